Context: an optimization exercise on an open-source flow, tuned for small area, a short achievable clock period and few clock cycles per item. The choices shown serve that exercise and are no tape-out recipe. Only simulation tests tie the RTL to the original design; equivalence was not proved. Order is by start time. A run may have started before the one above it ended, and the first run may already hold edits. Some runs may be left out. An edit can pass the tests and still lose a function that they never use. Power is estimated from default activity; no workload was simulated.

`flow/config.mk`:
```
export PLATFORM = sky130hd
export DESIGN_NAME = sorted_priority_queue
export DESIGN_NICKNAME = sorted_priority_queue
export VERILOG_FILES = /design/flow/design.v
export SDC_FILE = /design/flow/constraint.sdc
export NUM_CORES = 4
export LEC_CHECK = 0
export CAP_MARGIN = 20
export CORE_MARGIN = 2
export CORE_UTILIZATION = 40
export SLEW_MARGIN = 20
```
`flow/constraint.sdc`:
```
create_clock -name core_clock -period 5.0 [get_ports {clk_i}]
set_input_delay 1.0000 -clock core_clock [delete_from_list [all_inputs] [get_ports {clk_i}]]
set_output_delay 1.0000 -clock core_clock [all_outputs]
set_load 0.01 [all_outputs]
```
`flow/design.v`:
```
package spq_pkg;
  localparam int unsigned DEPTH      = 16;
  localparam int unsigned DATA_WIDTH = 32;
  localparam int unsigned PRIO_WIDTH = 16;
  localparam int unsigned CNT_W      = $clog2(DEPTH + 1);
  localparam int unsigned CMD_W      = 2;
  localparam int unsigned PAYLOAD_W  = 32;
  localparam int unsigned PRIO_IN_W  = 16;
  localparam int unsigned DOUT_W     = 32;
  localparam int unsigned COUNT_W    = 5;
  localparam int unsigned STATUS_W   = 2;
  localparam logic [CMD_W-1:0] CMD_INSERT = 2'd0;
  localparam logic [CMD_W-1:0] CMD_REMOVE = 2'd1;
  localparam logic [CMD_W-1:0] CMD_PEEK   = 2'd2;
  localparam logic [STATUS_W-1:0] ST_OK    = 2'd0;
  localparam logic [STATUS_W-1:0] ST_FULL  = 2'd1;
  localparam logic [STATUS_W-1:0] ST_EMPTY = 2'd2;
  typedef struct packed {
    logic        [DATA_WIDTH-1:0] payload;
    logic signed [PRIO_WIDTH-1:0] prio;
  } entry_t;
  typedef struct packed {
    logic insert;
    logic remove;
  } cell_ctrl_t;
endpackage
module spq_cell (
  input  logic                clk_i,
  input  spq_pkg::cell_ctrl_t ctrl_i,
  input  spq_pkg::entry_t     new_entry_i,
  input  logic                valid_i,
  input  logic                left_greater_i,
  input  spq_pkg::entry_t     left_entry_i,
  input  spq_pkg::entry_t     right_entry_i,
  output spq_pkg::entry_t     entry_o,
  output logic                greater_o
);
  spq_pkg::entry_t entry_q, entry_d;
  assign greater_o = !valid_i || ($signed(entry_q.prio) > $signed(new_entry_i.prio));
  always_comb begin
    entry_d = entry_q;
    if (ctrl_i.insert) begin
      if (greater_o && left_greater_i) begin
        entry_d = left_entry_i;
      end else if (greater_o) begin
        entry_d = new_entry_i;
      end
    end else if (ctrl_i.remove) begin
      entry_d = right_entry_i;
    end
  end
  always_ff @(posedge clk_i) begin
    entry_q <= entry_d;
  end
  assign entry_o = entry_q;
endmodule
module sorted_priority_queue (
  input  logic                                clk_i,
  input  logic                                rst_ni,
  input  logic                                start,
  output logic                                busy,
  input  logic [spq_pkg::CMD_W-1:0]           cmd_i,
  input  logic [spq_pkg::PAYLOAD_W-1:0]       payload_i,
  input  logic signed [spq_pkg::PRIO_IN_W-1:0] priority_req_i,
  output logic                                done_o,
  output logic [spq_pkg::DOUT_W-1:0]          data_out_o,
  output logic [spq_pkg::COUNT_W-1:0]         count_o,
  output logic [spq_pkg::STATUS_W-1:0]        status_o
);
  localparam int unsigned Depth = spq_pkg::DEPTH;
  localparam int unsigned CntW  = spq_pkg::CNT_W;
  logic                           accept;
  logic                           full, empty;
  spq_pkg::cell_ctrl_t            ctrl;
  spq_pkg::entry_t                new_entry;
  logic [spq_pkg::DATA_WIDTH+spq_pkg::PRIO_WIDTH-1:0] cell_entry [Depth];
  spq_pkg::entry_t                front_entry;
  logic [Depth-1:0]               cell_greater;
  logic [Depth-1:0]               cell_valid;
  logic [CntW-1:0]                count_q, count_d;
  logic                           done_q;
  logic [spq_pkg::DOUT_W-1:0]     data_q, data_d;
  logic [spq_pkg::STATUS_W-1:0]   status_q, status_d;
  assign busy   = 1'b0;
  assign accept = start && !busy;
  assign full   = (count_q == CntW'(Depth));
  assign empty  = (count_q == '0);
  assign new_entry.payload = spq_pkg::DATA_WIDTH'(payload_i);
  assign new_entry.prio    = spq_pkg::PRIO_WIDTH'(priority_req_i);
  assign front_entry = cell_entry[0];
  always_comb begin
    ctrl     = '0;
    count_d  = count_q;
    data_d   = '0;
    status_d = spq_pkg::ST_OK;
    if (accept) begin
      unique case (cmd_i)
        spq_pkg::CMD_INSERT: begin
          if (full) begin
            status_d = spq_pkg::ST_FULL;
          end else begin
            ctrl.insert = 1'b1;
            count_d     = count_q + 1'b1;
          end
        end
        spq_pkg::CMD_REMOVE, spq_pkg::CMD_PEEK: begin
          if (empty) begin
            status_d = spq_pkg::ST_EMPTY;
          end else begin
            data_d = spq_pkg::DOUT_W'(front_entry.payload);
            if (cmd_i == spq_pkg::CMD_REMOVE) begin
              ctrl.remove = 1'b1;
              count_d     = count_q - 1'b1;
            end
          end
        end
        default: begin
        end
      endcase
    end
  end
  for (genvar i = 0; i < Depth; i++) begin : g_cell
    spq_pkg::entry_t left_entry, right_entry;
    logic            left_greater;
    assign cell_valid[i] = (count_q > CntW'(i));
    if (i == 0) begin : g_first
      assign left_entry   = new_entry;
      assign left_greater = 1'b0;
    end else begin : g_mid
      assign left_entry   = cell_entry[i-1];
      assign left_greater = cell_greater[i-1];
    end
    if (i == Depth - 1) begin : g_last
      assign right_entry = cell_entry[i];
    end else begin : g_inner
      assign right_entry = cell_entry[i+1];
    end
    spq_cell u_cell (
      .clk_i          (clk_i),
      .ctrl_i         (ctrl),
      .new_entry_i    (new_entry),
      .valid_i        (cell_valid[i]),
      .left_greater_i (left_greater),
      .left_entry_i   (left_entry),
      .right_entry_i  (right_entry),
      .entry_o        (cell_entry[i]),
      .greater_o      (cell_greater[i])
    );
  end
  always_ff @(posedge clk_i or negedge rst_ni) begin
    if (!rst_ni) begin
      count_q <= '0;
      done_q  <= 1'b0;
    end else begin
      count_q <= count_d;
      done_q  <= accept;
    end
  end
  always_ff @(posedge clk_i) begin
    data_q   <= data_d;
    status_q <= status_d;
  end
  assign done_o     = done_q;
  assign data_out_o = data_q;
  assign status_o   = status_q;
  assign count_o    = spq_pkg::COUNT_W'(count_q);
endmodule
```
`flow/run.sh`:
```
#!/bin/bash
# synth_recipe.tcl (not shown) runs the flow's synth.tcl, then flattens the netlist and writes it again
# the make line also repeats each setting of config.mk as NAME=value (left out here)
make -C /OpenROAD-flow-scripts/flow DESIGN_CONFIG=/design/flow/config.mk WORK_HOME=/design/flow/orfs CLKGATE_MAP_FILE= SYNTH_SCRIPT=/design/flow/synth_recipe.tcl finish
```
==> notes.md, run 1 <==
Power Density - 437 nW/um2
Reg-to-Reg Start - g_cell[12].u_cell.entry_q[15]
Worst Hold Launch - g_cell[0].u_cell.entry_q[43]
Detail Route Antenna Nets - 0
Worst EP required - 5.50 ns
fin cells - 5934
Pleak - 19.5 nW
hold slack final - 0.492 ns
WHS Path Cells - 1
drt pass-1 iters - 6
number of global-route vias before repair - 36900
CTS sink cnt - 808
CP endpoint kind - flop
Worst path slowest cell - buf_12
CP Launch Type - input pin
Post-synth ARST share - 0.00743
layout cell share with drive strength beyond 1 - 0.130
global-route wire length before repair - 246000 um
Reg-to-Reg End - g_cell[13].u_cell.entry_q[17]
hold endpoint - data_q[27]
core area - 112000 um2
port bufs - 92
WP buf/inv - 5
Post-Synthesis Cells - 4276
CTS tree - done
final net count - 4671
CP Data Arrival Time - 4.75 ns
Fin Setup TNS - 0 ns
Worst-Margin Slew - 1.05 ns
Period minus WS final - 4.25 ns
Distinct cells, synth - 68
WL/cell - 28.2 um
Clock Latency Late Sink - 0.68 ns
critical path, cell by cell - clkdlybuf4s50_1 > inv_1 > buf_4 > buf_4 > ha_1 > and4_1 > nand4_1 > a21o_1 > and4b_1 > o32ai_4 > buf_12 > nand4_1 > o221ai_1
overall die width - 341 um
FF-to-FF setup slack - 1.45 ns
min-delay worst type - flop to flop
WS Path Type - input pin to flop
Synth Flop Type - edfxtp_1
RSZ-0062 raised after global routing - no
hold buffers post-CTS - 0
Area Growth Syn to Fin - 17.7%
area leader, netlist - edfxtp_1
Filler Cell Count - 10200
DR iter-0 viols - 4776
cts repair resizes - 0
Max Freq - 235 MHz
Max Clock Skew - 0.0238 ns
routed via count - 38500
Root Buffer - clkbuf_16
GRT Util Overall - 0.280
crit-path leading delay family - buffers and inverters
max_slew headroom - 0.294
Initial Utilization - 0.404
Post-Place Setup Slack - 0.126 ns
count of pins over their slew limit - 0
antenna violations before repair - 6
register area - 23900 um2
GP Congestion - 0.976
Post-synth EDFFs - 768
GRT overflow - 0
Num CTS Buffers - 92
IO Pins - 94
Multi-input gate area - 20000 um2
worst setup margin - 0.750 ns
dominant cells by area after synthesis - edfxtp_1 51%, o211ai_1 8.9%, ha_1 7.3%
synthesized net count - 4593
Detailed Place HPWL - 111000 um
CP Max Fanout - 94
Post-Syn Area - 45400 um2
post-synthesis register bit count - 808
Cells after DPL - 5760
R2R depth - 11
met1 Usage GRT - 0.388
M3 GR Usage - 0.0513
Die Height - 341 um
met2 Track Usage GR - 0.440
DIE AREA - 116000 um2
top cell type's share of synthesized area - 0.508
status - timing/DRC/antenna clean
drc violations - 0
row count - 123
postcts setup bufs - 0
H-tree levels - 3
post-synthesis sequential area ratio - 0.526
Synth Area per Inst - 10.6 um2
VDD IR max - 0.000524 V
total number of yosys warnings - 3
slowest stage delay, CP - 0.52 ns
largest net degree at the start of global routing - 148
clock slew at reported path FFs - 0.06 ns
period utilization - 0.850
final setup violation count - 0
CTS Buffer Depth - 3
Max Cap Viol - 0
Final Hold Viols - 0
Most Crowded Layer GR - met2
DRT Wirelength - 167000 um
vias per cell - 6.48
==> metal layers <==
layer	part of all wire	vias to the layer above	routed length, um
met5	0.000048	-	8
met4	0.039	2	6600
met3	0.093	371	15500
met2	0.46	2142	76200
met1	0.41	19200	68800
li1	-	16800	-
==> area by class of cell <==
cell class	count	share of cell area
Tap cell	1500	0.0351
Inverter	57	0.00400
Multi-Input combinational cell	3002	0.374
Sequential cell	808	0.447
Clock inverter	50	0.00780
Clock buffer	120	0.0476
Timing Repair Buffer	393	0.0843
Antenna cell	4	0.000187
==> cells by family after synthesis <==
group                    count (synthesis)  share of synthesized area
AO/OA/AOI/OAI                          914                      0.146
XOR/XNOR                                 4                   0.000771
adder cells (fa/ha/maj)                264                     0.0727
buffers and inverters                  466                     0.0416
flip-flops                             808                      0.526
multiplexers                           149                     0.0342
other                                    1                  0.0000826
AND/OR/NAND/NOR                       1670                      0.179
==> worst max-delay path by stage <==
stage,start,end,cells after the start
6_report,priority_req_i[5],g_cell[3].u_cell.entry_q[0],13
5_1_grt,priority_req_i[5],g_cell[4].u_cell.entry_q[42],13
4_1_cts,priority_req_i[5],g_cell[3].u_cell.entry_q[0],13
3_5_place_dp,priority_req_i[5],g_cell[3].u_cell.entry_q[0],13
3_3_place_gp,priority_req_i[5],g_cell[4].u_cell.entry_q[1],13
2_1_floorplan,priority_req_i[7],g_cell[12].u_cell.entry_q[0],10
==> synth_stat cells, drive strengths merged (50+ instances only) <==
| cell type | number |
|---|---|
| mux2 | 50 |
| o21ai | 116 |
| a21oi | 90 |
| clkbuf | 288 |
| nand4 | 519 |
| mux2i | 99 |
| buf | 121 |
| inv | 57 |
| o211ai | 581 |
| nand2 | 846 |
| nand3 | 125 |
| ha | 264 |
| edfxtp | 768 |
==> cell usage in the layout, fill, tap and decap left out, drive strengths merged, types with 59 or more instances in the layout <==
cell type,synthesis,layout
o21ai,116,116
edfxtp,768,768
mux2i,99,99
nand3,125,125
buf,121,301
clkdlybuf4s50,0,92
nand2,846,846
nand4,519,519
inv,57,59
ha,264,264
o211ai,581,581
a21oi,90,90
clkbuf,288,120
==> report_power, final <==
group / switching (mW) / total [mW] / internal, mW
sequential: 0.420 / 8.67 / 8.25
combinational: 5.26 / 7.86 / 2.60
clock: 2.93 / 6.82 / 3.89
==> stage by stage <==
step | utilization | instance area, um2 | power [mW]
after floorplan | - | 45500 | 12.5
after global placement | 0.449 | 50500 | 16.4
after detailed placement | 0.449 | 50500 | 16.5
after CTS | 0.475 | 53400 | 23.2
after global routing | 0.475 | 53400 | 24.0
final | 0.475 | 53400 | 23.4
==> flip-flops by register name, indices dropped and copies added, names as in the netlist <==
name                   flops
count_q                    5
done_q                     1
data_q                    32
status_q                   2
g_cell.u_cell.entry_q    768
==> worst reg2reg max path, cell delays in order (launching register included) <==
cell and delay [ns]:
edfxtp_1 0.53, ha_1 0.43, and4_1 0.23, and4_1 0.36, a21boi_0 0.26, buf_4 0.20
nor3_1 0.09, o31ai_4 0.35, buf_12 0.20, and2_2 0.22, buf_12 0.26, o211ai_1 0.15
Testbench counts, summed over its fixed seeds: cycles 16,000, items 16,000.
==> run 2, diff against run 1 <==
==> flow/design.v (replaced) <==
package spq_pkg;
  localparam int unsigned DEPTH      = 16;
  localparam int unsigned DATA_WIDTH = 32;
  localparam int unsigned PRIO_WIDTH = 16;
  localparam int unsigned CNT_W      = $clog2(DEPTH + 1);
  localparam int unsigned CMD_W      = 2;
  localparam int unsigned PAYLOAD_W  = 32;
  localparam int unsigned PRIO_IN_W  = 16;
  localparam int unsigned DOUT_W     = 32;
  localparam int unsigned COUNT_W    = 5;
  localparam int unsigned STATUS_W   = 2;
  localparam logic [CMD_W-1:0] CMD_INSERT = 2'd0;
  localparam logic [CMD_W-1:0] CMD_REMOVE = 2'd1;
  localparam logic [CMD_W-1:0] CMD_PEEK   = 2'd2;
  localparam logic [STATUS_W-1:0] ST_OK    = 2'd0;
  localparam logic [STATUS_W-1:0] ST_FULL  = 2'd1;
  localparam logic [STATUS_W-1:0] ST_EMPTY = 2'd2;
  typedef struct packed {
    logic        [DATA_WIDTH-1:0] payload;
    logic signed [PRIO_WIDTH-1:0] prio;
  } entry_t;
  typedef struct packed {
    logic insert;
    logic remove;
  } cell_ctrl_t;
endpackage
module spq_cell (
  input  logic                clk_i,
  input  logic                we_i,
  input  spq_pkg::entry_t     new_entry_i,
  output logic [spq_pkg::DATA_WIDTH-1:0] payload_o,
  output logic                le_o
);
  spq_pkg::entry_t entry_q;
  assign le_o = ($signed(entry_q.prio) <= $signed(new_entry_i.prio));
  always_ff @(posedge clk_i) begin
    if (we_i) entry_q <= new_entry_i;
  end
  assign payload_o = entry_q.payload;
endmodule
module sorted_priority_queue (
  input  logic                                clk_i,
  input  logic                                rst_ni,
  input  logic                                start,
  output logic                                busy,
  input  logic [spq_pkg::CMD_W-1:0]           cmd_i,
  input  logic [spq_pkg::PAYLOAD_W-1:0]       payload_i,
  input  logic signed [spq_pkg::PRIO_IN_W-1:0] priority_req_i,
  output logic                                done_o,
  output logic [spq_pkg::DOUT_W-1:0]          data_out_o,
  output logic [spq_pkg::COUNT_W-1:0]         count_o,
  output logic [spq_pkg::STATUS_W-1:0]        status_o
);
  localparam int unsigned Depth = spq_pkg::DEPTH;
  localparam int unsigned CntW  = spq_pkg::CNT_W;
  localparam int unsigned IdxW  = $clog2(Depth);
  logic                           accept;
  logic                           full, empty;
  logic                           ins1, rem1, rd1;
  spq_pkg::entry_t                new_entry;
  logic [spq_pkg::DATA_WIDTH-1:0] slot_pay [Depth];
  logic [Depth-1:0]               slot_le;
  logic [Depth-1:0]               slot_we;
  logic [CntW-1:0]                count_q, count_d;
  logic [spq_pkg::STATUS_W-1:0]   status_d;
  logic                           done2_q;
  logic                           ins2_q, rem2_q, rd2_q;
  logic [Depth-1:0]               le_q;
  logic [spq_pkg::STATUS_W-1:0]   status2_q;
  logic [IdxW-1:0]                order_q [Depth];
  logic [IdxW-1:0]                order_d [Depth];
  logic [IdxW-1:0]                free_slot;
  logic [Depth-1:0]               ahead;
  logic                           done_q;
  logic [spq_pkg::DOUT_W-1:0]     data_q;
  logic [spq_pkg::STATUS_W-1:0]   status_q;
  logic [CntW-1:0]                count_out_q;
  assign busy   = 1'b0;
  assign accept = start && !busy;
  assign full   = (count_q == CntW'(Depth));
  assign empty  = (count_q == '0);
  assign new_entry.payload = spq_pkg::DATA_WIDTH'(payload_i);
  assign new_entry.prio    = spq_pkg::PRIO_WIDTH'(priority_req_i);
  always_comb begin
    ins1     = 1'b0;
    rem1     = 1'b0;
    rd1      = 1'b0;
    count_d  = count_q;
    status_d = spq_pkg::ST_OK;
    if (accept) begin
      unique case (cmd_i)
        spq_pkg::CMD_INSERT: begin
          if (full) begin
            status_d = spq_pkg::ST_FULL;
          end else begin
            ins1    = 1'b1;
            count_d = count_q + 1'b1;
          end
        end
        spq_pkg::CMD_REMOVE, spq_pkg::CMD_PEEK: begin
          if (empty) begin
            status_d = spq_pkg::ST_EMPTY;
          end else begin
            rd1 = 1'b1;
            if (cmd_i == spq_pkg::CMD_REMOVE) begin
              rem1    = 1'b1;
              count_d = count_q - 1'b1;
            end
          end
        end
        default: begin
        end
      endcase
    end
  end
  always_comb begin
    if (ins2_q)      free_slot = order_q[Depth-2];
    else if (rem2_q) free_slot = order_q[0];
    else             free_slot = order_q[Depth-1];
  end
  for (genvar j = 0; j < Depth; j++) begin : g_slot
    assign slot_we[j] = ins1 && (free_slot == IdxW'(j));
    spq_cell u_cell (
      .clk_i       (clk_i),
      .we_i        (slot_we[j]),
      .new_entry_i (new_entry),
      .payload_o   (slot_pay[j]),
      .le_o        (slot_le[j])
    );
  end
  always_ff @(posedge clk_i or negedge rst_ni) begin
    if (!rst_ni) begin
      count_q  <= '0;
      done2_q  <= 1'b0;
      ins2_q   <= 1'b0;
      rem2_q   <= 1'b0;
      rd2_q    <= 1'b0;
    end else begin
      count_q  <= count_d;
      done2_q  <= accept;
      ins2_q   <= ins1;
      rem2_q   <= rem1;
      rd2_q    <= rd1;
    end
  end
  always_ff @(posedge clk_i) begin
    le_q      <= slot_le;
    status2_q <= status_d;
  end
  for (genvar i = 0; i < Depth; i++) begin : g_pos
    assign ahead[i] = le_q[order_q[i]] && (count_out_q > CntW'(i));
    logic prev_ahead;
    if (i == 0) begin : g_first
      assign prev_ahead = 1'b1;
    end else begin : g_rest
      assign prev_ahead = ahead[i-1];
    end
    always_comb begin
      order_d[i] = order_q[i];
      if (ins2_q) begin
        if (!ahead[i]) begin
          if (prev_ahead) begin
            order_d[i] = order_q[Depth-1];
          end else begin
            order_d[i] = order_q[(i+Depth-1) % Depth];
          end
        end
      end else if (rem2_q) begin
        order_d[i] = order_q[(i+1) % Depth];
      end
    end
    always_ff @(posedge clk_i or negedge rst_ni) begin
      if (!rst_ni) begin
        order_q[i] <= IdxW'(i);
      end else begin
        order_q[i] <= order_d[i];
      end
    end
  end
  always_ff @(posedge clk_i or negedge rst_ni) begin
    if (!rst_ni) begin
      done_q <= 1'b0;
    end else begin
      done_q <= done2_q;
    end
  end
  always_ff @(posedge clk_i) begin
    data_q      <= rd2_q ? spq_pkg::DOUT_W'(slot_pay[order_q[0]]) : '0;
    status_q    <= status2_q;
    count_out_q <= count_q;
  end
  assign done_o     = done_q;
  assign data_out_o = data_q;
  assign status_o   = status_q;
  assign count_o    = spq_pkg::COUNT_W'(count_out_q);
endmodule
==> notes.md, run 2 <==
Initial Utilization - 0.402 (-0.00182)
cts repair resizes - 0 (unchanged)
Detailed Place HPWL - 75100 um (-32%)
Worst-Margin Slew - 1.14 ns (+0.0936 ns)
IO Pins - 94 (unchanged)
WS Path Type - input pin to flop
GRT Util Overall - 0.231 (-0.0496)
min-delay worst type - flop to flop
WHS Path Cells - 0 (-1)
CP Data Arrival Time - 4.31 ns (-0.44 ns)
post-synthesis sequential area ratio - 0.630 (+0.104)
drt pass-1 iters - 6 (unchanged)
Reg-to-Reg Start - order_q[15][0]
port bufs - 92 (unchanged)
Reg-to-Reg End - g_slot[9].u_cell.entry_q[15]
hold endpoint - status_q[0]
critical path, cell by cell - clkdlybuf4s50_1 > buf_4 > inv_1 > buf_4 > ha_1 > nand4_1 > nor4_1 > o21ai_0 > nand4_1 > mux2i_1
Post-Synthesis Cells - 2923 (-32%)
M3 GR Usage - 0.0405 (-0.0108)
Final Hold Viols - 0 (unchanged)
WL/cell - 27.5 um (-2.4%)
count of pins over their slew limit - 0 (unchanged)
number of global-route vias before repair - 27300 (-26%)
DIE AREA - 106000 um2 (-8.7%)
post-synthesis adder-cell area fraction - 0.0796 (+0.00690)
post-synthesis register bit count - 899 (+11%)
row count - 118 (-4.1%)
crit-path leading delay family - buffers and inverters
CTS tree - done
postcts setup bufs - 0 (unchanged)
Area Growth Syn to Fin - 14.5%
FF-to-FF setup slack - 1.47 ns (+0.02 ns)
biggest regs - g_slot.u_cell.entry_q x768, order_q x64, data_q x32
core area - 103000 um2 (-8.4%)
mux share of post-synthesis cell area - 0.0637 (+0.0295)
vias per cell - 6.03 (-6.9%)
largest net degree at the start of global routing - 75 (-49%)
Cells after DPL - 4341 (-25%)
status - timing/DRC/antenna clean
Period minus WS final - 3.78 ns (-0.471 ns)
post-synthesis compound-gate area fraction - 0.131 (-0.0144)
RSZ-0062 raised after global routing - no
DRT Wirelength - 124000 um (-26%)
Post-synth EDFFs - 768 (unchanged)
Power Density - 499 nW/um2 (+14%)
CP Launch Type - input pin
Synth Flop Type - edfxtp_1
layout cell share with drive strength beyond 1 - 0.137 (+0.00619)
global-route wire length before repair - 183000 um (-26%)
met2 Track Usage GR - 0.364 (-0.0763)
WP buf/inv - 4 (-1)
final net count - 3375 (-28%)
clock slew at reported path FFs - 0.06 ns (about the same)
met1 Usage GRT - 0.326 (-0.0618)
XOR/XNOR share of the synthesized area - 0.00106 (+0.000286)
top cell type's share of synthesized area - 0.557 (+0.0490)
Max Cap Viol - 0 (unchanged)
Post-synth ARST share - 0.0823 (+0.0749)
Max Clock Skew - 0.0516 ns (+0.0277 ns)
CP endpoint kind - flop
CP Max Fanout - 17 (-82%)
CTS Buffer Depth - 3 (unchanged)
Fin Setup TNS - 0 ns (unchanged)
Worst Hold Launch - status2_q[0]
Largest Register - g_slot.u_cell.entry_q
Worst path slowest cell - nor4_1
synth cell count leaders - 768 x edfxtp_1, 262 x ha_1, 129 x nor2_1
fin cells - 4521 (-24%)
top-count cell post-synth - edfxtp_1
CTS sink cnt - 899 (+11%)
area leader, netlist - edfxtp_1
commonest non-fill, non-tap cell in the layout - edfxtp_1
R2R depth - 6 (-5)
synthesized net count - 3239 (-29%)
DR iter-0 viols - 3265 (-32%)
Most Crowded Layer GR - met2
Clock Latency Late Sink - 0.70 ns (+0.02 ns)
max_slew headroom - 0.238 (-0.0561)
drc violations - 0 (unchanged)
Max Freq - 265 MHz (+12%)
Post-Syn Area - 41400 um2 (-8.8%)
Synth Area per Inst - 14.2 um2 (+33%)
Filler Cell Count - 9020 (-12%)
most frequent cells in the layout - 768 x edfxtp_1, 262 x ha_1, 128 x nand2_1
overall die width - 326 um (-4.5%)
largest family of logic cells by synthesized area - compound AO/OA/AOI/OAI gates
slowest stage delay, CP - 0.49 ns (-0.03 ns)
Detail Route Antenna Nets - 0 (unchanged)
dominant cells by area after synthesis - edfxtp_1 56%, ha_1 7.9%, mux2i_1 2.8%
Root Buffer - clkbuf_16
max FFs per register - 768 (unchanged)
Die Height - 326 um (-4.5%)
Pleak - 16.7 nW (-14%)
final setup violation count - 0 (unchanged)
Num CTS Buffers - 96 (+4.3%)
GP Congestion - 0.833 (-15%)
hold buffers post-CTS - 0 (unchanged)
Worst EP required - 5.53 ns (+0.03 ns)
antenna violations before repair - 2 (-4)
GRT overflow - 0 (unchanged)
total number of yosys warnings - 7 (+4)
period utilization - 0.756 (-0.0943)
routed via count - 27300 (-29%)
Distinct cells, synth - 98 (+44%)
Simple-Gate Fraction of Synth Area - 0.0693 (-0.110)
H-tree levels - 3 (unchanged)
VDD IR max - 0.000330 V (-37%)
==> run 2: cell types whose count changed after synthesis, sizes merged, moves of 47 or more <==
cell,previous run,this run
nor2,40,131
a31oi,6,53
nand2,846,128
nand4,519,64
o211ai,581,7
a22oi,5,84
a22o,2,53
nand3,125,41
clkbuf,288,73
==> run 2: per-stage QoR <==
stage	instance area, um2	util	total power, mW	hold WS (ns)	worst slack, ns
final	47400	0.460	23.7	0.328	1.22
after CTS	47400	0.460	23.7	0.331	1.13
after floorplan	41400	-	14.3	0.310	0.713
after detailed placement	44400	0.431	16.9	0.315	0.423
after global placement	44400	0.431	16.8	0.316	0.424
after global routing	47400	0.460	24.7	0.349	1.00
==> run 2: worst max-delay path by stage <==
stage                       startpoint                            to  slack [ns]  depth (start not counted)
floorplan                     cmd_i[1]  g_slot[14].u_cell.entry_q[0]        0.71                          5
global placement    priority_req_i[12]                       le_q[9]        0.42                         10
detailed placement  priority_req_i[13]                       le_q[9]        0.42                          9
CTS                 priority_req_i[13]                       le_q[9]        1.13                          9
global route        priority_req_i[12]                       le_q[9]        1.00                         10
finish              priority_req_i[12]                       le_q[9]        1.22                         10
==> run 2: cell families (layout without fill, tap and decap cells) <==
kind of cell               Yosys count  after routing
AOI/OAI and AO/OA                  762            762
xor gates and xnor gates             5              5
adders and majority gates          263            263
buffers and inverters              230            446
DFF                                899            899
muxes                              209            209
other                                1              3
and+or+nand+nor                    554            554
==> run 2: metal layers <==
layer  share of wire  vias to the layer above
met5               0                        -
met4           0.028                        0
met3           0.088                      213
met2            0.46                     1310
met1            0.42                    13800
li1                -                    11900
==> run 2: report_power, final <==
group          total [mW]  internal, mW  switching, mW
Clock                6.76          3.71           3.06
Combinational        7.03          2.89           4.14
Sequential           9.88          8.79           1.09
Total                23.7          15.4           8.29
==> run 2: area by class of cell <==
type / count / area, um2 / share of cell area
antenna: 2 / 5.00 / 0.000106
clock buffer: 118 / 2510 / 0.0530
clock inverter: 60 / 474 / 0.0100
inverter: 75 / 282 / 0.00594
multi-input combinational: 1794 / 14500 / 0.305
sequential: 899 / 26100 / 0.550
tap: 1380 / 1730 / 0.0364
timing repair buffer: 193 / 1830 / 0.0386
Testbench counts for the RTL of run 2, summed over its fixed seeds: cycles 16,008, items 16,000.
==> run 3, diff against run 2 <==
--- a/flow/design.v
+++ b/flow/design.v
@@ -32,6 +32,30 @@
   output logic                le_o
 );
+  localparam int unsigned W = spq_pkg::PRIO_WIDTH;
   spq_pkg::entry_t entry_q;
-  assign le_o = ($signed(entry_q.prio) <= $signed(new_entry_i.prio));
+  logic [W-1:0]    a, b;
+  assign a = {~entry_q.prio[W-1], entry_q.prio[W-2:0]};
+  assign b = {~new_entry_i.prio[W-1], new_entry_i.prio[W-2:0]};
+  logic [W-1:0] gt0, eq0;
+  logic [W/2-1:0] gt1, eq1;
+  logic [W/4-1:0] gt2, eq2;
+  logic [W/8-1:0] gt3, eq3;
+  logic gt4;
+  assign gt0 = a & ~b;
+  assign eq0 = ~(a ^ b);
+  for (genvar k = 0; k < W/2; k++) begin : g_l1
+    assign gt1[k] = gt0[2*k+1] | (eq0[2*k+1] & gt0[2*k]);
+    assign eq1[k] = eq0[2*k+1] & eq0[2*k];
+  end
+  for (genvar k = 0; k < W/4; k++) begin : g_l2
+    assign gt2[k] = gt1[2*k+1] | (eq1[2*k+1] & gt1[2*k]);
+    assign eq2[k] = eq1[2*k+1] & eq1[2*k];
+  end
+  for (genvar k = 0; k < W/8; k++) begin : g_l3
+    assign gt3[k] = gt2[2*k+1] | (eq2[2*k+1] & gt2[2*k]);
+    assign eq3[k] = eq2[2*k+1] & eq2[2*k];
+  end
+  assign gt4 = gt3[1] | (eq3[1] & gt3[0]);
+  assign le_o = ~gt4;
   always_ff @(posedge clk_i) begin
     if (we_i) entry_q <= new_entry_i;
@@ -120,5 +144,5 @@
   end
   for (genvar j = 0; j < Depth; j++) begin : g_slot
-    assign slot_we[j] = ins1 && (free_slot == IdxW'(j));
+    assign slot_we[j] = !full && (free_slot == IdxW'(j));
     spq_cell u_cell (
       .clk_i       (clk_i),
--- a/flow/config.mk
+++ b/flow/config.mk
@@ -6,6 +6,8 @@
 export NUM_CORES = 4
 export LEC_CHECK = 0
+export ABC_CLOCK_PERIOD_IN_PS = 2500
 export CAP_MARGIN = 20
 export CORE_MARGIN = 2
 export CORE_UTILIZATION = 40
+export SETUP_SLACK_MARGIN = 2.5
 export SLEW_MARGIN = 20
==> notes.md, run 3 <==
biggest regs - g_slot.u_cell.entry_q x768, order_q x64, data_q x32
Num CTS Buffers - 96 (unchanged)
final setup violation count - 0 (unchanged)
CTS tree - done
Filler Cell Count - 8595 (-4.7%)
period utilization - 0.502 (-0.253)
Largest Register - g_slot.u_cell.entry_q
Clock Latency Late Sink - 0.70 ns (about the same)
area leader, netlist - edfxtp_1
Worst-Margin Slew - 0.820 ns (-0.323 ns)
Pleak - 17.4 nW (+4.0%)
IO Pins - 94 (unchanged)
largest net degree at the start of global routing - 49 (-35%)
Period minus WS final - 2.51 ns (-1.27 ns)
overall die width - 323 um (-0.91%)
WL/cell - 27.2 um (-1.2%)
Worst path slowest cell - dfstp_2
DIE AREA - 104000 um2 (-1.8%)
final core occ - 0.485 (+0.0252)
Detail Route Antenna Nets - 0 (unchanged)
Post-synth ARST share - 0.0823 (unchanged)
Post-Synthesis Cells - 2839 (-2.9%)
CP Launch Type - flop
critical path, cell by cell - mux4_2 > o22ai_2 > a311o_1 > o21a_4 > mux2_4 > a221o_1
final net count - 3363 (-0.36%)
core area - 100000 um2 (-2.5%)
synthesized net count - 3139 (-3.1%)
DRT Wirelength - 122000 um (-1.6%)
most frequent cells in the layout - 768 x edfxtp_1, 245 x ha_1, 128 x buf_4
Reg-to-Reg Start - order_q[7][0]
synth cell count leaders - 768 x edfxtp_1, 246 x ha_1, 149 x o21ai_0
max FFs per register - 768 (unchanged)
WS Path Type - flop to flop
post-synthesis sequential area ratio - 0.642 (+0.0118)
status - timing/DRC/antenna clean
top cell type's share of synthesized area - 0.567 (+0.0104)
antenna violations before repair - 6 (+4)
Root Buffer - clkbuf_16
slowest stage delay, CP - 0.62 ns (+0.13 ns)
count of pins over their slew limit - 0 (unchanged)
CP Max Fanout - 7 (-10)
Area Growth Syn to Fin - 19.9%
dominant cells by area after synthesis - edfxtp_1 57%, ha_1 7.6%, mux2i_1 3.2%
H-tree levels - 3 (unchanged)
RSZ-0062 raised after global routing - yes
drt pass-1 iters - 6 (unchanged)
Post-Syn Area - 40700 um2 (-1.8%)
layout cell share with drive strength beyond 1 - 0.198 (+0.0612)
commonest non-fill, non-tap cell in the layout - edfxtp_1
Die Height - 323 um (-0.91%)
vias per cell - 6.07 (+0.63%)
Worst EP required - 5.55 ns (+0.02 ns)
total number of yosys warnings - 7 (unchanged)
CTS Buffer Depth - 3 (unchanged)
clock slew at reported path FFs - 0.06 ns (about the same)
Synth Flop Type - edfxtp_1
CTS sink cnt - 899 (unchanged)
R2R depth - 6 (unchanged)
Max Clock Skew - 0.0593 ns (+0.00773 ns)
GP Congestion - 0.835 (+0.31%)
CP endpoint kind - flop
GRT Util Overall - 0.233 (+0.00246)
Distinct cells, synth - 92 (-6.1%)
Overall Power - 27.2 mW (+15%)
VDD IR max - 0.000301 V (-8.7%)
Initial Utilization - 0.405 (+0.00290)
Reg-to-Reg End - order_q[8][1]
top-count cell post-synth - edfxtp_1
min-delay worst type - input pin to asynchronous set/reset pin
hold buffers post-CTS - 0 (unchanged)
row count - 116 (-1.7%)
Fin Setup TNS - 0 ns (unchanged)
drc violations - 0 (unchanged)
port bufs - 92 (unchanged)
Final Hold Viols - 0 (unchanged)
Post-synth EDFFs - 768 (unchanged)
CP Data Arrival Time - 3.06 ns (-1.25 ns)
post-synthesis register bit count - 899 (unchanged)
Power Density - 558 nW/um2 (+12%)
routed via count - 27400 (+0.26%)
DR iter-0 viols - 3229 (-1.1%)
Max Freq - 398 MHz (+50%)
Synth Area per Inst - 14.3 um2 (+1.1%)
global-route wire length before repair - 180000 um (-1.6%)
number of global-route vias before repair - 27400 (+0.30%)
Detailed Place HPWL - 71000 um (-5.4%)
GRT overflow - 0 (unchanged)
Max Cap Viol - 0 (unchanged)
FF-to-FF setup slack - 2.49 ns (+1.02 ns)
max_slew headroom - 0.451 (+0.213)
==> run 3: cell types whose count changed after synthesis, moves of 15 or more <==
cell	previous run	this run
a211oi_1	27	47
a21o_1	64	37
a41oi_1	2	19
buf_2	48	33
clkbuf_1	70	100
ha_1	262	246
mux2_2	50	32
nand2b_1	22	48
nand4_1	64	27
nor2_1	129	88
nor2b_1	65	50
o21a_1	36	21
o21ai_0	109	149
o31a_1	2	18
==> run 3: cell type report <==
| cell class | count | area (um2) | share of cell area |
|---|---|---|---|
| repair buffers | 287 | 2980 | 0.0612 |
| flip-flops and latches | 899 | 26200 | 0.537 |
| clock inverters | 52 | 709 | 0.0146 |
| well taps | 1357 | 1700 | 0.0348 |
| multi-input cells | 1709 | 14200 | 0.292 |
| clock buffers | 127 | 2630 | 0.0539 |
| diodes | 3 | 7.51 | 0.000154 |
| inverters | 70 | 323 | 0.00662 |
==> run 3: worst max path at each step <==
| stage | from | endpoint | slack, ns | cells after the start |
|---|---|---|---|---|
| finish | order_q[7][0] | order_q[8][1] | 2.49 | 6 |
| detailed placement | priority_req_i[9] | le_q[3] | 1.00 | 9 |
| floorplan | order_q[0][1] | g_slot[0].u_cell.entry_q[0] | 2.32 | 9 |
| CTS | order_q[0][0] | g_slot[15].u_cell.entry_q[9] | 2.50 | 8 |
| global route | order_q[7][0] | order_q[8][1] | 2.47 | 6 |
| global placement | priority_req_i[9] | le_q[1] | 1.24 | 9 |
==> run 3: power by group <==
part / total (mW) / switching, mW / internal, mW
combinational: 9.03 / 5.45 / 3.58
clock: 7.45 / 3.05 / 4.40
sequential: 10.7 / 1.02 / 9.69
==> run 3: critical path: cells and delay by family (launching register included) <==
family / cells / cell delay (ns)
DFF: 1 / 0.62
muxes: 2 / 0.84
AOI/OAI and AO/OA: 4 / 0.92
==> run 3: timing repair <==
item / CTS / global route
endpoints found under the hold margin: 0 / 0
gates resized for setup: 182 / 102
endpoints found under the setup margin: 912 / 440
pin swaps: 26 / 16
gates cloned: 3 / 1
setup buffers: 86 / 13
==> run 3: routing by layer <==
| metal | GRT usage | part of all wire | routed length (um) | vias up |
|---|---|---|---|---|
| met3 | 0.0399 | 0.091 | 11100 | 241 |
| met2 | 0.368 | 0.46 | 56600 | 1399 |
| met4 | 0.0866 | 0.031 | 3760 | 4 |
| li1 | - | - | - | 11800 |
| met1 | 0.324 | 0.42 | 51000 | 13900 |
| met5 | 0 | 0.00018 | 22 | - |
==> run 3: kinds of logic (layout without fill, tap and decap cells) <==
logic type	count (synthesis)	in the layout	share of synthesized area
compound gates	803	803	0.139
simple gates	458	460	0.0578
fa+ha+maj	247	247	0.0762
flops	899	899	0.642
mux	193	193	0.0585
other cells	1	4	0.0000922
xor+xnor	5	5	0.00108
buf+inv	233	536	0.0254
==> run 3: stage by stage <==
| step | instances | setup slack [ns] | hold WS, ns | area (um2) |
|---|---|---|---|---|
| after floorplan | 2839 | 2.32 | 0.310 | 41000 |
| after global placement | 4219 | 1.24 | 0.318 | 43600 |
| after detailed placement | 4219 | 1.00 | 0.313 | 43600 |
| after CTS | 4487 | 2.50 | 0.327 | 48200 |
| after global routing | 4503 | 2.47 | 0.337 | 48800 |
| final | 4504 | 2.49 | 0.327 | 48800 |
Testbench counts for the RTL of run 3, summed over its fixed seeds: cycles 16,008, items 16,000.
==> run 4, diff against run 3 <==
--- a/flow/config.mk
+++ b/flow/config.mk
@@ -10,4 +10,4 @@
 export CORE_MARGIN = 2
 export CORE_UTILIZATION = 40
-export SETUP_SLACK_MARGIN = 2.5
+export SETUP_SLACK_MARGIN = 1.5
 export SLEW_MARGIN = 20
==> notes.md, run 4 <==
CP Capture Point - g_slot[5].u_cell.entry_q[12]
post-synthesis adder-cell area fraction - 0.0762 (unchanged)
WS Path Type - flop to flop
Die Height - 323 um (unchanged)
RSZ-0062 raised after global routing - no
worst setup margin - 1.59 ns (-0.894 ns)
GRT Util Overall - 0.228 (-0.00534)
clock group share of total power - 0.272 (-0.002)
Post-Synthesis Cells - 2839 (unchanged)
Max Freq - 294 MHz (-26%)
CTS tree - done
layout cell share with drive strength beyond 1 - 0.136 (-0.0621)
hold buffers post-CTS - 0 (unchanged)
Pleak - 16.5 nW (-5.1%)
CTS Buffer Depth - 3 (unchanged)
post-synthesis sequential area ratio - 0.642 (unchanged)
Detailed Place HPWL - 72700 um (+2.4%)
commonest non-fill, non-tap cell in the layout - edfxtp_1
CP Max Fanout - 32 (+25)
CP Data Arrival Time - 3.75 ns (+0.69 ns)
Internal - 16.8 mW (-5.1%)
VDD IR max - 0.000303 V (+0.70%)
antenna violations before repair - 3 (-3)
row count - 116 (unchanged)
Distinct cells, synth - 92 (unchanged)
most frequent cells in the layout - 768 x edfxtp_1, 246 x ha_1, 149 x o21ai_0
Synth Flop Type - edfxtp_1
R2R depth - 6 (unchanged)
IO Pins - 94 (unchanged)
post-synthesis register bit count - 899 (unchanged)
mux share of post-synthesis cell area - 0.0585 (unchanged)
synth cell count leaders - 768 x edfxtp_1, 246 x ha_1, 149 x o21ai_0
Initial Utilization - 0.405 (unchanged)
Reg-to-Reg Start - order_q[15][0]
vias per cell - 6.04 (-0.49%)
max_slew headroom - 0.207 (-0.244)
Root Buffer - clkbuf_16
Area Growth Syn to Fin - 15.2%
largest net degree at the start of global routing - 53 (+8.2%)
number of global-route vias before repair - 26600 (-3.0%)
GP Congestion - 0.816 (-2.4%)
min-delay worst type - flop to flop
WL/cell - 27.2 um (about the same)
FF-to-FF setup slack - 1.59 ns (-0.89 ns)
Final Hold Viols - 0 (unchanged)
Clock Latency Late Sink - 0.71 ns (about the same)
core area - 100000 um2 (unchanged)
Post-synth ARST share - 0.0823 (unchanged)
Num CTS Buffers - 96 (unchanged)
period utilization - 0.681 (+0.179)
XOR/XNOR share of the synthesized area - 0.00108 (unchanged)
CP endpoint kind - flop
drt pass-1 iters - 6 (unchanged)
DIE AREA - 104000 um2 (unchanged)
Post-Syn Area - 40700 um2 (unchanged)
Max Clock Skew - 0.0601 ns (+0.000827 ns)
status - timing/DRC/antenna clean
Worst EP required - 5.35 ns (-0.20 ns)
Switching Fraction - 0.352 (+0.00196)
largest family of logic cells by synthesized area - compound AO/OA/AOI/OAI gates
dominant cells by area after synthesis - edfxtp_1 57%, ha_1 7.6%, mux2i_1 3.2%
area leader, netlist - edfxtp_1
overall die width - 323 um (unchanged)
Period minus WS final - 3.41 ns (+0.894 ns)
Simple-Gate Fraction of Synth Area - 0.0578 (unchanged)
global-route wire length before repair - 176000 um (-2.3%)
Comb power frac - 0.304 (-0.028)
Overall Power - 25.9 mW (-4.8%)
top cell type's share of synthesized area - 0.567 (unchanged)
top-count cell post-synth - edfxtp_1
drc violations - 0 (unchanged)
max FFs per register - 768 (unchanged)
Largest Register - g_slot.u_cell.entry_q
hold slack final - 0.326 ns (-0.000458 ns)
Post-Place Setup Slack - 1.12 ns (+0.119 ns)
clock slew at reported path FFs - 0.06 ns (about the same)
Fin Setup TNS - 0 ns (unchanged)
final setup violation count - 0 (unchanged)
Detail Route Antenna Nets - 0 (unchanged)
Sw Pwr - 9.11 mW (-4.3%)
biggest regs - g_slot.u_cell.entry_q x768, order_q x64, data_q x32
total number of yosys warnings - 7 (unchanged)
Reg-to-Reg End - g_slot[5].u_cell.entry_q[12]
routed via count - 26700 (-2.5%)
DRT Wirelength - 120000 um (-1.9%)
Power Density - 553 nW/um2 (-0.93%)
crit path from - order_q[15][0]
DR iter-0 viols - 3109 (-3.7%)
GRT overflow - 0 (unchanged)
CTS sink cnt - 899 (unchanged)
Max Cap Viol - 0 (unchanged)
final net count - 3275 (-2.6%)
CP Launch Type - flop
Reg power frac - 0.424 (+0.030)
Synth Area per Inst - 14.3 um2 (unchanged)
Worst-Margin Slew - 1.19 ns (+0.368 ns)
H-tree levels - 3 (unchanged)
port bufs - 92 (unchanged)
Post-synth EDFFs - 768 (unchanged)
count of pins over their slew limit - 0 (unchanged)
post-synthesis compound-gate area fraction - 0.139 (unchanged)
synthesized net count - 3139 (unchanged)
==> run 4: cell count changes in the layout (fill, tap and decap cells not counted), moves of 15 or more <==
| cell | before | now |
|---|---|---|
| o21ai_0 | 124 | 149 |
| clkinvlp_4 | 21 | 3 |
| clkdlybuf4s50_1 | 46 | 91 |
| buf_4 | 128 | 99 |
| buf_12 | 37 | 11 |
| buf_6 | 20 | 0 |
| inv_1 | 54 | 70 |
| o21ai_2 | 15 | 0 |
| dlygate4sd2_1 | 39 | 0 |
==> run 4: power groups by stage <==
stage                     clock network, mW  registers, mW  logic, mW
after CTS                              7.15           10.9       7.78
after global placement                    0           11.0       7.55
after detailed placement                  0           11.1       7.75
after floorplan                           0           10.3       5.38
final                                  7.04           11.0       7.87
after global routing                   7.45           11.1       8.42
==> run 4: through the flow <==
stage | util | instance area (um2) | cells
2_1_floorplan | - | 40700 | 2839
3_3_place_gp | 0.434 | 43600 | 4228
3_5_place_dp | 0.434 | 43600 | 4228
4_1_cts | 0.465 | 46800 | 4408
5_1_grt | 0.466 | 46800 | 4414
6_report | 0.466 | 46800 | 4415
==> run 4: cells by family after synthesis <==
logic type      Yosys count
flops                   899
fa+ha+maj               247
xor+xnor                  5
other cells               1
mux                     193
simple gates            458
compound gates          803
buf+inv                 233
==> run 4: area by class of cell <==
class / count / area [um2]
sequential: 899 / 26100
multi-input combinational: 1707 / 13700
tap: 1357 / 1700
fill: 8752 / 53600
timing repair buffer: 201 / 1870
clock inverter: 49 / 488
inverter: 70 / 263
clock buffer: 131 / 2650
antenna: 1 / 2.50
==> run 4: what timing repair did <==
action | in CTS | in global routing
cloned | 0 | 0
pin swaps | 0 | 2
setup buffers | 0 | 6
resized for setup | 1 | 2
endpoints found under the setup margin | 87 | 99
==> run 4: critical path, cell delays in order (launching register included) <==
cell and delay (ns):
dfstp_2 1.03, mux2i_1 0.14, o21ai_0 0.28, and2_1 0.20, nand2_1 0.25, nor2_4 0.79
buf_12 0.36
==> run 4: how the worst min path moves through the flow <==
stage	cells after the start	endpoint	from
after global routing	0	status_q[0]	status2_q[0]
final	0	status_q[0]	status2_q[0]
after global placement	0	status_q[0]	status2_q[0]
after CTS	0	status_q[0]	status2_q[0]
after detailed placement	0	status_q[0]	status2_q[0]
after floorplan	0	status_q[0]	status2_q[0]
==> run 4: per-layer routing <==
metal	vias to the layer above	routed length, um	share of wire	GRT usage
li1	11600	-	-	-
met1	13500	50100	0.42	0.320
met2	1387	55800	0.46	0.363
met3	237	10900	0.091	0.0388
met4	4	3190	0.027	0.0677
met5	-	21	0.00017	0
==> run 5, diff against run 4 <==
--- a/flow/design.v
+++ b/flow/design.v
@@ -37,25 +37,23 @@
   assign a = {~entry_q.prio[W-1], entry_q.prio[W-2:0]};
   assign b = {~new_entry_i.prio[W-1], new_entry_i.prio[W-2:0]};
-  logic [W-1:0] gt0, eq0;
-  logic [W/2-1:0] gt1, eq1;
-  logic [W/4-1:0] gt2, eq2;
-  logic [W/8-1:0] gt3, eq3;
-  logic gt4;
-  assign gt0 = a & ~b;
-  assign eq0 = ~(a ^ b);
+  logic [W-1:0]   g0, p0;
+  logic [W/2-1:0] g1, p1;
+  logic [W/4-1:0] g2, p2;
+  logic [W/8-1:0] g3, p3;
+  assign g0 = b & ~a;
+  assign p0 = b | ~a;
   for (genvar k = 0; k < W/2; k++) begin : g_l1
-    assign gt1[k] = gt0[2*k+1] | (eq0[2*k+1] & gt0[2*k]);
-    assign eq1[k] = eq0[2*k+1] & eq0[2*k];
+    assign g1[k] = g0[2*k+1] | (p0[2*k+1] & g0[2*k]);
+    assign p1[k] = g0[2*k+1] | (p0[2*k+1] & p0[2*k]);
   end
   for (genvar k = 0; k < W/4; k++) begin : g_l2
-    assign gt2[k] = gt1[2*k+1] | (eq1[2*k+1] & gt1[2*k]);
-    assign eq2[k] = eq1[2*k+1] & eq1[2*k];
+    assign g2[k] = g1[2*k+1] | (p1[2*k+1] & g1[2*k]);
+    assign p2[k] = g1[2*k+1] | (p1[2*k+1] & p1[2*k]);
   end
   for (genvar k = 0; k < W/8; k++) begin : g_l3
-    assign gt3[k] = gt2[2*k+1] | (eq2[2*k+1] & gt2[2*k]);
-    assign eq3[k] = eq2[2*k+1] & eq2[2*k];
-  end
-  assign gt4 = gt3[1] | (eq3[1] & gt3[0]);
-  assign le_o = ~gt4;
+    assign g3[k] = g2[2*k+1] | (p2[2*k+1] & g2[2*k]);
+    assign p3[k] = g2[2*k+1] | (p2[2*k+1] & p2[2*k]);
+  end
+  assign le_o = g3[1] | (p3[1] & p3[0]);
   always_ff @(posedge clk_i) begin
     if (we_i) entry_q <= new_entry_i;
@@ -92,8 +90,10 @@
   logic [Depth-1:0]               le_q;
   logic [spq_pkg::STATUS_W-1:0]   status2_q;
-  logic [IdxW-1:0]                order_q [Depth];
-  logic [IdxW-1:0]                order_d [Depth];
-  logic [IdxW-1:0]                free_slot;
+  logic [IdxW-1:0]                rank_q [Depth];
+  logic [Depth-1:0]               held_q;
   logic [Depth-1:0]               ahead;
+  logic [CntW-1:0]                ahead_cnt;
+  logic [Depth-1:0]               is_front;
+  logic [spq_pkg::DATA_WIDTH-1:0] front_pay;
   logic                           done_q;
   logic [spq_pkg::DOUT_W-1:0]     data_q;
@@ -138,11 +138,12 @@
     end
   end
-  always_comb begin
-    if (ins2_q)      free_slot = order_q[Depth-2];
-    else if (rem2_q) free_slot = order_q[0];
-    else             free_slot = order_q[Depth-1];
-  end
   for (genvar j = 0; j < Depth; j++) begin : g_slot
-    assign slot_we[j] = !full && (free_slot == IdxW'(j));
+    logic free_here;
+    always_comb begin
+      if (ins2_q)      free_here = (rank_q[j] == IdxW'(Depth-2));
+      else if (rem2_q) free_here = (rank_q[j] == '0);
+      else             free_here = (rank_q[j] == IdxW'(Depth-1));
+    end
+    assign slot_we[j] = !full && free_here;
     spq_cell u_cell (
       .clk_i       (clk_i),
@@ -172,32 +173,36 @@
     status2_q <= status_d;
   end
-  for (genvar i = 0; i < Depth; i++) begin : g_pos
-    assign ahead[i] = le_q[order_q[i]] && (count_out_q > CntW'(i));
-    logic prev_ahead;
-    if (i == 0) begin : g_first
-      assign prev_ahead = 1'b1;
-    end else begin : g_rest
-      assign prev_ahead = ahead[i-1];
-    end
-    always_comb begin
-      order_d[i] = order_q[i];
-      if (ins2_q) begin
-        if (!ahead[i]) begin
-          if (prev_ahead) begin
-            order_d[i] = order_q[Depth-1];
-          end else begin
-            order_d[i] = order_q[(i+Depth-1) % Depth];
-          end
-        end
-      end else if (rem2_q) begin
-        order_d[i] = order_q[(i+1) % Depth];
-      end
-    end
+  assign ahead = le_q & held_q;
+  always_comb begin
+    ahead_cnt = '0;
+    for (int j = 0; j < Depth; j++) begin
+      ahead_cnt = ahead_cnt + CntW'(ahead[j]);
+    end
+  end
+  for (genvar j = 0; j < Depth; j++) begin : g_rank
+    logic last;
+    assign last        = (rank_q[j] == IdxW'(Depth-1));
+    assign is_front[j] = (rank_q[j] == '0);
     always_ff @(posedge clk_i or negedge rst_ni) begin
       if (!rst_ni) begin
-        order_q[i] <= IdxW'(i);
-      end else begin
-        order_q[i] <= order_d[i];
+        rank_q[j] <= IdxW'(j);
+        held_q[j] <= 1'b0;
+      end else if (ins2_q) begin
+        if (last) begin
+          rank_q[j] <= IdxW'(ahead_cnt);
+          held_q[j] <= 1'b1;
+        end else if (!ahead[j]) begin
+          rank_q[j] <= rank_q[j] + 1'b1;
+        end
+      end else if (rem2_q) begin
+        rank_q[j] <= rank_q[j] - 1'b1;
+        if (is_front[j]) held_q[j] <= 1'b0;
       end
+    end
+  end
+  always_comb begin
+    front_pay = '0;
+    for (int j = 0; j < Depth; j++) begin
+      front_pay = front_pay | (slot_pay[j] & {spq_pkg::DATA_WIDTH{is_front[j]}});
     end
   end
@@ -210,5 +215,5 @@
   end
   always_ff @(posedge clk_i) begin
-    data_q      <= rd2_q ? spq_pkg::DOUT_W'(slot_pay[order_q[0]]) : '0;
+    data_q      <= rd2_q ? spq_pkg::DOUT_W'(front_pay) : '0;
     status_q    <= status2_q;
     count_out_q <= count_q;
--- a/flow/config.mk
+++ b/flow/config.mk
@@ -6,8 +6,8 @@
 export NUM_CORES = 4
 export LEC_CHECK = 0
-export ABC_CLOCK_PERIOD_IN_PS = 2500
+export ABC_CLOCK_PERIOD_IN_PS = 2000
 export CAP_MARGIN = 20
 export CORE_MARGIN = 2
 export CORE_UTILIZATION = 40
-export SETUP_SLACK_MARGIN = 1.5
+export SETUP_SLACK_MARGIN = 2.8
 export SLEW_MARGIN = 20
==> notes.md, run 5 <==
status - timing/DRC/antenna clean
Detailed Place HPWL - 57300 um (-21%)
drt pass-1 iters - 5 (-1)
dominant cells by area after synthesis - edfxtp_1 59%, a22oi_1 3.9%, dfrtp_1 3.7%
layout cell share with drive strength beyond 1 - 0.273 (+0.137)
overall die width - 317 um (-1.8%)
CP endpoint kind - flop
synthesized net count - 2978 (-5.1%)
DRT Wirelength - 136000 um (+13%)
area leader, netlist - edfxtp_1
GP Congestion - 0.806 (-1.1%)
Reg-to-Reg Start - held_q[0]
Post-Syn Area - 39200 um2 (-3.6%)
vias per cell - 6.09 (+0.72%)
Num CTS Buffers - 95 (-1.0%)
Power Density - 538 nW/um2 (-2.6%)
Filler Cell Count - 7656 (-13%)
H-tree levels - 3 (unchanged)
CTS tree - done
Die Height - 317 um (-1.8%)
Detail Route Antenna Nets - 0 (unchanged)
port bufs - 92 (unchanged)
register area - 26500 um2 (+1.6%)
post-synthesis register bit count - 915 (+1.8%)
top cell type's share of synthesized area - 0.588 (+0.0210)
Initial Utilization - 0.404 (-0.000566)
VDD IR max - 0.000435 V (+43%)
Max Freq - 238 MHz (-19%)
CTS sink cnt - 915 (+1.8%)
hold buffers post-CTS - 0 (unchanged)
Synth Area per Inst - 13.8 um2 (-3.6%)
max_slew headroom - 0.367 (+0.160)
DR iter-0 viols - 3509 (+13%)
Clock Latency Late Sink - 0.70 ns (about the same)
Pleak - 18.0 nW (+9.0%)
Worst EP required - 5.56 ns (+0.21 ns)
synth cell count leaders - 768 x edfxtp_1, 205 x a22oi_1, 147 x nand2_1
Fin Setup TNS - 0 ns (unchanged)
Root Buffer - clkbuf_16
Area Growth Syn to Fin - 31.9%
Multi-input gate area - 13200 um2 (-4.3%)
hold slack final - 0.327 ns (+0.000901 ns)
Post-synth ARST share - 0.0984 (+0.0160)
Post-synth EDFFs - 768 (unchanged)
min-delay worst type - flop to flop
FF-to-FF setup slack - 0.80 ns (-0.79 ns)
RSZ-0062 raised after global routing - yes
drc violations - 0 (unchanged)
final core occ - 0.533 (+0.0671)
most frequent cells in the layout - 768 x edfxtp_1, 199 x a22oi_1, 150 x clkbuf_16
period utilization - 0.840 (+0.159)
clock slew at reported path FFs - 0.06 ns (about the same)
WS Path Type - flop to flop
DIE AREA - 101000 um2 (-3.5%)
antenna violations before repair - 5 (+2)
total number of yosys warnings - 5 (-2)
IO Pins - 94 (unchanged)
final net count - 3383 (+3.3%)
Worst Hold Launch - status2_q[1]
post-synthesis sequential area ratio - 0.676 (+0.0339)
largest net degree at the start of global routing - 80 (+51%)
Synth Flop Type - edfxtp_1
Max Clock Skew - 0.0436 ns (-0.0165 ns)
CP Launch Type - flop
Distinct cells, synth - 72 (-22%)
max FFs per register - 768 (unchanged)
commonest non-fill, non-tap cell in the layout - edfxtp_1
CP Data Arrival Time - 4.76 ns (+1.01 ns)
hold endpoint - status_q[1]
routed via count - 28000 (+4.9%)
Reg-to-Reg End - rank_q[4][1]
Largest Register - g_slot.u_cell.entry_q
Final Hold Viols - 0 (unchanged)
CTS Buffer Depth - 3 (unchanged)
GRT Util Overall - 0.241 (+0.0128)
R2R depth - 15 (+9)
GRT overflow - 0 (unchanged)
WHS Path Cells - 0 (unchanged)
fin area - 51700 um2 (+10%)
count of pins over their slew limit - 0 (unchanged)
area post-placement - 42200 um2 (-3.2%)
Period minus WS final - 4.20 ns (+0.793 ns)
number of global-route vias before repair - 26100 (-1.7%)
global-route wire length before repair - 177000 um (+0.31%)
Post-Synthesis Cells - 2839 (unchanged)
final setup violation count - 0 (unchanged)
WL/cell - 29.6 um (+8.8%)
top-count cell post-synth - edfxtp_1
biggest regs - g_slot.u_cell.entry_q x768, rank_q x64, data_q x32
Overall Power - 27.9 mW (+7.6%)
core area - 97000 um2 (-3.4%)
Max Cap Viol - 0 (unchanged)
row count - 114 (-1.7%)
CP Max Fanout - 6 (-81%)
Worst-Margin Slew - 0.950 ns (-0.238 ns)
run 5: changes by cell type after synthesis, sizes merged, moves of 41 or more:
| cell | delta |
|---|---|
| ha | -171 |
| a22oi | +122 |
| mux2i | -111 |
| maj3 | +92 |
| a21oi | -76 |
| nor2b | +71 |
| o21ai | -57 |
| inv | +54 |
| o21a | +44 |
| nand3 | +41 |
run 5: cell type report:
cell class | count | share of cell area
timing repair buffer | 461 | 0.130
clock inverter | 51 | 0.0133
sequential | 915 | 0.513
tap | 1276 | 0.0309
multi-input combinational | 1645 | 0.254
inverter | 126 | 0.0101
antenna | 5 | 0.000242
clock buffer | 119 | 0.0489
run 5: report_power, final:
part,internal (mW),switching (mW),leakage (nW),total (mW)
Clock,4.27,3.08,1.56,7.35
Sequential,9.75,0.949,8.46,10.7
Combinational,4.23,5.58,7.97,9.81
run 5: stage by stage:
step                      setup slack [ns]  instances
after floorplan                       1.09       2839
after global placement               0.656       4125
after detailed placement             0.584       4125
after CTS                            0.784       4451
after global routing                 0.690       4594
final                                0.801       4598
run 5: how the worst max path moves through the flow:
stage	cells after the start	to	slack (ns)	from
after global placement	14	rank_q[0][2]	0.66	held_q[9]
after floorplan	14	rank_q[8][1]	1.09	held_q[11]
after global routing	15	rank_q[4][1]	0.69	held_q[1]
after detailed placement	14	rank_q[4][1]	0.58	held_q[9]
after CTS	15	rank_q[8][2]	0.78	held_q[0]
final	15	rank_q[4][1]	0.80	held_q[0]
run 5: cell families after synthesis:
logic type | after synthesis | share of synthesized area
AND/OR/NAND/NOR | 674 | 0.0916
XOR/XNOR | 15 | 0.00335
other | 1 | 0.0000956
adder cells (fa/ha/maj) | 178 | 0.0533
flip-flops | 915 | 0.676
buffers and inverters | 280 | 0.0293
AO/OA/AOI/OAI | 757 | 0.142
multiplexers | 19 | 0.00511
run 5: critical path, stage by stage (launching register included):
cell and delay [ns]:
dfrtp_1 0.38, and2_4 0.15, fa_2 0.50, fa_1 0.59, inv_2 0.06, fa_1 0.47
inv_1 0.05, fa_1 0.48, ha_2 0.19, inv_2 0.05, fa_2 0.62, buf_12 0.15
nand2b_4 0.14, o21ai_1 0.06, nor2_1 0.12, o21ai_1 0.07
run 5: routing by layer:
metal / global-route usage / vias to the layer above / share of wire
li1: - / 11800 / -
met1: 0.322 / 14200 / 0.38
met2: 0.397 / 1564 / 0.46
met3: 0.0421 / 335 / 0.11
met4: 0.0819 / 4 / 0.051
met5: 0 / - / 0.00021
run 5: what timing repair did:
item	4_1_cts	5_1_grt
pin swaps	66	70
gates resized for setup	502	218
setup endpoints to repair	939	879
cloned	40	72
setup buffers	116	70
Testbench counts for the RTL of run 5, summed over its fixed seeds: cycles 16,008, items 16,000.
==> run 6, diff against run 5 <==
--- a/flow/design.v
+++ b/flow/design.v
@@ -94,4 +94,5 @@
   logic [Depth-1:0]               ahead;
   logic [CntW-1:0]                ahead_cnt;
+  logic [Depth-1:0]               ahead_srt;
   logic [Depth-1:0]               is_front;
   logic [spq_pkg::DATA_WIDTH-1:0] front_pay;
@@ -100,10 +101,26 @@
   logic [spq_pkg::STATUS_W-1:0]   status_q;
   logic [CntW-1:0]                count_out_q;
+  logic                           start_q;
+  logic [spq_pkg::CMD_W-1:0]      cmd_q;
+  logic [spq_pkg::PAYLOAD_W-1:0]  payload_q;
+  logic [spq_pkg::PRIO_IN_W-1:0]  prio_q;
   assign busy   = 1'b0;
-  assign accept = start && !busy;
+  always_ff @(posedge clk_i or negedge rst_ni) begin
+    if (!rst_ni) begin
+      start_q <= 1'b0;
+    end else begin
+      start_q <= start && !busy;
+    end
+  end
+  always_ff @(posedge clk_i) begin
+    cmd_q     <= cmd_i;
+    payload_q <= payload_i;
+    prio_q    <= priority_req_i;
+  end
+  assign accept = start_q;
   assign full   = (count_q == CntW'(Depth));
   assign empty  = (count_q == '0);
-  assign new_entry.payload = spq_pkg::DATA_WIDTH'(payload_i);
-  assign new_entry.prio    = spq_pkg::PRIO_WIDTH'(priority_req_i);
+  assign new_entry.payload = spq_pkg::DATA_WIDTH'(payload_q);
+  assign new_entry.prio    = spq_pkg::PRIO_WIDTH'(prio_q);
   always_comb begin
     ins1     = 1'b0;
@@ -113,5 +130,5 @@
     status_d = spq_pkg::ST_OK;
     if (accept) begin
-      unique case (cmd_i)
+      unique case (cmd_q)
         spq_pkg::CMD_INSERT: begin
           if (full) begin
@@ -127,5 +144,5 @@
           end else begin
             rd1 = 1'b1;
-            if (cmd_i == spq_pkg::CMD_REMOVE) begin
+            if (cmd_q == spq_pkg::CMD_REMOVE) begin
               rem1    = 1'b1;
               count_d = count_q - 1'b1;
@@ -175,7 +192,25 @@
   assign ahead = le_q & held_q;
   always_comb begin
+    logic hi, lo;
+    ahead_srt = ahead;
+    for (int p = 1; p < Depth; p = 2 * p) begin
+      for (int k = p; k >= 1; k = k / 2) begin
+        for (int j = k % p; j + k < Depth; j = j + 2 * k) begin
+          for (int i = 0; i < k; i++) begin
+            if (i + j + k < Depth && ((i + j) / (2 * p)) == ((i + j + k) / (2 * p))) begin
+              hi = ahead_srt[i+j] | ahead_srt[i+j+k];
+              lo = ahead_srt[i+j] & ahead_srt[i+j+k];
+              ahead_srt[i+j]   = hi;
+              ahead_srt[i+j+k] = lo;
+            end
+          end
+        end
+      end
+    end
+  end
+  always_comb begin
     ahead_cnt = '0;
-    for (int j = 0; j < Depth; j++) begin
-      ahead_cnt = ahead_cnt + CntW'(ahead[j]);
+    for (int k = 1; k <= Depth; k++) begin
+      if (ahead_srt[k-1] && (k == Depth || !ahead_srt[k])) ahead_cnt = ahead_cnt | CntW'(k);
     end
   end
==> notes.md, run 6 <==
status - timing/DRC/antenna clean
top cell type's share of synthesized area - 0.577 (-0.0113)
area leader, netlist - edfxtp_1
vias per cell - 6.02 (-1.1%)
Worst-Margin Slew - 0.902 ns (-0.0485 ns)
Fin Setup TNS - 0 ns (unchanged)
slowest stage delay, CP - 0.43 ns (-0.19 ns)
CP endpoint kind - flop
Distinct cells, synth - 85 (+18%)
Post-synth EDFFs - 768 (unchanged)
Synth Area per Inst - 13.8 um2 (about the same)
GP Congestion - 0.842 (+4.4%)
overall die width - 320 um (+0.96%)
count of pins over their slew limit - 0 (unchanged)
Power Density - 546 nW/um2 (+1.5%)
WS Path Type - flop to flop
fin area - 53800 um2 (+4.1%)
synthesized net count - 3029 (+1.7%)
Largest Register - g_slot.u_cell.entry_q
CP most frequent cell - nand2_4
top-count cell post-synth - edfxtp_1
Max Clock Skew - 0.0695 ns (+0.0259 ns)
layout cell share with drive strength beyond 1 - 0.333 (+0.0609)
CTS sink cnt - 966 (+5.6%)
max FFs per register - 768 (unchanged)
fin cells - 4748 (+3.3%)
Worst Hold Launch - status2_q[1]
commonest non-fill, non-tap cell in the layout - edfxtp_1
Synth Flop Type - edfxtp_1
Clock Latency Late Sink - 0.70 ns (about the same)
CP Max Fanout - 5 (-1)
DIE AREA - 102000 um2 (+1.9%)
CTS tree - done
synth cell count leaders - 768 x edfxtp_1, 139 x a21oi_1, 136 x a22oi_1, 136 x nor2_1, 134 x nand2_1
WL/cell - 28.3 um (-4.2%)
Max Freq - 296 MHz (+24%)
min-delay worst type - flop to flop
DR iter-0 viols - 3901 (+11%)
period utilization - 0.676 (-0.164)
H-tree levels - 3 (unchanged)
antenna violations before repair - 3 (-2)
row count - 115 (+0.88%)
Max Cap Viol - 0 (unchanged)
GRT Util Overall - 0.237 (-0.00330)
Detailed Place HPWL - 56700 um (-1.1%)
number of global-route vias before repair - 26600 (+1.8%)
post-synthesis register bit count - 966 (+5.6%)
RSZ-0062 raised after global routing - yes
Final Hold Viols - 0 (unchanged)
IO Pins - 94 (unchanged)
Post-Syn Area - 40000 um2 (+2.0%)
most frequent cells in the layout - 768 x edfxtp_1, 219 x buf_4, 129 x clkbuf_16
final setup violation count - 0 (unchanged)
Post-Synthesis Cells - 2897 (+2.0%)
final net count - 3503 (+3.5%)
critical path, cell by cell - a222oi_1 > buf_4 > o22ai_1 > nor3_2 > nand3_2 > and3_4 > and2_4 > ha_4 > nand2_4 > nand2_4 > nor2_4 > o2111a_2 > buf_12 > buf_16 > a211oi_2 > nor3_1 > a21oi_1
drc violations - 0 (unchanged)
Worst path slowest cell - dfrtp_1
area post-placement - 43200 um2 (+2.4%)
CP Data Arrival Time - 3.94 ns (-0.82 ns)
largest net degree at the start of global routing - 60 (-25%)
drt pass-1 iters - 6 (+1)
clock slew at reported path FFs - 0.07 ns (about the same)
global-route wire length before repair - 180000 um (+1.9%)
Cells after DPL - 4191 (+1.6%)
Die Height - 320 um (+0.96%)
crit path from - held_q[1]
biggest regs - g_slot.u_cell.entry_q x768, rank_q x64
Overall Power - 29.4 mW (+5.6%)
VDD IR max - 0.000369 V (-15%)
routed via count - 28600 (+2.1%)
dominant cells by area after synthesis - edfxtp_1 58%, dfxtp_1 5.4%, dfrtp_1 3.7%
Filler Cell Count - 7720 (+0.84%)
Reg-to-Reg Start - held_q[1]
port bufs - 92 (unchanged)
GRT overflow - 0 (unchanged)
Initial Utilization - 0.405 (+0.000737)
CP Launch Type - flop
Worst EP required - 5.56 ns (about the same)
post-synthesis sequential area ratio - 0.688 (+0.0127)
Area Growth Syn to Fin - 34.7%
Num CTS Buffers - 99 (+4.2%)
DRT Wirelength - 135000 um (-1.1%)
Post-synth ARST share - 0.0942 (-0.00416)
Detail Route Antenna Nets - 0 (unchanged)
total number of yosys warnings - 7 (+2)
core area - 98700 um2 (+1.8%)
max_slew headroom - 0.399 (+0.0324)
Root Buffer - clkbuf_16
Pleak - 18.8 nW (+4.8%)
Period minus WS final - 3.38 ns (-0.821 ns)
CTS Buffer Depth - 3 (unchanged)
[run 6: cell count changes in the layout (fill, tap and decap cells not counted), sizes merged, moves of 29 or more]
cell | before | now
a21oi | 59 | 139
nor2b | 121 | 44
o21ai | 95 | 135
a22oi | 205 | 137
dfxtp | 57 | 107
nand3 | 74 | 105
o21a | 66 | 37
buf | 357 | 435
nand2b | 72 | 40
[run 6: what timing repair did]
| item | 4_1_cts | 5_1_grt |
|---|---|---|
| hold buffers | 0 | 0 |
| setup endpoints to repair | 926 | 783 |
| setup buffers | 173 | 118 |
| gates resized for setup | 588 | 240 |
| gates cloned | 43 | 32 |
| hold endpoints to repair | 0 | 0 |
| pin swaps | 166 | 182 |
[run 6: worst paths after layout]
kind,end,slack (ns),cells after the start
min in group asynchronous,held_q[15],0.43,1
max in group asynchronous,rank_q[5][1],3.48,2
max reg2reg,rank_q[0][1],1.62,17
min reg2reg,status_q[1],0.34,0
max,rank_q[0][1],1.62,17
min,status_q[1],0.34,0
[run 6: kinds of logic after synthesis]
logic type,Yosys count,share of synthesized area
flip-flops,966,0.688
other,1,0.0000938
adder cells (fa/ha/maj),195,0.0542
buffers and inverters,267,0.0256
AND/OR/NAND/NOR,598,0.0741
XOR/XNOR,27,0.00591
AO/OA/AOI/OAI,818,0.145
multiplexers,25,0.00642
[run 6: layer usage]
metal	global-route usage	up-vias	share of wire
li1	-	12300	-
met1	0.322	14500	0.40
met2	0.375	1534	0.46
met3	0.0489	309	0.098
met4	0.0922	4	0.046
met5	0	-	0.00020
[run 6: critical path: cells and delay by family, from the launching register on]
family / cells / cell delay (ns)
and+or+nand+nor: 8 / 1.26
adders and majority gates: 1 / 0.16
buffers and inverters: 3 / 0.46
AOI/OAI and AO/OA: 5 / 0.93
DFF: 1 / 0.43
[run 6: report_power, final]
group          internal, mW  total [mW]  switching [mW]
clock network          4.46        7.67            3.21
logic                  4.68        10.4            5.69
registers              10.3        11.4            1.12
total                  19.4        29.4            10.0
[run 6: cell type report]
cell class,count,area [um2],area share
Clock inverter,37,529,0.00983
Antenna cell,3,7.51,0.000139
Timing Repair Buffer,518,6660,0.124
Multi-Input combinational cell,1664,14000,0.261
Sequential cell,966,27600,0.513
Timing Repair inverter,1,8.76,0.000163
Inverter,121,522,0.00969
Tap cell,1287,1610,0.0299
Clock buffer,151,2870,0.0532
[run 6: per-stage QoR]
stage / utilization / worst slack (ns) / hold slack [ns]
final: 0.545 / 1.62 / 0.335
after CTS: 0.517 / 1.80 / 0.332
after detailed placement: 0.438 / 1.03 / 0.320
after global routing: 0.545 / 1.49 / 0.349
after floorplan: - / 2.04 / 0.310
after global placement: 0.438 / 1.13 / 0.313
Testbench counts for the RTL of run 6, summed over its fixed seeds: cycles 16,016, items 16,000.
==> run 7, diff against run 6 <==
--- a/flow/design.v
+++ b/flow/design.v
@@ -90,11 +90,8 @@
   logic [Depth-1:0]               le_q;
   logic [spq_pkg::STATUS_W-1:0]   status2_q;
-  logic [IdxW-1:0]                rank_q [Depth];
-  logic [Depth-1:0]               held_q;
+  logic [IdxW-1:0]                order_q [Depth];
+  logic [IdxW-1:0]                order_d [Depth];
+  logic [IdxW-1:0]                free_slot;
   logic [Depth-1:0]               ahead;
-  logic [CntW-1:0]                ahead_cnt;
-  logic [Depth-1:0]               ahead_srt;
-  logic [Depth-1:0]               is_front;
-  logic [spq_pkg::DATA_WIDTH-1:0] front_pay;
   logic                           done_q;
   logic [spq_pkg::DOUT_W-1:0]     data_q;
@@ -155,12 +152,11 @@
     end
   end
+  always_comb begin
+    if (ins2_q)      free_slot = order_q[Depth-2];
+    else if (rem2_q) free_slot = order_q[0];
+    else             free_slot = order_q[Depth-1];
+  end
   for (genvar j = 0; j < Depth; j++) begin : g_slot
-    logic free_here;
-    always_comb begin
-      if (ins2_q)      free_here = (rank_q[j] == IdxW'(Depth-2));
-      else if (rem2_q) free_here = (rank_q[j] == '0);
-      else             free_here = (rank_q[j] == IdxW'(Depth-1));
-    end
-    assign slot_we[j] = !full && free_here;
+    assign slot_we[j] = !full && (free_slot == IdxW'(j));
     spq_cell u_cell (
       .clk_i       (clk_i),
@@ -190,54 +186,32 @@
     status2_q <= status_d;
   end
-  assign ahead = le_q & held_q;
-  always_comb begin
-    logic hi, lo;
-    ahead_srt = ahead;
-    for (int p = 1; p < Depth; p = 2 * p) begin
-      for (int k = p; k >= 1; k = k / 2) begin
-        for (int j = k % p; j + k < Depth; j = j + 2 * k) begin
-          for (int i = 0; i < k; i++) begin
-            if (i + j + k < Depth && ((i + j) / (2 * p)) == ((i + j + k) / (2 * p))) begin
-              hi = ahead_srt[i+j] | ahead_srt[i+j+k];
-              lo = ahead_srt[i+j] & ahead_srt[i+j+k];
-              ahead_srt[i+j]   = hi;
-              ahead_srt[i+j+k] = lo;
-            end
+  for (genvar i = 0; i < Depth; i++) begin : g_pos
+    assign ahead[i] = le_q[order_q[i]] && (count_out_q > CntW'(i));
+    logic prev_ahead;
+    if (i == 0) begin : g_first
+      assign prev_ahead = 1'b1;
+    end else begin : g_rest
+      assign prev_ahead = ahead[i-1];
+    end
+    always_comb begin
+      order_d[i] = order_q[i];
+      if (ins2_q) begin
+        if (!ahead[i]) begin
+          if (prev_ahead) begin
+            order_d[i] = order_q[Depth-1];
+          end else begin
+            order_d[i] = order_q[(i+Depth-1) % Depth];
           end
         end
+      end else if (rem2_q) begin
+        order_d[i] = order_q[(i+1) % Depth];
       end
     end
-  end
-  always_comb begin
-    ahead_cnt = '0;
-    for (int k = 1; k <= Depth; k++) begin
-      if (ahead_srt[k-1] && (k == Depth || !ahead_srt[k])) ahead_cnt = ahead_cnt | CntW'(k);
-    end
-  end
-  for (genvar j = 0; j < Depth; j++) begin : g_rank
-    logic last;
-    assign last        = (rank_q[j] == IdxW'(Depth-1));
-    assign is_front[j] = (rank_q[j] == '0);
     always_ff @(posedge clk_i or negedge rst_ni) begin
       if (!rst_ni) begin
-        rank_q[j] <= IdxW'(j);
-        held_q[j] <= 1'b0;
-      end else if (ins2_q) begin
-        if (last) begin
-          rank_q[j] <= IdxW'(ahead_cnt);
-          held_q[j] <= 1'b1;
-        end else if (!ahead[j]) begin
-          rank_q[j] <= rank_q[j] + 1'b1;
-        end
-      end else if (rem2_q) begin
-        rank_q[j] <= rank_q[j] - 1'b1;
-        if (is_front[j]) held_q[j] <= 1'b0;
+        order_q[i] <= IdxW'(i);
+      end else begin
+        order_q[i] <= order_d[i];
       end
-    end
-  end
-  always_comb begin
-    front_pay = '0;
-    for (int j = 0; j < Depth; j++) begin
-      front_pay = front_pay | (slot_pay[j] & {spq_pkg::DATA_WIDTH{is_front[j]}});
     end
   end
@@ -250,5 +224,5 @@
   end
   always_ff @(posedge clk_i) begin
-    data_q      <= rd2_q ? spq_pkg::DOUT_W'(front_pay) : '0;
+    data_q      <= rd2_q ? spq_pkg::DOUT_W'(slot_pay[order_q[0]]) : '0;
     status_q    <= status2_q;
     count_out_q <= count_q;
--- a/flow/config.mk
+++ b/flow/config.mk
@@ -10,4 +10,6 @@
 export CORE_MARGIN = 2
 export CORE_UTILIZATION = 40
+export CTS_CLUSTER_DIAMETER = 100
+export CTS_CLUSTER_SIZE = 30
 export SETUP_SLACK_MARGIN = 2.8
 export SLEW_MARGIN = 20
==> notes.md, run 7 <==
status - timing/DRC/antenna clean
Power Density - 547 nW/um2 (+0.18%)
DIE AREA - 104000 um2 (+1.4%)
antenna violations before repair - 1 (-2)
layout cell share with drive strength beyond 1 - 0.268 (-0.0656)
GRT Util Overall - 0.245 (+0.00720)
Post-Syn Area - 40600 um2 (+1.4%)
Worst EP required - 5.41 ns (-0.15 ns)
RSZ-0062 raised after global routing - yes
Detailed Place HPWL - 68200 um (+20%)
Synth Flop Type - edfxtp_1
Distinct cells, synth - 100 (+18%)
CP endpoint kind - flop
max FFs per register - 768 (unchanged)
GRT overflow - 0 (unchanged)
most frequent cells in the layout - 768 x edfxtp_1, 184 x buf_4, 136 x maj3_1
Fin Setup TNS - 0 ns (unchanged)
CTS Buffer Depth - 3 (unchanged)
area post-placement - 43300 um2 (about the same)
Num CTS Buffers - 42 (-58%)
final setup violation count - 0 (unchanged)
critical path, cell by cell - buf_12 > a211oi_4 > a21oi_2 > nor2_2 > buf_6 > nand2_8 > buf_6 > nor2_4 > buf_12 > clkbuf_16
Root Buffer - clkbuf_16
Post-synth EDFFs - 768 (unchanged)
Largest Register - g_slot.u_cell.entry_q
Worst Hold Launch - status2_q[1]
synthesized net count - 2893 (-4.5%)
Worst path slowest cell - dfrtp_4
Post-synth ARST share - 0.0789 (-0.0153)
global-route wire length before repair - 187000 um (+3.9%)
total number of yosys warnings - 7 (unchanged)
synth cell count leaders - 768 x edfxtp_1, 142 x maj3_1, 126 x a22oi_1
Die Height - 322 um (+0.71%)
DR iter-0 viols - 4000 (+2.5%)
clock slew at reported path FFs - 0.11 ns (+0.04 ns)
fin area - 50700 um2 (-5.8%)
post-synthesis sequential area ratio - 0.669 (-0.0197)
max_slew headroom - 0.470 (+0.0713)
drc violations - 0 (unchanged)
Period minus WS final - 2.35 ns (-1.03 ns)
Pleak - 17.1 nW (-9.3%)
hold slack final - 0.345 ns (+0.0100 ns)
area leader, netlist - edfxtp_1
CTS tree - done
FF-to-FF setup slack - 2.65 ns (+1.03 ns)
row count - 116 (+0.87%)
biggest regs - g_slot.u_cell.entry_q x768, order_q x64
Max Cap Viol - 0 (unchanged)
Max Freq - 425 MHz (+44%)
IO Pins - 94 (unchanged)
Max Clock Skew - 0.0889 ns (+0.0194 ns)
fin cells - 4587 (-3.4%)
dominant cells by area after synthesis - edfxtp_1 57%, dfxtp_1 5.3%, maj3_1 3.5%
Detail Route Antenna Nets - 0 (unchanged)
hold endpoint - status_q[1]
core area - 100000 um2 (+1.6%)
GP Congestion - 0.830 (-1.4%)
CP Max Fanout - 8 (+3)
routed via count - 28700 (+0.28%)
CTS sink cnt - 950 (-1.7%)
Worst-Margin Slew - 0.795 ns (-0.107 ns)
Synth Area per Inst - 14.3 um2 (+3.7%)
WL/cell - 30.4 um (+7.3%)
port bufs - 92 (unchanged)
CP Data Arrival Time - 2.76 ns (-1.18 ns)
slowest stage delay, CP - 0.55 ns (+0.12 ns)
R2R depth - 10 (-7)
Reg-to-Reg End - g_slot[2].u_cell.entry_q[18]
crit-path leading delay family - buffers and inverters
number of global-route vias before repair - 27200 (+2.2%)
Initial Utilization - 0.404 (-0.000633)
largest net degree at the start of global routing - 76 (+27%)
overall die width - 322 um (+0.71%)
Reg-to-Reg Start - order_q[0][0]
min-delay worst type - flop to flop
Post-Synthesis Cells - 2833 (-2.2%)
WHS Path Cells - 0 (unchanged)
WP buf/inv - 5 (+2)
Clock Latency Late Sink - 0.72 ns (+0.02 ns)
Cells after DPL - 4180 (-0.26%)
VDD IR max - 0.000408 V (+11%)
period utilization - 0.470 (-0.205)
count of pins over their slew limit - 0 (unchanged)
top cell type's share of synthesized area - 0.569 (-0.00822)
H-tree levels - 2 (-1)
final net count - 3253 (-7.1%)
Area Growth Syn to Fin - 25.1%
CP Launch Type - flop
post-synthesis register bit count - 950 (-1.7%)
vias per cell - 6.25 (+3.8%)
WS Path Type - flop to flop
drt pass-1 iters - 8 (+2)
top-count cell post-synth - edfxtp_1
DRT Wirelength - 140000 um (+3.7%)
Final Hold Viols - 0 (unchanged)
commonest non-fill, non-tap cell in the layout - edfxtp_1
## run 7: per-layer routing
metal | share of wire | vias to the layer above | track usage | routed length (um)
li1 | - | 11900 | - | -
met1 | 0.38 | 14500 | 0.335 | 53700
met2 | 0.46 | 1859 | 0.387 | 64400
met3 | 0.11 | 387 | 0.0515 | 15300
met4 | 0.044 | 2 | 0.0820 | 6150
met5 | 0.00027 | - | 0 | 38
## run 7: metrics by stage
| step | power, mW | setup slack (ns) | utilization |
|---|---|---|---|
| 4_1_cts | 25.6 | 2.70 | 0.479 |
| 5_1_grt | 28.6 | 2.65 | 0.506 |
| 3_3_place_gp | 18.9 | 1.76 | 0.431 |
| 3_5_place_dp | 19.1 | 1.77 | 0.431 |
| 2_1_floorplan | 16.4 | 2.32 | - |
| 6_report | 27.8 | 2.65 | 0.506 |
## run 7: where the power goes
part	total (mW)	internal, mW	switching (mW)
clock network	4.45	1.76	2.69
registers	11.3	10.1	1.13
logic	12.1	5.56	6.50
total	27.8	17.5	10.3
## run 7: layout make-up
class	count	area, um2
Inverter	69	328
Tap cell	1357	1700
Clock inverter	13	277
Antenna cell	4	10.0
Fill cell	8135	49600
Multi-Input combinational cell	1629	13400
Sequential cell	950	27300
Clock buffer	64	1160
Timing Repair Buffer	501	6590
## run 7: worst max path at each step
stage | from | endpoint | cells past startpoint
after detailed placement | order_q[0][0] | g_slot[2].u_cell.entry_q[38] | 7
after global placement | order_q[0][0] | data_q[29] | 7
final | order_q[0][0] | g_slot[2].u_cell.entry_q[18] | 10
after floorplan | order_q[0][0] | g_slot[2].u_cell.entry_q[0] | 9
after global routing | order_q[0][0] | g_slot[2].u_cell.entry_q[18] | 10
after CTS | count_out_q[2] | count_o[2] | 1
## run 7: worst reg2reg max path, delay by kind of cell, from the launching register on
family | cells | cell delay (ns)
buffers and inverters | 5 | 0.86
DFF | 1 | 0.55
and+or+nand+nor | 3 | 0.37
AOI/OAI and AO/OA | 2 | 0.33
## run 7: kinds of logic (layout without fill, tap and decap cells)
kind of cell / Yosys count / count (layout) / share of synthesized area
AOI/OAI and AO/OA: 714 / 715 / 0.128
xor gates and xnor gates: 5 / 5 / 0.00108
adders and majority gates: 151 / 151 / 0.0379
buffers and inverters: 258 / 647 / 0.0282
DFF: 950 / 950 / 0.669
muxes: 194 / 194 / 0.0631
other: 1 / 5 / 0.0000925
and+or+nand+nor: 560 / 563 / 0.0728
## run 7: what timing repair did
action                     4_1_cts  5_1_grt
setup endpoints to repair      924      796
pin swaps                       45       83
gates resized for setup        500      201
hold buffers                     0        0
setup buffers                  164       86
cloned                          27       49
Testbench counts for the RTL of run 7, summed over its fixed seeds: cycles 16,016, items 16,000.
==> run 8, diff against run 7 <==
--- a/flow/config.mk
+++ b/flow/config.mk
@@ -12,4 +12,5 @@
 export CTS_CLUSTER_DIAMETER = 100
 export CTS_CLUSTER_SIZE = 30
-export SETUP_SLACK_MARGIN = 2.8
+export SETUP_SLACK_MARGIN = 2.6
 export SLEW_MARGIN = 20
+export TNS_END_PERCENT = 5
==> notes.md, run 8 <==
row count - 116 (unchanged)
CP Max Fanout - 1 (-7)
slowest stage delay, CP - 0.55 ns (about the same)
Power Density - 530 nW/um2 (-3.2%)
total number of yosys warnings - 7 (unchanged)
Final Hold Viols - 0 (unchanged)
final core occ - 0.458 (-0.0482)
VDD IR max - 0.000303 V (-26%)
Clock Latency Late Sink - 0.69 ns (-0.03 ns)
post-synthesis sequential area ratio - 0.669 (unchanged)
Worst-Margin Slew - 0.870 ns (+0.0750 ns)
dominant cells by area after synthesis - edfxtp_1 57%, dfxtp_1 5.3%, maj3_1 3.5%
overall die width - 322 um (unchanged)
IO Pins - 94 (unchanged)
hold buffers post-CTS - 0 (unchanged)
GP Congestion - 0.828 (-0.26%)
biggest regs - g_slot.u_cell.entry_q x768, order_q x64
Worst EP required - 4.00 ns (-1.41 ns)
global-route wire length before repair - 173000 um (-7.5%)
Initial Utilization - 0.404 (unchanged)
Worst path slowest cell - clkdlybuf4s50_1
Max Cap Viol - 0 (unchanged)
status - timing/DRC/antenna clean
Synth Area per Inst - 14.3 um2 (unchanged)
top-count cell post-synth - edfxtp_1
Die Height - 322 um (unchanged)
count of pins over their slew limit - 0 (unchanged)
Synth Flop Type - edfxtp_1
Num CTS Buffers - 44 (+4.8%)
Detailed Place HPWL - 67800 um (-0.61%)
clock slew at reported path FFs - 0.12 ns (about the same)
DR iter-0 viols - 3222 (-19%)
Cells after DPL - 4181 (+0.024%)
post-synthesis register bit count - 950 (unchanged)
synthesized net count - 2893 (unchanged)
Area Growth Syn to Fin - 13.2%
antenna fix cells - 0 (-4)
WL/cell - 27.3 um (-10%)
Fin Setup TNS - 0 ns (unchanged)
GRT overflow - 0 (unchanged)
CTS tree - done
area leader, netlist - edfxtp_1
vias per cell - 6.10 (-2.3%)
CP Data Arrival Time - 1.61 ns (-1.15 ns)
WP buf/inv - 1 (-4)
GRT Util Overall - 0.223 (-0.0215)
CP endpoint kind - output pin
Period minus WS final - 2.61 ns (+0.256 ns)
Max Clock Skew - 0.0526 ns (-0.0363 ns)
routed via count - 26500 (-7.6%)
largest net degree at the start of global routing - 76 (unchanged)
H-tree levels - 2 (unchanged)
most frequent cells in the layout - 768 x edfxtp_1, 142 x maj3_1, 126 x a22oi_1
Root Buffer - clkbuf_16
commonest non-fill, non-tap cell in the layout - edfxtp_1
final net count - 3008 (-7.5%)
final setup violation count - 0 (unchanged)
CTS Buffer Depth - 3 (unchanged)
DIE AREA - 104000 um2 (unchanged)
crit-path leading delay family - buffers and inverters
CTS sink cnt - 950 (unchanged)
layout cell share with drive strength beyond 1 - 0.160 (-0.108)
RSZ-0062 raised after global routing - yes
DRT Wirelength - 119000 um (-15%)
drc violations - 0 (unchanged)
Detail Route Antenna Nets - 0 (unchanged)
WS Path Type - flop to output pin
Post-synth ARST share - 0.0789 (unchanged)
port bufs - 92 (unchanged)
antenna violations before repair - 2 (+1)
min-delay worst type - flop to flop
critical path, cell by cell - clkdlybuf4s50_1
Overall Power - 24.3 mW (-12%)
Distinct cells, synth - 100 (unchanged)
fin cells - 4341 (-5.4%)
top cell type's share of synthesized area - 0.569 (unchanged)
core area - 100000 um2 (unchanged)
max_slew headroom - 0.420 (-0.0507)
drt pass-1 iters - 8 (unchanged)
period utilization - 0.522 (+0.0513)
number of global-route vias before repair - 26000 (-4.4%)
Max Freq - 383 MHz (-9.8%)
Post-Syn Area - 40600 um2 (unchanged)
Post-synth EDFFs - 768 (unchanged)
Pleak - 15.1 nW (-12%)
Post-Synthesis Cells - 2833 (unchanged)
Largest Register - g_slot.u_cell.entry_q
max FFs per register - 768 (unchanged)
CP Launch Type - flop
synth cell count leaders - 768 x edfxtp_1, 142 x maj3_1, 126 x a22oi_1
## run 8: what timing repair did
action	4_1_cts	5_1_grt
pin swaps	13	11
setup buffers	36	38
cloned	1	3
setup endpoints to repair	900	882
endpoints found under the hold margin	0	0
gates resized for setup	97	78
## run 8: area by class of cell
type | count | area [um2]
clock inverters | 18 | 335
repair buffers | 256 | 2490
inverters | 69 | 287
multi-input cells | 1627 | 12700
fillers | 8706 | 54400
well taps | 1357 | 1700
clock buffers | 64 | 1180
flip-flops and latches | 950 | 27200
## run 8: power breakdown
| part | internal [mW] | total [mW] | switching [mW] |
|---|---|---|---|
| registers | 10.1 | 11.3 | 1.21 |
| clock network | 1.80 | 4.52 | 2.72 |
| logic | 3.47 | 8.46 | 5.00 |
## run 8: per-layer routing
layer	vias up	GRT usage	part of all wire	wire, um
met3	223	0.0360	0.091	10800
met5	-	0	0.00011	13
met4	2	0.0712	0.030	3610
met1	13600	0.311	0.42	49200
met2	1341	0.358	0.46	54900
li1	11400	-	-	-
## run 8: final timing paths
path                                start                       endpoint  slack (ns)  depth (start not counted)
min in group asynchronous          rst_ni                  order_q[2][3]        0.38                          1
max in group asynchronous          rst_ni                  order_q[0][0]        3.99                          1
max reg2reg                order_q[15][2]  g_slot[12].u_cell.entry_q[11]        2.48                          5
min                          status2_q[0]                    status_q[0]        0.35                          0
max                            data_q[17]                 data_out_o[17]        2.39                          1
min reg2reg                  status2_q[0]                    status_q[0]        0.35                          0
## run 8: per-stage QoR
step	instance area [um2]	hold WS, ns	setup slack, ns
2_1_floorplan	40700	0.310	2.31
3_5_place_dp	43100	0.314	1.48
4_1_cts	45300	0.356	2.34
5_1_grt	45900	0.355	2.34
6_report	45900	0.350	2.39
3_3_place_gp	43100	0.319	1.54
## run 8: cell families after synthesis
| logic type | synth area share |
|---|---|
| AOI/OAI and AO/OA | 0.128 |
| adders and majority gates | 0.0379 |
| other | 0.0000925 |
| DFF | 0.669 |
| muxes | 0.0631 |
| buffers and inverters | 0.0282 |
| xor gates and xnor gates | 0.00108 |
| and+or+nand+nor | 0.0728 |
==> run 9, diff against run 8 <==
--- a/flow/design.v
+++ b/flow/design.v
@@ -85,4 +85,5 @@
   logic [Depth-1:0]               slot_we;
   logic [CntW-1:0]                count_q, count_d;
+  logic                           full_q, empty_q;
   logic [spq_pkg::STATUS_W-1:0]   status_d;
   logic                           done2_q;
@@ -92,5 +93,4 @@
   logic [IdxW-1:0]                order_q [Depth];
   logic [IdxW-1:0]                order_d [Depth];
-  logic [IdxW-1:0]                free_slot;
   logic [Depth-1:0]               ahead;
   logic                           done_q;
@@ -116,6 +116,6 @@
   end
   assign accept = start_q;
-  assign full   = (count_q == CntW'(Depth));
-  assign empty  = (count_q == '0);
+  assign full   = full_q;
+  assign empty  = empty_q;
   assign new_entry.payload = spq_pkg::DATA_WIDTH'(payload_q);
   assign new_entry.prio    = spq_pkg::PRIO_WIDTH'(prio_q);
@@ -152,11 +152,11 @@
     end
   end
-  always_comb begin
-    if (ins2_q)      free_slot = order_q[Depth-2];
-    else if (rem2_q) free_slot = order_q[0];
-    else             free_slot = order_q[Depth-1];
-  end
   for (genvar j = 0; j < Depth; j++) begin : g_slot
-    assign slot_we[j] = !full && (free_slot == IdxW'(j));
+    logic at_last, at_next, at_front;
+    assign at_last  = (order_q[Depth-1] == IdxW'(j));
+    assign at_next  = (order_q[Depth-2] == IdxW'(j));
+    assign at_front = (order_q[0] == IdxW'(j));
+    assign slot_we[j] = !full && ((ins2_q && at_next) || (rem2_q && at_front) ||
+                                  (!ins2_q && !rem2_q && at_last));
     spq_cell u_cell (
       .clk_i       (clk_i),
@@ -170,4 +170,6 @@
     if (!rst_ni) begin
       count_q  <= '0;
+      full_q   <= 1'b0;
+      empty_q  <= 1'b1;
       done2_q  <= 1'b0;
       ins2_q   <= 1'b0;
@@ -176,4 +178,6 @@
     end else begin
       count_q  <= count_d;
+      full_q   <= (count_d == CntW'(Depth));
+      empty_q  <= (count_d == '0);
       done2_q  <= accept;
       ins2_q   <= ins1;
@@ -208,5 +212,5 @@
       end
     end
-    always_ff @(posedge clk_i or negedge rst_ni) begin
+    always_ff @(posedge clk_i) begin
       if (!rst_ni) begin
         order_q[i] <= IdxW'(i);
--- a/flow/config.mk
+++ b/flow/config.mk
@@ -10,7 +10,7 @@
 export CORE_MARGIN = 2
 export CORE_UTILIZATION = 40
-export CTS_CLUSTER_DIAMETER = 100
-export CTS_CLUSTER_SIZE = 30
-export SETUP_SLACK_MARGIN = 2.6
+export CTS_CLUSTER_DIAMETER = 80
+export CTS_CLUSTER_SIZE = 25
+export SETUP_SLACK_MARGIN = 2.7
 export SLEW_MARGIN = 20
 export TNS_END_PERCENT = 5
==> notes.md, run 9 <==
CTS Buffer Depth - 3 (unchanged)
DRT Wirelength - 128000 um (+8.2%)
CP Launch Type - flop
Fin Setup TNS - 0 ns (unchanged)
DR iter-0 viols - 4274 (+33%)
min-delay worst type - flop to flop
post-synthesis register bit count - 952 (+0.21%)
Cells after DPL - 4325 (+3.4%)
H-tree levels - 2 (unchanged)
GRT overflow - 0 (unchanged)
Worst EP required - 4.00 ns (about the same)
Post-synth EDFFs - 768 (unchanged)
met1 Usage GRT - 0.331 (+0.0202)
VDD IR max - 0.000293 V (-3.4%)
Detail Route Antenna Nets - 0 (unchanged)
dominant cells by area after synthesis - edfxtp_1 57%, dfxtp_1 8.4%, maj3_1 3.3%
row count - 117 (+0.86%)
GRT Util Overall - 0.237 (+0.0140)
Period minus WS final - 2.53 ns (-0.0763 ns)
max_slew headroom - 0.429 (+0.00972)
Max Cap Viol - 0 (unchanged)
Worst path slowest cell - clkdlybuf4s50_1
port bufs - 92 (unchanged)
CTS sink cnt - 952 (+0.21%)
Num CTS Buffers - 50 (+14%)
Most Crowded Layer GR - met2
status - timing/DRC/antenna clean
post-synthesis sequential area ratio - 0.657 (-0.0116)
global-route wire length before repair - 183000 um (+5.9%)
Power Density - 382 nW/um2 (-28%)
final setup violation count - 0 (unchanged)
Post-Syn Area - 40800 um2 (+0.60%)
Max Freq - 395 MHz (+3.0%)
most frequent cells in the layout - 768 x edfxtp_1, 147 x nor2_1, 134 x maj3_1
biggest regs - g_slot.u_cell.entry_q x768, order_q x64
hold slack final - 0.340 ns (-0.0100 ns)
count of pins over their slew limit - 0 (unchanged)
Synth Flop Type - edfxtp_1
CP Data Arrival Time - 1.53 ns (-0.08 ns)
CP Max Fanout - 1 (unchanged)
core area - 101000 um2 (+1.2%)
Root Buffer - clkbuf_16
drt pass-1 iters - 9 (+1)
CP endpoint kind - output pin
number of global-route vias before repair - 27300 (+5.1%)
drc violations - 0 (unchanged)
Initial Utilization - 0.402 (-0.00220)
synthesized net count - 3038 (+5.0%)
layout cell share with drive strength beyond 1 - 0.160 (about the same)
clock slew at reported path FFs - 0.09 ns (-0.03 ns)
WP buf/inv - 1 (unchanged)
critical path, cell by cell - clkdlybuf4s50_1
commonest non-fill, non-tap cell in the layout - edfxtp_1
largest net degree at the start of global routing - 69 (-9.2%)
top-count cell post-synth - edfxtp_1
Distinct cells, synth - 109 (+9.0%)
antenna violations before repair - 1 (-1)
WL/cell - 28.3 um (+3.6%)
Die Height - 323 um (+0.30%)
crit-path leading delay family - buffers and inverters
GP Congestion - 0.882 (+6.6%)
total number of yosys warnings - 7 (unchanged)
Synth Area per Inst - 13.7 um2 (-4.4%)
Max Clock Skew - 0.0653 ns (+0.0127 ns)
overall die width - 323 um (+0.30%)
vias per cell - 6.27 (+2.7%)
met2 Track Usage GR - 0.378 (+0.0201)
M3 GR Usage - 0.0394 (+0.00340)
Final Hold Viols - 0 (unchanged)
routed via count - 28400 (+7.3%)
period utilization - 0.506 (-0.0153)
Post-synth ARST share - 0.0137 (-0.0653)
Area Growth Syn to Fin - 15.8%
max FFs per register - 768 (unchanged)
IO Pins - 94 (unchanged)
WS Path Type - flop to output pin
Worst-Margin Slew - 0.855 ns (-0.0146 ns)
fin cells - 4534 (+4.4%)
area leader, netlist - edfxtp_1
Detailed Place HPWL - 70100 um (+3.3%)
Largest Register - g_slot.u_cell.entry_q
top cell type's share of synthesized area - 0.565 (-0.00342)
antenna fix cells - 0 (unchanged)
DIE AREA - 105000 um2 (+0.60%)
Clock Latency Late Sink - 0.69 ns (about the same)
Overall Power - 18.1 mW (-26%)
RSZ-0062 raised after global routing - yes
synth cell count leaders - 768 x edfxtp_1, 175 x nor2_1, 171 x dfxtp_1
Post-Synthesis Cells - 2980 (+5.2%)
Pleak - 15.5 nW (+2.5%)
CTS tree - done
final net count - 3183 (+5.8%)
slowest stage delay, CP - 0.54 ns (about the same)
hold buffers post-CTS - 0 (unchanged)
run 9: cell count changes in the layout (fill, tap and decap cells not counted), sizes merged, moves of 18 or more:
| cell | previous run | this run |
|---|---|---|
| a22oi | 127 | 109 |
| mux2i | 115 | 81 |
| nand2 | 105 | 126 |
| buf | 161 | 192 |
| dfstp | 32 | 1 |
| dlygate4sd2 | 6 | 29 |
| dfrtp | 43 | 12 |
| o22ai | 42 | 24 |
| a222oi | 18 | 45 |
| o21ai | 88 | 111 |
| nor2 | 125 | 178 |
| dfxtp | 107 | 171 |
run 9: final cells by class:
cell class	count	area, um2
clock buffers	77	1400
clock inverters	16	289
fillers	8707	54200
inverters	87	367
multi-input cells	1742	13400
flip-flops and latches	952	26900
well taps	1368	1710
repair buffers	291	3140
repair inverters	1	7.51
run 9: path summary, 6_finish.rpt:
check	start	endpoint	slack [ns]	cells after the start
min reg2reg	status2_q[1]	status_q[1]	0.34	0
min	status2_q[1]	status_q[1]	0.34	0
max in group asynchronous	rst_ni	done2_q	3.82	2
max reg2reg	order_q[0][2]	data_q[23]	2.47	8
max	data_q[12]	data_out_o[12]	2.47	1
min in group asynchronous	rst_ni	full_q	0.36	1
run 9: metal layers:
layer | up-vias | routed length, um
li1 | 12000 | -
met1 | 14400 | 52600
met2 | 1684 | 59000
met3 | 270 | 12500
met4 | 0 | 4180
met5 | - | 0
run 9: repair_timing:
action,CTS,global route
gates cloned,12,6
endpoints found under the setup margin,922,803
setup buffers,43,55
pin swaps,18,10
hold endpoints to repair,0,0
gates resized for setup,133,102
run 9: through the flow:
stage | setup slack (ns) | instance area (um2) | util
2_1_floorplan | 2.56 | 41100 | -
3_3_place_gp | 1.65 | 43700 | 0.430
3_5_place_dp | 1.55 | 43700 | 0.430
4_1_cts | 2.43 | 46300 | 0.456
5_1_grt | 2.41 | 47300 | 0.466
6_report | 2.47 | 47300 | 0.466
run 9: cell families after synthesis:
kind of cell / Yosys count / share of synthesized area
DFF: 952 / 0.657
AOI/OAI and AO/OA: 786 / 0.143
and+or+nand+nor: 651 / 0.0819
buffers and inverters: 288 / 0.0280
muxes: 161 / 0.0547
adders and majority gates: 141 / 0.0349
other: 1 / 0.0000919
run 9: report_power, final:
part           switching (mW)  internal, mW  leakage [nW]
registers               0.607          9.22          8.56
logic                    2.02          1.36          6.11
clock network            2.75          2.11         0.804
Testbench counts for the RTL of run 9, summed over its fixed seeds: cycles 16,016, items 16,000.
==> run 10, diff against run 9 <==
--- a/flow/config.mk
+++ b/flow/config.mk
@@ -9,7 +9,8 @@
 export CAP_MARGIN = 20
 export CORE_MARGIN = 2
-export CORE_UTILIZATION = 40
+export CORE_UTILIZATION = 60
 export CTS_CLUSTER_DIAMETER = 80
 export CTS_CLUSTER_SIZE = 25
+export PLACE_DENSITY = 0.7
 export SETUP_SLACK_MARGIN = 2.7
 export SLEW_MARGIN = 20
==> notes.md, run 10 <==
H-tree levels - 2 (unchanged)
max_slew headroom - 0.263 (-0.166)
Simple-Gate Fraction of Synth Area - 0.0819 (unchanged)
DR iter-0 viols - 4554 (+6.6%)
period utilization - 0.505 (-0.00161)
mux share of post-synthesis cell area - 0.0547 (unchanged)
RSZ-0062 raised after global routing - yes
min-delay worst type - input pin to asynchronous set/reset pin
row count - 95 (-19%)
Period minus WS final - 2.52 ns (-0.00804 ns)
Final Hold Viols - 0 (unchanged)
clock slew at reported path FFs - 0.10 ns (about the same)
top-count cell post-synth - edfxtp_1
Initial Utilization - 0.606 (+0.204)
critical path, cell by cell - clkdlybuf4s50_1
routed via count - 28700 (+1.0%)
post-synthesis compound-gate area fraction - 0.143 (unchanged)
global-route wire length before repair - 178000 um (-2.9%)
slowest stage delay, CP - 0.54 ns (about the same)
final net count - 3171 (-0.38%)
GP Congestion - 0.907 (+2.7%)
number of global-route vias before repair - 27300 (-0.084%)
Worst EP required - 4.00 ns (about the same)
area leader, netlist - edfxtp_1
Reg power frac - 0.550 (+0.006)
drt pass-1 iters - 7 (-2)
VDD IR max - 0.000397 V (+35%)
Detail Route Antenna Nets - 0 (unchanged)
CTS sink cnt - 952 (unchanged)
hold buffers post-CTS - 0 (unchanged)
GRT Util Overall - 0.342 (+0.105)
Worst-Margin Slew - 1.10 ns (+0.248 ns)
total number of yosys warnings - 7 (unchanged)
Largest Register - g_slot.u_cell.entry_q
Pleak - 15.3 nW (-0.89%)
CTS tree - done
Power Density - 384 nW/um2 (+0.41%)
worst setup margin - 2.48 ns (+0.00804 ns)
CP Launch Type - flop
vias per cell - 7.13 (+14%)
CP Data Arrival Time - 1.52 ns (about the same)
largest net degree at the start of global routing - 52 (-25%)
crit-path leading delay family - buffers and inverters
Fin Setup TNS - 0 ns (unchanged)
WS Path Type - flop to output pin
GRT overflow - 0 (unchanged)
CP Max Fanout - 1 (unchanged)
Detailed Place HPWL - 70200 um (+0.25%)
drc violations - 0 (unchanged)
core area - 67300 um2 (-34%)
Sw Pwr - 5.25 mW (-2.3%)
Root Buffer - clkbuf_16
IO Pins - 94 (unchanged)
Filler Cell Count - 4608 (-47%)
Synth Flop Type - edfxtp_1
Post-Synthesis Cells - 2980 (unchanged)
overall die width - 265 um (-18%)
Max Clock Skew - 0.0440 ns (-0.0213 ns)
Post-synth ARST share - 0.0137 (unchanged)
CP endpoint kind - output pin
post-synthesis register bit count - 952 (unchanged)
Max Cap Viol - 0 (unchanged)
Overall Power - 17.8 mW (-1.3%)
layout cell share with drive strength beyond 1 - 0.167 (+0.00700)
Clock Latency Late Sink - 0.66 ns (-0.03 ns)
post-synthesis adder-cell area fraction - 0.0349 (unchanged)
synth cell count leaders - 768 x edfxtp_1, 175 x nor2_1, 171 x dfxtp_1
hold slack final - 0.290 ns (-0.0497 ns)
commonest non-fill, non-tap cell in the layout - edfxtp_1
Cells after DPL - 3836 (-11%)
Synth Area per Inst - 13.7 um2 (unchanged)
port bufs - 92 (unchanged)
status - timing/DRC/antenna clean
Worst path slowest cell - clkdlybuf4s50_1
Post-Place Setup Slack - 1.46 ns (-0.0860 ns)
Post-synth EDFFs - 768 (unchanged)
Multi-input gate area - 13600 um2 (+1.1%)
Switching Fraction - 0.295 (-0.00283)
max FFs per register - 768 (unchanged)
area post-placement - 43000 um2 (-1.5%)
largest family of logic cells by synthesized area - compound AO/OA/AOI/OAI gates
XOR/XNOR share of the synthesized area - 0 (unchanged)
post-synthesis sequential area ratio - 0.657 (unchanged)
WP buf/inv - 1 (unchanged)
most frequent cells in the layout - 768 x edfxtp_1, 148 x nor2_1, 132 x maj3_1
final setup violation count - 0 (unchanged)
top cell type's share of synthesized area - 0.565 (unchanged)
Max Freq - 396 MHz (+0.32%)
fin cells - 4028 (-11%)
Area Growth Syn to Fin - 13.8%
WL/cell - 30.9 um (+9.2%)
CTS Buffer Depth - 3 (unchanged)
Distinct cells, synth - 109 (unchanged)
clock group share of total power - 0.256 (-0.013)
register area - 27000 um2 (+0.15%)
Internal - 12.6 mW (-0.92%)
final core occ - 0.690 (+0.225)
Comb power frac - 0.194 (+0.007)
fin area - 46400 um2 (-1.7%)
antenna violations before repair - 4 (+3)
Num CTS Buffers - 49 (-2.0%)
DIE AREA - 70100 um2 (-33%)
count of pins over their slew limit - 0 (unchanged)
DRT Wirelength - 124000 um (-2.9%)
Die Height - 265 um (-18%)
dominant cells by area after synthesis - edfxtp_1 57%, dfxtp_1 8.4%, maj3_1 3.3%
synthesized net count - 3038 (unchanged)
Post-Syn Area - 40800 um2 (unchanged)
biggest regs - g_slot.u_cell.entry_q x768, order_q x64
run 10: cell types whose count changed in the layout (fill, tap and decap cells not counted), sizes merged:
cell           delta
diode             +2
dlymetal6s2s      +4
clkdlybuf4s50     +9
bufbuf            -1
buf              -12
dlygate4sd2      -13
clkinv            +6
inv               -4
clkinvlp          +1
bufinv            -1
a32oi             +1
clkbuf            -3
run 10: routing by layer:
| layer | vias up | routed length (um) | global-route usage |
|---|---|---|---|
| met5 | - | 45 | 0 |
| met4 | 6 | 5460 | 0.136 |
| met3 | 366 | 15800 | 0.0739 |
| met2 | 2090 | 55500 | 0.521 |
| met1 | 14200 | 47600 | 0.486 |
| li1 | 12000 | - | - |
run 10: repair_timing:
item | CTS | global route
pin swaps | 14 | 20
endpoints found under the setup margin | 922 | 866
cloned | 5 | 9
setup buffers | 35 | 50
resized for setup | 122 | 175
run 10: worst paths after layout:
kind	startpoint	endpoint	slack [ns]	cells after the start
worst min-delay path	rst_ni	full_q	0.29	1
worst max-delay path	data_q[5]	data_out_o[5]	2.48	1
worst max register to register	order_q[15][1]	g_slot[3].u_cell.entry_q[0]	2.48	6
max in group asynchronous	rst_ni	rem2_q	3.80	2
worst min register to register	status2_q[1]	status_q[1]	0.33	0
min in group core_clock	status2_q[1]	status_q[1]	0.33	0
run 10: power by group through the flow:
stage | registers [mW] | clock network (mW) | logic, mW
2_1_floorplan | 9.64 | 0 | 2.02
3_3_place_gp | 9.96 | 0 | 2.81
3_5_place_dp | 9.98 | 0 | 2.88
4_1_cts | 9.79 | 4.61 | 3.04
5_1_grt | 9.86 | 4.85 | 3.63
6_report | 9.80 | 4.56 | 3.46
run 10: cell families (layout without fill, tap and decap cells):
logic type	after synthesis	count (layout)
AO/OA/AOI/OAI	786	787
buffers and inverters	288	458
adder cells (fa/ha/maj)	141	141
multiplexers	161	161
AND/OR/NAND/NOR	651	653
flip-flops	952	952
other	1	3
run 10: cell type report:
cell class,count,area share
Sequential cell,952,0.581
Multi-Input combinational cell,1743,0.292
Timing Repair Buffer,278,0.0619
Clock buffer,74,0.0286
Tap cell,873,0.0235
Inverter,87,0.00808
Clock inverter,17,0.00469
Timing Repair inverter,2,0.000269
Antenna cell,2,0.000108
==> run 11, diff against run 10 <==
==> flow/flow/run.sh (new file) <==
#!/bin/bash
# Layout flow: the standard flow (standard synthesis unchanged), with the
# port buffers made of plain buf_4 cells instead of the delay cells that
# buffer_ports picks by default. Every input and output port still gets its
# buffer; nothing else changes.
set -uo pipefail
export BUFFER_PORTS_ARGS="-buffer_cell sky130_fd_sc_hd__buf_4"
bash standard.sh finish > standard_flow.log 2>&1
status=$?
tail -n 20 standard_flow.log
exit $status
==> flow/standard.sh (new file) <==
#!/bin/bash
# synth_recipe.tcl (not shown) runs the flow's synth.tcl, then flattens the netlist and writes it again
# the make line also repeats each setting of config.mk as NAME=value (left out here)
make -C /OpenROAD-flow-scripts/flow DESIGN_CONFIG=/design/flow/config.mk WORK_HOME=/design/flow/orfs CLKGATE_MAP_FILE= SYNTH_SCRIPT=/design/flow/synth_recipe.tcl "${@:-finish}"
--- a/flow/config.mk
+++ b/flow/config.mk
@@ -9,9 +9,8 @@
 export CAP_MARGIN = 20
 export CORE_MARGIN = 2
-export CORE_UTILIZATION = 60
+export CORE_UTILIZATION = 40
 export CTS_CLUSTER_DIAMETER = 80
 export CTS_CLUSTER_SIZE = 25
-export PLACE_DENSITY = 0.7
-export SETUP_SLACK_MARGIN = 2.7
+export SETUP_SLACK_MARGIN = 2.8
 export SLEW_MARGIN = 20
 export TNS_END_PERCENT = 5
removed: flow/run.sh
==> notes.md, run 11 <==
status - timing/DRC/antenna clean
port bufs - 92 (unchanged)
Sw Pwr - 5.44 mW (+3.5%)
row count - 117 (+23%)
Detailed Place HPWL - 72500 um (+3.2%)
post-synthesis register bit count - 952 (unchanged)
vias per cell - 6.26 (-12%)
Period minus WS final - 2.35 ns (-0.178 ns)
Max Cap Viol - 0 (unchanged)
Worst EP required - 5.56 ns (+1.56 ns)
number of global-route vias before repair - 27500 (+0.66%)
CP Max Fanout - 9 (+8)
CTS sink cnt - 952 (unchanged)
Detail Route Antenna Nets - 0 (unchanged)
WS Path Type - flop to flop
Post-synth EDFFs - 768 (unchanged)
Internal - 12.7 mW (+0.72%)
Num CTS Buffers - 50 (+2.0%)
Max Clock Skew - 0.0517 ns (+0.00773 ns)
global-route wire length before repair - 188000 um (+5.4%)
commonest non-fill, non-tap cell in the layout - edfxtp_1
Synth Flop Type - edfxtp_1
total number of yosys warnings - 7 (unchanged)
Multi-input gate area - 13600 um2 (+0.12%)
RSZ-0062 raised after global routing - yes
Area Growth Syn to Fin - 16.5%
largest net degree at the start of global routing - 58 (+12%)
Die Height - 323 um (+22%)
Max Freq - 426 MHz (+7.6%)
clock slew at reported path FFs - 0.10 ns (about the same)
area leader, netlist - edfxtp_1
clock group share of total power - 0.262 (+0.006)
min-delay worst type - flop to flop
GRT Util Overall - 0.243 (-0.0995)
CP Launch Type - flop
final net count - 3215 (+1.4%)
WL/cell - 28.9 um (-6.4%)
register area - 27000 um2 (about the same)
VDD IR max - 0.000281 V (-29%)
routed via count - 28600 (-0.47%)
max_slew headroom - 0.445 (+0.182)
max FFs per register - 768 (unchanged)
Pleak - 15.6 nW (+1.8%)
CP endpoint kind - flop
layout cell share with drive strength beyond 1 - 0.210 (+0.0428)
Post-synth ARST share - 0.0137 (unchanged)
dominant cells by area after synthesis - edfxtp_1 57%, dfxtp_1 8.4%, maj3_1 3.3%
Switching Fraction - 0.300 (+0.00578)
Clock Latency Late Sink - 0.69 ns (+0.03 ns)
DIE AREA - 105000 um2 (+49%)
Initial Utilization - 0.402 (-0.204)
Distinct cells, synth - 109 (unchanged)
period utilization - 0.469 (-0.0355)
GRT overflow - 0 (unchanged)
Filler Cell Count - 8756 (+90%)
DR iter-0 viols - 4219 (-7.4%)
H-tree levels - 2 (unchanged)
CTS tree - done
DRT Wirelength - 132000 um (+6.1%)
biggest regs - g_slot.u_cell.entry_q x768, order_q x64
Power Density - 381 nW/um2 (-0.73%)
synthesized net count - 3038 (unchanged)
post-synthesis sequential area ratio - 0.657 (unchanged)
CTS Buffer Depth - 3 (unchanged)
Root Buffer - clkbuf_16
Post-Synthesis Cells - 2980 (unchanged)
antenna violations before repair - 2 (-2)
Post-Syn Area - 40800 um2 (unchanged)
count of pins over their slew limit - 0 (unchanged)
core area - 101000 um2 (+51%)
Final Hold Viols - 0 (unchanged)
GP Congestion - 0.895 (-1.3%)
top cell type's share of synthesized area - 0.565 (unchanged)
synth cell count leaders - 768 x edfxtp_1, 175 x nor2_1, 171 x dfxtp_1
drt pass-1 iters - 8 (+1)
Synth Area per Inst - 13.7 um2 (unchanged)
most frequent cells in the layout - 768 x edfxtp_1, 243 x buf_4, 145 x nor2_1
Worst-Margin Slew - 0.831 ns (-0.272 ns)
CP Data Arrival Time - 2.90 ns (+1.38 ns)
overall die width - 323 um (+22%)
Comb power frac - 0.196 (+0.002)
Fin Setup TNS - 0 ns (unchanged)
Reg power frac - 0.543 (-0.007)
drc violations - 0 (unchanged)
Largest Register - g_slot.u_cell.entry_q
top-count cell post-synth - edfxtp_1
final setup violation count - 0 (unchanged)
Overall Power - 18.1 mW (+1.6%)
IO Pins - 94 (unchanged)
## run 11: cell counts after synthesis
Identical to the previous run, type by type.
## run 11: per-layer routing
metal / global-route usage / up-vias / routed length, um
li1: - / 12100 / -
met1: 0.338 / 14400 / 53500
met2: 0.384 / 1754 / 60500
met3: 0.0435 / 299 / 13500
met4: 0.0825 / 0 / 4620
met5: 0 / - / 0
## run 11: critical path: stages, from the launching register on
cell	delay, ns
dfxtp_1	0.57
nand2b_1	0.20
o22a_1	0.26
a211oi_1	0.61
nor3_2	0.18
or2_0	0.24
a21o_1	0.18
## run 11: power groups by stage
stage                     combinational (mW)  sequential (mW)  clock (mW)
after floorplan                         2.02             9.64           0
after global placement                  2.79             10.0           0
after detailed placement                2.85             10.0           0
after CTS                               3.17             9.80        4.83
after global routing                    3.72             9.87        5.09
final                                   3.54             9.82        4.74
## run 11: cells by family (layout without fill, tap and decap cells)
| logic type | Yosys count | after routing | share of synthesized area |
|---|---|---|---|
| buffers and inverters | 288 | 500 | 0.0280 |
| muxes | 161 | 161 | 0.0547 |
| adders and majority gates | 141 | 141 | 0.0349 |
| other | 1 | 4 | 0.0000919 |
| DFF | 952 | 952 | 0.657 |
| AOI/OAI and AO/OA | 786 | 787 | 0.143 |
| and+or+nand+nor | 651 | 654 | 0.0819 |
## run 11: path summary, 6_finish.rpt
check	to	from	depth (start not counted)	slack (ns)
setup / recovery	order_q[14][1]	order_q[14][1]	6	2.65
hold / removal	status_q[0]	status2_q[0]	0	0.33
setup reg to reg	order_q[14][1]	order_q[14][1]	6	2.65
hold reg to reg	status_q[0]	status2_q[0]	0	0.33
max in group asynchronous	rem2_q	rst_ni	2	3.92
min in group asynchronous	count_q[3]	rst_ni	2	0.51
## run 11: area by class of cell
| cell class | instances | area share |
|---|---|---|
| Timing Repair inverter | 1 | 0.000158 |
| Clock buffer | 73 | 0.0284 |
| Inverter | 87 | 0.00785 |
| Multi-Input combinational cell | 1744 | 0.286 |
| Antenna cell | 3 | 0.000158 |
| Clock inverter | 18 | 0.00585 |
| Sequential cell | 952 | 0.567 |
| Timing Repair Buffer | 321 | 0.0683 |
| Tap cell | 1368 | 0.0360 |
## run 11: through the flow
stage | utilization | hold WS, ns | setup WS, ns | cells | instance area [um2]
floorplan | - | 0.310 | 2.56 | 2980 | 41100
global placement | 0.428 | 0.323 | 1.42 | 4326 | 43400
detailed placement | 0.428 | 0.314 | 1.32 | 4326 | 43400
CTS | 0.456 | 0.335 | 2.62 | 4490 | 46300
global route | 0.468 | 0.339 | 2.55 | 4564 | 47500
finish | 0.468 | 0.332 | 2.65 | 4567 | 47500
## run 11: what timing repair did
action,4_1_cts,5_1_grt
setup buffers,64,64
gates resized for setup,150,146
setup endpoints to repair,904,895
hold buffers,0,0
gates cloned,9,10
pin swaps,16,24
==> run 12, diff against run 11 <==
--- a/flow/design.v
+++ b/flow/design.v
@@ -94,4 +94,7 @@
   logic [IdxW-1:0]                order_d [Depth];
   logic [Depth-1:0]               ahead;
+  logic [Depth-1:0]               front_q, front_d;
+  logic [Depth-1:0]               last_dec, second_dec;
+  logic [spq_pkg::DATA_WIDTH-1:0] front_pay;
   logic                           done_q;
   logic [spq_pkg::DOUT_W-1:0]     data_q;
@@ -156,5 +159,5 @@
     assign at_last  = (order_q[Depth-1] == IdxW'(j));
     assign at_next  = (order_q[Depth-2] == IdxW'(j));
-    assign at_front = (order_q[0] == IdxW'(j));
+    assign at_front = front_q[j];
     assign slot_we[j] = !full && ((ins2_q && at_next) || (rem2_q && at_front) ||
                                   (!ins2_q && !rem2_q && at_last));
@@ -191,5 +194,9 @@
   end
   for (genvar i = 0; i < Depth; i++) begin : g_pos
-    assign ahead[i] = le_q[order_q[i]] && (count_out_q > CntW'(i));
+    if (i == 0) begin : g_front
+      assign ahead[i] = |(le_q & front_q) && (count_out_q != '0);
+    end else begin : g_other
+      assign ahead[i] = le_q[order_q[i]] && (count_out_q > CntW'(i));
+    end
     logic prev_ahead;
     if (i == 0) begin : g_first
@@ -220,4 +227,29 @@
     end
   end
+  for (genvar j = 0; j < Depth; j++) begin : g_dec
+    assign last_dec[j]   = (order_q[Depth-1] == IdxW'(j));
+    assign second_dec[j] = (order_q[1] == IdxW'(j));
+  end
+  always_comb begin
+    front_d = front_q;
+    if (ins2_q) begin
+      if (!ahead[0]) front_d = last_dec;
+    end else if (rem2_q) begin
+      front_d = second_dec;
+    end
+  end
+  always_ff @(posedge clk_i) begin
+    if (!rst_ni) begin
+      front_q <= Depth'(1);
+    end else begin
+      front_q <= front_d;
+    end
+  end
+  always_comb begin
+    front_pay = '0;
+    for (int j = 0; j < Depth; j++) begin
+      front_pay = front_pay | (slot_pay[j] & {spq_pkg::DATA_WIDTH{front_q[j]}});
+    end
+  end
   always_ff @(posedge clk_i or negedge rst_ni) begin
     if (!rst_ni) begin
@@ -228,5 +260,5 @@
   end
   always_ff @(posedge clk_i) begin
-    data_q      <= rd2_q ? spq_pkg::DOUT_W'(slot_pay[order_q[0]]) : '0;
+    data_q      <= rd2_q ? spq_pkg::DOUT_W'(front_pay) : '0;
     status_q    <= status2_q;
     count_out_q <= count_q;
==> notes.md, run 12 <==
core area - 100000 um2 (-1.0%)
Initial Utilization - 0.405 (+0.00283)
most frequent cells in the layout - 768 x edfxtp_1, 210 x buf_4, 183 x a22oi_1
top cell type's share of synthesized area - 0.567 (+0.00170)
WL/cell - 27.5 um (-4.9%)
area leader, netlist - edfxtp_1
Post-synth ARST share - 0.0134 (-0.000226)
Synth Area per Inst - 13.8 um2 (+0.95%)
slowest stage delay, CP - 0.55 ns (-0.06 ns)
Post-synth EDFFs - 768 (unchanged)
CTS Buffer Depth - 3 (unchanged)
layout cell share with drive strength beyond 1 - 0.210 (-0.000402)
CTS sink cnt - 968 (+1.7%)
dominant cells by area after synthesis - edfxtp_1 57%, dfxtp_1 9.2%, a22oi_1 3.5%
synthesized net count - 3001 (-1.2%)
Post-Place Setup Slack - 1.61 ns (+0.285 ns)
Post-Syn Area - 40700 um2 (-0.30%)
Synth Flop Type - edfxtp_1
CP Max Fanout - 21 (+12)
Period minus WS final - 2.34 ns (-0.00844 ns)
GRT Util Overall - 0.228 (-0.0150)
CTS tree - done
Worst-Margin Slew - 1.05 ns (+0.218 ns)
clock slew at reported path FFs - 0.08 ns (-0.02 ns)
port bufs - 92 (unchanged)
worst setup margin - 2.66 ns (+0.00844 ns)
post-synthesis register bit count - 968 (+1.7%)
CP Launch Type - flop
top-count cell post-synth - edfxtp_1
Distinct cells, synth - 89 (-18%)
Worst path slowest cell - a211oi_1
final net count - 3137 (-2.4%)
min-delay worst type - flop to flop
Final Hold Viols - 0 (unchanged)
DR iter-0 viols - 3622 (-14%)
total number of yosys warnings - 7 (unchanged)
Detailed Place HPWL - 63300 um (-13%)
period utilization - 0.468 (-0.00169)
drt pass-1 iters - 6 (-2)
DRT Wirelength - 123000 um (-6.7%)
Max Clock Skew - 0.0689 ns (+0.0171 ns)
Pleak - 15.4 nW (-1.2%)
global-route wire length before repair - 177000 um (-5.8%)
vias per cell - 6.16 (-1.6%)
max FFs per register - 768 (unchanged)
CP endpoint kind - flop
VDD IR max - 0.000389 V (+38%)
Worst EP required - 5.60 ns (+0.04 ns)
count of pins over their slew limit - 0 (unchanged)
post-synthesis sequential area ratio - 0.667 (+0.00985)
Clock Latency Late Sink - 0.73 ns (+0.04 ns)
final setup violation count - 0 (unchanged)
max_slew headroom - 0.300 (-0.145)
Post-Synthesis Cells - 2943 (-1.2%)
Root Buffer - clkbuf_16
hold buffers post-CTS - 0 (unchanged)
Area Growth Syn to Fin - 16.2%
synth cell count leaders - 768 x edfxtp_1, 187 x a22oi_1, 187 x dfxtp_1
row count - 116 (-0.85%)
hold slack final - 0.332 ns (-0.000153 ns)
Fin Setup TNS - 0 ns (unchanged)
biggest regs - g_slot.u_cell.entry_q x768, order_q x64
RSZ-0062 raised after global routing - yes
largest net degree at the start of global routing - 69 (+19%)
GP Congestion - 0.870 (-2.8%)
routed via count - 27600 (-3.5%)
CP Data Arrival Time - 2.94 ns (+0.04 ns)
commonest non-fill, non-tap cell in the layout - edfxtp_1
Power Density - 400 nW/um2 (+4.9%)
Max Freq - 428 MHz (+0.36%)
overall die width - 323 um (-0.15%)
WS Path Type - flop to flop
GRT overflow - 0 (unchanged)
antenna violations before repair - 1 (-1)
H-tree levels - 2 (unchanged)
Max Cap Viol - 0 (unchanged)
Num CTS Buffers - 51 (+2.0%)
Detail Route Antenna Nets - 0 (unchanged)
Largest Register - g_slot.u_cell.entry_q
IO Pins - 94 (unchanged)
number of global-route vias before repair - 26500 (-3.7%)
drc violations - 0 (unchanged)
status - timing/DRC/antenna clean
DIE AREA - 104000 um2 (-0.30%)
Die Height - 323 um (-0.15%)
critical path, cell by cell - buf_4 > nor2b_1 > maj3_1 > a211oi_1 > o211ai_1 > nand2_1
-- run 12: cell count changes after synthesis, sizes merged, moves of 29 or more --
cell / change
o21a: +44
a31oi: -29
nor2: -60
nand2: -30
a22oi: +78
a222oi: -43
-- run 12: metal layers --
layer | global-route usage | wire [um]
met1 | 0.320 | 52100
met4 | 0.0741 | 3530
met5 | 0 | 13
met3 | 0.0306 | 9450
met2 | 0.367 | 58100
-- run 12: kinds of logic (layout without fill, tap and decap cells) --
logic type,Yosys count,in the layout,synth area share
xor+xnor,1,1,0.000215
buf+inv,282,459,0.0278
fa+ha+maj,133,133,0.0336
simple gates,572,572,0.0724
flops,968,968,0.667
compound gates,848,849,0.152
other cells,1,2,0.0000922
mux,138,138,0.0466
-- run 12: cell type report --
type / count / area [um2]
well taps: 1357 / 1700
clock buffers: 77 / 1400
diodes: 1 / 2.50
repair buffers: 295 / 3140
clock inverters: 18 / 272
fillers: 8719 / 53200
repair inverters: 4 / 30.0
inverters: 65 / 294
flip-flops and latches: 968 / 27300
multi-input cells: 1694 / 13200
-- run 12: critical path, delay by kind of cell (launching register included) --
family | cells | cell delay [ns]
AOI/OAI and AO/OA | 2 | 0.92
DFF | 1 | 0.52
adders and majority gates | 1 | 0.39
buffers and inverters | 1 | 0.25
and+or+nand+nor | 2 | 0.20
-- run 12: final timing paths --
kind                               from           to  slack [ns]  cells past startpoint
setup reg to reg             prio_q[14]      le_q[9]        2.66                      6
hold / removal             status2_q[0]  status_q[0]        0.33                      0
hold reg to reg            status2_q[0]  status_q[0]        0.33                      0
setup / recovery             prio_q[14]      le_q[9]        2.66                      6
max in group asynchronous        rst_ni       ins2_q        3.88                      2
min in group asynchronous        rst_ni   count_q[2]        0.50                      2
-- run 12: what timing repair did --
action | CTS | global route
cloned | 11 | 6
setup endpoints to repair | 877 | 744
resized for setup | 161 | 167
pin swaps | 7 | 35
setup buffers | 67 | 45
-- run 12: through the flow --
stage,total power [mW],instance area [um2],util,cells
after floorplan,12.1,40900,-,2943
after detailed placement,13.4,43100,0.429,4254
after global placement,13.3,43100,0.429,4253
after global routing,19.5,47300,0.471,4478
after CTS,18.5,46100,0.459,4427
final,18.9,47300,0.471,4479
-- run 12: power breakdown --
group | internal (mW) | switching (mW) | total [mW]
clock network | 2.05 | 2.76 | 4.81
logic | 1.67 | 2.35 | 4.03
registers | 9.48 | 0.587 | 10.1
total | 13.2 | 5.69 | 18.9
Testbench counts for the RTL of run 12, summed over its fixed seeds: cycles 16,016, items 16,000.
==> run 13, diff against run 12 <==
--- a/flow/config.mk
+++ b/flow/config.mk
@@ -14,3 +14,3 @@
 export SETUP_SLACK_MARGIN = 2.8
 export SLEW_MARGIN = 20
-export TNS_END_PERCENT = 5
+export TNS_END_PERCENT = 25
==> notes.md, run 13 <==
status - timing/DRC/antenna clean
CP Launch Type - flop
RSZ-0062 raised after global routing - yes
worst setup margin - 2.65 ns (-0.00710 ns)
IO Pins - 94 (unchanged)
max FFs per register - 768 (unchanged)
Post-Place Setup Slack - 1.48 ns (-0.129 ns)
dominant cells by area after synthesis - edfxtp_1 57%, dfxtp_1 9.2%, a22oi_1 3.5%
CTS tree - done
DRT Wirelength - 127000 um (+3.0%)
Pleak - 15.6 nW (+1.0%)
hold buffers post-CTS - 0 (unchanged)
Fin Setup TNS - 0 ns (unchanged)
number of global-route vias before repair - 27200 (+2.6%)
layout cell share with drive strength beyond 1 - 0.218 (+0.00804)
met2 wire length - 59800 um (+2.9%)
routed via count - 28100 (+1.9%)
Die Height - 323 um (unchanged)
period utilization - 0.469 (+0.00142)
final core occ - 0.475 (+0.00390)
synthesized net count - 3001 (unchanged)
core area - 100000 um2 (unchanged)
WL/cell - 28.2 um (+2.6%)
Met1 Routed Length - 52000 um (-0.32%)
synth cell count leaders - 768 x edfxtp_1, 187 x a22oi_1, 187 x dfxtp_1
Worst EP required - 5.57 ns (-0.03 ns)
Max Clock Skew - 0.0756 ns (+0.00673 ns)
row count - 116 (unchanged)
CTS sink cnt - 968 (unchanged)
min-delay worst type - flop to flop
total number of yosys warnings - 7 (unchanged)
commonest non-fill, non-tap cell in the layout - edfxtp_1
post-synthesis sequential area ratio - 0.667 (unchanged)
Synth Flop Type - edfxtp_1
Post-synth ARST share - 0.0134 (unchanged)
Worst path slowest cell - mux4_2
Post-Syn Area - 40700 um2 (unchanged)
Initial Utilization - 0.405 (unchanged)
Filler Cell Count - 8689 (-0.34%)
port bufs - 92 (unchanged)
Clock Latency Late Sink - 0.71 ns (-0.02 ns)
global-route wire length before repair - 182000 um (+3.1%)
VDD IR max - 0.000266 V (-32%)
critical path, cell by cell - buf_12 > mux4_2 > mux2_4 > a22oi_2 > o31ai_4 > buf_6 > or3_1 > o31a_1
drc violations - 0 (unchanged)
GRT Util Overall - 0.234 (+0.00652)
Largest Register - g_slot.u_cell.entry_q
crit-path leading delay family - multiplexers
DIE AREA - 104000 um2 (unchanged)
Max Cap Viol - 0 (unchanged)
max_slew headroom - 0.314 (+0.0130)
largest net degree at the start of global routing - 69 (unchanged)
top cell type's share of synthesized area - 0.567 (unchanged)
CP endpoint kind - flop
Final Hold Viols - 0 (unchanged)
WP buf/inv - 2 (+1)
vias per cell - 6.25 (+1.5%)
count of pins over their slew limit - 0 (unchanged)
clock slew at reported path FFs - 0.10 ns (+0.02 ns)
Power Density - 398 nW/um2 (-0.36%)
met3 routed WL - 10600 um (+12%)
overall die width - 323 um (unchanged)
Post-synth EDFFs - 768 (unchanged)
area leader, netlist - edfxtp_1
CTS Buffer Depth - 3 (unchanged)
Worst-Margin Slew - 1.03 ns (-0.0196 ns)
GP Congestion - 0.892 (+2.5%)
post-synthesis register bit count - 968 (unchanged)
Max Freq - 426 MHz (-0.30%)
Post-Synthesis Cells - 2943 (unchanged)
slowest stage delay, CP - 0.46 ns (-0.09 ns)
WS Path Type - flop to flop
Detailed Place HPWL - 64300 um (+1.5%)
most frequent cells in the layout - 768 x edfxtp_1, 212 x buf_4, 180 x a22oi_1
final setup violation count - 0 (unchanged)
top-count cell post-synth - edfxtp_1
drt pass-1 iters - 6 (unchanged)
GRT overflow - 0 (unchanged)
Max Used Layer - met4
final net count - 3155 (+0.57%)
CP Data Arrival Time - 2.92 ns (-0.02 ns)
Distinct cells, synth - 89 (unchanged)
Num CTS Buffers - 50 (-2.0%)
CP Max Fanout - 7 (-67%)
Area Growth Syn to Fin - 17.2%
DR iter-0 viols - 3204 (-12%)
Synth Area per Inst - 13.8 um2 (unchanged)
Root Buffer - clkbuf_16
antenna violations before repair - 1 (unchanged)
biggest regs - g_slot.u_cell.entry_q x768, order_q x64
H-tree levels - 2 (unchanged)
Detail Route Antenna Nets - 0 (unchanged)
Period minus WS final - 2.35 ns (+0.00710 ns)
==> run 13: cell count changes in the layout (fill, tap and decap cells not counted), sizes merged, moves of 2 or more <==
cell,change
bufbuf,-2
a21oi,+5
buf,+15
clkbuf,+3
clkinvlp,-5
inv,+2
==> run 13: power by group <==
group | total, mW | leakage [nW] | internal, mW | switching [mW]
combinational | 4.12 | 6.09 | 1.69 | 2.43
clock | 4.82 | 0.780 | 2.06 | 2.76
sequential | 10.0 | 8.69 | 9.48 | 0.565
==> run 13: path summary, 6_finish.rpt <==
kind / depth (start not counted) / slack, ns / startpoint / end
max: 8 / 2.65 / le_q[15] / order_q[15][3]
min: 0 / 0.33 / status2_q[0] / status_q[0]
max reg2reg: 8 / 2.65 / le_q[15] / order_q[15][3]
min reg2reg: 0 / 0.33 / status2_q[0] / status_q[0]
max in group asynchronous: 2 / 3.88 / rst_ni / rem2_q
min in group asynchronous: 2 / 0.49 / rst_ni / done_q
==> run 13: final cells by class <==
| type | count | area [um2] | share of cell area |
|---|---|---|---|
| Sequential cell | 968 | 27300 | 0.573 |
| Multi-Input combinational cell | 1699 | 13400 | 0.280 |
| Timing Repair Buffer | 312 | 3390 | 0.0711 |
| Tap cell | 1357 | 1700 | 0.0356 |
| Clock buffer | 76 | 1370 | 0.0287 |
| Inverter | 65 | 279 | 0.00585 |
| Clock inverter | 18 | 275 | 0.00577 |
| Timing Repair inverter | 1 | 7.51 | 0.000157 |
| Antenna cell | 1 | 2.50 | 0.0000525 |
==> run 13: what timing repair did <==
action | in CTS | in global routing
setup endpoints to repair | 876 | 777
pin swaps | 23 | 36
setup buffers | 72 | 45
resized for setup | 165 | 193
gates cloned | 19 | 7
==> run 13: routing by layer <==
metal  GRT usage  vias up
li1            -    11900
met1       0.323    14400
met2       0.379     1492
met3      0.0347      288
met4      0.0809        0
met5           0        -
==> run 13: worst reg2reg max path, cell delays in order (launching register included) <==
cell and delay (ns):
dfxtp_4 0.39, buf_12 0.16, mux4_2 0.48, mux2_4 0.29
a22oi_2 0.20, o31ai_4 0.13, buf_6 0.15, or3_1 0.35
o31a_1 0.12
==> run 13: cell families after synthesis <==
| group | synth area share |
|---|---|
| muxes | 0.0466 |
| AOI/OAI and AO/OA | 0.152 |
| xor gates and xnor gates | 0.000215 |
| other | 0.0000922 |
| and+or+nand+nor | 0.0724 |
| adders and majority gates | 0.0336 |
| buffers and inverters | 0.0278 |
| DFF | 0.667 |
==> run 13: metrics by stage <==
step	total power [mW]	hold WS (ns)	cell area, um2	std cells
after floorplan	12.1	0.310	40900	2943
after global placement	13.3	0.318	43200	4258
after detailed placement	13.4	0.320	43200	4259
after CTS	18.5	0.337	46400	4444
after global routing	19.6	0.346	47700	4496
final	19.0	0.335	47700	4497
==> run 14, diff against run 13 <==
--- a/flow/config.mk
+++ b/flow/config.mk
@@ -12,5 +12,5 @@
 export CTS_CLUSTER_DIAMETER = 80
 export CTS_CLUSTER_SIZE = 25
-export SETUP_SLACK_MARGIN = 2.8
+export SETUP_SLACK_MARGIN = 3.0
 export SLEW_MARGIN = 20
 export TNS_END_PERCENT = 25
==> notes.md, run 14 <==
Worst-Margin Slew - 1.04 ns (+0.0104 ns)
H-tree levels - 2 (unchanged)
synth cell count leaders - 768 x edfxtp_1, 187 x a22oi_1, 187 x dfxtp_1
slowest stage delay, CP - 0.54 ns (+0.08 ns)
layout cell share with drive strength beyond 1 - 0.256 (+0.0382)
top-count cell post-synth - edfxtp_1
vias per cell - 6.32 (+1.2%)
Detailed Place HPWL - 64300 um (unchanged)
RSZ-0062 raised after global routing - yes
GP Congestion - 0.892 (unchanged)
Cells after DPL - 4259 (unchanged)
IO Pins - 94 (unchanged)
WS Path Type - flop to flop
R2R depth - 7 (-1)
Synth Area per Inst - 13.8 um2 (unchanged)
Worst path slowest cell - dfrtp_4
max_slew headroom - 0.307 (-0.00696)
Post-Synthesis Cells - 2943 (unchanged)
Max Cap Viol - 0 (unchanged)
status - timing/DRC/antenna clean
CP Launch Type - flop
critical path, cell by cell - or2_4 > buf_6 > nor3_4 > a22oi_2 > a21oi_4 > buf_12 > buf_4
CP Data Arrival Time - 2.69 ns (-0.23 ns)
Post-synth ARST share - 0.0134 (unchanged)
CP Capture Point - g_slot[0].u_cell.entry_q[23]
DRT Wirelength - 134000 um (+5.5%)
Final Hold Viols - 0 (unchanged)
Distinct cells, synth - 89 (unchanged)
port bufs - 92 (unchanged)
Max Freq - 431 MHz (+1.2%)
synthesized net count - 3001 (unchanged)
Num CTS Buffers - 50 (unchanged)
hold buffers post-CTS - 0 (unchanged)
DIE AREA - 104000 um2 (unchanged)
Post-Syn Area - 40700 um2 (unchanged)
commonest non-fill, non-tap cell in the layout - edfxtp_1
max FFs per register - 768 (unchanged)
GRT overflow - 0 (unchanged)
CTS Buffer Depth - 3 (unchanged)
WL/cell - 29.2 um (+3.3%)
Power Density - 392 nW/um2 (-1.7%)
period utilization - 0.464 (-0.00544)
WHS Path Cells - 0 (unchanged)
most frequent cells in the layout - 768 x edfxtp_1, 232 x buf_4, 176 x a22oi_1
Post-synth EDFFs - 768 (unchanged)
CTS tree - done
drt pass-1 iters - 6 (unchanged)
Period minus WS final - 2.32 ns (-0.0272 ns)
final core occ - 0.496 (+0.0212)
Fin Setup TNS - 0 ns (unchanged)
antenna fix cells - 0 (-1)
total number of yosys warnings - 7 (unchanged)
final net count - 3253 (+3.1%)
largest net degree at the start of global routing - 69 (unchanged)
area leader, netlist - edfxtp_1
Root Buffer - clkbuf_16
fin cells - 4594 (+2.2%)
global-route wire length before repair - 185000 um (+1.3%)
biggest regs - g_slot.u_cell.entry_q x768, order_q x64
core area - 100000 um2 (unchanged)
Largest Register - g_slot.u_cell.entry_q
crit path from - ins2_q
CP endpoint kind - flop
Worst EP required - 5.37 ns (-0.20 ns)
number of global-route vias before repair - 27400 (+0.89%)
row count - 116 (unchanged)
post-synthesis sequential area ratio - 0.667 (unchanged)
final setup violation count - 0 (unchanged)
DR iter-0 viols - 3787 (+18%)
Area Growth Syn to Fin - 22.4%
Pleak - 16.4 nW (+5.6%)
Detail Route Antenna Nets - 0 (unchanged)
Max Clock Skew - 0.0754 ns (-0.000205 ns)
antenna violations before repair - 4 (+3)
min-delay worst type - flop to flop
post-synthesis register bit count - 968 (unchanged)
Overall Power - 19.5 mW (+2.7%)
drc violations - 0 (unchanged)
top cell type's share of synthesized area - 0.567 (unchanged)
dominant cells by area after synthesis - edfxtp_1 57%, dfxtp_1 9.2%, a22oi_1 3.5%
FF-to-FF setup slack - 2.68 ns (+0.03 ns)
overall die width - 323 um (unchanged)
Reg-to-Reg Start - ins2_q
Clock Latency Late Sink - 0.71 ns (about the same)
Synth Flop Type - edfxtp_1
VDD IR max - 0.000264 V (-0.71%)
Reg-to-Reg End - g_slot[0].u_cell.entry_q[23]
routed via count - 29100 (+3.3%)
count of pins over their slew limit - 0 (unchanged)
Initial Utilization - 0.405 (unchanged)
clock slew at reported path FFs - 0.10 ns (about the same)
CTS sink cnt - 968 (unchanged)
CP Max Fanout - 13 (+6)
GRT Util Overall - 0.238 (+0.00365)
Die Height - 323 um (unchanged)
-- run 14: cell counts after synthesis --
Identical to the previous run, type by type.
-- run 14: critical path, delay by kind of cell, from the launching register on --
kind,cells,cell delay (ns)
DFF,1,0.54
AOI/OAI and AO/OA,2,0.32
buffers and inverters,3,0.54
and+or+nand+nor,2,0.56
-- run 14: routing by layer --
layer / share of wire / wire, um / vias up / GRT usage
met5: 0.00020 / 27 / - / 0
met3: 0.097 / 13000 / 324 / 0.0326
met2: 0.47 / 62700 / 1747 / 0.387
met4: 0.038 / 5130 / 4 / 0.0816
li1: - / - / 12200 / -
met1: 0.40 / 53000 / 14800 / 0.329
-- run 14: cells by family after synthesis --
family | count (synthesis) | synth area share
XOR/XNOR | 1 | 0.000215
adder cells (fa/ha/maj) | 133 | 0.0336
other | 1 | 0.0000922
AND/OR/NAND/NOR | 572 | 0.0724
buffers and inverters | 282 | 0.0278
AO/OA/AOI/OAI | 848 | 0.152
flip-flops | 968 | 0.667
multiplexers | 138 | 0.0466
-- run 14: timing repair --
action / CTS / global route
setup endpoints to repair: 908 / 907
gates resized for setup: 212 / 336
hold endpoints to repair: 0 / 0
gates cloned: 30 / 31
pin swaps: 27 / 74
setup buffers: 91 / 89
-- run 14: power by group --
| group | internal, mW | total [mW] | leakage, nW | switching [mW] |
|---|---|---|---|---|
| clock network | 2.06 | 4.83 | 0.780 | 2.77 |
| logic | 2.01 | 4.63 | 6.97 | 2.62 |
| registers | 9.48 | 10.0 | 8.69 | 0.567 |
| total | 13.5 | 19.5 | 16.4 | 5.96 |
-- run 14: through the flow --
stage	instance area [um2]	hold WS [ns]	setup WS (ns)
finish	49800	0.332	2.68
global route	49800	0.346	2.66
CTS	47100	0.337	2.68
detailed placement	43200	0.320	1.48
global placement	43200	0.318	1.60
floorplan	40900	0.310	2.49
-- run 14: how the worst min path moves through the flow --
stage | from | end | slack (ns)
detailed placement | status2_q[0] | status_q[0] | 0.32
global route | status2_q[0] | status_q[0] | 0.35
global placement | status2_q[1] | status_q[1] | 0.32
floorplan | status2_q[0] | status_q[0] | 0.31
CTS | status2_q[0] | status_q[0] | 0.34
finish | status2_q[0] | status_q[0] | 0.33
-- run 14: area by class of cell --
| cell class | instances | area [um2] |
|---|---|---|
| clock buffer | 76 | 1370 |
| clock inverter | 18 | 275 |
| fill | 8439 | 50600 |
| inverter | 65 | 279 |
| multi-input combinational | 1699 | 13600 |
| sequential | 968 | 27300 |
| tap | 1357 | 1700 |
| timing repair buffer | 410 | 5220 |
| timing repair inverter | 1 | 7.51 |
==> run 15, diff against run 14 <==
--- a/flow/config.mk
+++ b/flow/config.mk
@@ -12,5 +12,5 @@
 export CTS_CLUSTER_DIAMETER = 80
 export CTS_CLUSTER_SIZE = 25
-export SETUP_SLACK_MARGIN = 3.0
+export SETUP_SLACK_MARGIN = 2.8
 export SLEW_MARGIN = 20
-export TNS_END_PERCENT = 25
+export TNS_END_PERCENT = 100
==> notes.md, run 15 <==
most frequent cells in the layout - 768 x edfxtp_1, 209 x buf_4, 175 x a22oi_1
Largest Register - g_slot.u_cell.entry_q
CP Launch Type - flop
Reg-to-Reg End - le_q[0]
row count - 116 (unchanged)
WS Path Type - flop to flop
Detail Route Antenna Nets - 0 (unchanged)
crit-path leading delay family - adder cells
Overall Power - 20.0 mW (+2.6%)
period utilization - 0.478 (+0.0142)
R2R depth - 7 (unchanged)
Distinct cells, synth - 89 (unchanged)
max FFs per register - 768 (unchanged)
DRT Wirelength - 138000 um (+2.7%)
GRT overflow - 0 (unchanged)
CP endpoint kind - flop
count of pins over their slew limit - 0 (unchanged)
port bufs - 92 (unchanged)
H-tree levels - 2 (unchanged)
dominant cells by area after synthesis - edfxtp_1 57%, dfxtp_1 9.2%, a22oi_1 3.5%
Area Growth Syn to Fin - 23.9%
Final Hold Viols - 0 (unchanged)
area post-placement - 43200 um2 (about the same)
hold endpoint - status_q[0]
Reg-to-Reg Start - prio_q[10]
fin cells - 4617 (+0.50%)
Worst EP required - 5.57 ns (+0.20 ns)
max_slew headroom - 0.295 (-0.0114)
slowest stage delay, CP - 0.38 ns (-0.16 ns)
Post-Syn Area - 40700 um2 (unchanged)
routed via count - 29000 (-0.15%)
fin area - 50400 um2 (+1.2%)
CP Data Arrival Time - 2.96 ns (+0.27 ns)
hold slack final - 0.338 ns (+0.00588 ns)
CTS Buffer Depth - 3 (unchanged)
Period minus WS final - 2.39 ns (+0.0709 ns)
clock slew at reported path FFs - 0.10 ns (about the same)
Clock Latency Late Sink - 0.73 ns (+0.02 ns)
CP most frequent cell - maj3_2
WL/cell - 29.8 um (+2.2%)
VDD IR max - 0.000319 V (+21%)
number of global-route vias before repair - 27200 (-0.91%)
Worst path slowest cell - dfxtp_4
min-delay worst type - flop to flop
Filler Cell Count - 8417 (-0.26%)
WHS Path Cells - 0 (unchanged)
Max Freq - 419 MHz (-3.0%)
Worst-Margin Slew - 1.06 ns (+0.0171 ns)
synthesized net count - 3001 (unchanged)
largest net degree at the start of global routing - 70 (+1.4%)
top cell type's share of synthesized area - 0.567 (unchanged)
RSZ-0062 raised after global routing - yes
Num CTS Buffers - 52 (+4.0%)
GRT Util Overall - 0.239 (+0.000569)
DIE AREA - 104000 um2 (unchanged)
Max Cap Viol - 0 (unchanged)
antenna violations before repair - 1 (-3)
Detailed Place HPWL - 64500 um (+0.28%)
total number of yosys warnings - 7 (unchanged)
core area - 100000 um2 (unchanged)
GP Congestion - 0.868 (-2.6%)
status - timing/DRC/antenna clean
CTS sink cnt - 968 (unchanged)
Synth Area per Inst - 13.8 um2 (unchanged)
Max Clock Skew - 0.0463 ns (-0.0291 ns)
Power Density - 397 nW/um2 (+1.4%)
Root Buffer - clkbuf_16
post-synthesis sequential area ratio - 0.667 (unchanged)
final net count - 3274 (+0.65%)
Synth Flop Type - edfxtp_1
Die Height - 323 um (unchanged)
Fin Setup TNS - 0 ns (unchanged)
DR iter-0 viols - 3607 (-4.8%)
Pleak - 16.7 nW (+1.5%)
drt pass-1 iters - 6 (unchanged)
commonest non-fill, non-tap cell in the layout - edfxtp_1
hold buffers post-CTS - 0 (unchanged)
Initial Utilization - 0.405 (unchanged)
FF-to-FF setup slack - 2.61 ns (-0.07 ns)
vias per cell - 6.28 (-0.65%)
layout cell share with drive strength beyond 1 - 0.273 (+0.0169)
post-synthesis register bit count - 968 (unchanged)
drc violations - 0 (unchanged)
Cells after DPL - 4262 (+0.070%)
WP buf/inv - 1 (-2)
Post-synth ARST share - 0.0134 (unchanged)
synth cell count leaders - 768 x edfxtp_1, 187 x a22oi_1, 187 x dfxtp_1
Post-synth EDFFs - 768 (unchanged)
critical path, cell by cell - buf_12 > nor2b_4 > maj3_2 > maj3_2 > maj3_2 > maj3_2 > a221o_1
final setup violation count - 0 (unchanged)
CTS tree - done
area leader, netlist - edfxtp_1
overall die width - 323 um (unchanged)
Worst Hold Launch - status2_q[0]
top-count cell post-synth - edfxtp_1
global-route wire length before repair - 184000 um (-0.32%)
Post-Synthesis Cells - 2943 (unchanged)
IO Pins - 94 (unchanged)
antenna fix cells - 0 (unchanged)
biggest regs - g_slot.u_cell.entry_q x768, order_q x64
CP Max Fanout - 2 (-11)
==> run 15: changes by cell type in the layout (fill, tap and decap cells not counted), moves of 7 or more <==
cell / change
a311oi_1: -7
buf_12: -7
buf_16: -9
buf_4: -23
buf_6: +49
clkbuf_16: +13
dfxtp_1: -14
dfxtp_2: +19
==> run 15: what timing repair did <==
item                                    CTS  global route
gates cloned                             20            46
endpoints found under the setup margin  892           626
resized for setup                       300           259
setup buffers                           113            78
pin swaps                                52            89
==> run 15: how the worst max path moves through the flow <==
stage	from	end	slack, ns	cells past startpoint
6_report	prio_q[10]	le_q[0]	2.61	7
4_1_cts	prio_q[10]	le_q[0]	2.60	7
3_3_place_gp	prio_q[8]	le_q[1]	1.38	8
2_1_floorplan	rem2_q	g_slot[3].u_cell.entry_q[0]	2.49	6
3_5_place_dp	order_q[15][0]	g_slot[9].u_cell.entry_q[42]	1.63	5
5_1_grt	le_q[5]	order_q[1][0]	2.53	8
==> run 15: per-layer routing <==
layer / wire length, um / vias up / GRT usage
met1: 54200 / 14800 / 0.326
met5: 0 / - / 0
met2: 64300 / 1669 / 0.388
li1: - / 12200 / -
met3: 13100 / 344 / 0.0354
met4: 5910 / 0 / 0.0848
==> run 15: area by class of cell <==
class / count / area, um2 / area share
clock buffers: 76 / 1410 / 0.0280
multi-input cells: 1697 / 13800 / 0.274
inverters: 65 / 290 / 0.00576
clock inverters: 22 / 382 / 0.00757
well taps: 1357 / 1700 / 0.0337
repair inverters: 2 / 15.0 / 0.000298
repair buffers: 430 / 5490 / 0.109
flip-flops and latches: 968 / 27300 / 0.542
==> run 15: where the power goes <==
| group | switching [mW] | total [mW] | internal [mW] |
|---|---|---|---|
| combinational | 2.77 | 4.94 | 2.17 |
| clock | 2.83 | 5.03 | 2.20 |
| sequential | 0.571 | 10.0 | 9.48 |
| total | 6.17 | 20.0 | 13.8 |
==> run 15: cell families after synthesis <==
logic type	share of synthesized area
AND/OR/NAND/NOR	0.0724
multiplexers	0.0466
adder cells (fa/ha/maj)	0.0336
flip-flops	0.667
other	0.0000922
XOR/XNOR	0.000215
buffers and inverters	0.0278
AO/OA/AOI/OAI	0.152
==> run 15: metrics by stage <==
stage	utilization	setup WS (ns)
floorplan	-	2.49
global placement	0.430	1.38
detailed placement	0.430	1.63
CTS	0.475	2.60
global route	0.502	2.53
finish	0.502	2.61
==> run 16, diff against run 15 <==
--- a/flow/design.v
+++ b/flow/design.v
@@ -101,26 +101,10 @@
   logic [spq_pkg::STATUS_W-1:0]   status_q;
   logic [CntW-1:0]                count_out_q;
-  logic                           start_q;
-  logic [spq_pkg::CMD_W-1:0]      cmd_q;
-  logic [spq_pkg::PAYLOAD_W-1:0]  payload_q;
-  logic [spq_pkg::PRIO_IN_W-1:0]  prio_q;
   assign busy   = 1'b0;
-  always_ff @(posedge clk_i or negedge rst_ni) begin
-    if (!rst_ni) begin
-      start_q <= 1'b0;
-    end else begin
-      start_q <= start && !busy;
-    end
-  end
-  always_ff @(posedge clk_i) begin
-    cmd_q     <= cmd_i;
-    payload_q <= payload_i;
-    prio_q    <= priority_req_i;
-  end
-  assign accept = start_q;
+  assign accept = start && !busy;
   assign full   = full_q;
   assign empty  = empty_q;
-  assign new_entry.payload = spq_pkg::DATA_WIDTH'(payload_q);
-  assign new_entry.prio    = spq_pkg::PRIO_WIDTH'(prio_q);
+  assign new_entry.payload = spq_pkg::DATA_WIDTH'(payload_i);
+  assign new_entry.prio    = spq_pkg::PRIO_WIDTH'(priority_req_i);
   always_comb begin
     ins1     = 1'b0;
@@ -130,5 +114,5 @@
     status_d = spq_pkg::ST_OK;
     if (accept) begin
-      unique case (cmd_q)
+      unique case (cmd_i)
         spq_pkg::CMD_INSERT: begin
           if (full) begin
@@ -144,5 +128,5 @@
           end else begin
             rd1 = 1'b1;
-            if (cmd_q == spq_pkg::CMD_REMOVE) begin
+            if (cmd_i == spq_pkg::CMD_REMOVE) begin
               rem1    = 1'b1;
               count_d = count_q - 1'b1;
--- a/flow/config.mk
+++ b/flow/config.mk
@@ -14,3 +14,3 @@
 export SETUP_SLACK_MARGIN = 2.8
 export SLEW_MARGIN = 20
-export TNS_END_PERCENT = 100
+export TNS_END_PERCENT = 25
==> notes.md, run 16 <==
status - timing/DRC/antenna clean
min-delay worst type - flop to flop
drt pass-1 iters - 6 (unchanged)
vias per cell - 6.16 (-2.0%)
WS Path Type - flop to output pin
Detail Route Antenna Nets - 0 (unchanged)
top-count cell post-synth - edfxtp_1
antenna violations before repair - 2 (+1)
Die Height - 321 um (-0.65%)
row count - 116 (unchanged)
Post-synth ARST share - 0.0131 (-0.000344)
RSZ-0062 raised after global routing - yes
GRT Util Overall - 0.219 (-0.0193)
CP endpoint kind - output pin
Root Buffer - clkbuf_16
CP Max Fanout - 12 (+10)
core area - 99900 um2 (-0.58%)
Comb power frac - 0.227 (-0.020)
Synth Area per Inst - 13.7 um2 (-1.2%)
FF-to-FF setup slack - 2.72 ns (+0.11 ns)
synthesized net count - 2999 (-0.067%)
IO Pins - 94 (unchanged)
DR iter-0 viols - 3225 (-11%)
GP Congestion - 0.853 (-1.8%)
critical path, cell by cell - buf_6 > buf_4
area leader, netlist - edfxtp_1
Post-Syn Area - 40100 um2 (-1.3%)
register area - 26200 um2 (-4.1%)
Fin Setup TNS - 0 ns (unchanged)
routed via count - 26900 (-7.3%)
period utilization - 0.466 (-0.0121)
biggest regs - g_slot.u_cell.entry_q x768, order_q x64, data_q x32
GRT overflow - 0 (unchanged)
Area Growth Syn to Fin - 14.8%
Distinct cells, synth - 101 (+13%)
max FFs per register - 768 (unchanged)
Max Clock Skew - 0.0371 ns (-0.00919 ns)
overall die width - 321 um (-0.65%)
CP Launch Type - flop
Initial Utilization - 0.402 (-0.00297)
Max Freq - 429 MHz (+2.6%)
Post-Synthesis Cells - 2941 (-0.068%)
Post-synth EDFFs - 768 (unchanged)
top cell type's share of synthesized area - 0.574 (+0.00751)
CTS Buffer Depth - 3 (unchanged)
final setup violation count - 0 (unchanged)
most frequent cells in the layout - 768 x edfxtp_1, 189 x a22oi_1, 178 x buf_4
count of pins over their slew limit - 0 (unchanged)
WL/cell - 27.2 um (-8.7%)
Power Density - 399 nW/um2 (+0.49%)
Largest Register - g_slot.u_cell.entry_q
drc violations - 0 (unchanged)
max_slew headroom - 0.491 (+0.195)
final net count - 3085 (-5.8%)
post-synthesis register bit count - 917 (-5.3%)
Sw Pwr - 5.69 mW (-7.7%)
Clock Latency Late Sink - 0.68 ns (-0.05 ns)
H-tree levels - 2 (unchanged)
Internal - 12.7 mW (-8.2%)
clock slew at reported path FFs - 0.09 ns (about the same)
fin cells - 4365 (-5.5%)
Pleak - 14.9 nW (-11%)
post-synthesis sequential area ratio - 0.650 (-0.0167)
port bufs - 92 (unchanged)
DRT Wirelength - 119000 um (-14%)
DIE AREA - 103000 um2 (-1.3%)
total number of yosys warnings - 7 (unchanged)
Max Cap Viol - 0 (unchanged)
Worst path slowest cell - dfxtp_1
Period minus WS final - 2.33 ns (-0.0602 ns)
CP Data Arrival Time - 1.33 ns (-1.63 ns)
dominant cells by area after synthesis - edfxtp_1 57%, dfxtp_1 6.8%, a22oi_1 3.6%
Synth Flop Type - edfxtp_1
Detailed Place HPWL - 62000 um (-3.8%)
Multi-input gate area - 13700 um2 (-1.0%)
number of global-route vias before repair - 26100 (-3.8%)
Switching Fraction - 0.309 (+0.00125)
clock group share of total power - 0.251 (about the same)
largest net degree at the start of global routing - 77 (+10%)
VDD IR max - 0.000268 V (-16%)
Filler Cell Count - 8775 (+4.3%)
CTS sink cnt - 917 (-5.3%)
layout cell share with drive strength beyond 1 - 0.191 (-0.0816)
Num CTS Buffers - 49 (-5.8%)
synth cell count leaders - 768 x edfxtp_1, 195 x a22oi_1, 154 x clkbuf_1
Worst-Margin Slew - 0.764 ns (-0.293 ns)
commonest non-fill, non-tap cell in the layout - edfxtp_1
Final Hold Viols - 0 (unchanged)
Reg power frac - 0.522 (+0.020)
slowest stage delay, CP - 0.33 ns (-0.05 ns)
Worst EP required - 4.00 ns (-1.57 ns)
global-route wire length before repair - 171000 um (-7.0%)
CTS tree - done
Cells after DPL - 4174 (-2.1%)
run 16: changes by cell type in the layout (fill, tap and decap cells not counted), sizes merged, moves of 11 or more:
cell / change
a21oi: -38
a211oi: -16
maj3: +18
nand2: +46
dfxtp: -50
o221a: +11
nor2b: +34
buf: -147
clkbuf: -36
nand2b: +19
o21ai: -14
run 16: cell type report:
class                           count  area share
Clock inverter                     18     0.00678
Inverter                           72     0.00700
Timing Repair inverter              6    0.000923
Antenna cell                        1   0.0000543
Tap cell                         1298      0.0352
Multi-Input combinational cell   1731       0.296
Sequential cell                   917       0.568
Clock buffer                       72      0.0285
Timing Repair Buffer              250      0.0569
run 16: power groups by stage:
stage,clock (mW),sequential [mW],combinational [mW]
final,4.62,9.60,4.18
after global routing,4.95,9.67,4.41
after CTS,4.70,9.62,3.71
after detailed placement,0,9.80,3.51
after global placement,0,9.76,3.45
after floorplan,0,9.51,2.41
run 16: path summary, 6_finish.rpt:
kind                                 from                      endpoint  cells past startpoint
max                        count_out_q[3]                    count_o[3]                      2
min                          status2_q[0]                   status_q[0]                      0
max reg2reg                        rem2_q  g_slot[4].u_cell.entry_q[37]                      6
min reg2reg                  status2_q[0]                   status_q[0]                      0
max in group asynchronous          rst_ni                        ins2_q                      1
min in group asynchronous          rst_ni                         rd2_q                      1
run 16: worst max-delay path: cells and delay by family, from the launching register on:
kind                   cells  cell delay, ns
flip-flops                 1            0.33
buffers and inverters      2            0.34
run 16: metal layers:
metal / GRT usage / vias up / wire length, um
met2: 0.361 / 1162 / 56700
met5: 0 / - / 26
met1: 0.304 / 13800 / 50300
met4: 0.0628 / 4 / 3350
li1: - / 11700 / -
met3: 0.0293 / 200 / 8340
run 16: through the flow:
step	cell area, um2	util	power [mW]	worst slack (ns)	hold WS [ns]
2_1_floorplan	40500	-	11.9	2.47	0.310
3_3_place_gp	42400	0.425	13.2	1.49	0.326
3_5_place_dp	42400	0.425	13.3	1.45	0.323
4_1_cts	44900	0.449	18.0	2.58	0.344
5_1_grt	46100	0.462	19.0	2.65	0.346
6_report	46100	0.462	18.4	2.67	0.337
run 16: kinds of logic (layout without fill, tap and decap cells):
family,count (synthesis),after routing,share of synthesized area
DFF,917,917,0.650
AOI/OAI and AO/OA,779,781,0.148
and+or+nand+nor,656,656,0.0848
buffers and inverters,295,418,0.0301
adders and majority gates,151,151,0.0380
muxes,141,141,0.0485
other,1,2,0.0000934
xor gates and xnor gates,1,1,0.000218
run 16: timing repair:
action / CTS / global route
setup buffers: 33 / 49
endpoints found under the setup margin: 874 / 681
resized for setup: 92 / 177
hold buffers: 0 / 0
pin swaps: 18 / 40
cloned: 8 / 10
Testbench counts for the RTL of run 16, summed over its fixed seeds: cycles 16,008, items 16,000.
==> run 17, diff against run 16 <==
==> flow/flow/run.sh (replaced) <==
#!/bin/bash
# Layout flow: the standard flow (standard synthesis unchanged), with the
# port buffers made of plain buf_4 cells instead of the delay cells that
# buffer_ports picks by default, and clock tree synthesis without dummy
# loads. Every input and output port still gets its buffer.
set -uo pipefail
export BUFFER_PORTS_ARGS="-buffer_cell sky130_fd_sc_hd__buf_4"
export CTS_ARGS="-sink_clustering_enable -repair_clock_nets -sink_clustering_size 25 -sink_clustering_max_diameter 80 -dont_use_dummy_load"
bash standard.sh finish > standard_flow.log 2>&1
status=$?
tail -n 20 standard_flow.log
exit $status
==> notes.md, run 17 <==
Worst path slowest cell - dfxtp_4
CP Launch Type - flop
WP buf/inv - 1 (-1)
met2 Track Usage GR - 0.367 (+0.00625)
Post-Synthesis Cells - 2941 (unchanged)
CP Capture Point - count_o[0]
Num CTS Buffers - 49 (unchanged)
Period minus WS final - 2.27 ns (-0.0576 ns)
total number of yosys warnings - 7 (unchanged)
DIE AREA - 103000 um2 (unchanged)
Largest Register - g_slot.u_cell.entry_q
crit-path leading delay family - flip-flops
Cells after DPL - 4174 (unchanged)
Initial Utilization - 0.402 (unchanged)
count of pins over their slew limit - 0 (unchanged)
Post-synth ARST share - 0.0131 (unchanged)
Max Clock Skew - 0.0971 ns (+0.0600 ns)
met1 Usage GRT - 0.308 (+0.00425)
layout cell share with drive strength beyond 1 - 0.211 (+0.0194)
Most Crowded Layer GR - met2
CP endpoint kind - output pin
CTS sink cnt - 917 (unchanged)
Area Growth Syn to Fin - 16.3%
crit path from - count_out_q[0]
CP Max Fanout - 10 (-2)
fin cells - 4367 (+0.046%)
slowest stage delay, CP - 0.51 ns (+0.18 ns)
H-tree levels - 2 (unchanged)
final core occ - 0.467 (+0.00570)
clock slew at reported path FFs - 0.07 ns (-0.02 ns)
M3 GR Usage - 0.0306 (+0.00132)
final net count - 3128 (+1.4%)
Max Freq - 440 MHz (+2.5%)
overall die width - 321 um (unchanged)
WL/cell - 27.9 um (+2.4%)
GRT Util Overall - 0.222 (+0.00331)
R2R depth - 7 (+1)
Synth Flop Type - edfxtp_1
vias per cell - 6.26 (+1.7%)
Clock Latency Late Sink - 0.68 ns (about the same)
Reg-to-Reg End - order_q[6][1]
WS Path Type - flop to output pin
status - timing/DRC/antenna clean
global-route wire length before repair - 173000 um (+1.1%)
Synth Area per Inst - 13.7 um2 (unchanged)
Post-synth EDFFs - 768 (unchanged)
min-delay worst type - flop to flop
VDD IR max - 0.000270 V (+0.70%)
critical path, cell by cell - buf_4
final setup violation count - 0 (unchanged)
Final Hold Viols - 0 (unchanged)
core area - 99900 um2 (unchanged)
top-count cell post-synth - edfxtp_1
Root Buffer - clkbuf_16
period utilization - 0.454 (-0.0115)
FF-to-FF setup slack - 2.75 ns (+0.03 ns)
drc violations - 0 (unchanged)
number of global-route vias before repair - 26300 (+0.49%)
Die Height - 321 um (unchanged)
Distinct cells, synth - 101 (unchanged)
RSZ-0062 raised after global routing - yes
IO Pins - 94 (unchanged)
post-synthesis register bit count - 917 (unchanged)
Power Density - 390 nW/um2 (-2.2%)
biggest regs - g_slot.u_cell.entry_q x768, order_q x64, data_q x32
CTS tree - done
Fin Setup TNS - 0 ns (unchanged)
max FFs per register - 768 (unchanged)
area leader, netlist - edfxtp_1
row count - 116 (unchanged)
Reg-to-Reg Start - le_q[9]
Pleak - 15.2 nW (+1.5%)
dominant cells by area after synthesis - edfxtp_1 57%, dfxtp_1 6.8%, a22oi_1 3.6%
CP Data Arrival Time - 1.27 ns (-0.06 ns)
most frequent cells in the layout - 768 x edfxtp_1, 189 x a22oi_1, 189 x buf_4
Worst-Margin Slew - 0.758 ns (-0.00575 ns)
drt pass-1 iters - 5 (-1)
GP Congestion - 0.853 (unchanged)
DR iter-0 viols - 3452 (+7.0%)
Post-Syn Area - 40100 um2 (unchanged)
synthesized net count - 2999 (unchanged)
routed via count - 27300 (+1.7%)
top cell type's share of synthesized area - 0.574 (unchanged)
largest net degree at the start of global routing - 77 (unchanged)
max_slew headroom - 0.494 (+0.00383)
port bufs - 92 (unchanged)
critical path depth - 1 (-1)
commonest non-fill, non-tap cell in the layout - edfxtp_1
synth cell count leaders - 768 x edfxtp_1, 195 x a22oi_1, 154 x clkbuf_1
Worst EP required - 4.00 ns (about the same)
CTS Buffer Depth - 3 (unchanged)
Detailed Place HPWL - 62000 um (unchanged)
Detail Route Antenna Nets - 0 (unchanged)
Max Cap Viol - 0 (unchanged)
post-synthesis sequential area ratio - 0.650 (unchanged)
DRT Wirelength - 122000 um (+2.5%)
GRT overflow - 0 (unchanged)
antenna violations before repair - 2 (unchanged)
[run 17: cell counts after synthesis]
Identical to the previous run, type by type.
[run 17: how the worst min path moves through the flow]
stage	start	end	slack (ns)	depth (start not counted)
final	status2_q[0]	status_q[0]	0.33	0
after global routing	status2_q[0]	status_q[0]	0.34	0
after CTS	status2_q[0]	status_q[0]	0.34	0
after detailed placement	status2_q[0]	status_q[0]	0.32	0
after global placement	status2_q[0]	status_q[0]	0.33	0
after floorplan	status2_q[0]	status_q[0]	0.31	0
[run 17: kinds of logic after synthesis]
| logic type | after synthesis | share of synthesized area |
|---|---|---|
| AO/OA/AOI/OAI | 779 | 0.148 |
| XOR/XNOR | 1 | 0.000218 |
| adder cells (fa/ha/maj) | 151 | 0.0380 |
| buffers and inverters | 295 | 0.0301 |
| flip-flops | 917 | 0.650 |
| multiplexers | 141 | 0.0485 |
| other | 1 | 0.0000934 |
| AND/OR/NAND/NOR | 656 | 0.0848 |
[run 17: cell type report]
class                      count  area (um2)
timing repair buffer         293        3400
fill                        8651       53200
antenna                        1        2.50
timing repair inverter         6        45.0
clock buffer                  49        1230
multi-input combinational   1731       13800
sequential                   917       26200
inverter                      72         324
tap                         1298        1620
[run 17: per-layer routing]
layer,vias up,routed length [um]
li1,11800,-
met1,14000,50600
met2,1300,58200
met3,210,9540
met4,4,3340
met5,-,29
[run 17: where the power goes]
group | internal (mW) | leakage, nW | switching, mW
sequential | 9.11 | 8.26 | 0.516
clock | 1.74 | 0.604 | 2.33
combinational | 1.88 | 6.30 | 2.64
[run 17: what timing repair did]
action	4_1_cts	5_1_grt
hold buffers	0	0
gates resized for setup	147	206
cloned	15	15
setup endpoints to repair	871	541
setup buffers	46	67
hold endpoints to repair	0	0
pin swaps	33	66
[run 17: metrics by stage]
stage / instance area, um2 / setup WS (ns) / hold slack [ns] / power [mW]
global route: 46700 / 2.69 / 0.340 / 18.8
floorplan: 40500 / 2.47 / 0.310 / 11.9
CTS: 45000 / 2.67 / 0.338 / 17.6
detailed placement: 42400 / 1.45 / 0.323 / 13.3
global placement: 42400 / 1.49 / 0.326 / 13.2
finish: 46700 / 2.73 / 0.333 / 18.2
==> run 18, diff against run 17 <==
==> flow/flow/run.sh (replaced) <==
#!/bin/bash
# Layout flow: the standard flow (standard synthesis unchanged), with the
# port buffers made of plain buf_4 cells instead of the delay cells that
# buffer_ports picks by default. Every input and output port still gets its
# buffer; nothing else changes.
set -uo pipefail
export BUFFER_PORTS_ARGS="-buffer_cell sky130_fd_sc_hd__buf_4"
bash standard.sh finish > standard_flow.log 2>&1
status=$?
tail -n 20 standard_flow.log
exit $status
--- a/flow/config.mk
+++ b/flow/config.mk
@@ -12,5 +12,5 @@
 export CTS_CLUSTER_DIAMETER = 80
 export CTS_CLUSTER_SIZE = 25
-export SETUP_SLACK_MARGIN = 2.8
+export SETUP_SLACK_MARGIN = 2.9
 export SLEW_MARGIN = 20
 export TNS_END_PERCENT = 25
==> notes.md, run 18 <==
top cell type's share of synthesized area - 0.574 (unchanged)
fin cells - 4466 (+2.3%)
dominant cells by area after synthesis - edfxtp_1 57%, dfxtp_1 6.8%, a22oi_1 3.6%
Max Used Layer - met5
Distinct cells, synth - 101 (unchanged)
FF-to-FF setup slack - 2.75 ns (about the same)
core area - 99900 um2 (unchanged)
commonest non-fill, non-tap cell in the layout - edfxtp_1
top-count cell post-synth - edfxtp_1
biggest regs - g_slot.u_cell.entry_q x768, order_q x64, data_q x32
area post-placement - 42400 um2 (unchanged)
Largest Register - g_slot.u_cell.entry_q
WL/cell - 28.2 um (+1.1%)
Max Cap Viol - 0 (unchanged)
CTS tree - done
drt pass-1 iters - 6 (+1)
CP Data Arrival Time - 2.59 ns (+1.32 ns)
routed via count - 27800 (+1.7%)
slowest stage delay, CP - 0.53 ns (+0.02 ns)
Worst path slowest cell - dfrtp_4
count of pins over their slew limit - 0 (unchanged)
period utilization - 0.450 (-0.00392)
min-delay worst type - flop to flop
Initial Utilization - 0.402 (unchanged)
drc violations - 0 (unchanged)
VDD IR max - 0.000270 V (about the same)
WHS Path Cells - 0 (unchanged)
Power Density - 397 nW/um2 (+1.9%)
max FFs per register - 768 (unchanged)
synthesized net count - 2999 (unchanged)
Post-Synthesis Cells - 2941 (unchanged)
Period minus WS final - 2.25 ns (-0.0196 ns)
hold slack final - 0.337 ns (+0.00447 ns)
GRT Util Overall - 0.231 (+0.00839)
critical path, cell by cell - or2_4 > nor3_4 > a22oi_2 > a21oi_4 > buf_12 > buf_12
port bufs - 92 (unchanged)
Detailed Place HPWL - 62000 um (unchanged)
DIE AREA - 103000 um2 (unchanged)
DR iter-0 viols - 3560 (+3.1%)
Overall Power - 19.1 mW (+4.6%)
Fin Setup TNS - 0 ns (unchanged)
total number of yosys warnings - 7 (unchanged)
area leader, netlist - edfxtp_1
status - timing/DRC/antenna clean
Root Buffer - clkbuf_16
crit-path leading delay family - simple AND/OR/NAND/NOR gates
DRT Wirelength - 126000 um (+3.4%)
post-synthesis sequential area ratio - 0.650 (unchanged)
GP Congestion - 0.853 (unchanged)
R2R depth - 6 (-1)
Worst-Margin Slew - 0.758 ns (+0.000150 ns)
max_slew headroom - 0.494 (about the same)
Met1 Routed Length - 51000 um (+0.83%)
Clock Latency Late Sink - 0.69 ns (about the same)
final net count - 3185 (+1.8%)
Post-synth EDFFs - 768 (unchanged)
CTS sink cnt - 917 (unchanged)
Synth Area per Inst - 13.7 um2 (unchanged)
hold buffers post-CTS - 0 (unchanged)
most frequent cells in the layout - 768 x edfxtp_1, 230 x buf_4, 182 x a22oi_1
number of global-route vias before repair - 26800 (+2.0%)
Die Height - 321 um (unchanged)
Area Growth Syn to Fin - 19.4%
layout cell share with drive strength beyond 1 - 0.241 (+0.0304)
Max Freq - 444 MHz (+0.87%)
Synth Flop Type - edfxtp_1
IO Pins - 94 (unchanged)
hold endpoint - status_q[0]
RSZ-0062 raised after global routing - yes
CP Max Fanout - 24 (+14)
Worst EP required - 5.33 ns (+1.33 ns)
WP buf/inv - 2 (+1)
final setup violation count - 0 (unchanged)
Reg-to-Reg Start - ins2_q
clock slew at reported path FFs - 0.09 ns (+0.02 ns)
Detail Route Antenna Nets - 0 (unchanged)
CTS Buffer Depth - 3 (unchanged)
global-route wire length before repair - 179000 um (+3.3%)
CP endpoint kind - flop
Post-Syn Area - 40100 um2 (unchanged)
CP most frequent cell - buf_12
synth cell count leaders - 768 x edfxtp_1, 195 x a22oi_1, 154 x clkbuf_1
critical path depth - 6 (+5)
Cells after DPL - 4174 (unchanged)
met3 routed WL - 11000 um (+15%)
Reg-to-Reg End - g_slot[3].u_cell.entry_q[0]
Worst Hold Launch - status2_q[0]
largest net degree at the start of global routing - 77 (unchanged)
antenna violations before repair - 2 (unchanged)
GRT overflow - 0 (unchanged)
row count - 116 (unchanged)
Num CTS Buffers - 49 (unchanged)
H-tree levels - 2 (unchanged)
post-synthesis register bit count - 917 (unchanged)
fin area - 47900 um2 (+2.7%)
Final Hold Viols - 0 (unchanged)
Pleak - 15.7 nW (+3.5%)
Post-synth ARST share - 0.0131 (unchanged)
vias per cell - 6.23 (-0.56%)
Max Clock Skew - 0.0384 ns (-0.0587 ns)
WS Path Type - flop to flop
met2 wire length - 59400 um (+2.2%)
CP Launch Type - flop
overall die width - 321 um (unchanged)
run 18: how the worst max path moves through the flow:
stage	from	endpoint	slack, ns
4_1_cts	count_out_q[4]	count_o[4]	2.73
2_1_floorplan	cmd_i[1]	full_q	2.47
5_1_grt	le_q[14]	order_q[4][2]	2.70
6_report	ins2_q	g_slot[3].u_cell.entry_q[0]	2.75
3_5_place_dp	ins2_q	g_slot[0].u_cell.entry_q[29]	1.45
3_3_place_gp	priority_req_i[3]	le_q[2]	1.49
run 18: metal layers:
layer  vias to the layer above  track usage
met1                     14200        0.317
met4                         4       0.0720
met3                       258       0.0328
met2                      1378        0.379
met5                         -            0
li1                      12000            -
run 18: what timing repair did:
action / in CTS / in global routing
endpoints found under the setup margin: 904 / 786
setup buffers: 95 / 69
pin swaps: 44 / 92
gates cloned: 24 / 12
hold endpoints to repair: 0 / 0
resized for setup: 218 / 237
run 18: final cells by class:
class	instances	area, um2
clock buffers	72	1310
fillers	8517	51900
well taps	1298	1620
diodes	2	5.00
flip-flops and latches	917	26200
repair buffers	350	4010
inverters	72	335
clock inverters	18	313
multi-input cells	1731	14000
repair inverters	6	45.0
run 18: logic make-up after synthesis:
logic type               count (synthesis)  share of synthesized area
flip-flops                             917                      0.650
multiplexers                           141                     0.0485
buffers and inverters                  295                     0.0301
adder cells (fa/ha/maj)                151                     0.0380
other                                    1                  0.0000934
AND/OR/NAND/NOR                        656                     0.0848
XOR/XNOR                                 1                   0.000218
AO/OA/AOI/OAI                          779                      0.148
run 18: power breakdown:
group          internal [mW]  switching, mW  total, mW
clock                   1.96           2.67       4.63
sequential              9.10          0.489       9.59
combinational           2.02           2.81       4.83
run 18: through the flow:
step / worst slack (ns) / utilization
after CTS: 2.73 / 0.463
after global routing: 2.70 / 0.480
final: 2.75 / 0.480
after detailed placement: 1.45 / 0.425
after global placement: 1.49 / 0.425
after floorplan: 2.47 / -
run 18: worst register-to-register path, cell delays in order (launching register included):
cell and delay [ns]:
dfrtp_4 0.53, or2_4 0.34, nor3_4 0.32, a22oi_2 0.12, a21oi_4 0.22, buf_12 0.16
buf_12 0.22
==> run 19, diff against run 18 <==
--- a/flow/config.mk
+++ b/flow/config.mk
@@ -6,5 +6,5 @@
 export NUM_CORES = 4
 export LEC_CHECK = 0
-export ABC_CLOCK_PERIOD_IN_PS = 2000
+export ABC_CLOCK_PERIOD_IN_PS = 3000
 export CAP_MARGIN = 20
 export CORE_MARGIN = 2
@@ -12,5 +12,5 @@
 export CTS_CLUSTER_DIAMETER = 80
 export CTS_CLUSTER_SIZE = 25
-export SETUP_SLACK_MARGIN = 2.9
+export SETUP_SLACK_MARGIN = 2.8
 export SLEW_MARGIN = 20
 export TNS_END_PERCENT = 25
==> notes.md, run 19 <==
Post-Syn Area - 40100 um2 (unchanged)
antenna violations before repair - 2 (unchanged)
count of pins over their slew limit - 0 (unchanged)
GRT overflow - 0 (unchanged)
period utilization - 0.466 (+0.0155)
Worst-Margin Slew - 0.764 ns (+0.00560 ns)
RSZ-0062 raised after global routing - yes
hold slack final - 0.337 ns (-0.000105 ns)
M3 GR Usage - 0.0293 (-0.00353)
CP Launch Type - flop
IO Pins - 94 (unchanged)
max FFs per register - 768 (unchanged)
Max Freq - 429 MHz (-3.3%)
Post-Synthesis Cells - 2941 (unchanged)
Synth Area per Inst - 13.7 um2 (unchanged)
H-tree levels - 2 (unchanged)
Largest Register - g_slot.u_cell.entry_q
largest net degree at the start of global routing - 77 (unchanged)
CP endpoint kind - output pin
Fin Setup TNS - 0 ns (unchanged)
CTS sink cnt - 917 (unchanged)
routed via count - 26900 (-3.3%)
Synth Flop Type - edfxtp_1
Sw Pwr - 5.69 mW (-4.6%)
row count - 116 (unchanged)
DIE AREA - 103000 um2 (unchanged)
met2 Track Usage GR - 0.361 (-0.0184)
critical path, cell by cell - buf_6 > buf_4
FF-to-FF setup slack - 2.72 ns (-0.03 ns)
drc violations - 0 (unchanged)
Pleak - 14.9 nW (-4.8%)
Distinct cells, synth - 101 (unchanged)
area leader, netlist - edfxtp_1
Detail Route Antenna Nets - 0 (unchanged)
overall die width - 321 um (unchanged)
top-count cell post-synth - edfxtp_1
Initial Utilization - 0.402 (unchanged)
top cell type's share of synthesized area - 0.574 (unchanged)
Area Growth Syn to Fin - 14.8%
Max Clock Skew - 0.0371 ns (-0.00132 ns)
CP Data Arrival Time - 1.33 ns (-1.26 ns)
WS Path Type - flop to output pin
Reg-to-Reg Start - rem2_q
vias per cell - 6.16 (-1.1%)
WL/cell - 27.2 um (-3.4%)
Reg power frac - 0.522 (+0.018)
Die Height - 321 um (unchanged)
Post-synth ARST share - 0.0131 (unchanged)
DRT Wirelength - 119000 um (-5.6%)
Post-synth EDFFs - 768 (unchanged)
Post-Place Setup Slack - 1.45 ns (unchanged)
most frequent cells in the layout - 768 x edfxtp_1, 189 x a22oi_1, 178 x buf_4
met1 Usage GRT - 0.304 (-0.0134)
WHS Path Cells - 0 (unchanged)
clock slew at reported path FFs - 0.09 ns (about the same)
slowest stage delay, CP - 0.33 ns (-0.20 ns)
Overall Power - 18.4 mW (-3.4%)
CTS Buffer Depth - 3 (unchanged)
final setup violation count - 0 (unchanged)
CP Max Fanout - 12 (-50%)
GP Congestion - 0.853 (unchanged)
synth cell count leaders - 768 x edfxtp_1, 195 x a22oi_1, 154 x clkbuf_1
port bufs - 92 (unchanged)
hold buffers post-CTS - 0 (unchanged)
crit path from - count_out_q[3]
post-synthesis sequential area ratio - 0.650 (unchanged)
post-synthesis register bit count - 917 (unchanged)
Final Hold Viols - 0 (unchanged)
dominant cells by area after synthesis - edfxtp_1 57%, dfxtp_1 6.8%, a22oi_1 3.6%
final core occ - 0.462 (-0.0183)
global-route wire length before repair - 171000 um (-4.2%)
VDD IR max - 0.000268 V (-0.79%)
Most Crowded Layer GR - met2
biggest regs - g_slot.u_cell.entry_q x768, order_q x64, data_q x32
DR iter-0 viols - 3225 (-9.4%)
Clock Latency Late Sink - 0.68 ns (about the same)
core area - 99900 um2 (unchanged)
synthesized net count - 2999 (unchanged)
max_slew headroom - 0.491 (-0.00373)
status - timing/DRC/antenna clean
Reg-to-Reg End - g_slot[4].u_cell.entry_q[37]
number of global-route vias before repair - 26100 (-2.5%)
CTS tree - done
Max Cap Viol - 0 (unchanged)
min-delay worst type - flop to flop
Detailed Place HPWL - 62000 um (unchanged)
final net count - 3085 (-3.1%)
R2R depth - 6 (unchanged)
drt pass-1 iters - 6 (unchanged)
Root Buffer - clkbuf_16
commonest non-fill, non-tap cell in the layout - edfxtp_1
Worst EP required - 4.00 ns (-1.33 ns)
clock group share of total power - 0.251 (+0.008)
Worst path slowest cell - dfxtp_1
Internal - 12.7 mW (-2.9%)
total number of yosys warnings - 7 (unchanged)
Power Density - 399 nW/um2 (+0.41%)
Num CTS Buffers - 49 (unchanged)
Period minus WS final - 2.33 ns (+0.0773 ns)
worst setup margin - 2.67 ns (-0.0773 ns)
layout cell share with drive strength beyond 1 - 0.191 (-0.0499)
CP Capture Point - count_o[3]
Comb power frac - 0.227 (-0.027)
GRT Util Overall - 0.219 (-0.0117)
Switching Fraction - 0.309 (-0.00374)
run 19: worst min-delay path by stage:
stage / end / start
2_1_floorplan: status_q[0] / status2_q[0]
3_3_place_gp: status_q[0] / status2_q[0]
3_5_place_dp: status_q[0] / status2_q[0]
4_1_cts: status_q[0] / status2_q[0]
5_1_grt: status_q[0] / status2_q[0]
6_report: status_q[0] / status2_q[0]
run 19: worst max-delay path: cells and delay by family, from the launching register on:
family	cells	cell delay [ns]
flip-flops	1	0.33
buffers and inverters	2	0.34
run 19: what timing repair did:
item / in CTS / in global routing
pin swaps: 18 / 40
resized for setup: 92 / 177
hold endpoints to repair: 0 / 0
setup buffers: 33 / 49
endpoints found under the setup margin: 874 / 681
cloned: 8 / 10
run 19: layer usage:
metal / wire, um / vias to the layer above
met3: 8340 / 200
met5: 26 / -
met2: 56700 / 1162
li1: - / 11700
met1: 50300 / 13800
met4: 3350 / 4
run 19: metrics by stage:
| step | area (um2) | cells |
|---|---|---|
| 2_1_floorplan | 40500 | 2941 |
| 3_3_place_gp | 42400 | 4173 |
| 3_5_place_dp | 42400 | 4174 |
| 4_1_cts | 44900 | 4305 |
| 5_1_grt | 46100 | 4364 |
| 6_report | 46100 | 4365 |
run 19: cells by family (layout without fill, tap and decap cells):
| family | Yosys count | in the layout | share of synthesized area |
|---|---|---|---|
| flops | 917 | 917 | 0.650 |
| compound gates | 779 | 781 | 0.148 |
| simple gates | 656 | 656 | 0.0848 |
| buf+inv | 295 | 418 | 0.0301 |
| fa+ha+maj | 151 | 151 | 0.0380 |
| mux | 141 | 141 | 0.0485 |
| other cells | 1 | 2 | 0.0000934 |
| xor+xnor | 1 | 1 | 0.000218 |
run 19: power groups by stage:
stage	clock network, mW	logic, mW	registers (mW)
after floorplan	0	2.41	9.51
after CTS	4.70	3.71	9.62
final	4.62	4.18	9.60
after global placement	0	3.45	9.76
after detailed placement	0	3.51	9.80
after global routing	4.95	4.41	9.67
run 19: area by class of cell:
type / instances / area [um2]
inverter: 72 / 323
timing repair buffer: 250 / 2620
tap: 1298 / 1620
sequential: 917 / 26200
multi-input combinational: 1731 / 13700
timing repair inverter: 6 / 42.5
fill: 8775 / 53700
clock buffer: 72 / 1310
antenna: 1 / 2.50
clock inverter: 18 / 313
==> run 20, diff against run 19 <==
--- a/flow/config.mk
+++ b/flow/config.mk
@@ -6,5 +6,5 @@
 export NUM_CORES = 4
 export LEC_CHECK = 0
-export ABC_CLOCK_PERIOD_IN_PS = 3000
+export ABC_AREA = 1
 export CAP_MARGIN = 20
 export CORE_MARGIN = 2
==> notes.md, run 20 <==
post-synthesis register bit count - 917 (unchanged)
final setup violation count - 0 (unchanged)
Num CTS Buffers - 48 (-2.0%)
WP buf/inv - 1 (-1)
IO Pins - 94 (unchanged)
max FFs per register - 768 (unchanged)
VDD IR max - 0.000351 V (+31%)
FF-to-FF setup slack - 2.75 ns (+0.03 ns)
slowest stage delay, CP - 0.43 ns (+0.10 ns)
CTS tree - done
Post-Synthesis Cells - 3999 (+36%)
count of pins over their slew limit - 0 (unchanged)
worst setup margin - 2.75 ns (+0.0782 ns)
synthesized net count - 4057 (+35%)
Period minus WS final - 2.25 ns (-0.0782 ns)
vias per cell - 5.55 (-9.8%)
Final Hold Viols - 0 (unchanged)
number of global-route vias before repair - 27700 (+6.1%)
GRT Util Overall - 0.223 (+0.00392)
mux share of post-synthesis cell area - 0 (-0.0485)
CP Data Arrival Time - 1.25 ns (-0.08 ns)
synth cell count leaders - 1322 x nand2_1, 768 x edfxtp_1, 286 x inv_1
total number of yosys warnings - 7 (unchanged)
min-delay worst type - flop to flop
XOR/XNOR share of the synthesized area - 0 (-0.000218)
GRT overflow - 0 (unchanged)
CP endpoint kind - output pin
drt pass-1 iters - 7 (+1)
DIE AREA - 104000 um2 (+0.98%)
Die Height - 322 um (+0.49%)
most frequent cells in the layout - 1314 x nand2_1, 768 x edfxtp_1, 262 x inv_1
global-route wire length before repair - 175000 um (+2.1%)
Reg-to-Reg End - g_slot[6].u_cell.entry_q[3]
post-synthesis compound-gate area fraction - 0.116 (-0.0319)
Initial Utilization - 0.404 (+0.00223)
area leader, netlist - edfxtp_1
Synth Area per Inst - 10.1 um2 (-26%)
max_slew headroom - 0.353 (-0.138)
Post-Syn Area - 40500 um2 (+0.99%)
post-synthesis adder-cell area fraction - 0.00154 (-0.0365)
Area Growth Syn to Fin - 11.6%
DRT Wirelength - 121000 um (+1.5%)
hold endpoint - status_q[0]
dominant cells by area after synthesis - edfxtp_1 57%, nand2_1 12%, dfxtp_1 6.8%
Post-synth EDFFs - 768 (unchanged)
overall die width - 322 um (+0.49%)
core area - 100000 um2 (+0.44%)
fin area - 45200 um2 (-1.9%)
CTS Buffer Depth - 3 (unchanged)
Worst EP required - 4.00 ns (about the same)
Reg-to-Reg Start - front_q[6]
critical path, cell by cell - buf_4
CP Max Fanout - 4 (-8)
clock slew at reported path FFs - 0.09 ns (about the same)
biggest regs - g_slot.u_cell.entry_q x768, order_q x64, data_q x32
status - timing/DRC/antenna clean
H-tree levels - 2 (unchanged)
row count - 116 (unchanged)
Max Cap Viol - 0 (unchanged)
fin cells - 5459 (+25%)
Worst Hold Launch - status2_q[0]
antenna violations before repair - 5 (+3)
Post-synth ARST share - 0.0131 (unchanged)
post-synthesis sequential area ratio - 0.644 (-0.00640)
Fin Setup TNS - 0 ns (unchanged)
commonest non-fill, non-tap cell in the layout - nand2_1
crit path from - count_out_q[3]
port bufs - 92 (unchanged)
final net count - 4118 (+33%)
Worst path slowest cell - dfxtp_1
Root Buffer - clkbuf_16
Pleak - 17.5 nW (+17%)
crit-path leading delay family - flip-flops
largest net degree at the start of global routing - 80 (+3.9%)
routed via count - 30300 (+13%)
Clock Latency Late Sink - 0.70 ns (+0.02 ns)
Max Freq - 444 MHz (+3.5%)
largest family of logic cells by synthesized area - simple AND/OR/NAND/NOR gates
Worst-Margin Slew - 0.968 ns (+0.204 ns)
WL/cell - 22.1 um (-19%)
Largest Register - g_slot.u_cell.entry_q
Max Clock Skew - 0.0483 ns (+0.0112 ns)
drc violations - 0 (unchanged)
top cell type's share of synthesized area - 0.569 (-0.00565)
period utilization - 0.450 (-0.0156)
R2R depth - 4 (-2)
Distinct cells, synth - 47 (-53%)
Post-Place Setup Slack - 1.67 ns (+0.216 ns)
Overall Power - 16.3 mW (-12%)
CP Launch Type - flop
CTS sink cnt - 917 (unchanged)
Simple-Gate Fraction of Synth Area - 0.187 (+0.102)
DR iter-0 viols - 3235 (+0.31%)
layout cell share with drive strength beyond 1 - 0.107 (-0.0838)
Cells after DPL - 5310 (+27%)
area post-placement - 42600 um2 (+0.36%)
Detail Route Antenna Nets - 0 (unchanged)
Power Density - 360 nW/um2 (-9.9%)
Synth Flop Type - edfxtp_1
top-count cell post-synth - nand2_1
WS Path Type - flop to output pin
RSZ-0062 raised after global routing - yes
Detailed Place HPWL - 65400 um (+5.4%)
WHS Path Cells - 0 (unchanged)
GP Congestion - 0.923 (+8.1%)
run 20: cell count changes after synthesis, moves of 44 or more:
cell / delta
clkbuf_1: -44
mux2i_1: -81
nor2_1: +86
nand2b_1: -89
nor2b_1: -121
nand3_1: +181
maj3_1: -144
a221oi_1: +52
o21ai_0: +140
inv_1: +220
a22oi_1: -189
nand2_1: +1182
run 20: stage by stage:
step                 util  hold WS, ns
detailed placement  0.425        0.313
global route        0.451        0.338
finish              0.451        0.334
CTS                 0.446        0.335
floorplan               -        0.310
global placement    0.425        0.311
run 20: power by group:
part / internal, mW / switching (mW)
Sequential: 8.79 / 0.324
Combinational: 0.768 / 1.78
Clock: 1.97 / 2.63
Total: 11.5 / 4.74
run 20: logic make-up after synthesis:
kind of cell	after synthesis
simple gates	1849
compound gates	725
other cells	1
flops	917
buf+inv	502
fa+ha+maj	5
run 20: per-layer routing:
layer  track usage  wire (um)  up-vias
met5             0         44        -
li1              -          -    14100
met2         0.359      55700     1280
met4        0.0710       3680        6
met1         0.313      51400    14700
met3        0.0313       9700      211
run 20: worst max path at each step:
stage / depth (start not counted) / slack, ns / to
after floorplan: 7 / 2.50 / g_slot[2].u_cell.entry_q[0]
after global placement: 6 / 1.69 / g_slot[15].u_cell.entry_q[11]
after detailed placement: 6 / 1.67 / g_slot[15].u_cell.entry_q[9]
after CTS: 1 / 2.70 / count_o[3]
after global routing: 12 / 2.68 / order_q[6][0]
final: 1 / 2.75 / count_o[3]
run 20: cell type report:
cell class                      count  area (um2)
Inverter                          308        1350
Timing Repair inverter             15         119
Clock inverter                     18         287
Multi-Input combinational cell   2581       12500
Fill cell                        9183       55100
Tap cell                         1357        1700
Clock buffer                       72        1300
Antenna cell                        2        5.00
Sequential cell                   917       26200
Timing Repair Buffer              189        1780
run 20: what timing repair did:
item                                    CTS  global route
setup buffers                            19            15
endpoints found under the setup margin  876           631
hold buffers                              0             0
pin swaps                                 3             5
cloned                                    7            15
gates resized for setup                  85            67
hold endpoints to repair                  0             0
==> run 21, diff against run 20 <==
--- a/flow/config.mk
+++ b/flow/config.mk
@@ -14,3 +14,3 @@
 export SETUP_SLACK_MARGIN = 2.8
 export SLEW_MARGIN = 20
-export TNS_END_PERCENT = 25
+export TNS_END_PERCENT = 50
==> notes.md, run 21 <==
H-tree levels - 2 (unchanged)
port bufs - 92 (unchanged)
Clock Latency Late Sink - 0.70 ns (about the same)
CP endpoint kind - flop
Area Growth Syn to Fin - 12.4%
Final Hold Viols - 0 (unchanged)
Post-synth ARST share - 0.0131 (unchanged)
biggest regs - g_slot.u_cell.entry_q x768, order_q x64, data_q x32
final setup violation count - 0 (unchanged)
CTS tree - done
fin area - 45600 um2 (+0.75%)
global-route wire length before repair - 173000 um (-0.85%)
WS Path Type - flop to flop
core area - 100000 um2 (unchanged)
Internal - 11.7 mW (+1.4%)
vias per cell - 5.53 (-0.46%)
DRT Wirelength - 119000 um (-1.1%)
period utilization - 0.456 (+0.00625)
hold buffers post-CTS - 0 (unchanged)
Cells after DPL - 5300 (-0.19%)
Post-synth EDFFs - 768 (unchanged)
synth cell count leaders - 1322 x nand2_1, 768 x edfxtp_1, 286 x inv_1
overall die width - 322 um (unchanged)
Synth Area per Inst - 10.1 um2 (unchanged)
dominant cells by area after synthesis - edfxtp_1 57%, nand2_1 12%, dfxtp_1 6.8%
commonest non-fill, non-tap cell in the layout - nand2_1
Max Freq - 438 MHz (-1.4%)
top cell type's share of synthesized area - 0.569 (unchanged)
Switching Fraction - 0.293 (+0.00158)
GRT overflow - 0 (unchanged)
Distinct cells, synth - 47 (unchanged)
Initial Utilization - 0.404 (unchanged)
Fin Setup TNS - 0 ns (unchanged)
FF-to-FF setup slack - 2.72 ns (-0.03 ns)
final net count - 4125 (+0.17%)
drt pass-1 iters - 5 (-2)
CTS sink cnt - 917 (unchanged)
CP Data Arrival Time - 2.59 ns (+1.34 ns)
Power Density - 363 nW/um2 (+0.87%)
routed via count - 30200 (-0.27%)
Max Cap Viol - 0 (unchanged)
Worst-Margin Slew - 1.01 ns (+0.0457 ns)
Post-Syn Area - 40500 um2 (unchanged)
most frequent cells in the layout - 1310 x nand2_1, 768 x edfxtp_1, 262 x inv_1
Num CTS Buffers - 51 (+6.3%)
synthesized net count - 4057 (unchanged)
area post-placement - 42500 um2 (-0.14%)
count of pins over their slew limit - 0 (unchanged)
Period minus WS final - 2.28 ns (+0.0312 ns)
Detailed Place HPWL - 65400 um (+0.12%)
Reg power frac - 0.556 (-0.004)
Pleak - 17.6 nW (+0.70%)
WL/cell - 21.8 um (-1.3%)
clock slew at reported path FFs - 0.10 ns (about the same)
row count - 116 (unchanged)
min-delay worst type - flop to flop
WHS Path Cells - 0 (unchanged)
R2R depth - 4 (unchanged)
status - timing/DRC/antenna clean
max FFs per register - 768 (unchanged)
Root Buffer - clkbuf_16
post-synthesis register bit count - 917 (unchanged)
clock group share of total power - 0.295 (+0.012)
antenna violations before repair - 6 (+1)
drc violations - 0 (unchanged)
GRT Util Overall - 0.220 (-0.00316)
GP Congestion - 0.896 (-2.9%)
Post-Place Setup Slack - 1.69 ns (+0.0217 ns)
DR iter-0 viols - 3320 (+2.6%)
worst setup margin - 2.72 ns (-0.0312 ns)
Comb power frac - 0.149 (-0.008)
Synth Flop Type - edfxtp_1
CTS Buffer Depth - 3 (unchanged)
fin cells - 5469 (+0.18%)
CP Launch Type - flop
max_slew headroom - 0.324 (-0.0289)
Largest Register - g_slot.u_cell.entry_q
DIE AREA - 104000 um2 (unchanged)
Sw Pwr - 4.85 mW (+2.2%)
Post-Synthesis Cells - 3999 (unchanged)
Detail Route Antenna Nets - 0 (unchanged)
CP Max Fanout - 27 (+23)
total number of yosys warnings - 7 (unchanged)
largest net degree at the start of global routing - 80 (unchanged)
RSZ-0062 raised after global routing - yes
number of global-route vias before repair - 27800 (+0.072%)
Max Clock Skew - 0.0431 ns (-0.00527 ns)
area leader, netlist - edfxtp_1
top-count cell post-synth - nand2_1
layout cell share with drive strength beyond 1 - 0.113 (+0.00606)
VDD IR max - 0.000295 V (-16%)
IO Pins - 94 (unchanged)
Worst EP required - 5.31 ns (+1.31 ns)
Die Height - 322 um (unchanged)
post-synthesis sequential area ratio - 0.644 (unchanged)
-- run 21: cell counts after synthesis --
No cell type changed its count.
-- run 21: path summary, 6_finish.rpt --
kind | from | end
max | front_q[10] | g_slot[10].u_cell.entry_q[3]
min | status2_q[0] | status_q[0]
max reg2reg | front_q[10] | g_slot[10].u_cell.entry_q[3]
min reg2reg | status2_q[0] | status_q[0]
max in group asynchronous | rst_ni | ins2_q
min in group asynchronous | rst_ni | count_q[4]
-- run 21: what timing repair did --
item,4_1_cts,5_1_grt
resized for setup,38,147
gates cloned,3,20
pin swaps,3,7
setup buffers,22,25
setup endpoints to repair,854,773
-- run 21: metrics by stage --
stage	hold slack, ns	utilization	power, mW
final	0.334	0.454	16.5
after global routing	0.345	0.454	17.2
after CTS	0.338	0.445	16.5
after detailed placement	0.315	0.424	11.6
after global placement	0.312	0.424	11.6
after floorplan	0.310	-	10.7
-- run 21: final cells by class --
type / instances / area, um2
Timing Repair Buffer: 195 / 1880
Fill cell: 9233 / 54700
Inverter: 308 / 1350
Clock buffer: 74 / 1370
Timing Repair inverter: 13 / 98.8
Tap cell: 1357 / 1700
Multi-Input combinational cell: 2581 / 12600
Antenna cell: 2 / 5.00
Clock inverter: 22 / 394
Sequential cell: 917 / 26200
-- run 21: worst max-delay path: stages (launching register included) --
cell and delay, ns:
dfxtp_4 0.63, buf_4 0.37, nand2_1 0.15, a31oi_4 0.24, buf_4 0.47
-- run 21: cell families (layout without fill, tap and decap cells) --
| group | Yosys count | in the layout | synth area share |
|---|---|---|---|
| flops | 917 | 917 | 0.644 |
| simple gates | 1849 | 1849 | 0.187 |
| fa+ha+maj | 5 | 5 | 0.00154 |
| compound gates | 725 | 726 | 0.116 |
| other cells | 1 | 3 | 0.0000925 |
| buf+inv | 502 | 612 | 0.0515 |
-- run 21: per-layer routing --
metal | global-route usage | routed length, um
met2 | 0.350 | 54900
met1 | 0.310 | 51300
met4 | 0.0647 | 3780
met5 | 0 | 46
met3 | 0.0353 | 9110
-- run 21: power by group through the flow --
stage	Sequential, mW	Combinational [mW]	Clock, mW
2_1_floorplan	9.14	1.59	0
3_3_place_gp	9.35	2.22	0
3_5_place_dp	9.36	2.25	0
4_1_cts	9.18	2.33	4.97
5_1_grt	9.23	2.74	5.23
6_report	9.19	2.46	4.88
==> run 22, diff against run 21 <==
--- a/flow/config.mk
+++ b/flow/config.mk
@@ -12,5 +12,5 @@
 export CTS_CLUSTER_DIAMETER = 80
 export CTS_CLUSTER_SIZE = 25
-export SETUP_SLACK_MARGIN = 2.8
+export SETUP_SLACK_MARGIN = 2.9
 export SLEW_MARGIN = 20
-export TNS_END_PERCENT = 50
+export TNS_END_PERCENT = 25
==> notes.md, run 22 <==
CP Data Arrival Time - 1.21 ns (-1.38 ns)
Cells after DPL - 5316 (+0.30%)
Worst-Margin Slew - 1.09 ns (+0.0740 ns)
most frequent cells in the layout - 1315 x nand2_1, 768 x edfxtp_1, 259 x inv_1
CTS Buffer Depth - 3 (unchanged)
Synth Flop Type - edfxtp_1
Die Height - 322 um (unchanged)
post-synthesis sequential area ratio - 0.644 (unchanged)
number of global-route vias before repair - 28300 (+2.0%)
DIE AREA - 104000 um2 (unchanged)
Period minus WS final - 2.21 ns (-0.0735 ns)
CTS sink cnt - 917 (unchanged)
met3 routed WL - 11000 um (+20%)
Detailed Place HPWL - 66200 um (+1.1%)
WS Path Type - flop to output pin
Initial Utilization - 0.404 (unchanged)
Area Growth Syn to Fin - 13.9%
commonest non-fill, non-tap cell in the layout - nand2_1
GP Congestion - 0.965 (+7.7%)
Filler Cell Count - 9187 (-0.50%)
Power Density - 356 nW/um2 (-1.8%)
Worst EP required - 4.00 ns (-1.31 ns)
critical path, cell by cell - buf_4
min-delay worst type - input pin to asynchronous set/reset pin
Post-Syn Area - 40500 um2 (unchanged)
R2R depth - 6 (+2)
Root Buffer - clkbuf_16
VDD IR max - 0.000269 V (-9.0%)
fin cells - 5534 (+1.2%)
count of pins over their slew limit - 0 (unchanged)
Clock Latency Late Sink - 0.69 ns (about the same)
IO Pins - 94 (unchanged)
DR iter-0 viols - 3495 (+5.3%)
port bufs - 92 (unchanged)
top cell type's share of synthesized area - 0.569 (unchanged)
Synth Area per Inst - 10.1 um2 (unchanged)
largest net degree at the start of global routing - 57 (-29%)
Max Cap Viol - 0 (unchanged)
global-route wire length before repair - 178000 um (+2.8%)
biggest regs - g_slot.u_cell.entry_q x768, order_q x64, data_q x32
dominant cells by area after synthesis - edfxtp_1 57%, nand2_1 12%, dfxtp_1 6.8%
drc violations - 0 (unchanged)
Post-Synthesis Cells - 3999 (unchanged)
routed via count - 30800 (+1.9%)
hold slack final - 0.202 ns (-0.132 ns)
crit-path leading delay family - flip-flops
row count - 116 (unchanged)
Reg-to-Reg End - g_slot[9].u_cell.entry_q[37]
Max Used Layer - met5
CP Launch Type - flop
post-synthesis register bit count - 917 (unchanged)
GRT overflow - 0 (unchanged)
Num CTS Buffers - 49 (-3.9%)
Met1 Routed Length - 51300 um (about the same)
synthesized net count - 4057 (unchanged)
CP endpoint kind - output pin
Largest Register - g_slot.u_cell.entry_q
Post-synth ARST share - 0.0131 (unchanged)
final net count - 4194 (+1.7%)
drt pass-1 iters - 6 (+1)
antenna violations before repair - 3 (-3)
top-count cell post-synth - nand2_1
Pleak - 17.9 nW (+1.4%)
layout cell share with drive strength beyond 1 - 0.127 (+0.0133)
H-tree levels - 2 (unchanged)
final core occ - 0.461 (+0.00619)
FF-to-FF setup slack - 2.80 ns (+0.08 ns)
Max Freq - 453 MHz (+3.3%)
WL/cell - 22.2 um (+2.0%)
final setup violation count - 0 (unchanged)
max_slew headroom - 0.275 (-0.0494)
total number of yosys warnings - 7 (unchanged)
clock slew at reported path FFs - 0.10 ns (about the same)
area post-placement - 42700 um2 (+0.28%)
Reg-to-Reg Start - ins2_q
worst setup margin - 2.79 ns (+0.0735 ns)
CP Max Fanout - 6 (-78%)
period utilization - 0.442 (-0.0147)
fin area - 46200 um2 (+1.4%)
met2 wire length - 57000 um (+3.8%)
overall die width - 322 um (unchanged)
RSZ-0062 raised after global routing - yes
synth cell count leaders - 1322 x nand2_1, 768 x edfxtp_1, 286 x inv_1
Detail Route Antenna Nets - 0 (unchanged)
Fin Setup TNS - 0 ns (unchanged)
status - timing/DRC/antenna clean
core area - 100000 um2 (unchanged)
area leader, netlist - edfxtp_1
Final Hold Viols - 0 (unchanged)
WP buf/inv - 1 (-1)
max FFs per register - 768 (unchanged)
slowest stage delay, CP - 0.42 ns (-0.21 ns)
Post-synth EDFFs - 768 (unchanged)
vias per cell - 5.57 (+0.71%)
DRT Wirelength - 123000 um (+3.2%)
Worst path slowest cell - dfxtp_2
CTS tree - done
GRT Util Overall - 0.228 (+0.00765)
Distinct cells, synth - 47 (unchanged)
Post-Place Setup Slack - 1.64 ns (-0.0480 ns)
Max Clock Skew - 0.0497 ns (+0.00667 ns)
Overall Power - 16.5 mW (-0.46%)
## run 22: cells by family after synthesis
| logic type | after synthesis | share of synthesized area |
|---|---|---|
| AOI/OAI and AO/OA | 725 | 0.116 |
| adders and majority gates | 5 | 0.00154 |
| buffers and inverters | 502 | 0.0515 |
| DFF | 917 | 0.644 |
| other | 1 | 0.0000925 |
| and+or+nand+nor | 1849 | 0.187 |
## run 22: report_power, final
part,internal [mW],switching [mW]
Sequential,8.79,0.318
Combinational,0.845,1.84
Clock,2.03,2.64
## run 22: routing by layer
metal	global-route usage	vias up
met5	0	-
met4	0.0750	4
met3	0.0303	216
met2	0.367	1370
met1	0.318	14900
li1	-	14300
## run 22: worst max-delay path by stage
stage / start / endpoint / slack (ns) / cells after the start
after CTS: data_q[29] / data_out_o[29] / 2.63 / 1
after global placement: ins2_q / g_slot[15].u_cell.entry_q[11] / 1.62 / 6
after global routing: ins2_q / g_slot[0].u_cell.entry_q[19] / 2.77 / 6
after detailed placement: ins2_q / g_slot[15].u_cell.entry_q[8] / 1.64 / 6
final: count_out_q[1] / count_o[1] / 2.79 / 1
after floorplan: ins2_q / g_slot[6].u_cell.entry_q[0] / 2.74 / 6
## run 22: repair_timing
item,4_1_cts,5_1_grt
pin swaps,6,6
setup buffers,42,55
hold endpoints to repair,0,0
hold buffers,0,0
cloned,10,18
gates resized for setup,62,141
setup endpoints to repair,907,840
## run 22: layout make-up
cell class / count / area (um2) / area share
clock inverters: 19 / 313 / 0.00677
flip-flops and latches: 917 / 26200 / 0.567
repair inverters: 15 / 110 / 0.00238
inverters: 308 / 1270 / 0.0276
diodes: 1 / 2.50 / 0.0000542
well taps: 1357 / 1700 / 0.0368
multi-input cells: 2584 / 12600 / 0.273
clock buffers: 72 / 1330 / 0.0288
repair buffers: 261 / 2670 / 0.0578
==> run 23, diff against run 22 <==
--- a/flow/design.v
+++ b/flow/design.v
@@ -89,4 +89,5 @@
   logic                           done2_q;
   logic                           ins2_q, rem2_q, rd2_q;
+  logic                           wr_next_q, wr_last_q;
   logic [Depth-1:0]               le_q;
   logic [spq_pkg::STATUS_W-1:0]   status2_q;
@@ -144,6 +145,6 @@
     assign at_next  = (order_q[Depth-2] == IdxW'(j));
     assign at_front = front_q[j];
-    assign slot_we[j] = !full && ((ins2_q && at_next) || (rem2_q && at_front) ||
-                                  (!ins2_q && !rem2_q && at_last));
+    assign slot_we[j] = (wr_next_q && at_next) || (rem2_q && at_front) ||
+                        (wr_last_q && at_last);
     spq_cell u_cell (
       .clk_i       (clk_i),
@@ -163,4 +164,6 @@
       rem2_q   <= 1'b0;
       rd2_q    <= 1'b0;
+      wr_next_q <= 1'b0;
+      wr_last_q <= 1'b1;
     end else begin
       count_q  <= count_d;
@@ -171,4 +174,6 @@
       rem2_q   <= rem1;
       rd2_q    <= rd1;
+      wr_next_q <= ins1 && (count_d != CntW'(Depth));
+      wr_last_q <= !ins1 && !rem1 && (count_d != CntW'(Depth));
     end
   end
--- a/flow/config.mk
+++ b/flow/config.mk
@@ -12,5 +12,5 @@
 export CTS_CLUSTER_DIAMETER = 80
 export CTS_CLUSTER_SIZE = 25
-export SETUP_SLACK_MARGIN = 2.9
+export SETUP_SLACK_MARGIN = 2.8
 export SLEW_MARGIN = 20
 export TNS_END_PERCENT = 25
==> notes.md, run 23 <==
Root Buffer - clkbuf_16
critical path, cell by cell - buf_4
largest net degree at the start of global routing - 50 (-12%)
Worst EP required - 4.00 ns (about the same)
WS Path Type - flop to output pin
final net count - 4152 (-1.0%)
GP Congestion - 0.872 (-9.7%)
Multi-input gate area - 13100 um2 (+4.0%)
register area - 26200 um2 (+0.20%)
met3 routed WL - 11800 um (+7.3%)
port bufs - 92 (unchanged)
Largest Register - g_slot.u_cell.entry_q
routed via count - 30600 (-0.75%)
IO Pins - 94 (unchanged)
crit-path leading delay family - flip-flops
hold buffers post-CTS - 0 (unchanged)
CTS tree - done
WL/cell - 22.6 um (+1.5%)
slowest stage delay, CP - 0.46 ns (+0.04 ns)
Max Cap Viol - 0 (unchanged)
min-delay worst type - input pin to asynchronous set/reset pin
GRT Util Overall - 0.232 (+0.00479)
crit path from - count_out_q[2]
met2 wire length - 55800 um (-2.1%)
post-synthesis register bit count - 919 (+0.22%)
DIE AREA - 104000 um2 (about the same)
Clock Latency Late Sink - 0.72 ns (+0.03 ns)
VDD IR max - 0.000302 V (+12%)
dominant cells by area after synthesis - edfxtp_1 57%, nand2_1 13%, dfxtp_1 6.8%
CTS Buffer Depth - 3 (unchanged)
most frequent cells in the layout - 1372 x nand2_1, 768 x edfxtp_1, 272 x inv_1
biggest regs - g_slot.u_cell.entry_q x768, order_q x64, data_q x32
top cell type's share of synthesized area - 0.568 (about the same)
Pleak - 18.0 nW (+0.62%)
Num CTS Buffers - 51 (+4.1%)
final setup violation count - 0 (unchanged)
Synth Area per Inst - 10.0 um2 (-0.98%)
WP buf/inv - 1 (unchanged)
CTS sink cnt - 919 (+0.22%)
Detail Route Antenna Nets - 0 (unchanged)
synthesized net count - 4100 (+1.1%)
GRT overflow - 0 (unchanged)
vias per cell - 5.57 (about the same)
commonest non-fill, non-tap cell in the layout - nand2_1
Period minus WS final - 2.33 ns (+0.120 ns)
post-synthesis sequential area ratio - 0.645 (+0.000688)
total number of yosys warnings - 7 (unchanged)
CP Data Arrival Time - 1.33 ns (+0.12 ns)
Max Clock Skew - 0.0644 ns (+0.0147 ns)
FF-to-FF setup slack - 2.69 ns (-0.11 ns)
CP endpoint kind - output pin
core area - 100000 um2 (unchanged)
Filler Cell Count - 9222 (+0.38%)
top-count cell post-synth - nand2_1
DRT Wirelength - 124000 um (+0.77%)
row count - 116 (unchanged)
Met1 Routed Length - 52400 um (+2.0%)
max FFs per register - 768 (unchanged)
overall die width - 323 um (about the same)
Detailed Place HPWL - 64500 um (-2.5%)
Post-synth ARST share - 0.0152 (+0.00215)
Worst-Margin Slew - 1.12 ns (+0.0299 ns)
synth cell count leaders - 1384 x nand2_1, 768 x edfxtp_1, 286 x inv_1
hold slack final - 0.251 ns (+0.0483 ns)
Max Used Layer - met5
number of global-route vias before repair - 27600 (-2.5%)
drc violations - 0 (unchanged)
Reg-to-Reg Start - order_q[15][0]
Area Growth Syn to Fin - 12.1%
H-tree levels - 2 (unchanged)
clock slew at reported path FFs - 0.09 ns (about the same)
max_slew headroom - 0.255 (-0.0199)
Synth Flop Type - edfxtp_1
Worst path slowest cell - dfxtp_2
DR iter-0 viols - 3241 (-7.3%)
status - timing/DRC/antenna clean
global-route wire length before repair - 180000 um (+1.1%)
Power Density - 364 nW/um2 (+2.3%)
drt pass-1 iters - 6 (unchanged)
Post-Synthesis Cells - 4042 (+1.1%)
Fin Setup TNS - 0 ns (unchanged)
Final Hold Viols - 0 (unchanged)
period utilization - 0.466 (+0.0240)
Post-Syn Area - 40600 um2 (about the same)
CP Launch Type - flop
Die Height - 323 um (about the same)
count of pins over their slew limit - 0 (unchanged)
area leader, netlist - edfxtp_1
final core occ - 0.454 (-0.00684)
layout cell share with drive strength beyond 1 - 0.107 (-0.0200)
antenna violations before repair - 5 (+2)
Post-synth EDFFs - 768 (unchanged)
Max Freq - 430 MHz (-5.2%)
Distinct cells, synth - 42 (-11%)
RSZ-0062 raised after global routing - yes
CP Max Fanout - 7 (+1)
Initial Utilization - 0.405 (about the same)
run 23: cell count changes after synthesis, sizes merged, moves of 4 or more:
cell / before / now
nand2: 1350 / 1411
clkbuf: 110 / 114
nor2: 203 / 194
o22ai: 59 / 48
a31o: 18 / 12
nand3: 259 / 278
a21oi: 102 / 92
run 23: routing by layer:
| layer | global-route usage | vias up |
|---|---|---|
| met5 | 0 | - |
| met4 | 0.0735 | 8 |
| met3 | 0.0505 | 227 |
| met2 | 0.363 | 1320 |
| met1 | 0.323 | 14800 |
| li1 | - | 14200 |
run 23: logic make-up after synthesis:
group           share of synthesized area
compound gates                      0.112
fa+ha+maj                         0.00154
buf+inv                            0.0505
flops                               0.645
other cells                     0.0000924
simple gates                        0.192
run 23: timing repair:
item,CTS,global route
endpoints found under the setup margin,880,785
endpoints found under the hold margin,0,0
gates resized for setup,70,96
gates cloned,22,6
setup buffers,20,12
pin swaps,21,0
run 23: layout make-up:
type	instances	share of cell area
inverters	306	0.0264
multi-input cells	2641	0.288
diodes	2	0.000110
repair buffers	169	0.0319
well taps	1357	0.0373
clock inverters	23	0.00847
repair inverters	6	0.000935
flip-flops and latches	919	0.577
clock buffers	70	0.0301
run 23: worst paths after layout:
kind / endpoint / cells past startpoint
max: count_o[2] / 1
min: done_q / 1
max reg2reg: g_slot[3].u_cell.entry_q[10] / 5
min reg2reg: status_q[0] / 0
max in group asynchronous: ins2_q / 1
min in group core_clock: status_q[0] / 0
run 23: where the power goes:
group          total, mW  internal (mW)  switching, mW  leakage, nW
Combinational       2.53          0.761           1.77         8.87
Clock               4.93           2.16           2.77        0.830
Sequential          9.14           8.78          0.355         8.28
run 23: stage by stage:
stage / cell area, um2 / std cells / power [mW] / setup WS, ns
6_report: 45500 / 5493 / 16.6 / 2.67
5_1_grt: 45500 / 5492 / 17.2 / 2.63
4_1_cts: 45100 / 5473 / 16.6 / 2.59
3_5_place_dp: 42600 / 5338 / 11.6 / 1.87
3_3_place_gp: 42600 / 5338 / 11.6 / 1.94
2_1_floorplan: 40600 / 4042 / 10.7 / 1.60
Testbench counts for the RTL of run 23, summed over its fixed seeds: cycles 16,008, items 16,000.
==> run 24, diff against run 23 <==
--- a/flow/design.v
+++ b/flow/design.v
@@ -89,5 +89,4 @@
   logic                           done2_q;
   logic                           ins2_q, rem2_q, rd2_q;
-  logic                           wr_next_q, wr_last_q;
   logic [Depth-1:0]               le_q;
   logic [spq_pkg::STATUS_W-1:0]   status2_q;
@@ -145,6 +144,6 @@
     assign at_next  = (order_q[Depth-2] == IdxW'(j));
     assign at_front = front_q[j];
-    assign slot_we[j] = (wr_next_q && at_next) || (rem2_q && at_front) ||
-                        (wr_last_q && at_last);
+    assign slot_we[j] = !full && ((ins2_q && at_next) || (rem2_q && at_front) ||
+                                  (!ins2_q && !rem2_q && at_last));
     spq_cell u_cell (
       .clk_i       (clk_i),
@@ -164,6 +163,4 @@
       rem2_q   <= 1'b0;
       rd2_q    <= 1'b0;
-      wr_next_q <= 1'b0;
-      wr_last_q <= 1'b1;
     end else begin
       count_q  <= count_d;
@@ -174,6 +171,4 @@
       rem2_q   <= rem1;
       rd2_q    <= rd1;
-      wr_next_q <= ins1 && (count_d != CntW'(Depth));
-      wr_last_q <= !ins1 && !rem1 && (count_d != CntW'(Depth));
     end
   end
--- a/flow/config.mk
+++ b/flow/config.mk
@@ -9,8 +9,9 @@
 export CAP_MARGIN = 20
 export CORE_MARGIN = 2
-export CORE_UTILIZATION = 40
+export CORE_UTILIZATION = 55
 export CTS_CLUSTER_DIAMETER = 80
 export CTS_CLUSTER_SIZE = 25
-export SETUP_SLACK_MARGIN = 2.8
+export PLACE_DENSITY = 0.65
+export SETUP_SLACK_MARGIN = 2.9
 export SLEW_MARGIN = 20
 export TNS_END_PERCENT = 25
==> notes.md, run 24 <==
WS Path Type - flop to flop
Synth Area per Inst - 10.1 um2 (+0.98%)
Power Density - 359 nW/um2 (-1.4%)
number of global-route vias before repair - 27900 (+0.91%)
Final Hold Viols - 0 (unchanged)
Reg power frac - 0.562 (+0.011)
final setup violation count - 0 (unchanged)
Worst-Margin Slew - 1.06 ns (-0.0528 ns)
Largest Register - g_slot.u_cell.entry_q
antenna violations before repair - 3 (-2)
WL/cell - 23.2 um (+2.8%)
area post-placement - 42100 um2 (-1.2%)
max_slew headroom - 0.289 (+0.0341)
Period minus WS final - 2.20 ns (-0.132 ns)
dominant cells by area after synthesis - edfxtp_1 57%, nand2_1 12%, dfxtp_1 6.8%
Die Height - 276 um (-15%)
synth cell count leaders - 1322 x nand2_1, 768 x edfxtp_1, 286 x inv_1
Fin Setup TNS - 0 ns (unchanged)
GRT Util Overall - 0.306 (+0.0735)
drc violations - 0 (unchanged)
Worst path slowest cell - dfrtp_4
hold slack final - 0.337 ns (+0.0864 ns)
DIE AREA - 75900 um2 (-27%)
Comb power frac - 0.161 (+0.009)
min-delay worst type - flop to flop
final net count - 4163 (+0.26%)
drt pass-1 iters - 7 (+1)
Filler Cell Count - 5897 (-36%)
Reg-to-Reg Start - ins2_q
slowest stage delay, CP - 0.56 ns (+0.10 ns)
Root Buffer - clkbuf_16
area leader, netlist - edfxtp_1
top-count cell post-synth - nand2_1
global-route wire length before repair - 173000 um (-4.2%)
Post-Place Setup Slack - 1.54 ns (-0.333 ns)
worst setup margin - 2.80 ns (+0.132 ns)
Distinct cells, synth - 47 (+12%)
biggest regs - g_slot.u_cell.entry_q x768, order_q x64, data_q x32
top cell type's share of synthesized area - 0.569 (about the same)
Initial Utilization - 0.556 (+0.151)
Num CTS Buffers - 48 (-5.9%)
hold buffers post-CTS - 0 (unchanged)
CP Launch Type - flop
Internal - 11.6 mW (-1.2%)
CP endpoint kind - flop
FF-to-FF setup slack - 2.80 ns (+0.11 ns)
commonest non-fill, non-tap cell in the layout - nand2_1
Detailed Place HPWL - 64600 um (about the same)
Post-Syn Area - 40500 um2 (about the same)
Post-synth ARST share - 0.0131 (-0.00215)
Switching Fraction - 0.289 (-0.00566)
IO Pins - 94 (unchanged)
CP Data Arrival Time - 2.52 ns (+1.19 ns)
CTS Buffer Depth - 3 (unchanged)
most frequent cells in the layout - 1309 x nand2_1, 768 x edfxtp_1, 258 x inv_1
critical path, cell by cell - nor2_4 > clkinvlp_4 > o211ai_1 > nand2_2 > clkinvlp_4 > buf_4
VDD IR max - 0.000354 V (+17%)
Post-Synthesis Cells - 3999 (-1.1%)
Worst EP required - 5.32 ns (+1.32 ns)
DR iter-0 viols - 3621 (+12%)
Clock Latency Late Sink - 0.66 ns (-0.06 ns)
post-synthesis sequential area ratio - 0.644 (-0.000688)
fin area - 45200 um2 (-0.62%)
Sw Pwr - 4.70 mW (-3.9%)
port bufs - 92 (unchanged)
Reg-to-Reg End - g_slot[2].u_cell.entry_q[11]
clock group share of total power - 0.278 (-0.019)
CTS sink cnt - 917 (-0.22%)
GP Congestion - 0.953 (+9.3%)
clock slew at reported path FFs - 0.10 ns (about the same)
count of pins over their slew limit - 0 (unchanged)
WHS Path Cells - 0
Synth Flop Type - edfxtp_1
row count - 99 (-15%)
CP most frequent cell - clkinvlp_4
Max Cap Viol - 0 (unchanged)
H-tree levels - 2 (unchanged)
hold endpoint - status_q[1]
GRT overflow - 0 (unchanged)
Max Freq - 455 MHz (+6.0%)
post-synthesis register bit count - 917 (-0.22%)
Detail Route Antenna Nets - 0 (unchanged)
layout cell share with drive strength beyond 1 - 0.125 (+0.0183)
max FFs per register - 768 (unchanged)
total number of yosys warnings - 7 (unchanged)
synthesized net count - 4057 (-1.0%)
Pleak - 17.6 nW (-2.1%)
CTS tree - done
overall die width - 276 um (-15%)
Worst Hold Launch - status2_q[1]
RSZ-0062 raised after global routing - yes
Area Growth Syn to Fin - 11.6%
largest net degree at the start of global routing - 80 (+60%)
status - timing/DRC/antenna clean
CP Max Fanout - 11 (+4)
core area - 73000 um2 (-27%)
period utilization - 0.439 (-0.0265)
R2R depth - 6 (+1)
Post-synth EDFFs - 768 (unchanged)
routed via count - 30700 (+0.38%)
vias per cell - 6.01 (+7.9%)
Max Clock Skew - 0.0574 ns (-0.00702 ns)
DRT Wirelength - 119000 um (-4.4%)
-- run 24: cell count changes after synthesis, moves of 6 or more --
| cell | change |
|---|---|
| o21ai_1 | +12 |
| a21oi_1 | +11 |
| nand2_4 | +7 |
| buf_6 | +7 |
| a31o_2 | +6 |
| o21ai_0 | -9 |
| o22ai_1 | +11 |
| nor2_1 | +6 |
| nand2_2 | -7 |
| nand3_1 | -23 |
| nand2_1 | -62 |
-- run 24: repair_timing --
item | in CTS | in global routing
pin swaps | 2 | 2
gates cloned | 15 | 11
endpoints found under the hold margin | 0 | 0
setup endpoints to repair | 904 | 819
resized for setup | 91 | 131
setup buffers | 24 | 52
-- run 24: through the flow --
stage               power, mW  instances   util
floorplan                10.7       3999      -
detailed placement       11.6       4912  0.577
CTS                      16.1       5041  0.606
global placement         11.6       4912  0.577
finish                   16.3       5109  0.620
global route             16.8       5106  0.620
-- run 24: cell type report --
cell class | count | area [um2] | share of cell area
Clock inverter | 17 | 236 | 0.00523
Timing Repair Buffer | 226 | 2200 | 0.0486
Sequential cell | 917 | 26200 | 0.580
Tap cell | 959 | 1200 | 0.0265
Multi-Input combinational cell | 2581 | 12600 | 0.278
Antenna cell | 5 | 12.5 | 0.000277
Timing Repair inverter | 23 | 165 | 0.00365
Inverter | 308 | 1280 | 0.0284
Clock buffer | 73 | 1330 | 0.0294
-- run 24: power by group through the flow --
stage	registers (mW)	clock network [mW]	logic, mW
6_report	9.13	4.52	2.61
3_5_place_dp	9.30	0	2.32
2_1_floorplan	9.14	0	1.59
3_3_place_gp	9.29	0	2.29
5_1_grt	9.17	4.81	2.86
4_1_cts	9.12	4.57	2.44
-- run 24: worst max path at each step --
| stage | endpoint | startpoint | slack (ns) |
|---|---|---|---|
| after floorplan | g_slot[6].u_cell.entry_q[0] | ins2_q | 2.74 |
| after global placement | g_slot[12].u_cell.entry_q[38] | ins2_q | 1.60 |
| after detailed placement | g_slot[12].u_cell.entry_q[25] | ins2_q | 1.54 |
| after CTS | count_o[1] | count_out_q[1] | 2.72 |
| after global routing | g_slot[5].u_cell.entry_q[12] | ins2_q | 2.77 |
| final | g_slot[2].u_cell.entry_q[11] | ins2_q | 2.80 |
-- run 24: cells by family after synthesis --
logic type | after synthesis | share of synthesized area
and+or+nand+nor | 1849 | 0.187
DFF | 917 | 0.644
buffers and inverters | 502 | 0.0515
AOI/OAI and AO/OA | 725 | 0.116
adders and majority gates | 5 | 0.00154
other | 1 | 0.0000925
-- run 24: critical path: cells and delay by family, from the launching register on --
family / cells / cell delay, ns
and+or+nand+nor: 2 / 0.37
AOI/OAI and AO/OA: 1 / 0.24
DFF: 1 / 0.56
buffers and inverters: 3 / 0.70
-- run 24: metal layers --
layer | global-route usage | share of wire | vias to the layer above
met4 | 0.118 | 0.038 | 0
met1 | 0.424 | 0.41 | 14700
met3 | 0.0462 | 0.093 | 258
li1 | - | - | 14200
met5 | 0 | 0 | -
met2 | 0.491 | 0.46 | 1564
Testbench counts for the RTL of run 24, summed over its fixed seeds: cycles 16,008, items 16,000.
==> run 25, diff against run 24 <==
--- a/flow/config.mk
+++ b/flow/config.mk
@@ -9,9 +9,8 @@
 export CAP_MARGIN = 20
 export CORE_MARGIN = 2
-export CORE_UTILIZATION = 55
+export CORE_UTILIZATION = 40
 export CTS_CLUSTER_DIAMETER = 80
 export CTS_CLUSTER_SIZE = 25
-export PLACE_DENSITY = 0.65
-export SETUP_SLACK_MARGIN = 2.9
+export SETUP_SLACK_MARGIN = 3.0
 export SLEW_MARGIN = 20
 export TNS_END_PERCENT = 25
==> notes.md, run 25 <==
status - timing/DRC/antenna clean
largest family of logic cells by synthesized area - simple AND/OR/NAND/NOR gates
Cells after DPL - 5310 (+8.1%)
post-synthesis register bit count - 917 (unchanged)
Filler Cell Count - 9125 (+55%)
commonest non-fill, non-tap cell in the layout - nand2_1
Post-synth ARST share - 0.0131 (unchanged)
post-synthesis sequential area ratio - 0.644 (unchanged)
WP buf/inv - 1 (-2)
total number of yosys warnings - 7 (unchanged)
vias per cell - 5.58 (-7.2%)
Area Growth Syn to Fin - 15.2%
overall die width - 322 um (+17%)
CTS tree - done
count of pins over their slew limit - 0 (unchanged)
WS Path Type - flop to output pin
Post-Place Setup Slack - 1.73 ns (+0.188 ns)
DR iter-0 viols - 3624 (+0.083%)
DIE AREA - 104000 um2 (+37%)
routed via count - 30900 (+0.80%)
CP Launch Type - flop
WL/cell - 22.4 um (-3.4%)
global-route wire length before repair - 177000 um (+2.6%)
CTS sink cnt - 917 (unchanged)
Detail Route Antenna Nets - 0 (unchanged)
Worst path slowest cell - dfxtp_4
most frequent cells in the layout - 1310 x nand2_1, 768 x edfxtp_1, 255 x inv_1
CP Max Fanout - 1 (-10)
CTS Buffer Depth - 3 (unchanged)
biggest regs - g_slot.u_cell.entry_q x768, order_q x64, data_q x32
post-synthesis compound-gate area fraction - 0.116 (unchanged)
Die Height - 322 um (+17%)
H-tree levels - 2 (unchanged)
XOR/XNOR share of the synthesized area - 0 (unchanged)
port bufs - 92 (unchanged)
Worst-Margin Slew - 1.09 ns (+0.0237 ns)
layout cell share with drive strength beyond 1 - 0.136 (+0.0114)
Post-Synthesis Cells - 3999 (unchanged)
RSZ-0062 raised after global routing - yes
CP endpoint kind - output pin
Initial Utilization - 0.404 (-0.151)
Synth Area per Inst - 10.1 um2 (unchanged)
top-count cell post-synth - nand2_1
fin cells - 5547 (+8.6%)
Max Clock Skew - 0.0388 ns (-0.0185 ns)
Simple-Gate Fraction of Synth Area - 0.187 (unchanged)
crit-path leading delay family - flip-flops
Clock Latency Late Sink - 0.68 ns (+0.02 ns)
Fin Setup TNS - 0 ns (unchanged)
core area - 100000 um2 (+37%)
synth cell count leaders - 1322 x nand2_1, 768 x edfxtp_1, 286 x inv_1
Num CTS Buffers - 49 (+2.1%)
hold buffers post-CTS - 0 (unchanged)
Root Buffer - clkbuf_16
Max Freq - 463 MHz (+1.8%)
drt pass-1 iters - 6 (-1)
mux share of post-synthesis cell area - 0 (unchanged)
final setup violation count - 0 (unchanged)
Period minus WS final - 2.16 ns (-0.0379 ns)
dominant cells by area after synthesis - edfxtp_1 57%, nand2_1 12%, dfxtp_1 6.8%
IO Pins - 94 (unchanged)
slowest stage delay, CP - 0.37 ns (-0.19 ns)
largest net degree at the start of global routing - 80 (unchanged)
drc violations - 0 (unchanged)
Max Cap Viol - 0 (unchanged)
Distinct cells, synth - 47 (unchanged)
Final Hold Viols - 0 (unchanged)
final net count - 4205 (+1.0%)
critical path, cell by cell - buf_6
area leader, netlist - edfxtp_1
GRT Util Overall - 0.228 (-0.0783)
Post-synth EDFFs - 768 (unchanged)
Detailed Place HPWL - 65800 um (+1.9%)
VDD IR max - 0.000366 V (+3.5%)
Worst EP required - 4.00 ns (-1.32 ns)
min-delay worst type - input pin to asynchronous set/reset pin
top cell type's share of synthesized area - 0.569 (unchanged)
CP Data Arrival Time - 1.16 ns (-1.36 ns)
post-synthesis adder-cell area fraction - 0.00154 (unchanged)
number of global-route vias before repair - 28000 (+0.30%)
clock slew at reported path FFs - 0.10 ns (about the same)
worst setup margin - 2.84 ns (+0.0379 ns)
Post-Syn Area - 40500 um2 (unchanged)
synthesized net count - 4057 (unchanged)
Power Density - 353 nW/um2 (-1.7%)
row count - 116 (+17%)
max FFs per register - 768 (unchanged)
period utilization - 0.432 (-0.00757)
final core occ - 0.466 (-0.154)
DRT Wirelength - 124000 um (+4.9%)
max_slew headroom - 0.274 (-0.0148)
Synth Flop Type - edfxtp_1
GRT overflow - 0 (unchanged)
antenna violations before repair - 7 (+4)
Largest Register - g_slot.u_cell.entry_q
Pleak - 18.0 nW (+2.5%)
GP Congestion - 0.912 (-4.2%)
-- run 25: cell counts after synthesis --
Identical to the previous run, type by type.
-- run 25: kinds of logic after synthesis --
| kind of cell | count (synthesis) |
|---|---|
| AND/OR/NAND/NOR | 1849 |
| buffers and inverters | 502 |
| flip-flops | 917 |
| other | 1 |
| adder cells (fa/ha/maj) | 5 |
| AO/OA/AOI/OAI | 725 |
-- run 25: what timing repair did --
item | 4_1_cts | 5_1_grt
setup buffers | 41 | 65
pin swaps | 5 | 6
cloned | 16 | 21
hold endpoints to repair | 0 | 0
endpoints found under the setup margin | 913 | 762
gates resized for setup | 129 | 169
-- run 25: layout make-up --
| class | instances | area [um2] | area share |
|---|---|---|---|
| flip-flops and latches | 917 | 26200 | 0.562 |
| multi-input cells | 2583 | 12600 | 0.271 |
| repair buffers | 271 | 3100 | 0.0663 |
| well taps | 1357 | 1700 | 0.0364 |
| clock buffers | 70 | 1320 | 0.0282 |
| inverters | 308 | 1310 | 0.0281 |
| clock inverters | 22 | 279 | 0.00598 |
| repair inverters | 17 | 124 | 0.00265 |
| diodes | 2 | 5.00 | 0.000107 |
-- run 25: path summary, 6_finish.rpt --
| check | from | end | slack (ns) | cells after the start |
|---|---|---|---|---|
| hold reg to reg | status2_q[0] | status_q[0] | 0.33 | 0 |
| min in group core_clock | status2_q[0] | status_q[0] | 0.33 | 0 |
| max in group asynchronous | rst_ni | full_q | 4.21 | 1 |
| setup / recovery | data_q[2] | data_out_o[2] | 2.84 | 1 |
| hold / removal | rst_ni | count_q[3] | 0.33 | 1 |
| setup reg to reg | ins2_q | g_slot[11].u_cell.entry_q[33] | 2.85 | 6 |
-- run 25: stage by stage --
stage                     power (mW)  hold slack [ns]  area [um2]
after floorplan                 10.7            0.310       40700
after global placement          11.6            0.316       42600
after detailed placement        11.6            0.315       42600
after CTS                       16.3            0.337       45200
after global routing            17.1            0.332       46700
final                           16.5            0.331       46700
-- run 25: power breakdown --
part	internal [mW]	leakage [nW]	total (mW)	switching, mW
registers	8.79	8.26	9.10	0.310
logic	0.921	9.02	2.79	1.87
clock network	1.96	0.759	4.62	2.66
total	11.7	18.0	16.5	4.84
-- run 25: layer usage --
| layer | part of all wire | wire length [um] | track usage |
|---|---|---|---|
| met1 | 0.42 | 52100 | 0.312 |
| met2 | 0.46 | 57100 | 0.367 |
| met3 | 0.086 | 10700 | 0.0329 |
| met4 | 0.036 | 4460 | 0.0839 |
| met5 | 0.00031 | 38 | 0 |
==> run 26, diff against run 25 <==
--- a/flow/design.v
+++ b/flow/design.v
@@ -89,4 +89,5 @@
   logic                           done2_q;
   logic                           ins2_q, rem2_q, rd2_q;
+  logic                           wr_next_q, wr_last_q;
   logic [Depth-1:0]               le_q;
   logic [spq_pkg::STATUS_W-1:0]   status2_q;
@@ -144,6 +145,6 @@
     assign at_next  = (order_q[Depth-2] == IdxW'(j));
     assign at_front = front_q[j];
-    assign slot_we[j] = !full && ((ins2_q && at_next) || (rem2_q && at_front) ||
-                                  (!ins2_q && !rem2_q && at_last));
+    assign slot_we[j] = (wr_next_q && at_next) || (rem2_q && at_front) ||
+                        (wr_last_q && at_last);
     spq_cell u_cell (
       .clk_i       (clk_i),
@@ -159,16 +160,25 @@
       full_q   <= 1'b0;
       empty_q  <= 1'b1;
-      done2_q  <= 1'b0;
-      ins2_q   <= 1'b0;
-      rem2_q   <= 1'b0;
-      rd2_q    <= 1'b0;
     end else begin
       count_q  <= count_d;
       full_q   <= (count_d == CntW'(Depth));
       empty_q  <= (count_d == '0);
-      done2_q  <= accept;
-      ins2_q   <= ins1;
-      rem2_q   <= rem1;
-      rd2_q    <= rd1;
+    end
+  end
+  always_ff @(posedge clk_i) begin
+    if (!rst_ni) begin
+      done2_q   <= 1'b0;
+      ins2_q    <= 1'b0;
+      rem2_q    <= 1'b0;
+      rd2_q     <= 1'b0;
+      wr_next_q <= 1'b0;
+      wr_last_q <= 1'b1;
+    end else begin
+      done2_q   <= accept;
+      ins2_q    <= ins1;
+      rem2_q    <= rem1;
+      rd2_q     <= rd1;
+      wr_next_q <= ins1 && (count_d != CntW'(Depth));
+      wr_last_q <= !ins1 && !rem1 && (count_d != CntW'(Depth));
     end
   end
--- a/flow/config.mk
+++ b/flow/config.mk
@@ -12,5 +12,5 @@
 export CTS_CLUSTER_DIAMETER = 80
 export CTS_CLUSTER_SIZE = 25
-export SETUP_SLACK_MARGIN = 3.0
+export SETUP_SLACK_MARGIN = 2.9
 export SLEW_MARGIN = 20
 export TNS_END_PERCENT = 25
==> notes.md, run 26 <==
Reg-to-Reg Start - order_q[14][1]
Clock Latency Late Sink - 0.70 ns (+0.02 ns)
DIE AREA - 105000 um2 (+0.71%)
routed via count - 30700 (-0.79%)
CP Launch Type - flop
max_slew headroom - 0.524 (+0.249)
Num CTS Buffers - 48 (-2.0%)
IO Pins - 94 (unchanged)
final setup violation count - 0 (unchanged)
CP Data Arrival Time - 2.58 ns (+1.42 ns)
Post-Syn Area - 40800 um2 (+0.73%)
hold buffers post-CTS - 0 (unchanged)
CP Capture Point - g_slot[2].u_cell.entry_q[10]
period utilization - 0.449 (+0.0178)
drt pass-1 iters - 6 (unchanged)
Post-Synthesis Cells - 4051 (+1.3%)
Multi-input gate area - 12900 um2 (+2.3%)
synth cell count leaders - 1357 x nand2_1, 768 x edfxtp_1, 283 x inv_1
Synth Flop Type - edfxtp_1
Filler Cell Count - 9382 (+2.8%)
port bufs - 92 (unchanged)
commonest non-fill, non-tap cell in the layout - nand2_1
Root Buffer - clkbuf_16
WP buf/inv - 2 (+1)
Area Growth Syn to Fin - 11.0%
number of global-route vias before repair - 27600 (-1.2%)
VDD IR max - 0.000263 V (-28%)
largest net degree at the start of global routing - 50 (-38%)
Largest Register - g_slot.u_cell.entry_q
CTS tree - done
vias per cell - 5.56 (-0.25%)
Die Height - 324 um (+0.36%)
CTS sink cnt - 919 (+0.22%)
crit-path leading delay family - simple AND/OR/NAND/NOR gates
CP endpoint kind - flop
final net count - 4163 (-1.0%)
Pleak - 17.8 nW (-1.2%)
Reg-to-Reg End - g_slot[2].u_cell.entry_q[10]
Detail Route Antenna Nets - 0 (unchanged)
global-route wire length before repair - 176000 um (-0.44%)
CTS Buffer Depth - 3 (unchanged)
antenna violations before repair - 7 (unchanged)
Period minus WS final - 2.25 ns (+0.0889 ns)
DR iter-0 viols - 3472 (-4.2%)
top cell type's share of synthesized area - 0.565 (-0.00409)
WL/cell - 22.3 um (-0.58%)
core area - 101000 um2 (+1.2%)
GRT overflow - 0 (unchanged)
area leader, netlist - edfxtp_1
R2R depth - 5 (-1)
Final Hold Viols - 0 (unchanged)
Distinct cells, synth - 48 (+2.1%)
Fin Setup TNS - 0 ns (unchanged)
clock slew at reported path FFs - 0.09 ns (about the same)
WS Path Type - flop to flop
crit path from - order_q[14][1]
critical path, cell by cell - inv_2 > nor3_2 > nand2_1 > nand3_4 > buf_4
slowest stage delay, CP - 0.49 ns (+0.12 ns)
FF-to-FF setup slack - 2.75 ns (-0.10 ns)
RSZ-0062 raised after global routing - yes
Post-synth ARST share - 0.00871 (-0.00438)
most frequent cells in the layout - 1351 x nand2_1, 768 x edfxtp_1, 267 x inv_1
critical path depth - 5 (+4)
Max Freq - 445 MHz (-4.0%)
max FFs per register - 768 (unchanged)
top-count cell post-synth - nand2_1
hold slack final - 0.277 ns (-0.0544 ns)
Power Density - 339 nW/um2 (-4.2%)
min-delay worst type - input pin to asynchronous set/reset pin
GP Congestion - 0.909 (-0.37%)
Worst-Margin Slew - 0.714 ns (-0.374 ns)
Max Clock Skew - 0.0490 ns (+0.0102 ns)
CP Max Fanout - 16 (+15)
post-synthesis register bit count - 919 (+0.22%)
overall die width - 324 um (+0.36%)
Max Cap Viol - 0 (unchanged)
row count - 117 (+0.86%)
dominant cells by area after synthesis - edfxtp_1 56%, nand2_1 12%, dfxtp_1 7.0%
total number of yosys warnings - 7 (unchanged)
register area - 26200 um2 (-0.13%)
status - timing/DRC/antenna clean
biggest regs - g_slot.u_cell.entry_q x768, order_q x64, data_q x32
Detailed Place HPWL - 64400 um (-2.1%)
drc violations - 0 (unchanged)
H-tree levels - 2 (unchanged)
GRT Util Overall - 0.225 (-0.00237)
Worst path slowest cell - dfxtp_2
layout cell share with drive strength beyond 1 - 0.108 (-0.0280)
Worst EP required - 5.34 ns (+1.34 ns)
Post-synth EDFFs - 768 (unchanged)
synthesized net count - 4109 (+1.3%)
DRT Wirelength - 123000 um (-1.1%)
Initial Utilization - 0.403 (-0.00171)
Overall Power - 15.4 mW (-7.0%)
count of pins over their slew limit - 0 (unchanged)
Synth Area per Inst - 10.1 um2 (-0.57%)
post-synthesis sequential area ratio - 0.640 (-0.00415)
run 26: area by class of cell:
cell class,count,share of cell area
flip-flops and latches,919,0.578
repair buffers,180,0.0355
clock inverters,17,0.00574
inverters,310,0.0272
well taps,1368,0.0377
diodes,4,0.000221
clock buffers,73,0.0291
multi-input cells,2635,0.285
repair inverters,11,0.00171
run 26: power breakdown:
| part | internal (mW) | switching, mW | leakage [nW] |
|---|---|---|---|
| sequential | 8.61 | 0.253 | 8.25 |
| combinational | 0.571 | 1.31 | 8.82 |
| clock | 1.95 | 2.65 | 0.751 |
run 26: cell families (layout without fill, tap and decap cells):
family | Yosys count | count (layout) | synth area share
compound gates | 705 | 705 | 0.112
simple gates | 1913 | 1924 | 0.193
fa+ha+maj | 5 | 5 | 0.00153
other cells | 1 | 5 | 0.0000918
buf+inv | 508 | 591 | 0.0539
flops | 919 | 919 | 0.640
run 26: through the flow:
step            util  area, um2  worst slack [ns]  cells
2_1_floorplan      -      40900              1.63   4051
3_3_place_gp   0.421      42700              1.99   5363
3_5_place_dp   0.421      42700              1.94   5363
4_1_cts        0.443      44900              2.68   5483
5_1_grt        0.447      45300              2.73   5515
6_report       0.447      45400              2.75   5517
run 26: layer usage:
layer	track usage	vias up	routed length, um
met2	0.353	1294	55900
met1	0.315	14900	51400
met4	0.0753	8	4390
met5	0	-	49
met3	0.0433	242	11200
li1	-	14300	-
run 26: what timing repair did:
action | in CTS | in global routing
resized for setup | 76 | 62
setup endpoints to repair | 882 | 788
pin swaps | 11 | 5
gates cloned | 9 | 14
setup buffers | 21 | 16
run 26: worst min path at each step:
stage | from | end | slack, ns | cells after the start
global placement | status2_q[0] | status_q[0] | 0.31 | 0
floorplan | status2_q[0] | status_q[0] | 0.31 | 0
global route | rst_ni | done_q | 0.27 | 1
CTS | rst_ni | done_q | 0.25 | 1
finish | rst_ni | done_q | 0.28 | 1
detailed placement | status2_q[0] | status_q[0] | 0.31 | 0
Testbench counts for the RTL of run 26, summed over its fixed seeds: cycles 16,008, items 16,000.
==> run 27, diff against run 26 <==
--- a/flow/design.v
+++ b/flow/design.v
@@ -89,5 +89,4 @@
   logic                           done2_q;
   logic                           ins2_q, rem2_q, rd2_q;
-  logic                           wr_next_q, wr_last_q;
   logic [Depth-1:0]               le_q;
   logic [spq_pkg::STATUS_W-1:0]   status2_q;
@@ -145,6 +144,6 @@
     assign at_next  = (order_q[Depth-2] == IdxW'(j));
     assign at_front = front_q[j];
-    assign slot_we[j] = (wr_next_q && at_next) || (rem2_q && at_front) ||
-                        (wr_last_q && at_last);
+    assign slot_we[j] = !full && ((ins2_q && at_next) || (rem2_q && at_front) ||
+                                  (!ins2_q && !rem2_q && at_last));
     spq_cell u_cell (
       .clk_i       (clk_i),
@@ -160,25 +159,16 @@
       full_q   <= 1'b0;
       empty_q  <= 1'b1;
+      done2_q  <= 1'b0;
+      ins2_q   <= 1'b0;
+      rem2_q   <= 1'b0;
+      rd2_q    <= 1'b0;
     end else begin
       count_q  <= count_d;
       full_q   <= (count_d == CntW'(Depth));
       empty_q  <= (count_d == '0);
-    end
-  end
-  always_ff @(posedge clk_i) begin
-    if (!rst_ni) begin
-      done2_q   <= 1'b0;
-      ins2_q    <= 1'b0;
-      rem2_q    <= 1'b0;
-      rd2_q     <= 1'b0;
-      wr_next_q <= 1'b0;
-      wr_last_q <= 1'b1;
-    end else begin
-      done2_q   <= accept;
-      ins2_q    <= ins1;
-      rem2_q    <= rem1;
-      rd2_q     <= rd1;
-      wr_next_q <= ins1 && (count_d != CntW'(Depth));
-      wr_last_q <= !ins1 && !rem1 && (count_d != CntW'(Depth));
+      done2_q  <= accept;
+      ins2_q   <= ins1;
+      rem2_q   <= rem1;
+      rd2_q    <= rd1;
     end
   end
--- a/flow/config.mk
+++ b/flow/config.mk
@@ -9,8 +9,9 @@
 export CAP_MARGIN = 20
 export CORE_MARGIN = 2
-export CORE_UTILIZATION = 40
+export CORE_UTILIZATION = 55
 export CTS_CLUSTER_DIAMETER = 80
 export CTS_CLUSTER_SIZE = 25
-export SETUP_SLACK_MARGIN = 2.9
+export PLACE_DENSITY = 0.65
+export SETUP_SLACK_MARGIN = 3.0
 export SLEW_MARGIN = 20
 export TNS_END_PERCENT = 25
==> notes.md, run 27 <==
status - timing/DRC/antenna clean
synthesized net count - 4057 (-1.3%)
top cell type's share of synthesized area - 0.569 (+0.00409)
Fin Setup TNS - 0 ns (unchanged)
Distinct cells, synth - 47 (-2.1%)
vias per cell - 6.01 (+8.0%)
DRT Wirelength - 121000 um (-1.5%)
WP buf/inv - 1 (-1)
crit path from - data_q[22]
Initial Utilization - 0.556 (+0.153)
Switching Fraction - 0.289 (+0.0140)
CP Max Fanout - 1 (-15)
critical path depth - 1 (-4)
Die Height - 276 um (-15%)
Largest Register - g_slot.u_cell.entry_q
GRT overflow - 0 (unchanged)
Worst-Margin Slew - 0.657 ns (-0.0578 ns)
Detailed Place HPWL - 64700 um (+0.46%)
Multi-input gate area - 12600 um2 (-2.2%)
biggest regs - g_slot.u_cell.entry_q x768, order_q x64, data_q x32
antenna violations before repair - 5 (-2)
CP Data Arrival Time - 1.16 ns (-1.42 ns)
final net count - 4213 (+1.2%)
Post-synth ARST share - 0.0131 (+0.00438)
number of global-route vias before repair - 28200 (+2.2%)
CP endpoint kind - output pin
max FFs per register - 768 (unchanged)
CTS sink cnt - 917 (-0.22%)
most frequent cells in the layout - 1305 x nand2_1, 768 x edfxtp_1, 258 x inv_1
crit-path leading delay family - flip-flops
period utilization - 0.432 (-0.0176)
WL/cell - 23.5 um (+5.4%)
CP Launch Type - flop
Detail Route Antenna Nets - 0 (unchanged)
min-delay worst type - input pin to asynchronous set/reset pin
register area - 26200 um2 (about the same)
post-synthesis register bit count - 917 (-0.22%)
clock group share of total power - 0.278 (-0.022)
CTS tree - done
RSZ-0062 raised after global routing - yes
Root Buffer - clkbuf_16
Reg power frac - 0.554 (-0.024)
Synth Flop Type - edfxtp_1
Final Hold Viols - 0 (unchanged)
routed via count - 31000 (+0.88%)
area leader, netlist - edfxtp_1
commonest non-fill, non-tap cell in the layout - nand2_1
Num CTS Buffers - 48 (unchanged)
Post-synth EDFFs - 768 (unchanged)
Internal - 11.7 mW (+4.9%)
port bufs - 92 (unchanged)
final setup violation count - 0 (unchanged)
post-synthesis sequential area ratio - 0.644 (+0.00415)
Max Freq - 463 MHz (+4.1%)
dominant cells by area after synthesis - edfxtp_1 57%, nand2_1 12%, dfxtp_1 6.8%
count of pins over their slew limit - 0 (unchanged)
row count - 99 (-15%)
synth cell count leaders - 1322 x nand2_1, 768 x edfxtp_1, 286 x inv_1
Max Cap Viol - 0 (unchanged)
global-route wire length before repair - 173000 um (-1.8%)
CTS Buffer Depth - 3 (unchanged)
drt pass-1 iters - 7 (+1)
area post-placement - 42100 um2 (-1.4%)
Sw Pwr - 4.74 mW (+12%)
R2R depth - 7 (+2)
largest net degree at the start of global routing - 80 (+60%)
Post-Synthesis Cells - 3999 (-1.3%)
DIE AREA - 75900 um2 (-27%)
IO Pins - 94 (unchanged)
core area - 73000 um2 (-28%)
Period minus WS final - 2.16 ns (-0.0878 ns)
Clock Latency Late Sink - 0.66 ns (-0.04 ns)
slowest stage delay, CP - 0.40 ns (-0.09 ns)
Post-Syn Area - 40500 um2 (-0.72%)
overall die width - 276 um (-15%)
clock slew at reported path FFs - 0.10 ns (about the same)
WS Path Type - flop to output pin
Area Growth Syn to Fin - 13.2%
max_slew headroom - 0.562 (+0.0386)
Comb power frac - 0.167 (+0.044)
total number of yosys warnings - 7 (unchanged)
final core occ - 0.629 (+0.182)
critical path, cell by cell - buf_6
H-tree levels - 2 (unchanged)
Worst EP required - 4.00 ns (-1.34 ns)
GP Congestion - 0.903 (-0.62%)
drc violations - 0 (unchanged)
VDD IR max - 0.000349 V (+33%)
Pleak - 18.0 nW (+0.86%)
top-count cell post-synth - nand2_1
layout cell share with drive strength beyond 1 - 0.135 (+0.0271)
Filler Cell Count - 5735 (-39%)
GRT Util Overall - 0.305 (+0.0796)
fin area - 45900 um2 (+1.2%)
Reg-to-Reg Start - ins2_q
Worst path slowest cell - dfxtp_4
Max Clock Skew - 0.0446 ns (-0.00448 ns)
Power Density - 357 nW/um2 (+5.6%)
Synth Area per Inst - 10.1 um2 (+0.57%)
DR iter-0 viols - 3744 (+7.8%)
-- run 27: changes by cell type in the layout (fill, tap and decap cells not counted), moves of 16 or more --
cell        change
nand2_1        -46
buf_6          +21
nand3_4        -20
buf_4          +46
clkinvlp_4     +24
o21ai_1        -25
o21ai_0        +16
-- run 27: stage by stage --
step                      instances  setup WS, ns  total power [mW]  hold slack, ns
after global routing           5155          2.80              17.0           0.336
after detailed placement       4915          1.79              11.6           0.317
after global placement         4915          1.83              11.6           0.309
after CTS                      5073          2.80              16.2           0.343
after floorplan                3999          2.74              10.7           0.310
final                          5155          2.84              16.4           0.334
-- run 27: worst reg2reg max path: cells and delay by family, from the launching register on --
kind | cells | cell delay [ns]
buffers and inverters | 4 | 0.81
AOI/OAI and AO/OA | 1 | 0.21
and+or+nand+nor | 2 | 0.30
DFF | 1 | 0.50
-- run 27: kinds of logic after synthesis --
group                    share of synthesized area
AO/OA/AOI/OAI                                0.116
adder cells (fa/ha/maj)                    0.00154
buffers and inverters                       0.0515
flip-flops                                   0.644
other                                    0.0000925
AND/OR/NAND/NOR                              0.187
-- run 27: final cells by class --
cell class / count / share of cell area
clock buffer: 72 / 0.0288
timing repair buffer: 282 / 0.0624
sequential: 917 / 0.571
inverter: 308 / 0.0278
antenna: 1 / 0.0000545
tap: 959 / 0.0261
timing repair inverter: 18 / 0.00294
clock inverter: 18 / 0.00561
multi-input combinational: 2580 / 0.275
-- run 27: routing by layer --
layer | GRT usage | vias up | share of wire
met5 | 0 | - | 0.00023
met4 | 0.114 | 4 | 0.043
met3 | 0.0391 | 282 | 0.088
met2 | 0.501 | 1551 | 0.47
met1 | 0.417 | 14800 | 0.40
li1 | - | 14300 | -
-- run 27: power groups by stage --
stage	logic, mW	registers [mW]	clock network [mW]
after floorplan	1.59	9.14	0
after global placement	2.32	9.27	0
after detailed placement	2.35	9.28	0
after CTS	2.53	9.10	4.61
after global routing	2.99	9.14	4.87
final	2.75	9.10	4.57
-- run 27: timing repair --
action | CTS | global route
hold buffers | 0 | 0
setup buffers | 54 | 64
cloned | 14 | 17
pin swaps | 6 | 9
resized for setup | 125 | 151
endpoints found under the setup margin | 910 | 872
-- run 27: worst paths after layout --
check | to | slack, ns
max in group asynchronous | rem2_q | 4.21
hold / removal | count_q[4] | 0.33
setup reg to reg | g_slot[13].u_cell.entry_q[31] | 2.87
min in group core_clock | status_q[0] | 0.34
hold reg to reg | status_q[0] | 0.34
setup / recovery | data_out_o[22] | 2.84
Testbench counts for the RTL of run 27, summed over its fixed seeds: cycles 16,008, items 16,000.
==> run 28, diff against run 27 <==
--- a/flow/design.v
+++ b/flow/design.v
@@ -89,4 +89,5 @@
   logic                           done2_q;
   logic                           ins2_q, rem2_q, rd2_q;
+  logic                           wr_next_q, wr_last_q;
   logic [Depth-1:0]               le_q;
   logic [spq_pkg::STATUS_W-1:0]   status2_q;
@@ -144,6 +145,6 @@
     assign at_next  = (order_q[Depth-2] == IdxW'(j));
     assign at_front = front_q[j];
-    assign slot_we[j] = !full && ((ins2_q && at_next) || (rem2_q && at_front) ||
-                                  (!ins2_q && !rem2_q && at_last));
+    assign slot_we[j] = (wr_next_q && at_next) || (rem2_q && at_front) ||
+                        (wr_last_q && at_last);
     spq_cell u_cell (
       .clk_i       (clk_i),
@@ -159,16 +160,25 @@
       full_q   <= 1'b0;
       empty_q  <= 1'b1;
-      done2_q  <= 1'b0;
-      ins2_q   <= 1'b0;
-      rem2_q   <= 1'b0;
-      rd2_q    <= 1'b0;
     end else begin
       count_q  <= count_d;
       full_q   <= (count_d == CntW'(Depth));
       empty_q  <= (count_d == '0);
-      done2_q  <= accept;
-      ins2_q   <= ins1;
-      rem2_q   <= rem1;
-      rd2_q    <= rd1;
+    end
+  end
+  always_ff @(posedge clk_i) begin
+    if (!rst_ni) begin
+      done2_q   <= 1'b0;
+      ins2_q    <= 1'b0;
+      rem2_q    <= 1'b0;
+      rd2_q     <= 1'b0;
+      wr_next_q <= 1'b0;
+      wr_last_q <= 1'b1;
+    end else begin
+      done2_q   <= accept;
+      ins2_q    <= ins1;
+      rem2_q    <= rem1;
+      rd2_q     <= rd1;
+      wr_next_q <= ins1 && (count_d != CntW'(Depth));
+      wr_last_q <= !ins1 && !rem1 && (count_d != CntW'(Depth));
     end
   end
--- a/flow/config.mk
+++ b/flow/config.mk
@@ -13,5 +13,5 @@
 export CTS_CLUSTER_SIZE = 25
 export PLACE_DENSITY = 0.65
-export SETUP_SLACK_MARGIN = 3.0
+export SETUP_SLACK_MARGIN = 2.9
 export SLEW_MARGIN = 20
 export TNS_END_PERCENT = 25
==> notes.md, run 28 <==
status - timing/DRC/antenna clean
R2R depth - 4 (-3)
antenna violations before repair - 6 (+1)
Max Clock Skew - 0.0556 ns (+0.0110 ns)
Worst EP required - 4.00 ns (about the same)
register area - 26200 um2 (about the same)
total number of yosys warnings - 7 (unchanged)
Initial Utilization - 0.558 (+0.00214)
Reg-to-Reg Start - front_q[0]
Final Hold Viols - 0 (unchanged)
row count - 99 (unchanged)
CTS tree - done
DRT Wirelength - 121000 um (about the same)
Detail Route Antenna Nets - 0 (unchanged)
hold endpoint - status_q[0]
CP endpoint kind - output pin
Synth Flop Type - edfxtp_1
slowest stage delay, CP - 0.40 ns (about the same)
CP Data Arrival Time - 1.20 ns (+0.04 ns)
largest net degree at the start of global routing - 80 (unchanged)
Num CTS Buffers - 46 (-4.2%)
GRT Util Overall - 0.310 (+0.00478)
post-synthesis register bit count - 919 (+0.22%)
final setup violation count - 0 (unchanged)
vias per cell - 6.07 (+1.1%)
top cell type's share of synthesized area - 0.565 (-0.00409)
H-tree levels - 2 (unchanged)
Synth Area per Inst - 10.1 um2 (-0.57%)
post-synthesis sequential area ratio - 0.640 (-0.00415)
WHS Path Cells - 0
GRT overflow - 0 (unchanged)
hold buffers post-CTS - 0 (unchanged)
count of pins over their slew limit - 0 (unchanged)
CTS sink cnt - 919 (+0.22%)
layout cell share with drive strength beyond 1 - 0.115 (-0.0202)
synth cell count leaders - 1357 x nand2_1, 768 x edfxtp_1, 283 x inv_1
IO Pins - 94 (unchanged)
port bufs - 92 (unchanged)
DR iter-0 viols - 3932 (+5.0%)
biggest regs - g_slot.u_cell.entry_q x768, order_q x64, data_q x32
Reg-to-Reg End - g_slot[0].u_cell.entry_q[10]
drt pass-1 iters - 6 (-1)
final net count - 4171 (-1.0%)
Overall Power - 15.2 mW (-7.2%)
DIE AREA - 76500 um2 (+0.72%)
Cells after DPL - 4957 (+0.85%)
Period minus WS final - 2.20 ns (+0.0424 ns)
routed via count - 31100 (+0.30%)
Distinct cells, synth - 48 (+2.1%)
drc violations - 0 (unchanged)
Root Buffer - clkbuf_16
core area - 73200 um2 (+0.34%)
Worst path slowest cell - dfxtp_4
Clock Latency Late Sink - 0.69 ns (+0.03 ns)
Worst-Margin Slew - 0.905 ns (+0.248 ns)
number of global-route vias before repair - 28000 (-0.84%)
WS Path Type - flop to output pin
period utilization - 0.440 (+0.00847)
Post-synth EDFFs - 768 (unchanged)
most frequent cells in the layout - 1348 x nand2_1, 768 x edfxtp_1, 263 x inv_1
CP Max Fanout - 1 (unchanged)
WP buf/inv - 1 (unchanged)
WL/cell - 23.7 um (+0.79%)
Detailed Place HPWL - 63300 um (-2.1%)
Largest Register - g_slot.u_cell.entry_q
Power Density - 339 nW/um2 (-5.3%)
critical path, cell by cell - buf_6
Die Height - 277 um (+0.36%)
top-count cell post-synth - nand2_1
Area Growth Syn to Fin - 10.2%
commonest non-fill, non-tap cell in the layout - nand2_1
Max Freq - 454 MHz (-1.9%)
overall die width - 277 um (+0.36%)
VDD IR max - 0.000292 V (-16%)
max_slew headroom - 0.397 (-0.166)
fin cells - 5113 (-0.81%)
synthesized net count - 4109 (+1.3%)
clock slew at reported path FFs - 0.10 ns (about the same)
Pleak - 17.9 nW (-0.66%)
Multi-input gate area - 13000 um2 (+2.6%)
critical path depth - 1 (unchanged)
Post-synth ARST share - 0.00871 (-0.00438)
FF-to-FF setup slack - 2.81 ns (-0.06 ns)
dominant cells by area after synthesis - edfxtp_1 56%, nand2_1 12%, dfxtp_1 7.0%
Fin Setup TNS - 0 ns (unchanged)
Post-Syn Area - 40800 um2 (+0.73%)
CTS Buffer Depth - 3 (unchanged)
Max Cap Viol - 0 (unchanged)
crit-path leading delay family - flip-flops
Post-Synthesis Cells - 4051 (+1.3%)
CP Launch Type - flop
RSZ-0062 raised after global routing - yes
global-route wire length before repair - 178000 um (+2.8%)
min-delay worst type - flop to flop
GP Congestion - 0.945 (+4.6%)
Worst Hold Launch - status2_q[0]
Filler Cell Count - 5933 (+3.5%)
max FFs per register - 768 (unchanged)
area leader, netlist - edfxtp_1
-- run 28: cell count changes in the layout (fill, tap and decap cells not counted), sizes merged, moves of 10 or more --
cell | before | now
nand2 | 1350 | 1394
o22ai | 59 | 48
inv | 286 | 296
nand3 | 259 | 290
clkinvlp | 48 | 31
buf | 275 | 189
-- run 28: cell type report --
cell class | instances | area share
Tap cell | 959 | 0.0267
Inverter | 310 | 0.0283
Clock inverter | 16 | 0.00548
Multi-Input combinational cell | 2635 | 0.288
Antenna cell | 3 | 0.000167
Timing Repair inverter | 11 | 0.00178
Timing Repair Buffer | 190 | 0.0388
Clock buffer | 70 | 0.0281
Sequential cell | 919 | 0.583
-- run 28: worst max path at each step --
| stage | start | endpoint |
|---|---|---|
| finish | data_q[4] | data_out_o[4] |
| global route | data_q[4] | data_out_o[4] |
| CTS | data_q[4] | data_out_o[4] |
| detailed placement | priority_req_i[15] | le_q[7] |
| global placement | priority_req_i[15] | le_q[7] |
| floorplan | front_q[0] | g_slot[0].u_cell.entry_q[0] |
-- run 28: report_power, final --
part	switching, mW	internal, mW
Sequential	0.217	8.62
Clock	2.53	1.94
Combinational	1.35	0.584
Total	4.10	11.1
-- run 28: repair_timing --
action                                 CTS  global route
pin swaps                               12             3
endpoints found under the hold margin    0             0
resized for setup                      104            86
cloned                                  13             9
setup endpoints to repair              902           784
setup buffers                           15            30
-- run 28: stage by stage --
step	worst slack (ns)	hold slack, ns	utilization	cell area [um2]
after floorplan	1.63	0.310	-	40900
after global placement	1.92	0.311	0.577	42300
after detailed placement	1.86	0.314	0.577	42300
after CTS	2.79	0.335	0.606	44400
after global routing	2.78	0.347	0.615	45000
final	2.80	0.332	0.615	45000
-- run 28: kinds of logic after synthesis --
group / Yosys count / share of synthesized area
and+or+nand+nor: 1913 / 0.193
DFF: 919 / 0.640
AOI/OAI and AO/OA: 705 / 0.112
buffers and inverters: 508 / 0.0539
adders and majority gates: 5 / 0.00153
other: 1 / 0.0000918
-- run 28: per-layer routing --
metal	up-vias	track usage	part of all wire
li1	14300	-	-
met1	15000	0.443	0.41
met2	1541	0.476	0.45
met3	267	0.0608	0.10
met4	8	0.104	0.036
met5	-	0	0.00046
Testbench counts for the RTL of run 28, summed over its fixed seeds: cycles 16,008, items 16,000.
==> run 29, diff against run 28 <==
--- a/flow/design.v
+++ b/flow/design.v
@@ -89,5 +89,4 @@
   logic                           done2_q;
   logic                           ins2_q, rem2_q, rd2_q;
-  logic                           wr_next_q, wr_last_q;
   logic [Depth-1:0]               le_q;
   logic [spq_pkg::STATUS_W-1:0]   status2_q;
@@ -145,6 +144,6 @@
     assign at_next  = (order_q[Depth-2] == IdxW'(j));
     assign at_front = front_q[j];
-    assign slot_we[j] = (wr_next_q && at_next) || (rem2_q && at_front) ||
-                        (wr_last_q && at_last);
+    assign slot_we[j] = !full && ((ins2_q && at_next) || (rem2_q && at_front) ||
+                                  (!ins2_q && !rem2_q && at_last));
     spq_cell u_cell (
       .clk_i       (clk_i),
@@ -160,25 +159,16 @@
       full_q   <= 1'b0;
       empty_q  <= 1'b1;
+      done2_q  <= 1'b0;
+      ins2_q   <= 1'b0;
+      rem2_q   <= 1'b0;
+      rd2_q    <= 1'b0;
     end else begin
       count_q  <= count_d;
       full_q   <= (count_d == CntW'(Depth));
       empty_q  <= (count_d == '0);
-    end
-  end
-  always_ff @(posedge clk_i) begin
-    if (!rst_ni) begin
-      done2_q   <= 1'b0;
-      ins2_q    <= 1'b0;
-      rem2_q    <= 1'b0;
-      rd2_q     <= 1'b0;
-      wr_next_q <= 1'b0;
-      wr_last_q <= 1'b1;
-    end else begin
-      done2_q   <= accept;
-      ins2_q    <= ins1;
-      rem2_q    <= rem1;
-      rd2_q     <= rd1;
-      wr_next_q <= ins1 && (count_d != CntW'(Depth));
-      wr_last_q <= !ins1 && !rem1 && (count_d != CntW'(Depth));
+      done2_q  <= accept;
+      ins2_q   <= ins1;
+      rem2_q   <= rem1;
+      rd2_q    <= rd1;
     end
   end
--- a/flow/config.mk
+++ b/flow/config.mk
@@ -13,5 +13,5 @@
 export CTS_CLUSTER_SIZE = 25
 export PLACE_DENSITY = 0.65
-export SETUP_SLACK_MARGIN = 2.9
+export SETUP_SLACK_MARGIN = 3.1
 export SLEW_MARGIN = 20
 export TNS_END_PERCENT = 25
==> notes.md, run 29 <==
DR iter-0 viols - 3711 (-5.6%)
min-delay worst type - flop to flop
Fin Setup TNS - 0 ns (unchanged)
hold endpoint - status_q[0]
DRT Wirelength - 123000 um (+1.9%)
Area Growth Syn to Fin - 15.4%
dominant cells by area after synthesis - edfxtp_1 57%, nand2_1 12%, dfxtp_1 6.8%
M3 GR Usage - 0.0375 (-0.0233)
Worst Hold Launch - status2_q[0]
RSZ-0062 raised after global routing - yes
Post-synth EDFFs - 768 (unchanged)
GRT overflow - 0 (unchanged)
WL/cell - 23.8 um (+0.41%)
top-count cell post-synth - nand2_1
largest net degree at the start of global routing - 80 (unchanged)
Worst EP required - 5.34 ns (+1.34 ns)
H-tree levels - 2 (unchanged)
Distinct cells, synth - 47 (-2.1%)
CP endpoint kind - flop
total number of yosys warnings - 7 (unchanged)
most frequent cells in the layout - 1299 x nand2_1, 768 x edfxtp_1, 253 x inv_1
Post-Syn Area - 40500 um2 (-0.72%)
number of global-route vias before repair - 28400 (+1.4%)
max FFs per register - 768 (unchanged)
status - timing/DRC/antenna clean
vias per cell - 6.03 (-0.71%)
hold slack final - 0.334 ns (+0.00185 ns)
slowest stage delay, CP - 0.50 ns (+0.10 ns)
clock slew at reported path FFs - 0.09 ns (about the same)
Worst path slowest cell - dfrtp_2
Max Cap Viol - 0 (unchanged)
Final Hold Viols - 0 (unchanged)
WS Path Type - flop to flop
Post-Synthesis Cells - 3999 (-1.3%)
Pleak - 18.3 nW (+2.4%)
Most Crowded Layer GR - met2
Detailed Place HPWL - 64700 um (+2.2%)
final core occ - 0.641 (+0.0266)
Initial Utilization - 0.556 (-0.00214)
Worst-Margin Slew - 0.654 ns (-0.251 ns)
commonest non-fill, non-tap cell in the layout - nand2_1
met2 Track Usage GR - 0.503 (+0.0268)
Power Density - 355 nW/um2 (+4.9%)
Clock Latency Late Sink - 0.67 ns (-0.02 ns)
port bufs - 92 (unchanged)
post-synthesis sequential area ratio - 0.644 (+0.00415)
IO Pins - 94 (unchanged)
period utilization - 0.473 (+0.0328)
layout cell share with drive strength beyond 1 - 0.147 (+0.0320)
overall die width - 276 um (-0.36%)
biggest regs - g_slot.u_cell.entry_q x768, order_q x64, data_q x32
Max Clock Skew - 0.0506 ns (-0.00505 ns)
routed via count - 31300 (+0.74%)
Largest Register - g_slot.u_cell.entry_q
GP Congestion - 0.903 (-4.4%)
count of pins over their slew limit - 0 (unchanged)
DIE AREA - 75900 um2 (-0.71%)
WHS Path Cells - 0 (unchanged)
CP most frequent cell - clkinvlp_4
synth cell count leaders - 1322 x nand2_1, 768 x edfxtp_1, 286 x inv_1
Post-synth ARST share - 0.0131 (+0.00438)
CP Launch Type - flop
final net count - 4245 (+1.8%)
Reg-to-Reg End - g_slot[2].u_cell.entry_q[8]
drc violations - 0 (unchanged)
drt pass-1 iters - 6 (unchanged)
R2R depth - 6 (+2)
CP Max Fanout - 12 (+11)
GRT Util Overall - 0.308 (-0.00188)
synthesized net count - 4057 (-1.3%)
Synth Flop Type - edfxtp_1
post-synthesis register bit count - 917 (-0.22%)
Root Buffer - clkbuf_16
CP Data Arrival Time - 2.70 ns (+1.50 ns)
CTS sink cnt - 917 (-0.22%)
Synth Area per Inst - 10.1 um2 (+0.57%)
Die Height - 276 um (-0.36%)
VDD IR max - 0.000349 V (+20%)
CTS Buffer Depth - 3 (unchanged)
Num CTS Buffers - 48 (+4.3%)
critical path, cell by cell - nor2_4 > clkinvlp_4 > o211ai_1 > nand2_1 > clkinvlp_4 > buf_6
core area - 73000 um2 (-0.34%)
area leader, netlist - edfxtp_1
FF-to-FF setup slack - 2.63 ns (-0.18 ns)
row count - 99 (unchanged)
final setup violation count - 0 (unchanged)
met1 Usage GRT - 0.422 (-0.0205)
Max Freq - 423 MHz (-6.9%)
Detail Route Antenna Nets - 0 (unchanged)
max_slew headroom - 0.564 (+0.167)
global-route wire length before repair - 174000 um (-2.0%)
antenna violations before repair - 5 (-1)
Reg-to-Reg Start - ins2_q
top cell type's share of synthesized area - 0.569 (+0.00409)
Period minus WS final - 2.37 ns (+0.164 ns)
CTS tree - done
run 29: worst max path at each step:
| stage | slack [ns] | endpoint | start |
|---|---|---|---|
| finish | 2.63 | g_slot[2].u_cell.entry_q[8] | ins2_q |
| CTS | 2.81 | data_out_o[16] | data_q[16] |
| floorplan | 2.74 | g_slot[6].u_cell.entry_q[0] | ins2_q |
| global placement | 1.83 | g_slot[15].u_cell.entry_q[18] | rem2_q |
| global route | 2.64 | g_slot[2].u_cell.entry_q[10] | order_q[15][1] |
| detailed placement | 1.79 | g_slot[15].u_cell.entry_q[28] | rem2_q |
run 29: stage by stage:
stage | setup slack, ns | area [um2] | std cells | power [mW]
after floorplan | 2.74 | 40700 | 3999 | 10.7
after global placement | 1.83 | 42100 | 4915 | 11.6
after detailed placement | 1.79 | 42100 | 4915 | 11.6
after CTS | 2.81 | 45000 | 5088 | 16.3
after global routing | 2.64 | 46800 | 5187 | 17.2
final | 2.63 | 46800 | 5188 | 16.6
run 29: layer usage:
metal	vias to the layer above	wire [um]
li1	14400	-
met1	15000	48900
met2	1570	57500
met3	323	10800
met4	2	6140
met5	-	10
run 29: what timing repair did:
action | 4_1_cts | 5_1_grt
gates cloned | 19 | 26
hold buffers | 0 | 0
setup buffers | 64 | 72
pin swaps | 7 | 12
setup endpoints to repair | 917 | 904
resized for setup | 149 | 228
run 29: final cells by class:
type,count,area [um2]
sequential,917,26200
fill,5607,26200
multi-input combinational,2584,12800
timing repair buffer,310,3590
clock buffer,72,1320
inverter,308,1300
tap,959,1200
clock inverter,18,258
timing repair inverter,18,135
antenna,2,5.00
run 29: worst max-delay path: cells and delay by family (launching register included):
family	cells	cell delay, ns
AOI/OAI and AO/OA	1	0.30
DFF	1	0.50
buffers and inverters	3	0.77
and+or+nand+nor	2	0.47
run 29: logic make-up (layout without fill, tap and decap cells):
group                    after synthesis  in the layout  synth area share
flip-flops                           917            917             0.644
adder cells (fa/ha/maj)                5              5           0.00154
other                                  1              3         0.0000925
AND/OR/NAND/NOR                     1849           1853             0.187
buffers and inverters                502            726            0.0515
AO/OA/AOI/OAI                        725            725             0.116
run 29: where the power goes:
part           internal (mW)  leakage (nW)  total (mW)  switching (mW)
Sequential              8.79          8.25        9.10           0.311
Clock                   1.99         0.755        4.58            2.59
Combinational           1.03          9.27        2.94            1.92
Total                   11.8          18.3        16.6            4.81
Testbench counts for the RTL of run 29, summed over its fixed seeds: cycles 16,008, items 16,000.
==> run 30, diff against run 29 <==
--- a/flow/config.mk
+++ b/flow/config.mk
@@ -9,9 +9,9 @@
 export CAP_MARGIN = 20
 export CORE_MARGIN = 2
-export CORE_UTILIZATION = 55
+export CORE_UTILIZATION = 65
 export CTS_CLUSTER_DIAMETER = 80
 export CTS_CLUSTER_SIZE = 25
-export PLACE_DENSITY = 0.65
-export SETUP_SLACK_MARGIN = 3.1
+export PLACE_DENSITY = 0.75
+export SETUP_SLACK_MARGIN = 3.0
 export SLEW_MARGIN = 20
 export TNS_END_PERCENT = 25
==> notes.md, run 30 <==
period utilization - 0.433 (-0.0404)
clock slew at reported path FFs - 0.10 ns (about the same)
min-delay worst type - input pin to asynchronous set/reset pin
DR iter-0 viols - 4226 (+14%)
Filler Cell Count - 4147 (-26%)
post-synthesis register bit count - 917 (unchanged)
Reg power frac - 0.558 (+0.011)
CTS tree - done
global-route wire length before repair - 172000 um (-1.4%)
Worst EP required - 5.38 ns (+0.04 ns)
Detailed Place HPWL - 62800 um (-2.9%)
CP Data Arrival Time - 2.54 ns (-0.16 ns)
synthesized net count - 4057 (unchanged)
Max Cap Viol - 0 (unchanged)
Period minus WS final - 2.16 ns (-0.202 ns)
vias per cell - 6.35 (+5.4%)
WL/cell - 23.5 um (-1.2%)
total number of yosys warnings - 7 (unchanged)
Num CTS Buffers - 47 (-2.1%)
Clock Latency Late Sink - 0.66 ns (about the same)
Worst-Margin Slew - 0.955 ns (+0.301 ns)
Synth Flop Type - edfxtp_1
met2 wire length - 53600 um (-6.6%)
VDD IR max - 0.000394 V (+13%)
Area Growth Syn to Fin - 13.2%
Post-Place Setup Slack - 1.93 ns (+0.137 ns)
commonest non-fill, non-tap cell in the layout - nand2_1
CP endpoint kind - flop
FF-to-FF setup slack - 2.84 ns (+0.20 ns)
max_slew headroom - 0.363 (-0.201)
Fin Setup TNS - 0 ns (unchanged)
Die Height - 254 um (-7.9%)
count of pins over their slew limit - 0 (unchanged)
Max Used Layer - met5
number of global-route vias before repair - 29100 (+2.6%)
top-count cell post-synth - nand2_1
area leader, netlist - edfxtp_1
Initial Utilization - 0.657 (+0.101)
drt pass-1 iters - 9 (+3)
biggest regs - g_slot.u_cell.entry_q x768, order_q x64, data_q x32
Pleak - 18.0 nW (-1.5%)
final setup violation count - 0 (unchanged)
GP Congestion - 0.947 (+4.8%)
worst setup margin - 2.84 ns (+0.202 ns)
Post-synth EDFFs - 768 (unchanged)
Root Buffer - clkbuf_16
Post-Syn Area - 40500 um2 (unchanged)
final net count - 4218 (-0.64%)
DRT Wirelength - 118000 um (-4.2%)
Post-synth ARST share - 0.0131 (unchanged)
most frequent cells in the layout - 1305 x nand2_1, 768 x edfxtp_1, 258 x inv_1
port bufs - 92 (unchanged)
largest net degree at the start of global routing - 80 (unchanged)
row count - 91 (-8.1%)
GRT Util Overall - 0.358 (+0.0501)
Post-Synthesis Cells - 3999 (unchanged)
synth cell count leaders - 1322 x nand2_1, 768 x edfxtp_1, 286 x inv_1
top cell type's share of synthesized area - 0.569 (unchanged)
drc violations - 0 (unchanged)
Met1 Routed Length - 44300 um (-9.4%)
Sw Pwr - 4.72 mW (-1.9%)
GRT overflow - 0 (unchanged)
H-tree levels - 2 (unchanged)
DIE AREA - 64400 um2 (-15%)
dominant cells by area after synthesis - edfxtp_1 57%, nand2_1 12%, dfxtp_1 6.8%
Internal - 11.6 mW (-1.6%)
max FFs per register - 768 (unchanged)
CP Max Fanout - 12 (unchanged)
Largest Register - g_slot.u_cell.entry_q
routed via count - 32000 (+2.2%)
WS Path Type - flop to flop
antenna violations before repair - 3 (-2)
layout cell share with drive strength beyond 1 - 0.136 (-0.0108)
status - timing/DRC/antenna clean
Power Density - 356 nW/um2 (+0.18%)
Max Freq - 462 MHz (+9.3%)
CTS sink cnt - 917 (unchanged)
Detail Route Antenna Nets - 0 (unchanged)
Distinct cells, synth - 47 (unchanged)
Switching Fraction - 0.289 (-0.000619)
CP Launch Type - flop
post-synthesis sequential area ratio - 0.644 (unchanged)
IO Pins - 94 (unchanged)
core area - 61700 um2 (-15%)
CTS Buffer Depth - 3 (unchanged)
clock group share of total power - 0.268 (-0.008)
Max Clock Skew - 0.0392 ns (-0.0113 ns)
met3 routed WL - 13900 um (+29%)
Synth Area per Inst - 10.1 um2 (unchanged)
RSZ-0062 raised after global routing - yes
overall die width - 254 um (-7.9%)
Final Hold Viols - 0 (unchanged)
Comb power frac - 0.174 (-0.003)
==> run 30: cell counts after synthesis <==
Identical to the previous run, type by type.
==> run 30: worst max-delay path, stage by stage, from the launching register on <==
cell	delay (ns)
dfxtp_2	0.52
inv_1	0.17
nor3_2	0.50
o21ai_4	0.15
clkinvlp_4	0.22
buf_12	0.16
clkbuf_16	0.16
==> run 30: stage by stage <==
step	std cells	area [um2]	total power, mW	util	hold slack [ns]
floorplan	3999	40700	10.7	-	0.310
global placement	4788	41900	11.5	0.680	0.314
detailed placement	4788	41900	11.6	0.680	0.319
CTS	4951	44700	16.1	0.724	0.343
global route	5032	45900	16.9	0.744	0.343
finish	5033	45900	16.3	0.744	0.333
==> run 30: logic make-up (layout without fill, tap and decap cells) <==
family / after synthesis / after routing / synth area share
simple gates: 1849 / 1852 / 0.187
other cells: 1 / 2 / 0.0000925
buf+inv: 502 / 695 / 0.0515
compound gates: 725 / 725 / 0.116
fa+ha+maj: 5 / 5 / 0.00154
flops: 917 / 917 / 0.644
==> run 30: final timing paths <==
path                                            endpoint  cells after the start      startpoint
min                                           count_q[3]                      1          rst_ni
min in group core_clock                      status_q[0]                      0    status2_q[0]
min reg2reg                                  status_q[0]                      0    status2_q[0]
max reg2reg                g_slot[15].u_cell.entry_q[23]                      6  order_q[14][1]
max                        g_slot[15].u_cell.entry_q[23]                      6  order_q[14][1]
max in group asynchronous                         ins2_q                      1          rst_ni
==> run 30: area by class of cell <==
class,count,area (um2),area share
Antenna cell,1,2.50,0.0000545
Timing Repair Buffer,284,3000,0.0654
Clock buffer,68,1280,0.0278
Multi-Input combinational cell,2583,12700,0.277
Timing Repair inverter,19,140,0.00305
Inverter,308,1300,0.0282
Tap cell,837,1050,0.0228
Sequential cell,917,26200,0.571
Clock inverter,16,216,0.00472
==> run 30: power groups by stage <==
| stage | combinational, mW | clock (mW) | sequential [mW] |
|---|---|---|---|
| floorplan | 1.59 | 0 | 9.14 |
| global placement | 2.25 | 0 | 9.28 |
| detailed placement | 2.29 | 0 | 9.30 |
| CTS | 2.55 | 4.42 | 9.10 |
| global route | 3.06 | 4.63 | 9.16 |
| finish | 2.84 | 4.39 | 9.12 |
==> run 30: timing repair <==
| action | 4_1_cts | 5_1_grt |
|---|---|---|
| setup endpoints to repair | 905 | 882 |
| hold buffers | 0 | 0 |
| pin swaps | 6 | 10 |
| gates cloned | 16 | 13 |
| setup buffers | 63 | 68 |
| gates resized for setup | 148 | 111 |
==> run 30: per-layer routing <==
| layer | vias to the layer above | track usage |
|---|---|---|
| met1 | 15200 | 0.486 |
| met3 | 414 | 0.0682 |
| met4 | 6 | 0.174 |
| met2 | 2085 | 0.560 |
| li1 | 14300 | - |
| met5 | - | 0 |
==> run 31, diff against run 30 <==
--- a/flow/design.v
+++ b/flow/design.v
@@ -89,4 +89,5 @@
   logic                           done2_q;
   logic                           ins2_q, rem2_q, rd2_q;
+  logic                           wr_next_q, wr_last_q;
   logic [Depth-1:0]               le_q;
   logic [spq_pkg::STATUS_W-1:0]   status2_q;
@@ -144,6 +145,6 @@
     assign at_next  = (order_q[Depth-2] == IdxW'(j));
     assign at_front = front_q[j];
-    assign slot_we[j] = !full && ((ins2_q && at_next) || (rem2_q && at_front) ||
-                                  (!ins2_q && !rem2_q && at_last));
+    assign slot_we[j] = (wr_next_q && at_next) || (rem2_q && at_front) ||
+                        (wr_last_q && at_last);
     spq_cell u_cell (
       .clk_i       (clk_i),
@@ -159,16 +160,25 @@
       full_q   <= 1'b0;
       empty_q  <= 1'b1;
-      done2_q  <= 1'b0;
-      ins2_q   <= 1'b0;
-      rem2_q   <= 1'b0;
-      rd2_q    <= 1'b0;
     end else begin
       count_q  <= count_d;
       full_q   <= (count_d == CntW'(Depth));
       empty_q  <= (count_d == '0);
-      done2_q  <= accept;
-      ins2_q   <= ins1;
-      rem2_q   <= rem1;
-      rd2_q    <= rd1;
+    end
+  end
+  always_ff @(posedge clk_i) begin
+    if (!rst_ni) begin
+      done2_q   <= 1'b0;
+      ins2_q    <= 1'b0;
+      rem2_q    <= 1'b0;
+      rd2_q     <= 1'b0;
+      wr_next_q <= 1'b0;
+      wr_last_q <= 1'b1;
+    end else begin
+      done2_q   <= accept;
+      ins2_q    <= ins1;
+      rem2_q    <= rem1;
+      rd2_q     <= rd1;
+      wr_next_q <= ins1 && (count_d != CntW'(Depth));
+      wr_last_q <= !ins1 && !rem1 && (count_d != CntW'(Depth));
     end
   end
--- a/flow/config.mk
+++ b/flow/config.mk
@@ -9,8 +9,8 @@
 export CAP_MARGIN = 20
 export CORE_MARGIN = 2
-export CORE_UTILIZATION = 65
+export CORE_UTILIZATION = 55
 export CTS_CLUSTER_DIAMETER = 80
 export CTS_CLUSTER_SIZE = 25
-export PLACE_DENSITY = 0.75
+export PLACE_DENSITY = 0.65
 export SETUP_SLACK_MARGIN = 3.0
 export SLEW_MARGIN = 20
==> notes.md, run 31 <==
port bufs - 92 (unchanged)
Simple-Gate Fraction of Synth Area - 0.193 (+0.00613)
Initial Utilization - 0.558 (-0.0991)
Distinct cells, synth - 48 (+2.1%)
final net count - 4191 (-0.64%)
total number of yosys warnings - 7 (unchanged)
max_slew headroom - 0.527 (+0.164)
period utilization - 0.440 (+0.00727)
biggest regs - g_slot.u_cell.entry_q x768, order_q x64, data_q x32
critical path depth - 1 (-5)
Clock Latency Late Sink - 0.68 ns (+0.02 ns)
Fin Setup TNS - 0 ns (unchanged)
routed via count - 31200 (-2.5%)
Post-synth ARST share - 0.00871 (-0.00438)
synthesized net count - 4109 (+1.3%)
Worst-Margin Slew - 0.708 ns (-0.247 ns)
crit path from - data_q[4]
clock slew at reported path FFs - 0.10 ns (about the same)
status - timing/DRC/antenna clean
DR iter-0 viols - 4236 (+0.24%)
Area Growth Syn to Fin - 11.2%
drc violations - 0 (unchanged)
Worst EP required - 4.00 ns (-1.38 ns)
IO Pins - 94 (unchanged)
row count - 99 (+8.8%)
min-delay worst type - input pin to asynchronous set/reset pin
Switching Fraction - 0.270 (-0.0189)
dominant cells by area after synthesis - edfxtp_1 56%, nand2_1 12%, dfxtp_1 7.0%
RSZ-0062 raised after global routing - yes
GRT overflow - 0 (unchanged)
met3 routed WL - 13700 um (-1.5%)
top-count cell post-synth - nand2_1
Cells after DPL - 4957 (+3.5%)
Synth Area per Inst - 10.1 um2 (-0.57%)
Largest Register - g_slot.u_cell.entry_q
CTS sink cnt - 919 (+0.22%)
met2 wire length - 54800 um (+2.2%)
WS Path Type - flop to output pin
Multi-input gate area - 13000 um2 (+2.1%)
Sw Pwr - 4.14 mW (-12%)
Die Height - 277 um (+9.0%)
Max Freq - 454 MHz (-1.7%)
CTS tree - done
Detail Route Antenna Nets - 0 (unchanged)
CP endpoint kind - output pin
R2R depth - 4 (-2)
XOR/XNOR share of the synthesized area - 0 (unchanged)
count of pins over their slew limit - 0 (unchanged)
commonest non-fill, non-tap cell in the layout - nand2_1
Num CTS Buffers - 46 (-2.1%)
largest net degree at the start of global routing - 80 (unchanged)
Max Clock Skew - 0.0568 ns (+0.0176 ns)
CTS Buffer Depth - 3 (unchanged)
Pleak - 18.1 nW (+0.34%)
Filler Cell Count - 5890 (+42%)
Max Used Layer - met5
crit-path leading delay family - flip-flops
Detailed Place HPWL - 63300 um (+0.79%)
synth cell count leaders - 1357 x nand2_1, 768 x edfxtp_1, 283 x inv_1
final core occ - 0.620 (-0.124)
critical path, cell by cell - buf_6
slowest stage delay, CP - 0.41 ns (-0.11 ns)
Root Buffer - clkbuf_16
Overall Power - 15.3 mW (-6.3%)
Final Hold Viols - 0 (unchanged)
register area - 26200 um2 (about the same)
VDD IR max - 0.000291 V (-26%)
max FFs per register - 768 (unchanged)
Met1 Routed Length - 49900 um (+13%)
Max Cap Viol - 0 (unchanged)
GP Congestion - 0.945 (-0.14%)
final setup violation count - 0 (unchanged)
overall die width - 277 um (+9.0%)
GRT Util Overall - 0.311 (-0.0465)
most frequent cells in the layout - 1346 x nand2_1, 768 x edfxtp_1, 263 x inv_1
DIE AREA - 76500 um2 (+19%)
Post-synth EDFFs - 768 (unchanged)
Internal - 11.2 mW (-3.8%)
post-synthesis register bit count - 919 (+0.22%)
WL/cell - 24.0 um (+2.1%)
post-synthesis compound-gate area fraction - 0.112 (-0.00439)
Synth Flop Type - edfxtp_1
mux share of post-synthesis cell area - 0 (unchanged)
hold buffers post-CTS - 0 (unchanged)
number of global-route vias before repair - 28000 (-3.7%)
clock group share of total power - 0.292 (+0.024)
antenna violations before repair - 5 (+2)
CP Data Arrival Time - 1.20 ns (-1.34 ns)
hold slack final - 0.304 ns (-0.0293 ns)
DRT Wirelength - 123000 um (+4.1%)
WP buf/inv - 1 (-3)
core area - 73200 um2 (+19%)
layout cell share with drive strength beyond 1 - 0.121 (-0.0150)
fin cells - 5133 (+2.0%)
CP Max Fanout - 1 (-11)
drt pass-1 iters - 7 (-2)
Power Density - 337 nW/um2 (-5.2%)
Post-Synthesis Cells - 4051 (+1.3%)
CP Launch Type - flop
Comb power frac - 0.131 (-0.043)
post-synthesis sequential area ratio - 0.640 (-0.00415)
largest family of logic cells by synthesized area - simple AND/OR/NAND/NOR gates
area leader, netlist - edfxtp_1
post-synthesis adder-cell area fraction - 0.00153 (-0.0000111)
Period minus WS final - 2.20 ns (+0.0364 ns)
vias per cell - 6.08 (-4.4%)
H-tree levels - 2 (unchanged)
global-route wire length before repair - 179000 um (+3.9%)
top cell type's share of synthesized area - 0.565 (-0.00409)
Post-Syn Area - 40800 um2 (+0.73%)
Reg-to-Reg Start - front_q[0]
Reg power frac - 0.577 (+0.019)
Worst path slowest cell - dfxtp_4
run 31: per-stage QoR:
stage               setup slack [ns]  area, um2
floorplan                       1.63      40900
global placement                1.92      42300
detailed placement              1.86      42300
CTS                             2.79      44500
global route                    2.78      45400
finish                          2.80      45400
run 31: final timing paths:
kind	to	slack [ns]
worst min-delay path	done_q	0.30
worst min register to register	status_q[0]	0.33
worst max register to register	g_slot[0].u_cell.entry_q[10]	2.82
min in group core_clock	status_q[0]	0.33
worst max-delay path	data_out_o[4]	2.80
max in group asynchronous	count_q[2]	4.23
run 31: logic make-up after synthesis:
group / after synthesis
buffers and inverters: 508
and+or+nand+nor: 1913
DFF: 919
adders and majority gates: 5
AOI/OAI and AO/OA: 705
other: 1
run 31: cell type report:
class,instances,area share
sequential,919,0.578
multi-input combinational,2635,0.286
timing repair buffer,208,0.0461
inverter,310,0.0283
clock buffer,70,0.0278
tap,959,0.0264
clock inverter,16,0.00543
timing repair inverter,13,0.00209
antenna,3,0.000165
run 31: what timing repair did:
action                                  CTS  global route
gates resized for setup                 119           132
setup buffers                            21            37
cloned                                   15            14
endpoints found under the setup margin  904           844
pin swaps                                14             7
run 31: routing by layer:
| layer | up-vias | global-route usage |
|---|---|---|
| met1 | 14900 | 0.447 |
| met2 | 1692 | 0.477 |
| met4 | 6 | 0.108 |
| met3 | 283 | 0.0601 |
| met5 | - | 0 |
| li1 | 14300 | - |
run 31: power by group through the flow:
stage          logic [mW]  registers (mW)  clock network (mW)
2_1_floorplan        1.20            8.92                   0
6_report             2.01            8.84                4.47
3_3_place_gp         1.78            8.99                   0
5_1_grt              2.19            8.87                4.79
3_5_place_dp         1.79            9.00                   0
4_1_cts              1.86            8.82                4.52
Testbench counts for the RTL of run 31, summed over its fixed seeds: cycles 16,008, items 16,000.

==> port drivers added, routing unchanged <==
The results above use ideal ports. As a check the final layouts listed here were re-extracted and re-timed, cells and wires unchanged. Step 1 sets driving cells, clkbuf_16 on the clock port and buf_2 on the other inputs (assumed; they add their load-dependent delay and slew). Step 2 moves the port delays by t, midway between the first and last clock arrival at a register: inputs arrive t later, outputs are due t later. That takes back most of the time a late clock gives input paths. Slacks: ideal ports / drivers / drivers and shift; pairs: ideal ports / drivers.
| run | shift t [ns] | setup WS [ns] | clock arrival spread, ns |
|---|---|---|---|
| run 1 | 0.745 | 0.750 / 0.797 / 0.052 | 0.024 / 0.024 |
| run 2 | 0.745 | 1.221 / 1.256 / 0.511 | 0.062 / 0.062 |
| run 3 | 0.742 | 2.488 / 2.471 / 1.835 | 0.061 / 0.061 |
| run 4 | 0.749 | 1.594 / 1.594 / 1.077 | 0.062 / 0.062 |
| run 5 | 0.746 | 0.801 / 0.801 / 0.801 | 0.045 / 0.044 |
| run 6 | 0.736 | 1.621 / 1.621 / 1.621 | 0.071 / 0.071 |
| run 7 | 0.740 | 2.648 / 2.648 / 2.648 | 0.093 / 0.093 |
| run 8 | 0.720 | 2.391 / 2.326 / 2.480 | 0.071 / 0.071 |
| run 9 | 0.730 | 2.468 / 2.393 / 2.209 | 0.068 / 0.069 |
| run 10 | 0.705 | 2.476 / 2.410 / 2.250 | 0.052 / 0.052 |
| run 11 | 0.736 | 2.653 / 2.634 / 2.443 | 0.052 / 0.052 |
| run 12 | 0.756 | 2.662 / 2.643 / 2.474 | 0.072 / 0.072 |
| run 13 | 0.742 | 2.655 / 2.634 / 2.556 | 0.080 / 0.079 |
| run 14 | 0.744 | 2.682 / 2.636 / 2.472 | 0.077 / 0.077 |
| run 15 | 0.761 | 2.611 / 2.611 / 2.265 | 0.066 / 0.066 |
| run 16 | 0.730 | 2.671 / 2.599 / 1.981 | 0.049 / 0.049 |
| run 17 | 0.694 | 2.729 / 2.656 / 2.020 | 0.121 / 0.121 |
| run 18 | 0.737 | 2.749 / 2.684 / 2.067 | 0.048 / 0.048 |
| run 19 | 0.730 | 2.671 / 2.599 / 1.981 | 0.049 / 0.049 |
| run 20 | 0.747 | 2.750 / 2.677 / 2.225 | 0.061 / 0.062 |
| run 21 | 0.744 | 2.718 / 2.695 / 2.242 | 0.052 / 0.052 |
| run 22 | 0.740 | 2.792 / 2.718 / 2.281 | 0.053 / 0.053 |
| run 23 | 0.760 | 2.672 / 2.597 / 2.232 | 0.065 / 0.065 |
| run 24 | 0.701 | 2.804 / 2.756 / 2.272 | 0.060 / 0.060 |
| run 25 | 0.728 | 2.842 / 2.778 / 2.356 | 0.047 / 0.047 |
| run 26 | 0.735 | 2.753 / 2.696 / 2.254 | 0.058 / 0.058 |
| run 27 | 0.709 | 2.841 / 2.771 / 2.398 | 0.051 / 0.051 |
| run 28 | 0.731 | 2.798 / 2.726 / 2.265 | 0.061 / 0.060 |
| run 29 | 0.713 | 2.634 / 2.634 / 2.384 | 0.056 / 0.056 |
| run 30 | 0.710 | 2.836 / 2.777 / 2.383 | 0.045 / 0.045 |
| run 31 | 0.723 | 2.800 / 2.729 / 2.388 | 0.062 / 0.062 |
After both steps every run listed still meets setup and hold. The setup slack of run 2, which loses most, moves by +0.035 ns with the drivers and by -0.710 ns with both steps.
